What follows belongs to an exercise in optimizing a design on an open flow for small area, a short achievable clock period and few clock cycles; a production flow would make more cautious choices.
RTL that was checked went through simulation tests only; none was proved equivalent to the original.
Order is by start time. A run may have started before the one above it ended, and the first run may already hold edits.
Not every run is shown, and edits may drop behaviour that the tests do not exercise.
Function not checked in runs 1 to 6, 10, 12 to 16, 19, 24, 27 and 28: the RTL went through the layout flow alone.

$ cat flow/design.v
`default_nettype none
package mac_op_pkg;
    typedef enum logic [1:0] {
        OP_CLEAR      = 2'b00,  
        OP_MAC_APPROX = 2'b01,
        OP_MAC_EXACT  = 2'b10,
        OP_READ       = 2'b11   
    } mac_op_e;
    typedef struct packed {
        mac_op_e                       op;
        logic signed [16-1:0] a;
        logic signed [16-1:0] b;
    } mac_cmd_t;
    typedef struct packed {
        logic    valid;
        mac_op_e op;
    } mac_tag_t;
endpackage
`default_nettype wire
`default_nettype none
package mac_data_pkg;
    typedef struct packed {
        logic signed [32-1:0] approx;  
        logic signed [32-1:0] exact;
    } prod_pair_t;
    typedef struct packed {
        logic signed [40-1:0] acc;
        logic [48-1:0]        err_sum;
        logic [32-1:0]       err_max;
        logic [32-1:0]       approx_cnt;  
    } mac_result_t;
endpackage
`default_nettype wire
`default_nettype none
module approx_mul_33 (
    input  wire [16-1:0] x,
    input  wire [16-1:0] y,
    input  wire                   ex,
    output logic [39:0]           ps,
    output logic [39:0]           pc,
    output logic [20:0]           es,
    output logic [20:0]           ec
);
    logic pt_w1;
    logic pt_w2;
    logic pt_w3;
    logic pt_w4;
    logic pt_w5;
    logic pt_w6;
    logic pt_w7;
    logic pt_w8;
    logic pt_w9;
    logic pt_w10;
    logic pt_w11;
    logic pt_w12;
    logic pt_w13;
    logic pt_w14;
    logic pt_w15;
    logic pt_w16;
    logic pt_w17;
    logic pt_w18;
    logic pt_w19;
    logic pt_w20;
    logic pt_w21;
    logic pt_w22;
    logic pt_w23;
    logic pt_w24;
    logic pt_w25;
    logic pt_w26;
    logic pt_w27;
    logic pt_w28;
    logic pt_w29;
    logic pt_w30;
    logic pt_w31;
    logic pt_w32;
    logic pt_w33;
    logic pt_w34;
    logic pt_w35;
    logic pt_w36;
    logic pt_w37;
    logic pt_w38;
    logic pt_w39;
    logic pt_w40;
    logic pt_w41;
    logic pt_w42;
    logic pt_w43;
    logic pt_w44;
    logic pt_w45;
    logic pt_w46;
    logic pt_w47;
    logic pt_w48;
    logic pt_w49;
    logic pt_w50;
    logic pt_w51;
    logic pt_w52;
    logic pt_w53;
    logic pt_w54;
    logic pt_w55;
    logic pt_w56;
    logic pt_w57;
    logic pt_w58;
    logic pt_w59;
    logic pt_w60;
    logic pt_w61;
    logic pt_w62;
    logic pt_w63;
    logic pt_w64;
    logic pt_w65;
    logic pt_w66;
    logic pt_w67;
    logic pt_w68;
    logic pt_w69;
    logic pt_w70;
    logic pt_w71;
    logic pt_w72;
    logic pt_w73;
    logic pt_w74;
    logic pt_w75;
    logic pt_w76;
    logic pt_w77;
    logic pt_w78;
    logic pt_w79;
    logic pt_w80;
    logic pt_w81;
    logic pt_w82;
    logic pt_w83;
    logic pt_w84;
    logic pt_w85;
    logic pt_w86;
    logic pt_w87;
    logic pt_w88;
    logic pt_w89;
    logic pt_w90;
    logic pt_w91;
    logic pt_w92;
    logic pt_w93;
    logic pt_w94;
    logic pt_w95;
    logic pt_w96;
    logic pt_w97;
    logic pt_w98;
    logic pt_w99;
    logic pt_w100;
    logic pt_w101;
    logic pt_w102;
    logic pt_w103;
    logic pt_w104;
    logic pt_w105;
    logic pt_w106;
    logic pt_w107;
    logic pt_w108;
    logic pt_w109;
    logic pt_w110;
    logic pt_w111;
    logic pt_w112;
    logic pt_w113;
    logic pt_w114;
    logic pt_w115;
    logic pt_w116;
    logic pt_w117;
    logic pt_w118;
    logic pt_w119;
    logic pt_w120;
    logic pt_w121;
    logic pt_w122;
    logic pt_w123;
    logic pt_w124;
    logic pt_w125;
    logic pt_w126;
    logic pt_w127;
    logic pt_w128;
    logic pt_w129;
    logic pt_w130;
    logic pt_w131;
    logic pt_w132;
    logic pt_w133;
    logic pt_w134;
    logic pt_w135;
    logic pt_w136;
    logic pt_w137;
    logic pt_w138;
    logic pt_w139;
    logic pt_w140;
    logic pt_w141;
    logic pt_w142;
    logic pt_w143;
    logic pt_w144;
    logic pt_w145;
    logic pt_w146;
    logic pt_w147;
    logic pt_w148;
    logic pt_w149;
    logic pt_w150;
    logic pt_w151;
    logic pt_w152;
    logic pt_w153;
    logic pt_w154;
    logic pt_w155;
    logic pt_w156;
    logic pt_w157;
    logic pt_w158;
    logic pt_w159;
    logic pt_w160;
    logic pt_w161;
    logic pt_w162;
    logic pt_w163;
    logic pt_w164;
    logic pt_w165;
    logic pt_w166;
    logic pt_w167;
    logic pt_w168;
    logic pt_w169;
    logic pt_w170;
    logic pt_w171;
    logic pt_w172;
    logic pt_w173;
    logic pt_w174;
    logic pt_w175;
    logic pt_w176;
    logic pt_w177;
    logic pt_w178;
    logic pt_w179;
    logic pt_w180;
    logic pt_w181;
    logic pt_w182;
    logic pt_w183;
    logic pt_w184;
    logic pt_w185;
    logic pt_w186;
    logic pt_w187;
    logic pt_w188;
    logic pt_w189;
    logic pt_w190;
    logic pt_w191;
    logic pt_w192;
    logic pt_w193;
    logic pt_w194;
    logic pt_w195;
    logic pt_w196;
    logic pt_w197;
    logic pt_w198;
    logic pt_w199;
    logic pt_w200;
    logic pt_w201;
    logic pt_w202;
    logic pt_w203;
    logic pt_w204;
    logic pt_w205;
    logic pt_w206;
    logic pt_w207;
    logic pt_w208;
    logic pt_w209;
    logic pt_w210;
    logic pt_w211;
    logic pt_w212;
    logic pt_w213;
    logic pt_w214;
    logic pt_w215;
    logic pt_w216;
    logic pt_w217;
    logic pt_w218;
    logic pt_w219;
    logic pt_w220;
    logic pt_w221;
    logic pt_w222;
    logic pt_w223;
    logic pt_w224;
    logic pt_w225;
    logic pt_w226;
    logic pt_w227;
    logic pt_w228;
    logic pt_w229;
    logic pt_w230;
    logic pt_w231;
    logic pt_w232;
    logic pt_w233;
    logic pt_w234;
    logic pt_w235;
    logic pt_w236;
    logic pt_w237;
    logic pt_w238;
    logic pt_w239;
    logic pt_w240;
    logic pt_w241;
    logic pt_w242;
    logic pt_w243;
    logic pt_w244;
    logic pt_w245;
    logic pt_w246;
    logic pt_w247;
    logic pt_w248;
    logic pt_w249;
    logic pt_w250;
    logic pt_w251;
    logic pt_w252;
    logic pt_w253;
    logic pt_w254;
    logic pt_w255;
    logic pt_w256;
    logic pt_w257;
    logic pt_w258;
    logic pt_w259;
    logic pt_w260;
    logic pt_w261;
    logic pt_w262;
    logic pt_w263;
    logic pt_w264;
    logic pt_w265;
    logic pt_w266;
    logic pt_w267;
    logic pt_w268;
    logic pt_w269;
    logic pt_w270;
    logic pt_w271;
    logic pt_w272;
    logic pt_w273;
    logic pt_w274;
    logic pt_w275;
    logic pt_w276;
    logic pt_w277;
    logic pt_w278;
    logic pt_w279;
    logic pt_w280;
    logic pt_w281;
    logic pt_w282;
    logic pt_w283;
    logic pt_w284;
    logic pt_w285;
    logic pt_w286;
    logic pt_w287;
    logic pt_w288;
    logic pt_w289;
    logic pt_w290;
    logic pt_w291;
    logic pt_w292;
    logic pt_w293;
    logic pt_w294;
    logic pt_w295;
    logic pt_w296;
    logic pt_w297;
    logic pt_w298;
    logic pt_w299;
    logic pt_w300;
    logic pt_w301;
    logic pt_w302;
    logic pt_w303;
    logic pt_w304;
    logic pt_w305;
    logic pt_w306;
    logic pt_w307;
    logic pt_w308;
    logic pt_w309;
    logic pt_w310;
    logic pt_w311;
    logic pt_w312;
    logic pt_w313;
    logic pt_w314;
    logic pt_w315;
    logic pt_w316;
    logic pt_w317;
    logic pt_w318;
    logic pt_w319;
    logic pt_w320;
    logic pt_w321;
    logic pt_w322;
    logic pt_w323;
    logic pt_w324;
    logic pt_w325;
    logic pt_w326;
    logic pt_w327;
    logic pt_w328;
    logic pt_w329;
    logic pt_w330;
    logic pt_w331;
    logic pt_w332;
    logic pt_w333;
    logic pt_w334;
    logic pt_w335;
    logic pt_w336;
    logic pt_w337;
    logic pt_w338;
    logic pt_w339;
    logic pt_w340;
    logic pt_w341;
    logic pt_w342;
    logic pt_w343;
    logic pt_w344;
    logic pt_w345;
    logic pt_w346;
    logic pt_w347;
    logic pt_w348;
    logic pt_w349;
    logic pt_w350;
    logic pt_w351;
    logic pt_w352;
    logic pt_w353;
    logic pt_w354;
    logic pt_w355;
    logic pt_w356;
    logic pt_w357;
    logic pt_w358;
    logic pt_w359;
    logic pt_w360;
    logic pt_w361;
    logic pt_w362;
    logic pt_w363;
    logic pt_w364;
    logic pt_w365;
    logic pt_w366;
    logic pt_w367;
    logic pt_w368;
    logic pt_w369;
    logic pt_w370;
    logic pt_w371;
    logic pt_w372;
    logic pt_w373;
    logic pt_w374;
    logic pt_w375;
    logic pt_w376;
    logic pt_w377;
    logic pt_w378;
    logic pt_w379;
    logic pt_w380;
    logic pt_w381;
    logic pt_w382;
    logic pt_w383;
    logic pt_w384;
    logic pt_w385;
    logic pt_w386;
    logic pt_w387;
    logic pt_w388;
    logic pt_w389;
    logic pt_w390;
    logic pt_w391;
    logic pt_w392;
    logic pt_w393;
    logic pt_w394;
    logic pt_w395;
    logic pt_w396;
    logic pt_w397;
    logic pt_w398;
    logic pt_w399;
    logic pt_w400;
    logic pt_w401;
    logic pt_w402;
    logic pt_w403;
    logic pt_w404;
    logic pt_w405;
    logic pt_w406;
    logic pt_w407;
    logic pt_w408;
    logic pt_w409;
    logic pt_w410;
    logic pt_w411;
    logic pt_w412;
    logic pt_w413;
    logic pt_w414;
    logic pt_w415;
    logic pt_w416;
    logic pt_w417;
    logic pt_w418;
    logic pt_w419;
    logic pt_w420;
    logic pt_w421;
    logic pt_w422;
    logic pt_w423;
    logic pt_w424;
    logic pt_w425;
    logic pt_w426;
    logic pt_w427;
    logic pt_w428;
    logic pt_w429;
    logic pt_w430;
    logic pt_w431;
    logic pt_w432;
    logic pt_w433;
    logic pt_w434;
    logic pt_w435;
    logic pt_w436;
    logic et_w1;
    logic et_w2;
    logic et_w3;
    logic et_w4;
    logic et_w5;
    logic et_w6;
    logic et_w7;
    logic et_w8;
    logic et_w9;
    logic et_w10;
    logic et_w11;
    logic et_w12;
    logic et_w13;
    logic et_w14;
    logic et_w15;
    logic et_w16;
    logic et_w17;
    logic et_w18;
    logic et_w19;
    logic et_w20;
    logic et_w21;
    logic et_w22;
    logic et_w23;
    logic et_w24;
    logic et_w25;
    logic et_w26;
    logic et_w27;
    logic et_w28;
    logic et_w29;
    logic et_w30;
    logic et_w31;
    logic et_w32;
    logic et_w33;
    logic et_w34;
    logic et_w35;
    logic et_w36;
    logic et_w37;
    logic et_w38;
    logic et_w39;
    logic et_w40;
    logic et_w41;
    logic et_w42;
    logic et_w43;
    logic et_w44;
    logic et_w45;
    logic et_w46;
    logic et_w47;
    logic et_w48;
    logic et_w49;
    logic et_w50;
    logic et_w51;
    logic et_w52;
    logic et_w53;
    logic et_w54;
    logic et_w55;
    logic et_w56;
    logic et_w57;
    logic et_w58;
    logic et_w59;
    logic et_w60;
    logic et_w61;
    logic et_w62;
    logic et_w63;
    logic et_w64;
    logic et_w65;
    logic et_w66;
    logic et_w67;
    logic et_w68;
    logic et_w69;
    logic et_w70;
    logic et_w71;
    logic et_w72;
    logic et_w73;
    logic et_w74;
    logic et_w75;
    logic et_w76;
    logic et_w77;
    logic et_w78;
    logic et_w79;
    logic et_w80;
    logic et_w81;
    logic et_w82;
    logic et_w83;
    logic et_w84;
    logic et_w85;
    logic et_w86;
    logic et_w87;
    logic et_w88;
    logic et_w89;
    logic et_w90;
    logic et_w91;
    logic et_w92;
    logic et_w93;
    logic et_w94;
    logic et_w95;
    logic et_w96;
    logic et_w97;
    logic et_w98;
    logic et_w99;
    logic et_w100;
    logic et_w101;
    logic et_w102;
    logic et_w103;
    logic et_w104;
    logic et_w105;
    logic et_w106;
    logic et_w107;
    logic et_w108;
    logic et_w109;
    logic et_w110;
    logic et_w111;
    logic et_w112;
    logic et_w113;
    logic et_w114;
    logic et_w115;
    logic et_w116;
    logic et_w117;
    logic et_w118;
    assign {pt_w2, pt_w1} = {(x[6] & y[8])} + {(x[7] & y[7])} + {(x[8] & y[6])};
    assign {pt_w4, pt_w3} = {(x[9] & y[5])} + {(x[10] & y[4])} + {(x[11] & y[3])};
    assign {pt_w6, pt_w5} = {(x[6] & y[9])} + {(x[7] & y[8])} + {(x[8] & y[7])};
    assign {pt_w8, pt_w7} = {(x[9] & y[6])} + {(x[10] & y[5])} + {(x[11] & y[4])};
    assign {pt_w10, pt_w9} = {(x[12] & y[3])} + {(x[13] & y[2])};
    assign {pt_w12, pt_w11} = {1'b1} + {(x[6] & y[10])} + {(x[7] & y[9])};
    assign {pt_w14, pt_w13} = {(x[8] & y[8])} + {(x[9] & y[7])} + {(x[10] & y[6])};
    assign {pt_w16, pt_w15} = {(x[6] & y[11])} + {(x[7] & y[10])} + {(x[8] & y[9])};
    assign {pt_w18, pt_w17} = {(x[9] & y[8])} + {(x[10] & y[7])} + {(x[11] & y[6])};
    assign {pt_w20, pt_w19} = {(x[6] & y[12])} + {(x[7] & y[11])} + {(x[8] & y[10])};
    assign {pt_w22, pt_w21} = {(x[9] & y[9])} + {(x[10] & y[8])};
    assign {pt_w24, pt_w23} = {(x[6] & y[13])} + {(x[7] & y[12])};
    assign {pt_w26, pt_w25} = {(x[6] & y[3])} + {(x[7] & y[2])};
    assign {pt_w28, pt_w27} = {(x[6] & y[4])} + {(x[7] & y[3])} + {(x[8] & y[2])};
    assign {pt_w30, pt_w29} = {(x[9] & y[1])} + {(x[10] & y[0])} + {((x[0] & y[10]) & ex)};
    assign {pt_w32, pt_w31} = {(x[6] & y[5])} + {(x[7] & y[4])} + {(x[8] & y[3])};
    assign {pt_w34, pt_w33} = {(x[9] & y[2])} + {(x[10] & y[1])} + {(x[11] & y[0])};
    assign {pt_w36, pt_w35} = {(x[0] & y[11])} + {(x[1] & y[10])} + {((x[2] & y[9]) & ex)};
    assign {pt_w38, pt_w37} = {(x[6] & y[6])} + {(x[7] & y[5])} + {(x[8] & y[4])};
    assign {pt_w40, pt_w39} = {(x[9] & y[3])} + {(x[10] & y[2])} + {(x[11] & y[1])};
    assign {pt_w42, pt_w41} = {(x[12] & y[0])} + {((x[2] & y[10]) & ex)} + {((x[3] & y[9]) & ex)};
    assign {pt_w44, pt_w43} = {(x[6] & y[7])} + {(x[7] & y[6])} + {(x[8] & y[5])};
    assign {pt_w46, pt_w45} = {(x[9] & y[4])} + {(x[10] & y[3])} + {(x[11] & y[2])};
    assign {pt_w48, pt_w47} = {(x[12] & y[1])} + {(x[13] & y[0])} + {((x[0] & y[13]) & ex)};
    assign {pt_w50, pt_w49} = {((x[1] & y[12]) & ex)} + {((x[0] & y[12]) & (x[1] & y[11]))};
    assign {pt_w52, pt_w51} = {pt_w1} + {pt_w3} + {(x[12] & y[2])};
    assign {pt_w54, pt_w53} = {(x[13] & y[1])} + {(x[14] & y[0])} + {((x[0] & y[14]) & ex)};
    assign {pt_w56, pt_w55} = {((x[1] & y[13]) & ex)} + {((x[2] & y[12]) & ex)} + {((x[3] & y[11]) & ex)};
    assign {pt_w58, pt_w57} = {((x[4] & y[10]) & ex)} + {((x[5] & y[9]) & ex)} + {((x[2] & y[11]) & (x[3] & y[10]) & ex)};
    assign {pt_w60, pt_w59} = {pt_w2} + {pt_w4} + {pt_w5};
    assign {pt_w62, pt_w61} = {pt_w7} + {pt_w9} + {(x[14] & y[1])};
    assign {pt_w64, pt_w63} = {~(x[15] & y[0])} + {(~(x[0] & y[15]) & ex)} + {((x[1] & y[14]) & ex)};
    assign {pt_w66, pt_w65} = {((x[2] & y[13]) & ex)} + {((x[3] & y[12]) & ex)} + {((x[4] & y[11]) & ex)};
    assign {pt_w68, pt_w67} = {pt_w6} + {pt_w8} + {pt_w10};
    assign {pt_w70, pt_w69} = {pt_w11} + {pt_w13} + {(x[11] & y[5])};
    assign {pt_w72, pt_w71} = {(x[12] & y[4])} + {(x[13] & y[3])} + {(x[14] & y[2])};
    assign {pt_w74, pt_w73} = {~(x[15] & y[1])} + {~(x[1] & y[15])} + {((x[4] & y[12]) ^ (x[5] & y[11]))};
    assign {pt_w76, pt_w75} = {pt_w12} + {pt_w14} + {pt_w15};
    assign {pt_w78, pt_w77} = {pt_w17} + {(x[12] & y[5])} + {(x[13] & y[4])};
    assign {pt_w80, pt_w79} = {(x[14] & y[3])} + {~(x[15] & y[2])} + {~(x[2] & y[15])};
    assign {pt_w82, pt_w81} = {(x[3] & y[14])} + {((x[4] & y[12]) & (x[5] & y[11]) & ex)} + {((x[2] & y[14]) & (x[3] & y[13]))};
    assign {pt_w84, pt_w83} = {pt_w16} + {pt_w18} + {pt_w19};
    assign {pt_w86, pt_w85} = {pt_w21} + {(x[11] & y[7])} + {(x[12] & y[6])};
    assign {pt_w88, pt_w87} = {(x[13] & y[5])} + {(x[14] & y[4])} + {~(x[15] & y[3])};
    assign {pt_w90, pt_w89} = {(x[4] & y[14])} + {(x[5] & y[13])} + {~(x[3] & y[15])};
    assign {pt_w92, pt_w91} = {pt_w20} + {pt_w22} + {pt_w23};
    assign {pt_w94, pt_w93} = {(x[8] & y[11])} + {(x[9] & y[10])} + {(x[10] & y[9])};
    assign {pt_w96, pt_w95} = {(x[11] & y[8])} + {(x[12] & y[7])} + {(x[13] & y[6])};
    assign {pt_w98, pt_w97} = {(x[14] & y[5])} + {~(x[15] & y[4])} + {~(x[4] & y[15])};
    assign {pt_w100, pt_w99} = {pt_w24} + {(x[6] & y[14])} + {(x[7] & y[13])};
    assign {pt_w102, pt_w101} = {(x[8] & y[12])} + {(x[9] & y[11])} + {(x[10] & y[10])};
    assign {pt_w104, pt_w103} = {(x[11] & y[9])} + {(x[12] & y[8])} + {(x[13] & y[7])};
    assign {pt_w106, pt_w105} = {(x[14] & y[6])} + {~(x[15] & y[5])};
    assign {pt_w108, pt_w107} = {~(x[6] & y[15])} + {(x[7] & y[14])} + {(x[8] & y[13])};
    assign {pt_w110, pt_w109} = {(x[9] & y[12])} + {(x[10] & y[11])} + {(x[11] & y[10])};
    assign {pt_w112, pt_w111} = {(x[12] & y[9])} + {(x[13] & y[8])};
    assign {pt_w114, pt_w113} = {~(x[7] & y[15])} + {(x[8] & y[14])} + {(x[9] & y[13])};
    assign {pt_w116, pt_w115} = {(x[10] & y[12])} + {(x[11] & y[11])};
    assign {pt_w118, pt_w117} = {~(x[8] & y[15])} + {(x[9] & y[14])};
    assign {pt_w120, pt_w119} = {(x[6] & y[0])} + {((x[0] & y[6]) & ex)};
    assign {pt_w122, pt_w121} = {(x[6] & y[1])} + {(x[7] & y[0])};
    assign {pt_w124, pt_w123} = {(x[6] & y[2])} + {(x[7] & y[1])} + {(x[8] & y[0])};
    assign {pt_w126, pt_w125} = {((x[2] & y[6]) & ex)} + {((x[3] & y[5]) & ex)} + {(ex ? ((x[0] & y[7]) & (x[1] & y[6])) : ((x[0] & y[7]) | (x[1] & y[6])))};
    assign {pt_w128, pt_w127} = {pt_w25} + {(x[8] & y[1])} + {(x[9] & y[0])};
    assign {pt_w130, pt_w129} = {((x[2] & y[7]) & ex)} + {((x[3] & y[6]) & ex)} + {((x[0] & y[8]) & (x[1] & y[7]))};
    assign {pt_w132, pt_w131} = {((x[0] & y[9]) ^ (x[1] & y[8]))} + {((x[4] & y[4]) & (x[5] & y[3]) & ex)};
    assign {pt_w134, pt_w133} = {pt_w26} + {pt_w27} + {pt_w29};
    assign {pt_w136, pt_w135} = {((x[1] & y[9]) & ex)} + {((x[4] & y[6]) & ex)} + {((x[5] & y[5]) & ex)};
    assign {pt_w138, pt_w137} = {((x[0] & y[9]) & (x[1] & y[8]) & ex)} + {(((x[2] & y[8]) ^ (x[3] & y[7])) & ex)} + {((x[4] & y[5]) & (x[5] & y[4]) & ex)};
    assign {pt_w140, pt_w139} = {pt_w28} + {pt_w30} + {pt_w31};
    assign {pt_w142, pt_w141} = {pt_w33} + {pt_w35} + {((x[3] & y[8]) & ex)};
    assign {pt_w144, pt_w143} = {((x[4] & y[7]) & ex)} + {((x[5] & y[6]) & ex)} + {((x[2] & y[8]) & (x[3] & y[7]))};
    assign {pt_w146, pt_w145} = {pt_w32} + {pt_w34} + {pt_w36};
    assign {pt_w148, pt_w147} = {pt_w37} + {pt_w39} + {pt_w41};
    assign {pt_w150, pt_w149} = {((x[4] & y[8]) & ex)} + {((x[5] & y[7]) & ex)} + {(((x[0] & y[12]) ^ (x[1] & y[11])) & ex)};
    assign {pt_w152, pt_w151} = {pt_w38} + {pt_w40} + {pt_w42};
    assign {pt_w154, pt_w153} = {pt_w43} + {pt_w45} + {pt_w47};
    assign {pt_w156, pt_w155} = {pt_w49} + {((x[2] & y[11]) ^ (x[3] & y[10]))} + {((x[4] & y[9]) ^ (x[5] & y[8]))};
    assign {pt_w158, pt_w157} = {pt_w44} + {pt_w46} + {pt_w48};
    assign {pt_w160, pt_w159} = {pt_w50} + {pt_w51} + {pt_w53};
    assign {pt_w162, pt_w161} = {pt_w55} + {pt_w57} + {((x[4] & y[9]) & (x[5] & y[8]) & ex)};
    assign {pt_w164, pt_w163} = {pt_w52} + {pt_w54} + {pt_w56};
    assign {pt_w166, pt_w165} = {pt_w58} + {pt_w59} + {pt_w61};
    assign {pt_w168, pt_w167} = {pt_w63} + {pt_w65} + {((x[5] & y[10]) & ex)};
    assign {pt_w170, pt_w169} = {pt_w60} + {pt_w62} + {pt_w64};
    assign {pt_w172, pt_w171} = {pt_w66} + {pt_w67} + {pt_w69};
    assign {pt_w174, pt_w173} = {pt_w71} + {pt_w73} + {(((x[2] & y[14]) ^ (x[3] & y[13])) & ex)};
    assign {pt_w176, pt_w175} = {pt_w68} + {pt_w70} + {pt_w72};
    assign {pt_w178, pt_w177} = {pt_w74} + {pt_w75} + {pt_w77};
    assign {pt_w180, pt_w179} = {pt_w79} + {pt_w81} + {(((x[4] & y[13]) ^ (x[5] & y[12])) & ex)};
    assign {pt_w182, pt_w181} = {pt_w76} + {pt_w78} + {pt_w80};
    assign {pt_w184, pt_w183} = {pt_w82} + {pt_w83} + {pt_w85};
    assign {pt_w186, pt_w185} = {pt_w87} + {pt_w89} + {(ex ? ((x[4] & y[13]) & (x[5] & y[12])) : ((x[4] & y[13]) | (x[5] & y[12])))};
    assign {pt_w188, pt_w187} = {pt_w84} + {pt_w86} + {pt_w88};
    assign {pt_w190, pt_w189} = {pt_w90} + {pt_w91} + {pt_w93};
    assign {pt_w192, pt_w191} = {pt_w95} + {pt_w97} + {(x[5] & y[14])};
    assign {pt_w194, pt_w193} = {pt_w92} + {pt_w94} + {pt_w96};
    assign {pt_w196, pt_w195} = {pt_w98} + {pt_w99} + {pt_w101};
    assign {pt_w198, pt_w197} = {pt_w103} + {pt_w105} + {~(x[5] & y[15])};
    assign {pt_w200, pt_w199} = {pt_w100} + {pt_w102} + {pt_w104};
    assign {pt_w202, pt_w201} = {pt_w106} + {pt_w107} + {pt_w109};
    assign {pt_w204, pt_w203} = {pt_w111} + {(x[14] & y[7])} + {~(x[15] & y[6])};
    assign {pt_w206, pt_w205} = {pt_w108} + {pt_w110} + {pt_w112};
    assign {pt_w208, pt_w207} = {pt_w113} + {pt_w115} + {(x[12] & y[10])};
    assign {pt_w210, pt_w209} = {(x[13] & y[9])} + {(x[14] & y[8])} + {~(x[15] & y[7])};
    assign {pt_w212, pt_w211} = {pt_w114} + {pt_w116} + {pt_w117};
    assign {pt_w214, pt_w213} = {(x[10] & y[13])} + {(x[11] & y[12])} + {(x[12] & y[11])};
    assign {pt_w216, pt_w215} = {(x[13] & y[10])} + {(x[14] & y[9])} + {~(x[15] & y[8])};
    assign {pt_w218, pt_w217} = {pt_w118} + {~(x[9] & y[15])} + {(x[10] & y[14])};
    assign {pt_w220, pt_w219} = {(x[11] & y[13])} + {(x[12] & y[12])} + {(x[13] & y[11])};
    assign {pt_w222, pt_w221} = {(x[14] & y[10])} + {~(x[15] & y[9])};
    assign {pt_w224, pt_w223} = {~(x[10] & y[15])} + {(x[11] & y[14])} + {(x[12] & y[13])};
    assign {pt_w226, pt_w225} = {(x[13] & y[12])} + {(x[14] & y[11])};
    assign {pt_w228, pt_w227} = {~(x[11] & y[15])} + {(x[12] & y[14])};
    assign {pt_w230, pt_w229} = {(x[0] & y[4])} + {(x[1] & y[3])};
    assign {pt_w232, pt_w231} = {((x[0] & y[5]) & ex)} + {((x[1] & y[4]) & ex)} + {((x[2] & y[3]) & ex)};
    assign {pt_w234, pt_w233} = {((x[3] & y[2]) & ex)} + {((x[4] & y[1]) & ex)};
    assign {pt_w236, pt_w235} = {pt_w119} + {((x[1] & y[5]) & ex)} + {((x[2] & y[4]) & ex)};
    assign {pt_w238, pt_w237} = {((x[3] & y[3]) & ex)} + {((x[4] & y[2]) & ex)} + {((x[5] & y[1]) & ex)};
    assign {pt_w240, pt_w239} = {pt_w120} + {pt_w121} + {((x[2] & y[5]) & ex)};
    assign {pt_w242, pt_w241} = {((x[3] & y[4]) & ex)} + {((x[0] & y[7]) ^ (x[1] & y[6]))} + {((x[4] & y[3]) ^ (x[5] & y[2]))};
    assign {pt_w244, pt_w243} = {pt_w122} + {pt_w123} + {pt_w125};
    assign {pt_w246, pt_w245} = {(((x[0] & y[8]) ^ (x[1] & y[7])) & ex)} + {((x[4] & y[3]) & (x[5] & y[2]) & ex)} + {((x[4] & y[4]) ^ (x[5] & y[3]))};
    assign {pt_w248, pt_w247} = {pt_w124} + {pt_w126} + {pt_w127};
    assign {pt_w250, pt_w249} = {pt_w129} + {pt_w131} + {((x[4] & y[5]) ^ (x[5] & y[4]))};
    assign {pt_w252, pt_w251} = {pt_w128} + {pt_w130} + {pt_w132};
    assign {pt_w254, pt_w253} = {pt_w133} + {pt_w135} + {pt_w137};
    assign {pt_w256, pt_w255} = {pt_w134} + {pt_w136} + {pt_w138};
    assign {pt_w258, pt_w257} = {pt_w139} + {pt_w141} + {pt_w143};
    assign {pt_w260, pt_w259} = {pt_w140} + {pt_w142} + {pt_w144};
    assign {pt_w262, pt_w261} = {pt_w145} + {pt_w147} + {pt_w149};
    assign {pt_w264, pt_w263} = {pt_w146} + {pt_w148} + {pt_w150};
    assign {pt_w266, pt_w265} = {pt_w151} + {pt_w153} + {pt_w155};
    assign {pt_w268, pt_w267} = {pt_w152} + {pt_w154} + {pt_w156};
    assign {pt_w270, pt_w269} = {pt_w157} + {pt_w159} + {pt_w161};
    assign {pt_w272, pt_w271} = {pt_w158} + {pt_w160} + {pt_w162};
    assign {pt_w274, pt_w273} = {pt_w163} + {pt_w165} + {pt_w167};
    assign {pt_w276, pt_w275} = {pt_w164} + {pt_w166} + {pt_w168};
    assign {pt_w278, pt_w277} = {pt_w169} + {pt_w171} + {pt_w173};
    assign {pt_w280, pt_w279} = {pt_w170} + {pt_w172} + {pt_w174};
    assign {pt_w282, pt_w281} = {pt_w175} + {pt_w177} + {pt_w179};
    assign {pt_w284, pt_w283} = {pt_w176} + {pt_w178} + {pt_w180};
    assign {pt_w286, pt_w285} = {pt_w181} + {pt_w183} + {pt_w185};
    assign {pt_w288, pt_w287} = {pt_w182} + {pt_w184} + {pt_w186};
    assign {pt_w290, pt_w289} = {pt_w187} + {pt_w189} + {pt_w191};
    assign {pt_w292, pt_w291} = {pt_w188} + {pt_w190} + {pt_w192};
    assign {pt_w294, pt_w293} = {pt_w193} + {pt_w195} + {pt_w197};
    assign {pt_w296, pt_w295} = {pt_w194} + {pt_w196} + {pt_w198};
    assign {pt_w298, pt_w297} = {pt_w199} + {pt_w201} + {pt_w203};
    assign {pt_w300, pt_w299} = {pt_w200} + {pt_w202} + {pt_w204};
    assign {pt_w302, pt_w301} = {pt_w205} + {pt_w207} + {pt_w209};
    assign {pt_w304, pt_w303} = {pt_w206} + {pt_w208} + {pt_w210};
    assign {pt_w306, pt_w305} = {pt_w211} + {pt_w213} + {pt_w215};
    assign {pt_w308, pt_w307} = {pt_w212} + {pt_w214} + {pt_w216};
    assign {pt_w310, pt_w309} = {pt_w217} + {pt_w219} + {pt_w221};
    assign {pt_w312, pt_w311} = {pt_w218} + {pt_w220} + {pt_w222};
    assign {pt_w314, pt_w313} = {pt_w223} + {pt_w225} + {~(x[15] & y[10])};
    assign {pt_w316, pt_w315} = {pt_w224} + {pt_w226} + {pt_w227};
    assign {pt_w318, pt_w317} = {(x[13] & y[13])} + {(x[14] & y[12])} + {~(x[15] & y[11])};
    assign {pt_w320, pt_w319} = {pt_w228} + {~(x[12] & y[15])} + {(x[13] & y[14])};
    assign {pt_w322, pt_w321} = {(x[14] & y[13])} + {~(x[15] & y[12])};
    assign {pt_w324, pt_w323} = {~(x[13] & y[15])} + {(x[14] & y[14])};
    assign {pt_w326, pt_w325} = {((x[0] & y[3]) & ex)} + {((x[1] & y[2]) & ex)};
    assign {pt_w328, pt_w327} = {pt_w229} + {((x[2] & y[2]) & ex)} + {((x[3] & y[1]) & ex)};
    assign {pt_w330, pt_w329} = {pt_w230} + {pt_w231} + {pt_w233};
    assign {pt_w332, pt_w331} = {pt_w232} + {pt_w234} + {pt_w235};
    assign {pt_w334, pt_w333} = {pt_w236} + {pt_w238} + {pt_w239};
    assign {pt_w336, pt_w335} = {pt_w240} + {pt_w242} + {pt_w243};
    assign {pt_w338, pt_w337} = {pt_w244} + {pt_w246} + {pt_w247};
    assign {pt_w340, pt_w339} = {pt_w248} + {pt_w250} + {pt_w251};
    assign {pt_w342, pt_w341} = {pt_w252} + {pt_w254} + {pt_w255};
    assign {pt_w344, pt_w343} = {pt_w256} + {pt_w258} + {pt_w259};
    assign {pt_w346, pt_w345} = {pt_w260} + {pt_w262} + {pt_w263};
    assign {pt_w348, pt_w347} = {pt_w264} + {pt_w266} + {pt_w267};
    assign {pt_w350, pt_w349} = {pt_w268} + {pt_w270} + {pt_w271};
    assign {pt_w352, pt_w351} = {pt_w272} + {pt_w274} + {pt_w275};
    assign {pt_w354, pt_w353} = {pt_w276} + {pt_w278} + {pt_w279};
    assign {pt_w356, pt_w355} = {pt_w280} + {pt_w282} + {pt_w283};
    assign {pt_w358, pt_w357} = {pt_w284} + {pt_w286} + {pt_w287};
    assign {pt_w360, pt_w359} = {pt_w288} + {pt_w290} + {pt_w291};
    assign {pt_w362, pt_w361} = {pt_w292} + {pt_w294} + {pt_w295};
    assign {pt_w364, pt_w363} = {pt_w296} + {pt_w298} + {pt_w299};
    assign {pt_w366, pt_w365} = {pt_w300} + {pt_w302} + {pt_w303};
    assign {pt_w368, pt_w367} = {pt_w304} + {pt_w306} + {pt_w307};
    assign {pt_w370, pt_w369} = {pt_w308} + {pt_w310} + {pt_w311};
    assign {pt_w372, pt_w371} = {pt_w312} + {pt_w314} + {pt_w315};
    assign {pt_w374, pt_w373} = {pt_w316} + {pt_w318} + {pt_w319};
    assign {pt_w376, pt_w375} = {pt_w320} + {pt_w322} + {pt_w323};
    assign {pt_w378, pt_w377} = {pt_w324} + {~(x[14] & y[15])};
    assign {pt_w380, pt_w379} = {((x[0] & y[2]) & ex)} + {((x[1] & y[1]) & ex)};
    assign {pt_w382, pt_w381} = {pt_w325} + {((x[2] & y[1]) & ex)} + {((x[3] & y[0]) & ex)};
    assign {pt_w384, pt_w383} = {pt_w326} + {pt_w327} + {((x[4] & y[0]) & ex)};
    assign {pt_w386, pt_w385} = {pt_w328} + {pt_w329} + {((x[5] & y[0]) & ex)};
    assign {pt_w388, pt_w387} = {pt_w330} + {pt_w331} + {pt_w237};
    assign {pt_w390, pt_w389} = {pt_w332} + {pt_w333} + {pt_w241};
    assign {pt_w392, pt_w391} = {pt_w334} + {pt_w335} + {pt_w245};
    assign {pt_w394, pt_w393} = {pt_w336} + {pt_w337} + {pt_w249};
    assign {pt_w396, pt_w395} = {pt_w338} + {pt_w339} + {pt_w253};
    assign {pt_w398, pt_w397} = {pt_w340} + {pt_w341} + {pt_w257};
    assign {pt_w400, pt_w399} = {pt_w342} + {pt_w343} + {pt_w261};
    assign {pt_w402, pt_w401} = {pt_w344} + {pt_w345} + {pt_w265};
    assign {pt_w404, pt_w403} = {pt_w346} + {pt_w347} + {pt_w269};
    assign {pt_w406, pt_w405} = {pt_w348} + {pt_w349} + {pt_w273};
    assign {pt_w408, pt_w407} = {pt_w350} + {pt_w351} + {pt_w277};
    assign {pt_w410, pt_w409} = {pt_w352} + {pt_w353} + {pt_w281};
    assign {pt_w412, pt_w411} = {pt_w354} + {pt_w355} + {pt_w285};
    assign {pt_w414, pt_w413} = {pt_w356} + {pt_w357} + {pt_w289};
    assign {pt_w416, pt_w415} = {pt_w358} + {pt_w359} + {pt_w293};
    assign {pt_w418, pt_w417} = {pt_w360} + {pt_w361} + {pt_w297};
    assign {pt_w420, pt_w419} = {pt_w362} + {pt_w363} + {pt_w301};
    assign {pt_w422, pt_w421} = {pt_w364} + {pt_w365} + {pt_w305};
    assign {pt_w424, pt_w423} = {pt_w366} + {pt_w367} + {pt_w309};
    assign {pt_w426, pt_w425} = {pt_w368} + {pt_w369} + {pt_w313};
    assign {pt_w428, pt_w427} = {pt_w370} + {pt_w371} + {pt_w317};
    assign {pt_w430, pt_w429} = {pt_w372} + {pt_w373} + {pt_w321};
    assign {pt_w432, pt_w431} = {pt_w374} + {pt_w375} + {~(x[15] & y[13])};
    assign {pt_w434, pt_w433} = {pt_w376} + {pt_w377} + {~(x[15] & y[14])};
    assign {pt_w436, pt_w435} = {pt_w378} + {(x[15] & y[15])};
    assign {et_w2, et_w1} = {1'b1} + {~(x[0] & y[6])};
    assign {et_w4, et_w3} = {1'b1} + {~(x[0] & y[10])} + {~(x[1] & y[9])};
    assign {et_w6, et_w5} = {~(x[0] & y[14])} + {~(x[1] & y[13])} + {~(x[2] & y[12])};
    assign {et_w8, et_w7} = {(x[0] & y[15])} + {~(x[1] & y[14])};
    assign {et_w10, et_w9} = {1'b1} + {~(x[0] & y[3])};
    assign {et_w12, et_w11} = {1'b1} + {~(x[2] & y[2])};
    assign {et_w14, et_w13} = {~(x[0] & y[5])} + {~(x[1] & y[4])} + {~(x[2] & y[3])};
    assign {et_w16, et_w15} = {~(x[3] & y[2])} + {~(x[4] & y[1])};
    assign {et_w18, et_w17} = {et_w1} + {~(x[1] & y[5])} + {~(x[2] & y[4])};
    assign {et_w20, et_w19} = {~(x[3] & y[3])} + {~(x[4] & y[2])} + {~(x[5] & y[1])};
    assign {et_w22, et_w21} = {et_w2} + {~(x[2] & y[5])};
    assign {et_w24, et_w23} = {~(x[2] & y[6])} + {~(x[3] & y[5])} + {((x[0] & y[7]) ^ (x[1] & y[6]))};
    assign {et_w26, et_w25} = {1'b1} + {~(x[2] & y[7])};
    assign {et_w28, et_w27} = {et_w3} + {~(x[4] & y[6])} + {~(x[5] & y[5])};
    assign {et_w30, et_w29} = {~((x[0] & y[9]) & (x[1] & y[8]))} + {~((x[2] & y[8]) ^ (x[3] & y[7]))};
    assign {et_w32, et_w31} = {et_w4} + {~(x[2] & y[9])} + {~(x[3] & y[8])};
    assign {et_w34, et_w33} = {~(x[4] & y[7])} + {~(x[5] & y[6])};
    assign {et_w36, et_w35} = {~(x[2] & y[10])} + {~(x[3] & y[9])} + {~(x[4] & y[8])};
    assign {et_w38, et_w37} = {~(x[5] & y[7])} + {~((x[0] & y[12]) ^ (x[1] & y[11]))};
    assign {et_w40, et_w39} = {1'b1} + {~(x[0] & y[13])};
    assign {et_w42, et_w41} = {et_w5} + {~(x[3] & y[11])} + {~(x[4] & y[10])};
    assign {et_w44, et_w43} = {~(x[5] & y[9])} + {~((x[2] & y[11]) & (x[3] & y[10]))};
    assign {et_w46, et_w45} = {et_w6} + {et_w7} + {~(x[2] & y[13])};
    assign {et_w48, et_w47} = {~(x[3] & y[12])} + {~(x[4] & y[11])} + {~(x[5] & y[10])};
    assign {et_w50, et_w49} = {1'b1} + {et_w8};
    assign {et_w52, et_w51} = {1'b1} + {~(x[0] & y[2])};
    assign {et_w54, et_w53} = {et_w9} + {~(x[1] & y[2])} + {~(x[2] & y[1])};
    assign {et_w56, et_w55} = {et_w10} + {et_w11} + {~(x[3] & y[1])};
    assign {et_w58, et_w57} = {et_w12} + {et_w13} + {et_w15};
    assign {et_w60, et_w59} = {et_w14} + {et_w16} + {et_w17};
    assign {et_w62, et_w61} = {et_w18} + {et_w20} + {et_w21};
    assign {et_w64, et_w63} = {et_w22} + {et_w23} + {~((x[0] & y[8]) ^ (x[1] & y[7]))};
    assign {et_w66, et_w65} = {et_w24} + {et_w25} + {~(x[3] & y[6])};
    assign {et_w68, et_w67} = {et_w26} + {et_w27} + {et_w29};
    assign {et_w70, et_w69} = {et_w28} + {et_w30} + {et_w31};
    assign {et_w72, et_w71} = {et_w32} + {et_w34} + {et_w35};
    assign {et_w74, et_w73} = {et_w36} + {et_w38} + {et_w39};
    assign {et_w76, et_w75} = {et_w40} + {et_w41} + {et_w43};
    assign {et_w78, et_w77} = {et_w42} + {et_w44} + {et_w45};
    assign {et_w80, et_w79} = {et_w46} + {et_w48} + {et_w49};
    assign {et_w82, et_w81} = {et_w50} + {~((x[4] & y[12]) & (x[5] & y[11]))};
    assign {et_w84, et_w83} = {1'b1} + {~(x[0] & y[1])};
    assign {et_w86, et_w85} = {et_w51} + {~(x[1] & y[1])} + {~(x[2] & y[0])};
    assign {et_w88, et_w87} = {et_w52} + {et_w53} + {~(x[3] & y[0])};
    assign {et_w90, et_w89} = {et_w54} + {et_w55} + {~(x[4] & y[0])};
    assign {et_w92, et_w91} = {et_w56} + {et_w57} + {~(x[5] & y[0])};
    assign {et_w94, et_w93} = {et_w58} + {et_w59} + {et_w19};
    assign {et_w96, et_w95} = {et_w60} + {et_w61} + {~(x[3] & y[4])};
    assign {et_w98, et_w97} = {et_w62} + {et_w63} + {~((x[4] & y[3]) & (x[5] & y[2]))};
    assign {et_w100, et_w99} = {et_w64} + {et_w65} + {~((x[4] & y[4]) & (x[5] & y[3]))};
    assign {et_w102, et_w101} = {et_w66} + {et_w67} + {~((x[4] & y[5]) & (x[5] & y[4]))};
    assign {et_w104, et_w103} = {et_w68} + {et_w69} + {et_w33};
    assign {et_w106, et_w105} = {et_w70} + {et_w71} + {et_w37};
    assign {et_w108, et_w107} = {et_w72} + {et_w73} + {~(x[1] & y[12])};
    assign {et_w110, et_w109} = {et_w74} + {et_w75} + {~((x[4] & y[9]) & (x[5] & y[8]))};
    assign {et_w112, et_w111} = {et_w76} + {et_w77} + {et_w47};
    assign {et_w114, et_w113} = {et_w78} + {et_w79} + {~((x[2] & y[14]) ^ (x[3] & y[13]))};
    assign {et_w116, et_w115} = {et_w80} + {et_w81} + {~((x[4] & y[13]) ^ (x[5] & y[12]))};
    assign {et_w118, et_w117} = {1'b1} + {et_w82} + {((x[4] & y[13]) ^ (x[5] & y[12]))};
    assign ps = {1'b1, 1'b1, 1'b1, 1'b1, 1'b1, 1'b1, 1'b1, 1'b1, pt_w436, pt_w434, pt_w432, pt_w430, pt_w428, pt_w426, pt_w424, pt_w422, pt_w420, pt_w418, pt_w416, pt_w414, pt_w412, pt_w410, pt_w408, pt_w406, pt_w404, pt_w402, pt_w400, pt_w398, pt_w396, pt_w394, pt_w392, pt_w390, pt_w388, pt_w386, pt_w384, pt_w382, pt_w380, pt_w379, ((x[0] & y[1]) & ex), ((x[0] & y[0]) & ex)};
    assign pc = {1'b0, 1'b0, 1'b0, 1'b0, 1'b0, 1'b0, 1'b0, 1'b0, 1'b1, pt_w435, pt_w433, pt_w431, pt_w429, pt_w427, pt_w425, pt_w423, pt_w421, pt_w419, pt_w417, pt_w415, pt_w413, pt_w411, pt_w409, pt_w407, pt_w405, pt_w403, pt_w401, pt_w399, pt_w397, pt_w395, pt_w393, pt_w391, pt_w389, pt_w387, pt_w385, pt_w383, pt_w381, ((x[2] & y[0]) & ex), ((x[1] & y[0]) & ex), 1'b0};
    assign es = {1'b1, et_w118, et_w116, et_w114, et_w112, et_w110, et_w108, et_w106, et_w104, et_w102, et_w100, et_w98, et_w96, et_w94, et_w92, et_w90, et_w88, et_w86, et_w84, et_w83, 1'b1};
    assign ec = {1'b0, 1'b0, et_w117, et_w115, et_w113, et_w111, et_w109, et_w107, et_w105, et_w103, et_w101, et_w99, et_w97, et_w95, et_w93, et_w91, et_w89, et_w87, et_w85, ~(x[1] & y[0]), ~(x[0] & y[0])};
endmodule
`default_nettype wire
`default_nettype none
module mac_ctrl (
    input  wire  clk,
    input  wire  arst_n,
    input  wire  cmd_valid,
    input  wire  [1:0] cmd_op,
    output logic cmd_ready,
    output logic [1:0] a_op,     
    output logic b_clr,          
    output logic b_apx,          
    output logic b_exa,          
    output logic result_valid,
    input  wire  result_ready
);
    logic a_v;
    logic go;
    logic a_v_nxt;
    logic rv_nxt;
    assign go      = !result_valid || result_ready;
    assign a_v_nxt = (a_v && !go) || (cmd_valid && cmd_ready);
    assign rv_nxt  = (result_valid && !result_ready) || (a_v && go && a_op == 2'b11);
    always_ff @(posedge clk or negedge arst_n) begin
        if (!arst_n) begin
            a_v          <= 1'b0;
            cmd_ready    <= 1'b1;
            result_valid <= 1'b0;
            b_clr        <= 1'b0;
            b_apx        <= 1'b0;
            b_exa        <= 1'b0;
        end else begin
            a_v          <= a_v_nxt;
            result_valid <= rv_nxt;
            cmd_ready    <= !(a_v_nxt && rv_nxt);
            b_clr        <= a_v && go && a_op == 2'b00;
            b_apx        <= a_v && go && a_op == 2'b01;
            b_exa        <= a_v && go && a_op == 2'b10;
        end
    end
    always_ff @(posedge clk) begin
        if (cmd_ready) a_op <= cmd_op;
    end
endmodule
`default_nettype wire
`default_nettype none
module err_monitor (
    input  wire                    clk,
    input  wire                    arst_n,
    input  wire  [20:0]            d,
    input  wire                    b_clr,
    input  wire                    b_apx,
    output logic [48-1:0]  err_sum,
    output logic [32-1:0] err_max,
    output logic [32-1:0] approx_cnt
);
    logic [19:0] abs_err;
    logic [19:0] max_q;
    assign abs_err = (d[19:0] ^ {20{d[20]}}) + {19'b0, d[20]};
    assign err_max = {12'b0, max_q};
    always_ff @(posedge clk or negedge arst_n) begin
        if (!arst_n) begin
            err_sum    <= '0;
            max_q      <= '0;
            approx_cnt <= '0;
        end else if (b_clr) begin
            err_sum    <= '0;
            max_q      <= '0;
            approx_cnt <= '0;
        end else if (b_apx) begin
            err_sum    <= err_sum + {28'b0, abs_err};
            approx_cnt <= approx_cnt + 1'b1;
            if (abs_err > max_q) max_q <= abs_err;
        end
    end
endmodule
`default_nettype wire
`default_nettype none
module mac_accum (
    input  wire                   clk,
    input  wire                   arst_n,
    input  wire  [39:0]           ps,
    input  wire  [39:0]           pc,
    input  wire                   b_clr,
    input  wire                   b_mac,
    output logic [40-1:0] acc
);
    always_ff @(posedge clk or negedge arst_n) begin
        if (!arst_n) begin
            acc <= '0;
        end else if (b_clr) begin
            acc <= '0;
        end else if (b_mac) begin
            acc <= acc + ps + pc;  
        end
    end
endmodule
`default_nettype wire
`default_nettype none
module approx_mac_top (
    input  wire                         clk,
    input  wire                         arst_n,
    input  wire [33:0]                  cmd,     
    input  wire                         cmd_valid,
    output logic                        cmd_ready,
    output logic [151:0]                result,  
    output logic                        result_valid,
    input  wire                         result_ready
);
    mac_op_pkg::mac_cmd_t         cmd_s;
    mac_data_pkg::mac_result_t    result_s;
    logic [1:0]                   a_op;
    logic [16-1:0]       a_q;
    logic [16-1:0]       b_q;
    logic                         b_clr;
    logic                         b_apx;
    logic                         b_exa;
    logic [39:0]                  ps;
    logic [39:0]                  pc;
    logic [20:0]                  es;
    logic [20:0]                  ec;
    logic [39:0]                  ps_q;
    logic [39:0]                  pc_q;
    logic [20:0]                  d_q;
    logic signed [40-1:0] acc;
    logic [48-1:0]        err_sum;
    logic [32-1:0]       err_max;
    logic [32-1:0]       approx_cnt;
    assign cmd_s  = cmd;
    assign result = result_s;
    mac_ctrl mac_ctrl_i (
        .clk          (clk),
        .arst_n       (arst_n),
        .cmd_valid    (cmd_valid),
        .cmd_op       (cmd_s.op),
        .cmd_ready    (cmd_ready),
        .a_op         (a_op),
        .b_clr        (b_clr),
        .b_apx        (b_apx),
        .b_exa        (b_exa),
        .result_valid (result_valid),
        .result_ready (result_ready)
    );
    always_ff @(posedge clk) begin
        if (cmd_ready) begin
            a_q <= cmd_s.a;
            b_q <= cmd_s.b;
        end
    end
    approx_mul_33 approx_mul_33_i (
        .x  (a_q),
        .y  (b_q),
        .ex (a_op == 2'b10),
        .ps (ps),
        .pc (pc),
        .es (es),
        .ec (ec)
    );
    always_ff @(posedge clk) begin
        ps_q <= ps;
        pc_q <= pc;
        d_q  <= es + ec;
    end
    err_monitor err_monitor_i (
        .clk        (clk),
        .arst_n     (arst_n),
        .d          (d_q),
        .b_clr      (b_clr),
        .b_apx      (b_apx),
        .err_sum    (err_sum),
        .err_max    (err_max),
        .approx_cnt (approx_cnt)
    );
    mac_accum mac_accum_i (
        .clk    (clk),
        .arst_n (arst_n),
        .ps     (ps_q),
        .pc     (pc_q),
        .b_clr  (b_clr),
        .b_mac  (b_apx || b_exa),
        .acc    (acc)
    );
    assign result_s.acc        = acc;
    assign result_s.err_sum    = err_sum;
    assign result_s.err_max    = err_max;
    assign result_s.approx_cnt = approx_cnt;
endmodule
`default_nettype wire
$ cat flow/run.sh
#!/bin/bash
# synth_recipe.tcl (not shown) runs the flow's synth.tcl, then flattens the netlist and writes it again
# the make line also repeats each setting of config.mk as NAME=value (left out here)
make -C /OpenROAD-flow-scripts/flow DESIGN_CONFIG=/design/flow/config.mk WORK_HOME=/design/flow/orfs CLKGATE_MAP_FILE= SYNTH_SCRIPT=/design/flow/synth_recipe.tcl finish
$ cat flow/config.mk
export PLATFORM = sky130hd
export DESIGN_NAME = approx_mac_top
export DESIGN_NICKNAME = approx_mac_top
export VERILOG_FILES = /design/flow/design.v
export SDC_FILE = /design/flow/constraint.sdc
export NUM_CORES = 4
export LEC_CHECK = 0
export CAP_MARGIN = 20
export CORE_MARGIN = 2
export CORE_UTILIZATION = 40
export SLEW_MARGIN = 20
$ cat flow/constraint.sdc
create_clock -name core_clock -period 9.0 [get_ports {clk}]
set_input_delay 1.8000 -clock core_clock [delete_from_list [all_inputs] [get_ports {clk}]]
set_output_delay 1.8000 -clock core_clock [all_outputs]
set_load 0.01 [all_outputs]
==> report_table.html, run 1 <==
<table>
<tr><th>Metric</th><th>Value</th></tr>
<tr><th colspan="2">Yosys</th></tr>
<tr><td>Synth Cell Area</td><td>about 23000 um2</td></tr>
<tr><td>Synthesis-stage register bit count</td><td>between 200 and 300</td></tr>
<tr><td>Most common flop cell mapped by yosys</td><td>sky130_fd_sc_hd__dfrtp_1</td></tr>
<tr><td>Cell type contributing the most total cell area after synthesis</td><td>sky130_fd_sc_hd__fa_1</td></tr>
<tr><td>Synthesized area per cell</td><td>9.41 um2</td></tr>
<tr><td>Library cell with the highest instance count after synthesis</td><td>sky130_fd_sc_hd__inv_1</td></tr>
<tr><td>Synth Warn #</td><td>4</td></tr>
<tr><td>Number of distinct library cells after synthesis</td><td>around 70</td></tr>
<tr><td>Area fraction of the dominant cell type after synthesis</td><td>around a quarter</td></tr>
<tr><td>Async set-reset flop share out of synthesis</td><td>55.5%</td></tr>
<tr><td>Cells after Synth</td><td>2438</td></tr>
<tr><td>Top cells by area, synth</td><td>sky130_fd_sc_hd__fa_1 23%, sky130_fd_sc_hd__dfrtp_1 16%, sky130_fd_sc_hd__ha_1 8.2%</td></tr>
<tr><td>Most used standard cells in the synthesized netlist</td><td>339 x sky130_fd_sc_hd__inv_1, 268 x sky130_fd_sc_hd__fa_1, 242 x sky130_fd_sc_hd__nand2_1</td></tr>
<tr><td>Part of the Yosys area used for sequential elements</td><td>between 20 and 30%</td></tr>
<tr><td>Number of enable flip-flop cells after synthesis</td><td>34</td></tr>
<tr><th colspan="2">STA</th></tr>
<tr><td>Final setup violation count</td><td>0</td></tr>
<tr><td>Count of final hold-check violations</td><td>0</td></tr>
<tr><td>Worst slew margin relative to its limit</td><td>between 40% and 50%</td></tr>
<tr><td>Final worst path period share</td><td>between 50% and 60%</td></tr>
<tr><td>Transition at the pin with the smallest max-transition slack</td><td>roughly 0.86 ns</td></tr>
<tr><td>Worst clock skew</td><td>~0.037 ns</td></tr>
<tr><td>Max-slew violation count</td><td>0</td></tr>
<tr><td>Total negative slack for setup checks</td><td>0 ns</td></tr>
<tr><td>Clock period minus final worst setup slack</td><td>roughly 5.1 ns</td></tr>
<tr><td>Unrepaired setup endpoints after global routing</td><td>no</td></tr>
<tr><td>Fmax</td><td>~200 MHz</td></tr>
<tr><th colspan="2">Drt</th></tr>
<tr><td>Detailed-route DRC error count</td><td>0</td></tr>
<tr><td>Average wire per standard cell</td><td>between 15 and 20 um</td></tr>
<tr><td>Wirelength, routed</td><td>just over 60 mm</td></tr>
<tr><td>Count of nets left with antenna violations after detail routing</td><td>0</td></tr>
<tr><td>Via count of the routed design</td><td>between 15000 and 20000</td></tr>
<tr><td>Starting DRT DRC Count</td><td>797</td></tr>
<tr><td>Via count normalized by instance count</td><td>around 5</td></tr>
<tr><td>Pre-Repair DR Iteration Count</td><td>6</td></tr>
<tr><th colspan="2">GRT</th></tr>
<tr><td>Number of global-route vias before repair</td><td>17800</td></tr>
<tr><td>Tot GR Track Use</td><td>roughly 21%</td></tr>
<tr><td>Global route overflow</td><td>0</td></tr>
<tr><td>Antenna violations before repair</td><td>7</td></tr>
<tr><td>Wire length of the first global-routing pass</td><td>around 98 mm</td></tr>
<tr><td>Largest net degree at the start of global routing</td><td>83</td></tr>
<tr><th colspan="2">Critical path</th></tr>
<tr><td>Critical Path Start Type</td><td>flip-flop</td></tr>
<tr><td>Critical Path RT</td><td>9.55 ns</td></tr>
<tr><td>Max FO, Critical Path</td><td>18</td></tr>
<tr><td>Worst EP arrival</td><td>between 5 and 6 ns</td></tr>
<tr><td>Crit Path Class</td><td>reg -&gt; reg</td></tr>
<tr><td>Slowest stage cell on the critical path</td><td>sky130_fd_sc_hd__edfxtp_1</td></tr>
<tr><td>Series of cell instances along the critical path</td><td>and2_1 &gt; ha_1 &gt; inv_1 &gt; fa_1 &gt; inv_1 &gt; fa_1 &gt; inv_1 &gt; fa_1 &gt; inv_1 &gt; ha_1 &gt; a21oi_1 &gt; o21ai_0 &gt; o21a_1 &gt; a41o_1 &gt; o31ai_1 &gt; nand2b_1 &gt; a221oi_1 &gt; xnor2_1</td></tr>
<tr><td>Longest individual stage delay on the worst path</td><td>0.67 ns</td></tr>
<tr><td>Critical Path Sink Type</td><td>flip-flop</td></tr>
<tr><td>Reg2reg start</td><td>b_q[7]</td></tr>
<tr><td>Crit path from</td><td>b_q[7]</td></tr>
<tr><td>Cell repeated most along the worst path</td><td>sky130_fd_sc_hd__inv_1</td></tr>
<tr><th colspan="2">Run status</th></tr>
<tr><td>Status</td><td>no timing/DRC/antenna violations</td></tr>
<tr><th colspan="2">Finish</th></tr>
<tr><td>Area delta synth-&gt;final</td><td>15.9%</td></tr>
<tr><td>ANT cells</td><td>0</td></tr>
<tr><td>Count of nets after finishing</td><td>about 3000</td></tr>
<tr><td>Fraction of final layout cells sized beyond drive strength 1</td><td>3.78%</td></tr>
<tr><th colspan="2">Placement</th></tr>
<tr><td>Detailed-placement wirelength estimate</td><td>around 47 mm</td></tr>
<tr><td>Port bufs</td><td>about 180</td></tr>
<tr><td>Final estimated routing congestion in global placement</td><td>a little over 0.9</td></tr>
<tr><th colspan="2">Die</th></tr>
<tr><td>Effective utilization at floorplan</td><td>40.6%</td></tr>
<tr><td>Height of the chip</td><td>around 240 um</td></tr>
<tr><td>Total core area</td><td>between 50000 and 60000 um2</td></tr>
<tr><td>Die area</td><td>around 60000 um2</td></tr>
<tr><td>Ports</td><td>192</td></tr>
<tr><td>Number of standard-cell rows in the floorplan</td><td>between 80 and 90</td></tr>
<tr><td>Overall die width</td><td>around 240 um</td></tr>
<tr><th colspan="2">Clock network</th></tr>
<tr><td>Sink count of the clock tree</td><td>approximately 260</td></tr>
<tr><td>Hold-fix buffer count after cts</td><td>0</td></tr>
<tr><td>Post-CTS resize count</td><td>0</td></tr>
<tr><td>Root Driver</td><td>sky130_fd_sc_hd__clkbuf_16</td></tr>
<tr><td>Post-CTS setup buffer count</td><td>0</td></tr>
<tr><td>Buffers from clock root to sink, at most</td><td>3</td></tr>
<tr><td>Clock tree from TritonCTS</td><td>done</td></tr>
<tr><td>Htree depth</td><td>1</td></tr>
<tr><td>Clock latency reported for the late side of the worst-skew pair</td><td>0.63 ns</td></tr>
<tr><td>Clock Pin Slew Worst Setup and Hold Paths</td><td>~0.06 ns</td></tr>
<tr><td>Number of clock buffers inserted by TritonCTS</td><td>31</td></tr>
<tr><th colspan="2">Worst hold path</th></tr>
<tr><td>Class of the tightest hold or removal check</td><td>reg -&gt; reg</td></tr>
<tr><td>Source of the worst hold timing path</td><td>mac_ctrl_i.a_op[1]</td></tr>
<tr><th colspan="2">Job</th></tr>
<tr><td>Max Cap Violations</td><td>0</td></tr>
</table>
flip-flops by register name (all words and copies together) (netlist names):
name,count
ps_q,32
mac_ctrl_i.b_clr,1
mac_ctrl_i.cmd_ready,1
mac_accum_i.pc,30
err_monitor_i.max_q,20
mac_accum_i.acc,40
mac_ctrl_i.result_valid,1
a_q,16
err_monitor_i.err_sum,48
err_monitor_i.approx_cnt,32
d_q,21
b_q,16
mac_ctrl_i.b_apx,1
mac_ctrl_i.a_v,1
mac_ctrl_i.b_exa,1
mac_ctrl_i.a_op,2
path summary, 6_finish.rpt:
check	to	slack [ns]	cells after the start
min	mac_ctrl_i.b_apx	0.52	1
min in group asynchronous	mac_accum_i.acc[14]	1.24	1
max reg2reg	d_q[17]	3.93	18
min reg2reg	mac_ctrl_i.b_apx	0.52	1
max in group asynchronous	err_monitor_i.err_sum[3]	6.38	2
max	d_q[17]	3.93	18
layout make-up:
type                       count  area [um2]
clock buffer                  38         906
clock inverter                20         262
fill                        5315       29900
inverter                     339        1270
multi-input combinational   1737       14900
sequential                   263        6340
tap                          756         946
timing repair buffer         198        1940
critical path: cells and delay by family, from the launching register on:
kind,cells,cell delay (ns)
fa+ha+maj,5,2.08
flops,1,0.67
simple gates,2,0.43
compound gates,6,1.43
xor+xnor,1,0.16
buf+inv,4,0.22
cells in the final DEF, fill, tap and decap left out, types with 5 or more instances in the layout:
cell,n
sky130_fd_sc_hd__a211oi_1,25
sky130_fd_sc_hd__a21boi_0,7
sky130_fd_sc_hd__a21o_1,41
sky130_fd_sc_hd__a21oi_1,109
sky130_fd_sc_hd__a31oi_1,10
sky130_fd_sc_hd__and2_1,185
sky130_fd_sc_hd__and3_1,61
sky130_fd_sc_hd__buf_4,18
sky130_fd_sc_hd__bufinv_16,5
sky130_fd_sc_hd__clkbuf_16,34
sky130_fd_sc_hd__clkdlybuf4s50_1,178
sky130_fd_sc_hd__clkinv_2,5
sky130_fd_sc_hd__conb_1,12
sky130_fd_sc_hd__dfrtp_1,144
sky130_fd_sc_hd__dfxtp_1,83
sky130_fd_sc_hd__edfxtp_1,34
sky130_fd_sc_hd__fa_1,268
sky130_fd_sc_hd__ha_1,150
sky130_fd_sc_hd__inv_1,339
sky130_fd_sc_hd__mux2i_1,34
sky130_fd_sc_hd__nand2_1,242
sky130_fd_sc_hd__nand2b_1,17
sky130_fd_sc_hd__nand3_1,51
sky130_fd_sc_hd__nand4_1,28
sky130_fd_sc_hd__nor2_1,172
sky130_fd_sc_hd__nor2b_1,16
sky130_fd_sc_hd__nor3_1,13
sky130_fd_sc_hd__o21a_1,9
sky130_fd_sc_hd__o21ai_0,56
sky130_fd_sc_hd__o21bai_1,7
sky130_fd_sc_hd__o22ai_1,7
sky130_fd_sc_hd__o31a_1,5
sky130_fd_sc_hd__or3_1,6
sky130_fd_sc_hd__xnor2_1,75
sky130_fd_sc_hd__xor2_1,67
per-layer routing:
layer | vias up | track usage, % | wire length (um)
met4 | 2 | 5.07 | 1440
met2 | 431 | 34.5 | 28600
li1 | 8052 | - | -
met5 | - | 0 | 11
met3 | 85 | 2.71 | 3290
met1 | 8563 | 28.4 | 27000
metrics by stage:
step                util [%]  setup WS [ns]  cell area (um2)  hold WS [ns]  cells
CTS                     47.0           3.82            26600         0.525   3350
floorplan                  -           4.46            23000         0.462   2449
global placement        45.0           3.94            25400         0.518   3292
global route            47.1           3.53            26600         0.553   3351
detailed placement      45.0           3.85            25400         0.509   3292
finish                  47.1           3.93            26600         0.522   3351
cell families after synthesis:
family,Yosys count,share of synthesized area (%)
and+or+nand+nor,815,17.5
buffers and inverters,449,7.55
adders and majority gates,418,31.6
AOI/OAI and AO/OA,314,8.73
DFF,263,27.6
xor gates and xnor gates,142,5.42
muxes,36,1.58
other,1,0.0164
Power of run 1 is not shown: the default activity estimate is doubtful for this run.
==> inputs of run 2 (changes only) <==
--- a/flow/config.mk
+++ b/flow/config.mk
@@ -8,4 +8,6 @@
 export CAP_MARGIN = 20
 export CORE_MARGIN = 2
 export CORE_UTILIZATION = 40
+export CTS_BUF_LIST = sky130_fd_sc_hd__clkbuf_4 sky130_fd_sc_hd__clkbuf_8
+export SETUP_SLACK_MARGIN = 5
 export SLEW_MARGIN = 20
==> run 2 against run 1 <==
  * Still clean
  * Cell count up 4.2%
  * Utilization up 3.2 points
  * Flip-flop and latch count unchanged
  * Final area up 6.8%
  * Clock skew up 0.025 ns
  * First-iteration DRC count up 20%
  * Critical path type unchanged
  * Critical endpoint unchanged
==> report_table.html, run 2 <==
<table>
<tr><th>Metric</th><th>Value</th></tr>
<tr><th colspan="2">STA</th></tr>
<tr><td>Final setup violation count</td><td>0 (unchanged)</td></tr>
<tr><td>Unrepaired setup endpoints after global routing</td><td>yes</td></tr>
<tr><td>Setup slack of the critical path after layout</td><td>4.62 ns (+0.689 ns)</td></tr>
<tr><td>Count of final hold-check violations</td><td>0 (unchanged)</td></tr>
<tr><td>Total negative slack for setup checks</td><td>0 ns (unchanged)</td></tr>
<tr><td>Fmax</td><td>228 MHz (+16%)</td></tr>
<tr><td>Final worst path period share</td><td>48.7% (-7.7 points)</td></tr>
<tr><td>Transition at the pin with the smallest max-transition slack</td><td>0.904 ns (+0.0419 ns)</td></tr>
<tr><td>Max-slew violation count</td><td>0 (unchanged)</td></tr>
<tr><td>Worst clock skew</td><td>0.0617 ns (+0.0252 ns)</td></tr>
<tr><td>Clock period minus final worst setup slack</td><td>4.38 ns (-0.689 ns)</td></tr>
<tr><td>Worst slew margin relative to its limit</td><td>39.8% (-2.8 points)</td></tr>
<tr><th colspan="2">Die</th></tr>
<tr><td>Die area</td><td>59300 um2 (unchanged)</td></tr>
<tr><td>Overall die width</td><td>243 um (unchanged)</td></tr>
<tr><td>Number of standard-cell rows in the floorplan</td><td>87 (unchanged)</td></tr>
<tr><td>Height of the chip</td><td>243 um (unchanged)</td></tr>
<tr><td>Ports</td><td>192 (unchanged)</td></tr>
<tr><td>Effective utilization at floorplan</td><td>40.6% (unchanged)</td></tr>
<tr><td>Total core area</td><td>56500 um2 (unchanged)</td></tr>
<tr><th colspan="2">Yosys</th></tr>
<tr><td>Most used standard cells in the synthesized netlist</td><td>339 x sky130_fd_sc_hd__inv_1, 268 x sky130_fd_sc_hd__fa_1, 242 x sky130_fd_sc_hd__nand2_1</td></tr>
<tr><td>Number of enable flip-flop cells after synthesis</td><td>34 (unchanged)</td></tr>
<tr><td>Multiplexer area fraction after synthesis</td><td>1.58% (unchanged)</td></tr>
<tr><td>Most common flop cell mapped by yosys</td><td>sky130_fd_sc_hd__dfrtp_1</td></tr>
<tr><td>Cell type contributing the most total cell area after synthesis</td><td>sky130_fd_sc_hd__fa_1</td></tr>
<tr><td>Number of distinct library cells after synthesis</td><td>72 (unchanged)</td></tr>
<tr><td>Part of the Yosys area used for sequential elements</td><td>27.6% (unchanged)</td></tr>
<tr><td>Area fraction of the dominant cell type after synthesis</td><td>23.4% (unchanged)</td></tr>
<tr><td>Top cells by area, synth</td><td>sky130_fd_sc_hd__fa_1 23%, sky130_fd_sc_hd__dfrtp_1 16%, sky130_fd_sc_hd__ha_1 8.2%</td></tr>
<tr><td>Basic-gate share of the synthesized area counting and, or, nand and nor cells</td><td>17.5% (unchanged)</td></tr>
<tr><td>Synth Warn #</td><td>4 (unchanged)</td></tr>
<tr><td>Post-synthesis xor/xnor area fraction</td><td>5.42% (unchanged)</td></tr>
<tr><td>Synth Cell Area</td><td>22900 um2 (unchanged)</td></tr>
<tr><td>Synthesized area per cell</td><td>9.41 um2 (unchanged)</td></tr>
<tr><td>Cells after Synth</td><td>2438 (unchanged)</td></tr>
<tr><td>Library cell with the highest instance count after synthesis</td><td>sky130_fd_sc_hd__inv_1</td></tr>
<tr><td>Post-synthesis compound-gate area fraction</td><td>8.73% (unchanged)</td></tr>
<tr><td>Largest family of logic cells by synthesized area</td><td>adder cells</td></tr>
<tr><td>Adder-cell area share of the yosys netlist</td><td>31.6% (unchanged)</td></tr>
<tr><td>Async set-reset flop share out of synthesis</td><td>55.5% (unchanged)</td></tr>
<tr><td>Synthesis-stage register bit count</td><td>263 (unchanged)</td></tr>
<tr><th colspan="2">Clock network</th></tr>
<tr><td>Number of clock buffers inserted by TritonCTS</td><td>49 (+58%)</td></tr>
<tr><td>Htree depth</td><td>2 (+1)</td></tr>
<tr><td>Buffers from clock root to sink, at most</td><td>3 (unchanged)</td></tr>
<tr><td>Clock latency reported for the late side of the worst-skew pair</td><td>0.67 ns (+0.04 ns)</td></tr>
<tr><td>Root Driver</td><td>sky130_fd_sc_hd__clkbuf_8</td></tr>
<tr><td>Hold-fix buffer count after cts</td><td>0 (unchanged)</td></tr>
<tr><td>Clock Pin Slew Worst Setup and Hold Paths</td><td>0.06 ns (about the same)</td></tr>
<tr><td>Sink count of the clock tree</td><td>263 (unchanged)</td></tr>
<tr><td>Clock tree from TritonCTS</td><td>done</td></tr>
<tr><th colspan="2">Critical path</th></tr>
<tr><td>Max FO, Critical Path</td><td>4 (-14)</td></tr>
<tr><td>Critical Path Start Type</td><td>flip-flop</td></tr>
<tr><td>Worst EP arrival</td><td>4.89 ns (-0.74 ns)</td></tr>
<tr><td>Critical Path RT</td><td>9.50 ns (-0.05 ns)</td></tr>
<tr><td>Critical Path Sink Type</td><td>flip-flop</td></tr>
<tr><td>Crit Path Class</td><td>reg -&gt; reg</td></tr>
<tr><th colspan="2">Job</th></tr>
<tr><td>Max Cap Violations</td><td>0 (unchanged)</td></tr>
<tr><th colspan="2">GRT</th></tr>
<tr><td>Number of global-route vias before repair</td><td>18300 (+3.1%)</td></tr>
<tr><td>Wire length of the first global-routing pass</td><td>98.5 mm (+0.87%)</td></tr>
<tr><td>Global route overflow</td><td>0 (unchanged)</td></tr>
<tr><td>Antenna violations before repair</td><td>2 (-5)</td></tr>
<tr><td>Largest net degree at the start of global routing</td><td>80 (-3.6%)</td></tr>
<tr><td>Tot GR Track Use</td><td>20.8% (+0.12 points)</td></tr>
<tr><th colspan="2">Placement</th></tr>
<tr><td>Port bufs</td><td>179 (unchanged)</td></tr>
<tr><td>Final estimated routing congestion in global placement</td><td>0.890 (-2.1%)</td></tr>
<tr><td>Total placed cells including tap cells</td><td>3292 (unchanged)</td></tr>
<tr><td>Detailed-placement wirelength estimate</td><td>43.7 mm (-7.0%)</td></tr>
<tr><td>DP Worst Slack</td><td>3.79 ns (-0.0615 ns)</td></tr>
<tr><th colspan="2">Finish</th></tr>
<tr><td>Highest-count cells in the layout ignoring fill and taps</td><td>330 x sky130_fd_sc_hd__inv_1, 252 x sky130_fd_sc_hd__fa_1, 239 x sky130_fd_sc_hd__nand2_1, 183 x sky130_fd_sc_hd__and2_1, 178 x sky130_fd_sc_hd__clkdlybuf4s50_1</td></tr>
<tr><td>Flip-flop count of the largest register, all copies and words added</td><td>48 (unchanged)</td></tr>
<tr><td>Area delta synth-&gt;final</td><td>23.8%</td></tr>
<tr><td>Most frequent standard cell in the layout excluding fill and tap cells</td><td>sky130_fd_sc_hd__inv_1</td></tr>
<tr><td>Finished Layout Cells</td><td>3492 (+4.2%)</td></tr>
<tr><td>Largest registers in the final layout</td><td>err_monitor_i.err_sum x48, mac_accum_i.acc x40</td></tr>
<tr><td>Register ranked first by flip-flop count</td><td>err_monitor_i.err_sum</td></tr>
<tr><td>Fraction of final layout cells sized beyond drive strength 1</td><td>13.1% (+9.3 points)</td></tr>
<tr><td>Count of nets after finishing</td><td>3152 (+4.2%)</td></tr>
<tr><td>Total of fill cells in the finished design</td><td>5117 (-3.7%)</td></tr>
<tr><th colspan="2">Drt</th></tr>
<tr><td>Via count of the routed design</td><td>17900 (+4.3%)</td></tr>
<tr><td>Detailed-route DRC error count</td><td>0 (unchanged)</td></tr>
<tr><td>Average wire per standard cell</td><td>17.8 um (-1.0%)</td></tr>
<tr><td>Count of nets left with antenna violations after detail routing</td><td>0 (unchanged)</td></tr>
<tr><td>Pre-Repair DR Iteration Count</td><td>5 (-1)</td></tr>
<tr><td>Wirelength, routed</td><td>62.3 mm (+3.1%)</td></tr>
<tr><td>Starting DRT DRC Count</td><td>955 (+20%)</td></tr>
<tr><td>Via count normalized by instance count</td><td>5.12 (about the same)</td></tr>
<tr><th colspan="2">Worst hold path</th></tr>
<tr><td>Class of the tightest hold or removal check</td><td>reg -&gt; reg</td></tr>
<tr><th colspan="2">Run status</th></tr>
<tr><td>Status</td><td>no timing/DRC/antenna violations</td></tr>
</table>
## run 2: logic make-up after synthesis
| group | Yosys count |
|---|---|
| simple gates | 815 |
| buf+inv | 449 |
| fa+ha+maj | 418 |
| compound gates | 314 |
| flops | 263 |
| xor+xnor | 142 |
| mux | 36 |
| other cells | 1 |
## run 2: worst paths after layout
| kind | from | end | slack (ns) | cells past startpoint |
|---|---|---|---|---|
| max in group asynchronous | arst_n | err_monitor_i.max_q[10] | 6.32 | 2 |
| max reg2reg | a_q[0] | d_q[17] | 4.62 | 19 |
| min | mac_ctrl_i.a_op[1] | mac_ctrl_i.b_apx | 0.51 | 1 |
| min reg2reg | mac_ctrl_i.a_op[1] | mac_ctrl_i.b_apx | 0.51 | 1 |
| min in group asynchronous | arst_n | err_monitor_i.approx_cnt[20] | 1.22 | 1 |
| max | a_q[0] | d_q[17] | 4.62 | 19 |
## run 2: per-layer routing
| layer | share of wire (%) | track usage (%) | up-vias |
|---|---|---|---|
| met5 | 0.021 | 0 | - |
| met4 | 2.7 | 6.64 | 2 |
| met3 | 5.5 | 3.46 | 112 |
| met2 | 46 | 33.1 | 469 |
| met1 | 46 | 28.8 | 8970 |
| li1 | - | - | 8309 |
## run 2: what timing repair did
item,CTS,global route
endpoints found under the setup margin,91,84
pin swaps,21,73
cloned,1,1
setup buffers,67,40
resized for setup,65,132
## run 2: layout make-up
cell class                      count  area (um2)  area share, %
Antenna cell                        1        2.50        0.00881
Clock buffer                       68         861           3.03
Clock inverter                     22         184          0.648
Inverter                          339        1280           4.50
Multi-Input combinational cell   1738       15900           55.9
Sequential cell                   263        6340           22.3
Tap cell                          756         946           3.33
Timing Repair Buffer              305        2920           10.3
## run 2: per-stage QoR
stage          utilization, %  hold slack, ns  instance area (um2)
4_1_cts                  48.5           0.518                27400
3_3_place_gp             45.1           0.502                25500
5_1_grt                  50.2           0.557                28400
3_5_place_dp             45.1           0.502                25500
2_1_floorplan               -           0.462                23100
6_report                 50.2           0.513                28400
## run 2: critical path: stages (launching register included)
cell and delay (ns):
sky130_fd_sc_hd__edfxtp_1 0.38, sky130_fd_sc_hd__buf_4 0.17, sky130_fd_sc_hd__and2_4 0.14, sky130_fd_sc_hd__ha_4 0.27
sky130_fd_sc_hd__inv_4 0.03, sky130_fd_sc_hd__fa_1 0.48, sky130_fd_sc_hd__inv_1 0.05, sky130_fd_sc_hd__fa_1 0.49
sky130_fd_sc_hd__inv_2 0.05, sky130_fd_sc_hd__fa_1 0.50, sky130_fd_sc_hd__inv_2 0.05, sky130_fd_sc_hd__ha_4 0.23
sky130_fd_sc_hd__a21oi_4 0.12, sky130_fd_sc_hd__nand2_1 0.07, sky130_fd_sc_hd__o21a_1 0.19, sky130_fd_sc_hd__a41o_1 0.23
sky130_fd_sc_hd__o31ai_4 0.28, sky130_fd_sc_hd__nand2b_1 0.13, sky130_fd_sc_hd__a221oi_2 0.25, sky130_fd_sc_hd__xnor2_1 0.10
Power of run 2 is not shown: the default activity estimate is doubtful for this run.
==> inputs of run 3 (changes only) <==
--- a/flow/config.mk
+++ b/flow/config.mk
@@ -8,6 +8,5 @@
 export CAP_MARGIN = 20
 export CORE_MARGIN = 2
 export CORE_UTILIZATION = 40
-export CTS_BUF_LIST = sky130_fd_sc_hd__clkbuf_4 sky130_fd_sc_hd__clkbuf_8
 export SETUP_SLACK_MARGIN = 5
 export SLEW_MARGIN = 20
==> run 3 against run 2 <==
  * Still clean on timing, DRC and antenna
  * Critical path depth unchanged
  * Utilization increased by 0.21 points
  * Hold slack improved by 0.0045 ns
  * Register-to-register slack improved by 0.02 ns
  * Flip-flop and latch count unchanged
  * Via count is 0.46% lower
  * Area after synthesis stayed put
  * Critical path type unchanged
  * Critical endpoint unchanged
  * Largest cell class unchanged
  * Highest routed layer unchanged
==> report_table.html, run 3 <==
<table>
<tr><th>Metric</th><th>Value</th></tr>
<tr><th colspan="2">Yosys</th></tr>
<tr><td>Largest family of logic cells by synthesized area</td><td>adder cells</td></tr>
<tr><td>Synth Cell Area</td><td>22900 um2 (unchanged)</td></tr>
<tr><td>Synthesized area per cell</td><td>9.41 um2 (unchanged)</td></tr>
<tr><td>Adder-cell area share of the yosys netlist</td><td>31.6% (unchanged)</td></tr>
<tr><td>Top cells by area, synth</td><td>sky130_fd_sc_hd__fa_1 23%, sky130_fd_sc_hd__dfrtp_1 16%, sky130_fd_sc_hd__ha_1 8.2%</td></tr>
<tr><td>Synthesis-stage register bit count</td><td>263 (unchanged)</td></tr>
<tr><td>Async set-reset flop share out of synthesis</td><td>55.5% (unchanged)</td></tr>
<tr><td>Number of enable flip-flop cells after synthesis</td><td>34 (unchanged)</td></tr>
<tr><td>Post-synthesis compound-gate area fraction</td><td>8.73% (unchanged)</td></tr>
<tr><td>Part of the Yosys area used for sequential elements</td><td>27.6% (unchanged)</td></tr>
<tr><td>Cells after Synth</td><td>2438 (unchanged)</td></tr>
<tr><td>Number of distinct library cells after synthesis</td><td>72 (unchanged)</td></tr>
<tr><td>Basic-gate share of the synthesized area counting and, or, nand and nor cells</td><td>17.5% (unchanged)</td></tr>
<tr><td>Area fraction of the dominant cell type after synthesis</td><td>23.4% (unchanged)</td></tr>
<tr><td>Most common flop cell mapped by yosys</td><td>sky130_fd_sc_hd__dfrtp_1</td></tr>
<tr><td>Library cell with the highest instance count after synthesis</td><td>sky130_fd_sc_hd__inv_1</td></tr>
<tr><td>Post-synthesis xor/xnor area fraction</td><td>5.42% (unchanged)</td></tr>
<tr><td>Synth Warn #</td><td>4 (unchanged)</td></tr>
<tr><td>Multiplexer area fraction after synthesis</td><td>1.58% (unchanged)</td></tr>
<tr><td>Cell type contributing the most total cell area after synthesis</td><td>sky130_fd_sc_hd__fa_1</td></tr>
<tr><td>Most used standard cells in the synthesized netlist</td><td>339 x sky130_fd_sc_hd__inv_1, 268 x sky130_fd_sc_hd__fa_1, 242 x sky130_fd_sc_hd__nand2_1</td></tr>
<tr><th colspan="2">STA</th></tr>
<tr><td>Clock period minus final worst setup slack</td><td>4.37 ns (-0.0150 ns)</td></tr>
<tr><td>Max-slew violation count</td><td>0 (unchanged)</td></tr>
<tr><td>Count of final hold-check violations</td><td>0 (unchanged)</td></tr>
<tr><td>Final setup violation count</td><td>0 (unchanged)</td></tr>
<tr><td>Total negative slack for setup checks</td><td>0 ns (unchanged)</td></tr>
<tr><td>Transition at the pin with the smallest max-transition slack</td><td>0.893 ns (-0.0109 ns)</td></tr>
<tr><td>Unrepaired setup endpoints after global routing</td><td>yes</td></tr>
<tr><td>Worst slew margin relative to its limit</td><td>40.5% (+0.72 points)</td></tr>
<tr><td>Fmax</td><td>229 MHz (+0.34%)</td></tr>
<tr><td>Final worst path period share</td><td>48.6% (-0.17 points)</td></tr>
<tr><td>Worst clock skew</td><td>0.0301 ns (-0.0317 ns)</td></tr>
<tr><td>Worst hold slack</td><td>0.517 ns (+0.00449 ns)</td></tr>
<tr><th colspan="2">Critical path</th></tr>
<tr><td>Critical Path Sink Type</td><td>flip-flop</td></tr>
<tr><td>Reg2reg start</td><td>b_q[7]</td></tr>
<tr><td>Critical Path Start Type</td><td>flip-flop</td></tr>
<tr><td>Worst EP arrival</td><td>4.79 ns (-0.10 ns)</td></tr>
<tr><td>R2r endpoint</td><td>d_q[17]</td></tr>
<tr><td>Max FO, Critical Path</td><td>4 (unchanged)</td></tr>
<tr><td>Worst Reg-to-Reg Cells</td><td>19 (unchanged)</td></tr>
<tr><td>Worst setup slack for register-to-register paths</td><td>4.63 ns (+0.02 ns)</td></tr>
<tr><td>Critical Path RT</td><td>9.42 ns (-0.08 ns)</td></tr>
<tr><td>Crit Path Class</td><td>reg -&gt; reg</td></tr>
<tr><th colspan="2">Die</th></tr>
<tr><td>Effective utilization at floorplan</td><td>40.6% (unchanged)</td></tr>
<tr><td>Die area</td><td>59300 um2 (unchanged)</td></tr>
<tr><td>Height of the chip</td><td>243 um (unchanged)</td></tr>
<tr><td>Number of standard-cell rows in the floorplan</td><td>87 (unchanged)</td></tr>
<tr><td>Total core area</td><td>56500 um2 (unchanged)</td></tr>
<tr><td>Ports</td><td>192 (unchanged)</td></tr>
<tr><td>Overall die width</td><td>243 um (unchanged)</td></tr>
<tr><th colspan="2">Placement</th></tr>
<tr><td>Final estimated routing congestion in global placement</td><td>0.890 (unchanged)</td></tr>
<tr><td>Port bufs</td><td>179 (unchanged)</td></tr>
<tr><td>Detailed-placement wirelength estimate</td><td>43.7 mm (unchanged)</td></tr>
<tr><th colspan="2">Clock network</th></tr>
<tr><td>Hold-fix buffer count after cts</td><td>0 (unchanged)</td></tr>
<tr><td>Buffers from clock root to sink, at most</td><td>3 (unchanged)</td></tr>
<tr><td>Number of clock buffers inserted by TritonCTS</td><td>34 (-31%)</td></tr>
<tr><td>Root Driver</td><td>sky130_fd_sc_hd__clkbuf_16</td></tr>
<tr><td>Clock tree from TritonCTS</td><td>done</td></tr>
<tr><td>Htree depth</td><td>2 (unchanged)</td></tr>
<tr><td>Clock Pin Slew Worst Setup and Hold Paths</td><td>0.06 ns (about the same)</td></tr>
<tr><td>Clock latency reported for the late side of the worst-skew pair</td><td>0.55 ns (-0.12 ns)</td></tr>
<tr><td>Sink count of the clock tree</td><td>263 (unchanged)</td></tr>
<tr><th colspan="2">Drt</th></tr>
<tr><td>Average wire per standard cell</td><td>18.1 um (+1.3%)</td></tr>
<tr><td>Count of nets left with antenna violations after detail routing</td><td>0 (unchanged)</td></tr>
<tr><td>Wirelength, routed</td><td>62.4 mm (+0.26%)</td></tr>
<tr><td>Via count of the routed design</td><td>17800 (-0.46%)</td></tr>
<tr><td>Via count normalized by instance count</td><td>5.15 (+0.60%)</td></tr>
<tr><td>Starting DRT DRC Count</td><td>964 (+0.94%)</td></tr>
<tr><td>Detailed-route DRC error count</td><td>0 (unchanged)</td></tr>
<tr><td>Pre-Repair DR Iteration Count</td><td>5 (unchanged)</td></tr>
<tr><th colspan="2">Run status</th></tr>
<tr><td>Status</td><td>no timing/DRC/antenna violations</td></tr>
<tr><th colspan="2">Worst hold path</th></tr>
<tr><td>End point of the worst hold path</td><td>mac_ctrl_i.b_apx</td></tr>
<tr><td>Source of the worst hold timing path</td><td>mac_ctrl_i.a_op[1]</td></tr>
<tr><td>Class of the tightest hold or removal check</td><td>reg -&gt; reg</td></tr>
<tr><td>Depth of the worst hold-timing path</td><td>1 (unchanged)</td></tr>
<tr><th colspan="2">Finish</th></tr>
<tr><td>Register ranked first by flip-flop count</td><td>err_monitor_i.err_sum</td></tr>
<tr><td>Largest registers in the final layout</td><td>err_monitor_i.err_sum x48, mac_accum_i.acc x40</td></tr>
<tr><td>Flip-flop count of the largest register, all copies and words added</td><td>48 (unchanged)</td></tr>
<tr><td>Total of fill cells in the finished design</td><td>5097 (-0.39%)</td></tr>
<tr><td>Most frequent standard cell in the layout excluding fill and tap cells</td><td>sky130_fd_sc_hd__inv_1</td></tr>
<tr><td>ANT cells</td><td>0 (-1)</td></tr>
<tr><td>Fraction of final layout cells sized beyond drive strength 1</td><td>12.3% (-0.75 points)</td></tr>
<tr><td>Highest-count cells in the layout ignoring fill and taps</td><td>328 x sky130_fd_sc_hd__inv_1, 249 x sky130_fd_sc_hd__fa_1, 236 x sky130_fd_sc_hd__nand2_1, 181 x sky130_fd_sc_hd__and2_1, 178 x sky130_fd_sc_hd__clkdlybuf4s50_1</td></tr>
<tr><td>Count of nets after finishing</td><td>3129 (-0.73%)</td></tr>
<tr><td>Area delta synth-&gt;final</td><td>24.3%</td></tr>
<tr><th colspan="2">GRT</th></tr>
<tr><td>Antenna violations before repair</td><td>1 (-1)</td></tr>
<tr><td>Global route overflow</td><td>0 (unchanged)</td></tr>
<tr><td>Number of global-route vias before repair</td><td>18200 (-0.64%)</td></tr>
<tr><td>Wire length of the first global-routing pass</td><td>98.7 mm (+0.18%)</td></tr>
<tr><td>Largest net degree at the start of global routing</td><td>80 (unchanged)</td></tr>
<tr><td>Tot GR Track Use</td><td>20.8% (about the same)</td></tr>
<tr><th colspan="2">Job</th></tr>
<tr><td>Max Cap Violations</td><td>0 (unchanged)</td></tr>
</table>
-- run 3: cell counts after synthesis --
No cell type changed its count.
-- run 3: final cells by class --
cell class,count,area (um2),area share (%)
Tap cell,756,946,3.32
Multi-Input combinational cell,1738,15900,55.7
Sequential cell,263,6340,22.2
Timing Repair Buffer,297,2860,10.0
Clock buffer,43,926,3.25
Inverter,339,1270,4.47
Clock inverter,19,287,1.01
-- run 3: worst max-delay path, cell delays in order (launching register included) --
cell	delay, ns
sky130_fd_sc_hd__edfxtp_1	0.41
sky130_fd_sc_hd__buf_12	0.16
sky130_fd_sc_hd__and2_4	0.16
sky130_fd_sc_hd__ha_4	0.27
sky130_fd_sc_hd__inv_4	0.03
sky130_fd_sc_hd__fa_1	0.48
sky130_fd_sc_hd__inv_1	0.05
sky130_fd_sc_hd__fa_1	0.49
sky130_fd_sc_hd__inv_2	0.05
sky130_fd_sc_hd__fa_1	0.51
sky130_fd_sc_hd__inv_2	0.05
sky130_fd_sc_hd__ha_4	0.23
sky130_fd_sc_hd__a21oi_4	0.13
sky130_fd_sc_hd__nand2_1	0.07
sky130_fd_sc_hd__o21a_1	0.20
sky130_fd_sc_hd__a41o_1	0.23
sky130_fd_sc_hd__o31ai_4	0.27
sky130_fd_sc_hd__nand2b_1	0.13
sky130_fd_sc_hd__a221oi_2	0.25
sky130_fd_sc_hd__xnor2_1	0.10
-- run 3: worst max-delay path by stage --
| stage | slack, ns | endpoint | start |
|---|---|---|---|
| floorplan | 4.80 | d_q[17] | a_q[0] |
| global placement | 3.85 | err_monitor_i.err_sum[44] | d_q[20] |
| detailed placement | 3.79 | err_monitor_i.err_sum[40] | d_q[20] |
| CTS | 4.65 | d_q[17] | b_q[7] |
| global route | 4.43 | d_q[17] | b_q[7] |
| finish | 4.63 | d_q[17] | b_q[7] |
-- run 3: repair_timing --
item | CTS | global route
pin swaps | 22 | 70
setup endpoints to repair | 91 | 83
gates resized for setup | 66 | 140
setup buffers | 64 | 33
gates cloned | 2 | 2
-- run 3: per-layer routing --
layer	wire [um]	vias up	GRT usage (%)
met5	13	-	0
met4	1780	2	6.57
met3	3300	114	3.43
met2	28800	485	33.1
met1	28600	8924	28.9
li1	-	8254	-
-- run 3: cell families after synthesis --
kind of cell,after synthesis
xor gates and xnor gates,142
buffers and inverters,449
and+or+nand+nor,815
DFF,263
other,1
adders and majority gates,418
AOI/OAI and AO/OA,314
muxes,36
-- run 3: stage by stage --
stage / util [%] / setup slack, ns / cells / cell area, um2
6_report: 50.5 / 4.63 / 3455 / 28500
5_1_grt: 50.5 / 4.43 / 3455 / 28500
4_1_cts: 48.9 / 4.65 / 3420 / 27600
3_5_place_dp: 45.1 / 3.79 / 3292 / 25500
3_3_place_gp: 45.1 / 3.85 / 3292 / 25500
2_1_floorplan: - / 4.80 / 2449 / 23100
Power of run 3 is not shown: the default activity estimate is doubtful for this run.
==> inputs of run 4 (changes only) <==
==> flow/design.v (replaced) <==
`default_nettype none
package mac_op_pkg;
    typedef enum logic [1:0] {
        OP_CLEAR      = 2'b00,  
        OP_MAC_APPROX = 2'b01,
        OP_MAC_EXACT  = 2'b10,
        OP_READ       = 2'b11   
    } mac_op_e;
    typedef struct packed {
        mac_op_e                       op;
        logic signed [16-1:0] a;
        logic signed [16-1:0] b;
    } mac_cmd_t;
    typedef struct packed {
        logic    valid;
        mac_op_e op;
    } mac_tag_t;
endpackage
`default_nettype wire
`default_nettype none
package mac_data_pkg;
    typedef struct packed {
        logic signed [32-1:0] approx;  
        logic signed [32-1:0] exact;
    } prod_pair_t;
    typedef struct packed {
        logic signed [40-1:0] acc;
        logic [48-1:0]        err_sum;
        logic [32-1:0]       err_max;
        logic [32-1:0]       approx_cnt;  
    } mac_result_t;
endpackage
`default_nettype wire
`default_nettype none
module mac_fa (input wire a, input wire b, input wire c, output logic s, output logic co);
    assign s  = a ^ b ^ c;
    assign co = (a & b) | (a & c) | (b & c);
endmodule
module mac_ha (input wire a, input wire b, output logic s, output logic co);
    assign s  = a ^ b;
    assign co = a & b;
endmodule
module approx_mul_33 (
    input  wire [16-1:0] x,
    input  wire [16-1:0] y,
    input  wire                   ex,
    output logic [39:0]           ps,
    output logic [39:0]           pc,
    output logic [20:0]           es,
    output logic [20:0]           ec
);
    logic pt_w1;
    logic pt_w2;
    logic pt_w3;
    logic pt_w4;
    logic pt_w5;
    logic pt_w6;
    logic pt_w7;
    logic pt_w8;
    logic pt_w9;
    logic pt_w10;
    logic pt_w11;
    logic pt_w12;
    logic pt_w13;
    logic pt_w14;
    logic pt_w15;
    logic pt_w16;
    logic pt_w17;
    logic pt_w18;
    logic pt_w19;
    logic pt_w20;
    logic pt_w21;
    logic pt_w22;
    logic pt_w23;
    logic pt_w24;
    logic pt_w25;
    logic pt_w26;
    logic pt_w27;
    logic pt_w28;
    logic pt_w29;
    logic pt_w30;
    logic pt_w31;
    logic pt_w32;
    logic pt_w33;
    logic pt_w34;
    logic pt_w35;
    logic pt_w36;
    logic pt_w37;
    logic pt_w38;
    logic pt_w39;
    logic pt_w40;
    logic pt_w41;
    logic pt_w42;
    logic pt_w43;
    logic pt_w44;
    logic pt_w45;
    logic pt_w46;
    logic pt_w47;
    logic pt_w48;
    logic pt_w49;
    logic pt_w50;
    logic pt_w51;
    logic pt_w52;
    logic pt_w53;
    logic pt_w54;
    logic pt_w55;
    logic pt_w56;
    logic pt_w57;
    logic pt_w58;
    logic pt_w59;
    logic pt_w60;
    logic pt_w61;
    logic pt_w62;
    logic pt_w63;
    logic pt_w64;
    logic pt_w65;
    logic pt_w66;
    logic pt_w67;
    logic pt_w68;
    logic pt_w69;
    logic pt_w70;
    logic pt_w71;
    logic pt_w72;
    logic pt_w73;
    logic pt_w74;
    logic pt_w75;
    logic pt_w76;
    logic pt_w77;
    logic pt_w78;
    logic pt_w79;
    logic pt_w80;
    logic pt_w81;
    logic pt_w82;
    logic pt_w83;
    logic pt_w84;
    logic pt_w85;
    logic pt_w86;
    logic pt_w87;
    logic pt_w88;
    logic pt_w89;
    logic pt_w90;
    logic pt_w91;
    logic pt_w92;
    logic pt_w93;
    logic pt_w94;
    logic pt_w95;
    logic pt_w96;
    logic pt_w97;
    logic pt_w98;
    logic pt_w99;
    logic pt_w100;
    logic pt_w101;
    logic pt_w102;
    logic pt_w103;
    logic pt_w104;
    logic pt_w105;
    logic pt_w106;
    logic pt_w107;
    logic pt_w108;
    logic pt_w109;
    logic pt_w110;
    logic pt_w111;
    logic pt_w112;
    logic pt_w113;
    logic pt_w114;
    logic pt_w115;
    logic pt_w116;
    logic pt_w117;
    logic pt_w118;
    logic pt_w119;
    logic pt_w120;
    logic pt_w121;
    logic pt_w122;
    logic pt_w123;
    logic pt_w124;
    logic pt_w125;
    logic pt_w126;
    logic pt_w127;
    logic pt_w128;
    logic pt_w129;
    logic pt_w130;
    logic pt_w131;
    logic pt_w132;
    logic pt_w133;
    logic pt_w134;
    logic pt_w135;
    logic pt_w136;
    logic pt_w137;
    logic pt_w138;
    logic pt_w139;
    logic pt_w140;
    logic pt_w141;
    logic pt_w142;
    logic pt_w143;
    logic pt_w144;
    logic pt_w145;
    logic pt_w146;
    logic pt_w147;
    logic pt_w148;
    logic pt_w149;
    logic pt_w150;
    logic pt_w151;
    logic pt_w152;
    logic pt_w153;
    logic pt_w154;
    logic pt_w155;
    logic pt_w156;
    logic pt_w157;
    logic pt_w158;
    logic pt_w159;
    logic pt_w160;
    logic pt_w161;
    logic pt_w162;
    logic pt_w163;
    logic pt_w164;
    logic pt_w165;
    logic pt_w166;
    logic pt_w167;
    logic pt_w168;
    logic pt_w169;
    logic pt_w170;
    logic pt_w171;
    logic pt_w172;
    logic pt_w173;
    logic pt_w174;
    logic pt_w175;
    logic pt_w176;
    logic pt_w177;
    logic pt_w178;
    logic pt_w179;
    logic pt_w180;
    logic pt_w181;
    logic pt_w182;
    logic pt_w183;
    logic pt_w184;
    logic pt_w185;
    logic pt_w186;
    logic pt_w187;
    logic pt_w188;
    logic pt_w189;
    logic pt_w190;
    logic pt_w191;
    logic pt_w192;
    logic pt_w193;
    logic pt_w194;
    logic pt_w195;
    logic pt_w196;
    logic pt_w197;
    logic pt_w198;
    logic pt_w199;
    logic pt_w200;
    logic pt_w201;
    logic pt_w202;
    logic pt_w203;
    logic pt_w204;
    logic pt_w205;
    logic pt_w206;
    logic pt_w207;
    logic pt_w208;
    logic pt_w209;
    logic pt_w210;
    logic pt_w211;
    logic pt_w212;
    logic pt_w213;
    logic pt_w214;
    logic pt_w215;
    logic pt_w216;
    logic pt_w217;
    logic pt_w218;
    logic pt_w219;
    logic pt_w220;
    logic pt_w221;
    logic pt_w222;
    logic pt_w223;
    logic pt_w224;
    logic pt_w225;
    logic pt_w226;
    logic pt_w227;
    logic pt_w228;
    logic pt_w229;
    logic pt_w230;
    logic pt_w231;
    logic pt_w232;
    logic pt_w233;
    logic pt_w234;
    logic pt_w235;
    logic pt_w236;
    logic pt_w237;
    logic pt_w238;
    logic pt_w239;
    logic pt_w240;
    logic pt_w241;
    logic pt_w242;
    logic pt_w243;
    logic pt_w244;
    logic pt_w245;
    logic pt_w246;
    logic pt_w247;
    logic pt_w248;
    logic pt_w249;
    logic pt_w250;
    logic pt_w251;
    logic pt_w252;
    logic pt_w253;
    logic pt_w254;
    logic pt_w255;
    logic pt_w256;
    logic pt_w257;
    logic pt_w258;
    logic pt_w259;
    logic pt_w260;
    logic pt_w261;
    logic pt_w262;
    logic pt_w263;
    logic pt_w264;
    logic pt_w265;
    logic pt_w266;
    logic pt_w267;
    logic pt_w268;
    logic pt_w269;
    logic pt_w270;
    logic pt_w271;
    logic pt_w272;
    logic pt_w273;
    logic pt_w274;
    logic pt_w275;
    logic pt_w276;
    logic pt_w277;
    logic pt_w278;
    logic pt_w279;
    logic pt_w280;
    logic pt_w281;
    logic pt_w282;
    logic pt_w283;
    logic pt_w284;
    logic pt_w285;
    logic pt_w286;
    logic pt_w287;
    logic pt_w288;
    logic pt_w289;
    logic pt_w290;
    logic pt_w291;
    logic pt_w292;
    logic pt_w293;
    logic pt_w294;
    logic pt_w295;
    logic pt_w296;
    logic pt_w297;
    logic pt_w298;
    logic pt_w299;
    logic pt_w300;
    logic pt_w301;
    logic pt_w302;
    logic pt_w303;
    logic pt_w304;
    logic pt_w305;
    logic pt_w306;
    logic pt_w307;
    logic pt_w308;
    logic pt_w309;
    logic pt_w310;
    logic pt_w311;
    logic pt_w312;
    logic pt_w313;
    logic pt_w314;
    logic pt_w315;
    logic pt_w316;
    logic pt_w317;
    logic pt_w318;
    logic pt_w319;
    logic pt_w320;
    logic pt_w321;
    logic pt_w322;
    logic pt_w323;
    logic pt_w324;
    logic pt_w325;
    logic pt_w326;
    logic pt_w327;
    logic pt_w328;
    logic pt_w329;
    logic pt_w330;
    logic pt_w331;
    logic pt_w332;
    logic pt_w333;
    logic pt_w334;
    logic pt_w335;
    logic pt_w336;
    logic pt_w337;
    logic pt_w338;
    logic pt_w339;
    logic pt_w340;
    logic pt_w341;
    logic pt_w342;
    logic pt_w343;
    logic pt_w344;
    logic pt_w345;
    logic pt_w346;
    logic pt_w347;
    logic pt_w348;
    logic pt_w349;
    logic pt_w350;
    logic pt_w351;
    logic pt_w352;
    logic pt_w353;
    logic pt_w354;
    logic pt_w355;
    logic pt_w356;
    logic pt_w357;
    logic pt_w358;
    logic pt_w359;
    logic pt_w360;
    logic pt_w361;
    logic pt_w362;
    logic pt_w363;
    logic pt_w364;
    logic pt_w365;
    logic pt_w366;
    logic pt_w367;
    logic pt_w368;
    logic pt_w369;
    logic pt_w370;
    logic pt_w371;
    logic pt_w372;
    logic pt_w373;
    logic pt_w374;
    logic pt_w375;
    logic pt_w376;
    logic pt_w377;
    logic pt_w378;
    logic pt_w379;
    logic pt_w380;
    logic pt_w381;
    logic pt_w382;
    logic pt_w383;
    logic pt_w384;
    logic pt_w385;
    logic pt_w386;
    logic pt_w387;
    logic pt_w388;
    logic pt_w389;
    logic pt_w390;
    logic pt_w391;
    logic pt_w392;
    logic pt_w393;
    logic pt_w394;
    logic pt_w395;
    logic pt_w396;
    logic pt_w397;
    logic pt_w398;
    logic pt_w399;
    logic pt_w400;
    logic pt_w401;
    logic pt_w402;
    logic pt_w403;
    logic pt_w404;
    logic pt_w405;
    logic pt_w406;
    logic pt_w407;
    logic pt_w408;
    logic pt_w409;
    logic pt_w410;
    logic pt_w411;
    logic pt_w412;
    logic pt_w413;
    logic pt_w414;
    logic pt_w415;
    logic pt_w416;
    logic pt_w417;
    logic pt_w418;
    logic pt_w419;
    logic pt_w420;
    logic pt_w421;
    logic pt_w422;
    logic pt_w423;
    logic pt_w424;
    logic pt_w425;
    logic pt_w426;
    logic pt_w427;
    logic pt_w428;
    logic pt_w429;
    logic pt_w430;
    logic pt_w431;
    logic pt_w432;
    logic pt_w433;
    logic pt_w434;
    logic pt_w435;
    logic pt_w436;
    logic pt_w437;
    logic pt_w438;
    logic pt_w439;
    logic pt_w440;
    logic pt_w441;
    logic pt_w442;
    logic pt_w443;
    logic pt_w444;
    logic pt_w445;
    logic pt_w446;
    logic pt_w447;
    logic pt_w448;
    logic pt_w449;
    logic pt_w450;
    logic pt_w451;
    logic pt_w452;
    logic pt_w453;
    logic pt_w454;
    logic pt_w455;
    logic pt_w456;
    logic pt_w457;
    logic pt_w458;
    logic pt_w459;
    logic pt_w460;
    logic pt_w461;
    logic pt_w462;
    logic pt_w463;
    logic pt_w464;
    logic pt_w465;
    logic pt_w466;
    logic pt_w467;
    logic pt_w468;
    logic pt_w469;
    logic pt_w470;
    logic pt_w471;
    logic pt_w472;
    logic pt_w473;
    logic pt_w474;
    logic pt_w475;
    logic pt_w476;
    logic pt_w477;
    logic pt_w478;
    logic pt_w479;
    logic pt_w480;
    logic pt_w481;
    logic pt_w482;
    logic pt_w483;
    logic pt_w484;
    logic pt_w485;
    logic pt_w486;
    logic pt_w487;
    logic pt_w488;
    logic pt_w489;
    logic pt_w490;
    logic pt_w491;
    logic pt_w492;
    logic pt_w493;
    logic pt_w494;
    logic pt_w495;
    logic pt_w496;
    logic pt_w497;
    logic pt_w498;
    logic pt_w499;
    logic pt_w500;
    logic pt_w501;
    logic pt_w502;
    logic pt_w503;
    logic pt_w504;
    logic pt_w505;
    logic pt_w506;
    logic pt_w507;
    logic pt_w508;
    logic pt_w509;
    logic pt_w510;
    logic pt_w511;
    logic pt_w512;
    logic pt_w513;
    logic pt_w514;
    logic pt_w515;
    logic pt_w516;
    logic pt_w517;
    logic pt_w518;
    logic pt_w519;
    logic pt_w520;
    logic pt_w521;
    logic pt_w522;
    logic pt_w523;
    logic pt_w524;
    logic pt_w525;
    logic pt_w526;
    logic pt_w527;
    logic pt_w528;
    logic pt_w529;
    logic pt_w530;
    logic pt_w531;
    logic pt_w532;
    logic pt_w533;
    logic pt_w534;
    logic pt_w535;
    logic pt_w536;
    logic pt_w537;
    logic pt_w538;
    logic pt_w539;
    logic pt_w540;
    logic pt_w541;
    logic pt_w542;
    logic pt_w543;
    logic pt_w544;
    logic pt_w545;
    logic pt_w546;
    logic pt_w547;
    logic pt_w548;
    logic pt_w549;
    logic pt_w550;
    logic pt_w551;
    logic pt_w552;
    logic pt_w553;
    logic pt_w554;
    logic pt_w555;
    logic pt_w556;
    logic pt_w557;
    logic pt_w558;
    logic pt_w559;
    logic pt_w560;
    logic pt_w561;
    logic pt_w562;
    logic pt_w563;
    logic pt_w564;
    logic pt_w565;
    logic pt_w566;
    logic pt_w567;
    logic pt_w568;
    logic pt_w569;
    logic pt_w570;
    logic pt_w571;
    logic pt_w572;
    logic pt_w573;
    logic pt_w574;
    logic pt_w575;
    logic pt_w576;
    logic pt_w577;
    logic pt_w578;
    logic pt_w579;
    logic pt_w580;
    logic pt_w581;
    logic pt_w582;
    logic pt_w583;
    logic pt_w584;
    logic pt_w585;
    logic pt_w586;
    logic pt_w587;
    logic pt_w588;
    logic pt_w589;
    logic pt_w590;
    logic pt_w591;
    logic pt_w592;
    logic pt_w593;
    logic pt_w594;
    logic pt_w595;
    logic pt_w596;
    logic pt_w597;
    logic pt_w598;
    logic pt_w599;
    logic pt_w600;
    logic pt_w601;
    logic pt_w602;
    logic pt_w603;
    logic pt_w604;
    logic pt_w605;
    logic pt_w606;
    logic pt_w607;
    logic pt_w608;
    logic pt_w609;
    logic pt_w610;
    logic pt_w611;
    logic pt_w612;
    logic pt_w613;
    logic pt_w614;
    logic pt_w615;
    logic pt_w616;
    logic pt_w617;
    logic pt_w618;
    logic pt_w619;
    logic pt_w620;
    logic pt_w621;
    logic pt_w622;
    logic pt_w623;
    logic pt_w624;
    logic pt_w625;
    logic pt_w626;
    logic pt_w627;
    logic pt_w628;
    logic pt_w629;
    logic pt_w630;
    logic pt_w631;
    logic pt_w632;
    logic pt_w633;
    logic pt_w634;
    logic pt_w635;
    logic pt_w636;
    logic pt_w637;
    logic pt_w638;
    logic pt_w639;
    logic pt_w640;
    logic pt_w641;
    logic pt_w642;
    logic pt_w643;
    logic pt_w644;
    logic pt_w645;
    logic pt_w646;
    logic pt_w647;
    logic pt_w648;
    logic pt_w649;
    logic pt_w650;
    logic pt_w651;
    logic pt_w652;
    logic pt_w653;
    logic pt_w654;
    logic pt_w655;
    logic pt_w656;
    logic pt_w657;
    logic pt_w658;
    logic pt_w659;
    logic pt_w660;
    logic pt_w661;
    logic pt_w662;
    logic pt_w663;
    logic pt_w664;
    logic pt_w665;
    logic pt_w666;
    logic pt_w667;
    logic pt_w668;
    logic pt_w669;
    logic pt_w670;
    logic pt_w671;
    logic pt_w672;
    logic pt_w673;
    logic pt_w674;
    logic pt_w675;
    logic pt_w676;
    logic pt_w677;
    logic pt_w678;
    logic pt_w679;
    logic pt_w680;
    logic pt_w681;
    logic pt_w682;
    logic pt_w683;
    logic pt_w684;
    logic pt_w685;
    logic pt_w686;
    logic et_w1;
    logic et_w2;
    logic et_w3;
    logic et_w4;
    logic et_w5;
    logic et_w6;
    logic et_w7;
    logic et_w8;
    logic et_w9;
    logic et_w10;
    logic et_w11;
    logic et_w12;
    logic et_w13;
    logic et_w14;
    logic et_w15;
    logic et_w16;
    logic et_w17;
    logic et_w18;
    logic et_w19;
    logic et_w20;
    logic et_w21;
    logic et_w22;
    logic et_w23;
    logic et_w24;
    logic et_w25;
    logic et_w26;
    logic et_w27;
    logic et_w28;
    logic et_w29;
    logic et_w30;
    logic et_w31;
    logic et_w32;
    logic et_w33;
    logic et_w34;
    logic et_w35;
    logic et_w36;
    logic et_w37;
    logic et_w38;
    logic et_w39;
    logic et_w40;
    logic et_w41;
    logic et_w42;
    logic et_w43;
    logic et_w44;
    logic et_w45;
    logic et_w46;
    logic et_w47;
    logic et_w48;
    logic et_w49;
    logic et_w50;
    logic et_w51;
    logic et_w52;
    logic et_w53;
    logic et_w54;
    logic et_w55;
    logic et_w56;
    logic et_w57;
    logic et_w58;
    logic et_w59;
    logic et_w60;
    logic et_w61;
    logic et_w62;
    logic et_w63;
    logic et_w64;
    logic et_w65;
    logic et_w66;
    logic et_w67;
    logic et_w68;
    logic et_w69;
    logic et_w70;
    logic et_w71;
    logic et_w72;
    logic et_w73;
    logic et_w74;
    logic et_w75;
    logic et_w76;
    logic et_w77;
    logic et_w78;
    logic et_w79;
    logic et_w80;
    logic et_w81;
    logic et_w82;
    logic et_w83;
    logic et_w84;
    logic et_w85;
    logic et_w86;
    logic et_w87;
    logic et_w88;
    logic et_w89;
    logic et_w90;
    logic et_w91;
    logic et_w92;
    logic et_w93;
    logic et_w94;
    logic et_w95;
    logic et_w96;
    logic et_w97;
    logic et_w98;
    logic et_w99;
    logic et_w100;
    logic et_w101;
    logic et_w102;
    logic et_w103;
    logic et_w104;
    logic et_w105;
    logic et_w106;
    logic et_w107;
    logic et_w108;
    logic et_w109;
    logic et_w110;
    logic et_w111;
    logic et_w112;
    logic et_w113;
    logic et_w114;
    logic et_w115;
    logic et_w116;
    logic et_w117;
    logic et_w118;
    logic et_w119;
    logic et_w120;
    logic et_w121;
    logic et_w122;
    logic et_w123;
    logic et_w124;
    logic et_w125;
    logic et_w126;
    logic et_w127;
    logic et_w128;
    logic et_w129;
    logic et_w130;
    logic et_w131;
    logic et_w132;
    logic et_w133;
    logic et_w134;
    logic et_w135;
    logic et_w136;
    logic et_w137;
    logic et_w138;
    logic et_w139;
    logic et_w140;
    logic et_w141;
    logic et_w142;
    logic et_w143;
    logic et_w144;
    logic et_w145;
    logic et_w146;
    logic et_w147;
    logic et_w148;
    logic et_w149;
    logic et_w150;
    logic et_w151;
    logic et_w152;
    logic et_w153;
    logic et_w154;
    logic et_w155;
    logic et_w156;
    logic et_w157;
    logic et_w158;
    logic et_w159;
    logic et_w160;
    logic et_w161;
    logic et_w162;
    logic et_w163;
    logic et_w164;
    logic et_w165;
    logic et_w166;
    logic et_w167;
    logic et_w168;
    logic et_w169;
    logic et_w170;
    logic et_w171;
    logic et_w172;
    logic et_w173;
    logic et_w174;
    logic et_w175;
    logic et_w176;
    logic et_w177;
    assign pt_w3 = (x[6] & y[8]);
    assign pt_w4 = (x[7] & y[7]);
    assign pt_w5 = (x[8] & y[6]);
    mac_fa pt_fa5 (.a(pt_w3), .b(pt_w4), .c(pt_w5), .s(pt_w1), .co(pt_w2));
    assign pt_w8 = (x[9] & y[5]);
    assign pt_w9 = (x[10] & y[4]);
    assign pt_w10 = (x[11] & y[3]);
    mac_fa pt_fa10 (.a(pt_w8), .b(pt_w9), .c(pt_w10), .s(pt_w6), .co(pt_w7));
    assign pt_w13 = (x[6] & y[9]);
    assign pt_w14 = (x[7] & y[8]);
    assign pt_w15 = (x[8] & y[7]);
    mac_fa pt_fa15 (.a(pt_w13), .b(pt_w14), .c(pt_w15), .s(pt_w11), .co(pt_w12));
    assign pt_w18 = (x[9] & y[6]);
    assign pt_w19 = (x[10] & y[5]);
    assign pt_w20 = (x[11] & y[4]);
    mac_fa pt_fa20 (.a(pt_w18), .b(pt_w19), .c(pt_w20), .s(pt_w16), .co(pt_w17));
    assign pt_w23 = (x[12] & y[3]);
    assign pt_w24 = (x[13] & y[2]);
    mac_ha pt_ha24 (.a(pt_w23), .b(pt_w24), .s(pt_w21), .co(pt_w22));
    assign pt_w25 = ~((x[6] & y[10]) ^ (x[7] & y[9]));
    assign pt_w26 = (x[6] & y[10]) | (x[7] & y[9]);
    assign pt_w29 = (x[8] & y[8]);
    assign pt_w30 = (x[9] & y[7]);
    assign pt_w31 = (x[10] & y[6]);
    mac_fa pt_fa31 (.a(pt_w29), .b(pt_w30), .c(pt_w31), .s(pt_w27), .co(pt_w28));
    assign pt_w34 = (x[6] & y[11]);
    assign pt_w35 = (x[7] & y[10]);
    assign pt_w36 = (x[8] & y[9]);
    mac_fa pt_fa36 (.a(pt_w34), .b(pt_w35), .c(pt_w36), .s(pt_w32), .co(pt_w33));
    assign pt_w39 = (x[9] & y[8]);
    assign pt_w40 = (x[10] & y[7]);
    assign pt_w41 = (x[11] & y[6]);
    mac_fa pt_fa41 (.a(pt_w39), .b(pt_w40), .c(pt_w41), .s(pt_w37), .co(pt_w38));
    assign pt_w44 = (x[6] & y[12]);
    assign pt_w45 = (x[7] & y[11]);
    assign pt_w46 = (x[8] & y[10]);
    mac_fa pt_fa46 (.a(pt_w44), .b(pt_w45), .c(pt_w46), .s(pt_w42), .co(pt_w43));
    assign pt_w49 = (x[9] & y[9]);
    assign pt_w50 = (x[10] & y[8]);
    mac_ha pt_ha50 (.a(pt_w49), .b(pt_w50), .s(pt_w47), .co(pt_w48));
    assign pt_w53 = (x[6] & y[13]);
    assign pt_w54 = (x[7] & y[12]);
    mac_ha pt_ha54 (.a(pt_w53), .b(pt_w54), .s(pt_w51), .co(pt_w52));
    assign pt_w57 = (x[6] & y[3]);
    assign pt_w58 = (x[7] & y[2]);
    mac_ha pt_ha58 (.a(pt_w57), .b(pt_w58), .s(pt_w55), .co(pt_w56));
    assign pt_w61 = (x[6] & y[4]);
    assign pt_w62 = (x[7] & y[3]);
    assign pt_w63 = (x[8] & y[2]);
    mac_fa pt_fa63 (.a(pt_w61), .b(pt_w62), .c(pt_w63), .s(pt_w59), .co(pt_w60));
    assign pt_w66 = (x[9] & y[1]);
    assign pt_w67 = (x[10] & y[0]);
    assign pt_w68 = ((x[0] & y[10]) & ex);
    mac_fa pt_fa68 (.a(pt_w66), .b(pt_w67), .c(pt_w68), .s(pt_w64), .co(pt_w65));
    assign pt_w71 = (x[6] & y[5]);
    assign pt_w72 = (x[7] & y[4]);
    assign pt_w73 = (x[8] & y[3]);
    mac_fa pt_fa73 (.a(pt_w71), .b(pt_w72), .c(pt_w73), .s(pt_w69), .co(pt_w70));
    assign pt_w76 = (x[9] & y[2]);
    assign pt_w77 = (x[10] & y[1]);
    assign pt_w78 = (x[11] & y[0]);
    mac_fa pt_fa78 (.a(pt_w76), .b(pt_w77), .c(pt_w78), .s(pt_w74), .co(pt_w75));
    assign pt_w81 = (x[0] & y[11]);
    assign pt_w82 = (x[1] & y[10]);
    assign pt_w83 = ((x[2] & y[9]) & ex);
    mac_fa pt_fa83 (.a(pt_w81), .b(pt_w82), .c(pt_w83), .s(pt_w79), .co(pt_w80));
    assign pt_w86 = (x[6] & y[6]);
    assign pt_w87 = (x[7] & y[5]);
    assign pt_w88 = (x[8] & y[4]);
    mac_fa pt_fa88 (.a(pt_w86), .b(pt_w87), .c(pt_w88), .s(pt_w84), .co(pt_w85));
    assign pt_w91 = (x[9] & y[3]);
    assign pt_w92 = (x[10] & y[2]);
    assign pt_w93 = (x[11] & y[1]);
    mac_fa pt_fa93 (.a(pt_w91), .b(pt_w92), .c(pt_w93), .s(pt_w89), .co(pt_w90));
    assign pt_w96 = (x[12] & y[0]);
    assign pt_w97 = ((x[2] & y[10]) & ex);
    assign pt_w98 = ((x[3] & y[9]) & ex);
    mac_fa pt_fa98 (.a(pt_w96), .b(pt_w97), .c(pt_w98), .s(pt_w94), .co(pt_w95));
    assign pt_w101 = (x[6] & y[7]);
    assign pt_w102 = (x[7] & y[6]);
    assign pt_w103 = (x[8] & y[5]);
    mac_fa pt_fa103 (.a(pt_w101), .b(pt_w102), .c(pt_w103), .s(pt_w99), .co(pt_w100));
    assign pt_w106 = (x[9] & y[4]);
    assign pt_w107 = (x[10] & y[3]);
    assign pt_w108 = (x[11] & y[2]);
    mac_fa pt_fa108 (.a(pt_w106), .b(pt_w107), .c(pt_w108), .s(pt_w104), .co(pt_w105));
    assign pt_w111 = (x[12] & y[1]);
    assign pt_w112 = (x[13] & y[0]);
    assign pt_w113 = ((x[0] & y[13]) & ex);
    mac_fa pt_fa113 (.a(pt_w111), .b(pt_w112), .c(pt_w113), .s(pt_w109), .co(pt_w110));
    assign pt_w116 = ((x[1] & y[12]) & ex);
    assign pt_w117 = ((x[0] & y[12]) & (x[1] & y[11]));
    mac_ha pt_ha117 (.a(pt_w116), .b(pt_w117), .s(pt_w114), .co(pt_w115));
    assign pt_w120 = (x[12] & y[2]);
    mac_fa pt_fa120 (.a(pt_w1), .b(pt_w6), .c(pt_w120), .s(pt_w118), .co(pt_w119));
    assign pt_w123 = (x[13] & y[1]);
    assign pt_w124 = (x[14] & y[0]);
    assign pt_w125 = ((x[0] & y[14]) & ex);
    mac_fa pt_fa125 (.a(pt_w123), .b(pt_w124), .c(pt_w125), .s(pt_w121), .co(pt_w122));
    assign pt_w128 = ((x[1] & y[13]) & ex);
    assign pt_w129 = ((x[2] & y[12]) & ex);
    assign pt_w130 = ((x[3] & y[11]) & ex);
    mac_fa pt_fa130 (.a(pt_w128), .b(pt_w129), .c(pt_w130), .s(pt_w126), .co(pt_w127));
    assign pt_w133 = ((x[4] & y[10]) & ex);
    assign pt_w134 = ((x[5] & y[9]) & ex);
    assign pt_w135 = ((x[2] & y[11]) & (x[3] & y[10]) & ex);
    mac_fa pt_fa135 (.a(pt_w133), .b(pt_w134), .c(pt_w135), .s(pt_w131), .co(pt_w132));
    mac_fa pt_fa137 (.a(pt_w2), .b(pt_w7), .c(pt_w11), .s(pt_w136), .co(pt_w137));
    assign pt_w140 = (x[14] & y[1]);
    mac_fa pt_fa140 (.a(pt_w16), .b(pt_w21), .c(pt_w140), .s(pt_w138), .co(pt_w139));
    assign pt_w143 = ~(x[15] & y[0]);
    assign pt_w144 = (~(x[0] & y[15]) & ex);
    assign pt_w145 = ((x[1] & y[14]) & ex);
    mac_fa pt_fa145 (.a(pt_w143), .b(pt_w144), .c(pt_w145), .s(pt_w141), .co(pt_w142));
    assign pt_w148 = ((x[2] & y[13]) & ex);
    assign pt_w149 = ((x[3] & y[12]) & ex);
    assign pt_w150 = ((x[4] & y[11]) & ex);
    mac_fa pt_fa150 (.a(pt_w148), .b(pt_w149), .c(pt_w150), .s(pt_w146), .co(pt_w147));
    mac_fa pt_fa152 (.a(pt_w12), .b(pt_w17), .c(pt_w22), .s(pt_w151), .co(pt_w152));
    assign pt_w155 = (x[11] & y[5]);
    mac_fa pt_fa155 (.a(pt_w25), .b(pt_w27), .c(pt_w155), .s(pt_w153), .co(pt_w154));
    assign pt_w158 = (x[12] & y[4]);
    assign pt_w159 = (x[13] & y[3]);
    assign pt_w160 = (x[14] & y[2]);
    mac_fa pt_fa160 (.a(pt_w158), .b(pt_w159), .c(pt_w160), .s(pt_w156), .co(pt_w157));
    assign pt_w163 = ~(x[15] & y[1]);
    assign pt_w164 = ~(x[1] & y[15]);
    assign pt_w165 = ((x[4] & y[12]) ^ (x[5] & y[11]));
    mac_fa pt_fa165 (.a(pt_w163), .b(pt_w164), .c(pt_w165), .s(pt_w161), .co(pt_w162));
    mac_fa pt_fa167 (.a(pt_w26), .b(pt_w28), .c(pt_w32), .s(pt_w166), .co(pt_w167));
    assign pt_w170 = (x[12] & y[5]);
    assign pt_w171 = (x[13] & y[4]);
    mac_fa pt_fa171 (.a(pt_w37), .b(pt_w170), .c(pt_w171), .s(pt_w168), .co(pt_w169));
    assign pt_w174 = (x[14] & y[3]);
    assign pt_w175 = ~(x[15] & y[2]);
    assign pt_w176 = ~(x[2] & y[15]);
    mac_fa pt_fa176 (.a(pt_w174), .b(pt_w175), .c(pt_w176), .s(pt_w172), .co(pt_w173));
    assign pt_w179 = (x[3] & y[14]);
    assign pt_w180 = ((x[4] & y[12]) & (x[5] & y[11]) & ex);
    assign pt_w181 = ((x[2] & y[14]) & (x[3] & y[13]));
    mac_fa pt_fa181 (.a(pt_w179), .b(pt_w180), .c(pt_w181), .s(pt_w177), .co(pt_w178));
    mac_fa pt_fa183 (.a(pt_w33), .b(pt_w38), .c(pt_w42), .s(pt_w182), .co(pt_w183));
    assign pt_w186 = (x[11] & y[7]);
    assign pt_w187 = (x[12] & y[6]);
    mac_fa pt_fa187 (.a(pt_w47), .b(pt_w186), .c(pt_w187), .s(pt_w184), .co(pt_w185));
    assign pt_w190 = (x[13] & y[5]);
    assign pt_w191 = (x[14] & y[4]);
    assign pt_w192 = ~(x[15] & y[3]);
    mac_fa pt_fa192 (.a(pt_w190), .b(pt_w191), .c(pt_w192), .s(pt_w188), .co(pt_w189));
    assign pt_w195 = (x[4] & y[14]);
    assign pt_w196 = (x[5] & y[13]);
    assign pt_w197 = ~(x[3] & y[15]);
    mac_fa pt_fa197 (.a(pt_w195), .b(pt_w196), .c(pt_w197), .s(pt_w193), .co(pt_w194));
    mac_fa pt_fa199 (.a(pt_w43), .b(pt_w48), .c(pt_w51), .s(pt_w198), .co(pt_w199));
    assign pt_w202 = (x[8] & y[11]);
    assign pt_w203 = (x[9] & y[10]);
    assign pt_w204 = (x[10] & y[9]);
    mac_fa pt_fa204 (.a(pt_w202), .b(pt_w203), .c(pt_w204), .s(pt_w200), .co(pt_w201));
    assign pt_w207 = (x[11] & y[8]);
    assign pt_w208 = (x[12] & y[7]);
    assign pt_w209 = (x[13] & y[6]);
    mac_fa pt_fa209 (.a(pt_w207), .b(pt_w208), .c(pt_w209), .s(pt_w205), .co(pt_w206));
    assign pt_w212 = (x[14] & y[5]);
    assign pt_w213 = ~(x[15] & y[4]);
    assign pt_w214 = ~(x[4] & y[15]);
    mac_fa pt_fa214 (.a(pt_w212), .b(pt_w213), .c(pt_w214), .s(pt_w210), .co(pt_w211));
    assign pt_w217 = (x[6] & y[14]);
    assign pt_w218 = (x[7] & y[13]);
    mac_fa pt_fa218 (.a(pt_w52), .b(pt_w217), .c(pt_w218), .s(pt_w215), .co(pt_w216));
    assign pt_w221 = (x[8] & y[12]);
    assign pt_w222 = (x[9] & y[11]);
    assign pt_w223 = (x[10] & y[10]);
    mac_fa pt_fa223 (.a(pt_w221), .b(pt_w222), .c(pt_w223), .s(pt_w219), .co(pt_w220));
    assign pt_w226 = (x[11] & y[9]);
    assign pt_w227 = (x[12] & y[8]);
    assign pt_w228 = (x[13] & y[7]);
    mac_fa pt_fa228 (.a(pt_w226), .b(pt_w227), .c(pt_w228), .s(pt_w224), .co(pt_w225));
    assign pt_w231 = (x[14] & y[6]);
    assign pt_w232 = ~(x[15] & y[5]);
    mac_ha pt_ha232 (.a(pt_w231), .b(pt_w232), .s(pt_w229), .co(pt_w230));
    assign pt_w235 = ~(x[6] & y[15]);
    assign pt_w236 = (x[7] & y[14]);
    assign pt_w237 = (x[8] & y[13]);
    mac_fa pt_fa237 (.a(pt_w235), .b(pt_w236), .c(pt_w237), .s(pt_w233), .co(pt_w234));
    assign pt_w240 = (x[9] & y[12]);
    assign pt_w241 = (x[10] & y[11]);
    assign pt_w242 = (x[11] & y[10]);
    mac_fa pt_fa242 (.a(pt_w240), .b(pt_w241), .c(pt_w242), .s(pt_w238), .co(pt_w239));
    assign pt_w245 = (x[12] & y[9]);
    assign pt_w246 = (x[13] & y[8]);
    mac_ha pt_ha246 (.a(pt_w245), .b(pt_w246), .s(pt_w243), .co(pt_w244));
    assign pt_w249 = ~(x[7] & y[15]);
    assign pt_w250 = (x[8] & y[14]);
    assign pt_w251 = (x[9] & y[13]);
    mac_fa pt_fa251 (.a(pt_w249), .b(pt_w250), .c(pt_w251), .s(pt_w247), .co(pt_w248));
    assign pt_w254 = (x[10] & y[12]);
    assign pt_w255 = (x[11] & y[11]);
    mac_ha pt_ha255 (.a(pt_w254), .b(pt_w255), .s(pt_w252), .co(pt_w253));
    assign pt_w258 = ~(x[8] & y[15]);
    assign pt_w259 = (x[9] & y[14]);
    mac_ha pt_ha259 (.a(pt_w258), .b(pt_w259), .s(pt_w256), .co(pt_w257));
    assign pt_w262 = (x[6] & y[0]);
    assign pt_w263 = ((x[0] & y[6]) & ex);
    mac_ha pt_ha263 (.a(pt_w262), .b(pt_w263), .s(pt_w260), .co(pt_w261));
    assign pt_w266 = (x[6] & y[1]);
    assign pt_w267 = (x[7] & y[0]);
    mac_ha pt_ha267 (.a(pt_w266), .b(pt_w267), .s(pt_w264), .co(pt_w265));
    assign pt_w270 = (x[6] & y[2]);
    assign pt_w271 = (x[7] & y[1]);
    assign pt_w272 = (x[8] & y[0]);
    mac_fa pt_fa272 (.a(pt_w270), .b(pt_w271), .c(pt_w272), .s(pt_w268), .co(pt_w269));
    assign pt_w275 = ((x[2] & y[6]) & ex);
    assign pt_w276 = ((x[3] & y[5]) & ex);
    assign pt_w277 = (ex ? ((x[0] & y[7]) & (x[1] & y[6])) : ((x[0] & y[7]) | (x[1] & y[6])));
    mac_fa pt_fa277 (.a(pt_w275), .b(pt_w276), .c(pt_w277), .s(pt_w273), .co(pt_w274));
    assign pt_w280 = (x[8] & y[1]);
    assign pt_w281 = (x[9] & y[0]);
    mac_fa pt_fa281 (.a(pt_w55), .b(pt_w280), .c(pt_w281), .s(pt_w278), .co(pt_w279));
    assign pt_w284 = ((x[2] & y[7]) & ex);
    assign pt_w285 = ((x[3] & y[6]) & ex);
    assign pt_w286 = ((x[0] & y[8]) & (x[1] & y[7]));
    mac_fa pt_fa286 (.a(pt_w284), .b(pt_w285), .c(pt_w286), .s(pt_w282), .co(pt_w283));
    assign pt_w289 = ((x[0] & y[9]) ^ (x[1] & y[8]));
    assign pt_w290 = ((x[4] & y[4]) & (x[5] & y[3]) & ex);
    mac_ha pt_ha290 (.a(pt_w289), .b(pt_w290), .s(pt_w287), .co(pt_w288));
    mac_fa pt_fa292 (.a(pt_w56), .b(pt_w59), .c(pt_w64), .s(pt_w291), .co(pt_w292));
    assign pt_w295 = ((x[1] & y[9]) & ex);
    assign pt_w296 = ((x[4] & y[6]) & ex);
    assign pt_w297 = ((x[5] & y[5]) & ex);
    mac_fa pt_fa297 (.a(pt_w295), .b(pt_w296), .c(pt_w297), .s(pt_w293), .co(pt_w294));
    assign pt_w300 = ((x[0] & y[9]) & (x[1] & y[8]) & ex);
    assign pt_w301 = (((x[2] & y[8]) ^ (x[3] & y[7])) & ex);
    assign pt_w302 = ((x[4] & y[5]) & (x[5] & y[4]) & ex);
    mac_fa pt_fa302 (.a(pt_w300), .b(pt_w301), .c(pt_w302), .s(pt_w298), .co(pt_w299));
    mac_fa pt_fa304 (.a(pt_w60), .b(pt_w65), .c(pt_w69), .s(pt_w303), .co(pt_w304));
    assign pt_w307 = ((x[3] & y[8]) & ex);
    mac_fa pt_fa307 (.a(pt_w74), .b(pt_w79), .c(pt_w307), .s(pt_w305), .co(pt_w306));
    assign pt_w310 = ((x[4] & y[7]) & ex);
    assign pt_w311 = ((x[5] & y[6]) & ex);
    assign pt_w312 = ((x[2] & y[8]) & (x[3] & y[7]));
    mac_fa pt_fa312 (.a(pt_w310), .b(pt_w311), .c(pt_w312), .s(pt_w308), .co(pt_w309));
    mac_fa pt_fa314 (.a(pt_w70), .b(pt_w75), .c(pt_w80), .s(pt_w313), .co(pt_w314));
    mac_fa pt_fa316 (.a(pt_w84), .b(pt_w89), .c(pt_w94), .s(pt_w315), .co(pt_w316));
    assign pt_w319 = ((x[4] & y[8]) & ex);
    assign pt_w320 = ((x[5] & y[7]) & ex);
    assign pt_w321 = (((x[0] & y[12]) ^ (x[1] & y[11])) & ex);
    mac_fa pt_fa321 (.a(pt_w319), .b(pt_w320), .c(pt_w321), .s(pt_w317), .co(pt_w318));
    mac_fa pt_fa323 (.a(pt_w85), .b(pt_w90), .c(pt_w95), .s(pt_w322), .co(pt_w323));
    mac_fa pt_fa325 (.a(pt_w99), .b(pt_w104), .c(pt_w109), .s(pt_w324), .co(pt_w325));
    assign pt_w328 = ((x[2] & y[11]) ^ (x[3] & y[10]));
    assign pt_w329 = ((x[4] & y[9]) ^ (x[5] & y[8]));
    mac_fa pt_fa329 (.a(pt_w114), .b(pt_w328), .c(pt_w329), .s(pt_w326), .co(pt_w327));
    mac_fa pt_fa331 (.a(pt_w100), .b(pt_w105), .c(pt_w110), .s(pt_w330), .co(pt_w331));
    mac_fa pt_fa333 (.a(pt_w115), .b(pt_w118), .c(pt_w121), .s(pt_w332), .co(pt_w333));
    assign pt_w336 = ((x[4] & y[9]) & (x[5] & y[8]) & ex);
    mac_fa pt_fa336 (.a(pt_w126), .b(pt_w131), .c(pt_w336), .s(pt_w334), .co(pt_w335));
    mac_fa pt_fa338 (.a(pt_w119), .b(pt_w122), .c(pt_w127), .s(pt_w337), .co(pt_w338));
    mac_fa pt_fa340 (.a(pt_w132), .b(pt_w136), .c(pt_w138), .s(pt_w339), .co(pt_w340));
    assign pt_w343 = ((x[5] & y[10]) & ex);
    mac_fa pt_fa343 (.a(pt_w141), .b(pt_w146), .c(pt_w343), .s(pt_w341), .co(pt_w342));
    mac_fa pt_fa345 (.a(pt_w137), .b(pt_w139), .c(pt_w142), .s(pt_w344), .co(pt_w345));
    mac_fa pt_fa347 (.a(pt_w147), .b(pt_w151), .c(pt_w153), .s(pt_w346), .co(pt_w347));
    assign pt_w350 = (((x[2] & y[14]) ^ (x[3] & y[13])) & ex);
    mac_fa pt_fa350 (.a(pt_w156), .b(pt_w161), .c(pt_w350), .s(pt_w348), .co(pt_w349));
    mac_fa pt_fa352 (.a(pt_w152), .b(pt_w154), .c(pt_w157), .s(pt_w351), .co(pt_w352));
    mac_fa pt_fa354 (.a(pt_w162), .b(pt_w166), .c(pt_w168), .s(pt_w353), .co(pt_w354));
    assign pt_w357 = (((x[4] & y[13]) ^ (x[5] & y[12])) & ex);
    mac_fa pt_fa357 (.a(pt_w172), .b(pt_w177), .c(pt_w357), .s(pt_w355), .co(pt_w356));
    mac_fa pt_fa359 (.a(pt_w167), .b(pt_w169), .c(pt_w173), .s(pt_w358), .co(pt_w359));
    mac_fa pt_fa361 (.a(pt_w178), .b(pt_w182), .c(pt_w184), .s(pt_w360), .co(pt_w361));
    assign pt_w364 = (ex ? ((x[4] & y[13]) & (x[5] & y[12])) : ((x[4] & y[13]) | (x[5] & y[12])));
    mac_fa pt_fa364 (.a(pt_w188), .b(pt_w193), .c(pt_w364), .s(pt_w362), .co(pt_w363));
    mac_fa pt_fa366 (.a(pt_w183), .b(pt_w185), .c(pt_w189), .s(pt_w365), .co(pt_w366));
    mac_fa pt_fa368 (.a(pt_w194), .b(pt_w198), .c(pt_w200), .s(pt_w367), .co(pt_w368));
    assign pt_w371 = (x[5] & y[14]);
    mac_fa pt_fa371 (.a(pt_w205), .b(pt_w210), .c(pt_w371), .s(pt_w369), .co(pt_w370));
    mac_fa pt_fa373 (.a(pt_w199), .b(pt_w201), .c(pt_w206), .s(pt_w372), .co(pt_w373));
    mac_fa pt_fa375 (.a(pt_w211), .b(pt_w215), .c(pt_w219), .s(pt_w374), .co(pt_w375));
    assign pt_w378 = ~(x[5] & y[15]);
    mac_fa pt_fa378 (.a(pt_w224), .b(pt_w229), .c(pt_w378), .s(pt_w376), .co(pt_w377));
    mac_fa pt_fa380 (.a(pt_w216), .b(pt_w220), .c(pt_w225), .s(pt_w379), .co(pt_w380));
    mac_fa pt_fa382 (.a(pt_w230), .b(pt_w233), .c(pt_w238), .s(pt_w381), .co(pt_w382));
    assign pt_w385 = (x[14] & y[7]);
    assign pt_w386 = ~(x[15] & y[6]);
    mac_fa pt_fa386 (.a(pt_w243), .b(pt_w385), .c(pt_w386), .s(pt_w383), .co(pt_w384));
    mac_fa pt_fa388 (.a(pt_w234), .b(pt_w239), .c(pt_w244), .s(pt_w387), .co(pt_w388));
    assign pt_w391 = (x[12] & y[10]);
    mac_fa pt_fa391 (.a(pt_w247), .b(pt_w252), .c(pt_w391), .s(pt_w389), .co(pt_w390));
    assign pt_w394 = (x[13] & y[9]);
    assign pt_w395 = (x[14] & y[8]);
    assign pt_w396 = ~(x[15] & y[7]);
    mac_fa pt_fa396 (.a(pt_w394), .b(pt_w395), .c(pt_w396), .s(pt_w392), .co(pt_w393));
    mac_fa pt_fa398 (.a(pt_w248), .b(pt_w253), .c(pt_w256), .s(pt_w397), .co(pt_w398));
    assign pt_w401 = (x[10] & y[13]);
    assign pt_w402 = (x[11] & y[12]);
    assign pt_w403 = (x[12] & y[11]);
    mac_fa pt_fa403 (.a(pt_w401), .b(pt_w402), .c(pt_w403), .s(pt_w399), .co(pt_w400));
    assign pt_w406 = (x[13] & y[10]);
    assign pt_w407 = (x[14] & y[9]);
    assign pt_w408 = ~(x[15] & y[8]);
    mac_fa pt_fa408 (.a(pt_w406), .b(pt_w407), .c(pt_w408), .s(pt_w404), .co(pt_w405));
    assign pt_w411 = ~(x[9] & y[15]);
    assign pt_w412 = (x[10] & y[14]);
    mac_fa pt_fa412 (.a(pt_w257), .b(pt_w411), .c(pt_w412), .s(pt_w409), .co(pt_w410));
    assign pt_w415 = (x[11] & y[13]);
    assign pt_w416 = (x[12] & y[12]);
    assign pt_w417 = (x[13] & y[11]);
    mac_fa pt_fa417 (.a(pt_w415), .b(pt_w416), .c(pt_w417), .s(pt_w413), .co(pt_w414));
    assign pt_w420 = (x[14] & y[10]);
    assign pt_w421 = ~(x[15] & y[9]);
    mac_ha pt_ha421 (.a(pt_w420), .b(pt_w421), .s(pt_w418), .co(pt_w419));
    assign pt_w424 = ~(x[10] & y[15]);
    assign pt_w425 = (x[11] & y[14]);
    assign pt_w426 = (x[12] & y[13]);
    mac_fa pt_fa426 (.a(pt_w424), .b(pt_w425), .c(pt_w426), .s(pt_w422), .co(pt_w423));
    assign pt_w429 = (x[13] & y[12]);
    assign pt_w430 = (x[14] & y[11]);
    mac_ha pt_ha430 (.a(pt_w429), .b(pt_w430), .s(pt_w427), .co(pt_w428));
    assign pt_w433 = ~(x[11] & y[15]);
    assign pt_w434 = (x[12] & y[14]);
    mac_ha pt_ha434 (.a(pt_w433), .b(pt_w434), .s(pt_w431), .co(pt_w432));
    assign pt_w437 = (x[0] & y[4]);
    assign pt_w438 = (x[1] & y[3]);
    mac_ha pt_ha438 (.a(pt_w437), .b(pt_w438), .s(pt_w435), .co(pt_w436));
    assign pt_w441 = ((x[0] & y[5]) & ex);
    assign pt_w442 = ((x[1] & y[4]) & ex);
    assign pt_w443 = ((x[2] & y[3]) & ex);
    mac_fa pt_fa443 (.a(pt_w441), .b(pt_w442), .c(pt_w443), .s(pt_w439), .co(pt_w440));
    assign pt_w446 = ((x[3] & y[2]) & ex);
    assign pt_w447 = ((x[4] & y[1]) & ex);
    mac_ha pt_ha447 (.a(pt_w446), .b(pt_w447), .s(pt_w444), .co(pt_w445));
    assign pt_w450 = ((x[1] & y[5]) & ex);
    assign pt_w451 = ((x[2] & y[4]) & ex);
    mac_fa pt_fa451 (.a(pt_w260), .b(pt_w450), .c(pt_w451), .s(pt_w448), .co(pt_w449));
    assign pt_w454 = ((x[3] & y[3]) & ex);
    assign pt_w455 = ((x[4] & y[2]) & ex);
    assign pt_w456 = ((x[5] & y[1]) & ex);
    mac_fa pt_fa456 (.a(pt_w454), .b(pt_w455), .c(pt_w456), .s(pt_w452), .co(pt_w453));
    assign pt_w459 = ((x[2] & y[5]) & ex);
    mac_fa pt_fa459 (.a(pt_w261), .b(pt_w264), .c(pt_w459), .s(pt_w457), .co(pt_w458));
    assign pt_w462 = ((x[3] & y[4]) & ex);
    assign pt_w463 = ((x[0] & y[7]) ^ (x[1] & y[6]));
    assign pt_w464 = ((x[4] & y[3]) ^ (x[5] & y[2]));
    mac_fa pt_fa464 (.a(pt_w462), .b(pt_w463), .c(pt_w464), .s(pt_w460), .co(pt_w461));
    mac_fa pt_fa466 (.a(pt_w265), .b(pt_w268), .c(pt_w273), .s(pt_w465), .co(pt_w466));
    assign pt_w469 = (((x[0] & y[8]) ^ (x[1] & y[7])) & ex);
    assign pt_w470 = ((x[4] & y[3]) & (x[5] & y[2]) & ex);
    assign pt_w471 = ((x[4] & y[4]) ^ (x[5] & y[3]));
    mac_fa pt_fa471 (.a(pt_w469), .b(pt_w470), .c(pt_w471), .s(pt_w467), .co(pt_w468));
    mac_fa pt_fa473 (.a(pt_w269), .b(pt_w274), .c(pt_w278), .s(pt_w472), .co(pt_w473));
    assign pt_w476 = ((x[4] & y[5]) ^ (x[5] & y[4]));
    mac_fa pt_fa476 (.a(pt_w282), .b(pt_w287), .c(pt_w476), .s(pt_w474), .co(pt_w475));
    mac_fa pt_fa478 (.a(pt_w279), .b(pt_w283), .c(pt_w288), .s(pt_w477), .co(pt_w478));
    mac_fa pt_fa480 (.a(pt_w291), .b(pt_w293), .c(pt_w298), .s(pt_w479), .co(pt_w480));
    mac_fa pt_fa482 (.a(pt_w292), .b(pt_w294), .c(pt_w299), .s(pt_w481), .co(pt_w482));
    mac_fa pt_fa484 (.a(pt_w303), .b(pt_w305), .c(pt_w308), .s(pt_w483), .co(pt_w484));
    mac_fa pt_fa486 (.a(pt_w304), .b(pt_w306), .c(pt_w309), .s(pt_w485), .co(pt_w486));
    mac_fa pt_fa488 (.a(pt_w313), .b(pt_w315), .c(pt_w317), .s(pt_w487), .co(pt_w488));
    mac_fa pt_fa490 (.a(pt_w314), .b(pt_w316), .c(pt_w318), .s(pt_w489), .co(pt_w490));
    mac_fa pt_fa492 (.a(pt_w322), .b(pt_w324), .c(pt_w326), .s(pt_w491), .co(pt_w492));
    mac_fa pt_fa494 (.a(pt_w323), .b(pt_w325), .c(pt_w327), .s(pt_w493), .co(pt_w494));
    mac_fa pt_fa496 (.a(pt_w330), .b(pt_w332), .c(pt_w334), .s(pt_w495), .co(pt_w496));
    mac_fa pt_fa498 (.a(pt_w331), .b(pt_w333), .c(pt_w335), .s(pt_w497), .co(pt_w498));
    mac_fa pt_fa500 (.a(pt_w337), .b(pt_w339), .c(pt_w341), .s(pt_w499), .co(pt_w500));
    mac_fa pt_fa502 (.a(pt_w338), .b(pt_w340), .c(pt_w342), .s(pt_w501), .co(pt_w502));
    mac_fa pt_fa504 (.a(pt_w344), .b(pt_w346), .c(pt_w348), .s(pt_w503), .co(pt_w504));
    mac_fa pt_fa506 (.a(pt_w345), .b(pt_w347), .c(pt_w349), .s(pt_w505), .co(pt_w506));
    mac_fa pt_fa508 (.a(pt_w351), .b(pt_w353), .c(pt_w355), .s(pt_w507), .co(pt_w508));
    mac_fa pt_fa510 (.a(pt_w352), .b(pt_w354), .c(pt_w356), .s(pt_w509), .co(pt_w510));
    mac_fa pt_fa512 (.a(pt_w358), .b(pt_w360), .c(pt_w362), .s(pt_w511), .co(pt_w512));
    mac_fa pt_fa514 (.a(pt_w359), .b(pt_w361), .c(pt_w363), .s(pt_w513), .co(pt_w514));
    mac_fa pt_fa516 (.a(pt_w365), .b(pt_w367), .c(pt_w369), .s(pt_w515), .co(pt_w516));
    mac_fa pt_fa518 (.a(pt_w366), .b(pt_w368), .c(pt_w370), .s(pt_w517), .co(pt_w518));
    mac_fa pt_fa520 (.a(pt_w372), .b(pt_w374), .c(pt_w376), .s(pt_w519), .co(pt_w520));
    mac_fa pt_fa522 (.a(pt_w373), .b(pt_w375), .c(pt_w377), .s(pt_w521), .co(pt_w522));
    mac_fa pt_fa524 (.a(pt_w379), .b(pt_w381), .c(pt_w383), .s(pt_w523), .co(pt_w524));
    mac_fa pt_fa526 (.a(pt_w380), .b(pt_w382), .c(pt_w384), .s(pt_w525), .co(pt_w526));
    mac_fa pt_fa528 (.a(pt_w387), .b(pt_w389), .c(pt_w392), .s(pt_w527), .co(pt_w528));
    mac_fa pt_fa530 (.a(pt_w388), .b(pt_w390), .c(pt_w393), .s(pt_w529), .co(pt_w530));
    mac_fa pt_fa532 (.a(pt_w397), .b(pt_w399), .c(pt_w404), .s(pt_w531), .co(pt_w532));
    mac_fa pt_fa534 (.a(pt_w398), .b(pt_w400), .c(pt_w405), .s(pt_w533), .co(pt_w534));
    mac_fa pt_fa536 (.a(pt_w409), .b(pt_w413), .c(pt_w418), .s(pt_w535), .co(pt_w536));
    mac_fa pt_fa538 (.a(pt_w410), .b(pt_w414), .c(pt_w419), .s(pt_w537), .co(pt_w538));
    assign pt_w541 = ~(x[15] & y[10]);
    mac_fa pt_fa541 (.a(pt_w422), .b(pt_w427), .c(pt_w541), .s(pt_w539), .co(pt_w540));
    mac_fa pt_fa543 (.a(pt_w423), .b(pt_w428), .c(pt_w431), .s(pt_w542), .co(pt_w543));
    assign pt_w546 = (x[13] & y[13]);
    assign pt_w547 = (x[14] & y[12]);
    assign pt_w548 = ~(x[15] & y[11]);
    mac_fa pt_fa548 (.a(pt_w546), .b(pt_w547), .c(pt_w548), .s(pt_w544), .co(pt_w545));
    assign pt_w551 = ~(x[12] & y[15]);
    assign pt_w552 = (x[13] & y[14]);
    mac_fa pt_fa552 (.a(pt_w432), .b(pt_w551), .c(pt_w552), .s(pt_w549), .co(pt_w550));
    assign pt_w555 = (x[14] & y[13]);
    assign pt_w556 = ~(x[15] & y[12]);
    mac_ha pt_ha556 (.a(pt_w555), .b(pt_w556), .s(pt_w553), .co(pt_w554));
    assign pt_w559 = ~(x[13] & y[15]);
    assign pt_w560 = (x[14] & y[14]);
    mac_ha pt_ha560 (.a(pt_w559), .b(pt_w560), .s(pt_w557), .co(pt_w558));
    assign pt_w563 = ((x[0] & y[3]) & ex);
    assign pt_w564 = ((x[1] & y[2]) & ex);
    mac_ha pt_ha564 (.a(pt_w563), .b(pt_w564), .s(pt_w561), .co(pt_w562));
    assign pt_w567 = ((x[2] & y[2]) & ex);
    assign pt_w568 = ((x[3] & y[1]) & ex);
    mac_fa pt_fa568 (.a(pt_w435), .b(pt_w567), .c(pt_w568), .s(pt_w565), .co(pt_w566));
    mac_fa pt_fa570 (.a(pt_w436), .b(pt_w439), .c(pt_w444), .s(pt_w569), .co(pt_w570));
    mac_fa pt_fa572 (.a(pt_w440), .b(pt_w445), .c(pt_w448), .s(pt_w571), .co(pt_w572));
    mac_fa pt_fa574 (.a(pt_w449), .b(pt_w453), .c(pt_w457), .s(pt_w573), .co(pt_w574));
    mac_fa pt_fa576 (.a(pt_w458), .b(pt_w461), .c(pt_w465), .s(pt_w575), .co(pt_w576));
    mac_fa pt_fa578 (.a(pt_w466), .b(pt_w468), .c(pt_w472), .s(pt_w577), .co(pt_w578));
    mac_fa pt_fa580 (.a(pt_w473), .b(pt_w475), .c(pt_w477), .s(pt_w579), .co(pt_w580));
    mac_fa pt_fa582 (.a(pt_w478), .b(pt_w480), .c(pt_w481), .s(pt_w581), .co(pt_w582));
    mac_fa pt_fa584 (.a(pt_w482), .b(pt_w484), .c(pt_w485), .s(pt_w583), .co(pt_w584));
    mac_fa pt_fa586 (.a(pt_w486), .b(pt_w488), .c(pt_w489), .s(pt_w585), .co(pt_w586));
    mac_fa pt_fa588 (.a(pt_w490), .b(pt_w492), .c(pt_w493), .s(pt_w587), .co(pt_w588));
    mac_fa pt_fa590 (.a(pt_w494), .b(pt_w496), .c(pt_w497), .s(pt_w589), .co(pt_w590));
    mac_fa pt_fa592 (.a(pt_w498), .b(pt_w500), .c(pt_w501), .s(pt_w591), .co(pt_w592));
    mac_fa pt_fa594 (.a(pt_w502), .b(pt_w504), .c(pt_w505), .s(pt_w593), .co(pt_w594));
    mac_fa pt_fa596 (.a(pt_w506), .b(pt_w508), .c(pt_w509), .s(pt_w595), .co(pt_w596));
    mac_fa pt_fa598 (.a(pt_w510), .b(pt_w512), .c(pt_w513), .s(pt_w597), .co(pt_w598));
    mac_fa pt_fa600 (.a(pt_w514), .b(pt_w516), .c(pt_w517), .s(pt_w599), .co(pt_w600));
    mac_fa pt_fa602 (.a(pt_w518), .b(pt_w520), .c(pt_w521), .s(pt_w601), .co(pt_w602));
    mac_fa pt_fa604 (.a(pt_w522), .b(pt_w524), .c(pt_w525), .s(pt_w603), .co(pt_w604));
    mac_fa pt_fa606 (.a(pt_w526), .b(pt_w528), .c(pt_w529), .s(pt_w605), .co(pt_w606));
    mac_fa pt_fa608 (.a(pt_w530), .b(pt_w532), .c(pt_w533), .s(pt_w607), .co(pt_w608));
    mac_fa pt_fa610 (.a(pt_w534), .b(pt_w536), .c(pt_w537), .s(pt_w609), .co(pt_w610));
    mac_fa pt_fa612 (.a(pt_w538), .b(pt_w540), .c(pt_w542), .s(pt_w611), .co(pt_w612));
    mac_fa pt_fa614 (.a(pt_w543), .b(pt_w545), .c(pt_w549), .s(pt_w613), .co(pt_w614));
    mac_fa pt_fa616 (.a(pt_w550), .b(pt_w554), .c(pt_w557), .s(pt_w615), .co(pt_w616));
    assign pt_w619 = ~(x[14] & y[15]);
    mac_ha pt_ha619 (.a(pt_w558), .b(pt_w619), .s(pt_w617), .co(pt_w618));
    assign pt_w622 = ((x[0] & y[2]) & ex);
    assign pt_w623 = ((x[1] & y[1]) & ex);
    mac_ha pt_ha623 (.a(pt_w622), .b(pt_w623), .s(pt_w620), .co(pt_w621));
    assign pt_w626 = ((x[2] & y[1]) & ex);
    assign pt_w627 = ((x[3] & y[0]) & ex);
    mac_fa pt_fa627 (.a(pt_w561), .b(pt_w626), .c(pt_w627), .s(pt_w624), .co(pt_w625));
    assign pt_w630 = ((x[4] & y[0]) & ex);
    mac_fa pt_fa630 (.a(pt_w562), .b(pt_w565), .c(pt_w630), .s(pt_w628), .co(pt_w629));
    assign pt_w633 = ((x[5] & y[0]) & ex);
    mac_fa pt_fa633 (.a(pt_w566), .b(pt_w569), .c(pt_w633), .s(pt_w631), .co(pt_w632));
    mac_fa pt_fa635 (.a(pt_w570), .b(pt_w571), .c(pt_w452), .s(pt_w634), .co(pt_w635));
    mac_fa pt_fa637 (.a(pt_w572), .b(pt_w573), .c(pt_w460), .s(pt_w636), .co(pt_w637));
    mac_fa pt_fa639 (.a(pt_w574), .b(pt_w575), .c(pt_w467), .s(pt_w638), .co(pt_w639));
    mac_fa pt_fa641 (.a(pt_w576), .b(pt_w577), .c(pt_w474), .s(pt_w640), .co(pt_w641));
    mac_fa pt_fa643 (.a(pt_w578), .b(pt_w579), .c(pt_w479), .s(pt_w642), .co(pt_w643));
    mac_fa pt_fa645 (.a(pt_w580), .b(pt_w581), .c(pt_w483), .s(pt_w644), .co(pt_w645));
    mac_fa pt_fa647 (.a(pt_w582), .b(pt_w583), .c(pt_w487), .s(pt_w646), .co(pt_w647));
    mac_fa pt_fa649 (.a(pt_w584), .b(pt_w585), .c(pt_w491), .s(pt_w648), .co(pt_w649));
    mac_fa pt_fa651 (.a(pt_w586), .b(pt_w587), .c(pt_w495), .s(pt_w650), .co(pt_w651));
    mac_fa pt_fa653 (.a(pt_w588), .b(pt_w589), .c(pt_w499), .s(pt_w652), .co(pt_w653));
    mac_fa pt_fa655 (.a(pt_w590), .b(pt_w591), .c(pt_w503), .s(pt_w654), .co(pt_w655));
    mac_fa pt_fa657 (.a(pt_w592), .b(pt_w593), .c(pt_w507), .s(pt_w656), .co(pt_w657));
    mac_fa pt_fa659 (.a(pt_w594), .b(pt_w595), .c(pt_w511), .s(pt_w658), .co(pt_w659));
    mac_fa pt_fa661 (.a(pt_w596), .b(pt_w597), .c(pt_w515), .s(pt_w660), .co(pt_w661));
    mac_fa pt_fa663 (.a(pt_w598), .b(pt_w599), .c(pt_w519), .s(pt_w662), .co(pt_w663));
    mac_fa pt_fa665 (.a(pt_w600), .b(pt_w601), .c(pt_w523), .s(pt_w664), .co(pt_w665));
    mac_fa pt_fa667 (.a(pt_w602), .b(pt_w603), .c(pt_w527), .s(pt_w666), .co(pt_w667));
    mac_fa pt_fa669 (.a(pt_w604), .b(pt_w605), .c(pt_w531), .s(pt_w668), .co(pt_w669));
    mac_fa pt_fa671 (.a(pt_w606), .b(pt_w607), .c(pt_w535), .s(pt_w670), .co(pt_w671));
    mac_fa pt_fa673 (.a(pt_w608), .b(pt_w609), .c(pt_w539), .s(pt_w672), .co(pt_w673));
    mac_fa pt_fa675 (.a(pt_w610), .b(pt_w611), .c(pt_w544), .s(pt_w674), .co(pt_w675));
    mac_fa pt_fa677 (.a(pt_w612), .b(pt_w613), .c(pt_w553), .s(pt_w676), .co(pt_w677));
    assign pt_w680 = ~(x[15] & y[13]);
    mac_fa pt_fa680 (.a(pt_w614), .b(pt_w615), .c(pt_w680), .s(pt_w678), .co(pt_w679));
    assign pt_w683 = ~(x[15] & y[14]);
    mac_fa pt_fa683 (.a(pt_w616), .b(pt_w617), .c(pt_w683), .s(pt_w681), .co(pt_w682));
    assign pt_w686 = (x[15] & y[15]);
    mac_ha pt_ha686 (.a(pt_w618), .b(pt_w686), .s(pt_w684), .co(pt_w685));
    assign et_w1 = ~~(x[0] & y[6]);
    assign et_w2 = ~(x[0] & y[6]);
    assign et_w3 = ~(~(x[0] & y[10]) ^ ~(x[1] & y[9]));
    assign et_w4 = ~(x[0] & y[10]) | ~(x[1] & y[9]);
    assign et_w7 = ~(x[0] & y[14]);
    assign et_w8 = ~(x[1] & y[13]);
    assign et_w9 = ~(x[2] & y[12]);
    mac_fa et_fa9 (.a(et_w7), .b(et_w8), .c(et_w9), .s(et_w5), .co(et_w6));
    assign et_w12 = (x[0] & y[15]);
    assign et_w13 = ~(x[1] & y[14]);
    mac_ha et_ha13 (.a(et_w12), .b(et_w13), .s(et_w10), .co(et_w11));
    assign et_w14 = ~~(x[0] & y[3]);
    assign et_w15 = ~(x[0] & y[3]);
    assign et_w16 = ~~(x[2] & y[2]);
    assign et_w17 = ~(x[2] & y[2]);
    assign et_w20 = ~(x[0] & y[5]);
    assign et_w21 = ~(x[1] & y[4]);
    assign et_w22 = ~(x[2] & y[3]);
    mac_fa et_fa22 (.a(et_w20), .b(et_w21), .c(et_w22), .s(et_w18), .co(et_w19));
    assign et_w25 = ~(x[3] & y[2]);
    assign et_w26 = ~(x[4] & y[1]);
    mac_ha et_ha26 (.a(et_w25), .b(et_w26), .s(et_w23), .co(et_w24));
    assign et_w29 = ~(x[1] & y[5]);
    assign et_w30 = ~(x[2] & y[4]);
    mac_fa et_fa30 (.a(et_w1), .b(et_w29), .c(et_w30), .s(et_w27), .co(et_w28));
    assign et_w33 = ~(x[3] & y[3]);
    assign et_w34 = ~(x[4] & y[2]);
    assign et_w35 = ~(x[5] & y[1]);
    mac_fa et_fa35 (.a(et_w33), .b(et_w34), .c(et_w35), .s(et_w31), .co(et_w32));
    assign et_w38 = ~(x[2] & y[5]);
    mac_ha et_ha38 (.a(et_w2), .b(et_w38), .s(et_w36), .co(et_w37));
    assign et_w41 = ~(x[2] & y[6]);
    assign et_w42 = ~(x[3] & y[5]);
    assign et_w43 = ((x[0] & y[7]) ^ (x[1] & y[6]));
    mac_fa et_fa43 (.a(et_w41), .b(et_w42), .c(et_w43), .s(et_w39), .co(et_w40));
    assign et_w44 = ~~(x[2] & y[7]);
    assign et_w45 = ~(x[2] & y[7]);
    assign et_w48 = ~(x[4] & y[6]);
    assign et_w49 = ~(x[5] & y[5]);
    mac_fa et_fa49 (.a(et_w3), .b(et_w48), .c(et_w49), .s(et_w46), .co(et_w47));
    assign et_w52 = ~((x[0] & y[9]) & (x[1] & y[8]));
    assign et_w53 = ~((x[2] & y[8]) ^ (x[3] & y[7]));
    mac_ha et_ha53 (.a(et_w52), .b(et_w53), .s(et_w50), .co(et_w51));
    assign et_w56 = ~(x[2] & y[9]);
    assign et_w57 = ~(x[3] & y[8]);
    mac_fa et_fa57 (.a(et_w4), .b(et_w56), .c(et_w57), .s(et_w54), .co(et_w55));
    assign et_w60 = ~(x[4] & y[7]);
    assign et_w61 = ~(x[5] & y[6]);
    mac_ha et_ha61 (.a(et_w60), .b(et_w61), .s(et_w58), .co(et_w59));
    assign et_w64 = ~(x[2] & y[10]);
    assign et_w65 = ~(x[3] & y[9]);
    assign et_w66 = ~(x[4] & y[8]);
    mac_fa et_fa66 (.a(et_w64), .b(et_w65), .c(et_w66), .s(et_w62), .co(et_w63));
    assign et_w69 = ~(x[5] & y[7]);
    assign et_w70 = ~((x[0] & y[12]) ^ (x[1] & y[11]));
    mac_ha et_ha70 (.a(et_w69), .b(et_w70), .s(et_w67), .co(et_w68));
    assign et_w71 = ~~(x[0] & y[13]);
    assign et_w72 = ~(x[0] & y[13]);
    assign et_w75 = ~(x[3] & y[11]);
    assign et_w76 = ~(x[4] & y[10]);
    mac_fa et_fa76 (.a(et_w5), .b(et_w75), .c(et_w76), .s(et_w73), .co(et_w74));
    assign et_w79 = ~(x[5] & y[9]);
    assign et_w80 = ~((x[2] & y[11]) & (x[3] & y[10]));
    mac_ha et_ha80 (.a(et_w79), .b(et_w80), .s(et_w77), .co(et_w78));
    assign et_w83 = ~(x[2] & y[13]);
    mac_fa et_fa83 (.a(et_w6), .b(et_w10), .c(et_w83), .s(et_w81), .co(et_w82));
    assign et_w86 = ~(x[3] & y[12]);
    assign et_w87 = ~(x[4] & y[11]);
    assign et_w88 = ~(x[5] & y[10]);
    mac_fa et_fa88 (.a(et_w86), .b(et_w87), .c(et_w88), .s(et_w84), .co(et_w85));
    assign et_w89 = ~et_w11;
    assign et_w90 = et_w11;
    assign et_w91 = ~~(x[0] & y[2]);
    assign et_w92 = ~(x[0] & y[2]);
    assign et_w95 = ~(x[1] & y[2]);
    assign et_w96 = ~(x[2] & y[1]);
    mac_fa et_fa96 (.a(et_w14), .b(et_w95), .c(et_w96), .s(et_w93), .co(et_w94));
    assign et_w99 = ~(x[3] & y[1]);
    mac_fa et_fa99 (.a(et_w15), .b(et_w16), .c(et_w99), .s(et_w97), .co(et_w98));
    mac_fa et_fa101 (.a(et_w17), .b(et_w18), .c(et_w23), .s(et_w100), .co(et_w101));
    mac_fa et_fa103 (.a(et_w19), .b(et_w24), .c(et_w27), .s(et_w102), .co(et_w103));
    mac_fa et_fa105 (.a(et_w28), .b(et_w32), .c(et_w36), .s(et_w104), .co(et_w105));
    assign et_w108 = ~((x[0] & y[8]) ^ (x[1] & y[7]));
    mac_fa et_fa108 (.a(et_w37), .b(et_w39), .c(et_w108), .s(et_w106), .co(et_w107));
    assign et_w111 = ~(x[3] & y[6]);
    mac_fa et_fa111 (.a(et_w40), .b(et_w44), .c(et_w111), .s(et_w109), .co(et_w110));
    mac_fa et_fa113 (.a(et_w45), .b(et_w46), .c(et_w50), .s(et_w112), .co(et_w113));
    mac_fa et_fa115 (.a(et_w47), .b(et_w51), .c(et_w54), .s(et_w114), .co(et_w115));
    mac_fa et_fa117 (.a(et_w55), .b(et_w59), .c(et_w62), .s(et_w116), .co(et_w117));
    mac_fa et_fa119 (.a(et_w63), .b(et_w68), .c(et_w71), .s(et_w118), .co(et_w119));
    mac_fa et_fa121 (.a(et_w72), .b(et_w73), .c(et_w77), .s(et_w120), .co(et_w121));
    mac_fa et_fa123 (.a(et_w74), .b(et_w78), .c(et_w81), .s(et_w122), .co(et_w123));
    mac_fa et_fa125 (.a(et_w82), .b(et_w85), .c(et_w89), .s(et_w124), .co(et_w125));
    assign et_w128 = ~((x[4] & y[12]) & (x[5] & y[11]));
    mac_ha et_ha128 (.a(et_w90), .b(et_w128), .s(et_w126), .co(et_w127));
    assign et_w129 = ~~(x[0] & y[1]);
    assign et_w130 = ~(x[0] & y[1]);
    assign et_w133 = ~(x[1] & y[1]);
    assign et_w134 = ~(x[2] & y[0]);
    mac_fa et_fa134 (.a(et_w91), .b(et_w133), .c(et_w134), .s(et_w131), .co(et_w132));
    assign et_w137 = ~(x[3] & y[0]);
    mac_fa et_fa137 (.a(et_w92), .b(et_w93), .c(et_w137), .s(et_w135), .co(et_w136));
    assign et_w140 = ~(x[4] & y[0]);
    mac_fa et_fa140 (.a(et_w94), .b(et_w97), .c(et_w140), .s(et_w138), .co(et_w139));
    assign et_w143 = ~(x[5] & y[0]);
    mac_fa et_fa143 (.a(et_w98), .b(et_w100), .c(et_w143), .s(et_w141), .co(et_w142));
    mac_fa et_fa145 (.a(et_w101), .b(et_w102), .c(et_w31), .s(et_w144), .co(et_w145));
    assign et_w148 = ~(x[3] & y[4]);
    mac_fa et_fa148 (.a(et_w103), .b(et_w104), .c(et_w148), .s(et_w146), .co(et_w147));
    assign et_w151 = ~((x[4] & y[3]) & (x[5] & y[2]));
    mac_fa et_fa151 (.a(et_w105), .b(et_w106), .c(et_w151), .s(et_w149), .co(et_w150));
    assign et_w154 = ~((x[4] & y[4]) & (x[5] & y[3]));
    mac_fa et_fa154 (.a(et_w107), .b(et_w109), .c(et_w154), .s(et_w152), .co(et_w153));
    assign et_w157 = ~((x[4] & y[5]) & (x[5] & y[4]));
    mac_fa et_fa157 (.a(et_w110), .b(et_w112), .c(et_w157), .s(et_w155), .co(et_w156));
    mac_fa et_fa159 (.a(et_w113), .b(et_w114), .c(et_w58), .s(et_w158), .co(et_w159));
    mac_fa et_fa161 (.a(et_w115), .b(et_w116), .c(et_w67), .s(et_w160), .co(et_w161));
    assign et_w164 = ~(x[1] & y[12]);
    mac_fa et_fa164 (.a(et_w117), .b(et_w118), .c(et_w164), .s(et_w162), .co(et_w163));
    assign et_w167 = ~((x[4] & y[9]) & (x[5] & y[8]));
    mac_fa et_fa167 (.a(et_w119), .b(et_w120), .c(et_w167), .s(et_w165), .co(et_w166));
    mac_fa et_fa169 (.a(et_w121), .b(et_w122), .c(et_w84), .s(et_w168), .co(et_w169));
    assign et_w172 = ~((x[2] & y[14]) ^ (x[3] & y[13]));
    mac_fa et_fa172 (.a(et_w123), .b(et_w124), .c(et_w172), .s(et_w170), .co(et_w171));
    assign et_w175 = ~((x[4] & y[13]) ^ (x[5] & y[12]));
    mac_fa et_fa175 (.a(et_w125), .b(et_w126), .c(et_w175), .s(et_w173), .co(et_w174));
    assign et_w176 = ~(et_w127 ^ ((x[4] & y[13]) ^ (x[5] & y[12])));
    assign et_w177 = et_w127 | ((x[4] & y[13]) ^ (x[5] & y[12]));
    assign ps = {1'b1, 1'b1, 1'b1, 1'b1, 1'b1, 1'b1, 1'b1, 1'b1, pt_w685, pt_w682, pt_w679, pt_w677, pt_w675, pt_w673, pt_w671, pt_w669, pt_w667, pt_w665, pt_w663, pt_w661, pt_w659, pt_w657, pt_w655, pt_w653, pt_w651, pt_w649, pt_w647, pt_w645, pt_w643, pt_w641, pt_w639, pt_w637, pt_w635, pt_w632, pt_w629, pt_w625, pt_w621, pt_w620, ((x[0] & y[1]) & ex), ((x[0] & y[0]) & ex)};
    assign pc = {1'b0, 1'b0, 1'b0, 1'b0, 1'b0, 1'b0, 1'b0, 1'b0, 1'b1, pt_w684, pt_w681, pt_w678, pt_w676, pt_w674, pt_w672, pt_w670, pt_w668, pt_w666, pt_w664, pt_w662, pt_w660, pt_w658, pt_w656, pt_w654, pt_w652, pt_w650, pt_w648, pt_w646, pt_w644, pt_w642, pt_w640, pt_w638, pt_w636, pt_w634, pt_w631, pt_w628, pt_w624, ((x[2] & y[0]) & ex), ((x[1] & y[0]) & ex), 1'b0};
    assign es = {1'b1, et_w177, et_w174, et_w171, et_w169, et_w166, et_w163, et_w161, et_w159, et_w156, et_w153, et_w150, et_w147, et_w145, et_w142, et_w139, et_w136, et_w132, et_w130, et_w129, 1'b1};
    assign ec = {1'b0, 1'b0, et_w176, et_w173, et_w170, et_w168, et_w165, et_w162, et_w160, et_w158, et_w155, et_w152, et_w149, et_w146, et_w144, et_w141, et_w138, et_w135, et_w131, ~(x[1] & y[0]), ~(x[0] & y[0])};
endmodule
`default_nettype wire
`default_nettype none
module approx_mac_top (
    input  wire                         clk,
    input  wire                         arst_n,
    input  wire [33:0]                  cmd,     
    input  wire                         cmd_valid,
    output logic                        cmd_ready,
    output logic [151:0]                result,  
    output logic                        result_valid,
    input  wire                         result_ready
);
    mac_op_pkg::mac_cmd_t         cmd_s;
    mac_data_pkg::mac_result_t    result_s;
    assign cmd_s  = cmd;
    assign result = result_s;
    logic       a_v;
    logic [1:0] a_op;
    logic       go;
    logic       a_v_nxt;
    logic       rv_nxt;
    logic       b_clr;
    logic       b_apx;
    logic       b_exa;
    assign go      = !result_valid || result_ready;
    assign a_v_nxt = (a_v && !go) || (cmd_valid && cmd_ready);
    assign rv_nxt  = (result_valid && !result_ready) || (a_v && go && a_op == mac_op_pkg::OP_READ);
    always_ff @(posedge clk or negedge arst_n) begin
        if (!arst_n) begin
            a_v          <= 1'b0;
            cmd_ready    <= 1'b1;
            result_valid <= 1'b0;
            b_clr        <= 1'b0;
            b_apx        <= 1'b0;
            b_exa        <= 1'b0;
        end else begin
            a_v          <= a_v_nxt;
            result_valid <= rv_nxt;
            cmd_ready    <= !(a_v_nxt && rv_nxt);
            b_clr        <= a_v && go && a_op == mac_op_pkg::OP_CLEAR;
            b_apx        <= a_v && go && a_op == mac_op_pkg::OP_MAC_APPROX;
            b_exa        <= a_v && go && a_op == mac_op_pkg::OP_MAC_EXACT;
        end
    end
    logic [16-1:0] a_q;
    logic [16-1:0] b_q;
    always_ff @(posedge clk) begin
        if (cmd_ready) begin
            a_op <= cmd_s.op;
            a_q  <= cmd_s.a;
            b_q  <= cmd_s.b;
        end
    end
    logic [39:0] ps;
    logic [39:0] pc;
    logic [20:0] es;
    logic [20:0] ec;
    logic [39:0] ps_q;
    logic [39:0] pc_q;
    logic [20:0] es_q;
    logic [20:0] ec_q;
    approx_mul_33 approx_mul_33_i (
        .x  (a_q),
        .y  (b_q),
        .ex (a_op == mac_op_pkg::OP_MAC_EXACT),
        .ps (ps),
        .pc (pc),
        .es (es),
        .ec (ec)
    );
    always_ff @(posedge clk) begin
        ps_q <= ps;
        pc_q <= pc;
        es_q <= es;
        ec_q <= ec;
    end
    logic signed [40-1:0] acc;
    logic [48-1:0]        err_sum;
    logic [19:0]                  max_q;
    logic [32-1:0]       approx_cnt;
    logic [20:0]                  d_pos;    
    logic [20:0]                  d_neg;    
    logic [19:0]                  abs_err;  
    assign d_pos   = es_q + ec_q;
    assign d_neg   = ~es_q + ~ec_q + 21'd2;
    assign abs_err = d_pos[20] ? d_neg[19:0] : d_pos[19:0];
    always_ff @(posedge clk or negedge arst_n) begin
        if (!arst_n) begin
            acc        <= '0;
            err_sum    <= '0;
            max_q      <= '0;
            approx_cnt <= '0;
        end else if (b_clr) begin
            acc        <= '0;
            err_sum    <= '0;
            max_q      <= '0;
            approx_cnt <= '0;
        end else begin
            if (b_apx || b_exa) acc <= acc + ps_q + pc_q;  
            if (b_apx) begin
                err_sum    <= err_sum + {28'b0, abs_err};
                approx_cnt <= approx_cnt + 1'b1;
                if (abs_err > max_q) max_q <= abs_err;
            end
        end
    end
    assign result_s.acc        = acc;
    assign result_s.err_sum    = err_sum;
    assign result_s.err_max    = {12'b0, max_q};
    assign result_s.approx_cnt = approx_cnt;
endmodule
`default_nettype wire
--- a/flow/config.mk
+++ b/flow/config.mk
@@ -8,5 +8,5 @@
 export CAP_MARGIN = 20
 export CORE_MARGIN = 2
 export CORE_UTILIZATION = 40
-export SETUP_SLACK_MARGIN = 5
 export SLEW_MARGIN = 20
+export SYNTH_HIERARCHICAL = 1
==> run 4 against run 3 <==
  * Hold slack worse by 0.024 ns
  * Sequential share of layout area up 3.1 points
  * First-iteration DRC count up 2.0%
  * Utilization down 5.0 points
  * Via count down 0.78%
  * Critical path type unchanged
  * Largest cell class unchanged
==> report_table.html, run 4 <==
<table>
<tr><th>Metric</th><th>Value</th></tr>
<tr><th colspan="2">Yosys</th></tr>
<tr><td>Post-synthesis compound-gate area fraction</td><td>10.3% (+1.6 points)</td></tr>
<tr><td>Largest family of logic cells by synthesized area</td><td>adder cells</td></tr>
<tr><td>Multiplexer area fraction after synthesis</td><td>1.66% (+0.074 points)</td></tr>
<tr><td>Cell type contributing the most total cell area after synthesis</td><td>sky130_fd_sc_hd__fa_1</td></tr>
<tr><td>Top cells by area, synth</td><td>sky130_fd_sc_hd__fa_1 22%, sky130_fd_sc_hd__dfrtp_1 15%, sky130_fd_sc_hd__dfxtp_1 9.8%</td></tr>
<tr><td>Synth Cell Area</td><td>25000 um2 (+9.1%)</td></tr>
<tr><td>Cells after Synth</td><td>2465 (+1.1%)</td></tr>
<tr><td>Post-synthesis xor/xnor area fraction</td><td>4.35% (-1.1 points)</td></tr>
<tr><td>Library cell with the highest instance count after synthesis</td><td>sky130_fd_sc_hd__fa_1</td></tr>
<tr><td>Async set-reset flop share out of synthesis</td><td>48.3% (-7.2 points)</td></tr>
<tr><td>Adder-cell area share of the yosys netlist</td><td>31.6% (about the same)</td></tr>
<tr><td>Synth Warn #</td><td>7 (+3)</td></tr>
<tr><td>Area fraction of the dominant cell type after synthesis</td><td>22.2% (-1.1 points)</td></tr>
<tr><td>Most used standard cells in the synthesized netlist</td><td>278 x sky130_fd_sc_hd__fa_1, 212 x sky130_fd_sc_hd__nand2_1, 190 x sky130_fd_sc_hd__and2_1</td></tr>
<tr><td>Synthesized area per cell</td><td>10.1 um2 (+7.9%)</td></tr>
<tr><td>Most common flop cell mapped by yosys</td><td>sky130_fd_sc_hd__dfrtp_1</td></tr>
<tr><td>Number of distinct library cells after synthesis</td><td>92 (+28%)</td></tr>
<tr><td>Basic-gate share of the synthesized area counting and, or, nand and nor cells</td><td>16.1% (-1.4 points)</td></tr>
<tr><td>Part of the Yosys area used for sequential elements</td><td>28.5% (+0.82 points)</td></tr>
<tr><td>Number of enable flip-flop cells after synthesis</td><td>34 (unchanged)</td></tr>
<tr><td>Synthesis-stage register bit count</td><td>302 (+15%)</td></tr>
<tr><th colspan="2">Clock network</th></tr>
<tr><td>Clock Pin Slew Worst Setup and Hold Paths</td><td>0.06 ns (about the same)</td></tr>
<tr><td>Post-CTS setup buffer count</td><td>0 (-100%)</td></tr>
<tr><td>Hold-fix buffer count after cts</td><td>0 (unchanged)</td></tr>
<tr><td>Post-CTS resize count</td><td>0 (-100%)</td></tr>
<tr><td>Buffers from clock root to sink, at most</td><td>3 (unchanged)</td></tr>
<tr><td>Htree depth</td><td>2 (unchanged)</td></tr>
<tr><td>Sink count of the clock tree</td><td>302 (+15%)</td></tr>
<tr><td>Number of clock buffers inserted by TritonCTS</td><td>39 (+15%)</td></tr>
<tr><td>Root Driver</td><td>sky130_fd_sc_hd__clkbuf_16</td></tr>
<tr><td>Clock tree from TritonCTS</td><td>done</td></tr>
<tr><td>Clock latency reported for the late side of the worst-skew pair</td><td>0.57 ns (+0.02 ns)</td></tr>
<tr><th colspan="2">Die</th></tr>
<tr><td>Ports</td><td>192 (unchanged)</td></tr>
<tr><td>Total core area</td><td>61700 um2 (+9.2%)</td></tr>
<tr><td>Die area</td><td>64600 um2 (+8.9%)</td></tr>
<tr><td>Height of the chip</td><td>254 um (+4.4%)</td></tr>
<tr><td>Overall die width</td><td>254 um (+4.4%)</td></tr>
<tr><td>Number of standard-cell rows in the floorplan</td><td>91 (+4.6%)</td></tr>
<tr><td>Effective utilization at floorplan</td><td>40.5% (-0.062 points)</td></tr>
<tr><th colspan="2">Finish</th></tr>
<tr><td>ANT cells</td><td>0 (unchanged)</td></tr>
<tr><td>Area delta synth-&gt;final</td><td>12.2%</td></tr>
<tr><td>Fraction of final layout cells sized beyond drive strength 1</td><td>4.69% (-7.6 points)</td></tr>
<tr><td>Count of nets after finishing</td><td>3011 (-3.8%)</td></tr>
<tr><td>Flip-flop count of the largest register, all copies and words added</td><td>48 (unchanged)</td></tr>
<tr><td>Combined area of the multi-input logic cells</td><td>16200 um2 (+1.9%)</td></tr>
<tr><td>Most frequent standard cell in the layout excluding fill and tap cells</td><td>sky130_fd_sc_hd__fa_1</td></tr>
<tr><td>Register ranked first by flip-flop count</td><td>err_sum</td></tr>
<tr><td>Total of fill cells in the finished design</td><td>5838 (+15%)</td></tr>
<tr><td>Highest-count cells in the layout ignoring fill and taps</td><td>278 x sky130_fd_sc_hd__fa_1, 212 x sky130_fd_sc_hd__nand2_1, 190 x sky130_fd_sc_hd__and2_1, 186 x sky130_fd_sc_hd__ha_1, 178 x sky130_fd_sc_hd__clkdlybuf4s50_1</td></tr>
<tr><td>Post-route core utilization</td><td>45.5% (-5.0 points)</td></tr>
<tr><td>Register cell area after layout</td><td>7120 um2 (+12%)</td></tr>
<tr><th colspan="2">Drt</th></tr>
<tr><td>Count of nets left with antenna violations after detail routing</td><td>0 (unchanged)</td></tr>
<tr><td>Wirelength, routed</td><td>61.3 mm (-1.9%)</td></tr>
<tr><td>Pre-Repair DR Iteration Count</td><td>5 (unchanged)</td></tr>
<tr><td>Detailed-route DRC error count</td><td>0 (unchanged)</td></tr>
<tr><td>Via count normalized by instance count</td><td>5.23 (+1.5%)</td></tr>
<tr><td>Via count of the routed design</td><td>17600 (-0.78%)</td></tr>
<tr><td>Starting DRT DRC Count</td><td>983 (+2.0%)</td></tr>
<tr><td>Average wire per standard cell</td><td>18.1 um (+0.38%)</td></tr>
<tr><th colspan="2">Critical path</th></tr>
<tr><td>Max FO, Critical Path</td><td>24 (+20)</td></tr>
<tr><td>Critical Path Sink Type</td><td>flip-flop</td></tr>
<tr><td>Worst EP arrival</td><td>6.43 ns (+1.64 ns)</td></tr>
<tr><td>Crit Path Class</td><td>reg -&gt; reg</td></tr>
<tr><td>Critical Path RT</td><td>9.46 ns (+0.04 ns)</td></tr>
<tr><td>Critical Path Start Type</td><td>flip-flop</td></tr>
<tr><th colspan="2">STA</th></tr>
<tr><td>Worst slew margin relative to its limit</td><td>28.1% (-12 points)</td></tr>
<tr><td>Worst clock skew</td><td>0.0328 ns (+0.00271 ns)</td></tr>
<tr><td>Clock period minus final worst setup slack</td><td>5.97 ns (+1.60 ns)</td></tr>
<tr><td>Max-slew violation count</td><td>0 (unchanged)</td></tr>
<tr><td>Final worst path period share</td><td>66.4% (+18 points)</td></tr>
<tr><td>Transition at the pin with the smallest max-transition slack</td><td>1.08 ns (+0.185 ns)</td></tr>
<tr><td>Total negative slack for setup checks</td><td>0 ns (unchanged)</td></tr>
<tr><td>Fmax</td><td>167 MHz (-27%)</td></tr>
<tr><td>Unrepaired setup endpoints after global routing</td><td>no</td></tr>
<tr><td>Count of final hold-check violations</td><td>0 (unchanged)</td></tr>
<tr><td>Final setup violation count</td><td>0 (unchanged)</td></tr>
<tr><th colspan="2">Placement</th></tr>
<tr><td>Detailed-placement wirelength estimate</td><td>45.6 mm (+4.3%)</td></tr>
<tr><td>Final estimated routing congestion in global placement</td><td>0.919 (+3.2%)</td></tr>
<tr><td>Port bufs</td><td>179 (unchanged)</td></tr>
<tr><th colspan="2">Job</th></tr>
<tr><td>Max Cap Violations</td><td>0 (unchanged)</td></tr>
<tr><th colspan="2">Run status</th></tr>
<tr><td>Status</td><td>no timing/DRC/antenna violations</td></tr>
<tr><th colspan="2">GRT</th></tr>
<tr><td>Antenna violations before repair</td><td>1 (unchanged)</td></tr>
<tr><td>Global route overflow</td><td>0 (unchanged)</td></tr>
<tr><td>Wire length of the first global-routing pass</td><td>99.2 mm (+0.56%)</td></tr>
<tr><td>Tot GR Track Use</td><td>19.3% (-1.5 points)</td></tr>
<tr><td>Largest net degree at the start of global routing</td><td>76 (-5.0%)</td></tr>
<tr><td>Number of global-route vias before repair</td><td>18300 (+0.70%)</td></tr>
<tr><th colspan="2">Worst hold path</th></tr>
<tr><td>Class of the tightest hold or removal check</td><td>reg -&gt; reg</td></tr>
</table>
## run 4: changes by cell type in the layout (fill, tap and decap cells not counted), moves of 15 or more
cell                      before  now
sky130_fd_sc_hd__ha_4         17    0
sky130_fd_sc_hd__fa_1        249  278
sky130_fd_sc_hd__buf_4        92   15
sky130_fd_sc_hd__conb_1       12   34
sky130_fd_sc_hd__buf_6        19    2
sky130_fd_sc_hd__nor2_1      168  141
sky130_fd_sc_hd__nand2_1     236  212
sky130_fd_sc_hd__o21ai_0      42   77
sky130_fd_sc_hd__or3_1         5   20
sky130_fd_sc_hd__inv_1       328  132
sky130_fd_sc_hd__fa_2         19    0
sky130_fd_sc_hd__dfxtp_1      82  122
sky130_fd_sc_hd__ha_1        127  186
## run 4: area by class of cell
cell class | count | share of cell area, %
clock buffers | 59 | 4.22
flip-flops and latches | 302 | 25.4
clock inverters | 12 | 0.490
repair buffers | 195 | 6.83
multi-input cells | 1839 | 57.6
well taps | 837 | 3.73
inverters | 132 | 1.76
## run 4: path summary, 6_finish.rpt
kind | to | start | cells past startpoint | slack (ns)
setup / recovery | max_q[13] | es_q[1] | 21 | 3.03
hold / removal | b_apx | a_op[1] | 1 | 0.49
setup reg to reg | max_q[13] | es_q[1] | 21 | 3.03
hold reg to reg | b_apx | a_op[1] | 1 | 0.49
max in group asynchronous | max_q[11] | arst_n | 2 | 6.54
min in group asynchronous | acc[35] | arst_n | 1 | 1.28
## run 4: metal layers
layer	share of wire [%]	up-vias	wire length, um	track usage [%]
met5	0.021	-	13	0
li1	-	8209	-	-
met3	4.5	80	2750	2.48
met2	47	432	29000	32.4
met4	1.9	2	1170	4.49
met1	46	8918	28300	26.4
## run 4: per-stage QoR
| stage | instances | hold WS (ns) | worst slack [ns] | cell area [um2] |
|---|---|---|---|---|
| floorplan | 2496 | 0.448 | 4.07 | 25100 |
| global placement | 3305 | 0.489 | 3.21 | 26700 |
| detailed placement | 3305 | 0.498 | 3.08 | 26700 |
| CTS | 3376 | 0.502 | 3.03 | 28100 |
| global route | 3376 | 0.550 | 2.68 | 28100 |
| finish | 3376 | 0.493 | 3.03 | 28100 |
## run 4: cells by family (layout without fill, tap and decap cells)
| family | Yosys count | count (layout) |
|---|---|---|
| other | 3 | 34 |
| buffers and inverters | 355 | 398 |
| adders and majority gates | 464 | 464 |
| AOI/OAI and AO/OA | 391 | 391 |
| and+or+nand+nor | 787 | 787 |
| DFF | 302 | 302 |
| xor gates and xnor gates | 122 | 122 |
| muxes | 41 | 41 |
## run 4: modules after synthesis, one instance, submodules excluded
module | cell area [um2] | flops+latches | cells inside | times used
approx_mac_top | 16600 | 302 | 1650 | 1
approx_mul_33 | 3330 | 0 | 549 | 1
mac_fa | 20.0 | 0 | 1 | 235
mac_ha | 12.5 | 0 | 1 | 31
## run 4: critical path, cell delays in order, from the launching register on
cell	delay [ns]
sky130_fd_sc_hd__dfxtp_1	0.33
sky130_fd_sc_hd__ha_1	0.32
sky130_fd_sc_hd__inv_1	0.05
sky130_fd_sc_hd__ha_1	0.23
sky130_fd_sc_hd__fa_1	0.42
sky130_fd_sc_hd__a21oi_1	0.23
sky130_fd_sc_hd__o211ai_2	0.16
sky130_fd_sc_hd__a31o_1	0.25
sky130_fd_sc_hd__a221o_1	0.41
sky130_fd_sc_hd__a21o_1	0.21
sky130_fd_sc_hd__a211o_1	0.28
sky130_fd_sc_hd__nand3_1	0.10
sky130_fd_sc_hd__nand2_1	0.12
sky130_fd_sc_hd__ha_1	0.35
sky130_fd_sc_hd__and3_1	0.20
sky130_fd_sc_hd__a221o_1	0.31
sky130_fd_sc_hd__a221oi_1	0.52
sky130_fd_sc_hd__nor4b_1	0.51
sky130_fd_sc_hd__a211oi_4	0.13
sky130_fd_sc_hd__buf_4	0.27
sky130_fd_sc_hd__and4b_1	0.24
sky130_fd_sc_hd__a211o_1	0.22
Power of run 4 is not shown: the default activity estimate is doubtful for this run.
==> inputs of run 5 (changes only) <==
--- a/flow/config.mk
+++ b/flow/config.mk
@@ -8,5 +8,6 @@
 export CAP_MARGIN = 20
 export CORE_MARGIN = 2
 export CORE_UTILIZATION = 40
+export SETUP_SLACK_MARGIN = 5
 export SLEW_MARGIN = 20
 export SYNTH_HIERARCHICAL = 1
==> run 5 against run 4 <==
  * Still clean on timing, DRC and antenna
  * Setup slack improved by 1.1 ns
  * Global-route usage increased by 0.67 points
  * Fmax increased by 23%
  * Critical path type unchanged
==> report_table.html, run 5 <==
<table>
<tr><th>Metric</th><th>Value</th></tr>
<tr><th colspan="2">Yosys</th></tr>
<tr><td>Cells after Synth</td><td>2465 (unchanged)</td></tr>
<tr><td>Cell type contributing the most total cell area after synthesis</td><td>sky130_fd_sc_hd__fa_1</td></tr>
<tr><td>Number of enable flip-flop cells after synthesis</td><td>34 (unchanged)</td></tr>
<tr><td>Library cell with the highest instance count after synthesis</td><td>sky130_fd_sc_hd__fa_1</td></tr>
<tr><td>Part of the Yosys area used for sequential elements</td><td>28.5% (unchanged)</td></tr>
<tr><td>Synth Cell Area</td><td>25000 um2 (unchanged)</td></tr>
<tr><td>Area fraction of the dominant cell type after synthesis</td><td>22.2% (unchanged)</td></tr>
<tr><td>Number of distinct library cells after synthesis</td><td>92 (unchanged)</td></tr>
<tr><td>Synth Warn #</td><td>7 (unchanged)</td></tr>
<tr><td>Synthesis-stage register bit count</td><td>302 (unchanged)</td></tr>
<tr><td>Most common flop cell mapped by yosys</td><td>sky130_fd_sc_hd__dfrtp_1</td></tr>
<tr><td>Async set-reset flop share out of synthesis</td><td>48.3% (unchanged)</td></tr>
<tr><td>Synthesized area per cell</td><td>10.1 um2 (unchanged)</td></tr>
<tr><td>Most used standard cells in the synthesized netlist</td><td>278 x sky130_fd_sc_hd__fa_1, 212 x sky130_fd_sc_hd__nand2_1, 190 x sky130_fd_sc_hd__and2_1</td></tr>
<tr><td>Top cells by area, synth</td><td>sky130_fd_sc_hd__fa_1 22%, sky130_fd_sc_hd__dfrtp_1 15%, sky130_fd_sc_hd__dfxtp_1 9.8%</td></tr>
<tr><th colspan="2">Finish</th></tr>
<tr><td>Highest-count cells in the layout ignoring fill and taps</td><td>275 x sky130_fd_sc_hd__fa_1, 206 x sky130_fd_sc_hd__nand2_1, 190 x sky130_fd_sc_hd__and2_1, 178 x sky130_fd_sc_hd__clkdlybuf4s50_1, 155 x sky130_fd_sc_hd__ha_1</td></tr>
<tr><td>Post-route core utilization</td><td>49.0% (+3.5 points)</td></tr>
<tr><td>Register ranked first by flip-flop count</td><td>err_sum</td></tr>
<tr><td>Area delta synth-&gt;final</td><td>21.0%</td></tr>
<tr><td>Fraction of final layout cells sized beyond drive strength 1</td><td>15.0% (+10 points)</td></tr>
<tr><td>Combined area of the multi-input logic cells</td><td>17300 um2 (+6.7%)</td></tr>
<tr><td>Count of nets after finishing</td><td>3129 (+3.9%)</td></tr>
<tr><td>Final design instance area without fill</td><td>30300 um2 (+7.8%)</td></tr>
<tr><td>Most frequent standard cell in the layout excluding fill and tap cells</td><td>sky130_fd_sc_hd__fa_1</td></tr>
<tr><td>Register cell area after layout</td><td>7130 um2 (+0.14%)</td></tr>
<tr><td>Flip-flop count of the largest register, all copies and words added</td><td>48 (unchanged)</td></tr>
<tr><td>Total of fill cells in the finished design</td><td>5586 (-4.3%)</td></tr>
<tr><th colspan="2">GRT</th></tr>
<tr><td>Global route overflow</td><td>0 (unchanged)</td></tr>
<tr><td>Number of global-route vias before repair</td><td>19000 (+3.5%)</td></tr>
<tr><td>Tot GR Track Use</td><td>20.0% (+0.67 points)</td></tr>
<tr><td>Antenna violations before repair</td><td>1 (unchanged)</td></tr>
<tr><td>Largest net degree at the start of global routing</td><td>91 (+20%)</td></tr>
<tr><td>Wire length of the first global-routing pass</td><td>102 mm (+3.2%)</td></tr>
<tr><th colspan="2">Critical path</th></tr>
<tr><td>Crit Path Class</td><td>reg -&gt; reg</td></tr>
<tr><td>Critical Path RT</td><td>9.42 ns (-0.04 ns)</td></tr>
<tr><td>Worst EP arrival</td><td>5.27 ns (-1.16 ns)</td></tr>
<tr><td>Critical Path Sink Type</td><td>flip-flop</td></tr>
<tr><td>Critical Path Start Type</td><td>flip-flop</td></tr>
<tr><td>Worst Reg-to-Reg Cells</td><td>22 (+4.8%)</td></tr>
<tr><td>Max FO, Critical Path</td><td>8 (-67%)</td></tr>
<tr><th colspan="2">Die</th></tr>
<tr><td>Total core area</td><td>61700 um2 (unchanged)</td></tr>
<tr><td>Die area</td><td>64600 um2 (unchanged)</td></tr>
<tr><td>Number of standard-cell rows in the floorplan</td><td>91 (unchanged)</td></tr>
<tr><td>Height of the chip</td><td>254 um (unchanged)</td></tr>
<tr><td>Ports</td><td>192 (unchanged)</td></tr>
<tr><td>Effective utilization at floorplan</td><td>40.5% (unchanged)</td></tr>
<tr><td>Overall die width</td><td>254 um (unchanged)</td></tr>
<tr><th colspan="2">Worst hold path</th></tr>
<tr><td>Depth of the worst hold-timing path</td><td>1 (unchanged)</td></tr>
<tr><td>Class of the tightest hold or removal check</td><td>reg -&gt; reg</td></tr>
<tr><th colspan="2">Drt</th></tr>
<tr><td>Count of nets left with antenna violations after detail routing</td><td>0 (unchanged)</td></tr>
<tr><td>Starting DRT DRC Count</td><td>1090 (+11%)</td></tr>
<tr><td>Detailed-route DRC error count</td><td>0 (unchanged)</td></tr>
<tr><td>Via count of the routed design</td><td>18300 (+3.5%)</td></tr>
<tr><td>Wirelength, routed</td><td>63.6 mm (+3.9%)</td></tr>
<tr><td>Via count normalized by instance count</td><td>5.22 (about the same)</td></tr>
<tr><td>Pre-Repair DR Iteration Count</td><td>6 (+1)</td></tr>
<tr><td>Average wire per standard cell</td><td>18.2 um (+0.32%)</td></tr>
<tr><th colspan="2">Clock network</th></tr>
<tr><td>Number of clock buffers inserted by TritonCTS</td><td>39 (unchanged)</td></tr>
<tr><td>Clock latency reported for the late side of the worst-skew pair</td><td>0.57 ns (about the same)</td></tr>
<tr><td>Buffers from clock root to sink, at most</td><td>3 (unchanged)</td></tr>
<tr><td>Htree depth</td><td>2 (unchanged)</td></tr>
<tr><td>Clock Pin Slew Worst Setup and Hold Paths</td><td>0.06 ns (about the same)</td></tr>
<tr><td>Root Driver</td><td>sky130_fd_sc_hd__clkbuf_16</td></tr>
<tr><td>Clock tree from TritonCTS</td><td>done</td></tr>
<tr><td>Sink count of the clock tree</td><td>302 (unchanged)</td></tr>
<tr><th colspan="2">STA</th></tr>
<tr><td>Final worst path period share</td><td>53.8% (-13 points)</td></tr>
<tr><td>Transition at the pin with the smallest max-transition slack</td><td>0.935 ns (-0.143 ns)</td></tr>
<tr><td>Clock period minus final worst setup slack</td><td>4.84 ns (-1.13 ns)</td></tr>
<tr><td>Max-slew violation count</td><td>0 (unchanged)</td></tr>
<tr><td>Total negative slack for setup checks</td><td>0 ns (unchanged)</td></tr>
<tr><td>Final setup violation count</td><td>0 (unchanged)</td></tr>
<tr><td>Worst clock skew</td><td>0.0268 ns (-0.00600 ns)</td></tr>
<tr><td>Fmax</td><td>206 MHz (+23%)</td></tr>
<tr><td>Count of final hold-check violations</td><td>0 (unchanged)</td></tr>
<tr><td>Unrepaired setup endpoints after global routing</td><td>yes</td></tr>
<tr><td>Worst slew margin relative to its limit</td><td>37.7% (+9.5 points)</td></tr>
<tr><th colspan="2">Job</th></tr>
<tr><td>Max Cap Violations</td><td>0 (unchanged)</td></tr>
<tr><th colspan="2">Placement</th></tr>
<tr><td>Port bufs</td><td>179 (unchanged)</td></tr>
<tr><td>Dpl cell area</td><td>27000 um2 (+0.92%)</td></tr>
<tr><td>Detailed-placement wirelength estimate</td><td>45.7 mm (+0.22%)</td></tr>
<tr><td>Final estimated routing congestion in global placement</td><td>0.878 (-4.4%)</td></tr>
<tr><th colspan="2">Run status</th></tr>
<tr><td>Status</td><td>no timing/DRC/antenna violations</td></tr>
</table>
## run 5: critical path, stage by stage (launching register included)
cell	delay, ns
sky130_fd_sc_hd__dfxtp_4	0.35
sky130_fd_sc_hd__ha_4	0.28
sky130_fd_sc_hd__inv_4	0.03
sky130_fd_sc_hd__ha_4	0.15
sky130_fd_sc_hd__fa_2	0.39
sky130_fd_sc_hd__a21oi_4	0.15
sky130_fd_sc_hd__o211ai_2	0.10
sky130_fd_sc_hd__a31o_1	0.20
sky130_fd_sc_hd__a221o_2	0.40
sky130_fd_sc_hd__buf_6	0.14
sky130_fd_sc_hd__buf_6	0.10
sky130_fd_sc_hd__xor2_2	0.14
sky130_fd_sc_hd__mux2_4	0.32
sky130_fd_sc_hd__ha_4	0.23
sky130_fd_sc_hd__a21o_1	0.15
sky130_fd_sc_hd__a221o_1	0.35
sky130_fd_sc_hd__a221oi_4	0.30
sky130_fd_sc_hd__nor4b_4	0.30
sky130_fd_sc_hd__a211oi_4	0.09
sky130_fd_sc_hd__buf_12	0.15
sky130_fd_sc_hd__buf_12	0.14
sky130_fd_sc_hd__mux2i_1	0.15
sky130_fd_sc_hd__nor2_1	0.06
## run 5: modules after synthesis, one instance, submodules excluded
module / cells / flip-flops and latches
mac_fa: 1 / 0
approx_mul_33: 549 / 0
approx_mac_top: 1650 / 302
mac_ha: 1 / 0
## run 5: kinds of logic after synthesis
kind of cell    Yosys count  synth area share [%]
xor+xnor                122                  4.35
mux                      41                  1.66
compound gates          391                  10.3
fa+ha+maj               464                  31.6
other cells               3                0.0450
buf+inv                 355                  7.47
simple gates            787                  16.1
flops                   302                  28.5
## run 5: timing repair
| item | in CTS | in global routing |
|---|---|---|
| setup endpoints to repair | 80 | 79 |
| setup buffers | 74 | 39 |
| cloned | 2 | 1 |
| pin swaps | 63 | 57 |
| gates resized for setup | 112 | 78 |
| hold buffers | 0 | 0 |
## run 5: path summary, 6_finish.rpt
| check | startpoint | end | slack [ns] |
|---|---|---|---|
| setup / recovery | es_q[1] | max_q[1] | 4.16 |
| hold / removal | a_op[1] | b_apx | 0.49 |
| setup reg to reg | es_q[1] | max_q[1] | 4.16 |
| hold reg to reg | a_op[1] | b_apx | 0.49 |
| max in group asynchronous | arst_n | max_q[12] | 6.29 |
| min in group asynchronous | arst_n | acc[29] | 1.35 |
## run 5: area by class of cell
class	instances	area share [%]
clock inverters	24	0.777
clock buffers	48	3.54
repair buffers	312	9.97
multi-input cells	1840	57.0
inverters	132	1.65
diodes	1	0.00827
flip-flops and latches	302	23.6
well taps	837	3.46
## run 5: through the flow
stage / hold WS, ns / cells / setup slack (ns)
2_1_floorplan: 0.448 / 2496 / 4.46
3_3_place_gp: 0.476 / 3307 / 3.67
3_5_place_dp: 0.480 / 3307 / 3.53
4_1_cts: 0.488 / 3455 / 4.11
5_1_grt: 0.535 / 3495 / 3.95
6_report: 0.486 / 3496 / 4.16
## run 5: routing by layer
metal | share of wire (%) | GRT usage [%]
met4 | 2.3 | 5.65
met3 | 5.5 | 3.06
met5 | 0.020 | 0
met1 | 45 | 27.1
met2 | 47 | 33.0
Power of run 5 is not shown: the default activity estimate is doubtful for this run.
==> run 6: too many edits to list; what changed since run 5 <==
flow/design.v: 1628 -> 1846 lines; modules unchanged: 2
  approx_mac_top: edited, 109 -> 1801 lines, shown in part
  removed: approx_mul_33
==> module approx_mac_top, changes in run 6, first 29 of 1791 lines <==
@@ -40,48 +40,1740 @@
             b_exa        <= a_v && go && a_op == mac_op_pkg::OP_MAC_EXACT;
         end
     end
-    logic [16-1:0] a_q;
-    logic [16-1:0] b_q;
+    logic [16-1:0] x;   
+    logic [16-1:0] y;   
+    logic                   ex;  
     always_ff @(posedge clk) begin
         if (cmd_ready) begin
             a_op <= cmd_s.op;
-            a_q  <= cmd_s.a;
-            b_q  <= cmd_s.b;
+            x    <= cmd_s.a;
+            y    <= cmd_s.b;
         end
     end
-    logic [39:0] ps;
-    logic [39:0] pc;
-    logic [20:0] es;
-    logic [20:0] ec;
-    logic [39:0] ps_q;
-    logic [39:0] pc_q;
-    logic [20:0] es_q;
-    logic [20:0] ec_q;
-    approx_mul_33 approx_mul_33_i (
-        .x  (a_q),
-        .y  (b_q),
==> run 6 against run 5 <==
  * Utilization grew 3.2 points
  * First-iteration DRC count shrank 11%
  * Routed wire length grew 0.27%
  * Critical endpoint is now err_sum[40]
  * Highest routed layer is now met4
==> report_table.html, run 6 <==
<table>
<tr><th>Metric</th><th>Value</th></tr>
<tr><th colspan="2">Run status</th></tr>
<tr><td>Status</td><td>no timing/DRC/antenna violations</td></tr>
<tr><th colspan="2">Critical path</th></tr>
<tr><td>Longest individual stage delay on the worst path</td><td>0.54 ns (+0.14 ns)</td></tr>
<tr><td>Slowest stage cell on the critical path</td><td>sky130_fd_sc_hd__or4b_1</td></tr>
<tr><td>Critical Path Start Type</td><td>flip-flop</td></tr>
<tr><td>Worst Reg-to-Reg Cells</td><td>20 (-9.1%)</td></tr>
<tr><td>Crit path from</td><td>er_q[28]</td></tr>
<tr><td>Critical path depth</td><td>20 (-9.1%)</td></tr>
<tr><td>Max FO, Critical Path</td><td>6 (-2)</td></tr>
<tr><td>Crit Path Class</td><td>reg -&gt; reg</td></tr>
<tr><td>Bufs and invs on worst path</td><td>4 (-1)</td></tr>
<tr><td>Critical Path Sink Type</td><td>flip-flop</td></tr>
<tr><td>R2r endpoint</td><td>err_sum[40]</td></tr>
<tr><td>Largest delay share family, worst path</td><td>simple AND/OR/NAND/NOR gates</td></tr>
<tr><td>Reg2reg start</td><td>er_q[28]</td></tr>
<tr><td>Crit path to</td><td>err_sum[40]</td></tr>
<tr><td>Cell repeated most along the worst path</td><td>sky130_fd_sc_hd__nand4_1</td></tr>
<tr><td>Critical Path RT</td><td>9.42 ns (about the same)</td></tr>
<tr><td>Worst EP arrival</td><td>4.84 ns (-0.43 ns)</td></tr>
<tr><td>Worst setup slack for register-to-register paths</td><td>4.58 ns (+0.43 ns)</td></tr>
<tr><td>Series of cell instances along the critical path</td><td>ha_4 &gt; nand4_1 &gt; or4b_1 &gt; a211o_1 &gt; and3_4 &gt; buf_12 &gt; a21oi_4 &gt; xor2_2 &gt; inv_2 &gt; ha_4 &gt; nand4_1 &gt; or2_4 &gt; a2111oi_4 &gt; o41ai_4 &gt; buf_4 &gt; nor4_4 &gt; buf_4 &gt; nand4_1 &gt; xor2_1 &gt; nor2_1</td></tr>
<tr><th colspan="2">Die</th></tr>
<tr><td>Overall die width</td><td>243 um (-4.3%)</td></tr>
<tr><td>Height of the chip</td><td>243 um (-4.3%)</td></tr>
<tr><td>Ports</td><td>192 (unchanged)</td></tr>
<tr><td>Die area</td><td>59100 um2 (-8.4%)</td></tr>
<tr><td>Total core area</td><td>56500 um2 (-8.5%)</td></tr>
<tr><td>Effective utilization at floorplan</td><td>40.5% (about the same)</td></tr>
<tr><td>Number of standard-cell rows in the floorplan</td><td>87 (-4.4%)</td></tr>
<tr><th colspan="2">Yosys</th></tr>
<tr><td>Number of distinct library cells after synthesis</td><td>74 (-20%)</td></tr>
<tr><td>Cell type contributing the most total cell area after synthesis</td><td>sky130_fd_sc_hd__fa_1</td></tr>
<tr><td>Synth Cell Area</td><td>22900 um2 (-8.5%)</td></tr>
<tr><td>Synth Warn #</td><td>7 (unchanged)</td></tr>
<tr><td>Cells after Synth</td><td>2176 (-12%)</td></tr>
<tr><td>Async set-reset flop share out of synthesis</td><td>47.6% (-0.79 points)</td></tr>
<tr><td>Library cell with the highest instance count after synthesis</td><td>sky130_fd_sc_hd__fa_1</td></tr>
<tr><td>Synthesized area per cell</td><td>10.5 um2 (+3.6%)</td></tr>
<tr><td>Part of the Yosys area used for sequential elements</td><td>31.5% (+3.1 points)</td></tr>
<tr><td>Synthesis-stage register bit count</td><td>307 (+1.7%)</td></tr>
<tr><td>Most used standard cells in the synthesized netlist</td><td>266 x sky130_fd_sc_hd__fa_1, 178 x sky130_fd_sc_hd__nand2_1, 175 x sky130_fd_sc_hd__and2_1</td></tr>
<tr><td>Area fraction of the dominant cell type after synthesis</td><td>23.3% (+1.0 points)</td></tr>
<tr><td>Most common flop cell mapped by yosys</td><td>sky130_fd_sc_hd__dfrtp_1</td></tr>
<tr><td>Top cells by area, synth</td><td>sky130_fd_sc_hd__fa_1 23%, sky130_fd_sc_hd__dfrtp_1 16%, sky130_fd_sc_hd__dfxtp_1 11%</td></tr>
<tr><td>Number of enable flip-flop cells after synthesis</td><td>34 (unchanged)</td></tr>
<tr><th colspan="2">STA</th></tr>
<tr><td>Final worst path period share</td><td>49.1% (-4.8 points)</td></tr>
<tr><td>Count of final hold-check violations</td><td>0 (unchanged)</td></tr>
<tr><td>Transition at the pin with the smallest max-transition slack</td><td>1.07 ns (+0.137 ns)</td></tr>
<tr><td>Fmax</td><td>226 MHz (+9.7%)</td></tr>
<tr><td>Max-slew violation count</td><td>0 (unchanged)</td></tr>
<tr><td>Worst clock skew</td><td>0.0184 ns (-0.00838 ns)</td></tr>
<tr><td>Total negative slack for setup checks</td><td>0 ns (unchanged)</td></tr>
<tr><td>Final setup violation count</td><td>0 (unchanged)</td></tr>
<tr><td>Worst slew margin relative to its limit</td><td>28.5% (-9.2 points)</td></tr>
<tr><td>Unrepaired setup endpoints after global routing</td><td>yes</td></tr>
<tr><td>Clock period minus final worst setup slack</td><td>4.42 ns (-0.428 ns)</td></tr>
<tr><th colspan="2">Drt</th></tr>
<tr><td>Detailed-route DRC error count</td><td>0 (unchanged)</td></tr>
<tr><td>Pre-Repair DR Iteration Count</td><td>5 (-1)</td></tr>
<tr><td>Starting DRT DRC Count</td><td>970 (-11%)</td></tr>
<tr><td>Average wire per standard cell</td><td>19.9 um (+9.2%)</td></tr>
<tr><td>Via count normalized by instance count</td><td>5.36 (+2.6%)</td></tr>
<tr><td>Via count of the routed design</td><td>17200 (-5.8%)</td></tr>
<tr><td>Wirelength, routed</td><td>63.8 mm (+0.27%)</td></tr>
<tr><td>Count of nets left with antenna violations after detail routing</td><td>0 (unchanged)</td></tr>
<tr><th colspan="2">Finish</th></tr>
<tr><td>Register ranked first by flip-flop count</td><td>pr_q</td></tr>
<tr><td>Count of nets after finishing</td><td>2881 (-7.9%)</td></tr>
<tr><td>ANT cells</td><td>0 (-1)</td></tr>
<tr><td>Flip-flop count of the largest register, all copies and words added</td><td>89 (+85%)</td></tr>
<tr><td>Most frequent standard cell in the layout excluding fill and tap cells</td><td>sky130_fd_sc_hd__fa_1</td></tr>
<tr><td>Total of fill cells in the finished design</td><td>4865 (-13%)</td></tr>
<tr><td>Highest-count cells in the layout ignoring fill and taps</td><td>257 x sky130_fd_sc_hd__fa_1, 178 x sky130_fd_sc_hd__clkdlybuf4s50_1, 174 x sky130_fd_sc_hd__and2_1, 169 x sky130_fd_sc_hd__nand2_1, 152 x sky130_fd_sc_hd__nor2_1</td></tr>
<tr><td>Fraction of final layout cells sized beyond drive strength 1</td><td>17.5% (+2.5 points)</td></tr>
<tr><td>Register cell area after layout</td><td>7240 um2 (+1.5%)</td></tr>
<tr><td>Largest registers in the final layout</td><td>pr_q x89, err_sum x48, acc x40</td></tr>
<tr><td>Area delta synth-&gt;final</td><td>29.0%</td></tr>
<tr><td>Combined area of the multi-input logic cells</td><td>16600 um2 (-3.6%)</td></tr>
<tr><th colspan="2">Placement</th></tr>
<tr><td>Port bufs</td><td>179 (unchanged)</td></tr>
<tr><td>Detailed-placement wirelength estimate</td><td>43.4 mm (-5.0%)</td></tr>
<tr><td>Final estimated routing congestion in global placement</td><td>0.916 (+4.3%)</td></tr>
<tr><th colspan="2">GRT</th></tr>
<tr><td>Tot GR Track Use</td><td>21.7% (+1.7 points)</td></tr>
<tr><td>Wire length of the first global-routing pass</td><td>102 mm (-0.69%)</td></tr>
<tr><td>Number of global-route vias before repair</td><td>18400 (-2.7%)</td></tr>
<tr><td>Largest net degree at the start of global routing</td><td>78 (-14%)</td></tr>
<tr><td>Global route overflow</td><td>0 (unchanged)</td></tr>
<tr><td>Antenna violations before repair</td><td>0 (-1)</td></tr>
<tr><th colspan="2">Clock network</th></tr>
<tr><td>Clock Pin Slew Worst Setup and Hold Paths</td><td>0.06 ns (about the same)</td></tr>
<tr><td>Buffers from clock root to sink, at most</td><td>3 (unchanged)</td></tr>
<tr><td>Htree depth</td><td>2 (unchanged)</td></tr>
<tr><td>Clock latency reported for the late side of the worst-skew pair</td><td>0.57 ns (about the same)</td></tr>
<tr><td>Clock tree from TritonCTS</td><td>done</td></tr>
<tr><td>Hold-fix buffer count after cts</td><td>0 (unchanged)</td></tr>
<tr><td>Number of clock buffers inserted by TritonCTS</td><td>39 (unchanged)</td></tr>
<tr><td>Sink count of the clock tree</td><td>307 (+1.7%)</td></tr>
<tr><td>Root Driver</td><td>sky130_fd_sc_hd__clkbuf_16</td></tr>
<tr><th colspan="2">Job</th></tr>
<tr><td>Max Cap Violations</td><td>0 (unchanged)</td></tr>
<tr><th colspan="2">Worst hold path</th></tr>
<tr><td>Class of the tightest hold or removal check</td><td>reg -&gt; reg</td></tr>
</table>
## run 6: cell types whose count changed in the layout (fill, tap and decap cells not counted), sizes merged, moves of 22 or more
cell / previous run / this run
nand2: 212 / 178
inv: 139 / 107
xnor2: 64 / 89
ha: 186 / 153
o21ai: 99 / 56
conb: 34 / 12
a22o: 7 / 41
## run 6: worst reg2reg max path: cells and delay by family, from the launching register on
| kind | cells | cell delay (ns) |
|---|---|---|
| flops | 1 | 0.32 |
| compound gates | 4 | 0.86 |
| xor+xnor | 2 | 0.36 |
| fa+ha+maj | 2 | 0.56 |
| buf+inv | 4 | 0.61 |
| simple gates | 8 | 1.57 |
## run 6: what timing repair did
| item | 4_1_cts | 5_1_grt |
|---|---|---|
| resized for setup | 196 | 114 |
| hold endpoints to repair | 0 | 0 |
| pin swaps | 89 | 93 |
| setup buffers | 70 | 32 |
| cloned | 5 | 1 |
| setup endpoints to repair | 85 | 72 |
## run 6: kinds of logic (layout without fill, tap and decap cells)
| family | after synthesis | in the layout | synth area share, % |
|---|---|---|---|
| and+or+nand+nor | 731 | 731 | 16.2 |
| adders and majority gates | 419 | 419 | 31.6 |
| AOI/OAI and AO/OA | 337 | 337 | 10.2 |
| DFF | 307 | 307 | 31.5 |
| buffers and inverters | 214 | 482 | 3.92 |
| xor gates and xnor gates | 150 | 150 | 5.74 |
| muxes | 17 | 17 | 0.744 |
| other | 1 | 12 | 0.0164 |
## run 6: cell type report
| class | count | area share [%] |
|---|---|---|
| Inverter | 104 | 1.32 |
| Multi-Input combinational cell | 1666 | 56.4 |
| Sequential cell | 307 | 24.5 |
| Clock inverter | 14 | 0.492 |
| Tap cell | 756 | 3.21 |
| Timing Repair Buffer | 306 | 10.3 |
| Clock buffer | 58 | 3.82 |
## run 6: worst min path at each step
stage | from | end | slack [ns] | cells after the start
finish | max_q[13] | max_q[13] | 0.52 | 2
global route | er_q[0] | max_q[0] | 0.55 | 1
CTS | max_q[13] | max_q[13] | 0.52 | 2
detailed placement | max_q[13] | max_q[13] | 0.51 | 2
global placement | acc[31] | acc[31] | 0.50 | 2
floorplan | a_op[0] | b_clr | 0.46 | 1
## run 6: through the flow
| step | utilization (%) | instances | area, um2 | hold WS [ns] | worst slack, ns |
|---|---|---|---|---|---|
| floorplan | - | 2187 | 23100 | 0.462 | 4.44 |
| global placement | 45.1 | 3031 | 25500 | 0.499 | 3.91 |
| detailed placement | 45.1 | 3031 | 25500 | 0.507 | 3.78 |
| CTS | 50.6 | 3178 | 28600 | 0.517 | 4.63 |
| global route | 52.2 | 3211 | 29500 | 0.546 | 4.34 |
| finish | 52.2 | 3211 | 29500 | 0.521 | 4.58 |
## run 6: routing by layer
layer,global-route usage [%],routed length [um],share of wire (%)
met5,0,0,0
met3,3.64,3260,5.1
met1,27.8,27200,43
met4,8.34,2490,3.9
met2,36.6,30900,48
## run 6: per-module statistics from Yosys (local to each module, per instance)
module,flops+latches,cells
approx_mac_top,307,1880
mac_fa,0,1
mac_ha,0,1
Power of run 6 is not shown: default switching activity piles up to over one toggle a cycle in this logic, so the estimate is an artifact.
==> inputs of run 7 (changes only) <==
--- a/flow/design.v
+++ b/flow/design.v
@@ -719,6 +719,73 @@
     logic pt_w617;
     logic pt_w618;
     logic pt_w619;
+    logic pt_w620;
+    logic pt_w621;
+    logic pt_w622;
+    logic pt_w623;
+    logic pt_w624;
+    logic pt_w625;
+    logic pt_w626;
+    logic pt_w627;
+    logic pt_w628;
+    logic pt_w629;
+    logic pt_w630;
+    logic pt_w631;
+    logic pt_w632;
+    logic pt_w633;
+    logic pt_w634;
+    logic pt_w635;
+    logic pt_w636;
+    logic pt_w637;
+    logic pt_w638;
+    logic pt_w639;
+    logic pt_w640;
+    logic pt_w641;
+    logic pt_w642;
+    logic pt_w643;
+    logic pt_w644;
+    logic pt_w645;
+    logic pt_w646;
+    logic pt_w647;
+    logic pt_w648;
+    logic pt_w649;
+    logic pt_w650;
+    logic pt_w651;
+    logic pt_w652;
+    logic pt_w653;
+    logic pt_w654;
+    logic pt_w655;
+    logic pt_w656;
+    logic pt_w657;
+    logic pt_w658;
+    logic pt_w659;
+    logic pt_w660;
+    logic pt_w661;
+    logic pt_w662;
+    logic pt_w663;
+    logic pt_w664;
+    logic pt_w665;
+    logic pt_w666;
+    logic pt_w667;
+    logic pt_w668;
+    logic pt_w669;
+    logic pt_w670;
+    logic pt_w671;
+    logic pt_w672;
+    logic pt_w673;
+    logic pt_w674;
+    logic pt_w675;
+    logic pt_w676;
+    logic pt_w677;
+    logic pt_w678;
+    logic pt_w679;
+    logic pt_w680;
+    logic pt_w681;
+    logic pt_w682;
+    logic pt_w683;
+    logic pt_w684;
+    logic pt_w685;
+    logic pt_w686;
     logic et_w1;
     logic et_w2;
     logic et_w3;
@@ -974,65 +1041,7 @@
     logic at_w76;
     logic at_w77;
     logic at_w78;
-    logic at_w79;
-    logic at_w80;
-    logic at_w81;
-    logic at_w82;
-    logic at_w83;
-    logic at_w84;
-    logic at_w85;
-    logic at_w86;
-    logic at_w87;
-    logic at_w88;
-    logic at_w89;
-    logic at_w90;
-    logic at_w91;
-    logic at_w92;
-    logic at_w93;
-    logic at_w94;
-    logic at_w95;
-    logic at_w96;
-    logic at_w97;
-    logic at_w98;
-    logic at_w99;
-    logic at_w100;
-    logic at_w101;
-    logic at_w102;
-    logic at_w103;
-    logic at_w104;
-    logic at_w105;
-    logic at_w106;
-    logic at_w107;
-    logic at_w108;
-    logic at_w109;
-    logic at_w110;
-    logic at_w111;
-    logic at_w112;
-    logic at_w113;
-    logic at_w114;
-    logic at_w115;
-    logic at_w116;
-    logic at_w117;
-    logic at_w118;
-    logic at_w119;
-    logic at_w120;
-    logic at_w121;
-    logic at_w122;
-    logic at_w123;
-    logic at_w124;
-    logic at_w125;
-    logic at_w126;
-    logic at_w127;
-    logic at_w128;
-    logic at_w129;
-    logic at_w130;
-    logic at_w131;
-    logic at_w132;
-    logic at_w133;
-    logic at_w134;
-    logic at_w135;
-    logic at_w136;
-    logic [88:0] pr_q;
+    logic [61:0] pr_q;
     logic [37:0] er_q;
     assign pt_w3 = (x[6] & y[8]);
     assign pt_w4 = (x[7] & y[7]);
@@ -1465,6 +1474,44 @@
     mac_fa pt_fa616 (.a(pt_w550), .b(pt_w554), .c(pt_w557), .s(pt_w615), .co(pt_w616));
     assign pt_w619 = ~(x[14] & y[15]);
     mac_ha pt_ha619 (.a(pt_w558), .b(pt_w619), .s(pt_w617), .co(pt_w618));
+    assign pt_w622 = ((x[0] & y[2]) & ex);
+    assign pt_w623 = ((x[1] & y[1]) & ex);
+    mac_ha pt_ha623 (.a(pt_w622), .b(pt_w623), .s(pt_w620), .co(pt_w621));
+    assign pt_w626 = ((x[2] & y[1]) & ex);
+    assign pt_w627 = ((x[3] & y[0]) & ex);
+    mac_fa pt_fa627 (.a(pt_w561), .b(pt_w626), .c(pt_w627), .s(pt_w624), .co(pt_w625));
+    assign pt_w630 = ((x[4] & y[0]) & ex);
+    mac_fa pt_fa630 (.a(pt_w562), .b(pt_w565), .c(pt_w630), .s(pt_w628), .co(pt_w629));
+    assign pt_w633 = ((x[5] & y[0]) & ex);
+    mac_fa pt_fa633 (.a(pt_w566), .b(pt_w569), .c(pt_w633), .s(pt_w631), .co(pt_w632));
+    mac_fa pt_fa635 (.a(pt_w570), .b(pt_w571), .c(pt_w452), .s(pt_w634), .co(pt_w635));
+    mac_fa pt_fa637 (.a(pt_w572), .b(pt_w573), .c(pt_w460), .s(pt_w636), .co(pt_w637));
+    mac_fa pt_fa639 (.a(pt_w574), .b(pt_w575), .c(pt_w467), .s(pt_w638), .co(pt_w639));
+    mac_fa pt_fa641 (.a(pt_w576), .b(pt_w577), .c(pt_w474), .s(pt_w640), .co(pt_w641));
+    mac_fa pt_fa643 (.a(pt_w578), .b(pt_w579), .c(pt_w479), .s(pt_w642), .co(pt_w643));
+    mac_fa pt_fa645 (.a(pt_w580), .b(pt_w581), .c(pt_w483), .s(pt_w644), .co(pt_w645));
+    mac_fa pt_fa647 (.a(pt_w582), .b(pt_w583), .c(pt_w487), .s(pt_w646), .co(pt_w647));
+    mac_fa pt_fa649 (.a(pt_w584), .b(pt_w585), .c(pt_w491), .s(pt_w648), .co(pt_w649));
+    mac_fa pt_fa651 (.a(pt_w586), .b(pt_w587), .c(pt_w495), .s(pt_w650), .co(pt_w651));
+    mac_fa pt_fa653 (.a(pt_w588), .b(pt_w589), .c(pt_w499), .s(pt_w652), .co(pt_w653));
+    mac_fa pt_fa655 (.a(pt_w590), .b(pt_w591), .c(pt_w503), .s(pt_w654), .co(pt_w655));
+    mac_fa pt_fa657 (.a(pt_w592), .b(pt_w593), .c(pt_w507), .s(pt_w656), .co(pt_w657));
+    mac_fa pt_fa659 (.a(pt_w594), .b(pt_w595), .c(pt_w511), .s(pt_w658), .co(pt_w659));
+    mac_fa pt_fa661 (.a(pt_w596), .b(pt_w597), .c(pt_w515), .s(pt_w660), .co(pt_w661));
+    mac_fa pt_fa663 (.a(pt_w598), .b(pt_w599), .c(pt_w519), .s(pt_w662), .co(pt_w663));
+    mac_fa pt_fa665 (.a(pt_w600), .b(pt_w601), .c(pt_w523), .s(pt_w664), .co(pt_w665));
+    mac_fa pt_fa667 (.a(pt_w602), .b(pt_w603), .c(pt_w527), .s(pt_w666), .co(pt_w667));
+    mac_fa pt_fa669 (.a(pt_w604), .b(pt_w605), .c(pt_w531), .s(pt_w668), .co(pt_w669));
+    mac_fa pt_fa671 (.a(pt_w606), .b(pt_w607), .c(pt_w535), .s(pt_w670), .co(pt_w671));
+    mac_fa pt_fa673 (.a(pt_w608), .b(pt_w609), .c(pt_w539), .s(pt_w672), .co(pt_w673));
+    mac_fa pt_fa675 (.a(pt_w610), .b(pt_w611), .c(pt_w544), .s(pt_w674), .co(pt_w675));
+    mac_fa pt_fa677 (.a(pt_w612), .b(pt_w613), .c(pt_w553), .s(pt_w676), .co(pt_w677));
+    assign pt_w680 = ~(x[15] & y[13]);
+    mac_fa pt_fa680 (.a(pt_w614), .b(pt_w615), .c(pt_w680), .s(pt_w678), .co(pt_w679));
+    assign pt_w683 = ~(x[15] & y[14]);
+    mac_fa pt_fa683 (.a(pt_w616), .b(pt_w617), .c(pt_w683), .s(pt_w681), .co(pt_w682));
+    assign pt_w686 = (x[15] & y[15]);
+    mac_ha pt_ha686 (.a(pt_w618), .b(pt_w686), .s(pt_w684), .co(pt_w685));
     assign et_w1 = ~~(x[0] & y[6]);
     assign et_w2 = ~(x[0] & y[6]);
     assign et_w3 = ~(~(x[0] & y[10]) ^ ~(x[1] & y[9]));
@@ -1597,92 +1644,65 @@
         pr_q[0] <= ((x[0] & y[0]) & ex);
         pr_q[1] <= ((x[0] & y[1]) & ex);
         pr_q[2] <= ((x[1] & y[0]) & ex);
-        pr_q[3] <= ((x[0] & y[2]) & ex);
-        pr_q[4] <= ((x[1] & y[1]) & ex);
-        pr_q[5] <= ((x[2] & y[0]) & ex);
-        pr_q[6] <= pt_w561;
-        pr_q[7] <= ((x[2] & y[1]) & ex);
-        pr_q[8] <= ((x[3] & y[0]) & ex);
-        pr_q[9] <= pt_w562;
-        pr_q[10] <= pt_w565;
-        pr_q[11] <= ((x[4] & y[0]) & ex);
-        pr_q[12] <= pt_w566;
-        pr_q[13] <= pt_w569;
-        pr_q[14] <= ((x[5] & y[0]) & ex);
-        pr_q[15] <= pt_w570;
-        pr_q[16] <= pt_w571;
-        pr_q[17] <= pt_w452;
-        pr_q[18] <= pt_w572;
-        pr_q[19] <= pt_w573;
-        pr_q[20] <= pt_w460;
-        pr_q[21] <= pt_w574;
-        pr_q[22] <= pt_w575;
-        pr_q[23] <= pt_w467;
-        pr_q[24] <= pt_w576;
-        pr_q[25] <= pt_w577;
-        pr_q[26] <= pt_w474;
-        pr_q[27] <= pt_w578;
-        pr_q[28] <= pt_w579;
-        pr_q[29] <= pt_w479;
-        pr_q[30] <= pt_w580;
-        pr_q[31] <= pt_w581;
-        pr_q[32] <= pt_w483;
-        pr_q[33] <= pt_w582;
-        pr_q[34] <= pt_w583;
-        pr_q[35] <= pt_w487;
-        pr_q[36] <= pt_w584;
-        pr_q[37] <= pt_w585;
-        pr_q[38] <= pt_w491;
-        pr_q[39] <= pt_w586;
-        pr_q[40] <= pt_w587;
-        pr_q[41] <= pt_w495;
-        pr_q[42] <= pt_w588;
-        pr_q[43] <= pt_w589;
-        pr_q[44] <= pt_w499;
-        pr_q[45] <= pt_w590;
-        pr_q[46] <= pt_w591;
-        pr_q[47] <= pt_w503;
-        pr_q[48] <= pt_w592;
-        pr_q[49] <= pt_w593;
-        pr_q[50] <= pt_w507;
-        pr_q[51] <= pt_w594;
-        pr_q[52] <= pt_w595;
-        pr_q[53] <= pt_w511;
-        pr_q[54] <= pt_w596;
-        pr_q[55] <= pt_w597;
-        pr_q[56] <= pt_w515;
-        pr_q[57] <= pt_w598;
-        pr_q[58] <= pt_w599;
-        pr_q[59] <= pt_w519;
-        pr_q[60] <= pt_w600;
-        pr_q[61] <= pt_w601;
-        pr_q[62] <= pt_w523;
-        pr_q[63] <= pt_w602;
-        pr_q[64] <= pt_w603;
-        pr_q[65] <= pt_w527;
-        pr_q[66] <= pt_w604;
-        pr_q[67] <= pt_w605;
-        pr_q[68] <= pt_w531;
-        pr_q[69] <= pt_w606;
-        pr_q[70] <= pt_w607;
-        pr_q[71] <= pt_w535;
-        pr_q[72] <= pt_w608;
-        pr_q[73] <= pt_w609;
-        pr_q[74] <= pt_w539;
-        pr_q[75] <= pt_w610;
-        pr_q[76] <= pt_w611;
-        pr_q[77] <= pt_w544;
-        pr_q[78] <= pt_w612;
-        pr_q[79] <= pt_w613;
-        pr_q[80] <= pt_w553;
-        pr_q[81] <= pt_w614;
-        pr_q[82] <= pt_w615;
-        pr_q[83] <= ~(x[15] & y[13]);
-        pr_q[84] <= pt_w616;
-        pr_q[85] <= pt_w617;
-        pr_q[86] <= ~(x[15] & y[14]);
-        pr_q[87] <= pt_w618;
-        pr_q[88] <= (x[15] & y[15]);
+        pr_q[3] <= pt_w620;
+        pr_q[4] <= ((x[2] & y[0]) & ex);
+        pr_q[5] <= pt_w621;
+        pr_q[6] <= pt_w624;
+        pr_q[7] <= pt_w625;
+        pr_q[8] <= pt_w628;
+        pr_q[9] <= pt_w629;
+        pr_q[10] <= pt_w631;
+        pr_q[11] <= pt_w632;
+        pr_q[12] <= pt_w634;
+        pr_q[13] <= pt_w635;
+        pr_q[14] <= pt_w636;
+        pr_q[15] <= pt_w637;
+        pr_q[16] <= pt_w638;
+        pr_q[17] <= pt_w639;
+        pr_q[18] <= pt_w640;
+        pr_q[19] <= pt_w641;
+        pr_q[20] <= pt_w642;
+        pr_q[21] <= pt_w643;
+        pr_q[22] <= pt_w644;
+        pr_q[23] <= pt_w645;
+        pr_q[24] <= pt_w646;
+        pr_q[25] <= pt_w647;
+        pr_q[26] <= pt_w648;
+        pr_q[27] <= pt_w649;
+        pr_q[28] <= pt_w650;
+        pr_q[29] <= pt_w651;
+        pr_q[30] <= pt_w652;
+        pr_q[31] <= pt_w653;
+        pr_q[32] <= pt_w654;
+        pr_q[33] <= pt_w655;
+        pr_q[34] <= pt_w656;
+        pr_q[35] <= pt_w657;
+        pr_q[36] <= pt_w658;
+        pr_q[37] <= pt_w659;
+        pr_q[38] <= pt_w660;
+        pr_q[39] <= pt_w661;
+        pr_q[40] <= pt_w662;
+        pr_q[41] <= pt_w663;
+        pr_q[42] <= pt_w664;
+        pr_q[43] <= pt_w665;
+        pr_q[44] <= pt_w666;
+        pr_q[45] <= pt_w667;
+        pr_q[46] <= pt_w668;
+        pr_q[47] <= pt_w669;
+        pr_q[48] <= pt_w670;
+        pr_q[49] <= pt_w671;
+        pr_q[50] <= pt_w672;
+        pr_q[51] <= pt_w673;
+        pr_q[52] <= pt_w674;
+        pr_q[53] <= pt_w675;
+        pr_q[54] <= pt_w676;
+        pr_q[55] <= pt_w677;
+        pr_q[56] <= pt_w678;
+        pr_q[57] <= pt_w679;
+        pr_q[58] <= pt_w681;
+        pr_q[59] <= pt_w682;
+        pr_q[60] <= pt_w684;
+        pr_q[61] <= pt_w685;
         er_q[0] <= ~(x[0] & y[0]);
         er_q[1] <= et_w129;
         er_q[2] <= ~(x[1] & y[0]);
@@ -1722,85 +1742,56 @@
         er_q[36] <= et_w176;
         er_q[37] <= et_w177;
     end
-    mac_ha at_ha2 (.a(acc[2]), .b(pr_q[3]), .s(at_w1), .co(at_w2));
-    mac_fa at_fa4 (.a(acc[3]), .b(pr_q[6]), .c(pr_q[7]), .s(at_w3), .co(at_w4));
-    mac_fa at_fa6 (.a(acc[4]), .b(pr_q[9]), .c(pr_q[10]), .s(at_w5), .co(at_w6));
-    mac_fa at_fa8 (.a(acc[5]), .b(pr_q[12]), .c(pr_q[13]), .s(at_w7), .co(at_w8));
-    mac_fa at_fa10 (.a(acc[6]), .b(pr_q[15]), .c(pr_q[16]), .s(at_w9), .co(at_w10));
-    mac_fa at_fa12 (.a(acc[7]), .b(pr_q[18]), .c(pr_q[19]), .s(at_w11), .co(at_w12));
-    mac_fa at_fa14 (.a(acc[8]), .b(pr_q[21]), .c(pr_q[22]), .s(at_w13), .co(at_w14));
-    mac_fa at_fa16 (.a(acc[9]), .b(pr_q[24]), .c(pr_q[25]), .s(at_w15), .co(at_w16));
-    mac_fa at_fa18 (.a(acc[10]), .b(pr_q[27]), .c(pr_q[28]), .s(at_w17), .co(at_w18));
-    mac_fa at_fa20 (.a(acc[11]), .b(pr_q[30]), .c(pr_q[31]), .s(at_w19), .co(at_w20));
-    mac_fa at_fa22 (.a(acc[12]), .b(pr_q[33]), .c(pr_q[34]), .s(at_w21), .co(at_w22));
-    mac_fa at_fa24 (.a(acc[13]), .b(pr_q[36]), .c(pr_q[37]), .s(at_w23), .co(at_w24));
-    mac_fa at_fa26 (.a(acc[14]), .b(pr_q[39]), .c(pr_q[40]), .s(at_w25), .co(at_w26));
-    mac_fa at_fa28 (.a(acc[15]), .b(pr_q[42]), .c(pr_q[43]), .s(at_w27), .co(at_w28));
-    mac_fa at_fa30 (.a(acc[16]), .b(pr_q[45]), .c(pr_q[46]), .s(at_w29), .co(at_w30));
-    mac_fa at_fa32 (.a(acc[17]), .b(pr_q[48]), .c(pr_q[49]), .s(at_w31), .co(at_w32));
-    mac_fa at_fa34 (.a(acc[18]), .b(pr_q[51]), .c(pr_q[52]), .s(at_w33), .co(at_w34));
-    mac_fa at_fa36 (.a(acc[19]), .b(pr_q[54]), .c(pr_q[55]), .s(at_w35), .co(at_w36));
-    mac_fa at_fa38 (.a(acc[20]), .b(pr_q[57]), .c(pr_q[58]), .s(at_w37), .co(at_w38));
-    mac_fa at_fa40 (.a(acc[21]), .b(pr_q[60]), .c(pr_q[61]), .s(at_w39), .co(at_w40));
-    mac_fa at_fa42 (.a(acc[22]), .b(pr_q[63]), .c(pr_q[64]), .s(at_w41), .co(at_w42));
-    mac_fa at_fa44 (.a(acc[23]), .b(pr_q[66]), .c(pr_q[67]), .s(at_w43), .co(at_w44));
-    mac_fa at_fa46 (.a(acc[24]), .b(pr_q[69]), .c(pr_q[70]), .s(at_w45), .co(at_w46));
-    mac_fa at_fa48 (.a(acc[25]), .b(pr_q[72]), .c(pr_q[73]), .s(at_w47), .co(at_w48));
-    mac_fa at_fa50 (.a(acc[26]), .b(pr_q[75]), .c(pr_q[76]), .s(at_w49), .co(at_w50));
-    mac_fa at_fa52 (.a(acc[27]), .b(pr_q[78]), .c(pr_q[79]), .s(at_w51), .co(at_w52));
-    mac_fa at_fa54 (.a(acc[28]), .b(pr_q[81]), .c(pr_q[82]), .s(at_w53), .co(at_w54));
-    mac_fa at_fa56 (.a(acc[29]), .b(pr_q[84]), .c(pr_q[85]), .s(at_w55), .co(at_w56));
-    mac_ha at_ha58 (.a(acc[30]), .b(pr_q[87]), .s(at_w57), .co(at_w58));
-    mac_ha at_ha60 (.a(acc[1]), .b(pr_q[1]), .s(at_w59), .co(at_w60));
-    mac_fa at_fa62 (.a(at_w1), .b(pr_q[4]), .c(pr_q[5]), .s(at_w61), .co(at_w62));
-    mac_fa at_fa64 (.a(at_w2), .b(at_w3), .c(pr_q[8]), .s(at_w63), .co(at_w64));
-    mac_fa at_fa66 (.a(at_w4), .b(at_w5), .c(pr_q[11]), .s(at_w65), .co(at_w66));
-    mac_fa at_fa68 (.a(at_w6), .b(at_w7), .c(pr_q[14]), .s(at_w67), .co(at_w68));
-    mac_fa at_fa70 (.a(at_w8), .b(at_w9), .c(pr_q[17]), .s(at_w69), .co(at_w70));
-    mac_fa at_fa72 (.a(at_w10), .b(at_w11), .c(pr_q[20]), .s(at_w71), .co(at_w72));
-    mac_fa at_fa74 (.a(at_w12), .b(at_w13), .c(pr_q[23]), .s(at_w73), .co(at_w74));
-    mac_fa at_fa76 (.a(at_w14), .b(at_w15), .c(pr_q[26]), .s(at_w75), .co(at_w76));
-    mac_fa at_fa78 (.a(at_w16), .b(at_w17), .c(pr_q[29]), .s(at_w77), .co(at_w78));
-    mac_fa at_fa80 (.a(at_w18), .b(at_w19), .c(pr_q[32]), .s(at_w79), .co(at_w80));
-    mac_fa at_fa82 (.a(at_w20), .b(at_w21), .c(pr_q[35]), .s(at_w81), .co(at_w82));
-    mac_fa at_fa84 (.a(at_w22), .b(at_w23), .c(pr_q[38]), .s(at_w83), .co(at_w84));
-    mac_fa at_fa86 (.a(at_w24), .b(at_w25), .c(pr_q[41]), .s(at_w85), .co(at_w86));
-    mac_fa at_fa88 (.a(at_w26), .b(at_w27), .c(pr_q[44]), .s(at_w87), .co(at_w88));
-    mac_fa at_fa90 (.a(at_w28), .b(at_w29), .c(pr_q[47]), .s(at_w89), .co(at_w90));
-    mac_fa at_fa92 (.a(at_w30), .b(at_w31), .c(pr_q[50]), .s(at_w91), .co(at_w92));
-    mac_fa at_fa94 (.a(at_w32), .b(at_w33), .c(pr_q[53]), .s(at_w93), .co(at_w94));
-    mac_fa at_fa96 (.a(at_w34), .b(at_w35), .c(pr_q[56]), .s(at_w95), .co(at_w96));
-    mac_fa at_fa98 (.a(at_w36), .b(at_w37), .c(pr_q[59]), .s(at_w97), .co(at_w98));
-    mac_fa at_fa100 (.a(at_w38), .b(at_w39), .c(pr_q[62]), .s(at_w99), .co(at_w100));
-    mac_fa at_fa102 (.a(at_w40), .b(at_w41), .c(pr_q[65]), .s(at_w101), .co(at_w102));
-    mac_fa at_fa104 (.a(at_w42), .b(at_w43), .c(pr_q[68]), .s(at_w103), .co(at_w104));
-    mac_fa at_fa106 (.a(at_w44), .b(at_w45), .c(pr_q[71]), .s(at_w105), .co(at_w106));
-    mac_fa at_fa108 (.a(at_w46), .b(at_w47), .c(pr_q[74]), .s(at_w107), .co(at_w108));
-    mac_fa at_fa110 (.a(at_w48), .b(at_w49), .c(pr_q[77]), .s(at_w109), .co(at_w110));
-    mac_fa at_fa112 (.a(at_w50), .b(at_w51), .c(pr_q[80]), .s(at_w111), .co(at_w112));
-    mac_fa at_fa114 (.a(at_w52), .b(at_w53), .c(pr_q[83]), .s(at_w113), .co(at_w114));
-    mac_fa at_fa116 (.a(at_w54), .b(at_w55), .c(pr_q[86]), .s(at_w115), .co(at_w116));
-    mac_fa at_fa118 (.a(at_w56), .b(at_w57), .c(pr_q[88]), .s(at_w117), .co(at_w118));
-    assign at_w119 = ~(at_w58 ^ acc[31]);
-    assign at_w120 = at_w58 | acc[31];
-    assign at_w121 = ~acc[32];
-    assign at_w122 = acc[32];
-    assign at_w123 = ~acc[33];
-    assign at_w124 = acc[33];
-    assign at_w125 = ~acc[34];
-    assign at_w126 = acc[34];
-    assign at_w127 = ~acc[35];
-    assign at_w128 = acc[35];
-    assign at_w129 = ~acc[36];
-    assign at_w130 = acc[36];
-    assign at_w131 = ~acc[37];
-    assign at_w132 = acc[37];
-    assign at_w133 = ~acc[38];
-    assign at_w134 = acc[38];
-    assign at_w135 = ~acc[39];
-    assign at_w136 = acc[39];
-    assign acc_s = {at_w134, at_w132, at_w130, at_w128, at_w126, at_w124, at_w122, at_w120, at_w118, at_w116, at_w114, at_w112, at_w110, at_w108, at_w106, at_w104, at_w102, at_w100, at_w98, at_w96, at_w94, at_w92, at_w90, at_w88, at_w86, at_w84, at_w82, at_w80, at_w78, at_w76, at_w74, at_w72, at_w70, at_w68, at_w66, at_w64, at_w62, at_w60, at_w59, acc[0]};
-    assign acc_c = {at_w135, at_w133, at_w131, at_w129, at_w127, at_w125, at_w123, at_w121, at_w119, at_w117, at_w115, at_w113, at_w111, at_w109, at_w107, at_w105, at_w103, at_w101, at_w99, at_w97, at_w95, at_w93, at_w91, at_w89, at_w87, at_w85, at_w83, at_w81, at_w79, at_w77, at_w75, at_w73, at_w71, at_w69, at_w67, at_w65, at_w63, at_w61, pr_q[2], pr_q[0]};
+    mac_ha at_ha2 (.a(acc[1]), .b(pr_q[1]), .s(at_w1), .co(at_w2));
+    mac_fa at_fa4 (.a(acc[2]), .b(pr_q[3]), .c(pr_q[4]), .s(at_w3), .co(at_w4));
+    mac_fa at_fa6 (.a(acc[3]), .b(pr_q[5]), .c(pr_q[6]), .s(at_w5), .co(at_w6));
+    mac_fa at_fa8 (.a(acc[4]), .b(pr_q[7]), .c(pr_q[8]), .s(at_w7), .co(at_w8));
+    mac_fa at_fa10 (.a(acc[5]), .b(pr_q[9]), .c(pr_q[10]), .s(at_w9), .co(at_w10));
+    mac_fa at_fa12 (.a(acc[6]), .b(pr_q[11]), .c(pr_q[12]), .s(at_w11), .co(at_w12));
+    mac_fa at_fa14 (.a(acc[7]), .b(pr_q[13]), .c(pr_q[14]), .s(at_w13), .co(at_w14));
+    mac_fa at_fa16 (.a(acc[8]), .b(pr_q[15]), .c(pr_q[16]), .s(at_w15), .co(at_w16));
+    mac_fa at_fa18 (.a(acc[9]), .b(pr_q[17]), .c(pr_q[18]), .s(at_w17), .co(at_w18));
+    mac_fa at_fa20 (.a(acc[10]), .b(pr_q[19]), .c(pr_q[20]), .s(at_w19), .co(at_w20));
+    mac_fa at_fa22 (.a(acc[11]), .b(pr_q[21]), .c(pr_q[22]), .s(at_w21), .co(at_w22));
+    mac_fa at_fa24 (.a(acc[12]), .b(pr_q[23]), .c(pr_q[24]), .s(at_w23), .co(at_w24));
+    mac_fa at_fa26 (.a(acc[13]), .b(pr_q[25]), .c(pr_q[26]), .s(at_w25), .co(at_w26));
+    mac_fa at_fa28 (.a(acc[14]), .b(pr_q[27]), .c(pr_q[28]), .s(at_w27), .co(at_w28));
+    mac_fa at_fa30 (.a(acc[15]), .b(pr_q[29]), .c(pr_q[30]), .s(at_w29), .co(at_w30));
+    mac_fa at_fa32 (.a(acc[16]), .b(pr_q[31]), .c(pr_q[32]), .s(at_w31), .co(at_w32));
+    mac_fa at_fa34 (.a(acc[17]), .b(pr_q[33]), .c(pr_q[34]), .s(at_w33), .co(at_w34));
+    mac_fa at_fa36 (.a(acc[18]), .b(pr_q[35]), .c(pr_q[36]), .s(at_w35), .co(at_w36));
+    mac_fa at_fa38 (.a(acc[19]), .b(pr_q[37]), .c(pr_q[38]), .s(at_w37), .co(at_w38));
+    mac_fa at_fa40 (.a(acc[20]), .b(pr_q[39]), .c(pr_q[40]), .s(at_w39), .co(at_w40));
+    mac_fa at_fa42 (.a(acc[21]), .b(pr_q[41]), .c(pr_q[42]), .s(at_w41), .co(at_w42));
+    mac_fa at_fa44 (.a(acc[22]), .b(pr_q[43]), .c(pr_q[44]), .s(at_w43), .co(at_w44));
+    mac_fa at_fa46 (.a(acc[23]), .b(pr_q[45]), .c(pr_q[46]), .s(at_w45), .co(at_w46));
+    mac_fa at_fa48 (.a(acc[24]), .b(pr_q[47]), .c(pr_q[48]), .s(at_w47), .co(at_w48));
+    mac_fa at_fa50 (.a(acc[25]), .b(pr_q[49]), .c(pr_q[50]), .s(at_w49), .co(at_w50));
+    mac_fa at_fa52 (.a(acc[26]), .b(pr_q[51]), .c(pr_q[52]), .s(at_w51), .co(at_w52));
+    mac_fa at_fa54 (.a(acc[27]), .b(pr_q[53]), .c(pr_q[54]), .s(at_w53), .co(at_w54));
+    mac_fa at_fa56 (.a(acc[28]), .b(pr_q[55]), .c(pr_q[56]), .s(at_w55), .co(at_w56));
+    mac_fa at_fa58 (.a(acc[29]), .b(pr_q[57]), .c(pr_q[58]), .s(at_w57), .co(at_w58));
+    mac_fa at_fa60 (.a(acc[30]), .b(pr_q[59]), .c(pr_q[60]), .s(at_w59), .co(at_w60));
+    assign at_w61 = ~(acc[31] ^ pr_q[61]);
+    assign at_w62 = acc[31] | pr_q[61];
+    assign at_w63 = ~acc[32];
+    assign at_w64 = acc[32];
+    assign at_w65 = ~acc[33];
+    assign at_w66 = acc[33];
+    assign at_w67 = ~acc[34];
+    assign at_w68 = acc[34];
+    assign at_w69 = ~acc[35];
+    assign at_w70 = acc[35];
+    assign at_w71 = ~acc[36];
+    assign at_w72 = acc[36];
+    assign at_w73 = ~acc[37];
+    assign at_w74 = acc[37];
+    assign at_w75 = ~acc[38];
+    assign at_w76 = acc[38];
+    assign at_w77 = ~acc[39];
+    assign at_w78 = acc[39];
+    assign acc_s = {at_w76, at_w74, at_w72, at_w70, at_w68, at_w66, at_w64, at_w62, at_w60, at_w58, at_w56, at_w54, at_w52, at_w50, at_w48, at_w46, at_w44, at_w42, at_w40, at_w38, at_w36, at_w34, at_w32, at_w30, at_w28, at_w26, at_w24, at_w22, at_w20, at_w18, at_w16, at_w14, at_w12, at_w10, at_w8, at_w6, at_w4, at_w2, at_w1, acc[0]};
+    assign acc_c = {at_w77, at_w75, at_w73, at_w71, at_w69, at_w67, at_w65, at_w63, at_w61, at_w59, at_w57, at_w55, at_w53, at_w51, at_w49, at_w47, at_w45, at_w43, at_w41, at_w39, at_w37, at_w35, at_w33, at_w31, at_w29, at_w27, at_w25, at_w23, at_w21, at_w19, at_w17, at_w15, at_w13, at_w11, at_w9, at_w7, at_w5, at_w3, pr_q[2], pr_q[0]};
     assign d_s = {1'b1, er_q[37], er_q[35], er_q[33], er_q[31], er_q[29], er_q[27], er_q[25], er_q[23], er_q[21], er_q[19], er_q[17], er_q[15], er_q[13], er_q[11], er_q[9], er_q[7], er_q[5], er_q[3], er_q[1], 1'b1};
     assign d_c = {1'b0, 1'b0, er_q[36], er_q[34], er_q[32], er_q[30], er_q[28], er_q[26], er_q[24], er_q[22], er_q[20], er_q[18], er_q[16], er_q[14], er_q[12], er_q[10], er_q[8], er_q[6], er_q[4], er_q[2], er_q[0]};
     logic [48-1:0]  err_sum;
==> run 7 against run 6 <==
  * Still clean
  * Largest cell class unchanged
  * Hold slack lost 0.0090 ns
  * Sequential share of layout area is 1.3 points lower
  * Setup slack gained 0.12 ns
  * Flip-flop and latch count down 27
==> report_table.html, run 7 <==
<table>
<tr><th>Metric</th><th>Value</th></tr>
<tr><th colspan="2">Critical path</th></tr>
<tr><td>Series of cell instances along the critical path</td><td>ha_4 &gt; clkinvlp_4 &gt; o31a_1 &gt; o21ai_4 &gt; o211ai_4 &gt; o21ai_4 &gt; buf_6 &gt; inv_8 &gt; a21oi_4 &gt; xor2_2 &gt; inv_2 &gt; ha_4 &gt; nand4_1 &gt; or4_4 &gt; nor3_4 &gt; o21a_1 &gt; a211o_1 &gt; a31oi_4 &gt; buf_12 &gt; or2_4 &gt; o2bb2ai_2</td></tr>
<tr><td>Critical Path Sink Type</td><td>flip-flop</td></tr>
<tr><td>Longest individual stage delay on the worst path</td><td>0.57 ns (+0.03 ns)</td></tr>
<tr><td>Crit Path Class</td><td>reg -&gt; reg</td></tr>
<tr><td>Critical Path Start Type</td><td>flip-flop</td></tr>
<tr><td>Max FO, Critical Path</td><td>8 (+2)</td></tr>
<tr><td>Critical Path RT</td><td>9.47 ns (+0.05 ns)</td></tr>
<tr><td>Slowest stage cell on the critical path</td><td>sky130_fd_sc_hd__or4_4</td></tr>
<tr><td>Worst EP arrival</td><td>4.76 ns (-0.08 ns)</td></tr>
<tr><th colspan="2">Drt</th></tr>
<tr><td>Via count normalized by instance count</td><td>5.41 (+1.0%)</td></tr>
<tr><td>Count of nets left with antenna violations after detail routing</td><td>0 (unchanged)</td></tr>
<tr><td>Starting DRT DRC Count</td><td>875 (-9.8%)</td></tr>
<tr><td>Pre-Repair DR Iteration Count</td><td>6 (+1)</td></tr>
<tr><td>Wirelength, routed</td><td>63.7 mm (-0.23%)</td></tr>
<tr><td>Detailed-route DRC error count</td><td>0 (unchanged)</td></tr>
<tr><td>Average wire per standard cell</td><td>19.7 um (-1.1%)</td></tr>
<tr><td>Via count of the routed design</td><td>17500 (+1.9%)</td></tr>
<tr><th colspan="2">Yosys</th></tr>
<tr><td>Synth Cell Area</td><td>22600 um2 (-1.3%)</td></tr>
<tr><td>Largest family of logic cells by synthesized area</td><td>adder cells</td></tr>
<tr><td>Async set-reset flop share out of synthesis</td><td>52.1% (+4.6 points)</td></tr>
<tr><td>Synthesized area per cell</td><td>10.3 um2 (-2.0%)</td></tr>
<tr><td>Synthesis-stage register bit count</td><td>280 (-8.8%)</td></tr>
<tr><td>Top cells by area, synth</td><td>sky130_fd_sc_hd__fa_1 24%, sky130_fd_sc_hd__dfrtp_1 16%, sky130_fd_sc_hd__dfxtp_1 8.9%</td></tr>
<tr><td>Cells after Synth</td><td>2192 (+0.74%)</td></tr>
<tr><td>Post-synthesis compound-gate area fraction</td><td>11.4% (+1.3 points)</td></tr>
<tr><td>Most common flop cell mapped by yosys</td><td>sky130_fd_sc_hd__dfrtp_1</td></tr>
<tr><td>Adder-cell area share of the yosys netlist</td><td>32.1% (+0.41 points)</td></tr>
<tr><td>Part of the Yosys area used for sequential elements</td><td>29.6% (-2.0 points)</td></tr>
<tr><td>Post-synthesis xor/xnor area fraction</td><td>5.68% (-0.059 points)</td></tr>
<tr><td>Library cell with the highest instance count after synthesis</td><td>sky130_fd_sc_hd__fa_1</td></tr>
<tr><td>Multiplexer area fraction after synthesis</td><td>0.582% (-0.16 points)</td></tr>
<tr><td>Number of distinct library cells after synthesis</td><td>84 (+14%)</td></tr>
<tr><td>Basic-gate share of the synthesized area counting and, or, nand and nor cells</td><td>16.7% (+0.53 points)</td></tr>
<tr><td>Synth Warn #</td><td>7 (unchanged)</td></tr>
<tr><td>Cell type contributing the most total cell area after synthesis</td><td>sky130_fd_sc_hd__fa_1</td></tr>
<tr><td>Most used standard cells in the synthesized netlist</td><td>266 x sky130_fd_sc_hd__fa_1, 212 x sky130_fd_sc_hd__nand2_1, 172 x sky130_fd_sc_hd__and2_1</td></tr>
<tr><td>Number of enable flip-flop cells after synthesis</td><td>34 (unchanged)</td></tr>
<tr><td>Area fraction of the dominant cell type after synthesis</td><td>23.6% (+0.30 points)</td></tr>
<tr><th colspan="2">Die</th></tr>
<tr><td>Height of the chip</td><td>242 um (-0.63%)</td></tr>
<tr><td>Total core area</td><td>56100 um2 (-0.77%)</td></tr>
<tr><td>Number of standard-cell rows in the floorplan</td><td>87 (unchanged)</td></tr>
<tr><td>Ports</td><td>192 (unchanged)</td></tr>
<tr><td>Die area</td><td>58400 um2 (-1.3%)</td></tr>
<tr><td>Overall die width</td><td>242 um (-0.63%)</td></tr>
<tr><td>Effective utilization at floorplan</td><td>40.3% (-0.21 points)</td></tr>
<tr><th colspan="2">Run status</th></tr>
<tr><td>Status</td><td>no timing/DRC/antenna violations</td></tr>
<tr><th colspan="2">Finish</th></tr>
<tr><td>Total of fill cells in the finished design</td><td>4988 (+2.5%)</td></tr>
<tr><td>Count of nets after finishing</td><td>2911 (+1.0%)</td></tr>
<tr><td>Largest registers in the final layout</td><td>pr_q x62, err_sum x48, acc x40</td></tr>
<tr><td>Most frequent standard cell in the layout excluding fill and tap cells</td><td>sky130_fd_sc_hd__fa_1</td></tr>
<tr><td>Area delta synth-&gt;final</td><td>27.6%</td></tr>
<tr><td>Fraction of final layout cells sized beyond drive strength 1</td><td>16.9% (-0.59 points)</td></tr>
<tr><td>Highest-count cells in the layout ignoring fill and taps</td><td>262 x sky130_fd_sc_hd__fa_1, 195 x sky130_fd_sc_hd__nand2_1, 178 x sky130_fd_sc_hd__clkdlybuf4s50_1, 171 x sky130_fd_sc_hd__and2_1, 144 x sky130_fd_sc_hd__dfrtp_1</td></tr>
<tr><td>Register ranked first by flip-flop count</td><td>pr_q</td></tr>
<tr><td>Flip-flop count of the largest register, all copies and words added</td><td>62 (-30%)</td></tr>
<tr><th colspan="2">Clock network</th></tr>
<tr><td>Sink count of the clock tree</td><td>280 (-8.8%)</td></tr>
<tr><td>Root Driver</td><td>sky130_fd_sc_hd__clkbuf_16</td></tr>
<tr><td>Clock latency reported for the late side of the worst-skew pair</td><td>0.55 ns (-0.02 ns)</td></tr>
<tr><td>Buffers from clock root to sink, at most</td><td>3 (unchanged)</td></tr>
<tr><td>Hold-fix buffer count after cts</td><td>0 (unchanged)</td></tr>
<tr><td>Clock Pin Slew Worst Setup and Hold Paths</td><td>0.06 ns (about the same)</td></tr>
<tr><td>Number of clock buffers inserted by TritonCTS</td><td>35 (-10%)</td></tr>
<tr><td>Clock tree from TritonCTS</td><td>done</td></tr>
<tr><td>Htree depth</td><td>2 (unchanged)</td></tr>
<tr><th colspan="2">Placement</th></tr>
<tr><td>Final estimated routing congestion in global placement</td><td>0.856 (-6.5%)</td></tr>
<tr><td>Port bufs</td><td>179 (unchanged)</td></tr>
<tr><td>Detailed-placement wirelength estimate</td><td>44.5 mm (+2.4%)</td></tr>
<tr><th colspan="2">STA</th></tr>
<tr><td>Clock period minus final worst setup slack</td><td>4.30 ns (-0.119 ns)</td></tr>
<tr><td>Worst clock skew</td><td>0.0134 ns (-0.00502 ns)</td></tr>
<tr><td>Fmax</td><td>233 MHz (+2.8%)</td></tr>
<tr><td>Transition at the pin with the smallest max-transition slack</td><td>0.998 ns (-0.0739 ns)</td></tr>
<tr><td>Final setup violation count</td><td>0 (unchanged)</td></tr>
<tr><td>Count of final hold-check violations</td><td>0 (unchanged)</td></tr>
<tr><td>Final worst path period share</td><td>47.7% (-1.3 points)</td></tr>
<tr><td>Unrepaired setup endpoints after global routing</td><td>yes</td></tr>
<tr><td>Total negative slack for setup checks</td><td>0 ns (unchanged)</td></tr>
<tr><td>Worst slew margin relative to its limit</td><td>33.3% (+4.8 points)</td></tr>
<tr><td>Max-slew violation count</td><td>0 (unchanged)</td></tr>
<tr><th colspan="2">GRT</th></tr>
<tr><td>Antenna violations before repair</td><td>1 (+1)</td></tr>
<tr><td>Largest net degree at the start of global routing</td><td>76 (-2.6%)</td></tr>
<tr><td>Wire length of the first global-routing pass</td><td>101 mm (-0.37%)</td></tr>
<tr><td>Tot GR Track Use</td><td>21.9% (+0.16 points)</td></tr>
<tr><td>Number of global-route vias before repair</td><td>18200 (-1.3%)</td></tr>
<tr><td>Global route overflow</td><td>0 (unchanged)</td></tr>
<tr><th colspan="2">Job</th></tr>
<tr><td>Max Cap Violations</td><td>0 (unchanged)</td></tr>
<tr><th colspan="2">Worst hold path</th></tr>
<tr><td>Class of the tightest hold or removal check</td><td>reg -&gt; reg</td></tr>
</table>
-- run 7: changes by cell type in the layout (fill, tap and decap cells not counted), sizes merged, moves of 12 or more --
cell    change
buf        +20
clkbuf     -12
dfxtp      -27
nand2      +34
nand4      -12
nor2       -24
o21ai      +16
xnor2      -19
xor2       +13
-- run 7: cells by family after synthesis --
logic type,count (synthesis)
muxes,13
adders and majority gates,419
AOI/OAI and AO/OA,377
other,1
DFF,280
xor gates and xnor gates,145
buffers and inverters,213
and+or+nand+nor,744
-- run 7: layout make-up --
type | count | area, um2 | area share (%)
tap | 756 | 946 | 3.28
timing repair buffer | 325 | 3070 | 10.7
inverter | 99 | 383 | 1.33
antenna | 1 | 2.50 | 0.00869
sequential | 280 | 6700 | 23.2
clock buffer | 46 | 990 | 3.44
clock inverter | 18 | 163 | 0.565
multi-input combinational | 1713 | 16600 | 57.5
-- run 7: Yosys stat by module (local to each module, per instance) --
module          cells  copies in the design  cell area, um2  flops+latches
mac_ha              1                    32            12.5              0
approx_mac_top   1896                     1           16900            280
mac_fa              1                   264            20.0              0
-- run 7: path summary, 6_finish.rpt --
kind | from | to | slack [ns] | depth (start not counted)
worst max-delay path | er_q[18] | max_q[7] | 4.70 | 21
worst min-delay path | max_q[13] | max_q[13] | 0.51 | 2
worst max register to register | er_q[18] | max_q[7] | 4.70 | 21
worst min register to register | max_q[13] | max_q[13] | 0.51 | 2
max in group asynchronous | arst_n | b_clr | 6.48 | 2
min in group asynchronous | arst_n | approx_cnt[19] | 1.26 | 1
-- run 7: per-stage QoR --
step	utilization, %	hold slack (ns)	setup WS, ns	instances	instance area, um2
finish	51.4	0.512	4.70	3238	28800
CTS	50.2	0.505	4.75	3212	28200
floorplan	-	0.462	4.76	2203	23000
detailed placement	45.2	0.496	3.22	3048	25300
global placement	45.2	0.492	3.40	3048	25300
global route	51.4	0.546	4.57	3237	28800
-- run 7: what timing repair did --
| action | 4_1_cts | 5_1_grt |
|---|---|---|
| setup endpoints to repair | 91 | 71 |
| endpoints found under the hold margin | 0 | 0 |
| setup buffers | 96 | 24 |
| cloned | 4 | 1 |
| gates resized for setup | 154 | 93 |
| pin swaps | 86 | 52 |
-- run 7: worst max-delay path, delay by kind of cell, from the launching register on --
kind | cells | cell delay [ns]
AO/OA/AOI/OAI | 9 | 1.40
buffers and inverters | 5 | 0.56
flip-flops | 1 | 0.32
adder cells (fa/ha/maj) | 2 | 0.61
AND/OR/NAND/NOR | 4 | 1.14
XOR/XNOR | 1 | 0.18
-- run 7: metal layers --
| layer | track usage, % | share of wire [%] | vias up |
|---|---|---|---|
| met2 | 37.2 | 50 | 509 |
| met4 | 6.94 | 2.7 | 0 |
| met3 | 3.43 | 5.8 | 100 |
| met5 | 0 | 0 | - |
| met1 | 28.6 | 42 | 8928 |
| li1 | - | - | 7983 |
Testbench counts for the RTL of run 7, summed over its fixed seeds: cycles 8,399.
Power of run 7 is not shown: the default activity estimate is doubtful for this run.
==> inputs of run 8 (changes only) <==
--- a/flow/config.mk
+++ b/flow/config.mk
@@ -5,6 +5,7 @@
 export SDC_FILE = /design/flow/constraint.sdc
 export NUM_CORES = 4
 export LEC_CHECK = 0
+export ABC_CLOCK_PERIOD_IN_PS = 4000
 export CAP_MARGIN = 20
 export CORE_MARGIN = 2
 export CORE_UTILIZATION = 40
==> run 8 against run 7 <==
  * Die area is the same
  * Global-route usage is the same
  * Via count is the same
  * Synthesized cell count is the same
  * Critical path depth is the same
  * Largest cell class unchanged
  * Flip-flop and latch count is the same
  * Utilization is the same
  * Routed wire length is the same
  * Fmax is the same
  * Non-clock buffer count is the same
  * Critical path type unchanged
==> report_table.html, run 8 <==
<table>
<tr><th>Metric</th><th>Value</th></tr>
<tr><th colspan="2">Run status</th></tr>
<tr><td>Status</td><td>no timing/DRC/antenna violations</td></tr>
<tr><th colspan="2">Worst hold path</th></tr>
<tr><td>Source of the worst hold timing path</td><td>max_q[13]</td></tr>
<tr><td>End point of the worst hold path</td><td>max_q[13]</td></tr>
<tr><td>Class of the tightest hold or removal check</td><td>reg -&gt; reg</td></tr>
<tr><td>Depth of the worst hold-timing path</td><td>2 (unchanged)</td></tr>
<tr><th colspan="2">Yosys</th></tr>
<tr><td>Library cell with the highest instance count after synthesis</td><td>sky130_fd_sc_hd__fa_1</td></tr>
<tr><td>Most common flop cell mapped by yosys</td><td>sky130_fd_sc_hd__dfrtp_1</td></tr>
<tr><td>Number of enable flip-flop cells after synthesis</td><td>34 (unchanged)</td></tr>
<tr><td>Synth Warn #</td><td>7 (unchanged)</td></tr>
<tr><td>Synthesized area per cell</td><td>10.3 um2 (unchanged)</td></tr>
<tr><td>Cell type contributing the most total cell area after synthesis</td><td>sky130_fd_sc_hd__fa_1</td></tr>
<tr><td>Most used standard cells in the synthesized netlist</td><td>266 x sky130_fd_sc_hd__fa_1, 212 x sky130_fd_sc_hd__nand2_1, 172 x sky130_fd_sc_hd__and2_1</td></tr>
<tr><td>Area fraction of the dominant cell type after synthesis</td><td>23.6% (unchanged)</td></tr>
<tr><td>Synthesis-stage register bit count</td><td>280 (unchanged)</td></tr>
<tr><td>Async set-reset flop share out of synthesis</td><td>52.1% (unchanged)</td></tr>
<tr><td>Top cells by area, synth</td><td>sky130_fd_sc_hd__fa_1 24%, sky130_fd_sc_hd__dfrtp_1 16%, sky130_fd_sc_hd__dfxtp_1 8.9%</td></tr>
<tr><td>Number of distinct library cells after synthesis</td><td>84 (unchanged)</td></tr>
<tr><td>Cells after Synth</td><td>2192 (unchanged)</td></tr>
<tr><td>Part of the Yosys area used for sequential elements</td><td>29.6% (unchanged)</td></tr>
<tr><td>Synth Cell Area</td><td>22600 um2 (unchanged)</td></tr>
<tr><th colspan="2">Die</th></tr>
<tr><td>Height of the chip</td><td>242 um (unchanged)</td></tr>
<tr><td>Ports</td><td>192 (unchanged)</td></tr>
<tr><td>Effective utilization at floorplan</td><td>40.3% (unchanged)</td></tr>
<tr><td>Overall die width</td><td>242 um (unchanged)</td></tr>
<tr><td>Total core area</td><td>56100 um2 (unchanged)</td></tr>
<tr><td>Die area</td><td>58400 um2 (unchanged)</td></tr>
<tr><td>Number of standard-cell rows in the floorplan</td><td>87 (unchanged)</td></tr>
<tr><th colspan="2">GRT</th></tr>
<tr><td>Number of global-route vias before repair</td><td>18200 (unchanged)</td></tr>
<tr><td>Antenna violations before repair</td><td>1 (unchanged)</td></tr>
<tr><td>Wire length of the first global-routing pass</td><td>101 mm (unchanged)</td></tr>
<tr><td>Largest net degree at the start of global routing</td><td>76 (unchanged)</td></tr>
<tr><td>Tot GR Track Use</td><td>21.9% (unchanged)</td></tr>
<tr><td>Global route overflow</td><td>0 (unchanged)</td></tr>
<tr><th colspan="2">Critical path</th></tr>
<tr><td>Critical Path Sink Type</td><td>flip-flop</td></tr>
<tr><td>Critical Path RT</td><td>9.47 ns (about the same)</td></tr>
<tr><td>R2r endpoint</td><td>max_q[7]</td></tr>
<tr><td>Worst setup slack for register-to-register paths</td><td>4.70 ns (about the same)</td></tr>
<tr><td>Reg2reg start</td><td>er_q[18]</td></tr>
<tr><td>Worst Reg-to-Reg Cells</td><td>21 (unchanged)</td></tr>
<tr><td>Max FO, Critical Path</td><td>8 (unchanged)</td></tr>
<tr><td>Worst EP arrival</td><td>4.76 ns (about the same)</td></tr>
<tr><td>Critical Path Start Type</td><td>flip-flop</td></tr>
<tr><td>Crit Path Class</td><td>reg -&gt; reg</td></tr>
<tr><th colspan="2">STA</th></tr>
<tr><td>Transition at the pin with the smallest max-transition slack</td><td>0.998 ns (unchanged)</td></tr>
<tr><td>Final worst path period share</td><td>47.7% (unchanged)</td></tr>
<tr><td>Count of final hold-check violations</td><td>0 (unchanged)</td></tr>
<tr><td>Clock period minus final worst setup slack</td><td>4.30 ns (unchanged)</td></tr>
<tr><td>Unrepaired setup endpoints after global routing</td><td>yes</td></tr>
<tr><td>Total negative slack for setup checks</td><td>0 ns (unchanged)</td></tr>
<tr><td>Final setup violation count</td><td>0 (unchanged)</td></tr>
<tr><td>Worst clock skew</td><td>0.0134 ns (unchanged)</td></tr>
<tr><td>Worst slew margin relative to its limit</td><td>33.3% (unchanged)</td></tr>
<tr><td>Fmax</td><td>233 MHz (unchanged)</td></tr>
<tr><td>Max-slew violation count</td><td>0 (unchanged)</td></tr>
<tr><th colspan="2">Finish</th></tr>
<tr><td>Flip-flop count of the largest register, all copies and words added</td><td>62 (unchanged)</td></tr>
<tr><td>Highest-count cells in the layout ignoring fill and taps</td><td>262 x sky130_fd_sc_hd__fa_1, 195 x sky130_fd_sc_hd__nand2_1, 178 x sky130_fd_sc_hd__clkdlybuf4s50_1, 171 x sky130_fd_sc_hd__and2_1, 144 x sky130_fd_sc_hd__dfrtp_1</td></tr>
<tr><td>Total of fill cells in the finished design</td><td>4988 (unchanged)</td></tr>
<tr><td>Post-route core utilization</td><td>51.4% (unchanged)</td></tr>
<tr><td>Count of nets after finishing</td><td>2911 (unchanged)</td></tr>
<tr><td>Most frequent standard cell in the layout excluding fill and tap cells</td><td>sky130_fd_sc_hd__fa_1</td></tr>
<tr><td>Combined area of the multi-input logic cells</td><td>16600 um2 (unchanged)</td></tr>
<tr><td>Fraction of final layout cells sized beyond drive strength 1</td><td>16.9% (unchanged)</td></tr>
<tr><td>Register ranked first by flip-flop count</td><td>pr_q</td></tr>
<tr><td>Register cell area after layout</td><td>6700 um2 (unchanged)</td></tr>
<tr><td>Area delta synth-&gt;final</td><td>27.6% (unchanged)</td></tr>
<tr><td>Largest registers in the final layout</td><td>pr_q x62, err_sum x48, acc x40</td></tr>
<tr><th colspan="2">Clock network</th></tr>
<tr><td>Number of clock buffers inserted by TritonCTS</td><td>35 (unchanged)</td></tr>
<tr><td>Hold-fix buffer count after cts</td><td>0 (unchanged)</td></tr>
<tr><td>Clock Pin Slew Worst Setup and Hold Paths</td><td>0.06 ns (about the same)</td></tr>
<tr><td>Buffers from clock root to sink, at most</td><td>3 (unchanged)</td></tr>
<tr><td>Clock tree from TritonCTS</td><td>done</td></tr>
<tr><td>Htree depth</td><td>2 (unchanged)</td></tr>
<tr><td>Root Driver</td><td>sky130_fd_sc_hd__clkbuf_16</td></tr>
<tr><td>Clock latency reported for the late side of the worst-skew pair</td><td>0.55 ns (about the same)</td></tr>
<tr><td>Sink count of the clock tree</td><td>280 (unchanged)</td></tr>
<tr><th colspan="2">Drt</th></tr>
<tr><td>Average wire per standard cell</td><td>19.7 um (unchanged)</td></tr>
<tr><td>Via count of the routed design</td><td>17500 (unchanged)</td></tr>
<tr><td>Detailed-route DRC error count</td><td>0 (unchanged)</td></tr>
<tr><td>Starting DRT DRC Count</td><td>875 (unchanged)</td></tr>
<tr><td>Wirelength, routed</td><td>63.7 mm (unchanged)</td></tr>
<tr><td>Via count normalized by instance count</td><td>5.41 (unchanged)</td></tr>
<tr><td>Count of nets left with antenna violations after detail routing</td><td>0 (unchanged)</td></tr>
<tr><td>Pre-Repair DR Iteration Count</td><td>6 (unchanged)</td></tr>
<tr><th colspan="2">Job</th></tr>
<tr><td>Max Cap Violations</td><td>0 (unchanged)</td></tr>
<tr><th colspan="2">Placement</th></tr>
<tr><td>Detailed-placement wirelength estimate</td><td>44.5 mm (unchanged)</td></tr>
<tr><td>Port bufs</td><td>179 (unchanged)</td></tr>
<tr><td>Final estimated routing congestion in global placement</td><td>0.856 (unchanged)</td></tr>
</table>
run 8: cell counts after synthesis:
No cell type changed its count.
run 8: cell type report:
cell class	count	area share (%)
flip-flops and latches	280	23.2
diodes	1	0.00869
inverters	99	1.33
clock inverters	18	0.565
clock buffers	46	3.44
repair buffers	325	10.7
multi-input cells	1713	57.5
well taps	756	3.28
run 8: kinds of logic (layout without fill, tap and decap cells):
kind of cell	Yosys count	after routing	share of synthesized area, %
buffers and inverters	213	488	3.93
AO/OA/AOI/OAI	377	379	11.4
AND/OR/NAND/NOR	744	745	16.7
multiplexers	13	13	0.582
XOR/XNOR	145	145	5.68
flip-flops	280	280	29.6
adder cells (fa/ha/maj)	419	419	32.1
other	1	13	0.0166
run 8: worst max-delay path by stage:
stage | depth (start not counted) | startpoint | slack (ns) | endpoint
final | 21 | er_q[18] | 4.70 | max_q[7]
after detailed placement | 20 | er_q[17] | 3.22 | max_q[18]
after CTS | 22 | er_q[2] | 4.75 | max_q[4]
after floorplan | 23 | er_q[0] | 4.76 | max_q[5]
after global placement | 20 | er_q[17] | 3.40 | max_q[3]
after global routing | 21 | er_q[18] | 4.57 | max_q[3]
run 8: timing repair:
item	CTS	global route
resized for setup	154	93
cloned	4	1
setup endpoints to repair	91	71
pin swaps	86	52
setup buffers	96	24
run 8: worst max-delay path, cell delays in order, from the launching register on:
cell	delay [ns]
sky130_fd_sc_hd__dfxtp_2	0.32
sky130_fd_sc_hd__ha_4	0.34
sky130_fd_sc_hd__clkinvlp_4	0.14
sky130_fd_sc_hd__o31a_1	0.30
sky130_fd_sc_hd__o21ai_4	0.18
sky130_fd_sc_hd__o211ai_4	0.13
sky130_fd_sc_hd__o21ai_4	0.16
sky130_fd_sc_hd__buf_6	0.14
sky130_fd_sc_hd__inv_8	0.05
sky130_fd_sc_hd__a21oi_4	0.15
sky130_fd_sc_hd__xor2_2	0.18
sky130_fd_sc_hd__inv_2	0.07
sky130_fd_sc_hd__ha_4	0.27
sky130_fd_sc_hd__nand4_1	0.08
sky130_fd_sc_hd__or4_4	0.57
sky130_fd_sc_hd__nor3_4	0.21
sky130_fd_sc_hd__o21a_1	0.16
sky130_fd_sc_hd__a211o_1	0.13
sky130_fd_sc_hd__a31oi_4	0.06
sky130_fd_sc_hd__buf_12	0.16
sky130_fd_sc_hd__or2_4	0.28
sky130_fd_sc_hd__o2bb2ai_2	0.13
run 8: metrics by stage:
step / worst slack [ns] / instance area [um2] / instances / hold slack (ns)
floorplan: 4.76 / 23000 / 2203 / 0.462
global placement: 3.40 / 25300 / 3048 / 0.492
detailed placement: 3.22 / 25300 / 3048 / 0.496
CTS: 4.75 / 28200 / 3212 / 0.505
global route: 4.57 / 28800 / 3237 / 0.546
finish: 4.70 / 28800 / 3238 / 0.512
run 8: layer usage:
layer	up-vias	wire, um	track usage (%)
met3	100	3680	3.43
met1	8928	26800	28.6
li1	7983	-	-
met4	0	1700	6.94
met5	-	0	0
met2	509	31500	37.2
run 8: modules after synthesis, one instance, submodules excluded:
module / cells / times used / flops+latches / area [um2]
mac_ha: 1 / 32 / 0 / 12.5
approx_mac_top: 1896 / 1 / 280 / 16900
mac_fa: 1 / 264 / 0 / 20.0
Power of run 8 is not shown: the default activity estimate is doubtful for this run.
==> inputs of run 9 (changes only) <==
==> flow/flow/run.sh (new file) <==
#!/bin/bash
# The standard layout (standard.sh, all ORFS steps unchanged), except that the
# port buffers buffer_ports inserts are sky130_fd_sc_hd__buf_2 cells instead of the
# delay buffers it picks by default. Every input and output port still gets a buffer.
set -euo pipefail
export BUFFER_PORTS_ARGS="-buffer_cell sky130_fd_sc_hd__buf_2"
bash standard.sh > standard_flow.log 2>&1
==> flow/standard.sh (new file) <==
#!/bin/bash
# synth_recipe.tcl (not shown) runs the flow's synth.tcl, then flattens the netlist and writes it again
# the make line also repeats each setting of config.mk as NAME=value (left out here)
make -C /OpenROAD-flow-scripts/flow DESIGN_CONFIG=/design/flow/config.mk WORK_HOME=/design/flow/orfs CLKGATE_MAP_FILE= SYNTH_SCRIPT=/design/flow/synth_recipe.tcl "${@:-finish}"
--- a/flow/config.mk
+++ b/flow/config.mk
@@ -5,7 +5,6 @@
 export SDC_FILE = /design/flow/constraint.sdc
 export NUM_CORES = 4
 export LEC_CHECK = 0
-export ABC_CLOCK_PERIOD_IN_PS = 4000
 export CAP_MARGIN = 20
 export CORE_MARGIN = 2
 export CORE_UTILIZATION = 40
removed: flow/run.sh
==> run 9 against run 8 <==
  * Flip-flop and latch count is the same
  * Final area shrank 2.0%
  * Highest routed layer is now met5
  * Setup slack gained 0.0069 ns
  * Cell count grew 1.0%
==> report_table.html, run 9 <==
<table>
<tr><th>Metric</th><th>Value</th></tr>
<tr><th colspan="2">Die</th></tr>
<tr><td>Height of the chip</td><td>242 um (unchanged)</td></tr>
<tr><td>Effective utilization at floorplan</td><td>40.3% (unchanged)</td></tr>
<tr><td>Number of standard-cell rows in the floorplan</td><td>87 (unchanged)</td></tr>
<tr><td>Total core area</td><td>56100 um2 (unchanged)</td></tr>
<tr><td>Ports</td><td>192 (unchanged)</td></tr>
<tr><td>Overall die width</td><td>242 um (unchanged)</td></tr>
<tr><td>Die area</td><td>58400 um2 (unchanged)</td></tr>
<tr><th colspan="2">STA</th></tr>
<tr><td>Worst clock skew</td><td>0.0171 ns (+0.00376 ns)</td></tr>
<tr><td>Clock period minus final worst setup slack</td><td>4.29 ns (-0.00685 ns)</td></tr>
<tr><td>Fmax</td><td>233 MHz (+0.16%)</td></tr>
<tr><td>Count of final hold-check violations</td><td>0 (unchanged)</td></tr>
<tr><td>Unrepaired setup endpoints after global routing</td><td>yes</td></tr>
<tr><td>Max-slew violation count</td><td>0 (unchanged)</td></tr>
<tr><td>Transition at the pin with the smallest max-transition slack</td><td>0.943 ns (-0.0558 ns)</td></tr>
<tr><td>Total negative slack for setup checks</td><td>0 ns (unchanged)</td></tr>
<tr><td>Setup slack of the critical path after layout</td><td>4.71 ns (+0.00685 ns)</td></tr>
<tr><td>Final worst path period share</td><td>47.7% (-0.076 points)</td></tr>
<tr><td>Final setup violation count</td><td>0 (unchanged)</td></tr>
<tr><td>Worst slew margin relative to its limit</td><td>37.2% (+3.9 points)</td></tr>
<tr><th colspan="2">Finish</th></tr>
<tr><td>Post-route core utilization</td><td>50.4% (-1.0 points)</td></tr>
<tr><td>Area delta synth-&gt;final</td><td>25.0%</td></tr>
<tr><td>Register ranked first by flip-flop count</td><td>pr_q</td></tr>
<tr><td>Highest-count cells in the layout ignoring fill and taps</td><td>264 x sky130_fd_sc_hd__fa_1, 197 x sky130_fd_sc_hd__nand2_1, 178 x sky130_fd_sc_hd__buf_2, 171 x sky130_fd_sc_hd__and2_1, 143 x sky130_fd_sc_hd__dfrtp_1</td></tr>
<tr><td>Flip-flop count of the largest register, all copies and words added</td><td>62 (unchanged)</td></tr>
<tr><td>Register cell area after layout</td><td>6700 um2 (about the same)</td></tr>
<tr><td>Count of nets after finishing</td><td>2942 (+1.1%)</td></tr>
<tr><td>Most frequent standard cell in the layout excluding fill and tap cells</td><td>sky130_fd_sc_hd__fa_1</td></tr>
<tr><td>Largest registers in the final layout</td><td>pr_q x62, err_sum x48, acc x40</td></tr>
<tr><td>Fraction of final layout cells sized beyond drive strength 1</td><td>25.5% (+8.6 points)</td></tr>
<tr><td>Finished Layout Cells</td><td>3271 (+1.0%)</td></tr>
<tr><td>Combined area of the multi-input logic cells</td><td>16500 um2 (about the same)</td></tr>
<tr><td>Total of fill cells in the finished design</td><td>5030 (+0.84%)</td></tr>
<tr><th colspan="2">Critical path</th></tr>
<tr><td>Critical Path RT</td><td>9.42 ns (-0.05 ns)</td></tr>
<tr><td>Worst EP arrival</td><td>4.71 ns (-0.05 ns)</td></tr>
<tr><td>Critical Path Sink Type</td><td>flip-flop</td></tr>
<tr><td>Longest individual stage delay on the worst path</td><td>0.38 ns (-0.19 ns)</td></tr>
<tr><td>Cell repeated most along the worst path</td><td>sky130_fd_sc_hd__a21o_1</td></tr>
<tr><td>Critical Path Start Type</td><td>flip-flop</td></tr>
<tr><td>Crit Path Class</td><td>reg -&gt; reg</td></tr>
<tr><td>Largest delay share family, worst path</td><td>compound AO/OA/AOI/OAI gates</td></tr>
<tr><td>Series of cell instances along the critical path</td><td>inv_2 &gt; fa_2 &gt; nand2b_4 &gt; a21oi_4 &gt; o211a_4 &gt; o211ai_4 &gt; o21ai_4 &gt; buf_6 &gt; buf_12 &gt; xnor3_2 &gt; ha_4 &gt; a21oi_1 &gt; o21ai_1 &gt; o2bb2ai_2 &gt; a21o_1 &gt; a21o_1 &gt; a211o_1 &gt; a31oi_4 &gt; buf_8 &gt; or2_4 &gt; o21ai_2</td></tr>
<tr><td>Bufs and invs on worst path</td><td>4 (-1)</td></tr>
<tr><td>Max FO, Critical Path</td><td>7 (-1)</td></tr>
<tr><td>Slowest stage cell on the critical path</td><td>sky130_fd_sc_hd__fa_2</td></tr>
<tr><th colspan="2">Drt</th></tr>
<tr><td>Starting DRT DRC Count</td><td>909 (+3.9%)</td></tr>
<tr><td>Wirelength, routed</td><td>62.4 mm (-2.0%)</td></tr>
<tr><td>Pre-Repair DR Iteration Count</td><td>5 (-1)</td></tr>
<tr><td>Via count of the routed design</td><td>17400 (-0.61%)</td></tr>
<tr><td>Detailed-route DRC error count</td><td>0 (unchanged)</td></tr>
<tr><td>Average wire per standard cell</td><td>19.1 um (-3.0%)</td></tr>
<tr><td>Via count normalized by instance count</td><td>5.32 (-1.6%)</td></tr>
<tr><td>Count of nets left with antenna violations after detail routing</td><td>0 (unchanged)</td></tr>
<tr><th colspan="2">Clock network</th></tr>
<tr><td>Clock latency reported for the late side of the worst-skew pair</td><td>0.55 ns (about the same)</td></tr>
<tr><td>Number of clock buffers inserted by TritonCTS</td><td>36 (+2.9%)</td></tr>
<tr><td>Root Driver</td><td>sky130_fd_sc_hd__clkbuf_16</td></tr>
<tr><td>Clock tree from TritonCTS</td><td>done</td></tr>
<tr><td>Sink count of the clock tree</td><td>280 (unchanged)</td></tr>
<tr><td>Htree depth</td><td>2 (unchanged)</td></tr>
<tr><td>Hold-fix buffer count after cts</td><td>0 (unchanged)</td></tr>
<tr><td>Clock Pin Slew Worst Setup and Hold Paths</td><td>0.05 ns (about the same)</td></tr>
<tr><td>Buffers from clock root to sink, at most</td><td>3 (unchanged)</td></tr>
<tr><th colspan="2">Yosys</th></tr>
<tr><td>Part of the Yosys area used for sequential elements</td><td>29.6% (unchanged)</td></tr>
<tr><td>Synthesized area per cell</td><td>10.3 um2 (unchanged)</td></tr>
<tr><td>Top cells by area, synth</td><td>sky130_fd_sc_hd__fa_1 24%, sky130_fd_sc_hd__dfrtp_1 16%, sky130_fd_sc_hd__dfxtp_1 8.9%</td></tr>
<tr><td>Library cell with the highest instance count after synthesis</td><td>sky130_fd_sc_hd__fa_1</td></tr>
<tr><td>Area fraction of the dominant cell type after synthesis</td><td>23.6% (unchanged)</td></tr>
<tr><td>Cells after Synth</td><td>2192 (unchanged)</td></tr>
<tr><td>Synth Warn #</td><td>7 (unchanged)</td></tr>
<tr><td>Cell type contributing the most total cell area after synthesis</td><td>sky130_fd_sc_hd__fa_1</td></tr>
<tr><td>Number of enable flip-flop cells after synthesis</td><td>34 (unchanged)</td></tr>
<tr><td>Synth Cell Area</td><td>22600 um2 (unchanged)</td></tr>
<tr><td>Most common flop cell mapped by yosys</td><td>sky130_fd_sc_hd__dfrtp_1</td></tr>
<tr><td>Most used standard cells in the synthesized netlist</td><td>266 x sky130_fd_sc_hd__fa_1, 212 x sky130_fd_sc_hd__nand2_1, 172 x sky130_fd_sc_hd__and2_1</td></tr>
<tr><td>Number of distinct library cells after synthesis</td><td>84 (unchanged)</td></tr>
<tr><td>Synthesis-stage register bit count</td><td>280 (unchanged)</td></tr>
<tr><td>Async set-reset flop share out of synthesis</td><td>52.1% (unchanged)</td></tr>
<tr><th colspan="2">Placement</th></tr>
<tr><td>Port bufs</td><td>179 (unchanged)</td></tr>
<tr><td>DP Worst Slack</td><td>3.00 ns (-0.213 ns)</td></tr>
<tr><td>Detailed-placement wirelength estimate</td><td>43.7 mm (-1.7%)</td></tr>
<tr><td>Final estimated routing congestion in global placement</td><td>0.903 (+5.5%)</td></tr>
<tr><td>Total placed cells including tap cells</td><td>3045 (-0.098%)</td></tr>
<tr><th colspan="2">GRT</th></tr>
<tr><td>Number of global-route vias before repair</td><td>18000 (-1.2%)</td></tr>
<tr><td>Tot GR Track Use</td><td>21.3% (-0.51 points)</td></tr>
<tr><td>Global route overflow</td><td>0 (unchanged)</td></tr>
<tr><td>Antenna violations before repair</td><td>1 (unchanged)</td></tr>
<tr><td>Largest net degree at the start of global routing</td><td>80 (+5.3%)</td></tr>
<tr><td>Wire length of the first global-routing pass</td><td>99.4 mm (-1.9%)</td></tr>
<tr><th colspan="2">Job</th></tr>
<tr><td>Max Cap Violations</td><td>0 (unchanged)</td></tr>
<tr><th colspan="2">Run status</th></tr>
<tr><td>Status</td><td>no timing/DRC/antenna violations</td></tr>
<tr><th colspan="2">Worst hold path</th></tr>
<tr><td>Class of the tightest hold or removal check</td><td>reg -&gt; reg</td></tr>
</table>
[run 9: cell counts after synthesis]
No cell type changed its count.
[run 9: cell families after synthesis]
logic type	Yosys count	share of synthesized area, %
AO/OA/AOI/OAI	377	11.4
XOR/XNOR	145	5.68
adder cells (fa/ha/maj)	419	32.1
buffers and inverters	213	3.93
flip-flops	280	29.6
multiplexers	13	0.582
other	1	0.0166
AND/OR/NAND/NOR	744	16.7
[run 9: path summary, 6_finish.rpt]
kind | from | to | slack [ns] | cells past startpoint
worst min-delay path | max_q[16] | max_q[16] | 0.51 | 2
worst min register to register | max_q[16] | max_q[16] | 0.51 | 2
worst max register to register | er_q[0] | max_q[19] | 4.71 | 21
worst max-delay path | er_q[0] | max_q[19] | 4.71 | 21
max in group asynchronous | arst_n | acc[31] | 6.23 | 2
min in group asynchronous | arst_n | approx_cnt[20] | 1.31 | 1
[run 9: tightest hold or removal path, stage by stage, from the launching register on]
cell                      delay [ns]
sky130_fd_sc_hd__dfrtp_1        0.36
sky130_fd_sc_hd__nand2_1        0.06
sky130_fd_sc_hd__o31ai_1        0.06
[run 9: Yosys stat by module, one instance, submodules excluded]
| module | flip-flops and latches | times used |
|---|---|---|
| mac_ha | 0 | 32 |
| mac_fa | 0 | 264 |
| approx_mac_top | 280 | 1 |
[run 9: layout make-up]
cell class	count	area share, %
multi-input combinational	1712	58.6
sequential	280	23.7
clock buffer	56	3.96
inverter	99	1.35
timing repair buffer	356	8.72
tap	756	3.35
antenna	2	0.0177
clock inverter	10	0.301
[run 9: routing by layer]
layer / global-route usage (%) / wire (um)
met5: 0 / 13
met4: 7.16 / 1800
met3: 3.60 / 3530
met2: 35.4 / 30300
met1: 28.4 / 26800
[run 9: what timing repair did]
item / in CTS / in global routing
resized for setup: 177 / 81
setup buffers: 115 / 39
endpoints found under the hold margin: 0 / 0
pin swaps: 104 / 71
setup endpoints to repair: 90 / 70
cloned: 3 / 1
[run 9: stage by stage]
stage / hold slack, ns / instance area [um2]
finish: 0.512 / 28200
global route: 0.541 / 28200
CTS: 0.523 / 27500
detailed placement: 0.514 / 24400
global placement: 0.492 / 24400
floorplan: 0.462 / 23000
Power of run 9 is not shown: the default activity estimate is doubtful for this run.
==> inputs of run 10 (changes only) <==
--- a/flow/design.v
+++ b/flow/design.v
@@ -98,8 +98,7 @@
     logic signed [40-1:0] acc;
     logic [39:0]                  acc_s;    
     logic [39:0]                  acc_c;
-    logic [20:0]                  d_s;      
-    logic [20:0]                  d_c;
+    logic [20:0]                  d;        
     logic pt_w1;
     logic pt_w2;
     logic pt_w3;
@@ -1042,7 +1041,10 @@
     logic at_w77;
     logic at_w78;
     logic [61:0] pr_q;
-    logic [37:0] er_q;
+    logic [18:0] er_q;
+    logic [10:0] elo;
+    logic [10:0] elo_q;
+    logic [11:0] ehi;
     assign pt_w3 = (x[6] & y[8]);
     assign pt_w4 = (x[7] & y[7]);
     assign pt_w5 = (x[8] & y[6]);
@@ -1640,7 +1642,9 @@
     mac_fa et_fa175 (.a(et_w125), .b(et_w126), .c(et_w175), .s(et_w173), .co(et_w174));
     assign et_w176 = ~(et_w127 ^ ((x[4] & y[13]) ^ (x[5] & y[12])));
     assign et_w177 = et_w127 | ((x[4] & y[13]) ^ (x[5] & y[12]));
+    assign elo = {1'b0, et_w150, et_w147, et_w145, et_w142, et_w139, et_w136, et_w132, et_w130, et_w129, 1'b1} + {1'b0, et_w152, et_w149, et_w146, et_w144, et_w141, et_w138, et_w135, et_w131, ~(x[1] & y[0]), ~(x[0] & y[0])};
     always_ff @(posedge clk) begin
+        elo_q <= elo;
         pr_q[0] <= ((x[0] & y[0]) & ex);
         pr_q[1] <= ((x[0] & y[1]) & ex);
         pr_q[2] <= ((x[1] & y[0]) & ex);
@@ -1703,44 +1707,25 @@
         pr_q[59] <= pt_w682;
         pr_q[60] <= pt_w684;
         pr_q[61] <= pt_w685;
-        er_q[0] <= ~(x[0] & y[0]);
-        er_q[1] <= et_w129;
-        er_q[2] <= ~(x[1] & y[0]);
-        er_q[3] <= et_w130;
-        er_q[4] <= et_w131;
-        er_q[5] <= et_w132;
-        er_q[6] <= et_w135;
-        er_q[7] <= et_w136;
-        er_q[8] <= et_w138;
-        er_q[9] <= et_w139;
-        er_q[10] <= et_w141;
-        er_q[11] <= et_w142;
-        er_q[12] <= et_w144;
-        er_q[13] <= et_w145;
-        er_q[14] <= et_w146;
-        er_q[15] <= et_w147;
-        er_q[16] <= et_w149;
-        er_q[17] <= et_w150;
-        er_q[18] <= et_w152;
-        er_q[19] <= et_w153;
-        er_q[20] <= et_w155;
-        er_q[21] <= et_w156;
-        er_q[22] <= et_w158;
-        er_q[23] <= et_w159;
-        er_q[24] <= et_w160;
-        er_q[25] <= et_w161;
-        er_q[26] <= et_w162;
-        er_q[27] <= et_w163;
-        er_q[28] <= et_w165;
-        er_q[29] <= et_w166;
-        er_q[30] <= et_w168;
-        er_q[31] <= et_w169;
-        er_q[32] <= et_w170;
-        er_q[33] <= et_w171;
-        er_q[34] <= et_w173;
-        er_q[35] <= et_w174;
-        er_q[36] <= et_w176;
-        er_q[37] <= et_w177;
+        er_q[0] <= et_w153;
+        er_q[1] <= et_w155;
+        er_q[2] <= et_w156;
+        er_q[3] <= et_w158;
+        er_q[4] <= et_w159;
+        er_q[5] <= et_w160;
+        er_q[6] <= et_w161;
+        er_q[7] <= et_w162;
+        er_q[8] <= et_w163;
+        er_q[9] <= et_w165;
+        er_q[10] <= et_w166;
+        er_q[11] <= et_w168;
+        er_q[12] <= et_w169;
+        er_q[13] <= et_w170;
+        er_q[14] <= et_w171;
+        er_q[15] <= et_w173;
+        er_q[16] <= et_w174;
+        er_q[17] <= et_w176;
+        er_q[18] <= et_w177;
     end
     mac_ha at_ha2 (.a(acc[1]), .b(pr_q[1]), .s(at_w1), .co(at_w2));
     mac_fa at_fa4 (.a(acc[2]), .b(pr_q[3]), .c(pr_q[4]), .s(at_w3), .co(at_w4));
@@ -1792,18 +1777,16 @@
     assign at_w78 = acc[39];
     assign acc_s = {at_w76, at_w74, at_w72, at_w70, at_w68, at_w66, at_w64, at_w62, at_w60, at_w58, at_w56, at_w54, at_w52, at_w50, at_w48, at_w46, at_w44, at_w42, at_w40, at_w38, at_w36, at_w34, at_w32, at_w30, at_w28, at_w26, at_w24, at_w22, at_w20, at_w18, at_w16, at_w14, at_w12, at_w10, at_w8, at_w6, at_w4, at_w2, at_w1, acc[0]};
     assign acc_c = {at_w77, at_w75, at_w73, at_w71, at_w69, at_w67, at_w65, at_w63, at_w61, at_w59, at_w57, at_w55, at_w53, at_w51, at_w49, at_w47, at_w45, at_w43, at_w41, at_w39, at_w37, at_w35, at_w33, at_w31, at_w29, at_w27, at_w25, at_w23, at_w21, at_w19, at_w17, at_w15, at_w13, at_w11, at_w9, at_w7, at_w5, at_w3, pr_q[2], pr_q[0]};
-    assign d_s = {1'b1, er_q[37], er_q[35], er_q[33], er_q[31], er_q[29], er_q[27], er_q[25], er_q[23], er_q[21], er_q[19], er_q[17], er_q[15], er_q[13], er_q[11], er_q[9], er_q[7], er_q[5], er_q[3], er_q[1], 1'b1};
-    assign d_c = {1'b0, 1'b0, er_q[36], er_q[34], er_q[32], er_q[30], er_q[28], er_q[26], er_q[24], er_q[22], er_q[20], er_q[18], er_q[16], er_q[14], er_q[12], er_q[10], er_q[8], er_q[6], er_q[4], er_q[2], er_q[0]};
+    assign ehi = {1'b1, er_q[18], er_q[16], er_q[14], er_q[12], er_q[10], er_q[8], er_q[6], er_q[4], er_q[2], er_q[0], 1'b1} + {1'b0, 1'b0, er_q[17], er_q[15], er_q[13], er_q[11], er_q[9], er_q[7], er_q[5], er_q[3], er_q[1], elo_q[10]};
+    assign d = {ehi[11:1], elo_q[9:0]};
     logic [48-1:0]  err_sum;
     logic [19:0]            max_q;
     logic [32-1:0] approx_cnt;
-    logic [20:0]            d;        
     logic                   neg;
     logic [19:0]            d_inv;    
     logic [19:0]            abs_err;  
     logic [48:0]            sum_nxt;
     logic [21:0]            cmp;      
-    assign d       = d_s + d_c;
     assign neg     = d[20];
     assign d_inv   = d[19:0] ^ {20{neg}};
     assign abs_err = d_inv + {19'b0, neg};
==> flow/run.sh (new file) <==
#!/bin/bash
# synth_recipe.tcl (not shown) runs the flow's synth.tcl, then flattens the netlist and writes it again
# the make line also repeats each setting of config.mk as NAME=value (left out here)
make -C /OpenROAD-flow-scripts/flow DESIGN_CONFIG=/design/flow/config.mk WORK_HOME=/design/flow/orfs CLKGATE_MAP_FILE= SYNTH_SCRIPT=/design/flow/synth_recipe.tcl finish
removed: flow/flow/run.sh
removed: flow/standard.sh
==> run 10 against run 9 <==
  * Still clean on timing, DRC and antenna
  * Setup slack gained 0.25 ns
  * Non-clock buffer count decreased by 68
  * Sequential share of layout area hardly changed
  * Final area down 2.6%
  * Cell count fell by 2.6%
  * Critical path depth fell by 4
  * Critical path type unchanged
  * Critical endpoint is now err_sum[42]
  * Highest routed layer is now met4
==> report_table.html, run 10 <==
<table>
<tr><th>Metric</th><th>Value</th></tr>
<tr><th colspan="2">Die</th></tr>
<tr><td>Height of the chip</td><td>240 um (-0.80%)</td></tr>
<tr><td>Overall die width</td><td>240 um (-0.80%)</td></tr>
<tr><td>Die area</td><td>57400 um2 (-1.6%)</td></tr>
<tr><td>Total core area</td><td>55000 um2 (-1.9%)</td></tr>
<tr><td>Effective utilization at floorplan</td><td>40.4% (+0.12 points)</td></tr>
<tr><td>Ports</td><td>192 (unchanged)</td></tr>
<tr><td>Number of standard-cell rows in the floorplan</td><td>86 (-1.1%)</td></tr>
<tr><th colspan="2">Critical path</th></tr>
<tr><td>Worst EP arrival</td><td>4.43 ns (-0.28 ns)</td></tr>
<tr><td>Crit path from</td><td>er_q[0]</td></tr>
<tr><td>Worst Reg-to-Reg Cells</td><td>17 (-19%)</td></tr>
<tr><td>Critical Path Start Type</td><td>flip-flop</td></tr>
<tr><td>Crit path to</td><td>err_sum[42]</td></tr>
<tr><td>Crit Path Class</td><td>reg -&gt; reg</td></tr>
<tr><td>Max FO, Critical Path</td><td>6 (-1)</td></tr>
<tr><td>Worst setup slack for register-to-register paths</td><td>4.96 ns (+0.25 ns)</td></tr>
<tr><td>R2r endpoint</td><td>err_sum[42]</td></tr>
<tr><td>Critical Path RT</td><td>9.39 ns (-0.03 ns)</td></tr>
<tr><td>Reg2reg start</td><td>er_q[0]</td></tr>
<tr><td>Critical Path Sink Type</td><td>flip-flop</td></tr>
<tr><th colspan="2">STA</th></tr>
<tr><td>Total negative slack for setup checks</td><td>0 ns (unchanged)</td></tr>
<tr><td>Worst clock skew</td><td>0.0255 ns (+0.00843 ns)</td></tr>
<tr><td>Count of final hold-check violations</td><td>0 (unchanged)</td></tr>
<tr><td>Worst slew margin relative to its limit</td><td>36.0% (-1.2 points)</td></tr>
<tr><td>Max-slew violation count</td><td>0 (unchanged)</td></tr>
<tr><td>Clock period minus final worst setup slack</td><td>4.04 ns (-0.252 ns)</td></tr>
<tr><td>Final worst path period share</td><td>44.9% (-2.8 points)</td></tr>
<tr><td>Final setup violation count</td><td>0 (unchanged)</td></tr>
<tr><td>Fmax</td><td>248 MHz (+6.2%)</td></tr>
<tr><td>Transition at the pin with the smallest max-transition slack</td><td>0.953 ns (+0.0107 ns)</td></tr>
<tr><td>Unrepaired setup endpoints after global routing</td><td>yes</td></tr>
<tr><th colspan="2">GRT</th></tr>
<tr><td>Wire length of the first global-routing pass</td><td>97.1 mm (-2.3%)</td></tr>
<tr><td>Tot GR Track Use</td><td>21.7% (+0.32 points)</td></tr>
<tr><td>Number of global-route vias before repair</td><td>17500 (-2.6%)</td></tr>
<tr><td>Global route overflow</td><td>0 (unchanged)</td></tr>
<tr><td>Antenna violations before repair</td><td>0 (-1)</td></tr>
<tr><td>Largest net degree at the start of global routing</td><td>83 (+3.8%)</td></tr>
<tr><th colspan="2">Yosys</th></tr>
<tr><td>Top cells by area, synth</td><td>sky130_fd_sc_hd__fa_1 24%, sky130_fd_sc_hd__dfrtp_1 16%, sky130_fd_sc_hd__ha_1 8.6%</td></tr>
<tr><td>Number of enable flip-flop cells after synthesis</td><td>34 (unchanged)</td></tr>
<tr><td>Part of the Yosys area used for sequential elements</td><td>29.3% (-0.23 points)</td></tr>
<tr><td>Synthesized area per cell</td><td>10.2 um2 (-1.4%)</td></tr>
<tr><td>Synth Warn #</td><td>7 (unchanged)</td></tr>
<tr><td>Number of distinct library cells after synthesis</td><td>71 (-15%)</td></tr>
<tr><td>Synth Cell Area</td><td>22200 um2 (-1.6%)</td></tr>
<tr><td>Library cell with the highest instance count after synthesis</td><td>sky130_fd_sc_hd__fa_1</td></tr>
<tr><td>Cells after Synth</td><td>2188 (-0.18%)</td></tr>
<tr><td>Async set-reset flop share out of synthesis</td><td>53.7% (+1.5 points)</td></tr>
<tr><td>Most common flop cell mapped by yosys</td><td>sky130_fd_sc_hd__dfrtp_1</td></tr>
<tr><td>Cell type contributing the most total cell area after synthesis</td><td>sky130_fd_sc_hd__fa_1</td></tr>
<tr><td>Area fraction of the dominant cell type after synthesis</td><td>24.1% (+0.48 points)</td></tr>
<tr><td>Synthesis-stage register bit count</td><td>272 (-2.9%)</td></tr>
<tr><td>Most used standard cells in the synthesized netlist</td><td>267 x sky130_fd_sc_hd__fa_1, 235 x sky130_fd_sc_hd__nand2_1, 173 x sky130_fd_sc_hd__and2_1</td></tr>
<tr><th colspan="2">Drt</th></tr>
<tr><td>Starting DRT DRC Count</td><td>1063 (+17%)</td></tr>
<tr><td>Highest signal layer in the routed design</td><td>met4</td></tr>
<tr><td>Detailed-route DRC error count</td><td>0 (unchanged)</td></tr>
<tr><td>Count of nets left with antenna violations after detail routing</td><td>0 (unchanged)</td></tr>
<tr><td>Wirelength, routed</td><td>62.3 mm (-0.21%)</td></tr>
<tr><td>Via count normalized by instance count</td><td>5.33 (+0.13%)</td></tr>
<tr><td>Met3 routed wirelength</td><td>3.57 mm (+1.2%)</td></tr>
<tr><td>Pre-Repair DR Iteration Count</td><td>5 (unchanged)</td></tr>
<tr><td>Average wire per standard cell</td><td>19.5 um (+2.5%)</td></tr>
<tr><td>Amount of wire on met2 after detailed routing</td><td>29.4 mm (-2.8%)</td></tr>
<tr><td>Via count of the routed design</td><td>17000 (-2.5%)</td></tr>
<tr><td>Wire length the detailed router placed on met1</td><td>27.5 mm (+2.6%)</td></tr>
<tr><th colspan="2">Clock network</th></tr>
<tr><td>Hold-fix buffer count after cts</td><td>0 (unchanged)</td></tr>
<tr><td>Root Driver</td><td>sky130_fd_sc_hd__clkbuf_16</td></tr>
<tr><td>Clock latency reported for the late side of the worst-skew pair</td><td>0.55 ns (about the same)</td></tr>
<tr><td>Htree depth</td><td>2 (unchanged)</td></tr>
<tr><td>Buffers from clock root to sink, at most</td><td>3 (unchanged)</td></tr>
<tr><td>Sink count of the clock tree</td><td>272 (-2.9%)</td></tr>
<tr><td>Clock Pin Slew Worst Setup and Hold Paths</td><td>0.06 ns (about the same)</td></tr>
<tr><td>Number of clock buffers inserted by TritonCTS</td><td>36 (unchanged)</td></tr>
<tr><td>Clock tree from TritonCTS</td><td>done</td></tr>
<tr><th colspan="2">Job</th></tr>
<tr><td>Max Cap Violations</td><td>0 (unchanged)</td></tr>
<tr><th colspan="2">Placement</th></tr>
<tr><td>Detailed-placement wirelength estimate</td><td>43.8 mm (+0.26%)</td></tr>
<tr><td>Port bufs</td><td>179 (unchanged)</td></tr>
<tr><td>Final estimated routing congestion in global placement</td><td>0.874 (-3.3%)</td></tr>
<tr><th colspan="2">Finish</th></tr>
<tr><td>Fraction of final layout cells sized beyond drive strength 1</td><td>11.6% (-14 points)</td></tr>
<tr><td>Count of nets after finishing</td><td>2867 (-2.5%)</td></tr>
<tr><td>ANT cells</td><td>0 (-2)</td></tr>
<tr><td>Register ranked first by flip-flop count</td><td>pr_q</td></tr>
<tr><td>Total of fill cells in the finished design</td><td>4943 (-1.7%)</td></tr>
<tr><td>Most frequent standard cell in the layout excluding fill and tap cells</td><td>sky130_fd_sc_hd__fa_1</td></tr>
<tr><td>Highest-count cells in the layout ignoring fill and taps</td><td>266 x sky130_fd_sc_hd__fa_1, 234 x sky130_fd_sc_hd__nand2_1, 178 x sky130_fd_sc_hd__clkdlybuf4s50_1, 173 x sky130_fd_sc_hd__and2_1, 148 x sky130_fd_sc_hd__nor2_1</td></tr>
<tr><td>Largest registers in the final layout</td><td>pr_q x62, err_sum x48, acc x40</td></tr>
<tr><td>Area delta synth-&gt;final</td><td>23.8%</td></tr>
<tr><td>Flip-flop count of the largest register, all copies and words added</td><td>62 (unchanged)</td></tr>
<tr><th colspan="2">Run status</th></tr>
<tr><td>Status</td><td>no timing/DRC/antenna violations</td></tr>
<tr><th colspan="2">Worst hold path</th></tr>
<tr><td>Class of the tightest hold or removal check</td><td>reg -&gt; reg</td></tr>
</table>
## run 10: cell types whose count changed in the layout (fill, tap and decap cells not counted), sizes merged, moves of 11 or more
| cell | before | now |
|---|---|---|
| o31ai | 16 | 27 |
| a21oi | 98 | 83 |
| clkdlybuf4s50 | 0 | 178 |
| nand2 | 212 | 235 |
| o21ai | 72 | 91 |
| nand4 | 21 | 36 |
| a22o | 36 | 4 |
| nor2 | 135 | 152 |
| clkbuf | 57 | 45 |
| buf | 355 | 108 |
## run 10: routing by layer
layer,global-route usage (%),vias to the layer above
met5,0,-
met4,6.61,0
met3,3.07,104
met2,35.8,493
met1,29.5,8572
li1,-,7809
## run 10: per-module statistics from Yosys (local to each module, per instance)
module	cells	cell area, um2
mac_fa	1	20.0
approx_mac_top	1892	16500
mac_ha	1	12.5
## run 10: what timing repair did
item	4_1_cts	5_1_grt
setup buffers	67	25
gates cloned	2	5
setup endpoints to repair	81	63
pin swaps	36	29
gates resized for setup	90	42
## run 10: cell families (layout without fill, tap and decap cells)
logic type      after synthesis  count (layout)  share of synthesized area [%]
compound gates              332             336                           9.78
simple gates                794             795                           17.8
xor+xnor                    154             154                           6.07
mux                           9               9                          0.462
other cells                   1              12                         0.0169
fa+ha+maj                   419             419                           32.6
buf+inv                     207             440                           3.94
flops                       272             272                           29.3
## run 10: through the flow
stage	setup slack, ns	area (um2)	hold slack (ns)	utilization, %	instances
CTS	4.97	27000	0.512	49.1	3155
finish	4.96	27500	0.515	50.0	3185
global placement	3.98	24600	0.495	44.8	3021
detailed placement	3.72	24600	0.500	44.8	3021
global route	4.83	27500	0.524	50.0	3185
floorplan	5.03	22300	0.462	-	2199
## run 10: how the worst min path moves through the flow
stage / cells past startpoint / startpoint / end
CTS: 2 / max_q[10] / max_q[10]
floorplan: 1 / a_op[0] / b_clr
global placement: 2 / max_q[10] / max_q[10]
detailed placement: 2 / max_q[10] / max_q[10]
global route: 2 / max_q[10] / max_q[10]
finish: 2 / max_q[10] / max_q[10]
## run 10: area by class of cell
type,count,area (um2),area share (%)
well taps,748,936,3.40
flip-flops and latches,272,6530,23.7
clock inverters,21,241,0.878
repair buffers,288,2740,9.96
inverters,87,327,1.19
multi-input cells,1725,15800,57.3
clock buffers,44,981,3.57
## run 10: worst max-delay path: stages (launching register included)
cell and delay (ns):
sky130_fd_sc_hd__dfxtp_2 0.34, sky130_fd_sc_hd__fa_2 0.41, sky130_fd_sc_hd__a211oi_1 0.22, sky130_fd_sc_hd__nor2_1 0.13
sky130_fd_sc_hd__o31ai_2 0.29, sky130_fd_sc_hd__a21boi_4 0.33, sky130_fd_sc_hd__xnor2_4 0.21, sky130_fd_sc_hd__ha_4 0.28
sky130_fd_sc_hd__a21o_1 0.18, sky130_fd_sc_hd__a211o_1 0.30, sky130_fd_sc_hd__or2_2 0.32, sky130_fd_sc_hd__a31oi_4 0.19
sky130_fd_sc_hd__o31ai_4 0.07, sky130_fd_sc_hd__buf_4 0.17, sky130_fd_sc_hd__clkbuf_16 0.15, sky130_fd_sc_hd__nand3_1 0.10
sky130_fd_sc_hd__xor2_1 0.15, sky130_fd_sc_hd__nor2_1 0.06
Power of run 10 is not shown: the default activity estimate is doubtful for this run.
==> inputs of run 11 (changes only) <==
--- a/flow/design.v
+++ b/flow/design.v
@@ -1041,10 +1041,10 @@
     logic at_w77;
     logic at_w78;
     logic [61:0] pr_q;
-    logic [18:0] er_q;
-    logic [10:0] elo;
-    logic [10:0] elo_q;
-    logic [11:0] ehi;
+    logic [10:0] er_q;
+    logic [14:0] elo;
+    logic [14:0] elo_q;
+    logic [7:0] ehi;
     assign pt_w3 = (x[6] & y[8]);
     assign pt_w4 = (x[7] & y[7]);
     assign pt_w5 = (x[8] & y[6]);
@@ -1642,7 +1642,7 @@
     mac_fa et_fa175 (.a(et_w125), .b(et_w126), .c(et_w175), .s(et_w173), .co(et_w174));
     assign et_w176 = ~(et_w127 ^ ((x[4] & y[13]) ^ (x[5] & y[12])));
     assign et_w177 = et_w127 | ((x[4] & y[13]) ^ (x[5] & y[12]));
-    assign elo = {1'b0, et_w150, et_w147, et_w145, et_w142, et_w139, et_w136, et_w132, et_w130, et_w129, 1'b1} + {1'b0, et_w152, et_w149, et_w146, et_w144, et_w141, et_w138, et_w135, et_w131, ~(x[1] & y[0]), ~(x[0] & y[0])};
+    assign elo = {1'b0, et_w161, et_w159, et_w156, et_w153, et_w150, et_w147, et_w145, et_w142, et_w139, et_w136, et_w132, et_w130, et_w129, 1'b1} + {1'b0, et_w162, et_w160, et_w158, et_w155, et_w152, et_w149, et_w146, et_w144, et_w141, et_w138, et_w135, et_w131, ~(x[1] & y[0]), ~(x[0] & y[0])};
     always_ff @(posedge clk) begin
         elo_q <= elo;
         pr_q[0] <= ((x[0] & y[0]) & ex);
@@ -1707,25 +1707,17 @@
         pr_q[59] <= pt_w682;
         pr_q[60] <= pt_w684;
         pr_q[61] <= pt_w685;
-        er_q[0] <= et_w153;
-        er_q[1] <= et_w155;
-        er_q[2] <= et_w156;
-        er_q[3] <= et_w158;
-        er_q[4] <= et_w159;
-        er_q[5] <= et_w160;
-        er_q[6] <= et_w161;
-        er_q[7] <= et_w162;
-        er_q[8] <= et_w163;
-        er_q[9] <= et_w165;
-        er_q[10] <= et_w166;
-        er_q[11] <= et_w168;
-        er_q[12] <= et_w169;
-        er_q[13] <= et_w170;
-        er_q[14] <= et_w171;
-        er_q[15] <= et_w173;
-        er_q[16] <= et_w174;
-        er_q[17] <= et_w176;
-        er_q[18] <= et_w177;
+        er_q[0] <= et_w163;
+        er_q[1] <= et_w165;
+        er_q[2] <= et_w166;
+        er_q[3] <= et_w168;
+        er_q[4] <= et_w169;
+        er_q[5] <= et_w170;
+        er_q[6] <= et_w171;
+        er_q[7] <= et_w173;
+        er_q[8] <= et_w174;
+        er_q[9] <= et_w176;
+        er_q[10] <= et_w177;
     end
     mac_ha at_ha2 (.a(acc[1]), .b(pr_q[1]), .s(at_w1), .co(at_w2));
     mac_fa at_fa4 (.a(acc[2]), .b(pr_q[3]), .c(pr_q[4]), .s(at_w3), .co(at_w4));
@@ -1777,8 +1769,8 @@
     assign at_w78 = acc[39];
     assign acc_s = {at_w76, at_w74, at_w72, at_w70, at_w68, at_w66, at_w64, at_w62, at_w60, at_w58, at_w56, at_w54, at_w52, at_w50, at_w48, at_w46, at_w44, at_w42, at_w40, at_w38, at_w36, at_w34, at_w32, at_w30, at_w28, at_w26, at_w24, at_w22, at_w20, at_w18, at_w16, at_w14, at_w12, at_w10, at_w8, at_w6, at_w4, at_w2, at_w1, acc[0]};
     assign acc_c = {at_w77, at_w75, at_w73, at_w71, at_w69, at_w67, at_w65, at_w63, at_w61, at_w59, at_w57, at_w55, at_w53, at_w51, at_w49, at_w47, at_w45, at_w43, at_w41, at_w39, at_w37, at_w35, at_w33, at_w31, at_w29, at_w27, at_w25, at_w23, at_w21, at_w19, at_w17, at_w15, at_w13, at_w11, at_w9, at_w7, at_w5, at_w3, pr_q[2], pr_q[0]};
-    assign ehi = {1'b1, er_q[18], er_q[16], er_q[14], er_q[12], er_q[10], er_q[8], er_q[6], er_q[4], er_q[2], er_q[0], 1'b1} + {1'b0, 1'b0, er_q[17], er_q[15], er_q[13], er_q[11], er_q[9], er_q[7], er_q[5], er_q[3], er_q[1], elo_q[10]};
-    assign d = {ehi[11:1], elo_q[9:0]};
+    assign ehi = {1'b1, er_q[10], er_q[8], er_q[6], er_q[4], er_q[2], er_q[0], 1'b1} + {1'b0, 1'b0, er_q[9], er_q[7], er_q[5], er_q[3], er_q[1], elo_q[14]};
+    assign d = {ehi[7:1], elo_q[13:0]};
     logic [48-1:0]  err_sum;
     logic [19:0]            max_q;
     logic [32-1:0] approx_cnt;
==> run 11 against run 10 <==
  * Die area fell by 0.47%
  * First-iteration DRC count decreased by 0.28%
  * Hold slack worse by 0.0086 ns
  * Cell count shrank 2.4%
  * Fmax rose by 2.1%
  * Clock skew rose by 0.0019 ns
  * Still clean on timing, DRC and antenna
  * Clock-buffer cell count grew 10
  * Routed wire length is 0.19% lower
  * Setup slack gained 0.081 ns
  * Sequential share of layout area is 0.26 points higher
  * Non-clock buffer count down 23
  * Register-to-register slack better by 0.08 ns
  * Critical endpoint is now max_q[1]
==> report_table.html, run 11 <==
<table>
<tr><th>Metric</th><th>Value</th></tr>
<tr><th colspan="2">Run status</th></tr>
<tr><td>Status</td><td>no timing/DRC/antenna violations</td></tr>
<tr><th colspan="2">Worst hold path</th></tr>
<tr><td>Source of the worst hold timing path</td><td>acc[0]</td></tr>
<tr><td>Class of the tightest hold or removal check</td><td>reg -&gt; reg</td></tr>
<tr><td>End point of the worst hold path</td><td>acc[0]</td></tr>
<tr><td>Depth of the worst hold-timing path</td><td>2 (unchanged)</td></tr>
<tr><th colspan="2">GRT</th></tr>
<tr><td>Tot GR Track Use</td><td>21.7% (about the same)</td></tr>
<tr><td>Global route overflow</td><td>0 (unchanged)</td></tr>
<tr><td>Number of global-route vias before repair</td><td>17400 (-0.75%)</td></tr>
<tr><td>Largest net degree at the start of global routing</td><td>95 (+14%)</td></tr>
<tr><td>Wire length of the first global-routing pass</td><td>96.5 mm (-0.64%)</td></tr>
<tr><td>Antenna violations before repair</td><td>2 (+2)</td></tr>
<tr><th colspan="2">Drt</th></tr>
<tr><td>Count of nets left with antenna violations after detail routing</td><td>0 (unchanged)</td></tr>
<tr><td>Average wire per standard cell</td><td>20.0 um (+2.3%)</td></tr>
<tr><td>Pre-Repair DR Iteration Count</td><td>5 (unchanged)</td></tr>
<tr><td>Detailed-route DRC error count</td><td>0 (unchanged)</td></tr>
<tr><td>Starting DRT DRC Count</td><td>1060 (-0.28%)</td></tr>
<tr><td>Via count normalized by instance count</td><td>5.42 (+1.7%)</td></tr>
<tr><td>Wirelength, routed</td><td>62.1 mm (-0.19%)</td></tr>
<tr><td>Via count of the routed design</td><td>16800 (-0.82%)</td></tr>
<tr><th colspan="2">STA</th></tr>
<tr><td>Transition at the pin with the smallest max-transition slack</td><td>1.06 ns (+0.108 ns)</td></tr>
<tr><td>Worst clock skew</td><td>0.0275 ns (+0.00192 ns)</td></tr>
<tr><td>Worst slew margin relative to its limit</td><td>29.0% (-7.0 points)</td></tr>
<tr><td>Final worst path period share</td><td>44.0% (-0.90 points)</td></tr>
<tr><td>Final setup violation count</td><td>0 (unchanged)</td></tr>
<tr><td>Clock period minus final worst setup slack</td><td>3.96 ns (-0.0812 ns)</td></tr>
<tr><td>Worst hold slack</td><td>0.506 ns (-0.00858 ns)</td></tr>
<tr><td>Fmax</td><td>253 MHz (+2.1%)</td></tr>
<tr><td>Max-slew violation count</td><td>0 (unchanged)</td></tr>
<tr><td>Unrepaired setup endpoints after global routing</td><td>yes</td></tr>
<tr><td>Count of final hold-check violations</td><td>0 (unchanged)</td></tr>
<tr><td>Total negative slack for setup checks</td><td>0 ns (unchanged)</td></tr>
<tr><td>Setup slack of the critical path after layout</td><td>5.04 ns (+0.0812 ns)</td></tr>
<tr><th colspan="2">Yosys</th></tr>
<tr><td>Most used standard cells in the synthesized netlist</td><td>267 x sky130_fd_sc_hd__fa_1, 225 x sky130_fd_sc_hd__nand2_1, 173 x sky130_fd_sc_hd__and2_1</td></tr>
<tr><td>Synthesized area per cell</td><td>10.2 um2 (about the same)</td></tr>
<tr><td>Area fraction of the dominant cell type after synthesis</td><td>24.2% (+0.12 points)</td></tr>
<tr><td>Synth Warn #</td><td>7 (unchanged)</td></tr>
<tr><td>Cell type contributing the most total cell area after synthesis</td><td>sky130_fd_sc_hd__fa_1</td></tr>
<tr><td>Most common flop cell mapped by yosys</td><td>sky130_fd_sc_hd__dfrtp_1</td></tr>
<tr><td>Cells after Synth</td><td>2178 (-0.46%)</td></tr>
<tr><td>Number of distinct library cells after synthesis</td><td>71 (unchanged)</td></tr>
<tr><td>Top cells by area, synth</td><td>sky130_fd_sc_hd__fa_1 24%, sky130_fd_sc_hd__dfrtp_1 16%, sky130_fd_sc_hd__ha_1 8.6%</td></tr>
<tr><td>Number of enable flip-flop cells after synthesis</td><td>34 (unchanged)</td></tr>
<tr><td>Library cell with the highest instance count after synthesis</td><td>sky130_fd_sc_hd__fa_1</td></tr>
<tr><td>Synth Cell Area</td><td>22100 um2 (-0.48%)</td></tr>
<tr><td>Part of the Yosys area used for sequential elements</td><td>29.1% (-0.22 points)</td></tr>
<tr><td>Async set-reset flop share out of synthesis</td><td>54.5% (+0.80 points)</td></tr>
<tr><td>Synthesis-stage register bit count</td><td>268 (-1.5%)</td></tr>
<tr><th colspan="2">Critical path</th></tr>
<tr><td>Critical Path Sink Type</td><td>flip-flop</td></tr>
<tr><td>Max FO, Critical Path</td><td>16 (+10)</td></tr>
<tr><td>R2r endpoint</td><td>max_q[1]</td></tr>
<tr><td>Worst Reg-to-Reg Cells</td><td>17 (unchanged)</td></tr>
<tr><td>Critical Path RT</td><td>9.42 ns (+0.03 ns)</td></tr>
<tr><td>Crit Path Class</td><td>reg -&gt; reg</td></tr>
<tr><td>Worst setup slack for register-to-register paths</td><td>5.04 ns (+0.08 ns)</td></tr>
<tr><td>Worst EP arrival</td><td>4.38 ns (-0.05 ns)</td></tr>
<tr><td>Critical Path Start Type</td><td>flip-flop</td></tr>
<tr><td>Reg2reg start</td><td>er_q[0]</td></tr>
<tr><th colspan="2">Placement</th></tr>
<tr><td>Port bufs</td><td>179 (unchanged)</td></tr>
<tr><td>DP Worst Slack</td><td>4.32 ns (+0.602 ns)</td></tr>
<tr><td>Detailed-placement wirelength estimate</td><td>44.4 mm (+1.2%)</td></tr>
<tr><td>Final estimated routing congestion in global placement</td><td>0.884 (+1.2%)</td></tr>
<tr><th colspan="2">Clock network</th></tr>
<tr><td>Clock Pin Slew Worst Setup and Hold Paths</td><td>0.05 ns (about the same)</td></tr>
<tr><td>Clock tree from TritonCTS</td><td>done</td></tr>
<tr><td>Htree depth</td><td>2 (unchanged)</td></tr>
<tr><td>Sink count of the clock tree</td><td>268 (-1.5%)</td></tr>
<tr><td>Root Driver</td><td>sky130_fd_sc_hd__clkbuf_16</td></tr>
<tr><td>Number of clock buffers inserted by TritonCTS</td><td>36 (unchanged)</td></tr>
<tr><td>Clock latency reported for the late side of the worst-skew pair</td><td>0.56 ns (about the same)</td></tr>
<tr><td>Buffers from clock root to sink, at most</td><td>3 (unchanged)</td></tr>
<tr><th colspan="2">Finish</th></tr>
<tr><td>Register cell area after layout</td><td>6440 um2 (-1.3%)</td></tr>
<tr><td>Count of nets after finishing</td><td>2832 (-1.2%)</td></tr>
<tr><td>Register ranked first by flip-flop count</td><td>pr_q</td></tr>
<tr><td>Highest-count cells in the layout ignoring fill and taps</td><td>267 x sky130_fd_sc_hd__fa_1, 224 x sky130_fd_sc_hd__nand2_1, 178 x sky130_fd_sc_hd__clkdlybuf4s50_1, 173 x sky130_fd_sc_hd__and2_1, 147 x sky130_fd_sc_hd__nor2_1</td></tr>
<tr><td>Area delta synth-&gt;final</td><td>21.4%</td></tr>
<tr><td>Total of fill cells in the finished design</td><td>5005 (+1.3%)</td></tr>
<tr><td>Combined area of the multi-input logic cells</td><td>15400 um2 (-2.3%)</td></tr>
<tr><td>Fraction of final layout cells sized beyond drive strength 1</td><td>9.20% (-2.4 points)</td></tr>
<tr><td>Flip-flop count of the largest register, all copies and words added</td><td>62 (unchanged)</td></tr>
<tr><td>ANT cells</td><td>0 (unchanged)</td></tr>
<tr><td>Most frequent standard cell in the layout excluding fill and tap cells</td><td>sky130_fd_sc_hd__fa_1</td></tr>
<tr><td>Largest registers in the final layout</td><td>pr_q x62, err_sum x48, acc x40</td></tr>
<tr><th colspan="2">Die</th></tr>
<tr><td>Die area</td><td>57200 um2 (-0.47%)</td></tr>
<tr><td>Ports</td><td>192 (unchanged)</td></tr>
<tr><td>Overall die width</td><td>239 um (-0.24%)</td></tr>
<tr><td>Total core area</td><td>54900 um2 (-0.20%)</td></tr>
<tr><td>Number of standard-cell rows in the floorplan</td><td>86 (unchanged)</td></tr>
<tr><td>Effective utilization at floorplan</td><td>40.3% (-0.11 points)</td></tr>
<tr><td>Height of the chip</td><td>239 um (-0.24%)</td></tr>
<tr><th colspan="2">Job</th></tr>
<tr><td>Max Cap Violations</td><td>0 (unchanged)</td></tr>
</table>
-- run 11: cells by family after synthesis --
group                    after synthesis  synth area share (%)
AO/OA/AOI/OAI                        345                  9.94
XOR/XNOR                             145                  5.74
adder cells (fa/ha/maj)              419                  32.8
buffers and inverters                203                  3.88
flip-flops                           268                  29.1
multiplexers                          14                 0.639
other                                  1                0.0170
AND/OR/NAND/NOR                      783                  17.9
-- run 11: worst max-delay path by stage --
stage          slack (ns)           to  cells past startpoint    start
2_1_floorplan        5.02  err_sum[34]                     17  er_q[6]
5_1_grt              4.93     max_q[1]                     17  er_q[0]
6_report             5.04     max_q[1]                     17  er_q[0]
4_1_cts              5.02  err_sum[42]                     15  er_q[9]
3_3_place_gp         4.44  err_sum[26]                     16  er_q[6]
3_5_place_dp         4.32     max_q[1]                     17  er_q[0]
-- run 11: final cells by class --
class	count	share of cell area [%]
clock inverters	12	0.415
clock buffers	54	4.19
repair buffers	265	9.62
inverters	85	1.19
well taps	704	3.28
flip-flops and latches	268	24.0
multi-input cells	1719	57.3
-- run 11: layer usage --
layer / part of all wire (%) / GRT usage (%) / vias up
li1: - / - / 7748
met2: 48 / 36.1 / 468
met4: 3.0 / 7.23 / 0
met3: 5.1 / 3.05 / 105
met1: 44 / 29.1 / 8518
met5: 0 / 0 / -
-- run 11: through the flow --
stage               util [%]  instances  cell area (um2)
floorplan                  -       2189            22200
global placement        44.5       2970            24400
detailed placement      44.5       2970            24400
CTS                     47.9       3080            26300
global route            48.9       3107            26900
finish                  48.9       3107            26900
-- run 11: per-module statistics from Yosys (local to each module, per instance) --
module | flops+latches | cell area [um2] | times used
approx_mac_top | 268 | 16400 | 1
mac_fa | 0 | 20.0 | 264
mac_ha | 0 | 12.5 | 32
-- run 11: worst max-delay path: stages (launching register included) --
cell and delay (ns):
sky130_fd_sc_hd__dfxtp_1 0.33, sky130_fd_sc_hd__ha_1 0.29, sky130_fd_sc_hd__a21o_1 0.19, sky130_fd_sc_hd__a21o_1 0.22, sky130_fd_sc_hd__a21o_1 0.20, sky130_fd_sc_hd__a21oi_2 0.18
sky130_fd_sc_hd__mux2_2 0.38, sky130_fd_sc_hd__mux2i_4 0.18, sky130_fd_sc_hd__ha_1 0.27, sky130_fd_sc_hd__a21o_1 0.18, sky130_fd_sc_hd__a211oi_1 0.30, sky130_fd_sc_hd__o21ai_0 0.14
sky130_fd_sc_hd__a21oi_1 0.13, sky130_fd_sc_hd__o21ai_1 0.10, sky130_fd_sc_hd__o21ai_2 0.23, sky130_fd_sc_hd__buf_12 0.19, sky130_fd_sc_hd__nor2_2 0.10, sky130_fd_sc_hd__a22o_1 0.23
-- run 11: repair_timing --
action	CTS	global route
resized for setup	34	50
pin swaps	2	18
hold buffers	0	0
setup buffers	43	24
endpoints found under the setup margin	82	74
cloned	1	3
Testbench counts for the RTL of run 11, summed over its fixed seeds: cycles 8,399.
Power of run 11 is not shown: the default activity estimate is doubtful for this run.
==> run 12: too many edits to list; what changed since run 11 <==
flow/design.v: 1812 -> 1463 lines; modules unchanged: 2
  approx_mac_top: edited, 1767 -> 1418 lines, shown in part
==> module approx_mac_top as of run 12, first 22 of 1418 lines <==
module approx_mac_top (
    input  wire                         clk,
    input  wire                         arst_n,
    input  wire [33:0]                  cmd,     
    input  wire                         cmd_valid,
    output logic                        cmd_ready,
    output logic [151:0]                result,  
    output logic                        result_valid,
    input  wire                         result_ready
);
    mac_op_pkg::mac_cmd_t         cmd_s;
    mac_data_pkg::mac_result_t    result_s;
    assign cmd_s  = cmd;
    assign result = result_s;
    logic       a_v;
    logic [1:0] a_op;
    logic       go;
    logic       a_v_nxt;
    logic       rv_nxt;
    logic       b_clr;
    logic       b_apx;
    logic       b_exa;
==> run 12 against run 11 <==
  * Still clean
  * Flip-flop and latch count down 1
  * Clock skew down 0.0015 ns
  * Cell count down 0.13%
  * Fmax down 1.1%
  * Critical path type unchanged
  * Critical endpoint is now pr_q[36]
  * Largest cell class unchanged
  * Highest routed layer unchanged
==> report_table.html, run 12 <==
<table>
<tr><th>Metric</th><th>Value</th></tr>
<tr><th colspan="2">GRT</th></tr>
<tr><td>Number of global-route vias before repair</td><td>17100 (-1.5%)</td></tr>
<tr><td>Largest net degree at the start of global routing</td><td>100 (+5.3%)</td></tr>
<tr><td>Wire length of the first global-routing pass</td><td>94.5 mm (-2.1%)</td></tr>
<tr><td>Antenna violations before repair</td><td>3 (+1)</td></tr>
<tr><td>Met3 track utilization from global routing</td><td>3.39% (+0.34 points)</td></tr>
<tr><td>Highest-utilization routing layer at the global route stage</td><td>met2</td></tr>
<tr><td>Met2 demand-to-capacity share in global routing</td><td>34.7% (-1.4 points)</td></tr>
<tr><td>Global route overflow</td><td>0 (unchanged)</td></tr>
<tr><td>Met1 usage</td><td>29.1% (about the same)</td></tr>
<tr><td>Tot GR Track Use</td><td>21.4% (-0.29 points)</td></tr>
<tr><th colspan="2">Yosys</th></tr>
<tr><td>Area fraction of the dominant cell type after synthesis</td><td>18.6% (-5.6 points)</td></tr>
<tr><td>Cells after Synth</td><td>2182 (+0.18%)</td></tr>
<tr><td>Top cells by area, synth</td><td>sky130_fd_sc_hd__fa_1 19%, sky130_fd_sc_hd__dfrtp_1 17%, sky130_fd_sc_hd__ha_1 8.8%</td></tr>
<tr><td>Most common flop cell mapped by yosys</td><td>sky130_fd_sc_hd__dfrtp_1</td></tr>
<tr><td>Synthesized area per cell</td><td>9.93 um2 (-2.2%)</td></tr>
<tr><td>Cell type contributing the most total cell area after synthesis</td><td>sky130_fd_sc_hd__fa_1</td></tr>
<tr><td>Number of enable flip-flop cells after synthesis</td><td>34 (unchanged)</td></tr>
<tr><td>Most used standard cells in the synthesized netlist</td><td>201 x sky130_fd_sc_hd__fa_1, 174 x sky130_fd_sc_hd__nand2_1, 157 x sky130_fd_sc_hd__xnor2_1</td></tr>
<tr><td>Part of the Yosys area used for sequential elements</td><td>29.6% (+0.50 points)</td></tr>
<tr><td>Synth Warn #</td><td>7 (unchanged)</td></tr>
<tr><td>Async set-reset flop share out of synthesis</td><td>54.7% (+0.20 points)</td></tr>
<tr><td>Synth Cell Area</td><td>21700 um2 (-2.0%)</td></tr>
<tr><td>Number of distinct library cells after synthesis</td><td>78 (+9.9%)</td></tr>
<tr><td>Library cell with the highest instance count after synthesis</td><td>sky130_fd_sc_hd__fa_1</td></tr>
<tr><td>Synthesis-stage register bit count</td><td>267 (-0.37%)</td></tr>
<tr><th colspan="2">STA</th></tr>
<tr><td>Count of final hold-check violations</td><td>0 (unchanged)</td></tr>
<tr><td>Final worst path period share</td><td>44.4% (+0.47 points)</td></tr>
<tr><td>Worst clock skew</td><td>0.0260 ns (-0.00147 ns)</td></tr>
<tr><td>Worst slew margin relative to its limit</td><td>35.5% (+6.5 points)</td></tr>
<tr><td>Final setup violation count</td><td>0 (unchanged)</td></tr>
<tr><td>Unrepaired setup endpoints after global routing</td><td>yes</td></tr>
<tr><td>Transition at the pin with the smallest max-transition slack</td><td>0.967 ns (-0.0935 ns)</td></tr>
<tr><td>Total negative slack for setup checks</td><td>0 ns (unchanged)</td></tr>
<tr><td>Clock period minus final worst setup slack</td><td>4.00 ns (+0.0424 ns)</td></tr>
<tr><td>Fmax</td><td>250 MHz (-1.1%)</td></tr>
<tr><td>Max-slew violation count</td><td>0 (unchanged)</td></tr>
<tr><th colspan="2">Placement</th></tr>
<tr><td>Final estimated routing congestion in global placement</td><td>0.886 (+0.17%)</td></tr>
<tr><td>Dpl cell area</td><td>24000 um2 (-1.9%)</td></tr>
<tr><td>Detailed-placement wirelength estimate</td><td>42.5 mm (-4.1%)</td></tr>
<tr><td>Port bufs</td><td>179 (unchanged)</td></tr>
<tr><th colspan="2">Die</th></tr>
<tr><td>Effective utilization at floorplan</td><td>40.4% (+0.062 points)</td></tr>
<tr><td>Ports</td><td>192 (unchanged)</td></tr>
<tr><td>Total core area</td><td>53700 um2 (-2.1%)</td></tr>
<tr><td>Height of the chip</td><td>237 um (-0.98%)</td></tr>
<tr><td>Overall die width</td><td>237 um (-0.98%)</td></tr>
<tr><td>Die area</td><td>56100 um2 (-1.9%)</td></tr>
<tr><td>Number of standard-cell rows in the floorplan</td><td>85 (-1.2%)</td></tr>
<tr><th colspan="2">Critical path</th></tr>
<tr><td>Critical Path Start Type</td><td>flip-flop</td></tr>
<tr><td>Worst EP arrival</td><td>4.42 ns (+0.04 ns)</td></tr>
<tr><td>Max FO, Critical Path</td><td>18 (+2)</td></tr>
<tr><td>Critical Path Sink Type</td><td>flip-flop</td></tr>
<tr><td>Critical Path RT</td><td>9.42 ns (about the same)</td></tr>
<tr><td>Crit Path Class</td><td>reg -&gt; reg</td></tr>
<tr><td>Worst setup slack for register-to-register paths</td><td>5.00 ns (-0.04 ns)</td></tr>
<tr><th colspan="2">Drt</th></tr>
<tr><td>Via count normalized by instance count</td><td>5.49 (+1.3%)</td></tr>
<tr><td>Count of nets left with antenna violations after detail routing</td><td>0 (unchanged)</td></tr>
<tr><td>Average wire per standard cell</td><td>19.7 um (-1.5%)</td></tr>
<tr><td>Wirelength, routed</td><td>61.1 mm (-1.7%)</td></tr>
<tr><td>Detailed-route DRC error count</td><td>0 (unchanged)</td></tr>
<tr><td>Pre-Repair DR Iteration Count</td><td>5 (unchanged)</td></tr>
<tr><td>Starting DRT DRC Count</td><td>1083 (+2.2%)</td></tr>
<tr><td>Via count of the routed design</td><td>17000 (+1.2%)</td></tr>
<tr><th colspan="2">Job</th></tr>
<tr><td>Max Cap Violations</td><td>0 (unchanged)</td></tr>
<tr><th colspan="2">Run status</th></tr>
<tr><td>Status</td><td>no timing/DRC/antenna violations</td></tr>
<tr><th colspan="2">Finish</th></tr>
<tr><td>Fraction of final layout cells sized beyond drive strength 1</td><td>12.2% (+3.0 points)</td></tr>
<tr><td>Flip-flop count of the largest register, all copies and words added</td><td>61 (-1.6%)</td></tr>
<tr><td>Final design instance area without fill</td><td>26700 um2 (-0.66%)</td></tr>
<tr><td>Area delta synth-&gt;final</td><td>23.1%</td></tr>
<tr><td>Largest registers in the final layout</td><td>pr_q x61, err_sum x48, acc x40</td></tr>
<tr><td>ANT cells</td><td>0 (unchanged)</td></tr>
<tr><td>Most frequent standard cell in the layout excluding fill and tap cells</td><td>sky130_fd_sc_hd__fa_1</td></tr>
<tr><td>Post-route core utilization</td><td>49.7% (+0.74 points)</td></tr>
<tr><td>Count of nets after finishing</td><td>2772 (-2.1%)</td></tr>
<tr><td>Highest-count cells in the layout ignoring fill and taps</td><td>187 x sky130_fd_sc_hd__fa_1, 178 x sky130_fd_sc_hd__clkdlybuf4s50_1, 173 x sky130_fd_sc_hd__nand2_1, 151 x sky130_fd_sc_hd__nor2_1, 144 x sky130_fd_sc_hd__dfrtp_1</td></tr>
<tr><td>Register ranked first by flip-flop count</td><td>pr_q</td></tr>
<tr><th colspan="2">Clock network</th></tr>
<tr><td>Number of clock buffers inserted by TritonCTS</td><td>35 (-2.8%)</td></tr>
<tr><td>Clock Pin Slew Worst Setup and Hold Paths</td><td>0.06 ns (about the same)</td></tr>
<tr><td>Clock latency reported for the late side of the worst-skew pair</td><td>0.56 ns (about the same)</td></tr>
<tr><td>Root Driver</td><td>sky130_fd_sc_hd__clkbuf_16</td></tr>
<tr><td>Clock tree from TritonCTS</td><td>done</td></tr>
<tr><td>Hold-fix buffer count after cts</td><td>0 (unchanged)</td></tr>
<tr><td>Buffers from clock root to sink, at most</td><td>3 (unchanged)</td></tr>
<tr><td>Htree depth</td><td>2 (unchanged)</td></tr>
<tr><td>Sink count of the clock tree</td><td>267 (-0.37%)</td></tr>
<tr><th colspan="2">Worst hold path</th></tr>
<tr><td>Class of the tightest hold or removal check</td><td>reg -&gt; reg</td></tr>
</table>
[run 12: changes by cell type after synthesis, moves of 25 or more]
cell	change
sky130_fd_sc_hd__xnor2_1	+69
sky130_fd_sc_hd__nand2_1	-51
sky130_fd_sc_hd__a22oi_1	+59
sky130_fd_sc_hd__clkbuf_1	+25
sky130_fd_sc_hd__fa_1	-66
sky130_fd_sc_hd__and2_1	-126
[run 12: worst paths after layout]
path                                  start          end  depth (start not counted)
worst max-delay path                  y[11]     pr_q[36]                          7
worst min-delay path            err_sum[18]  err_sum[18]                          2
worst max register to register        y[11]     pr_q[36]                          7
worst min register to register  err_sum[18]  err_sum[18]                          2
max in group asynchronous            arst_n        b_clr                          2
min in group asynchronous            arst_n   err_sum[6]                          1
[run 12: final cells by class]
type,instances,area [um2]
Timing Repair Buffer,290,2880
Fill cell,4896,27000
Inverter,96,360
Clock buffer,47,1010
Clock inverter,17,140
Tap cell,696,871
Sequential cell,267,6420
Multi-Input combinational cell,1690,15000
[run 12: kinds of logic (layout without fill, tap and decap cells)]
group / after synthesis / after routing / synth area share, %
AO/OA/AOI/OAI: 408 / 408 / 12.7
adder cells (fa/ha/maj): 354 / 354 / 27.4
buffers and inverters: 236 / 450 / 4.50
XOR/XNOR: 218 / 218 / 8.81
AND/OR/NAND/NOR: 656 / 656 / 14.9
other: 1 / 12 / 0.0173
multiplexers: 42 / 42 / 2.12
flip-flops: 267 / 267 / 29.6
[run 12: metal layers]
layer	wire, um	vias to the layer above	part of all wire [%]
met5	0	-	0
li1	-	7911	-
met2	28000	545	46
met4	1900	0	3.1
met1	27500	8468	45
met3	3670	115	6.0
[run 12: Yosys stat by module, one instance, submodules excluded]
| module | times used | cells inside | area (um2) | flip-flops and latches |
|---|---|---|---|---|
| mac_ha | 24 | 1 | 12.5 | 0 |
| approx_mac_top | 1 | 1960 | 17400 | 267 |
| mac_fa | 198 | 1 | 20.0 | 0 |
[run 12: timing repair]
action | 4_1_cts | 5_1_grt
endpoints found under the setup margin | 91 | 87
pin swaps | 16 | 25
cloned | 2 | 4
setup buffers | 42 | 40
resized for setup | 46 | 80
[run 12: worst max-delay path, cell delays in order (launching register included)]
cell                       delay, ns
sky130_fd_sc_hd__edfxtp_1       0.95
sky130_fd_sc_hd__nand2_1        0.14
sky130_fd_sc_hd__o21ai_0        0.40
sky130_fd_sc_hd__fa_1           0.48
sky130_fd_sc_hd__fa_1           0.48
sky130_fd_sc_hd__fa_1           0.46
sky130_fd_sc_hd__fa_1           0.54
sky130_fd_sc_hd__fa_1           0.43
[run 12: stage by stage]
stage | instances | hold slack, ns | worst slack (ns)
finish | 3103 | 0.515 | 5.00
global route | 3103 | 0.550 | 4.89
CTS | 3059 | 0.517 | 4.98
detailed placement | 2951 | 0.505 | 4.13
global placement | 2951 | 0.504 | 4.27
floorplan | 2193 | 0.462 | 4.94
Power of run 12 is not shown: the default activity estimate is doubtful for this run.
==> inputs of run 13 (changes only) <==
--- a/flow/design.v
+++ b/flow/design.v
@@ -1428,12 +1428,20 @@
     logic                   neg;
     logic [19:0]            d_inv;    
     logic [19:0]            abs_err;  
-    logic [48:0]            sum_nxt;
+    logic [22:0]            sum_lo;   
+    logic [26:0]            sum_hi1;  
     logic [21:0]            cmp;      
     assign neg     = d[20];
     assign d_inv   = d[19:0] ^ {20{neg}};
     assign abs_err = d_inv + {19'b0, neg};
-    assign sum_nxt = {err_sum, 1'b1} + {28'b0, d_inv, neg};
+    assign sum_lo  = {1'b0, err_sum[20:0], 1'b1} + {2'b0, d_inv, neg};
+    assign sum_hi1 = err_sum[47:21] + 1'b1;
+    logic [20:0] acc_lo;
+    logic [19:0] acc_hi0;
+    logic [19:0] acc_hi1;
+    assign acc_lo  = {1'b0, acc_s[19:0]} + {1'b0, acc_c[19:0]};
+    assign acc_hi0 = acc_s[39:20] + acc_c[39:20];
+    assign acc_hi1 = acc_s[39:20] + acc_c[39:20] + 20'd1;
     assign cmp     = {1'b0, d_inv, 1'b1} + {1'b0, ~max_q, neg};
     always_ff @(posedge clk or negedge arst_n) begin
         if (!arst_n) begin
@@ -1447,9 +1455,9 @@
             max_q      <= '0;
             approx_cnt <= '0;
         end else begin
-            if (b_apx || b_exa) acc <= acc_s + acc_c;  
+            if (b_apx || b_exa) acc <= {acc_lo[20] ? acc_hi1 : acc_hi0, acc_lo[19:0]};  
             if (b_apx) begin
-                err_sum    <= sum_nxt[48:1];
+                err_sum    <= {sum_lo[22] ? sum_hi1 : err_sum[47:21], sum_lo[21:1]};
                 approx_cnt <= approx_cnt + 1'b1;
                 if (cmp[21]) max_q <= abs_err;
             end
==> run 13 against run 12 <==
  * Die area is 0.55% lower
  * Synthesized cell count is 1.5% lower
  * Largest cell class unchanged
  * Clock skew is 0.0039 ns lower
  * Critical endpoint is now err_sum[18]
  * Routed wire length is 2.5% lower
  * Global-route usage is 0.73 points lower
  * Register-to-register slack worse by 0.21 ns
==> report_table.html, run 13 <==
<table>
<tr><th>Metric</th><th>Value</th></tr>
<tr><th colspan="2">Critical path</th></tr>
<tr><td>Worst setup slack for register-to-register paths</td><td>4.79 ns (-0.21 ns)</td></tr>
<tr><td>Cell repeated most along the worst path</td><td>sky130_fd_sc_hd__a21o_1</td></tr>
<tr><td>Reg2reg start</td><td>er_q[0]</td></tr>
<tr><td>Largest delay share family, worst path</td><td>compound AO/OA/AOI/OAI gates</td></tr>
<tr><td>Series of cell instances along the critical path</td><td>ha_4 &gt; a21o_1 &gt; a21o_1 &gt; a2111oi_4 &gt; buf_4 &gt; nor2_4 &gt; buf_12 &gt; buf_6 &gt; xnor2_4 &gt; ha_4 &gt; a21o_1 &gt; a21oi_1 &gt; nor2b_1 &gt; or4_4 &gt; a211oi_4 &gt; nor3_2 &gt; or3_1 &gt; a32o_1</td></tr>
<tr><td>Critical Path Start Type</td><td>flip-flop</td></tr>
<tr><td>Worst Reg-to-Reg Cells</td><td>18 (+11)</td></tr>
<tr><td>R2r endpoint</td><td>err_sum[18]</td></tr>
<tr><td>Worst EP arrival</td><td>4.67 ns (+0.25 ns)</td></tr>
<tr><td>Longest individual stage delay on the worst path</td><td>0.43 ns (-0.52 ns)</td></tr>
<tr><td>Critical Path RT</td><td>9.46 ns (+0.04 ns)</td></tr>
<tr><td>Critical Path Sink Type</td><td>flip-flop</td></tr>
<tr><td>Bufs and invs on worst path</td><td>3 (+3)</td></tr>
<tr><td>Slowest stage cell on the critical path</td><td>sky130_fd_sc_hd__or4_4</td></tr>
<tr><td>Crit Path Class</td><td>reg -&gt; reg</td></tr>
<tr><td>Max FO, Critical Path</td><td>7 (-11)</td></tr>
<tr><th colspan="2">Finish</th></tr>
<tr><td>Highest-count cells in the layout ignoring fill and taps</td><td>178 x sky130_fd_sc_hd__clkdlybuf4s50_1, 173 x sky130_fd_sc_hd__fa_1, 162 x sky130_fd_sc_hd__nor2_1, 159 x sky130_fd_sc_hd__nand2_1, 148 x sky130_fd_sc_hd__xnor2_1</td></tr>
<tr><td>Finished Layout Cells</td><td>3102 (-0.032%)</td></tr>
<tr><td>Fraction of final layout cells sized beyond drive strength 1</td><td>16.1% (+4.0 points)</td></tr>
<tr><td>Register ranked first by flip-flop count</td><td>pr_q</td></tr>
<tr><td>Count of nets after finishing</td><td>2773 (+0.036%)</td></tr>
<tr><td>Most frequent standard cell in the layout excluding fill and tap cells</td><td>sky130_fd_sc_hd__clkdlybuf4s50_1</td></tr>
<tr><td>Flip-flop count of the largest register, all copies and words added</td><td>61 (unchanged)</td></tr>
<tr><td>Total of fill cells in the finished design</td><td>4737 (-3.2%)</td></tr>
<tr><td>Largest registers in the final layout</td><td>pr_q x61, err_sum x48, acc x40</td></tr>
<tr><td>Final design instance area without fill</td><td>27500 um2 (+3.0%)</td></tr>
<tr><td>Area delta synth-&gt;final</td><td>27.5%</td></tr>
<tr><th colspan="2">Yosys</th></tr>
<tr><td>Number of enable flip-flop cells after synthesis</td><td>34 (unchanged)</td></tr>
<tr><td>Most used standard cells in the synthesized netlist</td><td>202 x sky130_fd_sc_hd__fa_1, 171 x sky130_fd_sc_hd__nand2_1, 169 x sky130_fd_sc_hd__xnor2_1</td></tr>
<tr><td>Synth Cell Area</td><td>21600 um2 (-0.56%)</td></tr>
<tr><td>Most common flop cell mapped by yosys</td><td>sky130_fd_sc_hd__dfrtp_1</td></tr>
<tr><td>Basic-gate share of the synthesized area counting and, or, nand and nor cells</td><td>14.6% (-0.24 points)</td></tr>
<tr><td>Multiplexer area fraction after synthesis</td><td>0.958% (-1.2 points)</td></tr>
<tr><td>Synthesis-stage register bit count</td><td>267 (unchanged)</td></tr>
<tr><td>Part of the Yosys area used for sequential elements</td><td>29.8% (+0.17 points)</td></tr>
<tr><td>Area fraction of the dominant cell type after synthesis</td><td>18.8% (+0.20 points)</td></tr>
<tr><td>Synthesized area per cell</td><td>10.0 um2 (+0.92%)</td></tr>
<tr><td>Library cell with the highest instance count after synthesis</td><td>sky130_fd_sc_hd__fa_1</td></tr>
<tr><td>Async set-reset flop share out of synthesis</td><td>54.7% (unchanged)</td></tr>
<tr><td>Cells after Synth</td><td>2150 (-1.5%)</td></tr>
<tr><td>Top cells by area, synth</td><td>sky130_fd_sc_hd__fa_1 19%, sky130_fd_sc_hd__dfrtp_1 17%, sky130_fd_sc_hd__ha_1 9.0%</td></tr>
<tr><td>Adder-cell area share of the yosys netlist</td><td>27.8% (+0.36 points)</td></tr>
<tr><td>Synth Warn #</td><td>7 (unchanged)</td></tr>
<tr><td>Number of distinct library cells after synthesis</td><td>90 (+15%)</td></tr>
<tr><td>Largest family of logic cells by synthesized area</td><td>adder cells</td></tr>
<tr><td>Post-synthesis compound-gate area fraction</td><td>12.6% (-0.13 points)</td></tr>
<tr><td>Post-synthesis xor/xnor area fraction</td><td>9.63% (+0.82 points)</td></tr>
<tr><td>Cell type contributing the most total cell area after synthesis</td><td>sky130_fd_sc_hd__fa_1</td></tr>
<tr><th colspan="2">Clock network</th></tr>
<tr><td>Root Driver</td><td>sky130_fd_sc_hd__clkbuf_16</td></tr>
<tr><td>Buffers from clock root to sink, at most</td><td>3 (unchanged)</td></tr>
<tr><td>Clock Pin Slew Worst Setup and Hold Paths</td><td>0.06 ns (about the same)</td></tr>
<tr><td>Clock latency reported for the late side of the worst-skew pair</td><td>0.57 ns (about the same)</td></tr>
<tr><td>Number of clock buffers inserted by TritonCTS</td><td>35 (unchanged)</td></tr>
<tr><td>Sink count of the clock tree</td><td>267 (unchanged)</td></tr>
<tr><td>Clock tree from TritonCTS</td><td>done</td></tr>
<tr><td>Htree depth</td><td>2 (unchanged)</td></tr>
<tr><th colspan="2">Worst hold path</th></tr>
<tr><td>End point of the worst hold path</td><td>max_q[5]</td></tr>
<tr><td>Class of the tightest hold or removal check</td><td>reg -&gt; reg</td></tr>
<tr><td>Source of the worst hold timing path</td><td>max_q[5]</td></tr>
<tr><td>Depth of the worst hold-timing path</td><td>2 (unchanged)</td></tr>
<tr><th colspan="2">GRT</th></tr>
<tr><td>Number of global-route vias before repair</td><td>17100 (-0.43%)</td></tr>
<tr><td>Global route overflow</td><td>0 (unchanged)</td></tr>
<tr><td>Tot GR Track Use</td><td>20.6% (-0.73 points)</td></tr>
<tr><td>Wire length of the first global-routing pass</td><td>92.1 mm (-2.6%)</td></tr>
<tr><td>Largest net degree at the start of global routing</td><td>70 (-30%)</td></tr>
<tr><td>Antenna violations before repair</td><td>1 (-2)</td></tr>
<tr><th colspan="2">STA</th></tr>
<tr><td>Worst clock skew</td><td>0.0221 ns (-0.00390 ns)</td></tr>
<tr><td>Clock period minus final worst setup slack</td><td>4.21 ns (+0.209 ns)</td></tr>
<tr><td>Setup slack of the critical path after layout</td><td>4.79 ns (-0.209 ns)</td></tr>
<tr><td>Fmax</td><td>238 MHz (-5.0%)</td></tr>
<tr><td>Worst slew margin relative to its limit</td><td>44.4% (+8.9 points)</td></tr>
<tr><td>Transition at the pin with the smallest max-transition slack</td><td>0.834 ns (-0.133 ns)</td></tr>
<tr><td>Total negative slack for setup checks</td><td>0 ns (unchanged)</td></tr>
<tr><td>Final setup violation count</td><td>0 (unchanged)</td></tr>
<tr><td>Max-slew violation count</td><td>0 (unchanged)</td></tr>
<tr><td>Final worst path period share</td><td>46.8% (+2.3 points)</td></tr>
<tr><td>Count of final hold-check violations</td><td>0 (unchanged)</td></tr>
<tr><td>Unrepaired setup endpoints after global routing</td><td>yes</td></tr>
<tr><th colspan="2">Placement</th></tr>
<tr><td>Port bufs</td><td>179 (unchanged)</td></tr>
<tr><td>Final estimated routing congestion in global placement</td><td>0.898 (+1.4%)</td></tr>
<tr><td>DP Worst Slack</td><td>4.05 ns (-0.0782 ns)</td></tr>
<tr><td>Total placed cells including tap cells</td><td>2921 (-1.0%)</td></tr>
<tr><td>Dpl cell area</td><td>24000 um2 (-0.14%)</td></tr>
<tr><td>Detailed-placement wirelength estimate</td><td>40.8 mm (-4.0%)</td></tr>
<tr><th colspan="2">Run status</th></tr>
<tr><td>Status</td><td>no timing/DRC/antenna violations</td></tr>
<tr><th colspan="2">Drt</th></tr>
<tr><td>Via count of the routed design</td><td>16800 (-1.4%)</td></tr>
<tr><td>Starting DRT DRC Count</td><td>988 (-8.8%)</td></tr>
<tr><td>Pre-Repair DR Iteration Count</td><td>5 (unchanged)</td></tr>
<tr><td>Via count normalized by instance count</td><td>5.42 (-1.3%)</td></tr>
<tr><td>Wirelength, routed</td><td>59.6 mm (-2.5%)</td></tr>
<tr><td>Detailed-route DRC error count</td><td>0 (unchanged)</td></tr>
<tr><td>Count of nets left with antenna violations after detail routing</td><td>0 (unchanged)</td></tr>
<tr><td>Average wire per standard cell</td><td>19.2 um (-2.5%)</td></tr>
<tr><th colspan="2">Die</th></tr>
<tr><td>Effective utilization at floorplan</td><td>40.3% (-0.066 points)</td></tr>
<tr><td>Ports</td><td>192 (unchanged)</td></tr>
<tr><td>Number of standard-cell rows in the floorplan</td><td>85 (unchanged)</td></tr>
<tr><td>Die area</td><td>55800 um2 (-0.55%)</td></tr>
<tr><td>Overall die width</td><td>236 um (-0.28%)</td></tr>
<tr><td>Height of the chip</td><td>236 um (-0.28%)</td></tr>
<tr><td>Total core area</td><td>53500 um2 (-0.40%)</td></tr>
<tr><th colspan="2">Job</th></tr>
<tr><td>Max Cap Violations</td><td>0 (unchanged)</td></tr>
</table>
## run 13: cells by family (layout without fill, tap and decap cells)
kind of cell | Yosys count | after routing
buffers and inverters | 242 | 482
XOR/XNOR | 237 | 237
adder cells (fa/ha/maj) | 357 | 357
multiplexers | 20 | 20
flip-flops | 267 | 267
other | 1 | 13
AND/OR/NAND/NOR | 642 | 644
AO/OA/AOI/OAI | 384 | 386
## run 13: Yosys stat by module (local to each module, per instance)
| module | cells | cell area, um2 | times used |
|---|---|---|---|
| approx_mac_top | 1928 | 17300 | 1 |
| mac_ha | 1 | 12.5 | 24 |
| mac_fa | 1 | 20.0 | 198 |
## run 13: how the worst max path moves through the flow
stage / start / to / cells after the start
after global routing: er_q[0] / err_sum[12] / 19
after detailed placement: er_q[0] / max_q[16] / 18
after CTS: er_q[0] / err_sum[44] / 19
after global placement: er_q[0] / max_q[15] / 17
after floorplan: er_q[0] / max_q[10] / 20
final: er_q[0] / err_sum[18] / 18
## run 13: per-layer routing
layer  global-route usage, %  routed length [um]
met5                       0                   0
met3                    2.86                3120
met4                    6.99                1810
met2                    35.0               28900
met1                    27.2               25700
## run 13: timing repair
item                                    in CTS  in global routing
gates resized for setup                     93                148
pin swaps                                   35                 93
gates cloned                                 4                  3
setup buffers                               48                 61
hold buffers                                 0                  0
endpoints found under the setup margin     102                 95
## run 13: area by class of cell
cell class,count,area [um2],area share (%)
Tap cell,696,871,3.17
Multi-Input combinational cell,1656,15400,56.1
Clock buffer,43,957,3.48
Sequential cell,267,6430,23.4
Antenna cell,1,2.50,0.00910
Clock inverter,21,333,1.21
Inverter,104,390,1.42
Timing Repair Buffer,314,3070,11.2
## run 13: worst register-to-register path, cell delays in order (launching register included)
cell	delay, ns
sky130_fd_sc_hd__dfxtp_4	0.35
sky130_fd_sc_hd__ha_4	0.22
sky130_fd_sc_hd__a21o_1	0.18
sky130_fd_sc_hd__a21o_1	0.20
sky130_fd_sc_hd__a2111oi_4	0.32
sky130_fd_sc_hd__buf_4	0.18
sky130_fd_sc_hd__nor2_4	0.05
sky130_fd_sc_hd__buf_12	0.15
sky130_fd_sc_hd__buf_6	0.16
sky130_fd_sc_hd__xnor2_4	0.26
sky130_fd_sc_hd__ha_4	0.27
sky130_fd_sc_hd__a21o_1	0.16
sky130_fd_sc_hd__a21oi_1	0.15
sky130_fd_sc_hd__nor2b_1	0.08
sky130_fd_sc_hd__or4_4	0.43
sky130_fd_sc_hd__a211oi_4	0.28
sky130_fd_sc_hd__nor3_2	0.09
sky130_fd_sc_hd__or3_1	0.35
sky130_fd_sc_hd__a32o_1	0.25
## run 13: per-stage QoR
| stage | hold slack (ns) | utilization, % |
|---|---|---|
| 6_report | 0.513 | 51.4 |
| 5_1_grt | 0.554 | 51.4 |
| 4_1_cts | 0.518 | 49.1 |
| 3_5_place_dp | 0.503 | 44.8 |
| 3_3_place_gp | 0.501 | 44.8 |
| 2_1_floorplan | 0.462 | - |
Power of run 13 is not shown: the default activity estimate is doubtful for this run.
==> inputs of run 14 (changes only) <==
--- a/flow/design.v
+++ b/flow/design.v
@@ -1436,12 +1436,6 @@
     assign abs_err = d_inv + {19'b0, neg};
     assign sum_lo  = {1'b0, err_sum[20:0], 1'b1} + {2'b0, d_inv, neg};
     assign sum_hi1 = err_sum[47:21] + 1'b1;
-    logic [20:0] acc_lo;
-    logic [19:0] acc_hi0;
-    logic [19:0] acc_hi1;
-    assign acc_lo  = {1'b0, acc_s[19:0]} + {1'b0, acc_c[19:0]};
-    assign acc_hi0 = acc_s[39:20] + acc_c[39:20];
-    assign acc_hi1 = acc_s[39:20] + acc_c[39:20] + 20'd1;
     assign cmp     = {1'b0, d_inv, 1'b1} + {1'b0, ~max_q, neg};
     always_ff @(posedge clk or negedge arst_n) begin
         if (!arst_n) begin
@@ -1455,7 +1449,7 @@
             max_q      <= '0;
             approx_cnt <= '0;
         end else begin
-            if (b_apx || b_exa) acc <= {acc_lo[20] ? acc_hi1 : acc_hi0, acc_lo[19:0]};  
+            if (b_apx || b_exa) acc <= acc_s + acc_c;  
             if (b_apx) begin
                 err_sum    <= {sum_lo[22] ? sum_hi1 : err_sum[47:21], sum_lo[21:1]};
                 approx_cnt <= approx_cnt + 1'b1;
==> run 14 against run 13 <==
  * Still clean
  * Utilization shrank 0.81 points
  * Hold slack is essentially flat
  * First-iteration DRC count rose by 41%
  * Via count grew 3.4%
  * Cell count is 0.29% higher
  * Setup slack gained 0.15 ns
  * Clock skew is 0.0073 ns lower
  * Die area is 0.60% higher
  * Routed wire length grew 12%
  * Register-to-register slack better by 0.15 ns
  * Global-route usage grew 2.7 points
  * Sequential share of layout area up 0.28 points
==> report_table.html, run 14 <==
<table>
<tr><th>Metric</th><th>Value</th></tr>
<tr><th colspan="2">Run status</th></tr>
<tr><td>Status</td><td>no timing/DRC/antenna violations</td></tr>
<tr><th colspan="2">Clock network</th></tr>
<tr><td>Sink count of the clock tree</td><td>267 (unchanged)</td></tr>
<tr><td>Clock Pin Slew Worst Setup and Hold Paths</td><td>0.06 ns (about the same)</td></tr>
<tr><td>Root Driver</td><td>sky130_fd_sc_hd__clkbuf_16</td></tr>
<tr><td>Clock latency reported for the late side of the worst-skew pair</td><td>0.56 ns (about the same)</td></tr>
<tr><td>Htree depth</td><td>2 (unchanged)</td></tr>
<tr><td>Clock tree from TritonCTS</td><td>done</td></tr>
<tr><td>Hold-fix buffer count after cts</td><td>0 (unchanged)</td></tr>
<tr><td>Number of clock buffers inserted by TritonCTS</td><td>35 (unchanged)</td></tr>
<tr><td>Buffers from clock root to sink, at most</td><td>3 (unchanged)</td></tr>
<tr><th colspan="2">Die</th></tr>
<tr><td>Height of the chip</td><td>237 um (+0.30%)</td></tr>
<tr><td>Total core area</td><td>53700 um2 (+0.40%)</td></tr>
<tr><td>Effective utilization at floorplan</td><td>40.4% (+0.085 points)</td></tr>
<tr><td>Ports</td><td>192 (unchanged)</td></tr>
<tr><td>Die area</td><td>56100 um2 (+0.60%)</td></tr>
<tr><td>Overall die width</td><td>237 um (+0.30%)</td></tr>
<tr><td>Number of standard-cell rows in the floorplan</td><td>85 (unchanged)</td></tr>
<tr><th colspan="2">Drt</th></tr>
<tr><td>Via count of the routed design</td><td>17400 (+3.4%)</td></tr>
<tr><td>Wirelength, routed</td><td>66.7 mm (+12%)</td></tr>
<tr><td>Count of nets left with antenna violations after detail routing</td><td>0 (unchanged)</td></tr>
<tr><td>Starting DRT DRC Count</td><td>1393 (+41%)</td></tr>
<tr><td>Via count normalized by instance count</td><td>5.58 (+3.1%)</td></tr>
<tr><td>Pre-Repair DR Iteration Count</td><td>8 (+3)</td></tr>
<tr><td>Detailed-route DRC error count</td><td>0 (unchanged)</td></tr>
<tr><td>Average wire per standard cell</td><td>21.4 um (+12%)</td></tr>
<tr><th colspan="2">Worst hold path</th></tr>
<tr><td>Depth of the worst hold-timing path</td><td>2 (unchanged)</td></tr>
<tr><td>Source of the worst hold timing path</td><td>max_q[13]</td></tr>
<tr><td>Class of the tightest hold or removal check</td><td>reg -&gt; reg</td></tr>
<tr><td>End point of the worst hold path</td><td>max_q[13]</td></tr>
<tr><th colspan="2">Finish</th></tr>
<tr><td>Flip-flop count of the largest register, all copies and words added</td><td>61 (unchanged)</td></tr>
<tr><td>ANT cells</td><td>0 (-1)</td></tr>
<tr><td>Fraction of final layout cells sized beyond drive strength 1</td><td>14.7% (-1.4 points)</td></tr>
<tr><td>Most frequent standard cell in the layout excluding fill and tap cells</td><td>sky130_fd_sc_hd__nand2_1</td></tr>
<tr><td>Total of fill cells in the finished design</td><td>4804 (+1.4%)</td></tr>
<tr><td>Highest-count cells in the layout ignoring fill and taps</td><td>224 x sky130_fd_sc_hd__nand2_1, 178 x sky130_fd_sc_hd__clkdlybuf4s50_1, 168 x sky130_fd_sc_hd__fa_1, 144 x sky130_fd_sc_hd__dfrtp_1, 140 x sky130_fd_sc_hd__nor2_1</td></tr>
<tr><td>Register ranked first by flip-flop count</td><td>pr_q</td></tr>
<tr><td>Largest registers in the final layout</td><td>pr_q x61, err_sum x48, acc x40</td></tr>
<tr><td>Area delta synth-&gt;final</td><td>25.2%</td></tr>
<tr><td>Count of nets after finishing</td><td>2782 (+0.32%)</td></tr>
<tr><th colspan="2">STA</th></tr>
<tr><td>Total negative slack for setup checks</td><td>0 ns (unchanged)</td></tr>
<tr><td>Final worst path period share</td><td>45.1% (-1.7 points)</td></tr>
<tr><td>Worst clock skew</td><td>0.0148 ns (-0.00731 ns)</td></tr>
<tr><td>Max-slew violation count</td><td>0 (unchanged)</td></tr>
<tr><td>Final setup violation count</td><td>0 (unchanged)</td></tr>
<tr><td>Fmax</td><td>247 MHz (+3.8%)</td></tr>
<tr><td>Clock period minus final worst setup slack</td><td>4.06 ns (-0.153 ns)</td></tr>
<tr><td>Transition at the pin with the smallest max-transition slack</td><td>1.09 ns (+0.258 ns)</td></tr>
<tr><td>Unrepaired setup endpoints after global routing</td><td>yes</td></tr>
<tr><td>Count of final hold-check violations</td><td>0 (unchanged)</td></tr>
<tr><td>Worst slew margin relative to its limit</td><td>26.4% (-18 points)</td></tr>
<tr><th colspan="2">Yosys</th></tr>
<tr><td>Synth Cell Area</td><td>21700 um2 (+0.61%)</td></tr>
<tr><td>Post-synthesis compound-gate area fraction</td><td>13.5% (+0.98 points)</td></tr>
<tr><td>Adder-cell area share of the yosys netlist</td><td>27.4% (-0.32 points)</td></tr>
<tr><td>Async set-reset flop share out of synthesis</td><td>54.7% (unchanged)</td></tr>
<tr><td>Post-synthesis xor/xnor area fraction</td><td>8.11% (-1.5 points)</td></tr>
<tr><td>Number of distinct library cells after synthesis</td><td>91 (+1.1%)</td></tr>
<tr><td>Largest family of logic cells by synthesized area</td><td>adder cells</td></tr>
<tr><td>Synthesis-stage register bit count</td><td>267 (unchanged)</td></tr>
<tr><td>Synth Warn #</td><td>7 (unchanged)</td></tr>
<tr><td>Cells after Synth</td><td>2199 (+2.3%)</td></tr>
<tr><td>Most used standard cells in the synthesized netlist</td><td>228 x sky130_fd_sc_hd__nand2_1, 201 x sky130_fd_sc_hd__fa_1, 154 x sky130_fd_sc_hd__ha_1</td></tr>
<tr><td>Library cell with the highest instance count after synthesis</td><td>sky130_fd_sc_hd__nand2_1</td></tr>
<tr><td>Cell type contributing the most total cell area after synthesis</td><td>sky130_fd_sc_hd__fa_1</td></tr>
<tr><td>Basic-gate share of the synthesized area counting and, or, nand and nor cells</td><td>14.5% (-0.11 points)</td></tr>
<tr><td>Synthesized area per cell</td><td>9.86 um2 (-1.6%)</td></tr>
<tr><td>Area fraction of the dominant cell type after synthesis</td><td>18.6% (-0.21 points)</td></tr>
<tr><td>Number of enable flip-flop cells after synthesis</td><td>34 (unchanged)</td></tr>
<tr><td>Most common flop cell mapped by yosys</td><td>sky130_fd_sc_hd__dfrtp_1</td></tr>
<tr><td>Multiplexer area fraction after synthesis</td><td>1.79% (+0.83 points)</td></tr>
<tr><td>Top cells by area, synth</td><td>sky130_fd_sc_hd__fa_1 19%, sky130_fd_sc_hd__dfrtp_1 17%, sky130_fd_sc_hd__ha_1 8.9%</td></tr>
<tr><td>Part of the Yosys area used for sequential elements</td><td>29.6% (-0.18 points)</td></tr>
<tr><th colspan="2">Job</th></tr>
<tr><td>Max Cap Violations</td><td>0 (unchanged)</td></tr>
<tr><th colspan="2">GRT</th></tr>
<tr><td>Global route overflow</td><td>0 (unchanged)</td></tr>
<tr><td>Largest net degree at the start of global routing</td><td>88 (+26%)</td></tr>
<tr><td>Number of global-route vias before repair</td><td>17400 (+2.0%)</td></tr>
<tr><td>Tot GR Track Use</td><td>23.3% (+2.7 points)</td></tr>
<tr><td>Antenna violations before repair</td><td>0 (-1)</td></tr>
<tr><td>Wire length of the first global-routing pass</td><td>101 mm (+9.8%)</td></tr>
<tr><th colspan="2">Critical path</th></tr>
<tr><td>Max FO, Critical Path</td><td>5 (-2)</td></tr>
<tr><td>Worst setup slack for register-to-register paths</td><td>4.94 ns (+0.15 ns)</td></tr>
<tr><td>Worst Reg-to-Reg Cells</td><td>10 (-8)</td></tr>
<tr><td>Critical Path RT</td><td>9.43 ns (-0.03 ns)</td></tr>
<tr><td>Critical Path Sink Type</td><td>flip-flop</td></tr>
<tr><td>Crit Path Class</td><td>reg -&gt; reg</td></tr>
<tr><td>Critical Path Start Type</td><td>flip-flop</td></tr>
<tr><td>R2r endpoint</td><td>pr_q[30]</td></tr>
<tr><td>Reg2reg start</td><td>x[7]</td></tr>
<tr><td>Worst EP arrival</td><td>4.48 ns (-0.19 ns)</td></tr>
<tr><th colspan="2">Placement</th></tr>
<tr><td>Port bufs</td><td>179 (unchanged)</td></tr>
<tr><td>Detailed-placement wirelength estimate</td><td>45.8 mm (+12%)</td></tr>
<tr><td>Final estimated routing congestion in global placement</td><td>0.908 (+1.1%)</td></tr>
</table>
==> run 14: cell count changes in the layout (fill, tap and decap cells not counted), sizes merged, moves of 13 or more <==
| cell | previous run | this run |
|---|---|---|
| buf | 132 | 103 |
| mux2i | 15 | 32 |
| xnor2 | 169 | 142 |
| o21ai | 78 | 56 |
| a21oi | 70 | 119 |
| nand2b | 26 | 9 |
| nand2 | 172 | 228 |
| a22o | 46 | 20 |
| a211oi | 12 | 25 |
| nor2 | 167 | 142 |
==> run 14: layout make-up <==
type | count | area, um2 | area share (%)
well taps | 696 | 871 | 3.21
multi-input cells | 1689 | 15400 | 56.7
flip-flops and latches | 267 | 6430 | 23.7
clock inverters | 15 | 163 | 0.599
inverters | 113 | 427 | 1.57
clock buffers | 48 | 1040 | 3.82
repair buffers | 283 | 2820 | 10.4
==> run 14: per-layer routing <==
metal	vias to the layer above	GRT usage, %	wire [um]
met1	8710	32.2	29800
met2	607	36.8	30300
met4	0	8.29	2420
met3	122	4.28	4200
met5	-	0	0
li1	7935	-	-
==> run 14: logic make-up after synthesis <==
family | Yosys count
and+or+nand+nor | 651
AOI/OAI and AO/OA | 425
adders and majority gates | 355
DFF | 267
buffers and inverters | 263
xor gates and xnor gates | 199
muxes | 38
other | 1
==> run 14: worst max-delay path by stage <==
stage          startpoint     endpoint  slack, ns  depth (start not counted)
2_1_floorplan        x[7]     pr_q[30]       4.87                         14
3_3_place_gp      er_q[4]  err_sum[28]       3.68                         16
3_5_place_dp      er_q[4]  err_sum[28]       3.58                         16
4_1_cts           er_q[0]  err_sum[28]       4.99                         17
5_1_grt           er_q[5]  err_sum[20]       4.83                         19
6_report             x[7]     pr_q[30]       4.94                         10
==> run 14: through the flow <==
step,std cells,area [um2],setup slack (ns),hold slack (ns),utilization (%)
final,3111,27200,4.94,0.513,50.6
after floorplan,2210,21900,4.87,0.462,-
after CTS,3068,26100,4.99,0.515,48.5
after global routing,3111,27200,4.83,0.544,50.6
after detailed placement,2961,24000,3.58,0.498,44.7
after global placement,2961,24000,3.68,0.500,44.7
==> run 14: per-module statistics from Yosys (local to each module, per instance) <==
| module | copies in the design | cell area [um2] | cells inside | flip-flops and latches |
|---|---|---|---|---|
| approx_mac_top | 1 | 17400 | 1977 | 267 |
| mac_fa | 198 | 20.0 | 1 | 0 |
| mac_ha | 24 | 12.5 | 1 | 0 |
==> run 14: timing repair <==
action                                  in CTS  in global routing
endpoints found under the setup margin      93                 84
pin swaps                                   17                 70
setup buffers                               35                 40
gates cloned                                 9                  3
gates resized for setup                     66                121
==> run 14: critical path, cell delays in order (launching register included) <==
cell                       delay [ns]
sky130_fd_sc_hd__edfxtp_1        0.46
sky130_fd_sc_hd__ha_2            0.23
sky130_fd_sc_hd__mux2_4          0.32
sky130_fd_sc_hd__a22oi_2         0.15
sky130_fd_sc_hd__xnor2_1         0.10
sky130_fd_sc_hd__ha_1            0.32
sky130_fd_sc_hd__fa_2            0.54
sky130_fd_sc_hd__fa_2            0.46
sky130_fd_sc_hd__fa_2            0.37
sky130_fd_sc_hd__fa_2            0.54
sky130_fd_sc_hd__fa_1            0.43
Power of run 14 is not shown: the default activity estimate is doubtful for this run.
## Run 15: large edit since run 14, in outline
flow/design.v: 1465 -> 1820 lines; modules unchanged: 2
  approx_mac_top: edited, 1420 -> 1775 lines, shown in part
==> module approx_mac_top, changes in run 15, first 35 of 1211 lines <==
@@ -55,9 +55,6 @@
     logic [39:0]                  acc_s;    
     logic [39:0]                  acc_c;
     logic [20:0]                  d;        
-    logic [4:0] bneg;   
-    logic [4:0] bone;   
-    logic [4:0] btwo;   
     logic pt_w1;
     logic pt_w2;
     logic pt_w3;
@@ -524,6 +521,226 @@
     logic pt_w464;
     logic pt_w465;
     logic pt_w466;
+    logic pt_w467;
+    logic pt_w468;
+    logic pt_w469;
+    logic pt_w470;
+    logic pt_w471;
+    logic pt_w472;
+    logic pt_w473;
+    logic pt_w474;
+    logic pt_w475;
+    logic pt_w476;
+    logic pt_w477;
+    logic pt_w478;
+    logic pt_w479;
+    logic pt_w480;
+    logic pt_w481;
+    logic pt_w482;
+    logic pt_w483;
+    logic pt_w484;
+    logic pt_w485;
+    logic pt_w486;
+    logic pt_w487;
==> run 15 against run 14 <==
  * Final area grew 2.9%
  * Area after synthesis increased by 2.6%
  * Via count decreased by 0.94%
  * Global-route usage fell by 1.0 points
  * Still clean on timing, DRC and antenna
  * Critical path depth grew 13
==> report_table.html, run 15 <==
<table>
<tr><th>Metric</th><th>Value</th></tr>
<tr><th colspan="2">STA</th></tr>
<tr><td>Transition at the pin with the smallest max-transition slack</td><td>1.05 ns (-0.0390 ns)</td></tr>
<tr><td>Fmax</td><td>216 MHz (-13%)</td></tr>
<tr><td>Worst clock skew</td><td>0.0195 ns (+0.00469 ns)</td></tr>
<tr><td>Worst slew margin relative to its limit</td><td>29.8% (+3.4 points)</td></tr>
<tr><td>Max-slew violation count</td><td>0 (unchanged)</td></tr>
<tr><td>Count of final hold-check violations</td><td>0 (unchanged)</td></tr>
<tr><td>Final setup violation count</td><td>0 (unchanged)</td></tr>
<tr><td>Clock period minus final worst setup slack</td><td>4.64 ns (+0.582 ns)</td></tr>
<tr><td>Total negative slack for setup checks</td><td>0 ns (unchanged)</td></tr>
<tr><td>Final worst path period share</td><td>51.5% (+6.5 points)</td></tr>
<tr><td>Unrepaired setup endpoints after global routing</td><td>yes</td></tr>
<tr><th colspan="2">Drt</th></tr>
<tr><td>Average wire per standard cell</td><td>19.8 um (-7.8%)</td></tr>
<tr><td>Wirelength, routed</td><td>63.3 mm (-5.1%)</td></tr>
<tr><td>Pre-Repair DR Iteration Count</td><td>5 (-3)</td></tr>
<tr><td>Via count of the routed design</td><td>17200 (-0.94%)</td></tr>
<tr><td>Via count normalized by instance count</td><td>5.37 (-3.8%)</td></tr>
<tr><td>Detailed-route DRC error count</td><td>0 (unchanged)</td></tr>
<tr><td>Count of nets left with antenna violations after detail routing</td><td>0 (unchanged)</td></tr>
<tr><td>Starting DRT DRC Count</td><td>957 (-31%)</td></tr>
<tr><th colspan="2">Die</th></tr>
<tr><td>Die area</td><td>57500 um2 (+2.6%)</td></tr>
<tr><td>Overall die width</td><td>240 um (+1.3%)</td></tr>
<tr><td>Effective utilization at floorplan</td><td>40.4% (about the same)</td></tr>
<tr><td>Height of the chip</td><td>240 um (+1.3%)</td></tr>
<tr><td>Total core area</td><td>55100 um2 (+2.6%)</td></tr>
<tr><td>Number of standard-cell rows in the floorplan</td><td>86 (+1.2%)</td></tr>
<tr><td>Ports</td><td>192 (unchanged)</td></tr>
<tr><th colspan="2">Placement</th></tr>
<tr><td>Port bufs</td><td>179 (unchanged)</td></tr>
<tr><td>Dpl cell area</td><td>24700 um2 (+3.0%)</td></tr>
<tr><td>Detailed-placement wirelength estimate</td><td>44.5 mm (-2.9%)</td></tr>
<tr><td>Total placed cells including tap cells</td><td>3016 (+1.9%)</td></tr>
<tr><td>Final estimated routing congestion in global placement</td><td>0.855 (-5.8%)</td></tr>
<tr><th colspan="2">GRT</th></tr>
<tr><td>Antenna violations before repair</td><td>1 (+1)</td></tr>
<tr><td>Met1 usage</td><td>29.3% (-2.9 points)</td></tr>
<tr><td>Met2 demand-to-capacity share in global routing</td><td>38.3% (+1.5 points)</td></tr>
<tr><td>Largest net degree at the start of global routing</td><td>89 (+1.1%)</td></tr>
<tr><td>Tot GR Track Use</td><td>22.3% (-1.0 points)</td></tr>
<tr><td>Global route overflow</td><td>0 (unchanged)</td></tr>
<tr><td>Wire length of the first global-routing pass</td><td>100 mm (-0.74%)</td></tr>
<tr><td>Met3 track utilization from global routing</td><td>2.85% (-1.4 points)</td></tr>
<tr><td>Highest-utilization routing layer at the global route stage</td><td>met2</td></tr>
<tr><td>Number of global-route vias before repair</td><td>18100 (+4.3%)</td></tr>
<tr><th colspan="2">Yosys</th></tr>
<tr><td>Post-synthesis xor/xnor area fraction</td><td>5.63% (-2.5 points)</td></tr>
<tr><td>Part of the Yosys area used for sequential elements</td><td>28.9% (-0.66 points)</td></tr>
<tr><td>Async set-reset flop share out of synthesis</td><td>54.5% (-0.20 points)</td></tr>
<tr><td>Multiplexer area fraction after synthesis</td><td>0.793% (-1.0 points)</td></tr>
<tr><td>Top cells by area, synth</td><td>sky130_fd_sc_hd__fa_1 24%, sky130_fd_sc_hd__dfrtp_1 16%, sky130_fd_sc_hd__ha_1 8.7%</td></tr>
<tr><td>Largest family of logic cells by synthesized area</td><td>adder cells</td></tr>
<tr><td>Number of distinct library cells after synthesis</td><td>85 (-6.6%)</td></tr>
<tr><td>Synthesized area per cell</td><td>10.3 um2 (+4.0%)</td></tr>
<tr><td>Library cell with the highest instance count after synthesis</td><td>sky130_fd_sc_hd__fa_1</td></tr>
<tr><td>Synthesis-stage register bit count</td><td>268 (+0.37%)</td></tr>
<tr><td>Most used standard cells in the synthesized netlist</td><td>268 x sky130_fd_sc_hd__fa_1, 216 x sky130_fd_sc_hd__nand2_1, 176 x sky130_fd_sc_hd__and2_1</td></tr>
<tr><td>Synth Cell Area</td><td>22300 um2 (+2.6%)</td></tr>
<tr><td>Most common flop cell mapped by yosys</td><td>sky130_fd_sc_hd__dfrtp_1</td></tr>
<tr><td>Synth Warn #</td><td>7 (unchanged)</td></tr>
<tr><td>Number of enable flip-flop cells after synthesis</td><td>34 (unchanged)</td></tr>
<tr><td>Cell type contributing the most total cell area after synthesis</td><td>sky130_fd_sc_hd__fa_1</td></tr>
<tr><td>Cells after Synth</td><td>2170 (-1.3%)</td></tr>
<tr><td>Basic-gate share of the synthesized area counting and, or, nand and nor cells</td><td>17.5% (+3.0 points)</td></tr>
<tr><td>Adder-cell area share of the yosys netlist</td><td>32.8% (+5.3 points)</td></tr>
<tr><td>Post-synthesis compound-gate area fraction</td><td>10.5% (-3.1 points)</td></tr>
<tr><td>Area fraction of the dominant cell type after synthesis</td><td>24.1% (+5.6 points)</td></tr>
<tr><th colspan="2">Worst hold path</th></tr>
<tr><td>Source of the worst hold timing path</td><td>max_q[1]</td></tr>
<tr><td>Depth of the worst hold-timing path</td><td>1 (-1)</td></tr>
<tr><td>Class of the tightest hold or removal check</td><td>reg -&gt; reg</td></tr>
<tr><td>End point of the worst hold path</td><td>max_q[1]</td></tr>
<tr><th colspan="2">Finish</th></tr>
<tr><td>Count of nets after finishing</td><td>2889 (+3.8%)</td></tr>
<tr><td>Final design instance area without fill</td><td>27900 um2 (+2.9%)</td></tr>
<tr><td>Area delta synth-&gt;final</td><td>25.6%</td></tr>
<tr><td>Finished Layout Cells</td><td>3203 (+3.0%)</td></tr>
<tr><td>Fraction of final layout cells sized beyond drive strength 1</td><td>14.3% (-0.48 points)</td></tr>
<tr><td>ANT cells</td><td>0 (unchanged)</td></tr>
<tr><td>Flip-flop count of the largest register, all copies and words added</td><td>62 (+1.6%)</td></tr>
<tr><td>Most frequent standard cell in the layout excluding fill and tap cells</td><td>sky130_fd_sc_hd__fa_1</td></tr>
<tr><td>Post-route core utilization</td><td>50.7% (+0.15 points)</td></tr>
<tr><td>Highest-count cells in the layout ignoring fill and taps</td><td>265 x sky130_fd_sc_hd__fa_1, 212 x sky130_fd_sc_hd__nand2_1, 178 x sky130_fd_sc_hd__clkdlybuf4s50_1, 173 x sky130_fd_sc_hd__and2_1, 143 x sky130_fd_sc_hd__dfrtp_1</td></tr>
<tr><td>Register ranked first by flip-flop count</td><td>pr_q</td></tr>
<tr><td>Largest registers in the final layout</td><td>pr_q x62, err_sum x48, acc x40</td></tr>
<tr><th colspan="2">Clock network</th></tr>
<tr><td>Sink count of the clock tree</td><td>268 (+0.37%)</td></tr>
<tr><td>Root Driver</td><td>sky130_fd_sc_hd__clkbuf_16</td></tr>
<tr><td>Clock latency reported for the late side of the worst-skew pair</td><td>0.55 ns (about the same)</td></tr>
<tr><td>Number of clock buffers inserted by TritonCTS</td><td>34 (-2.9%)</td></tr>
<tr><td>Hold-fix buffer count after cts</td><td>0 (unchanged)</td></tr>
<tr><td>Htree depth</td><td>2 (unchanged)</td></tr>
<tr><td>Clock Pin Slew Worst Setup and Hold Paths</td><td>0.06 ns (about the same)</td></tr>
<tr><td>Clock tree from TritonCTS</td><td>done</td></tr>
<tr><td>Buffers from clock root to sink, at most</td><td>3 (unchanged)</td></tr>
<tr><th colspan="2">Critical path</th></tr>
<tr><td>Critical Path RT</td><td>9.38 ns (-0.05 ns)</td></tr>
<tr><td>R2r endpoint</td><td>err_sum[29]</td></tr>
<tr><td>Critical Path Start Type</td><td>flip-flop</td></tr>
<tr><td>Worst Reg-to-Reg Cells</td><td>23 (+13)</td></tr>
<tr><td>Critical Path Sink Type</td><td>flip-flop</td></tr>
<tr><td>Max FO, Critical Path</td><td>8 (+3)</td></tr>
<tr><td>Crit Path Class</td><td>reg -&gt; reg</td></tr>
<tr><td>Worst setup slack for register-to-register paths</td><td>4.36 ns (-0.58 ns)</td></tr>
<tr><td>Reg2reg start</td><td>er_q[1]</td></tr>
<tr><td>Worst EP arrival</td><td>5.02 ns (+0.54 ns)</td></tr>
<tr><th colspan="2">Run status</th></tr>
<tr><td>Status</td><td>no timing/DRC/antenna violations</td></tr>
<tr><th colspan="2">Job</th></tr>
<tr><td>Max Cap Violations</td><td>0 (unchanged)</td></tr>
</table>
## run 15: cell families after synthesis
logic type	count (synthesis)
AND/OR/NAND/NOR	759
multiplexers	17
AO/OA/AOI/OAI	357
XOR/XNOR	143
buffers and inverters	203
adder cells (fa/ha/maj)	422
flip-flops	268
other	1
## run 15: stage by stage
stage	setup WS (ns)	hold WS, ns
2_1_floorplan	4.52	0.462
3_3_place_gp	3.86	0.501
6_report	4.36	0.518
4_1_cts	4.39	0.524
3_5_place_dp	3.70	0.510
5_1_grt	4.21	0.549
## run 15: worst max-delay path by stage
| stage | cells past startpoint | start | endpoint |
|---|---|---|---|
| after floorplan | 23 | er_q[1] | err_sum[30] |
| after global placement | 20 | er_q[0] | err_sum[47] |
| after detailed placement | 20 | er_q[0] | err_sum[47] |
| after CTS | 23 | er_q[1] | err_sum[28] |
| after global routing | 23 | er_q[1] | err_sum[29] |
| final | 23 | er_q[1] | err_sum[29] |
## run 15: critical path, stage by stage (launching register included)
cell	delay, ns
sky130_fd_sc_hd__dfxtp_2	0.33
sky130_fd_sc_hd__ha_4	0.23
sky130_fd_sc_hd__a21o_1	0.18
sky130_fd_sc_hd__a21oi_2	0.16
sky130_fd_sc_hd__o21bai_2	0.08
sky130_fd_sc_hd__a21o_1	0.19
sky130_fd_sc_hd__a21oi_4	0.26
sky130_fd_sc_hd__nor2_4	0.15
sky130_fd_sc_hd__xnor2_4	0.22
sky130_fd_sc_hd__ha_4	0.22
sky130_fd_sc_hd__a31o_1	0.17
sky130_fd_sc_hd__a21o_1	0.20
sky130_fd_sc_hd__a21o_1	0.22
sky130_fd_sc_hd__a21o_1	0.19
sky130_fd_sc_hd__a221o_1	0.38
sky130_fd_sc_hd__and2_4	0.16
sky130_fd_sc_hd__o211ai_1	0.23
sky130_fd_sc_hd__a21oi_1	0.11
sky130_fd_sc_hd__buf_4	0.19
sky130_fd_sc_hd__o21ai_4	0.19
sky130_fd_sc_hd__buf_6	0.13
sky130_fd_sc_hd__buf_12	0.10
sky130_fd_sc_hd__or3_1	0.12
sky130_fd_sc_hd__a21oi_2	0.05
## run 15: per-layer routing
metal  part of all wire, %  wire length [um]  vias up
met2                    50             31400      423
met5                     0                 0        -
met1                    43             27400     8810
met3                   4.4              2820      118
li1                      -                 -     7859
met4                   2.8              1750        0
## run 15: repair_timing
action                                  4_1_cts  5_1_grt
pin swaps                                    78       69
gates resized for setup                     130       71
gates cloned                                  6        0
endpoints found under the setup margin       93       80
setup buffers                                91       27
## run 15: cell type report
class / count / area (um2)
Fill cell: 5028 / 27200
Timing Repair Buffer: 321 / 3090
Clock buffer: 47 / 1090
Multi-Input combinational cell: 1715 / 15900
Clock inverter: 15 / 105
Sequential cell: 268 / 6440
Tap cell: 748 / 936
Inverter: 89 / 334
## run 15: Yosys stat by module, one instance, submodules excluded
module | cells inside | times used | cell area (um2)
mac_fa | 1 | 264 | 20.0
approx_mac_top | 1874 | 1 | 16600
mac_ha | 1 | 32 | 12.5
Power of run 15 is not shown: the default activity estimate is doubtful for this run.
==> inputs of run 16 (changes only) <==
--- a/flow/design.v
+++ b/flow/design.v
@@ -40,6 +40,14 @@
     assign s  = a ^ b;
     assign co = a & b;
 endmodule
+module mac_hold #(parameter int W = 1) (
+    input  wire          hold,
+    input  wire  [W-1:0] d,
+    input  wire  [W-1:0] q,
+    output logic [W-1:0] nxt
+);
+    assign nxt = hold ? q : d;
+endmodule
 `default_nettype wire
 `default_nettype none
 module approx_mac_top (
@@ -87,12 +95,15 @@
     logic [16-1:0] x;   
     logic [16-1:0] y;   
     logic                   ex;  
+    logic [33:0] a_nxt;
+    mac_hold #(.W(34)) a_hold (
+        .hold (!cmd_ready),
+        .d    ({cmd_s.op, cmd_s.a, cmd_s.b}),
+        .q    ({a_op, x, y}),
+        .nxt  (a_nxt)
+    );
     always_ff @(posedge clk) begin
-        if (cmd_ready) begin
-            a_op <= cmd_s.op;
-            x    <= cmd_s.a;
-            y    <= cmd_s.b;
-        end
+        {a_op, x, y} <= a_nxt;
     end
     assign ex = (a_op == mac_op_pkg::OP_MAC_EXACT);
     logic signed [40-1:0] acc;
==> run 16 against run 15 <==
  * Highest routed layer is now met5
  * Global-route usage shrank 1.8 points
  * First-iteration DRC count shrank 2.7%
  * Critical path type unchanged
  * Clock skew grew 0.0020 ns
  * Sequential share of layout area shrank 0.81 points
  * Critical endpoint is now err_sum[35]
  * Cell count grew 0.66%
  * Utilization shrank 1.6 points
==> report_table.html, run 16 <==
<table>
<tr><th>Metric</th><th>Value</th></tr>
<tr><th colspan="2">Critical path</th></tr>
<tr><td>Worst EP arrival</td><td>4.66 ns (-0.36 ns)</td></tr>
<tr><td>Max FO, Critical Path</td><td>6 (-2)</td></tr>
<tr><td>Crit Path Class</td><td>reg -&gt; reg</td></tr>
<tr><td>Worst Reg-to-Reg Cells</td><td>17 (-26%)</td></tr>
<tr><td>Critical Path Sink Type</td><td>flip-flop</td></tr>
<tr><td>Critical Path Start Type</td><td>flip-flop</td></tr>
<tr><td>Critical Path RT</td><td>9.46 ns (+0.08 ns)</td></tr>
<tr><th colspan="2">Clock network</th></tr>
<tr><td>Sink count of the clock tree</td><td>268 (unchanged)</td></tr>
<tr><td>Root Driver</td><td>sky130_fd_sc_hd__clkbuf_16</td></tr>
<tr><td>Buffers from clock root to sink, at most</td><td>3 (unchanged)</td></tr>
<tr><td>Number of clock buffers inserted by TritonCTS</td><td>35 (+2.9%)</td></tr>
<tr><td>Clock tree from TritonCTS</td><td>done</td></tr>
<tr><td>Clock Pin Slew Worst Setup and Hold Paths</td><td>0.06 ns (about the same)</td></tr>
<tr><td>Htree depth</td><td>2 (unchanged)</td></tr>
<tr><td>Clock latency reported for the late side of the worst-skew pair</td><td>0.54 ns (about the same)</td></tr>
<tr><th colspan="2">Run status</th></tr>
<tr><td>Status</td><td>no timing/DRC/antenna violations</td></tr>
<tr><th colspan="2">Finish</th></tr>
<tr><td>Area delta synth-&gt;final</td><td>21.9%</td></tr>
<tr><td>Count of nets after finishing</td><td>2903 (+0.48%)</td></tr>
<tr><td>Final design instance area without fill</td><td>27600 um2 (-1.4%)</td></tr>
<tr><td>Register ranked first by flip-flop count</td><td>pr_q</td></tr>
<tr><td>ANT cells</td><td>0 (unchanged)</td></tr>
<tr><td>Flip-flop count of the largest register, all copies and words added</td><td>62 (unchanged)</td></tr>
<tr><td>Most frequent standard cell in the layout excluding fill and tap cells</td><td>sky130_fd_sc_hd__fa_1</td></tr>
<tr><td>Fraction of final layout cells sized beyond drive strength 1</td><td>12.9% (-1.4 points)</td></tr>
<tr><td>Largest registers in the final layout</td><td>pr_q x62, err_sum x48, acc x40</td></tr>
<tr><td>Highest-count cells in the layout ignoring fill and taps</td><td>266 x sky130_fd_sc_hd__fa_1, 194 x sky130_fd_sc_hd__nand2_1, 178 x sky130_fd_sc_hd__clkdlybuf4s50_1, 172 x sky130_fd_sc_hd__and2_1, 153 x sky130_fd_sc_hd__nor2_1</td></tr>
<tr><td>Post-route core utilization</td><td>49.1% (-1.6 points)</td></tr>
<tr><th colspan="2">STA</th></tr>
<tr><td>Transition at the pin with the smallest max-transition slack</td><td>1.01 ns (-0.0422 ns)</td></tr>
<tr><td>Worst hold slack</td><td>0.504 ns (-0.0144 ns)</td></tr>
<tr><td>Count of final hold-check violations</td><td>0 (unchanged)</td></tr>
<tr><td>Fmax</td><td>238 MHz (+10%)</td></tr>
<tr><td>Worst slew margin relative to its limit</td><td>32.3% (+2.6 points)</td></tr>
<tr><td>Max-slew violation count</td><td>0 (unchanged)</td></tr>
<tr><td>Unrepaired setup endpoints after global routing</td><td>yes</td></tr>
<tr><td>Clock period minus final worst setup slack</td><td>4.20 ns (-0.436 ns)</td></tr>
<tr><td>Worst clock skew</td><td>0.0215 ns (+0.00199 ns)</td></tr>
<tr><td>Final setup violation count</td><td>0 (unchanged)</td></tr>
<tr><td>Total negative slack for setup checks</td><td>0 ns (unchanged)</td></tr>
<tr><td>Final worst path period share</td><td>46.7% (-4.8 points)</td></tr>
<tr><th colspan="2">Die</th></tr>
<tr><td>Die area</td><td>58400 um2 (+1.6%)</td></tr>
<tr><td>Total core area</td><td>56200 um2 (+2.0%)</td></tr>
<tr><td>Effective utilization at floorplan</td><td>40.2% (-0.14 points)</td></tr>
<tr><td>Overall die width</td><td>242 um (+0.78%)</td></tr>
<tr><td>Height of the chip</td><td>242 um (+0.78%)</td></tr>
<tr><td>Ports</td><td>192 (unchanged)</td></tr>
<tr><td>Number of standard-cell rows in the floorplan</td><td>87 (+1.2%)</td></tr>
<tr><th colspan="2">Job</th></tr>
<tr><td>Max Cap Violations</td><td>0 (unchanged)</td></tr>
<tr><th colspan="2">Yosys</th></tr>
<tr><td>Synth Cell Area</td><td>22600 um2 (+1.6%)</td></tr>
<tr><td>Library cell with the highest instance count after synthesis</td><td>sky130_fd_sc_hd__fa_1</td></tr>
<tr><td>Synthesis-stage register bit count</td><td>268 (unchanged)</td></tr>
<tr><td>Synth Warn #</td><td>7 (unchanged)</td></tr>
<tr><td>Synthesized area per cell</td><td>10.1 um2 (-1.5%)</td></tr>
<tr><td>Number of enable flip-flop cells after synthesis</td><td>0 (-100%)</td></tr>
<tr><td>Most common flop cell mapped by yosys</td><td>sky130_fd_sc_hd__dfrtp_1</td></tr>
<tr><td>Top cells by area, synth</td><td>sky130_fd_sc_hd__fa_1 24%, sky130_fd_sc_hd__dfrtp_1 16%, sky130_fd_sc_hd__dfxtp_1 11%</td></tr>
<tr><td>Area fraction of the dominant cell type after synthesis</td><td>23.7% (-0.38 points)</td></tr>
<tr><td>Cells after Synth</td><td>2238 (+3.1%)</td></tr>
<tr><td>Cell type contributing the most total cell area after synthesis</td><td>sky130_fd_sc_hd__fa_1</td></tr>
<tr><td>Number of distinct library cells after synthesis</td><td>83 (-2.4%)</td></tr>
<tr><td>Async set-reset flop share out of synthesis</td><td>54.5% (unchanged)</td></tr>
<tr><td>Most used standard cells in the synthesized netlist</td><td>268 x sky130_fd_sc_hd__fa_1, 196 x sky130_fd_sc_hd__nand2_1, 173 x sky130_fd_sc_hd__and2_1</td></tr>
<tr><td>Part of the Yosys area used for sequential elements</td><td>27.0% (-2.0 points)</td></tr>
<tr><th colspan="2">GRT</th></tr>
<tr><td>Antenna violations before repair</td><td>1 (unchanged)</td></tr>
<tr><td>Largest net degree at the start of global routing</td><td>75 (-16%)</td></tr>
<tr><td>Tot GR Track Use</td><td>20.5% (-1.8 points)</td></tr>
<tr><td>Wire length of the first global-routing pass</td><td>96.3 mm (-4.1%)</td></tr>
<tr><td>Number of global-route vias before repair</td><td>17600 (-3.0%)</td></tr>
<tr><td>Global route overflow</td><td>0 (unchanged)</td></tr>
<tr><th colspan="2">Placement</th></tr>
<tr><td>Final estimated routing congestion in global placement</td><td>0.900 (+5.3%)</td></tr>
<tr><td>Port bufs</td><td>179 (unchanged)</td></tr>
<tr><td>Dpl cell area</td><td>25000 um2 (+1.1%)</td></tr>
<tr><td>Detailed-placement wirelength estimate</td><td>44.2 mm (-0.64%)</td></tr>
<tr><th colspan="2">Worst hold path</th></tr>
<tr><td>Class of the tightest hold or removal check</td><td>reg -&gt; reg</td></tr>
<tr><td>Depth of the worst hold-timing path</td><td>1 (unchanged)</td></tr>
<tr><th colspan="2">Drt</th></tr>
<tr><td>Via count of the routed design</td><td>17300 (+0.42%)</td></tr>
<tr><td>Starting DRT DRC Count</td><td>931 (-2.7%)</td></tr>
<tr><td>Count of nets left with antenna violations after detail routing</td><td>0 (unchanged)</td></tr>
<tr><td>Pre-Repair DR Iteration Count</td><td>7 (+2)</td></tr>
<tr><td>Average wire per standard cell</td><td>18.9 um (-4.5%)</td></tr>
<tr><td>Via count normalized by instance count</td><td>5.36 (-0.23%)</td></tr>
<tr><td>Wirelength, routed</td><td>60.8 mm (-3.9%)</td></tr>
<tr><td>Detailed-route DRC error count</td><td>0 (unchanged)</td></tr>
</table>
[run 16: timing repair]
item	CTS	global route
hold buffers	0	0
endpoints found under the hold margin	0	0
pin swaps	37	62
setup buffers	34	31
cloned	2	1
endpoints found under the setup margin	87	66
resized for setup	83	84
[run 16: Yosys stat by module (local to each module, per instance), a selection]
module          cell area (um2)  copies in the design  flip-flops and latches  cells
mac_fa                     20.0                   264                       0      1
mac_ha                     12.5                    32                       0      1
approx_mac_top            16400                     1                     268   1904
[run 16: logic make-up (layout without fill, tap and decap cells)]
family	after synthesis	in the layout	synth area share, %
other	1	12	0.0166
buffers and inverters	217	434	4.42
and+or+nand+nor	761	762	17.0
xor gates and xnor gates	147	147	5.70
AOI/OAI and AO/OA	376	377	11.0
muxes	46	46	2.72
DFF	268	268	27.0
adders and majority gates	422	422	32.3
[run 16: layout make-up]
type                    instances  area [um2]
flip-flops and latches        268        6130
fillers                      5189       28600
clock buffers                  47         993
inverters                     105         395
multi-input cells            1766       16300
clock inverters                15         244
repair buffers                267        2520
well taps                     756         946
[run 16: final timing paths]
path                         start             end  slack, ns
max in group asynchronous   arst_n           b_apx       6.21
hold reg to reg               x[3]            x[3]       0.50
setup / recovery           er_q[0]     err_sum[35]       4.80
setup reg to reg           er_q[0]     err_sum[35]       4.80
min in group asynchronous   arst_n  approx_cnt[30]       1.29
hold / removal                x[3]            x[3]       0.50
[run 16: critical path, stage by stage, from the launching register on]
cell	delay [ns]
sky130_fd_sc_hd__dfxtp_2	0.34
sky130_fd_sc_hd__ha_4	0.23
sky130_fd_sc_hd__a21o_1	0.18
sky130_fd_sc_hd__buf_4	0.13
sky130_fd_sc_hd__buf_4	0.11
sky130_fd_sc_hd__a21oi_1	0.27
sky130_fd_sc_hd__o21ai_1	0.21
sky130_fd_sc_hd__mux2i_1	0.19
sky130_fd_sc_hd__a21oi_1	0.09
sky130_fd_sc_hd__nor2_1	0.45
sky130_fd_sc_hd__ha_1	0.33
sky130_fd_sc_hd__nand4_1	0.12
sky130_fd_sc_hd__or3_1	0.36
sky130_fd_sc_hd__a21oi_4	0.28
sky130_fd_sc_hd__o211ai_1	0.15
sky130_fd_sc_hd__buf_4	0.24
sky130_fd_sc_hd__or3_1	0.32
sky130_fd_sc_hd__a21oi_2	0.13
[run 16: metrics by stage]
stage | cells | worst slack (ns)
3_5_place_dp | 3094 | 3.42
3_3_place_gp | 3094 | 3.54
2_1_floorplan | 2249 | 4.99
5_1_grt | 3224 | 4.60
4_1_cts | 3192 | 4.73
6_report | 3224 | 4.80
[run 16: layer usage]
metal | track usage [%] | wire length [um]
met5 | 0 | 12
met4 | 5.10 | 1300
met3 | 3.09 | 3090
met2 | 34.1 | 29100
met1 | 28.0 | 27300
Power of run 16 is not shown: the default activity estimate is doubtful for this run.
==> inputs of run 17 (changes only) <==
==> flow/design.v: back to that of run 11 <==
==> flow/flow/run.sh (new file) <==
#!/bin/bash
# The standard layout (standard.sh, all ORFS steps unchanged), except that the
# port buffers buffer_ports inserts are sky130_fd_sc_hd__buf_1 cells instead of the
# delay buffers it picks by default. Every input and output port still gets a buffer.
set -euo pipefail
export BUFFER_PORTS_ARGS="-buffer_cell sky130_fd_sc_hd__buf_1"
bash standard.sh > standard_flow.log 2>&1
==> flow/standard.sh (new file) <==
#!/bin/bash
# synth_recipe.tcl (not shown) runs the flow's synth.tcl, then flattens the netlist and writes it again
# the make line also repeats each setting of config.mk as NAME=value (left out here)
make -C /OpenROAD-flow-scripts/flow DESIGN_CONFIG=/design/flow/config.mk WORK_HOME=/design/flow/orfs CLKGATE_MAP_FILE= SYNTH_SCRIPT=/design/flow/synth_recipe.tcl "${@:-finish}"
removed: flow/run.sh
==> run 17 against run 16 <==
  * Clock-buffer cell count increased by 1
  * Utilization shrank 1.9 points
  * Setup slack improved by 0.19 ns
  * Clock skew is 0.0016 ns higher
  * Hold slack improved by 0.0022 ns
  * Cell count decreased by 3.5%
==> report_table.html, run 17 <==
<table>
<tr><th>Metric</th><th>Value</th></tr>
<tr><th colspan="2">Run status</th></tr>
<tr><td>Status</td><td>no timing/DRC/antenna violations</td></tr>
<tr><th colspan="2">Drt</th></tr>
<tr><td>Detailed-route DRC error count</td><td>0 (unchanged)</td></tr>
<tr><td>Via count of the routed design</td><td>17000 (-1.6%)</td></tr>
<tr><td>Via count normalized by instance count</td><td>5.47 (+2.0%)</td></tr>
<tr><td>Wirelength, routed</td><td>62.4 mm (+2.7%)</td></tr>
<tr><td>Starting DRT DRC Count</td><td>992 (+6.6%)</td></tr>
<tr><td>Average wire per standard cell</td><td>20.1 um (+6.4%)</td></tr>
<tr><td>Pre-Repair DR Iteration Count</td><td>6 (-1)</td></tr>
<tr><td>Count of nets left with antenna violations after detail routing</td><td>0 (unchanged)</td></tr>
<tr><th colspan="2">Critical path</th></tr>
<tr><td>Bufs and invs on worst path</td><td>2 (-1)</td></tr>
<tr><td>Critical Path Sink Type</td><td>flip-flop</td></tr>
<tr><td>Longest individual stage delay on the worst path</td><td>0.38 ns (-0.07 ns)</td></tr>
<tr><td>Largest delay share family, worst path</td><td>compound AO/OA/AOI/OAI gates</td></tr>
<tr><td>Crit Path Class</td><td>reg -&gt; reg</td></tr>
<tr><td>Critical Path Start Type</td><td>flip-flop</td></tr>
<tr><td>Max FO, Critical Path</td><td>8 (+2)</td></tr>
<tr><td>Series of cell instances along the critical path</td><td>ha_4 &gt; a21o_1 &gt; a21oi_4 &gt; o32ai_4 &gt; buf_12 &gt; buf_16 &gt; xnor2_4 &gt; ha_4 &gt; a21o_1 &gt; a21o_1 &gt; a21o_1 &gt; a221oi_4 &gt; a311o_1 &gt; a31o_4 &gt; nor4_2 &gt; xnor2_1 &gt; nor2_1</td></tr>
<tr><td>Cell repeated most along the worst path</td><td>sky130_fd_sc_hd__a21o_1</td></tr>
<tr><td>R2r endpoint</td><td>err_sum[38]</td></tr>
<tr><td>Critical path depth</td><td>17 (unchanged)</td></tr>
<tr><td>Worst Reg-to-Reg Cells</td><td>17 (unchanged)</td></tr>
<tr><td>Reg2reg start</td><td>er_q[7]</td></tr>
<tr><td>Worst setup slack for register-to-register paths</td><td>4.99 ns (+0.19 ns)</td></tr>
<tr><td>Slowest stage cell on the critical path</td><td>sky130_fd_sc_hd__a311o_1</td></tr>
<tr><td>Worst EP arrival</td><td>4.41 ns (-0.25 ns)</td></tr>
<tr><td>Crit path from</td><td>er_q[7]</td></tr>
<tr><td>Critical Path RT</td><td>9.40 ns (-0.06 ns)</td></tr>
<tr><td>Crit path to</td><td>err_sum[38]</td></tr>
<tr><th colspan="2">Placement</th></tr>
<tr><td>Port bufs</td><td>179 (unchanged)</td></tr>
<tr><td>DP Worst Slack</td><td>4.45 ns (+1.03 ns)</td></tr>
<tr><td>Final estimated routing congestion in global placement</td><td>0.921 (+2.4%)</td></tr>
<tr><td>Detailed-placement wirelength estimate</td><td>43.6 mm (-1.4%)</td></tr>
<tr><th colspan="2">Finish</th></tr>
<tr><td>Post-route core utilization</td><td>47.1% (-1.9 points)</td></tr>
<tr><td>Total of fill cells in the finished design</td><td>5145 (-0.85%)</td></tr>
<tr><td>Fraction of final layout cells sized beyond drive strength 1</td><td>10.3% (-2.6 points)</td></tr>
<tr><td>Largest registers in the final layout</td><td>pr_q x62, err_sum x48, acc x40</td></tr>
<tr><td>Count of nets after finishing</td><td>2839 (-2.2%)</td></tr>
<tr><td>Flip-flop count of the largest register, all copies and words added</td><td>62 (unchanged)</td></tr>
<tr><td>Register ranked first by flip-flop count</td><td>pr_q</td></tr>
<tr><td>Area delta synth-&gt;final</td><td>17.0%</td></tr>
<tr><td>Most frequent standard cell in the layout excluding fill and tap cells</td><td>sky130_fd_sc_hd__fa_1</td></tr>
<tr><td>Highest-count cells in the layout ignoring fill and taps</td><td>266 x sky130_fd_sc_hd__fa_1, 224 x sky130_fd_sc_hd__nand2_1, 178 x sky130_fd_sc_hd__buf_1, 173 x sky130_fd_sc_hd__and2_1</td></tr>
<tr><th colspan="2">STA</th></tr>
<tr><td>Unrepaired setup endpoints after global routing</td><td>yes</td></tr>
<tr><td>Total negative slack for setup checks</td><td>0 ns (unchanged)</td></tr>
<tr><td>Final setup violation count</td><td>0 (unchanged)</td></tr>
<tr><td>Transition at the pin with the smallest max-transition slack</td><td>0.911 ns (-0.100 ns)</td></tr>
<tr><td>Fmax</td><td>249 MHz (+4.8%)</td></tr>
<tr><td>Setup slack of the critical path after layout</td><td>4.99 ns (+0.193 ns)</td></tr>
<tr><td>Count of final hold-check violations</td><td>0 (unchanged)</td></tr>
<tr><td>Worst slew margin relative to its limit</td><td>38.7% (+6.4 points)</td></tr>
<tr><td>Worst clock skew</td><td>0.0230 ns (+0.00157 ns)</td></tr>
<tr><td>Clock period minus final worst setup slack</td><td>4.01 ns (-0.193 ns)</td></tr>
<tr><td>Max-slew violation count</td><td>0 (unchanged)</td></tr>
<tr><td>Final worst path period share</td><td>44.5% (-2.1 points)</td></tr>
<tr><th colspan="2">Clock network</th></tr>
<tr><td>Clock tree from TritonCTS</td><td>done</td></tr>
<tr><td>Clock Pin Slew Worst Setup and Hold Paths</td><td>0.06 ns (about the same)</td></tr>
<tr><td>Clock latency reported for the late side of the worst-skew pair</td><td>0.54 ns (about the same)</td></tr>
<tr><td>Sink count of the clock tree</td><td>268 (unchanged)</td></tr>
<tr><td>Htree depth</td><td>2 (unchanged)</td></tr>
<tr><td>Root Driver</td><td>sky130_fd_sc_hd__clkbuf_16</td></tr>
<tr><td>Buffers from clock root to sink, at most</td><td>3 (unchanged)</td></tr>
<tr><td>Number of clock buffers inserted by TritonCTS</td><td>35 (unchanged)</td></tr>
<tr><td>Hold-fix buffer count after cts</td><td>0 (unchanged)</td></tr>
<tr><th colspan="2">Yosys</th></tr>
<tr><td>Synth Cell Area</td><td>22100 um2 (-2.2%)</td></tr>
<tr><td>Number of enable flip-flop cells after synthesis</td><td>34 (+34)</td></tr>
<tr><td>Library cell with the highest instance count after synthesis</td><td>sky130_fd_sc_hd__fa_1</td></tr>
<tr><td>Async set-reset flop share out of synthesis</td><td>54.5% (unchanged)</td></tr>
<tr><td>Area fraction of the dominant cell type after synthesis</td><td>24.2% (+0.44 points)</td></tr>
<tr><td>Number of distinct library cells after synthesis</td><td>71 (-14%)</td></tr>
<tr><td>Cells after Synth</td><td>2178 (-2.7%)</td></tr>
<tr><td>Part of the Yosys area used for sequential elements</td><td>29.1% (+2.1 points)</td></tr>
<tr><td>Top cells by area, synth</td><td>sky130_fd_sc_hd__fa_1 24%, sky130_fd_sc_hd__dfrtp_1 16%, sky130_fd_sc_hd__ha_1 8.6%</td></tr>
<tr><td>Synthesized area per cell</td><td>10.2 um2 (+0.51%)</td></tr>
<tr><td>Most used standard cells in the synthesized netlist</td><td>267 x sky130_fd_sc_hd__fa_1, 225 x sky130_fd_sc_hd__nand2_1, 173 x sky130_fd_sc_hd__and2_1</td></tr>
<tr><td>Synthesis-stage register bit count</td><td>268 (unchanged)</td></tr>
<tr><td>Synth Warn #</td><td>7 (unchanged)</td></tr>
<tr><td>Most common flop cell mapped by yosys</td><td>sky130_fd_sc_hd__dfrtp_1</td></tr>
<tr><td>Cell type contributing the most total cell area after synthesis</td><td>sky130_fd_sc_hd__fa_1</td></tr>
<tr><th colspan="2">GRT</th></tr>
<tr><td>Antenna violations before repair</td><td>1 (unchanged)</td></tr>
<tr><td>Number of global-route vias before repair</td><td>17500 (-0.77%)</td></tr>
<tr><td>Wire length of the first global-routing pass</td><td>96.9 mm (+0.58%)</td></tr>
<tr><td>Largest net degree at the start of global routing</td><td>69 (-8.0%)</td></tr>
<tr><td>Global route overflow</td><td>0 (unchanged)</td></tr>
<tr><td>Tot GR Track Use</td><td>21.7% (+1.3 points)</td></tr>
<tr><th colspan="2">Die</th></tr>
<tr><td>Total core area</td><td>54900 um2 (-2.3%)</td></tr>
<tr><td>Overall die width</td><td>239 um (-1.1%)</td></tr>
<tr><td>Number of standard-cell rows in the floorplan</td><td>86 (-1.1%)</td></tr>
<tr><td>Ports</td><td>192 (unchanged)</td></tr>
<tr><td>Die area</td><td>57200 um2 (-2.1%)</td></tr>
<tr><td>Effective utilization at floorplan</td><td>40.3% (+0.049 points)</td></tr>
<tr><td>Height of the chip</td><td>239 um (-1.1%)</td></tr>
<tr><th colspan="2">Job</th></tr>
<tr><td>Max Cap Violations</td><td>0 (unchanged)</td></tr>
<tr><th colspan="2">Worst hold path</th></tr>
<tr><td>Class of the tightest hold or removal check</td><td>reg -&gt; reg</td></tr>
<tr><td>Depth of the worst hold-timing path</td><td>1 (unchanged)</td></tr>
</table>
[run 17: changes by cell type after synthesis, sizes merged, moves of 10 or more]
cell / delta
o21ai: -15
or3: -10
dfxtp: -34
nand2: +29
a21o: +11
inv: -19
mux2: -33
edfxtp: +34
a21oi: +13
[run 17: layer usage]
metal / share of wire (%) / GRT usage [%] / vias up
met5: 0.021 / 0 / -
met3: 6.2 / 4.36 / 134
met4: 3.8 / 8.92 / 2
li1: - / - / 7767
met2: 47 / 35.3 / 563
met1: 43 / 28.4 / 8542
[run 17: worst min-delay path by stage]
stage                     startpoint       end  slack [ns]
after floorplan              a_op[0]     b_clr        0.46
after detailed placement    max_q[2]  max_q[2]        0.50
after global routing        max_q[2]  max_q[2]        0.53
after CTS                    a_op[1]     b_apx        0.51
after global placement       acc[31]   acc[31]        0.49
final                        a_op[1]     b_apx        0.51
[run 17: timing repair]
item                                    CTS  global route
endpoints found under the hold margin     0             0
gates cloned                              2             3
setup buffers                            38            36
pin swaps                                 2            29
resized for setup                        36            79
endpoints found under the setup margin   76            71
[run 17: cells by family after synthesis]
| family | Yosys count | synth area share (%) |
|---|---|---|
| AOI/OAI and AO/OA | 345 | 9.94 |
| xor gates and xnor gates | 145 | 5.74 |
| adders and majority gates | 419 | 32.8 |
| buffers and inverters | 203 | 3.88 |
| DFF | 268 | 29.1 |
| muxes | 14 | 0.639 |
| other | 1 | 0.0170 |
| and+or+nand+nor | 783 | 17.9 |
[run 17: final cells by class]
cell class              count  area, um2  area share (%)
clock buffers              48       1010            3.89
clock inverters            14        121           0.469
flip-flops and latches    268       6440            24.9
repair buffers            272       1500            5.79
diodes                      1       2.50         0.00967
multi-input cells        1720      15600            60.3
inverters                  85        319            1.23
well taps                 704        881            3.40
[run 17: worst register-to-register path, stage by stage, from the launching register on]
cell	delay, ns
sky130_fd_sc_hd__dfxtp_2	0.33
sky130_fd_sc_hd__ha_4	0.25
sky130_fd_sc_hd__a21o_1	0.22
sky130_fd_sc_hd__a21oi_4	0.22
sky130_fd_sc_hd__o32ai_4	0.13
sky130_fd_sc_hd__buf_12	0.15
sky130_fd_sc_hd__buf_16	0.16
sky130_fd_sc_hd__xnor2_4	0.29
sky130_fd_sc_hd__ha_4	0.26
sky130_fd_sc_hd__a21o_1	0.17
sky130_fd_sc_hd__a21o_1	0.16
sky130_fd_sc_hd__a21o_1	0.18
sky130_fd_sc_hd__a221oi_4	0.31
sky130_fd_sc_hd__a311o_1	0.38
sky130_fd_sc_hd__a31o_4	0.35
sky130_fd_sc_hd__nor4_2	0.09
sky130_fd_sc_hd__xnor2_1	0.19
sky130_fd_sc_hd__nor2_1	0.05
[run 17: per-module statistics from Yosys, one instance, submodules excluded]
| module | copies in the design | area, um2 |
|---|---|---|
| mac_ha | 32 | 12.5 |
| mac_fa | 264 | 20.0 |
| approx_mac_top | 1 | 16400 |
[run 17: stage by stage]
step	cell area [um2]	hold WS (ns)	cells
after floorplan	22200	0.462	2189
after global placement	23300	0.488	2970
after detailed placement	23300	0.498	2970
after CTS	25000	0.510	3072
after global routing	25900	0.532	3111
final	25900	0.506	3112
Testbench counts for the RTL of run 17, summed over its fixed seeds: cycles 8,399.
Power of run 17 is not shown: the default activity estimate is doubtful for this run.
==> inputs of run 18 (changes only) <==
==> flow/run.sh (new file) <==
#!/bin/bash
# synth_recipe.tcl (not shown) runs the flow's synth.tcl, then flattens the netlist and writes it again
# the make line also repeats each setting of config.mk as NAME=value (left out here)
make -C /OpenROAD-flow-scripts/flow DESIGN_CONFIG=/design/flow/config.mk WORK_HOME=/design/flow/orfs CLKGATE_MAP_FILE= SYNTH_SCRIPT=/design/flow/synth_recipe.tcl finish
--- a/flow/config.mk
+++ b/flow/config.mk
@@ -8,6 +8,9 @@
 export CAP_MARGIN = 20
 export CORE_MARGIN = 2
 export CORE_UTILIZATION = 40
+export CTS_BUF_LIST = sky130_fd_sc_hd__clkbuf_8
+export CTS_CLUSTER_DIAMETER = 60
+export CTS_CLUSTER_SIZE = 20
 export SETUP_SLACK_MARGIN = 5
 export SLEW_MARGIN = 20
 export SYNTH_HIERARCHICAL = 1
removed: flow/flow/run.sh
removed: flow/standard.sh
==> run 18 against run 17 <==
  * Critical path depth increased by 2
  * Register-to-register slack improved by 0.05 ns
  * Global-route usage decreased by 0.31 points
  * Cell count about the same
  * Highest routed layer is now met4
  * Area after synthesis unchanged
  * Fmax increased by 1.2%
  * Final area increased by 3.1%
  * Routed wire length decreased by 0.76%
  * Clock skew increased by 0.013 ns
  * Utilization increased by 1.5 points
==> report_table.html, run 18 <==
<table>
<tr><th>Metric</th><th>Value</th></tr>
<tr><th colspan="2">Drt</th></tr>
<tr><td>Detailed-route DRC error count</td><td>0 (unchanged)</td></tr>
<tr><td>Starting DRT DRC Count</td><td>1092 (+10%)</td></tr>
<tr><td>Via count normalized by instance count</td><td>5.39 (-1.3%)</td></tr>
<tr><td>Average wire per standard cell</td><td>19.9 um (-0.73%)</td></tr>
<tr><td>Count of nets left with antenna violations after detail routing</td><td>0 (unchanged)</td></tr>
<tr><td>Via count of the routed design</td><td>16800 (-1.3%)</td></tr>
<tr><td>Wirelength, routed</td><td>62.0 mm (-0.76%)</td></tr>
<tr><td>Pre-Repair DR Iteration Count</td><td>5 (-1)</td></tr>
<tr><th colspan="2">STA</th></tr>
<tr><td>Total negative slack for setup checks</td><td>0 ns (unchanged)</td></tr>
<tr><td>Max-slew violation count</td><td>0 (unchanged)</td></tr>
<tr><td>Worst slew margin relative to its limit</td><td>29.1% (-9.6 points)</td></tr>
<tr><td>Count of final hold-check violations</td><td>0 (unchanged)</td></tr>
<tr><td>Clock period minus final worst setup slack</td><td>3.96 ns (-0.0495 ns)</td></tr>
<tr><td>Fmax</td><td>253 MHz (+1.2%)</td></tr>
<tr><td>Worst clock skew</td><td>0.0362 ns (+0.0131 ns)</td></tr>
<tr><td>Final worst path period share</td><td>44.0% (-0.55 points)</td></tr>
<tr><td>Transition at the pin with the smallest max-transition slack</td><td>1.06 ns (+0.149 ns)</td></tr>
<tr><td>Setup slack of the critical path after layout</td><td>5.04 ns (+0.0495 ns)</td></tr>
<tr><td>Unrepaired setup endpoints after global routing</td><td>yes</td></tr>
<tr><td>Final setup violation count</td><td>0 (unchanged)</td></tr>
<tr><th colspan="2">Critical path</th></tr>
<tr><td>Cell repeated most along the worst path</td><td>sky130_fd_sc_hd__buf_4</td></tr>
<tr><td>Critical Path RT</td><td>9.55 ns (+0.15 ns)</td></tr>
<tr><td>Critical Path Start Type</td><td>flip-flop</td></tr>
<tr><td>Crit Path Class</td><td>reg -&gt; reg</td></tr>
<tr><td>Longest individual stage delay on the worst path</td><td>0.40 ns (+0.02 ns)</td></tr>
<tr><td>Critical Path Sink Type</td><td>flip-flop</td></tr>
<tr><td>Reg2reg start</td><td>er_q[0]</td></tr>
<tr><td>Worst EP arrival</td><td>4.51 ns (+0.10 ns)</td></tr>
<tr><td>R2r endpoint</td><td>err_sum[38]</td></tr>
<tr><td>Slowest stage cell on the critical path</td><td>sky130_fd_sc_hd__a311o_1</td></tr>
<tr><td>Max FO, Critical Path</td><td>7 (-1)</td></tr>
<tr><td>Worst setup slack for register-to-register paths</td><td>5.04 ns (+0.05 ns)</td></tr>
<tr><td>Series of cell instances along the critical path</td><td>ha_1 &gt; a21o_1 &gt; a21oi_4 &gt; o32ai_4 &gt; buf_4 &gt; buf_12 &gt; buf_4 &gt; xnor2_4 &gt; buf_4 &gt; ha_4 &gt; and4_1 &gt; o21ai_0 &gt; a311o_1 &gt; a31o_4 &gt; buf_12 &gt; buf_4 &gt; nor4_4 &gt; xnor2_1 &gt; nor2_1</td></tr>
<tr><td>Worst Reg-to-Reg Cells</td><td>19 (+2)</td></tr>
<tr><th colspan="2">Die</th></tr>
<tr><td>Die area</td><td>57200 um2 (unchanged)</td></tr>
<tr><td>Total core area</td><td>54900 um2 (unchanged)</td></tr>
<tr><td>Effective utilization at floorplan</td><td>40.3% (unchanged)</td></tr>
<tr><td>Ports</td><td>192 (unchanged)</td></tr>
<tr><td>Height of the chip</td><td>239 um (unchanged)</td></tr>
<tr><td>Overall die width</td><td>239 um (unchanged)</td></tr>
<tr><td>Number of standard-cell rows in the floorplan</td><td>86 (unchanged)</td></tr>
<tr><th colspan="2">GRT</th></tr>
<tr><td>Global route overflow</td><td>0 (unchanged)</td></tr>
<tr><td>Antenna violations before repair</td><td>1 (unchanged)</td></tr>
<tr><td>Largest net degree at the start of global routing</td><td>95 (+38%)</td></tr>
<tr><td>Wire length of the first global-routing pass</td><td>96.0 mm (-0.97%)</td></tr>
<tr><td>Number of global-route vias before repair</td><td>17300 (-0.69%)</td></tr>
<tr><td>Tot GR Track Use</td><td>21.4% (-0.31 points)</td></tr>
<tr><th colspan="2">Yosys</th></tr>
<tr><td>Most used standard cells in the synthesized netlist</td><td>267 x sky130_fd_sc_hd__fa_1, 225 x sky130_fd_sc_hd__nand2_1, 173 x sky130_fd_sc_hd__and2_1</td></tr>
<tr><td>Cell type contributing the most total cell area after synthesis</td><td>sky130_fd_sc_hd__fa_1</td></tr>
<tr><td>Part of the Yosys area used for sequential elements</td><td>29.1% (unchanged)</td></tr>
<tr><td>Top cells by area, synth</td><td>sky130_fd_sc_hd__fa_1 24%, sky130_fd_sc_hd__dfrtp_1 16%, sky130_fd_sc_hd__ha_1 8.6%</td></tr>
<tr><td>Synthesized area per cell</td><td>10.2 um2 (unchanged)</td></tr>
<tr><td>Most common flop cell mapped by yosys</td><td>sky130_fd_sc_hd__dfrtp_1</td></tr>
<tr><td>Synth Cell Area</td><td>22100 um2 (unchanged)</td></tr>
<tr><td>Area fraction of the dominant cell type after synthesis</td><td>24.2% (unchanged)</td></tr>
<tr><td>Synth Warn #</td><td>7 (unchanged)</td></tr>
<tr><td>Number of enable flip-flop cells after synthesis</td><td>34 (unchanged)</td></tr>
<tr><td>Number of distinct library cells after synthesis</td><td>71 (unchanged)</td></tr>
<tr><td>Synthesis-stage register bit count</td><td>268 (unchanged)</td></tr>
<tr><td>Cells after Synth</td><td>2178 (unchanged)</td></tr>
<tr><td>Async set-reset flop share out of synthesis</td><td>54.5% (unchanged)</td></tr>
<tr><td>Library cell with the highest instance count after synthesis</td><td>sky130_fd_sc_hd__fa_1</td></tr>
<tr><th colspan="2">Finish</th></tr>
<tr><td>Count of nets after finishing</td><td>2839 (unchanged)</td></tr>
<tr><td>Final design instance area without fill</td><td>26700 um2 (+3.1%)</td></tr>
<tr><td>Fraction of final layout cells sized beyond drive strength 1</td><td>10.1% (-0.21 points)</td></tr>
<tr><td>Post-route core utilization</td><td>48.6% (+1.5 points)</td></tr>
<tr><td>ANT cells</td><td>0 (-1)</td></tr>
<tr><td>Highest-count cells in the layout ignoring fill and taps</td><td>266 x sky130_fd_sc_hd__fa_1, 224 x sky130_fd_sc_hd__nand2_1, 177 x sky130_fd_sc_hd__clkdlybuf4s50_1, 173 x sky130_fd_sc_hd__and2_1, 146 x sky130_fd_sc_hd__nor2_1</td></tr>
<tr><td>Most frequent standard cell in the layout excluding fill and tap cells</td><td>sky130_fd_sc_hd__fa_1</td></tr>
<tr><td>Area delta synth-&gt;final</td><td>20.6%</td></tr>
<tr><td>Register ranked first by flip-flop count</td><td>pr_q</td></tr>
<tr><td>Largest registers in the final layout</td><td>pr_q x62, err_sum x48, acc x40</td></tr>
<tr><td>Flip-flop count of the largest register, all copies and words added</td><td>62 (unchanged)</td></tr>
<tr><th colspan="2">Worst hold path</th></tr>
<tr><td>End point of the worst hold path</td><td>b_apx</td></tr>
<tr><td>Source of the worst hold timing path</td><td>a_op[1]</td></tr>
<tr><td>Depth of the worst hold-timing path</td><td>1 (unchanged)</td></tr>
<tr><td>Class of the tightest hold or removal check</td><td>reg -&gt; reg</td></tr>
<tr><th colspan="2">Clock network</th></tr>
<tr><td>Sink count of the clock tree</td><td>268 (unchanged)</td></tr>
<tr><td>Root Driver</td><td>sky130_fd_sc_hd__clkbuf_8</td></tr>
<tr><td>Clock latency reported for the late side of the worst-skew pair</td><td>0.70 ns (+0.16 ns)</td></tr>
<tr><td>Clock Pin Slew Worst Setup and Hold Paths</td><td>0.11 ns (+0.05 ns)</td></tr>
<tr><td>Htree depth</td><td>1 (-1)</td></tr>
<tr><td>Hold-fix buffer count after cts</td><td>0 (unchanged)</td></tr>
<tr><td>Clock tree from TritonCTS</td><td>done</td></tr>
<tr><td>Number of clock buffers inserted by TritonCTS</td><td>31 (-11%)</td></tr>
<tr><td>Buffers from clock root to sink, at most</td><td>3 (unchanged)</td></tr>
<tr><th colspan="2">Placement</th></tr>
<tr><td>Port bufs</td><td>179 (unchanged)</td></tr>
<tr><td>Dpl cell area</td><td>24400 um2 (+4.8%)</td></tr>
<tr><td>Final estimated routing congestion in global placement</td><td>0.884 (-4.0%)</td></tr>
<tr><td>DP Worst Slack</td><td>4.32 ns (-0.123 ns)</td></tr>
<tr><td>Detailed-placement wirelength estimate</td><td>44.4 mm (+1.8%)</td></tr>
<tr><th colspan="2">Job</th></tr>
<tr><td>Max Cap Violations</td><td>0 (unchanged)</td></tr>
<tr><th colspan="2">Run status</th></tr>
<tr><td>Status</td><td>no timing/DRC/antenna violations</td></tr>
</table>
-- run 18: cell counts after synthesis --
No cell type changed its count.
-- run 18: kinds of logic after synthesis --
family	count (synthesis)	synth area share, %
DFF	268	29.1
xor gates and xnor gates	145	5.74
buffers and inverters	203	3.88
other	1	0.0170
and+or+nand+nor	783	17.9
AOI/OAI and AO/OA	345	9.94
adders and majority gates	419	32.8
muxes	14	0.639
-- run 18: worst max-delay path by stage --
stage                     startpoint           to  slack, ns  depth (start not counted)
after floorplan              er_q[6]  err_sum[34]       5.02                         17
after global placement       er_q[6]  err_sum[26]       4.44                         16
after detailed placement     er_q[0]     max_q[1]       4.32                         17
after CTS                    er_q[6]  err_sum[42]       5.00                         16
after global routing         er_q[1]  err_sum[38]       4.90                         19
final                        er_q[0]  err_sum[38]       5.04                         19
-- run 18: per-stage QoR --
stage / hold WS, ns / cells
after global routing: 0.541 / 3111
after CTS: 0.520 / 3072
after floorplan: 0.462 / 2189
final: 0.518 / 3111
after global placement: 0.495 / 2970
after detailed placement: 0.501 / 2970
-- run 18: layout make-up --
type	count	area (um2)
Clock buffer	31	427
Clock inverter	27	362
Fill cell	5040	28200
Inverter	85	319
Multi-Input combinational cell	1718	15500
Sequential cell	268	6440
Tap cell	704	881
Timing Repair Buffer	278	2710
-- run 18: Yosys stat by module, one instance, submodules excluded --
module / copies in the design / cells inside / flops+latches
mac_ha: 32 / 1 / 0
approx_mac_top: 1 / 1882 / 268
mac_fa: 264 / 1 / 0
-- run 18: worst max-delay path: cells and delay by family (launching register included) --
kind	cells	cell delay (ns)
compound gates	6	1.27
xor+xnor	2	0.28
fa+ha+maj	2	0.57
buf+inv	6	0.87
flops	1	0.33
simple gates	3	0.48
-- run 18: routing by layer --
layer  GRT usage [%]  vias to the layer above  routed length, um
met5               0                        -                  0
met4            6.95                        0               1840
met3            3.00                      102               3360
met2            35.5                      478              29600
met1            28.9                     8459              27100
li1                -                     7741                  -
-- run 18: repair_timing --
action,4_1_cts,5_1_grt
resized for setup,35,73
pin swaps,2,22
cloned,1,2
setup endpoints to repair,82,71
setup buffers,43,37
Power of run 18 is not shown: the default activity estimate is doubtful for this run.
==> inputs of run 19 (changes only) <==
--- a/flow/design.v
+++ b/flow/design.v
@@ -40,6 +40,14 @@
     assign s  = a ^ b;
     assign co = a & b;
 endmodule
+module mac_hold #(parameter int W = 1) (
+    input  wire          hold,
+    input  wire  [W-1:0] d,
+    input  wire  [W-1:0] q,
+    output logic [W-1:0] nxt
+);
+    assign nxt = hold ? q : d;
+endmodule
 `default_nettype wire
 `default_nettype none
 module approx_mac_top (
@@ -87,12 +95,15 @@
     logic [16-1:0] x;   
     logic [16-1:0] y;   
     logic                   ex;  
+    logic [33:0] a_nxt;
+    mac_hold #(.W(34)) a_hold (
+        .hold (!cmd_ready),
+        .d    ({cmd_s.op, cmd_s.a, cmd_s.b}),
+        .q    ({a_op, x, y}),
+        .nxt  (a_nxt)
+    );
     always_ff @(posedge clk) begin
-        if (cmd_ready) begin
-            a_op <= cmd_s.op;
-            x    <= cmd_s.a;
-            y    <= cmd_s.b;
-        end
+        {a_op, x, y} <= a_nxt;
     end
     assign ex = (a_op == mac_op_pkg::OP_MAC_EXACT);
     logic signed [40-1:0] acc;
--- a/flow/config.mk
+++ b/flow/config.mk
@@ -8,9 +8,6 @@
 export CAP_MARGIN = 20
 export CORE_MARGIN = 2
 export CORE_UTILIZATION = 40
-export CTS_BUF_LIST = sky130_fd_sc_hd__clkbuf_8
-export CTS_CLUSTER_DIAMETER = 60
-export CTS_CLUSTER_SIZE = 20
 export SETUP_SLACK_MARGIN = 5
 export SLEW_MARGIN = 20
 export SYNTH_HIERARCHICAL = 1
==> run 19 against run 18 <==
  * First-iteration DRC count decreased by 19%
  * Area after synthesis grew 1.2%
  * Register-to-register slack lost 0.04 ns
  * Via count shrank 0.66%
  * Fmax decreased by 1.1%
  * Critical path depth down 2
  * Global-route usage fell by 0.64 points
  * Final area increased by 0.28%
  * Cell count is 0.45% higher
  * Utilization is 0.15 points lower
  * Largest cell class unchanged
==> report_table.html, run 19 <==
<table>
<tr><th>Metric</th><th>Value</th></tr>
<tr><th colspan="2">Finish</th></tr>
<tr><td>Area delta synth-&gt;final</td><td>19.5%</td></tr>
<tr><td>Most frequent standard cell in the layout excluding fill and tap cells</td><td>sky130_fd_sc_hd__fa_1</td></tr>
<tr><td>Total of fill cells in the finished design</td><td>5106 (+1.3%)</td></tr>
<tr><td>Count of nets after finishing</td><td>2806 (-1.2%)</td></tr>
<tr><td>Highest-count cells in the layout ignoring fill and taps</td><td>267 x sky130_fd_sc_hd__fa_1, 200 x sky130_fd_sc_hd__nand2_1, 178 x sky130_fd_sc_hd__clkdlybuf4s50_1, 172 x sky130_fd_sc_hd__and2_1, 144 x sky130_fd_sc_hd__dfrtp_1</td></tr>
<tr><td>Register cell area after layout</td><td>6120 um2 (-5.0%)</td></tr>
<tr><td>Combined area of the multi-input logic cells</td><td>16000 um2 (+2.9%)</td></tr>
<tr><td>Largest registers in the final layout</td><td>pr_q x62, err_sum x48, acc x40</td></tr>
<tr><td>Flip-flop count of the largest register, all copies and words added</td><td>62 (unchanged)</td></tr>
<tr><td>Register ranked first by flip-flop count</td><td>pr_q</td></tr>
<tr><td>Fraction of final layout cells sized beyond drive strength 1</td><td>10.3% (+0.21 points)</td></tr>
<tr><td>ANT cells</td><td>0 (unchanged)</td></tr>
<tr><th colspan="2">Worst hold path</th></tr>
<tr><td>Source of the worst hold timing path</td><td>y[2]</td></tr>
<tr><td>End point of the worst hold path</td><td>y[2]</td></tr>
<tr><td>Depth of the worst hold-timing path</td><td>1 (unchanged)</td></tr>
<tr><td>Class of the tightest hold or removal check</td><td>reg -&gt; reg</td></tr>
<tr><th colspan="2">Placement</th></tr>
<tr><td>Port bufs</td><td>179 (unchanged)</td></tr>
<tr><td>Final estimated routing congestion in global placement</td><td>0.923 (+4.3%)</td></tr>
<tr><td>Detailed-placement wirelength estimate</td><td>44.5 mm (+0.25%)</td></tr>
<tr><th colspan="2">Yosys</th></tr>
<tr><td>Most common flop cell mapped by yosys</td><td>sky130_fd_sc_hd__dfrtp_1</td></tr>
<tr><td>Synth Warn #</td><td>7 (unchanged)</td></tr>
<tr><td>Top cells by area, synth</td><td>sky130_fd_sc_hd__fa_1 24%, sky130_fd_sc_hd__dfrtp_1 16%, sky130_fd_sc_hd__dfxtp_1 11%</td></tr>
<tr><td>Cell type contributing the most total cell area after synthesis</td><td>sky130_fd_sc_hd__fa_1</td></tr>
<tr><td>Synth Cell Area</td><td>22400 um2 (+1.2%)</td></tr>
<tr><td>Library cell with the highest instance count after synthesis</td><td>sky130_fd_sc_hd__fa_1</td></tr>
<tr><td>Number of enable flip-flop cells after synthesis</td><td>0 (-100%)</td></tr>
<tr><td>Cells after Synth</td><td>2193 (+0.69%)</td></tr>
<tr><td>Async set-reset flop share out of synthesis</td><td>54.5% (unchanged)</td></tr>
<tr><td>Area fraction of the dominant cell type after synthesis</td><td>23.9% (-0.28 points)</td></tr>
<tr><td>Number of distinct library cells after synthesis</td><td>85 (+20%)</td></tr>
<tr><td>Synthesis-stage register bit count</td><td>268 (unchanged)</td></tr>
<tr><td>Synthesized area per cell</td><td>10.2 um2 (+0.50%)</td></tr>
<tr><td>Part of the Yosys area used for sequential elements</td><td>27.2% (-1.9 points)</td></tr>
<tr><td>Most used standard cells in the synthesized netlist</td><td>267 x sky130_fd_sc_hd__fa_1, 203 x sky130_fd_sc_hd__nand2_1, 173 x sky130_fd_sc_hd__and2_1</td></tr>
<tr><th colspan="2">GRT</th></tr>
<tr><td>Largest net degree at the start of global routing</td><td>79 (-17%)</td></tr>
<tr><td>Number of global-route vias before repair</td><td>17100 (-1.4%)</td></tr>
<tr><td>Wire length of the first global-routing pass</td><td>94.4 mm (-1.6%)</td></tr>
<tr><td>Antenna violations before repair</td><td>0 (-1)</td></tr>
<tr><td>Global route overflow</td><td>0 (unchanged)</td></tr>
<tr><td>Tot GR Track Use</td><td>20.8% (-0.64 points)</td></tr>
<tr><th colspan="2">STA</th></tr>
<tr><td>Total negative slack for setup checks</td><td>0 ns (unchanged)</td></tr>
<tr><td>Fmax</td><td>250 MHz (-1.1%)</td></tr>
<tr><td>Unrepaired setup endpoints after global routing</td><td>yes</td></tr>
<tr><td>Final setup violation count</td><td>0 (unchanged)</td></tr>
<tr><td>Worst hold slack</td><td>0.494 ns (-0.0243 ns)</td></tr>
<tr><td>Max-slew violation count</td><td>0 (unchanged)</td></tr>
<tr><td>Clock period minus final worst setup slack</td><td>4.00 ns (+0.0420 ns)</td></tr>
<tr><td>Worst clock skew</td><td>0.0238 ns (-0.0124 ns)</td></tr>
<tr><td>Count of final hold-check violations</td><td>0 (unchanged)</td></tr>
<tr><td>Worst slew margin relative to its limit</td><td>42.0% (+13 points)</td></tr>
<tr><td>Transition at the pin with the smallest max-transition slack</td><td>0.869 ns (-0.191 ns)</td></tr>
<tr><td>Final worst path period share</td><td>44.5% (+0.47 points)</td></tr>
<tr><th colspan="2">Drt</th></tr>
<tr><td>Count of nets left with antenna violations after detail routing</td><td>0 (unchanged)</td></tr>
<tr><td>Wirelength, routed</td><td>59.8 mm (-3.6%)</td></tr>
<tr><td>Starting DRT DRC Count</td><td>886 (-19%)</td></tr>
<tr><td>Via count of the routed design</td><td>16700 (-0.66%)</td></tr>
<tr><td>Via count normalized by instance count</td><td>5.33 (-1.1%)</td></tr>
<tr><td>Pre-Repair DR Iteration Count</td><td>5 (unchanged)</td></tr>
<tr><td>Detailed-route DRC error count</td><td>0 (unchanged)</td></tr>
<tr><td>Average wire per standard cell</td><td>19.1 um (-4.0%)</td></tr>
<tr><th colspan="2">Die</th></tr>
<tr><td>Ports</td><td>192 (unchanged)</td></tr>
<tr><td>Effective utilization at floorplan</td><td>40.5% (+0.24 points)</td></tr>
<tr><td>Total core area</td><td>55200 um2 (+0.59%)</td></tr>
<tr><td>Overall die width</td><td>241 um (+0.58%)</td></tr>
<tr><td>Die area</td><td>57800 um2 (+1.2%)</td></tr>
<tr><td>Height of the chip</td><td>241 um (+0.58%)</td></tr>
<tr><td>Number of standard-cell rows in the floorplan</td><td>86 (unchanged)</td></tr>
<tr><th colspan="2">Critical path</th></tr>
<tr><td>R2r endpoint</td><td>err_sum[12]</td></tr>
<tr><td>Reg2reg start</td><td>er_q[0]</td></tr>
<tr><td>Worst EP arrival</td><td>4.41 ns (-0.10 ns)</td></tr>
<tr><td>Critical Path Start Type</td><td>flip-flop</td></tr>
<tr><td>Critical Path RT</td><td>9.41 ns (-0.14 ns)</td></tr>
<tr><td>Worst setup slack for register-to-register paths</td><td>5.00 ns (-0.04 ns)</td></tr>
<tr><td>Critical Path Sink Type</td><td>flip-flop</td></tr>
<tr><td>Worst Reg-to-Reg Cells</td><td>17 (-2)</td></tr>
<tr><td>Crit Path Class</td><td>reg -&gt; reg</td></tr>
<tr><td>Max FO, Critical Path</td><td>6 (-1)</td></tr>
<tr><th colspan="2">Run status</th></tr>
<tr><td>Status</td><td>no timing/DRC/antenna violations</td></tr>
<tr><th colspan="2">Clock network</th></tr>
<tr><td>Root Driver</td><td>sky130_fd_sc_hd__clkbuf_16</td></tr>
<tr><td>Clock Pin Slew Worst Setup and Hold Paths</td><td>0.05 ns (-0.06 ns)</td></tr>
<tr><td>Sink count of the clock tree</td><td>268 (unchanged)</td></tr>
<tr><td>Htree depth</td><td>2 (+1)</td></tr>
<tr><td>Buffers from clock root to sink, at most</td><td>3 (unchanged)</td></tr>
<tr><td>Number of clock buffers inserted by TritonCTS</td><td>36 (+16%)</td></tr>
<tr><td>Clock tree from TritonCTS</td><td>done</td></tr>
<tr><td>Hold-fix buffer count after cts</td><td>0 (unchanged)</td></tr>
<tr><td>Clock latency reported for the late side of the worst-skew pair</td><td>0.55 ns (-0.15 ns)</td></tr>
<tr><th colspan="2">Job</th></tr>
<tr><td>Max Cap Violations</td><td>0 (unchanged)</td></tr>
</table>
run 19: cell count changes after synthesis, moves of 22 or more:
cell / change
sky130_fd_sc_hd__dfxtp_1: +34
sky130_fd_sc_hd__edfxtp_1: -34
sky130_fd_sc_hd__mux2_4: +30
sky130_fd_sc_hd__o21ai_0: -28
sky130_fd_sc_hd__nand2_1: -22
run 19: modules after synthesis, one instance, submodules excluded, excerpt:
module	flip-flops and latches	cells	copies in the design	area (um2)
approx_mac_top	268	1859	1	16100
mac_ha	0	1	32	12.5
mac_fa	0	1	264	20.0
run 19: worst max-delay path by stage:
stage	from	to	slack (ns)	cells past startpoint
floorplan	er_q[1]	err_sum[46]	5.00	19
detailed placement	er_q[1]	max_q[18]	4.34	14
CTS	er_q[1]	err_sum[42]	5.01	17
global route	er_q[0]	err_sum[12]	4.84	18
finish	er_q[0]	err_sum[12]	5.00	17
global placement	er_q[1]	err_sum[39]	4.50	14
run 19: logic make-up (layout without fill, tap and decap cells):
family,count (synthesis),in the layout,share of synthesized area (%)
xor gates and xnor gates,153,153,5.99
AOI/OAI and AO/OA,344,345,10.5
buffers and inverters,209,378,4.13
adders and majority gates,419,419,32.4
muxes,46,46,2.76
other,1,12,0.0168
DFF,268,268,27.2
and+or+nand+nor,753,756,16.9
run 19: what timing repair did:
action	CTS	global route
setup endpoints to repair	72	56
pin swaps	10	34
cloned	2	2
resized for setup	33	58
setup buffers	10	16
run 19: layout make-up:
class / instances / area share, %
timing repair buffer: 224 / 8.13
inverter: 88 / 1.24
tap: 748 / 3.50
clock buffer: 54 / 3.89
clock inverter: 12 / 0.585
multi-input combinational: 1731 / 59.8
sequential: 268 / 22.9
run 19: per-layer routing:
metal | part of all wire [%] | track usage (%) | vias to the layer above
met4 | 2.5 | 5.93 | 0
li1 | - | - | 7686
met1 | 45 | 28.3 | 8470
met2 | 47 | 34.1 | 435
met3 | 5.3 | 3.40 | 79
met5 | 0 | 0 | -
run 19: through the flow:
| step | utilization [%] | cells | instance area [um2] | setup WS [ns] |
|---|---|---|---|---|
| 6_report | 48.4 | 3125 | 26700 | 5.00 |
| 5_1_grt | 48.4 | 3125 | 26700 | 4.84 |
| 4_1_cts | 47.6 | 3107 | 26300 | 5.01 |
| 3_5_place_dp | 45.0 | 3029 | 24800 | 4.34 |
| 3_3_place_gp | 45.0 | 3029 | 24800 | 4.50 |
| 2_1_floorplan | - | 2204 | 22600 | 5.00 |
run 19: worst max-delay path, cell delays in order (launching register included):
cell                       delay (ns)
sky130_fd_sc_hd__dfxtp_2         0.32
sky130_fd_sc_hd__ha_1            0.28
sky130_fd_sc_hd__a21o_1          0.21
sky130_fd_sc_hd__a21oi_4         0.16
sky130_fd_sc_hd__o21ai_4         0.11
sky130_fd_sc_hd__and2_4          0.25
sky130_fd_sc_hd__xnor2_4         0.21
sky130_fd_sc_hd__ha_1            0.30
sky130_fd_sc_hd__and3_4          0.21
sky130_fd_sc_hd__a221oi_2        0.25
sky130_fd_sc_hd__nor2b_1         0.08
sky130_fd_sc_hd__or4b_4          0.53
sky130_fd_sc_hd__o21ai_4         0.22
sky130_fd_sc_hd__nand2b_4        0.18
sky130_fd_sc_hd__a21boi_2        0.06
sky130_fd_sc_hd__or3_1           0.36
sky130_fd_sc_hd__nand3_2         0.09
sky130_fd_sc_hd__a21oi_2         0.05
Power of run 19 is not shown: the default activity estimate is doubtful for this run.
==> inputs of run 20 (changes only) <==
--- a/flow/design.v
+++ b/flow/design.v
@@ -40,14 +40,6 @@
     assign s  = a ^ b;
     assign co = a & b;
 endmodule
-module mac_hold #(parameter int W = 1) (
-    input  wire          hold,
-    input  wire  [W-1:0] d,
-    input  wire  [W-1:0] q,
-    output logic [W-1:0] nxt
-);
-    assign nxt = hold ? q : d;
-endmodule
 `default_nettype wire
 `default_nettype none
 module approx_mac_top (
@@ -95,15 +87,12 @@
     logic [16-1:0] x;   
     logic [16-1:0] y;   
     logic                   ex;  
-    logic [33:0] a_nxt;
-    mac_hold #(.W(34)) a_hold (
-        .hold (!cmd_ready),
-        .d    ({cmd_s.op, cmd_s.a, cmd_s.b}),
-        .q    ({a_op, x, y}),
-        .nxt  (a_nxt)
-    );
     always_ff @(posedge clk) begin
-        {a_op, x, y} <= a_nxt;
+        if (cmd_ready) begin
+            a_op <= cmd_s.op;
+            x    <= cmd_s.a;
+            y    <= cmd_s.b;
+        end
     end
     assign ex = (a_op == mac_op_pkg::OP_MAC_EXACT);
     logic signed [40-1:0] acc;
--- a/flow/config.mk
+++ b/flow/config.mk
@@ -7,7 +7,7 @@
 export LEC_CHECK = 0
 export CAP_MARGIN = 20
 export CORE_MARGIN = 2
-export CORE_UTILIZATION = 40
+export CORE_UTILIZATION = 60
 export SETUP_SLACK_MARGIN = 5
 export SLEW_MARGIN = 20
 export SYNTH_HIERARCHICAL = 1
==> run 20 against run 19 <==
  * Register-to-register slack gained 0.03 ns
  * Die area shrank 34%
  * Area after synthesis shrank 1.2%
  * Flip-flop and latch count is the same
  * Critical path depth shrank 9
  * Synthesized cell count shrank 0.68%
  * Clock-buffer cell count shrank 12
  * Final area shrank 1.2%
  * Critical path type unchanged
  * Critical endpoint is now pr_q[28]
==> report_table.html, run 20 <==
<table>
<tr><th>Metric</th><th>Value</th></tr>
<tr><th colspan="2">Critical path</th></tr>
<tr><td>Crit Path Class</td><td>reg -&gt; reg</td></tr>
<tr><td>Max FO, Critical Path</td><td>25 (+19)</td></tr>
<tr><td>Critical Path Sink Type</td><td>flip-flop</td></tr>
<tr><td>Critical Path Start Type</td><td>flip-flop</td></tr>
<tr><td>Critical Path RT</td><td>9.46 ns (+0.05 ns)</td></tr>
<tr><td>Longest individual stage delay on the worst path</td><td>0.61 ns (+0.08 ns)</td></tr>
<tr><td>Series of cell instances along the critical path</td><td>nand2b_1 &gt; buf_4 &gt; nor2_1 &gt; fa_1 &gt; fa_1 &gt; fa_1 &gt; fa_1 &gt; fa_1</td></tr>
<tr><td>Cell repeated most along the worst path</td><td>sky130_fd_sc_hd__fa_1</td></tr>
<tr><td>Largest delay share family, worst path</td><td>adder cells</td></tr>
<tr><td>Worst EP arrival</td><td>4.44 ns (+0.03 ns)</td></tr>
<tr><td>Bufs and invs on worst path</td><td>1 (+1)</td></tr>
<tr><td>Slowest stage cell on the critical path</td><td>sky130_fd_sc_hd__edfxtp_1</td></tr>
<tr><th colspan="2">Yosys</th></tr>
<tr><td>Async set-reset flop share out of synthesis</td><td>54.5% (unchanged)</td></tr>
<tr><td>Synth Cell Area</td><td>22100 um2 (-1.2%)</td></tr>
<tr><td>Number of distinct library cells after synthesis</td><td>71 (-16%)</td></tr>
<tr><td>Part of the Yosys area used for sequential elements</td><td>29.1% (+1.9 points)</td></tr>
<tr><td>Synthesized area per cell</td><td>10.2 um2 (-0.49%)</td></tr>
<tr><td>Cell type contributing the most total cell area after synthesis</td><td>sky130_fd_sc_hd__fa_1</td></tr>
<tr><td>Synth Warn #</td><td>7 (unchanged)</td></tr>
<tr><td>Top cells by area, synth</td><td>sky130_fd_sc_hd__fa_1 24%, sky130_fd_sc_hd__dfrtp_1 16%, sky130_fd_sc_hd__ha_1 8.6%</td></tr>
<tr><td>Synthesis-stage register bit count</td><td>268 (unchanged)</td></tr>
<tr><td>Area fraction of the dominant cell type after synthesis</td><td>24.2% (+0.28 points)</td></tr>
<tr><td>Most used standard cells in the synthesized netlist</td><td>267 x sky130_fd_sc_hd__fa_1, 225 x sky130_fd_sc_hd__nand2_1, 173 x sky130_fd_sc_hd__and2_1</td></tr>
<tr><td>Cells after Synth</td><td>2178 (-0.68%)</td></tr>
<tr><td>Library cell with the highest instance count after synthesis</td><td>sky130_fd_sc_hd__fa_1</td></tr>
<tr><td>Number of enable flip-flop cells after synthesis</td><td>34 (+34)</td></tr>
<tr><td>Most common flop cell mapped by yosys</td><td>sky130_fd_sc_hd__dfrtp_1</td></tr>
<tr><th colspan="2">Finish</th></tr>
<tr><td>Flip-flop count of the largest register, all copies and words added</td><td>62 (unchanged)</td></tr>
<tr><td>Register ranked first by flip-flop count</td><td>pr_q</td></tr>
<tr><td>Post-route core utilization</td><td>72.5% (+24 points)</td></tr>
<tr><td>Most frequent standard cell in the layout excluding fill and tap cells</td><td>sky130_fd_sc_hd__fa_1</td></tr>
<tr><td>ANT cells</td><td>0 (unchanged)</td></tr>
<tr><td>Fraction of final layout cells sized beyond drive strength 1</td><td>8.94% (-1.4 points)</td></tr>
<tr><td>Total of fill cells in the finished design</td><td>2713 (-47%)</td></tr>
<tr><td>Highest-count cells in the layout ignoring fill and taps</td><td>267 x sky130_fd_sc_hd__fa_1, 224 x sky130_fd_sc_hd__nand2_1, 178 x sky130_fd_sc_hd__clkdlybuf4s50_1, 173 x sky130_fd_sc_hd__and2_1, 147 x sky130_fd_sc_hd__nor2_1</td></tr>
<tr><td>Final design instance area without fill</td><td>26400 um2 (-1.2%)</td></tr>
<tr><td>Area delta synth-&gt;final</td><td>19.5% (about the same)</td></tr>
<tr><td>Largest registers in the final layout</td><td>pr_q x62, err_sum x48, acc x40</td></tr>
<tr><td>Count of nets after finishing</td><td>2827 (+0.75%)</td></tr>
<tr><th colspan="2">Clock network</th></tr>
<tr><td>Clock tree from TritonCTS</td><td>done</td></tr>
<tr><td>Root Driver</td><td>sky130_fd_sc_hd__clkbuf_16</td></tr>
<tr><td>Hold-fix buffer count after cts</td><td>0 (unchanged)</td></tr>
<tr><td>Buffers from clock root to sink, at most</td><td>3 (unchanged)</td></tr>
<tr><td>Htree depth</td><td>1 (-1)</td></tr>
<tr><td>Number of clock buffers inserted by TritonCTS</td><td>31 (-14%)</td></tr>
<tr><td>Clock Pin Slew Worst Setup and Hold Paths</td><td>0.06 ns (about the same)</td></tr>
<tr><td>Clock latency reported for the late side of the worst-skew pair</td><td>0.58 ns (+0.03 ns)</td></tr>
<tr><td>Sink count of the clock tree</td><td>268 (unchanged)</td></tr>
<tr><th colspan="2">Placement</th></tr>
<tr><td>Port bufs</td><td>179 (unchanged)</td></tr>
<tr><td>DP Worst Slack</td><td>4.04 ns (-0.304 ns)</td></tr>
<tr><td>Detailed-placement wirelength estimate</td><td>43.5 mm (-2.2%)</td></tr>
<tr><td>Final estimated routing congestion in global placement</td><td>0.918 (-0.47%)</td></tr>
<tr><td>Dpl cell area</td><td>24200 um2 (-2.7%)</td></tr>
<tr><th colspan="2">Drt</th></tr>
<tr><td>Via count normalized by instance count</td><td>6.07 (+14%)</td></tr>
<tr><td>Wirelength, routed</td><td>61.9 mm (+3.5%)</td></tr>
<tr><td>Count of nets left with antenna violations after detail routing</td><td>0 (unchanged)</td></tr>
<tr><td>Starting DRT DRC Count</td><td>1189 (+34%)</td></tr>
<tr><td>Detailed-route DRC error count</td><td>0 (unchanged)</td></tr>
<tr><td>Pre-Repair DR Iteration Count</td><td>5 (unchanged)</td></tr>
<tr><td>Via count of the routed design</td><td>17400 (+4.2%)</td></tr>
<tr><td>Average wire per standard cell</td><td>21.6 um (+13%)</td></tr>
<tr><th colspan="2">Worst hold path</th></tr>
<tr><td>Class of the tightest hold or removal check</td><td>reg -&gt; reg</td></tr>
<tr><th colspan="2">STA</th></tr>
<tr><td>Setup slack of the critical path after layout</td><td>5.03 ns (+0.0282 ns)</td></tr>
<tr><td>Clock period minus final worst setup slack</td><td>3.97 ns (-0.0282 ns)</td></tr>
<tr><td>Max-slew violation count</td><td>0 (unchanged)</td></tr>
<tr><td>Total negative slack for setup checks</td><td>0 ns (unchanged)</td></tr>
<tr><td>Unrepaired setup endpoints after global routing</td><td>yes</td></tr>
<tr><td>Worst clock skew</td><td>0.0131 ns (-0.0107 ns)</td></tr>
<tr><td>Transition at the pin with the smallest max-transition slack</td><td>1.00 ns (+0.134 ns)</td></tr>
<tr><td>Count of final hold-check violations</td><td>0 (unchanged)</td></tr>
<tr><td>Final worst path period share</td><td>44.2% (-0.31 points)</td></tr>
<tr><td>Final setup violation count</td><td>0 (unchanged)</td></tr>
<tr><td>Fmax</td><td>252 MHz (+0.71%)</td></tr>
<tr><td>Worst slew margin relative to its limit</td><td>32.8% (-9.2 points)</td></tr>
<tr><th colspan="2">Run status</th></tr>
<tr><td>Status</td><td>no timing/DRC/antenna violations</td></tr>
<tr><th colspan="2">GRT</th></tr>
<tr><td>Global route overflow</td><td>0 (unchanged)</td></tr>
<tr><td>Number of global-route vias before repair</td><td>17900 (+4.8%)</td></tr>
<tr><td>Tot GR Track Use</td><td>32.3% (+12 points)</td></tr>
<tr><td>Largest net degree at the start of global routing</td><td>93 (+18%)</td></tr>
<tr><td>Antenna violations before repair</td><td>1 (+1)</td></tr>
<tr><td>Wire length of the first global-routing pass</td><td>97.1 mm (+2.8%)</td></tr>
<tr><th colspan="2">Die</th></tr>
<tr><td>Number of standard-cell rows in the floorplan</td><td>70 (-19%)</td></tr>
<tr><td>Ports</td><td>192 (unchanged)</td></tr>
<tr><td>Effective utilization at floorplan</td><td>60.7% (+20 points)</td></tr>
<tr><td>Total core area</td><td>36400 um2 (-34%)</td></tr>
<tr><td>Die area</td><td>38400 um2 (-34%)</td></tr>
<tr><td>Height of the chip</td><td>196 um (-19%)</td></tr>
<tr><td>Overall die width</td><td>196 um (-19%)</td></tr>
<tr><th colspan="2">Job</th></tr>
<tr><td>Max Cap Violations</td><td>0 (unchanged)</td></tr>
</table>
run 20: cell type report:
cell class	instances	area, um2	area share, %
Multi-Input combinational cell	1723	15400	58.4
Inverter	85	319	1.21
Clock buffer	42	951	3.60
Timing Repair Buffer	261	2540	9.63
Sequential cell	268	6440	24.4
Tap cell	468	586	2.22
Clock inverter	15	148	0.559
run 20: path summary, 6_finish.rpt:
path,from,to,slack [ns],depth (start not counted)
max,a_op[0],pr_q[28],5.03,8
max reg2reg,a_op[0],pr_q[28],5.03,8
min reg2reg,acc[31],acc[31],0.51,2
max in group asynchronous,arst_n,b_clr,6.28,2
min,acc[31],acc[31],0.51,2
min in group asynchronous,arst_n,approx_cnt[16],1.31,1
run 20: cell families (layout without fill, tap and decap cells):
group / count (synthesis) / count (layout) / synth area share, %
AND/OR/NAND/NOR: 783 / 785 / 17.9
adder cells (fa/ha/maj): 419 / 419 / 32.8
AO/OA/AOI/OAI: 345 / 348 / 9.94
flip-flops: 268 / 268 / 29.1
buffers and inverters: 203 / 403 / 3.88
XOR/XNOR: 145 / 145 / 5.74
multiplexers: 14 / 14 / 0.639
other: 1 / 12 / 0.0170
run 20: routing by layer:
layer / global-route usage, % / wire length (um)
met4: 13.2 / 2750
met3: 4.49 / 4920
met2: 52.7 / 29100
met5: 0 / 12
met1: 44.1 / 25100
run 20: repair_timing:
action                     4_1_cts  5_1_grt
pin swaps                        6        9
setup buffers                   41       21
resized for setup               31       53
cloned                           4        2
setup endpoints to repair       87       74
run 20: per-module statistics from Yosys, one instance, submodules excluded:
module,flip-flops and latches,times used
mac_fa,0,264
mac_ha,0,32
approx_mac_top,268,1
run 20: tightest hold or removal path: stages, from the launching register on:
cell and delay [ns]:
sky130_fd_sc_hd__dfrtp_1 0.36, sky130_fd_sc_hd__nand2_1 0.05, sky130_fd_sc_hd__o21ai_0 0.06
run 20: per-stage QoR:
step	hold WS, ns	std cells
2_1_floorplan	0.462	2189
3_5_place_dp	0.495	2737
6_report	0.510	2862
3_3_place_gp	0.491	2737
5_1_grt	0.545	2862
4_1_cts	0.509	2839
Testbench counts for the RTL of run 20, summed over its fixed seeds: cycles 8,399.
Power of run 20 is not shown: the default activity estimate is doubtful for this run.
==> inputs of run 21 (changes only) <==
==> flow/flow/run.sh (new file) <==
#!/bin/bash
# The standard layout (standard.sh, all ORFS steps unchanged), except that the
# port buffers buffer_ports inserts are sky130_fd_sc_hd__buf_1 cells instead of the
# delay buffers it picks by default. Every input and output port still gets a buffer.
set -euo pipefail
export BUFFER_PORTS_ARGS="-buffer_cell sky130_fd_sc_hd__buf_1"
bash standard.sh > standard_flow.log 2>&1
==> flow/standard.sh (new file) <==
#!/bin/bash
# synth_recipe.tcl (not shown) runs the flow's synth.tcl, then flattens the netlist and writes it again
# the make line also repeats each setting of config.mk as NAME=value (left out here)
make -C /OpenROAD-flow-scripts/flow DESIGN_CONFIG=/design/flow/config.mk WORK_HOME=/design/flow/orfs CLKGATE_MAP_FILE= SYNTH_SCRIPT=/design/flow/synth_recipe.tcl "${@:-finish}"
--- a/flow/config.mk
+++ b/flow/config.mk
@@ -7,7 +7,10 @@
 export LEC_CHECK = 0
 export CAP_MARGIN = 20
 export CORE_MARGIN = 2
-export CORE_UTILIZATION = 60
+export CORE_UTILIZATION = 40
+export CTS_BUF_LIST = sky130_fd_sc_hd__clkbuf_8
+export CTS_CLUSTER_DIAMETER = 60
+export CTS_CLUSTER_SIZE = 16
 export SETUP_SLACK_MARGIN = 5
 export SLEW_MARGIN = 20
 export SYNTH_HIERARCHICAL = 1
removed: flow/run.sh
==> run 21 against run 20 <==
  * Final area fell by 4.1%
  * Sequential share of layout area rose by 1.1 points
  * Flip-flop and latch count unchanged
  * Highest routed layer is now met4
==> report_table.html, run 21 <==
<table>
<tr><th>Metric</th><th>Value</th></tr>
<tr><th colspan="2">Run status</th></tr>
<tr><td>Status</td><td>no timing/DRC/antenna violations</td></tr>
<tr><th colspan="2">Critical path</th></tr>
<tr><td>R2r endpoint</td><td>err_sum[24]</td></tr>
<tr><td>Reg2reg start</td><td>er_q[7]</td></tr>
<tr><td>Longest individual stage delay on the worst path</td><td>0.36 ns (-0.25 ns)</td></tr>
<tr><td>Critical Path Sink Type</td><td>flip-flop</td></tr>
<tr><td>Bufs and invs on worst path</td><td>3 (+2)</td></tr>
<tr><td>Worst Reg-to-Reg Cells</td><td>18 (+10)</td></tr>
<tr><td>Max FO, Critical Path</td><td>7 (-72%)</td></tr>
<tr><td>Cell repeated most along the worst path</td><td>sky130_fd_sc_hd__a21o_1</td></tr>
<tr><td>Worst setup slack for register-to-register paths</td><td>5.00 ns (-0.03 ns)</td></tr>
<tr><td>Largest delay share family, worst path</td><td>compound AO/OA/AOI/OAI gates</td></tr>
<tr><td>Critical Path RT</td><td>9.50 ns (+0.04 ns)</td></tr>
<tr><td>Critical Path Start Type</td><td>flip-flop</td></tr>
<tr><td>Crit Path Class</td><td>reg -&gt; reg</td></tr>
<tr><td>Worst EP arrival</td><td>4.50 ns (+0.06 ns)</td></tr>
<tr><td>Slowest stage cell on the critical path</td><td>sky130_fd_sc_hd__a311o_1</td></tr>
<tr><td>Series of cell instances along the critical path</td><td>ha_4 &gt; a21o_1 &gt; a21oi_4 &gt; o32ai_4 &gt; buf_12 &gt; buf_12 &gt; xnor2_4 &gt; ha_4 &gt; a21o_1 &gt; a21o_1 &gt; a21o_1 &gt; a221oi_4 &gt; a311o_1 &gt; a31o_4 &gt; buf_4 &gt; nor3b_2 &gt; xnor2_1 &gt; nor2_1</td></tr>
<tr><th colspan="2">Placement</th></tr>
<tr><td>Final estimated routing congestion in global placement</td><td>0.921 (+0.32%)</td></tr>
<tr><td>Detailed-placement wirelength estimate</td><td>43.6 mm (+0.26%)</td></tr>
<tr><td>Port bufs</td><td>179 (unchanged)</td></tr>
<tr><td>DP Worst Slack</td><td>4.45 ns (+0.412 ns)</td></tr>
<tr><td>Total placed cells including tap cells</td><td>2970 (+8.5%)</td></tr>
<tr><th colspan="2">Finish</th></tr>
<tr><td>Flip-flop count of the largest register, all copies and words added</td><td>62 (unchanged)</td></tr>
<tr><td>Largest registers in the final layout</td><td>pr_q x62, err_sum x48, acc x40</td></tr>
<tr><td>Count of nets after finishing</td><td>2831 (+0.14%)</td></tr>
<tr><td>Finished Layout Cells</td><td>3104 (+8.5%)</td></tr>
<tr><td>Post-route core utilization</td><td>46.1% (-26 points)</td></tr>
<tr><td>Most frequent standard cell in the layout excluding fill and tap cells</td><td>sky130_fd_sc_hd__fa_1</td></tr>
<tr><td>Highest-count cells in the layout ignoring fill and taps</td><td>267 x sky130_fd_sc_hd__fa_1, 225 x sky130_fd_sc_hd__nand2_1, 178 x sky130_fd_sc_hd__buf_1, 173 x sky130_fd_sc_hd__and2_1, 145 x sky130_fd_sc_hd__nor2_1</td></tr>
<tr><td>Register ranked first by flip-flop count</td><td>pr_q</td></tr>
<tr><td>Fraction of final layout cells sized beyond drive strength 1</td><td>9.42% (+0.49 points)</td></tr>
<tr><td>Area delta synth-&gt;final</td><td>14.5%</td></tr>
<tr><th colspan="2">Drt</th></tr>
<tr><td>Wire length the detailed router placed on met1</td><td>26.4 mm (+5.2%)</td></tr>
<tr><td>Count of nets left with antenna violations after detail routing</td><td>0 (unchanged)</td></tr>
<tr><td>Average wire per standard cell</td><td>19.7 um (-8.9%)</td></tr>
<tr><td>Met3 routed wirelength</td><td>3.56 mm (-28%)</td></tr>
<tr><td>Via count normalized by instance count</td><td>5.42 (-11%)</td></tr>
<tr><td>Pre-Repair DR Iteration Count</td><td>5 (unchanged)</td></tr>
<tr><td>Wirelength, routed</td><td>61.1 mm (-1.2%)</td></tr>
<tr><td>Amount of wire on met2 after detailed routing</td><td>29.0 mm (-0.43%)</td></tr>
<tr><td>Detailed-route DRC error count</td><td>0 (unchanged)</td></tr>
<tr><td>Highest signal layer in the routed design</td><td>met4</td></tr>
<tr><td>Starting DRT DRC Count</td><td>1034 (-13%)</td></tr>
<tr><td>Via count of the routed design</td><td>16800 (-3.0%)</td></tr>
<tr><th colspan="2">Yosys</th></tr>
<tr><td>Cells after Synth</td><td>2178 (unchanged)</td></tr>
<tr><td>Most used standard cells in the synthesized netlist</td><td>267 x sky130_fd_sc_hd__fa_1, 225 x sky130_fd_sc_hd__nand2_1, 173 x sky130_fd_sc_hd__and2_1</td></tr>
<tr><td>Area fraction of the dominant cell type after synthesis</td><td>24.2% (unchanged)</td></tr>
<tr><td>Part of the Yosys area used for sequential elements</td><td>29.1% (unchanged)</td></tr>
<tr><td>Synthesized area per cell</td><td>10.2 um2 (unchanged)</td></tr>
<tr><td>Synth Warn #</td><td>7 (unchanged)</td></tr>
<tr><td>Most common flop cell mapped by yosys</td><td>sky130_fd_sc_hd__dfrtp_1</td></tr>
<tr><td>Async set-reset flop share out of synthesis</td><td>54.5% (unchanged)</td></tr>
<tr><td>Number of enable flip-flop cells after synthesis</td><td>34 (unchanged)</td></tr>
<tr><td>Cell type contributing the most total cell area after synthesis</td><td>sky130_fd_sc_hd__fa_1</td></tr>
<tr><td>Top cells by area, synth</td><td>sky130_fd_sc_hd__fa_1 24%, sky130_fd_sc_hd__dfrtp_1 16%, sky130_fd_sc_hd__ha_1 8.6%</td></tr>
<tr><td>Synth Cell Area</td><td>22100 um2 (unchanged)</td></tr>
<tr><td>Synthesis-stage register bit count</td><td>268 (unchanged)</td></tr>
<tr><td>Number of distinct library cells after synthesis</td><td>71 (unchanged)</td></tr>
<tr><td>Library cell with the highest instance count after synthesis</td><td>sky130_fd_sc_hd__fa_1</td></tr>
<tr><th colspan="2">Clock network</th></tr>
<tr><td>Number of clock buffers inserted by TritonCTS</td><td>30 (-3.2%)</td></tr>
<tr><td>Htree depth</td><td>1 (unchanged)</td></tr>
<tr><td>Hold-fix buffer count after cts</td><td>0 (unchanged)</td></tr>
<tr><td>Buffers from clock root to sink, at most</td><td>3 (unchanged)</td></tr>
<tr><td>Clock tree from TritonCTS</td><td>done</td></tr>
<tr><td>Clock latency reported for the late side of the worst-skew pair</td><td>0.67 ns (+0.09 ns)</td></tr>
<tr><td>Sink count of the clock tree</td><td>268 (unchanged)</td></tr>
<tr><td>Root Driver</td><td>sky130_fd_sc_hd__clkbuf_8</td></tr>
<tr><td>Clock Pin Slew Worst Setup and Hold Paths</td><td>0.11 ns (+0.05 ns)</td></tr>
<tr><th colspan="2">STA</th></tr>
<tr><td>Count of final hold-check violations</td><td>0 (unchanged)</td></tr>
<tr><td>Unrepaired setup endpoints after global routing</td><td>yes</td></tr>
<tr><td>Worst slew margin relative to its limit</td><td>41.3% (+8.5 points)</td></tr>
<tr><td>Worst clock skew</td><td>0.0565 ns (+0.0434 ns)</td></tr>
<tr><td>Clock period minus final worst setup slack</td><td>4.00 ns (+0.0251 ns)</td></tr>
<tr><td>Fmax</td><td>250 MHz (-0.63%)</td></tr>
<tr><td>Total negative slack for setup checks</td><td>0 ns (unchanged)</td></tr>
<tr><td>Max-slew violation count</td><td>0 (unchanged)</td></tr>
<tr><td>Setup slack of the critical path after layout</td><td>5.00 ns (-0.0251 ns)</td></tr>
<tr><td>Final worst path period share</td><td>44.4% (+0.28 points)</td></tr>
<tr><td>Final setup violation count</td><td>0 (unchanged)</td></tr>
<tr><td>Transition at the pin with the smallest max-transition slack</td><td>0.873 ns (-0.131 ns)</td></tr>
<tr><th colspan="2">Die</th></tr>
<tr><td>Total core area</td><td>54900 um2 (+51%)</td></tr>
<tr><td>Die area</td><td>57200 um2 (+49%)</td></tr>
<tr><td>Effective utilization at floorplan</td><td>40.3% (-20 points)</td></tr>
<tr><td>Height of the chip</td><td>239 um (+22%)</td></tr>
<tr><td>Ports</td><td>192 (unchanged)</td></tr>
<tr><td>Overall die width</td><td>239 um (+22%)</td></tr>
<tr><td>Number of standard-cell rows in the floorplan</td><td>86 (+23%)</td></tr>
<tr><th colspan="2">Worst hold path</th></tr>
<tr><td>Class of the tightest hold or removal check</td><td>reg -&gt; reg</td></tr>
<tr><td>End point of the worst hold path</td><td>b_apx</td></tr>
<tr><td>Depth of the worst hold-timing path</td><td>1 (-1)</td></tr>
<tr><td>Source of the worst hold timing path</td><td>a_op[1]</td></tr>
<tr><th colspan="2">GRT</th></tr>
<tr><td>Number of global-route vias before repair</td><td>17200 (-4.0%)</td></tr>
<tr><td>Wire length of the first global-routing pass</td><td>95.1 mm (-2.0%)</td></tr>
<tr><td>Largest net degree at the start of global routing</td><td>69 (-26%)</td></tr>
<tr><td>Tot GR Track Use</td><td>21.2% (-11 points)</td></tr>
<tr><td>Global route overflow</td><td>0 (unchanged)</td></tr>
<tr><td>Antenna violations before repair</td><td>1 (unchanged)</td></tr>
<tr><th colspan="2">Job</th></tr>
<tr><td>Max Cap Violations</td><td>0 (unchanged)</td></tr>
</table>
[run 21: final cells by class]
class	instances	area, um2
fill	5170	29600
inverter	85	319
clock buffer	30	413
clock inverter	26	280
sequential	268	6450
tap	704	881
multi-input combinational	1719	15500
antenna	2	5.00
timing repair buffer	270	1520
[run 21: Yosys stat by module (local to each module, per instance)]
| module | times used | cells inside | cell area, um2 | flip-flops and latches |
|---|---|---|---|---|
| mac_ha | 32 | 1 | 12.5 | 0 |
| approx_mac_top | 1 | 1882 | 16400 | 268 |
| mac_fa | 264 | 1 | 20.0 | 0 |
[run 21: layer usage]
layer,track usage [%],vias up
met1,28.3,8489
met4,7.95,0
met3,3.21,105
met2,34.8,512
met5,0,-
li1,-,7729
[run 21: worst max-delay path by stage]
| stage | startpoint | to | depth (start not counted) | slack (ns) |
|---|---|---|---|---|
| 3_5_place_dp | er_q[6] | err_sum[26] | 16 | 4.45 |
| 6_report | er_q[7] | err_sum[24] | 18 | 5.00 |
| 4_1_cts | er_q[7] | err_sum[36] | 17 | 4.97 |
| 3_3_place_gp | er_q[6] | err_sum[21] | 16 | 4.51 |
| 5_1_grt | er_q[7] | err_sum[36] | 18 | 4.85 |
| 2_1_floorplan | er_q[6] | err_sum[34] | 17 | 5.02 |
[run 21: kinds of logic after synthesis]
kind of cell	after synthesis	synth area share (%)
adders and majority gates	419	32.8
other	1	0.0170
muxes	14	0.639
and+or+nand+nor	783	17.9
AOI/OAI and AO/OA	345	9.94
DFF	268	29.1
xor gates and xnor gates	145	5.74
buffers and inverters	203	3.88
[run 21: timing repair]
item | CTS | global route
setup buffers | 28 | 44
resized for setup | 27 | 68
gates cloned | 1 | 3
pin swaps | 1 | 22
setup endpoints to repair | 76 | 81
[run 21: metrics by stage]
step / cell area, um2 / hold slack [ns]
5_1_grt: 25300 / 0.539
3_3_place_gp: 23300 / 0.488
3_5_place_dp: 23300 / 0.498
4_1_cts: 24500 / 0.518
2_1_floorplan: 22200 / 0.462
6_report: 25300 / 0.514
Power of run 21 is not shown: the default activity estimate is doubtful for this run.
==> inputs of run 22 (changes only) <==
--- a/flow/config.mk
+++ b/flow/config.mk
@@ -7,7 +7,7 @@
 export LEC_CHECK = 0
 export CAP_MARGIN = 20
 export CORE_MARGIN = 2
-export CORE_UTILIZATION = 40
+export CORE_UTILIZATION = 75
 export CTS_BUF_LIST = sky130_fd_sc_hd__clkbuf_8
 export CTS_CLUSTER_DIAMETER = 60
 export CTS_CLUSTER_SIZE = 16
==> run 22 against run 21 <==
  * Die area down 46%
  * Routed wire length up 5.4%
  * Synthesized cell count unchanged
  * Cell count down 10%
  * Clock-buffer cell count down 3
  * First-iteration DRC count up 120%
  * Hold slack about the same
  * Critical path depth down 10
  * Non-clock buffer count up 3
  * Flip-flop and latch count unchanged
  * Highest routed layer is now met5
==> report_table.html, run 22 <==
<table>
<tr><th>Metric</th><th>Value</th></tr>
<tr><th colspan="2">Critical path</th></tr>
<tr><td>Max FO, Critical Path</td><td>22 (+15)</td></tr>
<tr><td>Bufs and invs on worst path</td><td>1 (-2)</td></tr>
<tr><td>Worst EP arrival</td><td>4.45 ns (-0.05 ns)</td></tr>
<tr><td>Cell repeated most along the worst path</td><td>sky130_fd_sc_hd__fa_1</td></tr>
<tr><td>Series of cell instances along the critical path</td><td>nand2b_1 &gt; buf_4 &gt; nor2_1 &gt; a21oi_1 &gt; fa_1 &gt; fa_1 &gt; fa_1 &gt; fa_1</td></tr>
<tr><td>Crit Path Class</td><td>reg -&gt; reg</td></tr>
<tr><td>Critical Path RT</td><td>9.45 ns (-0.05 ns)</td></tr>
<tr><td>Critical Path Start Type</td><td>flip-flop</td></tr>
<tr><td>Largest delay share family, worst path</td><td>adder cells</td></tr>
<tr><td>Critical Path Sink Type</td><td>flip-flop</td></tr>
<tr><td>Longest individual stage delay on the worst path</td><td>0.85 ns (+0.49 ns)</td></tr>
<tr><td>Slowest stage cell on the critical path</td><td>sky130_fd_sc_hd__fa_1</td></tr>
<tr><th colspan="2">Yosys</th></tr>
<tr><td>Part of the Yosys area used for sequential elements</td><td>29.1% (unchanged)</td></tr>
<tr><td>Number of enable flip-flop cells after synthesis</td><td>34 (unchanged)</td></tr>
<tr><td>Synth Cell Area</td><td>22100 um2 (unchanged)</td></tr>
<tr><td>Async set-reset flop share out of synthesis</td><td>54.5% (unchanged)</td></tr>
<tr><td>Number of distinct library cells after synthesis</td><td>71 (unchanged)</td></tr>
<tr><td>Synthesis-stage register bit count</td><td>268 (unchanged)</td></tr>
<tr><td>Cells after Synth</td><td>2178 (unchanged)</td></tr>
<tr><td>Cell type contributing the most total cell area after synthesis</td><td>sky130_fd_sc_hd__fa_1</td></tr>
<tr><td>Library cell with the highest instance count after synthesis</td><td>sky130_fd_sc_hd__fa_1</td></tr>
<tr><td>Synthesized area per cell</td><td>10.2 um2 (unchanged)</td></tr>
<tr><td>Top cells by area, synth</td><td>sky130_fd_sc_hd__fa_1 24%, sky130_fd_sc_hd__dfrtp_1 16%, sky130_fd_sc_hd__ha_1 8.6%</td></tr>
<tr><td>Most used standard cells in the synthesized netlist</td><td>267 x sky130_fd_sc_hd__fa_1, 225 x sky130_fd_sc_hd__nand2_1, 173 x sky130_fd_sc_hd__and2_1</td></tr>
<tr><td>Most common flop cell mapped by yosys</td><td>sky130_fd_sc_hd__dfrtp_1</td></tr>
<tr><td>Area fraction of the dominant cell type after synthesis</td><td>24.2% (unchanged)</td></tr>
<tr><td>Synth Warn #</td><td>7 (unchanged)</td></tr>
<tr><th colspan="2">Clock network</th></tr>
<tr><td>Root Driver</td><td>sky130_fd_sc_hd__clkbuf_8</td></tr>
<tr><td>Buffers from clock root to sink, at most</td><td>3 (unchanged)</td></tr>
<tr><td>Sink count of the clock tree</td><td>268 (unchanged)</td></tr>
<tr><td>Clock Pin Slew Worst Setup and Hold Paths</td><td>0.10 ns (about the same)</td></tr>
<tr><td>Htree depth</td><td>1 (unchanged)</td></tr>
<tr><td>Number of clock buffers inserted by TritonCTS</td><td>25 (-17%)</td></tr>
<tr><td>Clock tree from TritonCTS</td><td>done</td></tr>
<tr><td>Clock latency reported for the late side of the worst-skew pair</td><td>0.61 ns (-0.06 ns)</td></tr>
<tr><th colspan="2">STA</th></tr>
<tr><td>Worst clock skew</td><td>0.0258 ns (-0.0307 ns)</td></tr>
<tr><td>Transition at the pin with the smallest max-transition slack</td><td>0.977 ns (+0.104 ns)</td></tr>
<tr><td>Max-slew violation count</td><td>0 (unchanged)</td></tr>
<tr><td>Count of final hold-check violations</td><td>0 (unchanged)</td></tr>
<tr><td>Final setup violation count</td><td>0 (unchanged)</td></tr>
<tr><td>Worst slew margin relative to its limit</td><td>34.6% (-6.7 points)</td></tr>
<tr><td>Total negative slack for setup checks</td><td>0 ns (unchanged)</td></tr>
<tr><td>Fmax</td><td>250 MHz (about the same)</td></tr>
<tr><td>Final worst path period share</td><td>44.4% (about the same)</td></tr>
<tr><td>Worst hold slack</td><td>0.514 ns (-0.000144 ns)</td></tr>
<tr><td>Unrepaired setup endpoints after global routing</td><td>yes</td></tr>
<tr><td>Clock period minus final worst setup slack</td><td>4.00 ns (+0.00151 ns)</td></tr>
<tr><th colspan="2">Worst hold path</th></tr>
<tr><td>Class of the tightest hold or removal check</td><td>reg -&gt; reg</td></tr>
<tr><th colspan="2">GRT</th></tr>
<tr><td>Largest net degree at the start of global routing</td><td>73 (+5.8%)</td></tr>
<tr><td>Tot GR Track Use</td><td>39.1% (+18 points)</td></tr>
<tr><td>Global route overflow</td><td>0 (unchanged)</td></tr>
<tr><td>Wire length of the first global-routing pass</td><td>94.3 mm (-0.94%)</td></tr>
<tr><td>Antenna violations before repair</td><td>2 (+1)</td></tr>
<tr><td>Number of global-route vias before repair</td><td>18000 (+4.7%)</td></tr>
<tr><th colspan="2">Placement</th></tr>
<tr><td>Final estimated routing congestion in global placement</td><td>1.01 (+10%)</td></tr>
<tr><td>Detailed-placement wirelength estimate</td><td>42.4 mm (-2.7%)</td></tr>
<tr><td>Port bufs</td><td>179 (unchanged)</td></tr>
<tr><td>Total placed cells including tap cells</td><td>2652 (-11%)</td></tr>
<tr><th colspan="2">Drt</th></tr>
<tr><td>Amount of wire on met2 after detailed routing</td><td>29.3 mm (+1.2%)</td></tr>
<tr><td>Starting DRT DRC Count</td><td>2307 (+120%)</td></tr>
<tr><td>Detailed-route DRC error count</td><td>0 (unchanged)</td></tr>
<tr><td>Via count of the routed design</td><td>18300 (+8.5%)</td></tr>
<tr><td>Met3 routed wirelength</td><td>7.08 mm (+99%)</td></tr>
<tr><td>Average wire per standard cell</td><td>23.2 um (+18%)</td></tr>
<tr><td>Count of nets left with antenna violations after detail routing</td><td>0 (unchanged)</td></tr>
<tr><td>Via count normalized by instance count</td><td>6.57 (+21%)</td></tr>
<tr><td>Wirelength, routed</td><td>64.4 mm (+5.4%)</td></tr>
<tr><td>Highest signal layer in the routed design</td><td>met5</td></tr>
<tr><td>Pre-Repair DR Iteration Count</td><td>6 (+1)</td></tr>
<tr><td>Wire length the detailed router placed on met1</td><td>23.3 mm (-12%)</td></tr>
<tr><th colspan="2">Die</th></tr>
<tr><td>Effective utilization at floorplan</td><td>76.6% (+36 points)</td></tr>
<tr><td>Height of the chip</td><td>176 um (-27%)</td></tr>
<tr><td>Overall die width</td><td>176 um (-27%)</td></tr>
<tr><td>Total core area</td><td>28900 um2 (-47%)</td></tr>
<tr><td>Number of standard-cell rows in the floorplan</td><td>62 (-28%)</td></tr>
<tr><td>Die area</td><td>30900 um2 (-46%)</td></tr>
<tr><td>Ports</td><td>192 (unchanged)</td></tr>
<tr><th colspan="2">Finish</th></tr>
<tr><td>Register ranked first by flip-flop count</td><td>pr_q</td></tr>
<tr><td>Largest registers in the final layout</td><td>pr_q x62, err_sum x48, acc x40</td></tr>
<tr><td>Register cell area after layout</td><td>6440 um2 (about the same)</td></tr>
<tr><td>Area delta synth-&gt;final</td><td>11.1%</td></tr>
<tr><td>Flip-flop count of the largest register, all copies and words added</td><td>62 (unchanged)</td></tr>
<tr><td>Post-route core utilization</td><td>85.2% (+39 points)</td></tr>
<tr><td>Fraction of final layout cells sized beyond drive strength 1</td><td>8.61% (-0.82 points)</td></tr>
<tr><td>Most frequent standard cell in the layout excluding fill and tap cells</td><td>sky130_fd_sc_hd__fa_1</td></tr>
<tr><td>Total of fill cells in the finished design</td><td>1572 (-70%)</td></tr>
<tr><td>Count of nets after finishing</td><td>2831 (unchanged)</td></tr>
<tr><td>Combined area of the multi-input logic cells</td><td>15300 um2 (-1.0%)</td></tr>
<tr><td>Highest-count cells in the layout ignoring fill and taps</td><td>267 x sky130_fd_sc_hd__fa_1, 225 x sky130_fd_sc_hd__nand2_1, 178 x sky130_fd_sc_hd__buf_1, 173 x sky130_fd_sc_hd__and2_1, 147 x sky130_fd_sc_hd__nor2_1</td></tr>
<tr><td>Finished Layout Cells</td><td>2780 (-10%)</td></tr>
<tr><th colspan="2">Job</th></tr>
<tr><td>Max Cap Violations</td><td>0 (unchanged)</td></tr>
<tr><th colspan="2">Run status</th></tr>
<tr><td>Status</td><td>no timing/DRC/antenna violations</td></tr>
</table>
==> run 22: cell types whose count changed in the layout (fill, tap and decap cells not counted), moves of 3 or more <==
| cell | change |
|---|---|
| sky130_fd_sc_hd__inv_6 | -5 |
| sky130_fd_sc_hd__buf_6 | -5 |
| sky130_fd_sc_hd__dfxtp_2 | -4 |
| sky130_fd_sc_hd__clkinv_8 | -3 |
| sky130_fd_sc_hd__xnor2_2 | +7 |
| sky130_fd_sc_hd__clkbuf_8 | -3 |
| sky130_fd_sc_hd__ha_2 | +5 |
| sky130_fd_sc_hd__xnor2_4 | -5 |
| sky130_fd_sc_hd__dfxtp_1 | +4 |
| sky130_fd_sc_hd__ha_4 | -7 |
| sky130_fd_sc_hd__buf_4 | +9 |
==> run 22: area by class of cell <==
cell class,instances,area share (%)
Antenna cell,3,0.0305
Multi-Input combinational cell,1721,62.3
Timing Repair Buffer,273,6.10
Clock inverter,19,0.647
Sequential cell,268,26.2
Clock buffer,27,1.51
Tap cell,384,1.95
Inverter,85,1.30
==> run 22: path summary, 6_finish.rpt <==
kind,from,end,slack [ns],cells past startpoint
max,a_op[0],pr_q[18],5.00,8
min,max_q[5],max_q[5],0.51,2
max reg2reg,a_op[0],pr_q[18],5.00,8
min reg2reg,max_q[5],max_q[5],0.51,2
max in group asynchronous,arst_n,b_clr,5.97,3
min in group asynchronous,arst_n,approx_cnt[18],1.21,1
==> run 22: tightest hold or removal path: stages, from the launching register on <==
cell and delay (ns):
sky130_fd_sc_hd__dfrtp_1 0.37, sky130_fd_sc_hd__nand2_1 0.06, sky130_fd_sc_hd__o31ai_1 0.06
==> run 22: repair_timing <==
action,4_1_cts,5_1_grt
gates cloned,1,4
endpoints found under the setup margin,81,78
endpoints found under the hold margin,0,0
resized for setup,26,45
hold buffers,0,0
setup buffers,39,35
pin swaps,1,6
==> run 22: layer usage <==
layer	global-route usage [%]	vias up
li1	-	7714
met1	51.8	8827
met2	62.9	1340
met3	6.73	378
met4	19.5	2
met5	0	-
==> run 22: cell families (layout without fill, tap and decap cells) <==
logic type / count (synthesis) / in the layout / synth area share (%)
compound gates: 345 / 346 / 9.94
xor+xnor: 145 / 145 / 5.74
fa+ha+maj: 419 / 419 / 32.8
buf+inv: 203 / 404 / 3.88
flops: 268 / 268 / 29.1
mux: 14 / 14 / 0.639
other cells: 1 / 15 / 0.0170
simple gates: 783 / 785 / 17.9
==> run 22: stage by stage <==
stage / instance area, um2 / worst slack, ns
4_1_cts: 24000 / 4.98
2_1_floorplan: 22200 / 5.02
6_report: 24600 / 5.00
5_1_grt: 24600 / 4.92
3_5_place_dp: 22900 / 4.55
3_3_place_gp: 22900 / 4.64
==> run 22: per-module statistics from Yosys (local to each module, per instance) <==
module          cell area (um2)  flops+latches  times used  cells
approx_mac_top            16400            268           1   1882
mac_fa                     20.0              0         264      1
mac_ha                     12.5              0          32      1
Power of run 22 is not shown: the default activity estimate is doubtful for this run.
==> inputs of run 23 (changes only) <==
--- a/flow/config.mk
+++ b/flow/config.mk
@@ -7,7 +7,7 @@
 export LEC_CHECK = 0
 export CAP_MARGIN = 20
 export CORE_MARGIN = 2
-export CORE_UTILIZATION = 75
+export CORE_UTILIZATION = 60
 export CTS_BUF_LIST = sky130_fd_sc_hd__clkbuf_8
 export CTS_CLUSTER_DIAMETER = 60
 export CTS_CLUSTER_SIZE = 16
==> run 23 against run 22 <==
  * Critical endpoint is now pr_q[34]
  * Still clean
  * Final area rose by 1.7%
  * Die area rose by 24%
  * Non-clock buffer count down 2
==> report_table.html, run 23 <==
<table>
<tr><th>Metric</th><th>Value</th></tr>
<tr><th colspan="2">Run status</th></tr>
<tr><td>Status</td><td>no timing/DRC/antenna violations</td></tr>
<tr><th colspan="2">Yosys</th></tr>
<tr><td>Area fraction of the dominant cell type after synthesis</td><td>24.2% (unchanged)</td></tr>
<tr><td>Async set-reset flop share out of synthesis</td><td>54.5% (unchanged)</td></tr>
<tr><td>Cells after Synth</td><td>2178 (unchanged)</td></tr>
<tr><td>Largest family of logic cells by synthesized area</td><td>adder cells</td></tr>
<tr><td>Synth Cell Area</td><td>22100 um2 (unchanged)</td></tr>
<tr><td>Synth Warn #</td><td>7 (unchanged)</td></tr>
<tr><td>Post-synthesis compound-gate area fraction</td><td>9.94% (unchanged)</td></tr>
<tr><td>Multiplexer area fraction after synthesis</td><td>0.639% (unchanged)</td></tr>
<tr><td>Synthesis-stage register bit count</td><td>268 (unchanged)</td></tr>
<tr><td>Number of distinct library cells after synthesis</td><td>71 (unchanged)</td></tr>
<tr><td>Adder-cell area share of the yosys netlist</td><td>32.8% (unchanged)</td></tr>
<tr><td>Synthesized area per cell</td><td>10.2 um2 (unchanged)</td></tr>
<tr><td>Basic-gate share of the synthesized area counting and, or, nand and nor cells</td><td>17.9% (unchanged)</td></tr>
<tr><td>Most used standard cells in the synthesized netlist</td><td>267 x sky130_fd_sc_hd__fa_1, 225 x sky130_fd_sc_hd__nand2_1, 173 x sky130_fd_sc_hd__and2_1</td></tr>
<tr><td>Number of enable flip-flop cells after synthesis</td><td>34 (unchanged)</td></tr>
<tr><td>Cell type contributing the most total cell area after synthesis</td><td>sky130_fd_sc_hd__fa_1</td></tr>
<tr><td>Library cell with the highest instance count after synthesis</td><td>sky130_fd_sc_hd__fa_1</td></tr>
<tr><td>Post-synthesis xor/xnor area fraction</td><td>5.74% (unchanged)</td></tr>
<tr><td>Most common flop cell mapped by yosys</td><td>sky130_fd_sc_hd__dfrtp_1</td></tr>
<tr><td>Part of the Yosys area used for sequential elements</td><td>29.1% (unchanged)</td></tr>
<tr><td>Top cells by area, synth</td><td>sky130_fd_sc_hd__fa_1 24%, sky130_fd_sc_hd__dfrtp_1 16%, sky130_fd_sc_hd__ha_1 8.6%</td></tr>
<tr><th colspan="2">Placement</th></tr>
<tr><td>Final estimated routing congestion in global placement</td><td>0.964 (-5.0%)</td></tr>
<tr><td>Detailed-placement wirelength estimate</td><td>42.0 mm (-0.90%)</td></tr>
<tr><td>Port bufs</td><td>179 (unchanged)</td></tr>
<tr><th colspan="2">Drt</th></tr>
<tr><td>Average wire per standard cell</td><td>20.9 um (-9.9%)</td></tr>
<tr><td>Via count of the routed design</td><td>17000 (-7.1%)</td></tr>
<tr><td>Starting DRT DRC Count</td><td>1015 (-56%)</td></tr>
<tr><td>Pre-Repair DR Iteration Count</td><td>6 (unchanged)</td></tr>
<tr><td>Count of nets left with antenna violations after detail routing</td><td>0 (unchanged)</td></tr>
<tr><td>Wirelength, routed</td><td>59.9 mm (-7.0%)</td></tr>
<tr><td>Detailed-route DRC error count</td><td>0 (unchanged)</td></tr>
<tr><td>Via count normalized by instance count</td><td>5.91 (-10%)</td></tr>
<tr><th colspan="2">Clock network</th></tr>
<tr><td>Clock latency reported for the late side of the worst-skew pair</td><td>0.64 ns (+0.03 ns)</td></tr>
<tr><td>Root Driver</td><td>sky130_fd_sc_hd__clkbuf_8</td></tr>
<tr><td>Buffers from clock root to sink, at most</td><td>3 (unchanged)</td></tr>
<tr><td>Clock tree from TritonCTS</td><td>done</td></tr>
<tr><td>Clock Pin Slew Worst Setup and Hold Paths</td><td>0.10 ns (about the same)</td></tr>
<tr><td>Sink count of the clock tree</td><td>268 (unchanged)</td></tr>
<tr><td>Hold-fix buffer count after cts</td><td>0 (unchanged)</td></tr>
<tr><td>Htree depth</td><td>1 (unchanged)</td></tr>
<tr><td>Number of clock buffers inserted by TritonCTS</td><td>28 (+12%)</td></tr>
<tr><th colspan="2">STA</th></tr>
<tr><td>Total negative slack for setup checks</td><td>0 ns (unchanged)</td></tr>
<tr><td>Unrepaired setup endpoints after global routing</td><td>yes</td></tr>
<tr><td>Worst clock skew</td><td>0.0337 ns (+0.00785 ns)</td></tr>
<tr><td>Max-slew violation count</td><td>0 (unchanged)</td></tr>
<tr><td>Final worst path period share</td><td>43.3% (-1.2 points)</td></tr>
<tr><td>Worst slew margin relative to its limit</td><td>33.9% (-0.67 points)</td></tr>
<tr><td>Worst hold slack</td><td>0.515 ns (+0.000333 ns)</td></tr>
<tr><td>Fmax</td><td>257 MHz (+2.7%)</td></tr>
<tr><td>Count of final hold-check violations</td><td>0 (unchanged)</td></tr>
<tr><td>Clock period minus final worst setup slack</td><td>3.90 ns (-0.104 ns)</td></tr>
<tr><td>Final setup violation count</td><td>0 (unchanged)</td></tr>
<tr><td>Transition at the pin with the smallest max-transition slack</td><td>0.987 ns (+0.00994 ns)</td></tr>
<tr><th colspan="2">Critical path</th></tr>
<tr><td>Critical Path RT</td><td>9.52 ns (+0.07 ns)</td></tr>
<tr><td>R2r endpoint</td><td>pr_q[34]</td></tr>
<tr><td>Critical Path Sink Type</td><td>flip-flop</td></tr>
<tr><td>Worst EP arrival</td><td>4.42 ns (-0.03 ns)</td></tr>
<tr><td>Critical Path Start Type</td><td>flip-flop</td></tr>
<tr><td>Reg2reg start</td><td>a_op[1]</td></tr>
<tr><td>Crit Path Class</td><td>reg -&gt; reg</td></tr>
<tr><td>Max FO, Critical Path</td><td>12 (-45%)</td></tr>
<tr><td>Worst setup slack for register-to-register paths</td><td>5.10 ns (+0.10 ns)</td></tr>
<tr><td>Worst Reg-to-Reg Cells</td><td>7 (-1)</td></tr>
<tr><th colspan="2">Die</th></tr>
<tr><td>Total core area</td><td>36400 um2 (+26%)</td></tr>
<tr><td>Overall die width</td><td>196 um (+12%)</td></tr>
<tr><td>Number of standard-cell rows in the floorplan</td><td>70 (+13%)</td></tr>
<tr><td>Effective utilization at floorplan</td><td>60.7% (-16 points)</td></tr>
<tr><td>Ports</td><td>192 (unchanged)</td></tr>
<tr><td>Height of the chip</td><td>196 um (+12%)</td></tr>
<tr><td>Die area</td><td>38400 um2 (+24%)</td></tr>
<tr><th colspan="2">GRT</th></tr>
<tr><td>Tot GR Track Use</td><td>31.0% (-8.1 points)</td></tr>
<tr><td>Global route overflow</td><td>0 (unchanged)</td></tr>
<tr><td>Number of global-route vias before repair</td><td>17200 (-4.4%)</td></tr>
<tr><td>Wire length of the first global-routing pass</td><td>93.0 mm (-1.3%)</td></tr>
<tr><td>Largest net degree at the start of global routing</td><td>75 (+2.7%)</td></tr>
<tr><td>Antenna violations before repair</td><td>1 (-1)</td></tr>
<tr><th colspan="2">Finish</th></tr>
<tr><td>Register ranked first by flip-flop count</td><td>pr_q</td></tr>
<tr><td>Highest-count cells in the layout ignoring fill and taps</td><td>267 x sky130_fd_sc_hd__fa_1, 221 x sky130_fd_sc_hd__nand2_1, 178 x sky130_fd_sc_hd__buf_1, 173 x sky130_fd_sc_hd__and2_1, 145 x sky130_fd_sc_hd__nor2_1</td></tr>
<tr><td>Fraction of final layout cells sized beyond drive strength 1</td><td>9.75% (+1.1 points)</td></tr>
<tr><td>Flip-flop count of the largest register, all copies and words added</td><td>62 (unchanged)</td></tr>
<tr><td>Largest registers in the final layout</td><td>pr_q x62, err_sum x48, acc x40</td></tr>
<tr><td>Area delta synth-&gt;final</td><td>13.0%</td></tr>
<tr><td>Most frequent standard cell in the layout excluding fill and tap cells</td><td>sky130_fd_sc_hd__fa_1</td></tr>
<tr><td>Count of nets after finishing</td><td>2834 (+0.11%)</td></tr>
<tr><td>Post-route core utilization</td><td>68.6% (-17 points)</td></tr>
<tr><th colspan="2">Worst hold path</th></tr>
<tr><td>Source of the worst hold timing path</td><td>acc[31]</td></tr>
<tr><td>Class of the tightest hold or removal check</td><td>reg -&gt; reg</td></tr>
<tr><td>Depth of the worst hold-timing path</td><td>2 (unchanged)</td></tr>
<tr><td>End point of the worst hold path</td><td>acc[31]</td></tr>
<tr><th colspan="2">Job</th></tr>
<tr><td>Max Cap Violations</td><td>0 (unchanged)</td></tr>
</table>
run 23: area by class of cell:
type,instances,area [um2]
Multi-Input combinational cell,1723,15500
Fill cell,2899,11400
Sequential cell,268,6440
Timing Repair Buffer,271,1500
Tap cell,468,586
Clock buffer,30,413
Inverter,85,319
Clock inverter,22,185
Antenna cell,2,5.00
run 23: logic make-up after synthesis:
kind of cell               count (synthesis)
other                                      1
AOI/OAI and AO/OA                        345
xor gates and xnor gates                 145
DFF                                      268
and+or+nand+nor                          783
adders and majority gates                419
muxes                                     14
buffers and inverters                    203
run 23: layer usage:
metal | GRT usage [%] | routed length (um) | vias up
li1 | - | - | 7734
met1 | 43.0 | 25400 | 8459
met2 | 49.9 | 28000 | 626
met3 | 3.51 | 3580 | 148
met4 | 13.0 | 2900 | 2
met5 | 0 | 13 | -
run 23: how the worst max path moves through the flow:
| stage | start | endpoint | slack, ns |
|---|---|---|---|
| CTS | er_q[6] | err_sum[21] | 4.97 |
| global placement | er_q[6] | err_sum[25] | 4.10 |
| detailed placement | er_q[6] | err_sum[29] | 3.98 |
| finish | a_op[1] | pr_q[34] | 5.10 |
| global route | x[0] | elo_q[12] | 4.97 |
| floorplan | er_q[6] | err_sum[34] | 5.02 |
run 23: worst max-delay path, stage by stage (launching register included):
cell and delay (ns):
sky130_fd_sc_hd__edfxtp_1 0.62, sky130_fd_sc_hd__nor2b_2 0.60, sky130_fd_sc_hd__and3_1 0.26, sky130_fd_sc_hd__fa_1 0.45, sky130_fd_sc_hd__fa_1 0.42, sky130_fd_sc_hd__fa_1 0.42, sky130_fd_sc_hd__fa_1 0.58, sky130_fd_sc_hd__fa_1 0.42
run 23: per-module statistics from Yosys, one instance, submodules excluded:
module,cell area [um2],flip-flops and latches,cells,times used
mac_fa,20.0,0,1,264
mac_ha,12.5,0,1,32
approx_mac_top,16400,268,1882,1
run 23: through the flow:
stage,cells,worst slack (ns),area [um2]
2_1_floorplan,2189,5.02,22200
3_3_place_gp,2738,4.10,23100
3_5_place_dp,2738,3.98,23100
4_1_cts,2829,4.97,24200
5_1_grt,2867,4.97,25000
6_report,2869,5.10,25000
run 23: repair_timing:
item,CTS,global route
setup buffers,36,35
gates resized for setup,31,78
pin swaps,4,25
gates cloned,3,3
setup endpoints to repair,91,80
Power of run 23 is not shown: the default activity estimate is doubtful for this run.
==> inputs of run 24 (changes only) <==
==> flow/design.v: back to that of run 12 <==
==> run 24 against run 23 <==
  * Synthesized cell count grew 0.18%
  * Register-to-register slack lost 0.12 ns
  * Die area shrank 1.9%
  * Critical path depth grew 3
  * Global-route usage shrank 0.20 points
  * Setup slack lost 0.12 ns
  * Critical endpoint is now pr_q[30]
  * Highest routed layer unchanged
==> report_table.html, run 24 <==
<table>
<tr><th>Metric</th><th>Value</th></tr>
<tr><th colspan="2">Yosys</th></tr>
<tr><td>Number of enable flip-flop cells after synthesis</td><td>34 (unchanged)</td></tr>
<tr><td>Post-synthesis xor/xnor area fraction</td><td>8.81% (+3.1 points)</td></tr>
<tr><td>Most common flop cell mapped by yosys</td><td>sky130_fd_sc_hd__dfrtp_1</td></tr>
<tr><td>Most used standard cells in the synthesized netlist</td><td>201 x sky130_fd_sc_hd__fa_1, 174 x sky130_fd_sc_hd__nand2_1, 157 x sky130_fd_sc_hd__xnor2_1</td></tr>
<tr><td>Part of the Yosys area used for sequential elements</td><td>29.6% (+0.50 points)</td></tr>
<tr><td>Largest family of logic cells by synthesized area</td><td>adder cells</td></tr>
<tr><td>Number of distinct library cells after synthesis</td><td>78 (+9.9%)</td></tr>
<tr><td>Cell type contributing the most total cell area after synthesis</td><td>sky130_fd_sc_hd__fa_1</td></tr>
<tr><td>Area fraction of the dominant cell type after synthesis</td><td>18.6% (-5.6 points)</td></tr>
<tr><td>Synthesis-stage register bit count</td><td>267 (-0.37%)</td></tr>
<tr><td>Cells after Synth</td><td>2182 (+0.18%)</td></tr>
<tr><td>Library cell with the highest instance count after synthesis</td><td>sky130_fd_sc_hd__fa_1</td></tr>
<tr><td>Basic-gate share of the synthesized area counting and, or, nand and nor cells</td><td>14.9% (-3.0 points)</td></tr>
<tr><td>Async set-reset flop share out of synthesis</td><td>54.7% (+0.20 points)</td></tr>
<tr><td>Top cells by area, synth</td><td>sky130_fd_sc_hd__fa_1 19%, sky130_fd_sc_hd__dfrtp_1 17%, sky130_fd_sc_hd__ha_1 8.8%</td></tr>
<tr><td>Synthesized area per cell</td><td>9.93 um2 (-2.2%)</td></tr>
<tr><td>Synth Cell Area</td><td>21700 um2 (-2.0%)</td></tr>
<tr><td>Synth Warn #</td><td>7 (unchanged)</td></tr>
<tr><td>Post-synthesis compound-gate area fraction</td><td>12.7% (+2.8 points)</td></tr>
<tr><td>Multiplexer area fraction after synthesis</td><td>2.12% (+1.5 points)</td></tr>
<tr><td>Adder-cell area share of the yosys netlist</td><td>27.4% (-5.4 points)</td></tr>
<tr><th colspan="2">STA</th></tr>
<tr><td>Worst clock skew</td><td>0.0261 ns (-0.00760 ns)</td></tr>
<tr><td>Worst slew margin relative to its limit</td><td>41.7% (+7.8 points)</td></tr>
<tr><td>Transition at the pin with the smallest max-transition slack</td><td>0.874 ns (-0.113 ns)</td></tr>
<tr><td>Total negative slack for setup checks</td><td>0 ns (unchanged)</td></tr>
<tr><td>Final worst path period share</td><td>44.6% (+1.3 points)</td></tr>
<tr><td>Clock period minus final worst setup slack</td><td>4.01 ns (+0.116 ns)</td></tr>
<tr><td>Max-slew violation count</td><td>0 (unchanged)</td></tr>
<tr><td>Count of final hold-check violations</td><td>0 (unchanged)</td></tr>
<tr><td>Unrepaired setup endpoints after global routing</td><td>yes</td></tr>
<tr><td>Fmax</td><td>249 MHz (-2.9%)</td></tr>
<tr><td>Final setup violation count</td><td>0 (unchanged)</td></tr>
<tr><th colspan="2">Finish</th></tr>
<tr><td>Fraction of final layout cells sized beyond drive strength 1</td><td>13.0% (+3.3 points)</td></tr>
<tr><td>Total of fill cells in the finished design</td><td>2791 (-3.7%)</td></tr>
<tr><td>Most frequent standard cell in the layout excluding fill and tap cells</td><td>sky130_fd_sc_hd__buf_1</td></tr>
<tr><td>Register ranked first by flip-flop count</td><td>pr_q</td></tr>
<tr><td>Count of nets after finishing</td><td>2772 (-2.2%)</td></tr>
<tr><td>Area delta synth-&gt;final</td><td>14.7%</td></tr>
<tr><td>Largest registers in the final layout</td><td>pr_q x61, err_sum x48, acc x40</td></tr>
<tr><td>Flip-flop count of the largest register, all copies and words added</td><td>61 (-1.6%)</td></tr>
<tr><td>Highest-count cells in the layout ignoring fill and taps</td><td>178 x sky130_fd_sc_hd__buf_1, 177 x sky130_fd_sc_hd__fa_1, 173 x sky130_fd_sc_hd__nand2_1, 151 x sky130_fd_sc_hd__nor2_1, 144 x sky130_fd_sc_hd__dfrtp_1</td></tr>
<tr><td>ANT cells</td><td>0 (-2)</td></tr>
<tr><th colspan="2">Critical path</th></tr>
<tr><td>Critical Path RT</td><td>9.52 ns (about the same)</td></tr>
<tr><td>Cell repeated most along the worst path</td><td>sky130_fd_sc_hd__fa_2</td></tr>
<tr><td>Max FO, Critical Path</td><td>8 (-4)</td></tr>
<tr><td>Critical Path Start Type</td><td>flip-flop</td></tr>
<tr><td>Critical Path Sink Type</td><td>flip-flop</td></tr>
<tr><td>Worst setup slack for register-to-register paths</td><td>4.99 ns (-0.12 ns)</td></tr>
<tr><td>Longest individual stage delay on the worst path</td><td>0.55 ns (-0.07 ns)</td></tr>
<tr><td>Crit Path Class</td><td>reg -&gt; reg</td></tr>
<tr><td>Slowest stage cell on the critical path</td><td>sky130_fd_sc_hd__fa_2</td></tr>
<tr><td>Worst EP arrival</td><td>4.53 ns (+0.11 ns)</td></tr>
<tr><td>Series of cell instances along the critical path</td><td>ha_2 &gt; mux2_4 &gt; a22oi_2 &gt; xnor2_1 &gt; ha_1 &gt; fa_2 &gt; fa_2 &gt; fa_2 &gt; fa_1 &gt; fa_1</td></tr>
<tr><th colspan="2">Clock network</th></tr>
<tr><td>Clock latency reported for the late side of the worst-skew pair</td><td>0.65 ns (about the same)</td></tr>
<tr><td>Sink count of the clock tree</td><td>267 (-0.37%)</td></tr>
<tr><td>Buffers from clock root to sink, at most</td><td>3 (unchanged)</td></tr>
<tr><td>Root Driver</td><td>sky130_fd_sc_hd__clkbuf_8</td></tr>
<tr><td>Number of clock buffers inserted by TritonCTS</td><td>31 (+11%)</td></tr>
<tr><td>Clock tree from TritonCTS</td><td>done</td></tr>
<tr><td>Htree depth</td><td>1 (unchanged)</td></tr>
<tr><td>Clock Pin Slew Worst Setup and Hold Paths</td><td>0.10 ns (about the same)</td></tr>
<tr><th colspan="2">Placement</th></tr>
<tr><td>Final estimated routing congestion in global placement</td><td>0.926 (-4.0%)</td></tr>
<tr><td>Port bufs</td><td>179 (unchanged)</td></tr>
<tr><td>Detailed-placement wirelength estimate</td><td>41.4 mm (-1.5%)</td></tr>
<tr><th colspan="2">Drt</th></tr>
<tr><td>Amount of wire on met2 after detailed routing</td><td>26.4 mm (-5.7%)</td></tr>
<tr><td>Count of nets left with antenna violations after detail routing</td><td>0 (unchanged)</td></tr>
<tr><td>Highest signal layer in the routed design</td><td>met5</td></tr>
<tr><td>Via count of the routed design</td><td>17200 (+1.4%)</td></tr>
<tr><td>Met3 routed wirelength</td><td>4.60 mm (+28%)</td></tr>
<tr><td>Starting DRT DRC Count</td><td>1173 (+16%)</td></tr>
<tr><td>Detailed-route DRC error count</td><td>0 (unchanged)</td></tr>
<tr><td>Average wire per standard cell</td><td>20.8 um (-0.50%)</td></tr>
<tr><td>Via count normalized by instance count</td><td>6.00 (+1.5%)</td></tr>
<tr><td>Pre-Repair DR Iteration Count</td><td>5 (-1)</td></tr>
<tr><td>Wirelength, routed</td><td>59.5 mm (-0.61%)</td></tr>
<tr><td>Wire length the detailed router placed on met1</td><td>26.2 mm (+3.0%)</td></tr>
<tr><th colspan="2">Worst hold path</th></tr>
<tr><td>Class of the tightest hold or removal check</td><td>reg -&gt; reg</td></tr>
<tr><th colspan="2">GRT</th></tr>
<tr><td>Global route overflow</td><td>0 (unchanged)</td></tr>
<tr><td>Tot GR Track Use</td><td>30.8% (-0.20 points)</td></tr>
<tr><td>Largest net degree at the start of global routing</td><td>75 (unchanged)</td></tr>
<tr><td>Antenna violations before repair</td><td>1 (unchanged)</td></tr>
<tr><td>Wire length of the first global-routing pass</td><td>92.5 mm (-0.49%)</td></tr>
<tr><td>Number of global-route vias before repair</td><td>16900 (-1.8%)</td></tr>
<tr><th colspan="2">Die</th></tr>
<tr><td>Overall die width</td><td>194 um (-0.97%)</td></tr>
<tr><td>Ports</td><td>192 (unchanged)</td></tr>
<tr><td>Effective utilization at floorplan</td><td>60.9% (+0.25 points)</td></tr>
<tr><td>Number of standard-cell rows in the floorplan</td><td>69 (-1.4%)</td></tr>
<tr><td>Height of the chip</td><td>194 um (-0.97%)</td></tr>
<tr><td>Die area</td><td>37700 um2 (-1.9%)</td></tr>
<tr><td>Total core area</td><td>35600 um2 (-2.4%)</td></tr>
<tr><th colspan="2">Run status</th></tr>
<tr><td>Status</td><td>no timing/DRC/antenna violations</td></tr>
<tr><th colspan="2">Job</th></tr>
<tr><td>Max Cap Violations</td><td>0 (unchanged)</td></tr>
</table>
[run 24: changes by cell type in the layout (fill, tap and decap cells not counted), moves of 18 or more]
| cell | before | now |
|---|---|---|
| sky130_fd_sc_hd__nand2_1 | 221 | 173 |
| sky130_fd_sc_hd__nand3_1 | 37 | 58 |
| sky130_fd_sc_hd__and3_1 | 60 | 80 |
| sky130_fd_sc_hd__fa_2 | 0 | 24 |
| sky130_fd_sc_hd__a22oi_1 | 1 | 48 |
| sky130_fd_sc_hd__and2_1 | 173 | 46 |
| sky130_fd_sc_hd__xnor2_1 | 74 | 134 |
| sky130_fd_sc_hd__fa_1 | 267 | 177 |
| sky130_fd_sc_hd__buf_4 | 79 | 97 |
[run 24: per-module statistics from Yosys (local to each module, per instance)]
module / cells / flip-flops and latches
mac_fa: 1 / 0
approx_mac_top: 1960 / 267
mac_ha: 1 / 0
[run 24: timing repair]
| item | 4_1_cts | 5_1_grt |
|---|---|---|
| endpoints found under the setup margin | 94 | 88 |
| pin swaps | 2 | 54 |
| resized for setup | 41 | 108 |
| setup buffers | 38 | 49 |
| gates cloned | 0 | 5 |
| hold buffers | 0 | 0 |
[run 24: final timing paths]
kind	startpoint	cells after the start	endpoint
setup / recovery	x[7]	10	pr_q[30]
hold / removal	a_op[1]	1	b_apx
setup reg to reg	x[7]	10	pr_q[30]
hold reg to reg	a_op[1]	1	b_apx
max in group asynchronous	arst_n	3	err_sum[7]
min in group asynchronous	arst_n	1	approx_cnt[13]
[run 24: per-stage QoR]
| step | instances | hold WS, ns | instance area, um2 | setup WS [ns] | util, % |
|---|---|---|---|---|---|
| 6_report | 2866 | 0.517 | 24900 | 4.99 | 69.9 |
| 5_1_grt | 2866 | 0.570 | 24900 | 4.87 | 69.9 |
| 4_1_cts | 2812 | 0.514 | 23800 | 4.97 | 66.9 |
| 3_5_place_dp | 2716 | 0.510 | 22600 | 4.17 | 63.5 |
| 3_3_place_gp | 2716 | 0.493 | 22600 | 4.25 | 63.5 |
| 2_1_floorplan | 2193 | 0.462 | 21800 | 4.94 | - |
[run 24: critical path, delay by kind of cell (launching register included)]
family          cells  cell delay, ns
compound gates      1            0.14
flops               1            0.47
mux                 1            0.31
xor+xnor            1            0.15
fa+ha+maj           7            2.80
[run 24: logic make-up after synthesis]
logic type | count (synthesis)
XOR/XNOR | 218
other | 1
multiplexers | 42
AO/OA/AOI/OAI | 408
flip-flops | 267
AND/OR/NAND/NOR | 656
buffers and inverters | 236
adder cells (fa/ha/maj) | 354
[run 24: area by class of cell]
cell class	count	area, um2	share of cell area, %
tap	461	577	2.32
sequential	267	6420	25.8
clock inverter	26	245	0.986
clock buffer	32	440	1.77
inverter	96	360	1.45
multi-input combinational	1693	15200	61.1
timing repair buffer	291	1640	6.58
[run 24: per-layer routing]
layer | vias up | track usage, %
met1 | 8462 | 43.8
met2 | 701 | 47.6
met3 | 144 | 5.60
met5 | - | 0
met4 | 2 | 10.5
li1 | 7898 | -
Power of run 24 is not shown: the default activity estimate is doubtful for this run.
==> inputs of run 25 (changes only) <==
==> flow/design.v: back to that of run 11 <==
==> flow/flow/run.sh (replaced) <==
#!/bin/bash
# The standard layout (standard.sh, all ORFS steps unchanged), except that:
# - the port buffers buffer_ports inserts are sky130_fd_sc_hd__buf_1 cells instead of the
#   delay buffers it picks by default (every input and output port still gets a buffer);
set -euo pipefail
export BUFFER_PORTS_ARGS="-buffer_cell sky130_fd_sc_hd__buf_1"
bash standard.sh SETUP_SLACK_MARGIN=5.5 finish > standard_flow.log 2>&1
==> run 25 against run 24 <==
  * Still clean on timing, DRC and antenna
  * Fmax rose by 5.2%
  * Final area increased by 8.2%
  * Non-clock buffer count is 70 higher
  * Die area is 2.0% higher
  * Global-route usage is 2.1 points higher
  * Critical path depth up 7
  * Clock-buffer cell count unchanged
  * Synthesized cell count shrank 0.18%
  * Routed wire length grew 7.5%
  * Largest cell class unchanged
==> report_table.html, run 25 <==
<table>
<tr><th>Metric</th><th>Value</th></tr>
<tr><th colspan="2">Run status</th></tr>
<tr><td>Status</td><td>no timing/DRC/antenna violations</td></tr>
<tr><th colspan="2">Clock network</th></tr>
<tr><td>Clock tree from TritonCTS</td><td>done</td></tr>
<tr><td>Htree depth</td><td>1 (unchanged)</td></tr>
<tr><td>Hold-fix buffer count after cts</td><td>0 (unchanged)</td></tr>
<tr><td>Buffers from clock root to sink, at most</td><td>3 (unchanged)</td></tr>
<tr><td>Sink count of the clock tree</td><td>268 (+0.37%)</td></tr>
<tr><td>Clock latency reported for the late side of the worst-skew pair</td><td>0.65 ns (about the same)</td></tr>
<tr><td>Number of clock buffers inserted by TritonCTS</td><td>29 (-6.5%)</td></tr>
<tr><td>Clock Pin Slew Worst Setup and Hold Paths</td><td>0.09 ns (about the same)</td></tr>
<tr><td>Root Driver</td><td>sky130_fd_sc_hd__clkbuf_8</td></tr>
<tr><th colspan="2">GRT</th></tr>
<tr><td>Tot GR Track Use</td><td>32.8% (+2.1 points)</td></tr>
<tr><td>Largest net degree at the start of global routing</td><td>80 (+6.7%)</td></tr>
<tr><td>Wire length of the first global-routing pass</td><td>98.4 mm (+6.4%)</td></tr>
<tr><td>Global route overflow</td><td>0 (unchanged)</td></tr>
<tr><td>Number of global-route vias before repair</td><td>17800 (+5.5%)</td></tr>
<tr><td>Antenna violations before repair</td><td>0 (-1)</td></tr>
<tr><th colspan="2">Finish</th></tr>
<tr><td>Largest registers in the final layout</td><td>pr_q x62, err_sum x48, acc x40</td></tr>
<tr><td>Most frequent standard cell in the layout excluding fill and tap cells</td><td>sky130_fd_sc_hd__nand2_1</td></tr>
<tr><td>Flip-flop count of the largest register, all copies and words added</td><td>62 (+1.6%)</td></tr>
<tr><td>Count of nets after finishing</td><td>2923 (+5.4%)</td></tr>
<tr><td>Area delta synth-&gt;final</td><td>21.7%</td></tr>
<tr><td>Register ranked first by flip-flop count</td><td>pr_q</td></tr>
<tr><td>Fraction of final layout cells sized beyond drive strength 1</td><td>20.5% (+7.5 points)</td></tr>
<tr><td>ANT cells</td><td>0 (unchanged)</td></tr>
<tr><td>Highest-count cells in the layout ignoring fill and taps</td><td>216 x sky130_fd_sc_hd__nand2_1, 178 x sky130_fd_sc_hd__buf_1, 170 x sky130_fd_sc_hd__fa_1, 154 x sky130_fd_sc_hd__and2_1, 144 x sky130_fd_sc_hd__dfrtp_1</td></tr>
<tr><th colspan="2">Placement</th></tr>
<tr><td>Detailed-placement wirelength estimate</td><td>42.2 mm (+1.9%)</td></tr>
<tr><td>Final estimated routing congestion in global placement</td><td>0.909 (-1.8%)</td></tr>
<tr><td>Port bufs</td><td>179 (unchanged)</td></tr>
<tr><th colspan="2">STA</th></tr>
<tr><td>Max-slew violation count</td><td>0 (unchanged)</td></tr>
<tr><td>Total negative slack for setup checks</td><td>0 ns (unchanged)</td></tr>
<tr><td>Final worst path period share</td><td>42.4% (-2.2 points)</td></tr>
<tr><td>Clock period minus final worst setup slack</td><td>3.81 ns (-0.200 ns)</td></tr>
<tr><td>Count of final hold-check violations</td><td>0 (unchanged)</td></tr>
<tr><td>Transition at the pin with the smallest max-transition slack</td><td>0.837 ns (-0.0365 ns)</td></tr>
<tr><td>Final setup violation count</td><td>0 (unchanged)</td></tr>
<tr><td>Worst clock skew</td><td>0.0270 ns (+0.000926 ns)</td></tr>
<tr><td>Fmax</td><td>262 MHz (+5.2%)</td></tr>
<tr><td>Unrepaired setup endpoints after global routing</td><td>yes</td></tr>
<tr><td>Worst slew margin relative to its limit</td><td>44.2% (+2.4 points)</td></tr>
<tr><th colspan="2">Drt</th></tr>
<tr><td>Count of nets left with antenna violations after detail routing</td><td>0 (unchanged)</td></tr>
<tr><td>Met3 routed wirelength</td><td>4.78 mm (+3.9%)</td></tr>
<tr><td>Pre-Repair DR Iteration Count</td><td>7 (+2)</td></tr>
<tr><td>Average wire per standard cell</td><td>21.6 um (+4.2%)</td></tr>
<tr><td>Starting DRT DRC Count</td><td>1188 (+1.3%)</td></tr>
<tr><td>Wirelength, routed</td><td>64.0 mm (+7.5%)</td></tr>
<tr><td>Detailed-route DRC error count</td><td>0 (unchanged)</td></tr>
<tr><td>Amount of wire on met2 after detailed routing</td><td>30.3 mm (+15%)</td></tr>
<tr><td>Via count of the routed design</td><td>17600 (+2.2%)</td></tr>
<tr><td>Wire length the detailed router placed on met1</td><td>25.9 mm (-0.85%)</td></tr>
<tr><td>Highest signal layer in the routed design</td><td>met4</td></tr>
<tr><td>Via count normalized by instance count</td><td>5.95 (-0.93%)</td></tr>
<tr><th colspan="2">Die</th></tr>
<tr><td>Number of standard-cell rows in the floorplan</td><td>70 (+1.4%)</td></tr>
<tr><td>Overall die width</td><td>196 um (+0.98%)</td></tr>
<tr><td>Effective utilization at floorplan</td><td>60.7% (-0.25 points)</td></tr>
<tr><td>Die area</td><td>38400 um2 (+2.0%)</td></tr>
<tr><td>Ports</td><td>192 (unchanged)</td></tr>
<tr><td>Total core area</td><td>36400 um2 (+2.4%)</td></tr>
<tr><td>Height of the chip</td><td>196 um (+0.98%)</td></tr>
<tr><th colspan="2">Critical path</th></tr>
<tr><td>Longest individual stage delay on the worst path</td><td>0.35 ns (-0.20 ns)</td></tr>
<tr><td>Worst setup slack for register-to-register paths</td><td>5.19 ns (+0.20 ns)</td></tr>
<tr><td>Worst EP arrival</td><td>4.32 ns (-0.21 ns)</td></tr>
<tr><td>Crit Path Class</td><td>reg -&gt; reg</td></tr>
<tr><td>Critical Path Sink Type</td><td>flip-flop</td></tr>
<tr><td>Max FO, Critical Path</td><td>8 (unchanged)</td></tr>
<tr><td>R2r endpoint</td><td>err_sum[36]</td></tr>
<tr><td>Critical Path RT</td><td>9.51 ns (about the same)</td></tr>
<tr><td>Reg2reg start</td><td>er_q[6]</td></tr>
<tr><td>Slowest stage cell on the critical path</td><td>sky130_fd_sc_hd__a311o_1</td></tr>
<tr><td>Critical Path Start Type</td><td>flip-flop</td></tr>
<tr><td>Series of cell instances along the critical path</td><td>ha_4 &gt; a21o_1 &gt; a21oi_4 &gt; o32ai_4 &gt; buf_6 &gt; buf_12 &gt; xnor2_4 &gt; ha_4 &gt; a21o_1 &gt; a21o_1 &gt; a21o_1 &gt; a221oi_2 &gt; a311o_1 &gt; a31o_4 &gt; nor4_2 &gt; xnor2_1 &gt; nor2_1</td></tr>
<tr><td>Cell repeated most along the worst path</td><td>sky130_fd_sc_hd__a21o_1</td></tr>
<tr><td>Worst Reg-to-Reg Cells</td><td>17 (+7)</td></tr>
<tr><th colspan="2">Worst hold path</th></tr>
<tr><td>End point of the worst hold path</td><td>acc[31]</td></tr>
<tr><td>Class of the tightest hold or removal check</td><td>reg -&gt; reg</td></tr>
<tr><td>Depth of the worst hold-timing path</td><td>2 (+1)</td></tr>
<tr><td>Source of the worst hold timing path</td><td>acc[31]</td></tr>
<tr><th colspan="2">Yosys</th></tr>
<tr><td>Area fraction of the dominant cell type after synthesis</td><td>24.2% (+5.6 points)</td></tr>
<tr><td>Part of the Yosys area used for sequential elements</td><td>29.1% (-0.50 points)</td></tr>
<tr><td>Cells after Synth</td><td>2178 (-0.18%)</td></tr>
<tr><td>Async set-reset flop share out of synthesis</td><td>54.5% (-0.20 points)</td></tr>
<tr><td>Synthesized area per cell</td><td>10.2 um2 (+2.2%)</td></tr>
<tr><td>Number of distinct library cells after synthesis</td><td>71 (-9.0%)</td></tr>
<tr><td>Synth Cell Area</td><td>22100 um2 (+2.0%)</td></tr>
<tr><td>Most used standard cells in the synthesized netlist</td><td>267 x sky130_fd_sc_hd__fa_1, 225 x sky130_fd_sc_hd__nand2_1, 173 x sky130_fd_sc_hd__and2_1</td></tr>
<tr><td>Most common flop cell mapped by yosys</td><td>sky130_fd_sc_hd__dfrtp_1</td></tr>
<tr><td>Cell type contributing the most total cell area after synthesis</td><td>sky130_fd_sc_hd__fa_1</td></tr>
<tr><td>Library cell with the highest instance count after synthesis</td><td>sky130_fd_sc_hd__fa_1</td></tr>
<tr><td>Number of enable flip-flop cells after synthesis</td><td>34 (unchanged)</td></tr>
<tr><td>Synth Warn #</td><td>7 (unchanged)</td></tr>
<tr><td>Top cells by area, synth</td><td>sky130_fd_sc_hd__fa_1 24%, sky130_fd_sc_hd__dfrtp_1 16%, sky130_fd_sc_hd__ha_1 8.6%</td></tr>
<tr><td>Synthesis-stage register bit count</td><td>268 (+0.37%)</td></tr>
<tr><th colspan="2">Job</th></tr>
<tr><td>Max Cap Violations</td><td>0 (unchanged)</td></tr>
</table>
[run 25: cell types whose count changed after synthesis, sizes merged, moves of 17 or more]
| cell | before | now |
|---|---|---|
| fa | 201 | 267 |
| and3 | 80 | 60 |
| nand2 | 174 | 225 |
| nand3 | 60 | 40 |
| and2 | 48 | 174 |
| clkbuf | 107 | 82 |
| a22oi | 60 | 1 |
| xnor2 | 157 | 88 |
| nand2b | 30 | 13 |
| mux2 | 21 | 1 |
[run 25: modules after synthesis (local to each module, per instance)]
module | flip-flops and latches | copies in the design
approx_mac_top | 268 | 1
mac_ha | 0 | 32
mac_fa | 0 | 264
[run 25: cell type report]
type / instances / area, um2
Clock buffer: 32 / 440
Clock inverter: 22 / 294
Fill cell: 2567 / 9520
Inverter: 85 / 319
Multi-Input combinational cell: 1721 / 16300
Sequential cell: 268 / 6440
Tap cell: 468 / 586
Timing Repair Buffer: 361 / 2490
[run 25: layer usage]
metal / up-vias / track usage [%]
li1: 7917 / -
met1: 8683 / 44.1
met2: 780 / 54.1
met3: 208 / 5.12
met4: 0 / 12.9
met5: - / 0
[run 25: what timing repair did]
| item | CTS | global route |
|---|---|---|
| setup buffers | 127 | 28 |
| pin swaps | 88 | 89 |
| cloned | 10 | 2 |
| endpoints found under the setup margin | 107 | 109 |
| gates resized for setup | 155 | 118 |
[run 25: worst max-delay path, delay by kind of cell (launching register included)]
kind / cells / cell delay [ns]
AOI/OAI and AO/OA: 9 / 2.01
xor gates and xnor gates: 2 / 0.42
adders and majority gates: 2 / 0.49
buffers and inverters: 2 / 0.28
DFF: 1 / 0.34
and+or+nand+nor: 2 / 0.12
[run 25: cell families after synthesis]
kind of cell	count (synthesis)	share of synthesized area [%]
fa+ha+maj	419	32.8
mux	14	0.639
compound gates	345	9.94
simple gates	783	17.9
xor+xnor	145	5.74
other cells	1	0.0170
flops	268	29.1
buf+inv	203	3.88
[run 25: how the worst max path moves through the flow]
stage                  from           to  slack (ns)  cells past startpoint
floorplan              y[4]     pr_q[32]        5.40                      8
finish              er_q[6]  err_sum[36]        5.19                     17
global route        er_q[7]  err_sum[30]        5.04                     16
CTS                 er_q[0]  err_sum[20]        5.22                     16
detailed placement  er_q[0]  err_sum[38]        4.79                     15
global placement    er_q[8]    max_q[11]        4.90                     15
[run 25: through the flow]
| stage | instances | utilization (%) | setup slack, ns | area (um2) | hold WS [ns] |
|---|---|---|---|---|---|
| CTS | 2927 | 71.7 | 5.22 | 26100 | 0.530 |
| detailed placement | 2736 | 64.4 | 4.79 | 23500 | 0.507 |
| global placement | 2736 | 64.4 | 4.90 | 23500 | 0.490 |
| global route | 2957 | 73.9 | 5.04 | 26900 | 0.554 |
| floorplan | 2189 | - | 5.40 | 22700 | 0.462 |
| finish | 2957 | 73.9 | 5.19 | 26900 | 0.528 |
Testbench counts for the RTL of run 25, summed over its fixed seeds: cycles 8,399.
Power of run 25 is not shown: the default activity estimate is doubtful for this run.
==> inputs of run 26 (changes only) <==
--- a/flow/flow/run.sh
+++ b/flow/flow/run.sh
@@ -4,4 +4,4 @@
 #   delay buffers it picks by default (every input and output port still gets a buffer);
 set -euo pipefail
 export BUFFER_PORTS_ARGS="-buffer_cell sky130_fd_sc_hd__buf_1"
-bash standard.sh SETUP_SLACK_MARGIN=5.5 finish > standard_flow.log 2>&1
+bash standard.sh SETUP_SLACK_MARGIN=6.5 finish > standard_flow.log 2>&1
==> run 26 against run 25 <==
  * Still clean
  * Flip-flop and latch count stayed put
  * Final area is 16% higher
  * Setup slack worse by 0.18 ns
  * Die area stayed put
  * Global-route usage is 4.0 points higher
  * Clock-buffer cell count is 3 lower
  * Clock skew is 0.00082 ns higher
  * Largest cell class unchanged
==> report_table.html, run 26 <==
<table>
<tr><th>Metric</th><th>Value</th></tr>
<tr><th colspan="2">STA</th></tr>
<tr><td>Fmax</td><td>251 MHz (-4.5%)</td></tr>
<tr><td>Worst slew margin relative to its limit</td><td>38.3% (-5.8 points)</td></tr>
<tr><td>Final worst path period share</td><td>44.3% (+2.0 points)</td></tr>
<tr><td>Worst clock skew</td><td>0.0278 ns (+0.000818 ns)</td></tr>
<tr><td>Final setup violation count</td><td>0 (unchanged)</td></tr>
<tr><td>Max-slew violation count</td><td>0 (unchanged)</td></tr>
<tr><td>Total negative slack for setup checks</td><td>0 ns (unchanged)</td></tr>
<tr><td>Clock period minus final worst setup slack</td><td>3.99 ns (+0.178 ns)</td></tr>
<tr><td>Count of final hold-check violations</td><td>0 (unchanged)</td></tr>
<tr><td>Unrepaired setup endpoints after global routing</td><td>yes</td></tr>
<tr><td>Transition at the pin with the smallest max-transition slack</td><td>0.923 ns (+0.0856 ns)</td></tr>
<tr><th colspan="2">Yosys</th></tr>
<tr><td>Top cells by area, synth</td><td>sky130_fd_sc_hd__fa_1 24%, sky130_fd_sc_hd__dfrtp_1 16%, sky130_fd_sc_hd__ha_1 8.6%</td></tr>
<tr><td>Most common flop cell mapped by yosys</td><td>sky130_fd_sc_hd__dfrtp_1</td></tr>
<tr><td>Part of the Yosys area used for sequential elements</td><td>29.1% (unchanged)</td></tr>
<tr><td>Synth Cell Area</td><td>22100 um2 (unchanged)</td></tr>
<tr><td>Synth Warn #</td><td>7 (unchanged)</td></tr>
<tr><td>Most used standard cells in the synthesized netlist</td><td>267 x sky130_fd_sc_hd__fa_1, 225 x sky130_fd_sc_hd__nand2_1, 173 x sky130_fd_sc_hd__and2_1</td></tr>
<tr><td>Library cell with the highest instance count after synthesis</td><td>sky130_fd_sc_hd__fa_1</td></tr>
<tr><td>Number of enable flip-flop cells after synthesis</td><td>34 (unchanged)</td></tr>
<tr><td>Number of distinct library cells after synthesis</td><td>71 (unchanged)</td></tr>
<tr><td>Cell type contributing the most total cell area after synthesis</td><td>sky130_fd_sc_hd__fa_1</td></tr>
<tr><td>Cells after Synth</td><td>2178 (unchanged)</td></tr>
<tr><td>Synthesis-stage register bit count</td><td>268 (unchanged)</td></tr>
<tr><td>Synthesized area per cell</td><td>10.2 um2 (unchanged)</td></tr>
<tr><td>Async set-reset flop share out of synthesis</td><td>54.5% (unchanged)</td></tr>
<tr><td>Area fraction of the dominant cell type after synthesis</td><td>24.2% (unchanged)</td></tr>
<tr><th colspan="2">Die</th></tr>
<tr><td>Die area</td><td>38400 um2 (unchanged)</td></tr>
<tr><td>Number of standard-cell rows in the floorplan</td><td>70 (unchanged)</td></tr>
<tr><td>Effective utilization at floorplan</td><td>60.7% (unchanged)</td></tr>
<tr><td>Ports</td><td>192 (unchanged)</td></tr>
<tr><td>Overall die width</td><td>196 um (unchanged)</td></tr>
<tr><td>Total core area</td><td>36400 um2 (unchanged)</td></tr>
<tr><td>Height of the chip</td><td>196 um (unchanged)</td></tr>
<tr><th colspan="2">Critical path</th></tr>
<tr><td>Critical Path Start Type</td><td>flip-flop</td></tr>
<tr><td>Worst EP arrival</td><td>4.53 ns (+0.21 ns)</td></tr>
<tr><td>Series of cell instances along the critical path</td><td>ha_4 &gt; a21o_1 &gt; a21oi_4 &gt; o32ai_4 &gt; buf_12 &gt; buf_6 &gt; buf_6 &gt; xnor2_4 &gt; ha_4 &gt; a21o_1 &gt; a21o_1 &gt; a21o_1 &gt; o21ai_1 &gt; a311o_1 &gt; a31o_4 &gt; buf_12 &gt; nor4_4 &gt; nor3b_1 &gt; a21o_1</td></tr>
<tr><td>Slowest stage cell on the critical path</td><td>sky130_fd_sc_hd__a311o_1</td></tr>
<tr><td>Crit Path Class</td><td>reg -&gt; reg</td></tr>
<tr><td>Max FO, Critical Path</td><td>6 (-2)</td></tr>
<tr><td>Critical Path Sink Type</td><td>flip-flop</td></tr>
<tr><td>Longest individual stage delay on the worst path</td><td>0.38 ns (+0.03 ns)</td></tr>
<tr><td>Worst setup slack for register-to-register paths</td><td>5.01 ns (-0.18 ns)</td></tr>
<tr><td>Cell repeated most along the worst path</td><td>sky130_fd_sc_hd__a21o_1</td></tr>
<tr><td>Critical Path RT</td><td>9.54 ns (+0.03 ns)</td></tr>
<tr><th colspan="2">Finish</th></tr>
<tr><td>Register ranked first by flip-flop count</td><td>pr_q</td></tr>
<tr><td>Area delta synth-&gt;final</td><td>40.9%</td></tr>
<tr><td>Count of nets after finishing</td><td>3182 (+8.9%)</td></tr>
<tr><td>Highest-count cells in the layout ignoring fill and taps</td><td>314 x sky130_fd_sc_hd__buf_4, 197 x sky130_fd_sc_hd__nand2_1, 149 x sky130_fd_sc_hd__fa_2, 134 x sky130_fd_sc_hd__and2_1, 133 x sky130_fd_sc_hd__nor2_1</td></tr>
<tr><td>Largest registers in the final layout</td><td>pr_q x62, err_sum x48, acc x40</td></tr>
<tr><td>Most frequent standard cell in the layout excluding fill and tap cells</td><td>sky130_fd_sc_hd__buf_4</td></tr>
<tr><td>Flip-flop count of the largest register, all copies and words added</td><td>62 (unchanged)</td></tr>
<tr><td>Fraction of final layout cells sized beyond drive strength 1</td><td>42.1% (+22 points)</td></tr>
<tr><th colspan="2">GRT</th></tr>
<tr><td>Global route overflow</td><td>0 (unchanged)</td></tr>
<tr><td>Tot GR Track Use</td><td>36.8% (+4.0 points)</td></tr>
<tr><td>Number of global-route vias before repair</td><td>19700 (+10%)</td></tr>
<tr><td>Largest net degree at the start of global routing</td><td>78 (-2.5%)</td></tr>
<tr><td>Antenna violations before repair</td><td>3 (+3)</td></tr>
<tr><td>Wire length of the first global-routing pass</td><td>109 mm (+11%)</td></tr>
<tr><th colspan="2">Drt</th></tr>
<tr><td>Average wire per standard cell</td><td>24.1 um (+11%)</td></tr>
<tr><td>Wirelength, routed</td><td>77.5 mm (+21%)</td></tr>
<tr><td>Pre-Repair DR Iteration Count</td><td>5 (-2)</td></tr>
<tr><td>Starting DRT DRC Count</td><td>1592 (+34%)</td></tr>
<tr><td>Via count of the routed design</td><td>19900 (+13%)</td></tr>
<tr><td>Via count normalized by instance count</td><td>6.18 (+3.9%)</td></tr>
<tr><td>Count of nets left with antenna violations after detail routing</td><td>0 (unchanged)</td></tr>
<tr><td>Detailed-route DRC error count</td><td>0 (unchanged)</td></tr>
<tr><th colspan="2">Clock network</th></tr>
<tr><td>Hold-fix buffer count after cts</td><td>0 (unchanged)</td></tr>
<tr><td>Clock Pin Slew Worst Setup and Hold Paths</td><td>0.10 ns (about the same)</td></tr>
<tr><td>Buffers from clock root to sink, at most</td><td>3 (unchanged)</td></tr>
<tr><td>Root Driver</td><td>sky130_fd_sc_hd__clkbuf_8</td></tr>
<tr><td>Clock tree from TritonCTS</td><td>done</td></tr>
<tr><td>Htree depth</td><td>1 (unchanged)</td></tr>
<tr><td>Number of clock buffers inserted by TritonCTS</td><td>29 (unchanged)</td></tr>
<tr><td>Clock latency reported for the late side of the worst-skew pair</td><td>0.66 ns (about the same)</td></tr>
<tr><td>Sink count of the clock tree</td><td>268 (unchanged)</td></tr>
<tr><th colspan="2">Worst hold path</th></tr>
<tr><td>Class of the tightest hold or removal check</td><td>reg -&gt; reg</td></tr>
<tr><th colspan="2">Job</th></tr>
<tr><td>Max Cap Violations</td><td>0 (unchanged)</td></tr>
<tr><th colspan="2">Run status</th></tr>
<tr><td>Status</td><td>no timing/DRC/antenna violations</td></tr>
<tr><th colspan="2">Placement</th></tr>
<tr><td>Final estimated routing congestion in global placement</td><td>0.941 (+3.5%)</td></tr>
<tr><td>Port bufs</td><td>179 (unchanged)</td></tr>
<tr><td>Detailed-placement wirelength estimate</td><td>43.4 mm (+2.8%)</td></tr>
</table>
==> run 26: timing repair <==
action | 4_1_cts | 5_1_grt
setup buffers | 315 | 102
cloned | 11 | 2
endpoints found under the setup margin | 426 | 338
gates resized for setup | 392 | 279
pin swaps | 186 | 168
==> run 26: path summary, 6_finish.rpt <==
| kind | from | cells after the start | to |
|---|---|---|---|
| worst max-delay path | er_q[6] | 19 | err_sum[42] |
| max in group asynchronous | arst_n | 2 | err_sum[3] |
| min in group asynchronous | arst_n | 1 | approx_cnt[10] |
| worst min register to register | acc[1] | 2 | acc[1] |
| worst min-delay path | acc[1] | 2 | acc[1] |
| worst max register to register | er_q[6] | 19 | err_sum[42] |
==> run 26: cell families (layout without fill, tap and decap cells) <==
kind of cell               Yosys count  in the layout  synth area share [%]
and+or+nand+nor                    783            787                  17.9
adders and majority gates          419            419                  32.8
AOI/OAI and AO/OA                  345            345                  9.94
DFF                                268            268                  29.1
buffers and inverters              203            758                  3.88
xor gates and xnor gates           145            145                  5.74
muxes                               14             14                 0.639
other                                1             15                0.0170
==> run 26: area by class of cell <==
type                       instances  area [um2]
timing repair buffer             619        5200
inverter                          85         319
fill                            1841        5280
multi-input combinational       1722       17900
sequential                       268        6470
tap                              468         586
antenna                            3        7.51
clock inverter                    25         305
clock buffer                      29         399
==> run 26: stage by stage <==
stage	hold WS [ns]	area, um2	utilization (%)	setup WS [ns]	instances
6_report	0.553	31200	85.5	5.01	3219
5_1_grt	0.577	31200	85.5	4.92	3217
4_1_cts	0.552	29300	80.4	5.19	3112
3_5_place_dp	0.500	24400	66.9	4.29	2732
3_3_place_gp	0.488	24400	66.9	4.43	2732
2_1_floorplan	0.500	23900	-	5.40	2189
==> run 26: per-module statistics from Yosys (local to each module, per instance) <==
module          area (um2)  flip-flops and latches  times used  cells
mac_ha                12.5                       0          32      1
approx_mac_top       16400                     268           1   1882
mac_fa                20.0                       0         264      1
==> run 26: metal layers <==
metal  vias up  part of all wire [%]  GRT usage (%)
met5         -                 0.023              0
met4         2                   6.8           18.7
met2      1154                    48           60.1
li1       8433                     -              -
met3       342                   8.0           6.15
met1      9963                    38           47.8
==> run 26: critical path, delay by kind of cell (launching register included) <==
family	cells	cell delay, ns
XOR/XNOR	1	0.23
AO/OA/AOI/OAI	10	2.01
buffers and inverters	4	0.57
flip-flops	1	0.35
AND/OR/NAND/NOR	2	0.28
adder cells (fa/ha/maj)	2	0.44
Power of run 26 is not shown: the default activity estimate is doubtful for this run.
==> inputs of run 27 (changes only) <==
--- a/flow/design.v
+++ b/flow/design.v
@@ -40,6 +40,23 @@
     assign s  = a ^ b;
     assign co = a & b;
 endmodule
+module mac_add #(parameter int W = 8) (
+    input  wire  [W-1:0] a,
+    input  wire  [W-1:0] b,
+    input  wire          ci,
+    output logic [W:0]   s
+);
+    logic [W+1:0] t;
+    assign t = {1'b0, a, 1'b1} + {1'b0, b, ci};
+    assign s = t[W+1:1];
+endmodule
+module mac_inc #(parameter int W = 8) (
+    input  wire  [W-1:0] a,
+    input  wire          ci,
+    output logic [W-1:0] s
+);
+    assign s = a + {{(W-1){1'b0}}, ci};
+endmodule
 `default_nettype wire
 `default_nettype none
 module approx_mac_top (
@@ -1642,7 +1659,12 @@
     mac_fa et_fa175 (.a(et_w125), .b(et_w126), .c(et_w175), .s(et_w173), .co(et_w174));
     assign et_w176 = ~(et_w127 ^ ((x[4] & y[13]) ^ (x[5] & y[12])));
     assign et_w177 = et_w127 | ((x[4] & y[13]) ^ (x[5] & y[12]));
-    assign elo = {1'b0, et_w161, et_w159, et_w156, et_w153, et_w150, et_w147, et_w145, et_w142, et_w139, et_w136, et_w132, et_w130, et_w129, 1'b1} + {1'b0, et_w162, et_w160, et_w158, et_w155, et_w152, et_w149, et_w146, et_w144, et_w141, et_w138, et_w135, et_w131, ~(x[1] & y[0]), ~(x[0] & y[0])};
+    mac_add #(.W(14)) elo_add (
+        .a  ({et_w161, et_w159, et_w156, et_w153, et_w150, et_w147, et_w145, et_w142, et_w139, et_w136, et_w132, et_w130, et_w129, 1'b1}),
+        .b  ({et_w162, et_w160, et_w158, et_w155, et_w152, et_w149, et_w146, et_w144, et_w141, et_w138, et_w135, et_w131, ~(x[1] & y[0]), ~(x[0] & y[0])}),
+        .ci (1'b0),
+        .s  (elo)
+    );
     always_ff @(posedge clk) begin
         elo_q <= elo;
         pr_q[0] <= ((x[0] & y[0]) & ex);
@@ -1769,8 +1791,13 @@
     assign at_w78 = acc[39];
     assign acc_s = {at_w76, at_w74, at_w72, at_w70, at_w68, at_w66, at_w64, at_w62, at_w60, at_w58, at_w56, at_w54, at_w52, at_w50, at_w48, at_w46, at_w44, at_w42, at_w40, at_w38, at_w36, at_w34, at_w32, at_w30, at_w28, at_w26, at_w24, at_w22, at_w20, at_w18, at_w16, at_w14, at_w12, at_w10, at_w8, at_w6, at_w4, at_w2, at_w1, acc[0]};
     assign acc_c = {at_w77, at_w75, at_w73, at_w71, at_w69, at_w67, at_w65, at_w63, at_w61, at_w59, at_w57, at_w55, at_w53, at_w51, at_w49, at_w47, at_w45, at_w43, at_w41, at_w39, at_w37, at_w35, at_w33, at_w31, at_w29, at_w27, at_w25, at_w23, at_w21, at_w19, at_w17, at_w15, at_w13, at_w11, at_w9, at_w7, at_w5, at_w3, pr_q[2], pr_q[0]};
-    assign ehi = {1'b1, er_q[10], er_q[8], er_q[6], er_q[4], er_q[2], er_q[0], 1'b1} + {1'b0, 1'b0, er_q[9], er_q[7], er_q[5], er_q[3], er_q[1], elo_q[14]};
-    assign d = {ehi[7:1], elo_q[13:0]};
+    mac_add #(.W(7)) ehi_add (
+        .a  ({1'b1, er_q[10], er_q[8], er_q[6], er_q[4], er_q[2], er_q[0]}),
+        .b  ({1'b0, 1'b0, er_q[9], er_q[7], er_q[5], er_q[3], er_q[1]}),
+        .ci (elo_q[14]),
+        .s  (ehi)
+    );
+    assign d = {ehi[6:0], elo_q[13:0]};
     logic [48-1:0]  err_sum;
     logic [19:0]            max_q;
     logic [32-1:0] approx_cnt;
@@ -1778,12 +1805,16 @@
     logic [19:0]            d_inv;    
     logic [19:0]            abs_err;  
     logic [48:0]            sum_nxt;
-    logic [21:0]            cmp;      
+    logic [20:0]            cmp;      
+    logic [40:0]            acc_nxt;
+    logic [31:0]            cnt_nxt;
     assign neg     = d[20];
     assign d_inv   = d[19:0] ^ {20{neg}};
-    assign abs_err = d_inv + {19'b0, neg};
-    assign sum_nxt = {err_sum, 1'b1} + {28'b0, d_inv, neg};
-    assign cmp     = {1'b0, d_inv, 1'b1} + {1'b0, ~max_q, neg};
+    mac_inc #(.W(20)) abs_inc (.a(d_inv), .ci(neg), .s(abs_err));
+    mac_add #(.W(48)) sum_add (.a(err_sum), .b({28'b0, d_inv}), .ci(neg), .s(sum_nxt));
+    mac_add #(.W(20)) cmp_add (.a(d_inv), .b(~max_q), .ci(neg), .s(cmp));
+    mac_add #(.W(40)) acc_add (.a(acc_s), .b(acc_c), .ci(1'b0), .s(acc_nxt));
+    mac_inc #(.W(32)) cnt_inc (.a(approx_cnt), .ci(1'b1), .s(cnt_nxt));
     always_ff @(posedge clk or negedge arst_n) begin
         if (!arst_n) begin
             acc        <= '0;
@@ -1796,11 +1827,11 @@
             max_q      <= '0;
             approx_cnt <= '0;
         end else begin
-            if (b_apx || b_exa) acc <= acc_s + acc_c;  
+            if (b_apx || b_exa) acc <= acc_nxt[39:0];  
             if (b_apx) begin
-                err_sum    <= sum_nxt[48:1];
-                approx_cnt <= approx_cnt + 1'b1;
-                if (cmp[21]) max_q <= abs_err;
+                err_sum    <= sum_nxt[47:0];
+                approx_cnt <= cnt_nxt;
+                if (cmp[20]) max_q <= abs_err;
             end
         end
     end
==> flow/flow/run.sh (replaced) <==
#!/bin/bash
# The standard layout (standard.sh, all ORFS steps unchanged), except that the
# port buffers buffer_ports inserts are sky130_fd_sc_hd__buf_1 cells instead of the
# delay buffers it picks by default. Every input and output port still gets a buffer.
set -euo pipefail
export BUFFER_PORTS_ARGS="-buffer_cell sky130_fd_sc_hd__buf_1"
bash standard.sh > standard_flow.log 2>&1
==> run 27 against run 26 <==
  * Setup slack worse by 0.23 ns
  * Clock-buffer cell count is 3 higher
  * Hold slack better by 0.012 ns
  * Fmax down 5.5%
  * Register-to-register slack got worse by 0.23 ns
  * Largest cell class unchanged
  * Flip-flop and latch count unchanged
  * Still clean
  * Synthesized cell count rose by 15%
==> report_table.html, run 27 <==
<table>
<tr><th>Metric</th><th>Value</th></tr>
<tr><th colspan="2">Finish</th></tr>
<tr><td>Count of nets after finishing</td><td>3238 (+1.8%)</td></tr>
<tr><td>Flip-flop count of the largest register, all copies and words added</td><td>62 (unchanged)</td></tr>
<tr><td>Fraction of final layout cells sized beyond drive strength 1</td><td>15.6% (-27 points)</td></tr>
<tr><td>Largest registers in the final layout</td><td>pr_q x62, err_sum x48, acc x40</td></tr>
<tr><td>Total of fill cells in the finished design</td><td>3103 (+69%)</td></tr>
<tr><td>Most frequent standard cell in the layout excluding fill and tap cells</td><td>sky130_fd_sc_hd__fa_1</td></tr>
<tr><td>Highest-count cells in the layout ignoring fill and taps</td><td>264 x sky130_fd_sc_hd__fa_1, 183 x sky130_fd_sc_hd__nand2_1, 178 x sky130_fd_sc_hd__buf_1, 172 x sky130_fd_sc_hd__and2_1, 160 x sky130_fd_sc_hd__nor2_1</td></tr>
<tr><td>Register ranked first by flip-flop count</td><td>pr_q</td></tr>
<tr><td>Area delta synth-&gt;final</td><td>16.8%</td></tr>
<tr><th colspan="2">STA</th></tr>
<tr><td>Worst slew margin relative to its limit</td><td>34.2% (-4.2 points)</td></tr>
<tr><td>Total negative slack for setup checks</td><td>0 ns (unchanged)</td></tr>
<tr><td>Final setup violation count</td><td>0 (unchanged)</td></tr>
<tr><td>Transition at the pin with the smallest max-transition slack</td><td>0.987 ns (+0.0644 ns)</td></tr>
<tr><td>Clock period minus final worst setup slack</td><td>4.22 ns (+0.231 ns)</td></tr>
<tr><td>Count of final hold-check violations</td><td>0 (unchanged)</td></tr>
<tr><td>Final worst path period share</td><td>46.9% (+2.6 points)</td></tr>
<tr><td>Unrepaired setup endpoints after global routing</td><td>yes</td></tr>
<tr><td>Max-slew violation count</td><td>0 (unchanged)</td></tr>
<tr><td>Fmax</td><td>237 MHz (-5.5%)</td></tr>
<tr><td>Worst clock skew</td><td>0.0430 ns (+0.0152 ns)</td></tr>
<tr><th colspan="2">Clock network</th></tr>
<tr><td>Root Driver</td><td>sky130_fd_sc_hd__clkbuf_8</td></tr>
<tr><td>Clock Pin Slew Worst Setup and Hold Paths</td><td>0.09 ns (about the same)</td></tr>
<tr><td>Clock latency reported for the late side of the worst-skew pair</td><td>0.69 ns (+0.03 ns)</td></tr>
<tr><td>Hold-fix buffer count after cts</td><td>0 (unchanged)</td></tr>
<tr><td>Sink count of the clock tree</td><td>268 (unchanged)</td></tr>
<tr><td>Clock tree from TritonCTS</td><td>done</td></tr>
<tr><td>Htree depth</td><td>1 (unchanged)</td></tr>
<tr><td>Buffers from clock root to sink, at most</td><td>3 (unchanged)</td></tr>
<tr><td>Number of clock buffers inserted by TritonCTS</td><td>31 (+6.9%)</td></tr>
<tr><th colspan="2">Critical path</th></tr>
<tr><td>Crit Path Class</td><td>reg -&gt; reg</td></tr>
<tr><td>Critical path depth</td><td>20 (+1)</td></tr>
<tr><td>Slowest stage cell on the critical path</td><td>sky130_fd_sc_hd__a2111oi_4</td></tr>
<tr><td>Series of cell instances along the critical path</td><td>ha_4 &gt; a21o_1 &gt; a2111oi_2 &gt; mux2i_1 &gt; nand2_2 &gt; buf_12 &gt; buf_16 &gt; buf_12 &gt; xor2_4 &gt; ha_4 &gt; o21ai_2 &gt; nor2_4 &gt; a211oi_4 &gt; nor3_2 &gt; nor3b_2 &gt; o21ai_2 &gt; a2111oi_4 &gt; a311oi_2 &gt; mux2i_1 &gt; nor2_1</td></tr>
<tr><td>Bufs and invs on worst path</td><td>3 (-1)</td></tr>
<tr><td>Largest delay share family, worst path</td><td>compound AO/OA/AOI/OAI gates</td></tr>
<tr><td>Reg2reg start</td><td>er_q[6]</td></tr>
<tr><td>Worst Reg-to-Reg Cells</td><td>20 (+1)</td></tr>
<tr><td>Longest individual stage delay on the worst path</td><td>0.38 ns (about the same)</td></tr>
<tr><td>R2r endpoint</td><td>err_sum[46]</td></tr>
<tr><td>Max FO, Critical Path</td><td>7 (+1)</td></tr>
<tr><td>Critical Path RT</td><td>9.50 ns (-0.04 ns)</td></tr>
<tr><td>Worst setup slack for register-to-register paths</td><td>4.78 ns (-0.23 ns)</td></tr>
<tr><td>Worst EP arrival</td><td>4.72 ns (+0.19 ns)</td></tr>
<tr><td>Critical Path Sink Type</td><td>flip-flop</td></tr>
<tr><td>Critical Path Start Type</td><td>flip-flop</td></tr>
<tr><th colspan="2">Drt</th></tr>
<tr><td>Via count normalized by instance count</td><td>5.89 (-4.7%)</td></tr>
<tr><td>Pre-Repair DR Iteration Count</td><td>5 (unchanged)</td></tr>
<tr><td>Via count of the routed design</td><td>19500 (-2.2%)</td></tr>
<tr><td>Count of nets left with antenna violations after detail routing</td><td>0 (unchanged)</td></tr>
<tr><td>Average wire per standard cell</td><td>20.4 um (-15%)</td></tr>
<tr><td>Wirelength, routed</td><td>67.3 mm (-13%)</td></tr>
<tr><td>Starting DRT DRC Count</td><td>1438 (-9.7%)</td></tr>
<tr><td>Detailed-route DRC error count</td><td>0 (unchanged)</td></tr>
<tr><th colspan="2">GRT</th></tr>
<tr><td>Largest net degree at the start of global routing</td><td>86 (+10%)</td></tr>
<tr><td>Tot GR Track Use</td><td>30.8% (-6.0 points)</td></tr>
<tr><td>Number of global-route vias before repair</td><td>20000 (+1.7%)</td></tr>
<tr><td>Wire length of the first global-routing pass</td><td>107 mm (-2.0%)</td></tr>
<tr><td>Antenna violations before repair</td><td>0 (-3)</td></tr>
<tr><td>Global route overflow</td><td>0 (unchanged)</td></tr>
<tr><th colspan="2">Die</th></tr>
<tr><td>Die area</td><td>43500 um2 (+13%)</td></tr>
<tr><td>Ports</td><td>192 (unchanged)</td></tr>
<tr><td>Height of the chip</td><td>208 um (+6.4%)</td></tr>
<tr><td>Total core area</td><td>41000 um2 (+13%)</td></tr>
<tr><td>Overall die width</td><td>208 um (+6.4%)</td></tr>
<tr><td>Number of standard-cell rows in the floorplan</td><td>74 (+5.7%)</td></tr>
<tr><td>Effective utilization at floorplan</td><td>61.2% (+0.48 points)</td></tr>
<tr><th colspan="2">Worst hold path</th></tr>
<tr><td>Class of the tightest hold or removal check</td><td>reg -&gt; reg</td></tr>
<tr><td>Depth of the worst hold-timing path</td><td>2 (unchanged)</td></tr>
<tr><td>End point of the worst hold path</td><td>err_sum[34]</td></tr>
<tr><td>Source of the worst hold timing path</td><td>err_sum[34]</td></tr>
<tr><th colspan="2">Yosys</th></tr>
<tr><td>Synth Warn #</td><td>7 (unchanged)</td></tr>
<tr><td>Synthesized area per cell</td><td>10.0 um2 (-1.3%)</td></tr>
<tr><td>Synth Cell Area</td><td>25100 um2 (+13%)</td></tr>
<tr><td>Cells after Synth</td><td>2503 (+15%)</td></tr>
<tr><th colspan="2">Placement</th></tr>
<tr><td>Detailed-placement wirelength estimate</td><td>47.4 mm (+9.3%)</td></tr>
<tr><td>Final estimated routing congestion in global placement</td><td>0.921 (-2.2%)</td></tr>
<tr><td>Port bufs</td><td>179 (unchanged)</td></tr>
<tr><th colspan="2">Run status</th></tr>
<tr><td>Status</td><td>no timing/DRC/antenna violations</td></tr>
<tr><th colspan="2">Job</th></tr>
<tr><td>Max Cap Violations</td><td>0 (unchanged)</td></tr>
</table>
[run 27: cell count changes in the layout (fill, tap and decap cells not counted), moves of 64 or more]
cell	change
sky130_fd_sc_hd__fa_1	+146
sky130_fd_sc_hd__ha_1	+70
sky130_fd_sc_hd__fa_2	-145
sky130_fd_sc_hd__mux2i_1	+81
sky130_fd_sc_hd__clkbuf_2	-64
sky130_fd_sc_hd__buf_1	+137
sky130_fd_sc_hd__buf_6	-101
sky130_fd_sc_hd__buf_4	-212
[run 27: how the worst max path moves through the flow]
stage | start | end | slack (ns)
after floorplan | er_q[6] | err_sum[45] | 5.04
after global placement | er_q[6] | err_sum[44] | 3.94
after detailed placement | er_q[6] | err_sum[44] | 3.92
after CTS | er_q[6] | err_sum[45] | 4.73
after global routing | er_q[6] | err_sum[46] | 4.64
final | er_q[6] | err_sum[46] | 4.78
[run 27: per-layer routing]
metal  global-route usage (%)  part of all wire [%]
met1                     39.9                    42
met2                     53.2                    50
met3                     4.03                   5.3
met4                     11.4                   3.4
met5                        0                     0
[run 27: tightest hold or removal path: cells and delay by family, from the launching register on]
| kind | cells | cell delay [ns] |
|---|---|---|
| muxes | 1 | 0.08 |
| DFF | 1 | 0.38 |
| and+or+nand+nor | 1 | 0.07 |
[run 27: area by class of cell]
type,count,area [um2],area share (%)
antenna,2,5.00,0.0171
clock buffer,32,440,1.50
clock inverter,25,312,1.06
inverter,93,349,1.19
multi-input combinational,2038,19100,65.0
sequential,268,6450,22.0
tap,532,666,2.27
timing repair buffer,315,2020,6.89
[run 27: stage by stage]
step                std cells  util, %  cell area [um2]  hold slack, ns  setup slack (ns)
floorplan                2552        -            25600           0.496              5.04
finish                   3305     71.4            29300           0.566              4.78
global placement         3131     64.3            26400           0.535              3.94
global route             3303     71.4            29300           0.587              4.64
CTS                      3254     68.9            28300           0.569              4.73
detailed placement       3131     64.3            26400           0.551              3.92
[run 27: what timing repair did]
item | in CTS | in global routing
gates cloned | 1 | 3
gates resized for setup | 89 | 120
endpoints found under the setup margin | 83 | 58
setup buffers | 65 | 46
pin swaps | 36 | 63
Power of run 27 is not shown: the default activity estimate is doubtful for this run.
==> inputs of run 28 (changes only) <==
--- a/flow/design.v
+++ b/flow/design.v
@@ -40,23 +40,6 @@
     assign s  = a ^ b;
     assign co = a & b;
 endmodule
-module mac_add #(parameter int W = 8) (
-    input  wire  [W-1:0] a,
-    input  wire  [W-1:0] b,
-    input  wire          ci,
-    output logic [W:0]   s
-);
-    logic [W+1:0] t;
-    assign t = {1'b0, a, 1'b1} + {1'b0, b, ci};
-    assign s = t[W+1:1];
-endmodule
-module mac_inc #(parameter int W = 8) (
-    input  wire  [W-1:0] a,
-    input  wire          ci,
-    output logic [W-1:0] s
-);
-    assign s = a + {{(W-1){1'b0}}, ci};
-endmodule
 `default_nettype wire
 `default_nettype none
 module approx_mac_top (
@@ -1058,10 +1041,10 @@
     logic at_w77;
     logic at_w78;
     logic [61:0] pr_q;
-    logic [10:0] er_q;
-    logic [14:0] elo;
-    logic [14:0] elo_q;
-    logic [7:0] ehi;
+    logic [14:0] er_q;
+    logic [12:0] elo;
+    logic [12:0] elo_q;
+    logic [9:0] ehi;
     assign pt_w3 = (x[6] & y[8]);
     assign pt_w4 = (x[7] & y[7]);
     assign pt_w5 = (x[8] & y[6]);
@@ -1659,12 +1642,7 @@
     mac_fa et_fa175 (.a(et_w125), .b(et_w126), .c(et_w175), .s(et_w173), .co(et_w174));
     assign et_w176 = ~(et_w127 ^ ((x[4] & y[13]) ^ (x[5] & y[12])));
     assign et_w177 = et_w127 | ((x[4] & y[13]) ^ (x[5] & y[12]));
-    mac_add #(.W(14)) elo_add (
-        .a  ({et_w161, et_w159, et_w156, et_w153, et_w150, et_w147, et_w145, et_w142, et_w139, et_w136, et_w132, et_w130, et_w129, 1'b1}),
-        .b  ({et_w162, et_w160, et_w158, et_w155, et_w152, et_w149, et_w146, et_w144, et_w141, et_w138, et_w135, et_w131, ~(x[1] & y[0]), ~(x[0] & y[0])}),
-        .ci (1'b0),
-        .s  (elo)
-    );
+    assign elo = {1'b0, et_w156, et_w153, et_w150, et_w147, et_w145, et_w142, et_w139, et_w136, et_w132, et_w130, et_w129, 1'b1} + {1'b0, et_w158, et_w155, et_w152, et_w149, et_w146, et_w144, et_w141, et_w138, et_w135, et_w131, ~(x[1] & y[0]), ~(x[0] & y[0])};
     always_ff @(posedge clk) begin
         elo_q <= elo;
         pr_q[0] <= ((x[0] & y[0]) & ex);
@@ -1729,17 +1707,21 @@
         pr_q[59] <= pt_w682;
         pr_q[60] <= pt_w684;
         pr_q[61] <= pt_w685;
-        er_q[0] <= et_w163;
-        er_q[1] <= et_w165;
-        er_q[2] <= et_w166;
-        er_q[3] <= et_w168;
-        er_q[4] <= et_w169;
-        er_q[5] <= et_w170;
-        er_q[6] <= et_w171;
-        er_q[7] <= et_w173;
-        er_q[8] <= et_w174;
-        er_q[9] <= et_w176;
-        er_q[10] <= et_w177;
+        er_q[0] <= et_w159;
+        er_q[1] <= et_w160;
+        er_q[2] <= et_w161;
+        er_q[3] <= et_w162;
+        er_q[4] <= et_w163;
+        er_q[5] <= et_w165;
+        er_q[6] <= et_w166;
+        er_q[7] <= et_w168;
+        er_q[8] <= et_w169;
+        er_q[9] <= et_w170;
+        er_q[10] <= et_w171;
+        er_q[11] <= et_w173;
+        er_q[12] <= et_w174;
+        er_q[13] <= et_w176;
+        er_q[14] <= et_w177;
     end
     mac_ha at_ha2 (.a(acc[1]), .b(pr_q[1]), .s(at_w1), .co(at_w2));
     mac_fa at_fa4 (.a(acc[2]), .b(pr_q[3]), .c(pr_q[4]), .s(at_w3), .co(at_w4));
@@ -1791,13 +1773,8 @@
     assign at_w78 = acc[39];
     assign acc_s = {at_w76, at_w74, at_w72, at_w70, at_w68, at_w66, at_w64, at_w62, at_w60, at_w58, at_w56, at_w54, at_w52, at_w50, at_w48, at_w46, at_w44, at_w42, at_w40, at_w38, at_w36, at_w34, at_w32, at_w30, at_w28, at_w26, at_w24, at_w22, at_w20, at_w18, at_w16, at_w14, at_w12, at_w10, at_w8, at_w6, at_w4, at_w2, at_w1, acc[0]};
     assign acc_c = {at_w77, at_w75, at_w73, at_w71, at_w69, at_w67, at_w65, at_w63, at_w61, at_w59, at_w57, at_w55, at_w53, at_w51, at_w49, at_w47, at_w45, at_w43, at_w41, at_w39, at_w37, at_w35, at_w33, at_w31, at_w29, at_w27, at_w25, at_w23, at_w21, at_w19, at_w17, at_w15, at_w13, at_w11, at_w9, at_w7, at_w5, at_w3, pr_q[2], pr_q[0]};
-    mac_add #(.W(7)) ehi_add (
-        .a  ({1'b1, er_q[10], er_q[8], er_q[6], er_q[4], er_q[2], er_q[0]}),
-        .b  ({1'b0, 1'b0, er_q[9], er_q[7], er_q[5], er_q[3], er_q[1]}),
-        .ci (elo_q[14]),
-        .s  (ehi)
-    );
-    assign d = {ehi[6:0], elo_q[13:0]};
+    assign ehi = {1'b1, er_q[14], er_q[12], er_q[10], er_q[8], er_q[6], er_q[4], er_q[2], er_q[0], 1'b1} + {1'b0, 1'b0, er_q[13], er_q[11], er_q[9], er_q[7], er_q[5], er_q[3], er_q[1], elo_q[12]};
+    assign d = {ehi[9:1], elo_q[11:0]};
     logic [48-1:0]  err_sum;
     logic [19:0]            max_q;
     logic [32-1:0] approx_cnt;
@@ -1805,16 +1782,12 @@
     logic [19:0]            d_inv;    
     logic [19:0]            abs_err;  
     logic [48:0]            sum_nxt;
-    logic [20:0]            cmp;      
-    logic [40:0]            acc_nxt;
-    logic [31:0]            cnt_nxt;
+    logic [21:0]            cmp;      
     assign neg     = d[20];
     assign d_inv   = d[19:0] ^ {20{neg}};
-    mac_inc #(.W(20)) abs_inc (.a(d_inv), .ci(neg), .s(abs_err));
-    mac_add #(.W(48)) sum_add (.a(err_sum), .b({28'b0, d_inv}), .ci(neg), .s(sum_nxt));
-    mac_add #(.W(20)) cmp_add (.a(d_inv), .b(~max_q), .ci(neg), .s(cmp));
-    mac_add #(.W(40)) acc_add (.a(acc_s), .b(acc_c), .ci(1'b0), .s(acc_nxt));
-    mac_inc #(.W(32)) cnt_inc (.a(approx_cnt), .ci(1'b1), .s(cnt_nxt));
+    assign abs_err = d_inv + {19'b0, neg};
+    assign sum_nxt = {err_sum, 1'b1} + {28'b0, d_inv, neg};
+    assign cmp     = {1'b0, d_inv, 1'b1} + {1'b0, ~max_q, neg};
     always_ff @(posedge clk or negedge arst_n) begin
         if (!arst_n) begin
             acc        <= '0;
@@ -1827,11 +1800,11 @@
             max_q      <= '0;
             approx_cnt <= '0;
         end else begin
-            if (b_apx || b_exa) acc <= acc_nxt[39:0];  
+            if (b_apx || b_exa) acc <= acc_s + acc_c;  
             if (b_apx) begin
-                err_sum    <= sum_nxt[47:0];
-                approx_cnt <= cnt_nxt;
-                if (cmp[20]) max_q <= abs_err;
+                err_sum    <= sum_nxt[48:1];
+                approx_cnt <= approx_cnt + 1'b1;
+                if (cmp[21]) max_q <= abs_err;
             end
         end
     end
==> run 28 against run 27 <==
  * Register-to-register slack better by 0.07 ns
  * Flip-flop and latch count increased by 2
  * Largest cell class unchanged
  * Area after synthesis is 11% lower
  * Routed wire length fell by 11%
  * Sequential share of layout area is 3.5 points higher
  * Non-clock buffer count down 34
  * Fmax grew 1.8%
  * First-iteration DRC count shrank 34%
==> report_table.html, run 28 <==
<table>
<tr><th>Metric</th><th>Value</th></tr>
<tr><th colspan="2">Run status</th></tr>
<tr><td>Status</td><td>no timing/DRC/antenna violations</td></tr>
<tr><th colspan="2">STA</th></tr>
<tr><td>Final setup violation count</td><td>0 (unchanged)</td></tr>
<tr><td>Unrepaired setup endpoints after global routing</td><td>yes</td></tr>
<tr><td>Total negative slack for setup checks</td><td>0 ns (unchanged)</td></tr>
<tr><td>Transition at the pin with the smallest max-transition slack</td><td>1.07 ns (+0.0790 ns)</td></tr>
<tr><th colspan="2">Critical path</th></tr>
<tr><td>Max FO, Critical Path</td><td>7 (unchanged)</td></tr>
<tr><td>Series of cell instances along the critical path</td><td>ha_1 &gt; a21o_1 &gt; a21oi_4 &gt; o211a_4 &gt; o21ai_4 &gt; buf_12 &gt; xnor2_1 &gt; ha_1 &gt; a21o_1 &gt; a21o_1 &gt; a21oi_1 &gt; o32ai_2 &gt; or4_4 &gt; a31oi_4 &gt; buf_6 &gt; a211o_4 &gt; nand2_1 &gt; o31ai_1</td></tr>
<tr><td>Longest individual stage delay on the worst path</td><td>0.57 ns (+0.19 ns)</td></tr>
<tr><td>Critical Path Start Type</td><td>flip-flop</td></tr>
<tr><td>Crit Path Class</td><td>reg -&gt; reg</td></tr>
<tr><th colspan="2">Finish</th></tr>
<tr><td>Fraction of final layout cells sized beyond drive strength 1</td><td>11.3% (-4.3 points)</td></tr>
<tr><td>Flip-flop count of the largest register, all copies and words added</td><td>62 (unchanged)</td></tr>
<tr><td>Area delta synth-&gt;final</td><td>14.0%</td></tr>
<tr><td>Highest-count cells in the layout ignoring fill and taps</td><td>266 x sky130_fd_sc_hd__fa_1, 216 x sky130_fd_sc_hd__nand2_1, 178 x sky130_fd_sc_hd__buf_1, 172 x sky130_fd_sc_hd__and2_1, 144 x sky130_fd_sc_hd__dfrtp_1</td></tr>
<tr><td>Count of nets after finishing</td><td>2870 (-11%)</td></tr>
<tr><td>Most frequent standard cell in the layout excluding fill and tap cells</td><td>sky130_fd_sc_hd__fa_1</td></tr>
<tr><td>Total of fill cells in the finished design</td><td>2864 (-7.7%)</td></tr>
<tr><th colspan="2">Clock network</th></tr>
<tr><td>Number of clock buffers inserted by TritonCTS</td><td>29 (-6.5%)</td></tr>
<tr><td>Clock tree from TritonCTS</td><td>done</td></tr>
<tr><th colspan="2">Drt</th></tr>
<tr><td>Detailed-route DRC error count</td><td>0 (unchanged)</td></tr>
<tr><td>Via count of the routed design</td><td>17300 (-11%)</td></tr>
<tr><td>Via count normalized by instance count</td><td>5.94 (+0.89%)</td></tr>
<tr><td>Pre-Repair DR Iteration Count</td><td>5 (unchanged)</td></tr>
<tr><th colspan="2">Yosys</th></tr>
<tr><td>Synth Warn #</td><td>7 (unchanged)</td></tr>
<tr><td>Synth Cell Area</td><td>22300 um2 (-11%)</td></tr>
<tr><th colspan="2">GRT</th></tr>
<tr><td>Tot GR Track Use</td><td>30.8% (about the same)</td></tr>
<tr><td>Largest net degree at the start of global routing</td><td>68 (-21%)</td></tr>
<tr><td>Number of global-route vias before repair</td><td>17600 (-12%)</td></tr>
<tr><td>Wire length of the first global-routing pass</td><td>94.0 mm (-12%)</td></tr>
<tr><td>Antenna violations before repair</td><td>1 (+1)</td></tr>
<tr><th colspan="2">Placement</th></tr>
<tr><td>Port bufs</td><td>179 (unchanged)</td></tr>
<tr><th colspan="2">Die</th></tr>
<tr><td>Ports</td><td>192 (unchanged)</td></tr>
<tr><td>Effective utilization at floorplan</td><td>60.9% (-0.24 points)</td></tr>
<tr><td>Number of standard-cell rows in the floorplan</td><td>70 (-5.4%)</td></tr>
</table>
[run 28: path summary, 6_finish.rpt]
kind	from	to	slack, ns	cells after the start
max	er_q[1]	max_q[12]	4.85	18
min	a_op[1]	b_apx	0.51	1
max reg2reg	er_q[1]	max_q[12]	4.85	18
min reg2reg	a_op[1]	b_apx	0.51	1
max in group asynchronous	arst_n	b_clr	6.01	3
min in group asynchronous	arst_n	approx_cnt[14]	1.27	1
[run 28: routing by layer]
layer	track usage (%)	vias to the layer above	part of all wire [%]
met1	40.6	8675	42
met4	11.9	2	3.7
met3	3.76	124	5.7
li1	-	7896	-
met2	52.4	560	49
met5	0	-	0.015
[run 28: area by class of cell]
cell class	count	share of cell area, %
repair buffers	281	6.16
clock buffers	32	1.73
multi-input cells	1738	62.0
inverters	93	1.37
flip-flops and latches	270	25.5
clock inverters	22	0.939
diodes	1	0.00984
well taps	468	2.30
[run 28: metrics by stage]
step | util, % | hold slack, ns | instance area, um2 | setup slack [ns] | instances
4_1_cts | 67.4 | 0.515 | 24700 | 4.95 | 2866
2_1_floorplan | - | 0.462 | 22400 | 5.04 | 2208
3_5_place_dp | 63.5 | 0.501 | 23300 | 3.81 | 2758
5_1_grt | 69.5 | 0.539 | 25400 | 4.71 | 2904
6_report | 69.5 | 0.515 | 25400 | 4.85 | 2905
3_3_place_gp | 63.5 | 0.484 | 23300 | 4.11 | 2758
[run 28: cell families (layout without fill, tap and decap cells)]
kind of cell | Yosys count | count (layout)
simple gates | 782 | 782
fa+ha+maj | 419 | 419
compound gates | 364 | 372
flops | 270 | 270
buf+inv | 208 | 428
xor+xnor | 140 | 140
mux | 13 | 13
other cells | 1 | 13
[run 28: Yosys stat by module (local to each module, per instance)]
module	copies in the design	cell area [um2]
mac_fa	264	20.0
approx_mac_top	1	16600
mac_ha	32	12.5
[run 28: repair_timing]
action	4_1_cts	5_1_grt
setup buffers	47	36
cloned	7	2
pin swaps	14	39
resized for setup	41	83
hold endpoints to repair	0	0
setup endpoints to repair	83	67
Power of run 28 is not shown: the default activity estimate is doubtful for this run.

[afterwards: timing with drivers on the ports]
Ports are ideal in the flow. The routed layouts listed here were re-timed in OpenROAD.
Step 1 assumes that a clkbuf_16 drives the clock port and a buf_2 every other input.
Step 2 moves the port delays by t, midway between the first and last clock arrival at a register: inputs arrive t later, outputs are due t later. That takes back most of the time a late clock gives input paths.
a / b / c = no drivers / after step 1 / after step 2; a / b = the first two.
| run | shift t [ns] | setup WS [ns] | slew at the worst register clock pin (ns) | worst slew at a driven data input, ns | cell pins on the clock port's net |
|---|---|---|---|---|---|
| run 1 | 0.665 | 3.926 / 3.926 / 3.926 | 0.07 / 0.07 | 0.05 | 1 |
| run 2 | 0.697 | 4.615 / 4.615 / 4.615 | 0.07 / 0.07 | 0.10 | 1 |
| run 3 | 0.597 | 4.630 / 4.630 / 4.630 | 0.07 / 0.07 | 0.10 | 1 |
| run 4 | 0.610 | 3.027 / 3.027 / 3.027 | 0.06 / 0.06 | 0.10 | 1 |
| run 5 | 0.615 | 4.155 / 4.155 / 4.155 | 0.06 / 0.06 | 0.10 | 1 |
| run 6 | 0.619 | 4.584 / 4.584 / 4.584 | 0.06 / 0.06 | 0.04 | 1 |
| run 7 | 0.604 | 4.703 / 4.703 / 4.703 | 0.06 / 0.06 | 0.09 | 1 |
| run 8 | 0.604 | 4.703 / 4.703 / 4.703 | 0.06 / 0.06 | 0.09 | 1 |
| run 9 | 0.601 | 4.710 / 4.710 / 4.710 | 0.06 / 0.06 | 0.10 | 1 |
| run 10 | 0.599 | 4.961 / 4.961 / 4.961 | 0.06 / 0.06 | 0.09 | 1 |
| run 11 | 0.597 | 5.042 / 5.042 / 5.042 | 0.07 / 0.07 | 0.07 | 1 |
| run 12 | 0.603 | 5.000 / 5.000 / 5.000 | 0.06 / 0.06 | 0.07 | 1 |
| run 13 | 0.613 | 4.790 / 4.790 / 4.790 | 0.06 / 0.06 | 0.04 | 1 |
| run 14 | 0.608 | 4.943 / 4.943 / 4.943 | 0.06 / 0.06 | 0.04 | 1 |
| run 15 | 0.603 | 4.361 / 4.361 / 4.361 | 0.06 / 0.06 | 0.10 | 1 |
| run 16 | 0.591 | 4.797 / 4.797 / 4.797 | 0.06 / 0.06 | 0.09 | 1 |
| run 17 | 0.589 | 4.991 / 4.991 / 4.991 | 0.06 / 0.06 | 0.06 | 1 |
| run 18 | 0.736 | 5.040 / 5.040 / 5.040 | 0.12 / 0.12 | 0.07 | 1 |
| run 19 | 0.600 | 4.998 / 4.998 / 4.998 | 0.06 / 0.06 | 0.11 | 1 |
| run 20 | 0.631 | 5.026 / 5.026 / 5.026 | 0.07 / 0.07 | 0.09 | 1 |
| run 21 | 0.693 | 5.001 / 5.001 / 5.001 | 0.11 / 0.11 | 0.06 | 1 |
| run 22 | 0.649 | 5.000 / 5.000 / 5.000 | 0.11 / 0.11 | 0.08 | 1 |
| run 23 | 0.680 | 5.104 / 5.104 / 5.104 | 0.10 / 0.10 | 0.09 | 1 |
| run 24 | 0.689 | 4.988 / 4.988 / 4.988 | 0.11 / 0.11 | 0.07 | 1 |
| run 25 | 0.692 | 5.188 / 5.188 / 5.188 | 0.10 / 0.10 | 0.07 | 1 |
| run 26 | 0.698 | 5.009 / 5.009 / 5.009 | 0.10 / 0.10 | 0.08 | 1 |
| run 27 | 0.726 | 4.778 / 4.778 / 4.778 | 0.10 / 0.10 | 0.11 | 1 |
| run 28 | 0.698 | 4.851 / 4.851 / 4.851 | 0.10 / 0.10 | 0.09 | 1 |
After both steps every run listed still meets setup and hold.
